This is an optimization exercise on Yosys and OpenROAD, whose aim is small area, a short achievable clock period and few clock cycles per item, not a production implementation.
RTL that was checked went through simulation tests only; none was proved equivalent to the original.
Runs are listed by start time; runs that overlapped did not see each other's results, and the first one shown may already differ from the original design.
The series may have gaps, and a smaller design here may also do less where the tests do not look.
No functional check of the RTL was part of runs 5 to 9, 12, 14, 17, 18, 22, 23, 25, 26 and 29.
Power and IR drop assume default switching activity.

==> flow/design.v <==
`timescale 1ns / 1ps
package sngf_pkg;
   localparam int WIDTH_CAP_DEFAULT = 4096;
   localparam int CSR_W             = 13;
   localparam int ROW_W             = 12;
   localparam int START_W           = 12;
   localparam int LEN_W             = 13;
   localparam int COLOR_W           = 24;
   localparam int SLOT_COUNT        = 3;
   localparam int QUEUE_DEPTH       = 4;
   localparam logic [CSR_W-1:0] ROW_WIDTH_RESET = 13'd800;
   typedef struct packed {
      logic       sampled;
      logic [7:0] red_in;
      logic [7:0] green_in;
      logic [7:0] blue_in;
   } req_type;
   typedef struct packed {
      logic [START_W-1:0] run_start;
      logic [LEN_W-1:0]   run_length;
      logic [ROW_W-1:0]   row_index;
      logic [7:0]         red_out;
      logic [7:0]         green_out;
      logic [7:0]         blue_out;
      logic               last_run;
   } rsp_type;
   function automatic int entry_width(input int cw);
      entry_width = ROW_W + SLOT_COUNT * (1 + cw + (cw + 1) + COLOR_W);
   endfunction
endpackage
`timescale 1ns / 1ps
module sngf_queue #(
   parameter int WIDTH = 8,
   parameter int DEPTH = sngf_pkg::QUEUE_DEPTH
) (
   input  logic             clock,
   input  logic             reset,
   input  logic             push,
   input  logic [WIDTH-1:0] push_data,
   output logic             full,
   input  logic             pop,
   output logic [WIDTH-1:0] head_data,
   output logic             empty
);
   localparam int IW = (DEPTH > 1) ? $clog2(DEPTH) : 1;
   localparam int NW = $clog2(DEPTH + 1);
   localparam logic [IW-1:0] LAST_IDX = IW'(DEPTH - 1);
   logic [WIDTH-1:0] store_ff [DEPTH];
   logic [IW-1:0]    wr_ptr_ff, wr_ptr_in;
   logic [IW-1:0]    rd_ptr_ff, rd_ptr_in;
   logic [NW-1:0]    count_ff, count_in;
   logic             do_push, do_pop;
   assign full      = (count_ff == NW'(DEPTH));
   assign empty     = (count_ff == '0);
   assign head_data = store_ff[rd_ptr_ff];
   assign do_push   = push && !full;
   assign do_pop    = pop && !empty;
   always_comb begin
      wr_ptr_in = wr_ptr_ff;
      rd_ptr_in = rd_ptr_ff;
      count_in  = count_ff;
      if (do_push) begin
         wr_ptr_in = (wr_ptr_ff == LAST_IDX) ? '0 : wr_ptr_ff + IW'(1);
      end
      if (do_pop) begin
         rd_ptr_in = (rd_ptr_ff == LAST_IDX) ? '0 : rd_ptr_ff + IW'(1);
      end
      if (do_push && !do_pop) begin
         count_in = count_ff + NW'(1);
      end else if (do_pop && !do_push) begin
         count_in = count_ff - NW'(1);
      end
   end
   always_ff @(posedge clock) begin
      if (reset) begin
         wr_ptr_ff <= '0;
         rd_ptr_ff <= '0;
         count_ff  <= '0;
      end else begin
         wr_ptr_ff <= wr_ptr_in;
         rd_ptr_ff <= rd_ptr_in;
         count_ff  <= count_in;
      end
   end
   always_ff @(posedge clock) begin
      if (do_push) begin
         store_ff[wr_ptr_ff] <= push_data;
      end
   end
endmodule
`timescale 1ns / 1ps
module sngf_front #(
   parameter int WIDTH_CAP = sngf_pkg::WIDTH_CAP_DEFAULT
) (
   input  logic                         clock,
   input  logic                         reset,
   input  logic                         csr_valid,
   output logic                         csr_ready,
   input  logic [sngf_pkg::CSR_W-1:0]   csr_data,
   input  logic                         req_push,
   output logic                         req_full,
   input  sngf_pkg::req_type            req_data,
   input  logic                         q_full,
   output logic                         q_push,
   output logic [sngf_pkg::entry_width($clog2(WIDTH_CAP))-1:0] q_data
);
   localparam int CW = $clog2(WIDTH_CAP);
   localparam int EW = CW + 1;
   localparam logic [31:0] CAP_W32 = 32'(WIDTH_CAP);
   typedef struct packed {
      logic                           vld;
      logic [CW-1:0]                  start;
      logic [EW-1:0]                  stop;
      logic [sngf_pkg::COLOR_W-1:0]   color;
   } slot_type;
   logic [sngf_pkg::CSR_W-1:0]   row_width_ff;
   logic [CW-1:0]                col_ff, col_in;
   logic [sngf_pkg::ROW_W-1:0]   row_ff, row_in;
   logic                         seen_ff, seen_in;
   logic [CW-1:0]                smp_col_ff, smp_col_in;
   logic [sngf_pkg::COLOR_W-1:0] smp_color_ff, smp_color_in;
   logic                         accept;
   logic [EW-1:0]                width_eff;
   logic [EW-1:0]                col_ext;
   logic [EW-1:0]                mid_sum;
   logic [CW-1:0]                mid;
   logic                         row_end;
   logic                         sampled;
   logic [sngf_pkg::COLOR_W-1:0] new_color;
   slot_type                     slot0, slot1, slot2;
   assign csr_ready = 1'b1;
   assign req_full  = q_full;
   assign accept    = req_push && !q_full;
   assign q_data    = {row_ff, slot2, slot1, slot0};
   assign q_push    = accept && (slot0.vld || slot1.vld || slot2.vld);
   always_comb begin
      if (row_width_ff == '0) begin
         width_eff = EW'(1);
      end else if (32'(row_width_ff) > CAP_W32) begin
         width_eff = EW'(WIDTH_CAP);
      end else begin
         width_eff = EW'(row_width_ff);
      end
   end
   always_comb begin
      sampled   = req_data.sampled;
      new_color = {req_data.red_in, req_data.green_in, req_data.blue_in};
      col_ext   = {1'b0, col_ff};
      mid_sum   = {1'b0, smp_col_ff} + col_ext;
      mid       = mid_sum[EW-1:1];
      row_end   = (col_ext + EW'(1)) >= width_eff;
      if (!seen_ff) begin
         slot0.start = '0;
         slot0.stop  = col_ext;
         slot0.color = new_color;
      end else begin
         slot0.start = smp_col_ff;
         slot0.stop  = {1'b0, mid};
         slot0.color = smp_color_ff;
      end
      slot0.vld = sampled && (slot0.stop > {1'b0, slot0.start});
      slot1.start = mid;
      slot1.stop  = col_ext;
      slot1.color = new_color;
      slot1.vld   = sampled && seen_ff && (col_ff > mid);
      seen_in      = seen_ff || sampled;
      smp_col_in   = sampled ? col_ff : smp_col_ff;
      smp_color_in = sampled ? new_color : smp_color_ff;
      slot2.start = smp_col_in;
      slot2.stop  = width_eff;
      slot2.color = smp_color_in;
      slot2.vld   = row_end && seen_in && (width_eff > {1'b0, smp_col_in});
      col_in = CW'(col_ext + EW'(1));
      row_in = row_ff;
      if (row_end) begin
         col_in     = '0;
         seen_in    = 1'b0;
         smp_col_in = '0;
         row_in     = row_ff + sngf_pkg::ROW_W'(1);
      end
   end
   always_ff @(posedge clock) begin
      if (reset) begin
         row_width_ff <= sngf_pkg::ROW_WIDTH_RESET;
         col_ff       <= '0;
         row_ff       <= '0;
         seen_ff      <= 1'b0;
         smp_col_ff   <= '0;
         smp_color_ff <= '0;
      end else begin
         if (csr_valid && csr_ready) begin
            row_width_ff <= csr_data;
         end
         if (accept) begin
            col_ff       <= col_in;
            row_ff       <= row_in;
            seen_ff      <= seen_in;
            smp_col_ff   <= smp_col_in;
            smp_color_ff <= smp_color_in;
         end
      end
   end
endmodule
`timescale 1ns / 1ps
module sngf_back #(
   parameter int WIDTH_CAP = sngf_pkg::WIDTH_CAP_DEFAULT
) (
   input  logic                 clock,
   input  logic                 reset,
   input  logic                 q_empty,
   input  logic [sngf_pkg::entry_width($clog2(WIDTH_CAP))-1:0] q_data,
   output logic                 q_pop,
   output logic                 rsp_empty,
   input  logic                 rsp_pop,
   output sngf_pkg::rsp_type    rsp_data
);
   localparam int CW = $clog2(WIDTH_CAP);
   localparam int EW = CW + 1;
   typedef struct packed {
      logic                           vld;
      logic [CW-1:0]                  start;
      logic [EW-1:0]                  stop;
      logic [sngf_pkg::COLOR_W-1:0]   color;
   } slot_type;
   logic [sngf_pkg::ROW_W-1:0] head_row;
   slot_type           head0, head1, head2;
   slot_type           pick;
   logic [2:0]         remain;
   logic [2:0]         sel;
   logic               last;
   logic               load;
   logic [2:0]         used_ff, used_in;
   logic               rsp_valid_ff, rsp_valid_in;
   sngf_pkg::rsp_type  rsp_ff, rsp_in;
   assign {head_row, head2, head1, head0} = q_data;
   assign rsp_empty = !rsp_valid_ff;
   assign rsp_data  = rsp_ff;
   assign load      = !q_empty && (!rsp_valid_ff || rsp_pop);
   assign q_pop     = load && last;
   always_comb begin
      remain = {head2.vld, head1.vld, head0.vld} & ~used_ff;
      if (remain[0]) begin
         sel  = 3'b001;
         pick = head0;
      end else if (remain[1]) begin
         sel  = 3'b010;
         pick = head1;
      end else begin
         sel  = 3'b100;
         pick = head2;
      end
      last = ((remain & ~sel) == 3'b000);
      rsp_in.run_start  = sngf_pkg::START_W'(pick.start);
      rsp_in.run_length = sngf_pkg::LEN_W'(pick.stop - {1'b0, pick.start});
      rsp_in.row_index  = head_row;
      rsp_in.red_out    = pick.color[23:16];
      rsp_in.green_out  = pick.color[15:8];
      rsp_in.blue_out   = pick.color[7:0];
      rsp_in.last_run   = last;
      used_in      = used_ff;
      rsp_valid_in = rsp_valid_ff;
      if (load) begin
         used_in      = last ? 3'b000 : (used_ff | sel);
         rsp_valid_in = 1'b1;
      end else if (rsp_pop) begin
         rsp_valid_in = 1'b0;
      end
   end
   always_ff @(posedge clock) begin
      if (reset) begin
         used_ff      <= '0;
         rsp_valid_ff <= 1'b0;
      end else begin
         used_ff      <= used_in;
         rsp_valid_ff <= rsp_valid_in;
      end
   end
   always_ff @(posedge clock) begin
      if (load) begin
         rsp_ff <= rsp_in;
      end
   end
endmodule
`timescale 1ns / 1ps
module scanline_nearest_gap_fill #(
   parameter int WIDTH_CAP = sngf_pkg::WIDTH_CAP_DEFAULT
) (
   input  logic                        clock,
   input  logic                        reset,
   input  logic                        req_push,
   output logic                        req_full,
   input  logic [24:0]                 req_data,
   output logic                        rsp_empty,
   input  logic                        rsp_pop,
   output logic [61:0]                 rsp_data,
   input  logic                        csr_valid,
   output logic                        csr_ready,
   input  logic [sngf_pkg::CSR_W-1:0]  csr_data
);
   localparam int ENTRY_W = sngf_pkg::entry_width($clog2(WIDTH_CAP));
   logic               q_push;
   logic               q_full;
   logic               q_pop;
   logic               q_empty;
   logic [ENTRY_W-1:0] q_in_data;
   logic [ENTRY_W-1:0] q_head_data;
   sngf_pkg::req_type  req_s;
   sngf_pkg::rsp_type  rsp_s;
   assign req_s    = sngf_pkg::req_type'(req_data);
   assign rsp_data = rsp_s;
   sngf_front #(
      .WIDTH_CAP (WIDTH_CAP)
   ) u_front (
      .clock     (clock),
      .reset     (reset),
      .csr_valid (csr_valid),
      .csr_ready (csr_ready),
      .csr_data  (csr_data),
      .req_push  (req_push),
      .req_full  (req_full),
      .req_data  (req_s),
      .q_full    (q_full),
      .q_push    (q_push),
      .q_data    (q_in_data)
   );
   sngf_queue #(
      .WIDTH (ENTRY_W),
      .DEPTH (sngf_pkg::QUEUE_DEPTH)
   ) u_queue (
      .clock     (clock),
      .reset     (reset),
      .push      (q_push),
      .push_data (q_in_data),
      .full      (q_full),
      .pop       (q_pop),
      .head_data (q_head_data),
      .empty     (q_empty)
   );
   sngf_back #(
      .WIDTH_CAP (WIDTH_CAP)
   ) u_back (
      .clock     (clock),
      .reset     (reset),
      .q_empty   (q_empty),
      .q_data    (q_head_data),
      .q_pop     (q_pop),
      .rsp_empty (rsp_empty),
      .rsp_pop   (rsp_pop),
      .rsp_data  (rsp_s)
   );
endmodule
==> flow/run.sh <==
#!/bin/bash
# synth_recipe.tcl (not shown) runs the flow's synth.tcl, then flattens the netlist and writes it again
# the make line also repeats each setting of config.mk as NAME=value (left out here)
make -C /OpenROAD-flow-scripts/flow DESIGN_CONFIG=/design/flow/config.mk WORK_HOME=/design/flow/orfs CLKGATE_MAP_FILE= SYNTH_SCRIPT=/design/flow/synth_recipe.tcl finish
==> flow/config.mk <==
export PLATFORM = sky130hd
export DESIGN_NAME = scanline_nearest_gap_fill
export DESIGN_NICKNAME = scanline_nearest_gap_fill
export VERILOG_FILES = /design/flow/design.v
export SDC_FILE = /design/flow/constraint.sdc
export NUM_CORES = 4
export LEC_CHECK = 0
export CAP_MARGIN = 20
export CORE_MARGIN = 2
export CORE_UTILIZATION = 40
export SLEW_MARGIN = 20
==> flow/constraint.sdc <==
create_clock -name core_clock -period 5.0 [get_ports {clock}]
set_input_delay 1.0000 -clock core_clock [delete_from_list [all_inputs] [get_ports {clock}]]
set_output_delay 1.0000 -clock core_clock [all_outputs]
set_load 0.01 [all_outputs]
==> results of run 1 <==
==> logic make-up (layout without fill, tap and decap cells) <==
| family | after synthesis | count (layout) | share of synthesized area, % |
|---|---|---|---|
| muxes | 302 | 302 | 15.68 |
| xor gates and xnor gates | 41 | 41 | 1.098 |
| adders and majority gates | 84 | 84 | 3.286 |
| AOI/OAI and AO/OA | 188 | 188 | 3.481 |
| and+or+nand+nor | 322 | 322 | 4.514 |
| other | 1 | 1 | 0.01147 |
| DFF | 789 | 789 | 69.78 |
| buffers and inverters | 167 | 423 | 2.150 |
==> timing repair <==
item	in CTS	in global routing
setup buffers	0	2
endpoints found under the setup margin	0	1
gates resized for setup	0	8
==> layout by cell type, fill, tap and decap left out, drive strengths merged, types with 3 or more instances in the layout <==
master           n
nor2b           10
nand4            9
or2              3
clkdlybuf4s50  104
inv             79
nand2b           9
a211oi           5
clkinvlp         3
a22oi           20
or3              7
nor2           109
mux2i           62
dfxtp           87
buf             88
nor4            10
a21o             4
and3             7
xnor2           29
or4              3
a211o            6
a31oi            5
o21a            10
and2             6
nand3           25
nand2          100
o211ai           6
and4             4
bufinv          15
mux2            80
o21ai           23
mux4           160
clkbuf         105
clkinv          29
nor3            13
xor2            12
fa               3
edfxtp         702
ha              80
a21oi           98
==> through the flow <==
| stage | hold WS [ns] | utilization, % | setup WS (ns) |
|---|---|---|---|
| 3_3_place_gp | 0.4499 | 44.13 | 0.2310 |
| 6_report | 0.4629 | 47.89 | 0.2030 |
| 3_5_place_dp | 0.4565 | 44.13 | 0.1502 |
| 4_1_cts | 0.4647 | 47.84 | 0.1195 |
| 5_1_grt | 0.4871 | 47.89 | 0.008018 |
| 2_1_floorplan | 0.4434 | - | 0.01735 |
==> flip-flops by register name, indices dropped and copies added (netlist names), named ones only <==
| signal | flops |
|---|---|
| u_front.smp_col_ff | 12 |
| u_front.row_width_ff | 13 |
| u_back.used_ff | 3 |
| u_queue.count_ff | 3 |
| u_front.col_ff | 12 |
| u_front.smp_color_ff | 24 |
| u_queue.store_ff | 640 |
| u_back.rsp_valid_ff | 1 |
| u_front.row_ff | 12 |
| u_back.rsp_ff | 62 |
| u_queue.rd_ptr_ff | 2 |
| u_queue.wr_ptr_ff | 2 |
| u_front.seen_ff | 1 |
==> worst max-delay path by stage <==
stage / end / slack, ns / depth (start not counted)
2_1_floorplan: u_queue.store_ff[0][0] / 0.02 / 15
3_3_place_gp: u_queue.count_ff[2] / 0.23 / 20
3_5_place_dp: u_queue.count_ff[2] / 0.15 / 20
4_1_cts: u_queue.count_ff[2] / 0.12 / 20
5_1_grt: u_queue.count_ff[2] / 0.008 / 20
6_report: u_queue.count_ff[2] / 0.20 / 20
==> layout make-up <==
cell class	instances	area [um2]	area share (%)
sequential	789	22830	59.10
clock buffer	105	2258	5.845
timing repair buffer	192	1949	5.045
multi-input combinational	938	9260	23.97
tap	1060	1326	3.433
clock inverter	51	728.2	1.885
inverter	75	281.5	0.7286
==> critical path: stages (launching register included) <==
cell	delay, ns
dfxtp_2	0.33
ha_1	0.29
a31o_1	0.23
a21oi_2	0.22
o21ai_2	0.11
or4_1	0.44
a31oi_2	0.20
xnor2_1	0.11
mux2_4	0.28
ha_1	0.28
nand4_1	0.20
a211o_1	0.32
a31oi_4	0.20
nor2_2	0.11
a21oi_4	0.15
ha_1	0.17
inv_1	0.05
fa_1	0.37
xor2_1	0.18
or3_1	0.30
a21oi_1	0.16
==> layer usage <==
metal / routed length, um / track usage [%] / up-vias
met5: 0 / 0 / -
met4: 1155 / 3.925 / 0
met3: 2909 / 2.574 / 88
met2: 37070 / 29.85 / 355
met1: 30960 / 22.50 / 8911
li1: - / - / 7800
==> power by group through the flow <==
stage | combinational, W | sequential (W) | clock [W]
2_1_floorplan | 0.00291 | 0.00841 | 0
3_3_place_gp | 0.00472 | 0.00831 | 0
3_5_place_dp | 0.00477 | 0.00833 | 0
4_1_cts | 0.00479 | 0.00819 | 0.00680
5_1_grt | 0.00508 | 0.00823 | 0.00705
6_report | 0.00468 | 0.00818 | 0.00664
==> out/metrics.yaml, run 1 <==
critical_path:
  crit_arrival_ns: 5.35
  r2r-end: "u_queue.count_ff[2]"
  worstSetupStartpointType: "register"
  crit_type: "reg -> reg"
  cp_max_fo: 3
  r2r_start: "u_front.col_ff[1]"
  worstPathRequired_ns: 5.55
  cp-end-kind: "register"
  critPathLaunch: "u_front.col_ff[1]"
  reg2reg_depth: 20
  regToRegSetupSlack_ns: 0.20
layout:
  diodes: 0
  drive_above_1_share_pct: 22.93
  areaGrowthSynthToFinish_pct: 18.14
  nets: 2206
  final_area_um2: 38640
  fill_cells: 6747
  final_cells: 3210
yosys:
  syn_avg_cell_area_um2: 17.27
  synth_top_flop_cell: "edfxtp_1"
  async_flop_share_pct: 0
  syn_inst: 1894
  synth_cell_type_count: 62
  synth.area.top_cells: "edfxtp_1 (64%), mux4_2 (11%), dfxtp_1 (5.3%), ha_1 (3.1%), mux2_2 (2.7%)"
  yosys_register_bits: 789
  synth_commonest_cells: "edfxtp_1 (702), mux4_2 (160), nor2_1 (109)"
  netlist_area_um2: 32710
  synth-seq-area-share_pct: 69.78
  synth.most_common_cell: "edfxtp_1"
  yosysTopAreaCell: "edfxtp_1"
  synth-edff-count: 702
  syn_nets: 2020
  synth_top_area_share_pct: 64.45
  ys_warn_count: 3
timing:
  hold_viol: 0
  slew-limit-headroom_pct: 40.36
  period_minus_slack_ns: 4.797
  tightest_slew_ns: 0.8945
  setup_viol: 0
  fin_crit_sh_pct: 95.94
  max_freq_mhz: 208.5
  tns_ns: 0
  slew_violations: 0
  skew_ns: 0.03187
  rsz0062_at_grt: "false"
floorplan:
  die_h_um: 289.9
  rows: 104
  initial_core_util_pct: 40.54
  coreArea_um2: 80680
  fp.dieW_um: 289.9
  io_pins: 108
  die_area_um2: 84070
placement:
  placed_cell_area_um2: 35610
  hpwl_mm: 44.48
  gp_congestion: 0.8109
  placedCellCount: 3052
  io_buffers: 106
clock_tree:
  clk_path_buf_depth: 3
  clk_pin_slew_ns: 0.06
  numCtsBuffers: 84
  cts_hold_buffers: 0
  clk_latency_ns: 0.64
  clkSinkCount: 789
  cts_root_buf: "clkbuf_16"
  cts_tree: "built"
  htreeDepth: 3
job:
  drv_cap: 0
power:
  ir_drop_v: 0.0003044
  internal_power_w: 0.01411
  pwr_density_cell_nw_per_um2: 504.9
  power_frac_clock_pct: 34.1
  p_comb_share_pct: 24.0
  totalPowerFinal_w: 0.01951
  leakage_nw: 13.15
  switching_share_pct: 27.66
  switchingPower_w: 0.005396
  pwr-share-seq_pct: 41.9
grt:
  grt_max_degree: 64
  grt_usage_pct: 17.07
  grt_overflow: 0
  grt_pass1_wl_mm: 109.6
  grt_pass1_vias: 17952
  antenna_found_initial: 0
route:
  route.detailed.drc: 0
  ant_nets: 0
  drt-total-wl_mm: 72.10
  first_pass_iters: 5
  wl_per_cell_um: 22.46
  viasPerCell: 5.344
  drt_iter0_markers: 1155
  vias: 17154
hold_path:
  min_from: "u_front.smp_color_ff[19]"
  whs_path_depth: 2
  holdPathEnd: "u_front.smp_color_ff[19]"
  hold_path_class: "reg -> reg"
run_status:
  status: "finished clean"
Testbench counts, summed over its fixed seeds: cycles 25,623, runs 12,397.
==> run 2: changes to the inputs <==
==> flow/design.v (replaced) <==
`timescale 1ns / 1ps
package sngf_pkg;
   localparam int CSR_W   = 13;
   localparam int ROW_W   = 12;
   localparam int COL_W   = 12;
   localparam int LEN_W   = 13;
   localparam int COLOR_W = 24;
   localparam logic [CSR_W-1:0] ROW_WIDTH_RESET = 13'd800;
endpackage
`timescale 1ns / 1ps
`timescale 1ns / 1ps
`timescale 1ns / 1ps
`timescale 1ns / 1ps
module scanline_nearest_gap_fill (
   input  logic        clock,
   input  logic        reset,
   input  logic        req_push,
   output logic        req_full,
   input  logic [24:0] req_data,
   output logic        rsp_empty,
   input  logic        rsp_pop,
   output logic [61:0] rsp_data,
   input  logic        csr_valid,
   output logic        csr_ready,
   input  logic [12:0] csr_data
);
   logic [12:0] wid_ff;       
   logic [11:0] col_ff;
   logic [11:0] row_ff;
   logic        seen_ff;
   logic [11:0] scol_ff;      
   logic [23:0] sclr_ff;      
   logic        ov_ff;
   logic [11:0] o_start_ff;
   logic [12:0] o_len_ff;
   logic [11:0] o_row_ff;
   logic [23:0] o_clr_ff;
   logic        o_last_ff;
   logic        pb_ff;        
   logic        pt_ff;        
   logic        odd_ff;       
   logic        sampled;
   logic [23:0] new_clr;
   logic        row_end;
   logic        wid_hit;      
   logic        pend;
   logic        out_free;
   logic        accept;
   logic [11:0] gap;
   logic        gap_big;
   logic [12:0] tail_len;
   logic        tail_ok;
   logic [12:0] wid_in;
   logic        load;
   logic [11:0] n_start;
   logic [12:0] n_len;
   logic [11:0] n_row;
   logic [23:0] n_clr;
   logic        n_last;
   logic        n_pb, n_pt, n_odd;
   assign csr_ready = 1'b1;
   assign rsp_empty = !ov_ff;
   assign rsp_data  = {o_start_ff, o_len_ff, o_row_ff, o_clr_ff, o_last_ff};
   assign sampled  = req_data[24];
   assign new_clr  = req_data[23:0];
   assign pend     = pb_ff || pt_ff;
   assign out_free = !ov_ff || rsp_pop;
   assign row_end  = ({1'b0, col_ff} + 13'd1) >= wid_ff;
   assign wid_hit  = ({1'b0, col_ff} + 13'd1) == wid_ff;
   assign req_full = (pend || !out_free) && (sampled || row_end);
   assign accept   = req_push && !req_full;
   assign gap      = col_ff - scol_ff;
   assign gap_big  = (gap[11:1] != 11'd0);
   assign tail_len = wid_ff - {1'b0, scol_ff};
   assign tail_ok  = wid_ff > {1'b0, scol_ff};
   always_comb begin
      if (csr_data == 13'd0)
         wid_in = 13'd1;
      else if (csr_data[12] && (csr_data[11:0] != 12'd0))
         wid_in = 13'd4096;
      else
         wid_in = csr_data;
   end
   always_comb begin
      load    = 1'b0;
      n_start = scol_ff;
      n_len   = 13'd1;
      n_row   = row_ff;
      n_clr   = sclr_ff;
      n_last  = 1'b1;
      n_pb    = pb_ff;
      n_pt    = pt_ff;
      n_odd   = odd_ff;
      if (pend) begin
         n_row = o_row_ff;
         if (out_free) begin
            load = 1'b1;
            if (pb_ff) begin
               n_start = o_start_ff + o_len_ff[11:0];
               n_len   = o_len_ff + {12'd0, odd_ff};
               n_last  = !pt_ff;
               n_pb    = 1'b0;
            end else begin
               n_pt    = 1'b0;
            end
         end
      end else if (accept) begin
         if (sampled && !seen_ff) begin
            if (col_ff != 12'd0) begin
               load    = 1'b1;
               n_start = 12'd0;
               n_len   = {1'b0, col_ff};
               n_clr   = new_clr;
               n_last  = !(row_end && wid_hit);
               n_pt    = row_end && wid_hit;
            end else if (row_end && wid_hit) begin
               load    = 1'b1;
               n_start = col_ff;
               n_clr   = new_clr;
            end
         end else if (sampled) begin
            load = 1'b1;
            if (gap_big) begin
               n_len  = {2'b00, gap[11:1]};
               n_last = 1'b0;
               n_pb   = 1'b1;
               n_odd  = gap[0];
               n_pt   = row_end && wid_hit;
            end else begin
               n_clr  = new_clr;
               n_last = !(row_end && wid_hit);
               n_pt   = row_end && wid_hit;
            end
         end else if (row_end && seen_ff && tail_ok) begin
            load  = 1'b1;
            n_len = tail_len;
         end
      end
   end
   always_ff @(posedge clock) begin
      if (reset) begin
         wid_ff  <= sngf_pkg::ROW_WIDTH_RESET;
         col_ff  <= '0;
         row_ff  <= '0;
         seen_ff <= 1'b0;
         ov_ff   <= 1'b0;
         pb_ff   <= 1'b0;
         pt_ff   <= 1'b0;
      end else begin
         if (csr_valid) wid_ff <= wid_in;
         if (accept) begin
            col_ff  <= row_end ? 12'd0 : col_ff + 12'd1;
            row_ff  <= row_ff + {11'd0, row_end};
            seen_ff <= !row_end && (seen_ff || sampled);
         end
         if (load)
            ov_ff <= 1'b1;
         else if (rsp_pop)
            ov_ff <= 1'b0;
         pb_ff <= n_pb;
         pt_ff <= n_pt;
      end
   end
   always_ff @(posedge clock) begin
      if (accept && sampled) begin
         scol_ff <= col_ff;
         sclr_ff <= new_clr;
      end
      odd_ff <= n_odd;
      if (load) begin
         o_start_ff <= n_start;
         o_len_ff   <= n_len;
         o_row_ff   <= n_row;
         o_clr_ff   <= n_clr;
         o_last_ff  <= n_last;
      end
   end
endmodule
==> out/metrics.yaml, run 2 <==
run_status:
  status: "finished clean"
timing:
  skew_ns: 0.009702
  slew_violations: 0
  rsz0062_at_grt: "false"
  slew-limit-headroom_pct: 42.22
  period_minus_slack_ns: 4.781
  hold_viol: 0
  fin_crit_sh_pct: 95.61
  tightest_slew_ns: 0.8667
  max_freq_mhz: 209.2
  setup_viol: 0
  tns_ns: 0
layout:
  mostFrequentLayoutCells: "clkdlybuf4s50_1 (106), edfxtp_1 (99), nor2_1 (65), ha_1 (53), nand2_1 (50)"
  nets: 964
  drive_above_1_share_pct: 9.112
  layout_commonest_cell: "clkdlybuf4s50_1"
  final_area_um2: 9945
  reg.largest.list: "o_clr_ff (24), sclr_ff (24)"
  diodes: 0
  areaGrowthSynthToFinish_pct: 24.34
  final_cells: 1143
clock_tree:
  numCtsBuffers: 17
  cts_tree: "built"
  cts_root_buf: "clkbuf_16"
  clkSinkCount: 140
  post_cts_buffers: 0
  cts_hold_buffers: 0
  clk_pin_slew_ns: 0.06
  htreeDepth: 4
  clk_path_buf_depth: 2
  clk_latency_ns: 0.43
grt:
  antenna_found_initial: 0
  gr-usage-met3_pct: 3.824
  grt-busiest-layer: "met2"
  grt_pass1_wl_mm: 31.65
  grt_max_degree: 39
  grt_usage_pct: 18.92
  grt_overflow: 0
  grt_util_met1_pct: 27.42
  gr-usage-met2_pct: 29.19
  grt_pass1_vias: 5846
critical_path:
  worstPathRequired_ns: 4.00
  cp-end-kind: "output pin"
  worstSetupStartpointType: "register"
  crit_arrival_ns: 3.78
  cp_max_fo: 9
  crit_type: "reg -> out"
yosys:
  synth-edff-count: 99
  synth.area.mux_share_pct: 5.335
  synth-seq-area-share_pct: 47.43
  synth_top_flop_cell: "edfxtp_1"
  synth.most_common_cell: "edfxtp_1"
  async_flop_share_pct: 0
  netlist_area_um2: 7998
  syn_inst: 751
  synthAdderAreaFrac_pct: 9.043
  synth_comb_area_leader: "simple AND/OR/NAND/NOR gates"
  ys_warn_count: 1
  syn_nets: 850
  synth_commonest_cells: "edfxtp_1 (99), nor2_1 (65), ha_1 (53)"
  syn_avg_cell_area_um2: 10.65
  yosys_register_bits: 140
  synth.area.top_cells: "edfxtp_1 (37%), dfxtp_1 (10%), ha_1 (8.3%), xor2_1 (4.8%), mux2_4 (3.8%)"
  synth_xor_area_share_pct: 7.760
  synth_compound_area_share_pct: 11.64
  yosysTopAreaCell: "edfxtp_1"
  yosys.area_share.simple_pct: 14.97
  synth_cell_type_count: 64
  synth_top_area_share_pct: 37.17
route:
  drt-total-wl_mm: 19.59
  route.detailed.drc: 0
  first_pass_iters: 5
  ant_nets: 0
  drt_iter0_markers: 414
  vias: 6063
  wl_per_cell_um: 17.14
  viasPerCell: 5.304
floorplan:
  die_h_um: 145.4
  die_area_um2: 21140
  rows: 51
  fp.dieW_um: 145.4
  initial_core_util_pct: 40.96
  coreArea_um2: 19530
  io_pins: 108
power:
  power_frac_clock_pct: 40.1
  p_comb_share_pct: 15.0
  ir_drop_v: 0.0002479
  switchingPower_w: 0.0008056
  internal_power_w: 0.002164
  pwr-share-seq_pct: 45.0
  switching_share_pct: 27.13
  pwr_density_cell_nw_per_um2: 298.6
  leakage_nw: 3.881
placement:
  gp_congestion: 0.8902
  hpwl_mm: 14.67
  placedCellCount: 1111
  io_buffers: 106
  placed_cell_area_um2: 9383
job:
  drv_cap: 0
hold_path:
  hold_path_class: "reg -> reg"
[run 2: power by group through the flow]
stage | sequential (W) | combinational, W | clock (W)
3_5_place_dp | 0.00136 | 0.000443 | 0
4_1_cts | 0.00134 | 0.000446 | 0.00122
3_3_place_gp | 0.00136 | 0.000441 | 0
5_1_grt | 0.00134 | 0.000489 | 0.00127
2_1_floorplan | 0.00137 | 0.000256 | 0
6_report | 0.00134 | 0.000444 | 0.00119
[run 2: per-layer routing]
layer | wire length (um) | vias up
met4 | 231 | 0
met5 | 0 | -
met1 | 9490 | 2901
li1 | - | 2981
met2 | 8855 | 158
met3 | 1013 | 23
[run 2: kinds of logic (layout without fill, tap and decap cells)]
logic type                 after synthesis  in the layout
buffers and inverters                   70            197
AOI/OAI and AO/OA                      145            145
other                                    1              1
DFF                                    140            140
and+or+nand+nor                        237            237
xor gates and xnor gates                70             70
muxes                                   32             32
adders and majority gates               56             56
[run 2: stage by stage]
step | util, % | worst slack (ns) | total power (W) | hold WS, ns
2_1_floorplan | - | 0.3387 | 0.001621 | 0.4095
3_3_place_gp | 48.05 | 0.5636 | 0.001800 | 0.4470
3_5_place_dp | 48.05 | 0.4450 | 0.001803 | 0.4429
4_1_cts | 50.88 | 0.02287 | 0.002998 | 0.4686
5_1_grt | 50.93 | 0.004428 | 0.003098 | 0.4702
6_report | 50.93 | 0.2193 | 0.002969 | 0.4649
[run 2: worst max-delay path, stage by stage, from the launching register on]
cell and delay [ns]:
dfxtp_2 0.38, ha_1 0.25, and3_1 0.23, and3_1 0.22, and3_1 0.22, and3_1 0.22
and3_1 0.19, ha_1 0.29, nand4_1 0.17, nor4_2 0.24, nor3_1 0.10, a41o_1 0.27
inv_1 0.05, clkdlybuf4s50_1 0.54
[run 2: final cells by class]
| type | count | area [um2] |
|---|---|---|
| Clock buffer | 17 | 425.4 |
| Inverter | 46 | 172.7 |
| Multi-Input combinational cell | 541 | 3920 |
| Clock inverter | 15 | 126.4 |
| Fill cell | 1815 | 9582 |
| Sequential cell | 140 | 3797 |
| Tap cell | 265 | 331.6 |
| Timing Repair Buffer | 119 | 1171 |
[run 2: final timing paths]
path / startpoint / endpoint / slack [ns] / cells after the start
setup / recovery: col_ff[0] / req_full / 0.22 / 13
hold / removal: row_ff[11] / o_row_ff[11] / 0.46 / 0
setup reg to reg: col_ff[0] / o_len_ff[12] / 0.70 / 15
hold reg to reg: row_ff[11] / o_row_ff[11] / 0.46 / 0
[run 2: what timing repair did]
action | 4_1_cts | 5_1_grt
pin swaps | 0 | 1
resized for setup | 1 | 3
endpoints found under the setup margin | 1 | 1
Testbench counts for the RTL of run 2, summed over its fixed seeds: cycles 27,213, runs 12,397.
==> run 3: changes to the inputs <==
--- a/flow/config.mk
+++ b/flow/config.mk
@@ -8,4 +8,5 @@
 export CAP_MARGIN = 20
 export CORE_MARGIN = 2
 export CORE_UTILIZATION = 40
+export SETUP_SLACK_MARGIN = 2.0
 export SLEW_MARGIN = 20
==> out/metrics.yaml, run 3 <==
yosys:
  async_flop_share_pct: 0
  synth-edff-count: 99
  synth_compound_area_share_pct: 11.64
  synthAdderAreaFrac_pct: 9.043
  syn_nets: 850
  synth_top_area_share_pct: 37.17
  syn_avg_cell_area_um2: 10.65
  syn_inst: 751
  synth_comb_area_leader: "simple AND/OR/NAND/NOR gates"
  synth_xor_area_share_pct: 7.760
  yosys_register_bits: 140
  synth-seq-area-share_pct: 47.43
  synth.area.mux_share_pct: 5.335
  ys_warn_count: 1
  synth_cell_type_count: 64
  synth_top_flop_cell: "edfxtp_1"
  yosysTopAreaCell: "edfxtp_1"
  yosys.area_share.simple_pct: 14.97
  netlist_area_um2: 7998
  synth.most_common_cell: "edfxtp_1"
  synth_commonest_cells: "edfxtp_1 (99), nor2_1 (65), ha_1 (53)"
  synth.area.top_cells: "edfxtp_1 (37%), dfxtp_1 (10%), ha_1 (8.3%), xor2_1 (4.8%), mux2_4 (3.8%)"
placement:
  hpwl_mm: 15.51
  gp_congestion: 0.8767
  io_buffers: 106
layout:
  nets: 1008
  diodes: 0
  drive_above_1_share_pct: 21.69
  mostFrequentLayoutCells: "clkdlybuf4s50_1 (104), edfxtp_1 (99), nor2_1 (56), ha_1 (48), inv_1 (44)"
  fill_cells: 1700
  reg.largest.list: "o_clr_ff (24), sclr_ff (24)"
  layout_commonest_cell: "clkdlybuf4s50_1"
  areaGrowthSynthToFinish_pct: 35.98
route:
  wl_per_cell_um: 18.52
  viasPerCell: 5.414
  route.detailed.drc: 0
  first_pass_iters: 5
  vias: 6426
  drt-total-wl_mm: 21.99
  drt_iter0_markers: 483
  ant_nets: 0
clock_tree:
  numCtsBuffers: 17
  clk_latency_ns: 0.43
  clk_pin_slew_ns: 0.06
  clkSinkCount: 140
  cts_root_buf: "clkbuf_16"
  cts_hold_buffers: 0
  htreeDepth: 4
  clk_path_buf_depth: 2
  cts_tree: "built"
power:
  pwr_density_cell_nw_per_um2: 289.6
  switchingPower_w: 0.0008447
  internal_power_w: 0.002305
  power_frac_clock_pct: 41.1
  totalPowerFinal_w: 0.003150
  ir_drop_v: 0.0002672
  pwr-share-seq_pct: 42.3
  leakage_nw: 4.202
  p_comb_share_pct: 16.6
  switching_share_pct: 26.82
timing:
  skew_ns: 0.01280
  rsz0062_at_grt: "true"
  tns_ns: 0
  tightest_slew_ns: 0.9251
  max_freq_mhz: 241.0
  setup_viol: 0
  slew_violations: 0
  hold_viol: 0
  period_minus_slack_ns: 4.150
  fin_crit_sh_pct: 83.00
  slew-limit-headroom_pct: 37.81
floorplan:
  fp.dieW_um: 145.4
  die_area_um2: 21140
  die_h_um: 145.4
  io_pins: 108
  coreArea_um2: 19530
  initial_core_util_pct: 40.96
  rows: 51
critical_path:
  cp-end-kind: "output pin"
  crit_type: "reg -> out"
  worstSetupStartpointType: "register"
  cp_max_fo: 3
  worstPathRequired_ns: 4.00
  crit_arrival_ns: 3.15
grt:
  antenna_found_initial: 0
  grt_pass1_wl_mm: 34.44
  grt_max_degree: 39
  grt_pass1_vias: 6486
  grt_usage_pct: 20.58
  grt_overflow: 0
hold_path:
  hold_path_class: "reg -> reg"
run_status:
  status: "finished clean"
job:
  drv_cap: 0
-- run 3: cell counts after synthesis --
No cell type changed its count.
-- run 3: metal layers --
metal / global-route usage, % / share of wire (%)
met5: 0 / 0
met4: 6.520 / 1.5
met3: 4.201 / 4.4
met2: 33.29 / 49
met1: 27.87 / 45
-- run 3: path summary, 6_finish.rpt --
check	from	endpoint	slack, ns	cells past startpoint
max reg2reg	col_ff[0]	o_clr_ff[0]	1.24	14
max	col_ff[0]	req_full	0.85	14
min	row_ff[6]	o_row_ff[6]	0.48	0
min reg2reg	row_ff[6]	o_row_ff[6]	0.48	0
-- run 3: final cells by class --
type	count	area, um2	share of cell area (%)
clock buffer	17	425.4	3.912
clock inverter	15	175.2	1.611
inverter	46	180.2	1.657
multi-input combinational	545	4374	40.22
sequential	140	3811	35.04
tap	265	331.6	3.049
timing repair buffer	159	1578	14.51
-- run 3: cell families after synthesis --
logic type	after synthesis
simple gates	237
fa+ha+maj	56
xor+xnor	70
buf+inv	70
flops	140
mux	32
other cells	1
compound gates	145
-- run 3: critical path, cell delays in order (launching register included) --
cell and delay [ns]:
dfxtp_4 0.36, ha_4 0.16, and3_4 0.17, and3_4 0.18
and3_4 0.19, and3_4 0.19, xor2_2 0.15, ha_1 0.33
buf_4 0.14, a211oi_2 0.18, nor2_1 0.09, nor3_2 0.15
a41o_1 0.25, inv_1 0.06, buf_2 0.13
-- run 3: timing repair --
| action | 4_1_cts | 5_1_grt |
|---|---|---|
| endpoints found under the hold margin | 0 | 0 |
| endpoints found under the setup margin | 141 | 142 |
| gates resized for setup | 44 | 57 |
| setup buffers | 29 | 12 |
| cloned | 3 | 3 |
| pin swaps | 18 | 26 |
-- run 3: power groups by stage --
| stage | combinational [W] | sequential (W) | clock (W) |
|---|---|---|---|
| detailed placement | 0.000446 | 0.00136 | 0 |
| floorplan | 0.000267 | 0.00137 | 0 |
| CTS | 0.000489 | 0.00133 | 0.00132 |
| global placement | 0.000440 | 0.00136 | 0 |
| finish | 0.000521 | 0.00133 | 0.00130 |
| global route | 0.000567 | 0.00134 | 0.00138 |
-- run 3: through the flow --
| step | worst slack, ns | instance area, um2 | hold WS [ns] | cells | utilization [%] |
|---|---|---|---|---|---|
| after detailed placement | 0.6238 | 9492 | 0.4422 | 1108 | 48.61 |
| after global placement | 0.6894 | 9492 | 0.4402 | 1108 | 48.61 |
| final | 0.8502 | 10880 | 0.4779 | 1187 | 55.70 |
| after floorplan | 1.360 | 8188 | 0.4095 | 751 | - |
| after global routing | 0.7605 | 10880 | 0.4959 | 1187 | 55.70 |
| after CTS | 0.8246 | 10540 | 0.4697 | 1172 | 53.97 |
==> run 4: changes to the inputs <==
--- a/flow/config.mk
+++ b/flow/config.mk
@@ -5,8 +5,9 @@
 export SDC_FILE = /design/flow/constraint.sdc
 export NUM_CORES = 4
 export LEC_CHECK = 0
+export ABC_CLOCK_PERIOD_IN_PS = 2500
 export CAP_MARGIN = 20
 export CORE_MARGIN = 2
 export CORE_UTILIZATION = 40
-export SETUP_SLACK_MARGIN = 2.0
+export SETUP_SLACK_MARGIN = 2.5
 export SLEW_MARGIN = 20
==> out/metrics.yaml, run 4 <==
hold_path:
  hold_path_class: "reg -> reg"
layout:
  layout_commonest_cell: "clkdlybuf4s50_1"
  reg.largest.list: "o_clr_ff (24), sclr_ff (24)"
  drive_above_1_share_pct: 26.36
  nets: 1042
  final_cells: 1221
  mostFrequentLayoutCells: "clkdlybuf4s50_1 (102), edfxtp_1 (99), nor2_1 (58), buf_4 (49), ha_1 (48)"
  areaGrowthSynthToFinish_pct: 42.54
  diodes: 0
power:
  leakage_nw: 4.449
  ir_drop_v: 0.0002498
  pwr_density_cell_nw_per_um2: 279.0
critical_path:
  path_buf_inv: 2
  crit_path_cell_trace: "ha_4 > and3_4 > and3_4 > and3_4 > and3_4 > xor2_2 > ha_1 > nand4_1 > nor2_2 > o31ai_2 > a41o_1 > inv_2 > buf_6"
  worstSetupStartpointType: "register"
  regToRegSetupSlack_ns: 1.20
  crit_arrival_ns: 3.12
  cpPeakStageDelay_ns: 0.36
  slowest_stage: "dfxtp_4"
  crit_type: "reg -> out"
  worstPathRequired_ns: 4.00
  path_common_cell: "and3_4"
  cp-end-kind: "output pin"
  cp_max_fo: 3
  cp_top_family: "simple AND/OR/NAND/NOR gates"
route:
  wl_per_cell_um: 18.99
  vias: 6571
  viasPerCell: 5.382
  first_pass_iters: 5
  drt_iter0_markers: 541
  drt-total-wl_mm: 23.19
  ant_nets: 0
  route.detailed.drc: 0
yosys:
  syn_inst: 751
  synth_cell_type_count: 64
  synth-edff-count: 99
  ys_warn_count: 1
  synth.most_common_cell: "edfxtp_1"
  synth-seq-area-share_pct: 47.43
  yosysTopAreaCell: "edfxtp_1"
  netlist_area_um2: 7998
  yosys_register_bits: 140
  synth_top_flop_cell: "edfxtp_1"
  syn_nets: 850
  synth.area.top_cells: "edfxtp_1 (37%), dfxtp_1 (10%), ha_1 (8.3%), xor2_1 (4.8%), mux2_4 (3.8%)"
  synth_commonest_cells: "edfxtp_1 (99), nor2_1 (65), ha_1 (53)"
  synth_top_area_share_pct: 37.17
  syn_avg_cell_area_um2: 10.65
  async_flop_share_pct: 0
timing:
  tns_ns: 0
  setup_viol: 0
  skew_ns: 0.01092
  hold_viol: 0
  fin_crit_sh_pct: 82.47
  slew-limit-headroom_pct: 36.60
  tightest_slew_ns: 0.9475
  rsz0062_at_grt: "true"
  max_freq_mhz: 242.5
  period_minus_slack_ns: 4.124
  slew_violations: 0
clock_tree:
  cts_tree: "built"
  clk_latency_ns: 0.44
  cts_root_buf: "clkbuf_16"
  clk_path_buf_depth: 2
  clkSinkCount: 140
  numCtsBuffers: 17
  cts_hold_buffers: 0
  htreeDepth: 4
  clk_pin_slew_ns: 0.07
grt:
  antenna_found_initial: 0
  grt_pass1_wl_mm: 35.04
  grt_overflow: 0
  grt_usage_pct: 21.11
  grt_max_degree: 39
  grt_pass1_vias: 6342
floorplan:
  initial_core_util_pct: 40.96
  die_area_um2: 21140
  fp.dieW_um: 145.4
  die_h_um: 145.4
  io_pins: 108
  coreArea_um2: 19530
  rows: 51
placement:
  hpwl_mm: 15.55
  gp_congestion: 0.8980
  io_buffers: 106
  placedCellCount: 1107
job:
  drv_cap: 0
run_status:
  status: "finished clean"
## run 4: cell types whose count changed in the layout (fill, tap and decap cells not counted), moves of 3 or more
cell     previous run  this run
o21ai_0            27        22
buf_6               7        22
nand2_2             8        17
a21oi_1            37        34
o22ai_2             0         6
nand2_1            39        32
buf_4              37        49
o22ai_1             7         1
o21ai_2             3         6
buf_12              5         9
buf_16              0         4
## run 4: final cells by class
class | instances | area, um2
multi-input combinational | 545 | 4468
tap | 265 | 331.6
inverter | 46 | 180.2
clock inverter | 15 | 150.1
clock buffer | 17 | 425.4
sequential | 140 | 3807
timing repair buffer | 193 | 2037
fill | 1606 | 8127
## run 4: where the power goes
| group | switching (W) | internal, W |
|---|---|---|
| Combinational | 0.000292 | 0.000294 |
| Clock | 0.000562 | 0.000703 |
| Sequential | 0.0000304 | 0.00130 |
## run 4: kinds of logic after synthesis
kind of cell	after synthesis	share of synthesized area, %
AO/OA/AOI/OAI	145	11.64
XOR/XNOR	70	7.760
adder cells (fa/ha/maj)	56	9.043
buffers and inverters	70	3.770
flip-flops	140	47.43
multiplexers	32	5.335
other	1	0.04689
AND/OR/NAND/NOR	237	14.97
## run 4: through the flow
step                      setup WS [ns]  area [um2]  hold WS, ns  util [%]  power [W]
after floorplan                   1.360        8234       0.4095         -   0.001638
after global placement           0.7188        9520       0.4423     48.76   0.001803
after detailed placement         0.6802        9520       0.4490     48.76   0.001813
after CTS                        0.8059       10830       0.4660     55.47   0.003137
after global routing             0.7849       11400       0.4875     58.38   0.003297
final                            0.8765       11400       0.4658     58.38   0.003181
## run 4: path summary, 6_finish.rpt
path / startpoint / to / depth (start not counted)
setup / recovery: col_ff[0] / req_full / 13
hold / removal: row_ff[11] / o_row_ff[11] / 0
setup reg to reg: col_ff[0] / o_len_ff[1] / 19
hold reg to reg: row_ff[11] / o_row_ff[11] / 0
## run 4: worst reg2reg max path, cell delays in order, from the launching register on
cell      delay, ns
dfxtp_4        0.36
ha_4           0.16
and3_4         0.16
and3_4         0.18
and3_4         0.18
buf_6          0.11
xor2_1         0.13
ha_1           0.33
nand4_1        0.20
nor4_4         0.35
nor3_2         0.09
buf_4          0.15
nand3_4        0.08
nor3b_4        0.22
buf_4          0.15
o221ai_4       0.13
buf_6          0.16
buf_6          0.11
buf_12         0.12
o21ai_4        0.11
## run 4: repair_timing
action,in CTS,in global routing
endpoints found under the setup margin,189,191
pin swaps,24,27
gates resized for setup,66,64
setup buffers,37,33
endpoints found under the hold margin,0,0
gates cloned,8,4
## run 4: layer usage
layer | part of all wire (%) | wire [um] | up-vias | global-route usage [%]
li1 | - | - | 3142 | -
met1 | 45 | 10320 | 3194 | 28.78
met2 | 48 | 11160 | 207 | 34.10
met3 | 5.5 | 1274 | 28 | 4.201
met4 | 1.8 | 423 | 0 | 6.471
met5 | 0 | 0 | - | 0
==> run 5: changes to the inputs <==
--- a/flow/design.v
+++ b/flow/design.v
@@ -30,6 +30,12 @@
    logic        seen_ff;
    logic [11:0] scol_ff;      
    logic [23:0] sclr_ff;      
+   logic        blk_ff;       
+   logic        re_ff;        
+   logic        past_ff;      
+   logic        tok_ff;       
+   logic        gbig_ff;      
+   logic        cnz_ff;       
    logic        ov_ff;
    logic [11:0] o_start_ff;
    logic [12:0] o_len_ff;
@@ -41,20 +47,18 @@
    logic        odd_ff;       
    logic        sampled;
    logic [23:0] new_clr;
-   logic        row_end;
-   logic        wid_hit;      
    logic        pend;
    logic        out_free;
    logic        accept;
+   logic        tail_s;
    logic [11:0] gap;
-   logic        gap_big;
    logic [12:0] tail_len;
-   logic        tail_ok;
    logic [12:0] wid_in;
+   logic [12:0] col_x;
    logic        load;
+   logic        ld_row;
    logic [11:0] n_start;
    logic [12:0] n_len;
-   logic [11:0] n_row;
    logic [23:0] n_clr;
    logic        n_last;
    logic        n_pb, n_pt, n_odd;
@@ -65,14 +69,12 @@
    assign new_clr  = req_data[23:0];
    assign pend     = pb_ff || pt_ff;
    assign out_free = !ov_ff || rsp_pop;
-   assign row_end  = ({1'b0, col_ff} + 13'd1) >= wid_ff;
-   assign wid_hit  = ({1'b0, col_ff} + 13'd1) == wid_ff;
-   assign req_full = (pend || !out_free) && (sampled || row_end);
+   assign req_full = blk_ff || ((pend || !out_free) && (sampled || re_ff));
    assign accept   = req_push && !req_full;
+   assign tail_s   = re_ff && !past_ff;
+   assign col_x    = {1'b0, col_ff};
    assign gap      = col_ff - scol_ff;
-   assign gap_big  = (gap[11:1] != 11'd0);
    assign tail_len = wid_ff - {1'b0, scol_ff};
-   assign tail_ok  = wid_ff > {1'b0, scol_ff};
    always_comb begin
       if (csr_data == 13'd0)
          wid_in = 13'd1;
@@ -83,16 +85,15 @@
    end
    always_comb begin
       load    = 1'b0;
+      ld_row  = 1'b0;
       n_start = scol_ff;
       n_len   = 13'd1;
-      n_row   = row_ff;
       n_clr   = sclr_ff;
       n_last  = 1'b1;
       n_pb    = pb_ff;
       n_pt    = pt_ff;
       n_odd   = odd_ff;
       if (pend) begin
-         n_row = o_row_ff;
          if (out_free) begin
             load = 1'b1;
             if (pb_ff) begin
@@ -105,33 +106,34 @@
             end
          end
       end else if (accept) begin
+         ld_row = 1'b1;
          if (sampled && !seen_ff) begin
-            if (col_ff != 12'd0) begin
+            if (cnz_ff) begin
                load    = 1'b1;
                n_start = 12'd0;
-               n_len   = {1'b0, col_ff};
+               n_len   = col_x;
                n_clr   = new_clr;
-               n_last  = !(row_end && wid_hit);
-               n_pt    = row_end && wid_hit;
-            end else if (row_end && wid_hit) begin
+               n_last  = !tail_s;
+               n_pt    = tail_s;
+            end else if (tail_s) begin
                load    = 1'b1;
-               n_start = col_ff;
+               n_start = 12'd0;
                n_clr   = new_clr;
             end
          end else if (sampled) begin
             load = 1'b1;
-            if (gap_big) begin
+            if (gbig_ff) begin
                n_len  = {2'b00, gap[11:1]};
                n_last = 1'b0;
                n_pb   = 1'b1;
                n_odd  = gap[0];
-               n_pt   = row_end && wid_hit;
+               n_pt   = tail_s;
             end else begin
                n_clr  = new_clr;
-               n_last = !(row_end && wid_hit);
-               n_pt   = row_end && wid_hit;
+               n_last = !tail_s;
+               n_pt   = tail_s;
             end
-         end else if (row_end && seen_ff && tail_ok) begin
+         end else if (re_ff && seen_ff && tok_ff) begin
             load  = 1'b1;
             n_len = tail_len;
          end
@@ -143,15 +145,28 @@
          col_ff  <= '0;
          row_ff  <= '0;
          seen_ff <= 1'b0;
+         blk_ff  <= 1'b0;
+         re_ff   <= 1'b0;
+         past_ff <= 1'b0;
+         cnz_ff  <= 1'b0;
          ov_ff   <= 1'b0;
          pb_ff   <= 1'b0;
          pt_ff   <= 1'b0;
       end else begin
+         blk_ff <= csr_valid;
          if (csr_valid) wid_ff <= wid_in;
+         if (blk_ff) begin
+            re_ff   <= (col_x + 13'd1) >= wid_ff;
+            past_ff <= col_x >= wid_ff;
+         end else if (accept) begin
+            re_ff   <= re_ff ? (wid_ff == 13'd1) : ((col_x + 13'd2) >= wid_ff);
+            past_ff <= 1'b0;
+         end
          if (accept) begin
-            col_ff  <= row_end ? 12'd0 : col_ff + 12'd1;
-            row_ff  <= row_ff + {11'd0, row_end};
-            seen_ff <= !row_end && (seen_ff || sampled);
+            col_ff  <= re_ff ? 12'd0 : col_ff + 12'd1;
+            row_ff  <= row_ff + {11'd0, re_ff};
+            seen_ff <= !re_ff && (seen_ff || sampled);
+            cnz_ff  <= !re_ff;
          end
          if (load)
             ov_ff <= 1'b1;
@@ -162,6 +177,11 @@
       end
    end
    always_ff @(posedge clock) begin
+      if (blk_ff)
+         tok_ff <= wid_ff > {1'b0, scol_ff};
+      else if (accept && sampled)
+         tok_ff <= 1'b1;
+      if (accept) gbig_ff <= !sampled;
       if (accept && sampled) begin
          scol_ff <= col_ff;
          sclr_ff <= new_clr;
@@ -170,9 +190,9 @@
       if (load) begin
          o_start_ff <= n_start;
          o_len_ff   <= n_len;
-         o_row_ff   <= n_row;
          o_clr_ff   <= n_clr;
          o_last_ff  <= n_last;
       end
+      if (ld_row && load) o_row_ff <= row_ff;
    end
 endmodule
--- a/flow/config.mk
+++ b/flow/config.mk
@@ -5,9 +5,8 @@
 export SDC_FILE = /design/flow/constraint.sdc
 export NUM_CORES = 4
 export LEC_CHECK = 0
-export ABC_CLOCK_PERIOD_IN_PS = 2500
 export CAP_MARGIN = 20
 export CORE_MARGIN = 2
 export CORE_UTILIZATION = 40
-export SETUP_SLACK_MARGIN = 2.5
+export SETUP_SLACK_MARGIN = 2.7
 export SLEW_MARGIN = 20
==> out/metrics.yaml, run 5 <==
yosys:
  yosysTopAreaCell: "edfxtp_1"
  synth.most_common_cell: "edfxtp_1"
  synthAdderAreaFrac_pct: 11.62
  syn_nets: 988
  syn_inst: 865
  synth.area.mux_share_pct: 3.536
  synth_commonest_cells: "edfxtp_1 (101), ha_1 (77), nor2_1 (68)"
  synth-seq-area-share_pct: 44.65
  ys_warn_count: 1
  syn_avg_cell_area_um2: 10.19
  synth_xor_area_share_pct: 4.970
  synth_comb_area_leader: "compound AO/OA/AOI/OAI gates"
  synth-edff-count: 101
  async_flop_share_pct: 0
  synth_cell_type_count: 80
  synth_top_area_share_pct: 34.42
  synth.area.top_cells: "edfxtp_1 (34%), ha_1 (11%), dfxtp_1 (10%), o21ai_0 (3.1%), a21oi_1 (3.0%)"
  yosys_register_bits: 146
  netlist_area_um2: 8811
  synth_compound_area_share_pct: 17.10
  synth_top_flop_cell: "edfxtp_1"
  yosys.area_share.simple_pct: 14.07
timing:
  skew_ns: 0.01188
  rsz0062_at_grt: "true"
  max_freq_mhz: 374.2
  fin_crit_sh_pct: 53.45
  period_minus_slack_ns: 2.672
  tns_ns: 0
  tightest_slew_ns: 1.084
  slew-limit-headroom_pct: 27.74
  slew_violations: 0
  hold_viol: 0
  setup_viol: 0
  timing.hold.ws_ns: 0.4806
floorplan:
  coreArea_um2: 21690
  fp.dieW_um: 152.4
  initial_core_util_pct: 40.63
  die_h_um: 152.4
  io_pins: 108
  die_area_um2: 23230
  rows: 54
power:
  totalPowerFinal_w: 0.003141
  internal_power_w: 0.002255
  switchingPower_w: 0.0008859
  p_comb_share_pct: 16.8
  pwr_density_cell_nw_per_um2: 258.5
  leakage_nw: 4.814
  ir_drop_v: 0.0002331
  pwr-share-seq_pct: 43.7
  switching_share_pct: 28.21
  power_frac_clock_pct: 39.4
grt:
  antenna_found_initial: 0
  grt_pass1_vias: 7235
  grt_overflow: 0
  grt_max_degree: 27
  grt_usage_pct: 22.22
  grt_pass1_wl_mm: 40.25
clock_tree:
  clk_latency_ns: 0.43
  clk_pin_slew_ns: 0.07
  cts_tree: "built"
  clkSinkCount: 146
  clk_path_buf_depth: 2
  htreeDepth: 4
  cts_root_buf: "clkbuf_16"
  numCtsBuffers: 17
run_status:
  status: "finished clean"
route:
  drt-total-wl_mm: 26.22
  ant_nets: 0
  drt_iter0_markers: 500
  viasPerCell: 5.622
  route.detailed.drc: 0
  first_pass_iters: 5
  vias: 7471
  wl_per_cell_um: 19.73
layout:
  drive_above_1_share_pct: 24.21
  diodes: 0
  nets: 1159
  mostFrequentLayoutCells: "edfxtp_1 (101), nor2_1 (64), nand2_1 (64), ha_1 (64), dlygate4sd2_1 (62)"
  reg.largest.list: "o_clr_ff (24), sclr_ff (24)"
  layout_commonest_cell: "edfxtp_1"
  fin_util_pct: 56.02
  areaGrowthSynthToFinish_pct: 37.90
placement:
  gp_congestion: 0.9192
  hpwl_mm: 17.54
  io_buffers: 106
hold_path:
  hold_path_class: "reg -> reg"
critical_path:
  crit_arrival_ns: 1.67
  worstSetupStartpointType: "input port"
  cp_max_fo: 4
  cp-end-kind: "output pin"
  worstPathRequired_ns: 4.00
  crit_type: "in -> out"
  regToRegSetupSlack_ns: 2.47
job:
  drv_cap: 0
run 5: changes by cell type in the layout (fill, tap and decap cells not counted), moves of 15 or more:
cell | previous run | this run
clkdlybuf4s50_1 | 102 | 38
ha_1 | 48 | 64
xor2_1 | 40 | 23
dlygate4sd2_1 | 0 | 62
nand2_2 | 17 | 2
nand2_1 | 32 | 64
run 5: critical path, stage by stage:
cell	delay [ns]
buf_6	0.09
nand2b_4	0.15
a22o_4	0.24
nand2_2	0.08
buf_6	0.10
run 5: through the flow:
stage / instances / area, um2 / setup WS, ns
2_1_floorplan: 865 / 9010 / 2.413
3_3_place_gp: 1228 / 10280 / 1.259
3_5_place_dp: 1228 / 10280 / 1.279
4_1_cts: 1311 / 11720 / 2.326
5_1_grt: 1329 / 12150 / 2.317
6_report: 1329 / 12150 / 2.328
run 5: layout make-up:
class / instances / area [um2]
Timing Repair inverter: 1 / 7.507
Fill cell: 1863 / 9538
Inverter: 52 / 221.5
Clock inverter: 15 / 143.9
Sequential cell: 146 / 3968
Timing Repair Buffer: 181 / 1869
Tap cell: 280 / 350.3
Clock buffer: 17 / 425.4
Multi-Input combinational cell: 637 / 5165
run 5: repair_timing:
| action | 4_1_cts | 5_1_grt |
|---|---|---|
| resized for setup | 166 | 72 |
| pin swaps | 20 | 34 |
| cloned | 8 | 1 |
| setup endpoints to repair | 252 | 92 |
| setup buffers | 43 | 17 |
| hold buffers | 0 | 0 |
run 5: layer usage:
layer | wire length, um | up-vias | share of wire [%] | GRT usage [%]
li1 | - | 3594 | - | -
met1 | 11340 | 3567 | 43 | 28.65
met2 | 12530 | 233 | 48 | 36.83
met3 | 1434 | 77 | 5.5 | 4.437
met4 | 906 | 0 | 3.5 | 8.818
met5 | 0 | - | 0 | 0
run 5: final timing paths:
path	startpoint	to	cells past startpoint
max reg2reg	col_ff[9]	re_ff	12
min	row_ff[9]	o_row_ff[9]	0
min reg2reg	row_ff[9]	o_row_ff[9]	0
max	rsp_pop	req_full	5
run 5: power groups by stage:
stage,clock network [W],registers (W),logic (W)
after detailed placement,0,0.00141,0.000398
after global placement,0,0.00141,0.000394
after floorplan,0,0.00140,0.000249
final,0.00124,0.00137,0.000529
after global routing,0.00131,0.00138,0.000571
after CTS,0.00126,0.00137,0.000490
run 5: kinds of logic after synthesis:
| kind of cell | count (synthesis) |
|---|---|
| other cells | 1 |
| simple gates | 251 |
| compound gates | 226 |
| flops | 146 |
| fa+ha+maj | 80 |
| buf+inv | 83 |
| mux | 28 |
| xor+xnor | 50 |
==> run 6: changes to the inputs <==
--- a/flow/config.mk
+++ b/flow/config.mk
@@ -8,5 +8,4 @@
 export CAP_MARGIN = 20
 export CORE_MARGIN = 2
 export CORE_UTILIZATION = 40
-export SETUP_SLACK_MARGIN = 2.7
 export SLEW_MARGIN = 20
==> out/metrics.yaml, run 6 <==
yosys:
  syn_inst: 865
  syn_avg_cell_area_um2: 10.19
  yosysTopAreaCell: "edfxtp_1"
  synth_commonest_cells: "edfxtp_1 (101), ha_1 (77), nor2_1 (68)"
  syn_nets: 988
  synth.most_common_cell: "edfxtp_1"
  synthAdderAreaFrac_pct: 11.62
  synth_comb_area_leader: "compound AO/OA/AOI/OAI gates"
  ys_warn_count: 1
  synth.area.mux_share_pct: 3.536
  synth.area.top_cells: "edfxtp_1 (34%), ha_1 (11%), dfxtp_1 (10%), o21ai_0 (3.1%), a21oi_1 (3.0%)"
  synth-edff-count: 101
  synth-seq-area-share_pct: 44.65
  synth_xor_area_share_pct: 4.970
  netlist_area_um2: 8811
  synth_compound_area_share_pct: 17.10
  async_flop_share_pct: 0
  synth_cell_type_count: 80
  yosys_register_bits: 146
  yosys.area_share.simple_pct: 14.07
  synth_top_area_share_pct: 34.42
  synth_top_flop_cell: "edfxtp_1"
hold_path:
  hold_path_class: "reg -> reg"
  min_from: "row_ff[6]"
clock_tree:
  htreeDepth: 4
  cts_root_buf: "clkbuf_16"
  clkSinkCount: 146
  clk_pin_slew_ns: 0.07
  clk_path_buf_depth: 2
  numCtsBuffers: 17
  post_cts_buffers: 0
  cts_tree: "built"
  post_cts_resized: 0
  cts_hold_buffers: 0
  clk_latency_ns: 0.43
grt:
  grt_usage_pct: 19.42
  grt_pass1_vias: 6675
  antenna_found_initial: 0
  grt_max_degree: 34
  grt_overflow: 0
  grt_pass1_wl_mm: 36.00
placement:
  hpwl_mm: 17.01
  gp_congestion: 0.9368
  io_buffers: 106
power:
  internal_power_w: 0.002326
  pwr-share-seq_pct: 44.1
  p_comb_share_pct: 12.2
  switchingPower_w: 0.0007990
  pwr_density_cell_nw_per_um2: 290.0
  ir_drop_v: 0.0002159
  power_frac_clock_pct: 43.7
  switching_share_pct: 25.56
  leakage_nw: 4.109
layout:
  fin_util_pct: 49.70
  diodes: 0
  layout_commonest_cell: "clkdlybuf4s50_1"
  nets: 1090
  areaGrowthSynthToFinish_pct: 22.34
  fill_cells: 1990
  drive_above_1_share_pct: 8.163
  reg.largest.list: "o_clr_ff (24), sclr_ff (24)"
  mostFrequentLayoutCells: "clkdlybuf4s50_1 (106), edfxtp_1 (101), ha_1 (77), nor2_1 (68), nand2_1 (67)"
route:
  drt-total-wl_mm: 22.44
  first_pass_iters: 5
  drt_iter0_markers: 655
  vias: 7043
  viasPerCell: 5.590
  wl_per_cell_um: 17.81
  route.detailed.drc: 0
  ant_nets: 0
timing:
  fin_crit_sh_pct: 75.45
  slew_violations: 0
  tightest_slew_ns: 1.031
  skew_ns: 0.01108
  rsz0062_at_grt: "false"
  max_freq_mhz: 265.1
  slew-limit-headroom_pct: 31.05
  period_minus_slack_ns: 3.772
  hold_viol: 0
  setup_viol: 0
  tns_ns: 0
critical_path:
  path_common_cell: "clkdlybuf4s50_1"
  critPathLaunch: "req_data[24]"
  cp-end-kind: "output pin"
  crit_arrival_ns: 2.77
  worstPathRequired_ns: 4.00
  worstSetupStartpointType: "input port"
  slowest_stage: "clkdlybuf4s50_1"
  crit_path_cell_trace: "clkdlybuf4s50_1 > buf_4 > clkinv_4 > a22o_4 > nand2_1 > clkdlybuf4s50_1"
  cp_max_fo: 16
  cpPeakStageDelay_ns: 0.54
  r2r_start: "col_ff[2]"
  crit_type: "in -> out"
floorplan:
  initial_core_util_pct: 40.63
  rows: 54
  fp.dieW_um: 152.4
  die_area_um2: 23230
  coreArea_um2: 21690
  io_pins: 108
  die_h_um: 152.4
run_status:
  status: "finished clean"
job:
  drv_cap: 0
## run 6: cell types whose count changed in the layout (fill, tap and decap cells not counted), moves of 9 or more
cell,change
clkdlybuf4s50_1,+68
dlygate4sd2_1,-62
buf_4,-39
mux2_4,-24
mux2_2,+18
o21ai_0,+18
buf_6,-14
o21ai_1,-14
ha_1,+13
dfxtp_1,+11
a21oi_1,+9
buf_12,-9
ha_4,-9
inv_1,+9
## run 6: area by class of cell
class	count	area (um2)	area share, %
clock buffer	17	425.4	3.947
clock inverter	15	214.0	1.985
inverter	52	200.2	1.857
multi-input combinational	636	4534	42.07
sequential	146	3934	36.49
tap	280	350.3	3.250
timing repair buffer	114	1121	10.40
## run 6: stage by stage
step                hold WS, ns  cells  total power, W  setup slack [ns]  cell area, um2
floorplan                0.4292    865        0.001631             1.138            8811
global placement         0.4354   1228        0.001781             1.266           10140
detailed placement       0.4506   1228        0.001785             1.245           10140
CTS                      0.4688   1260        0.003150             1.235           10780
global route             0.4768   1260        0.003247             1.201           10780
finish                   0.4685   1260        0.003126             1.228           10780
## run 6: cells by family after synthesis
group | Yosys count
other cells | 1
xor+xnor | 50
fa+ha+maj | 80
flops | 146
compound gates | 226
simple gates | 251
mux | 28
buf+inv | 83
## run 6: metal layers
metal  routed length (um)  GRT usage, %  vias up
met3                 1304         3.726       20
li1                     -             -     3440
met5                    0             0        -
met2                10300         31.06      216
met1                10530         27.04     3367
met4                  307         5.467        0
## run 6: worst paths after layout
check | endpoint | slack [ns] | depth (start not counted)
hold reg to reg | o_row_ff[6] | 0.47 | 0
setup / recovery | req_full | 1.23 | 6
setup reg to reg | re_ff | 1.82 | 11
hold / removal | o_row_ff[6] | 0.47 | 0
## run 6: worst max-delay path, delay by kind of cell
| family | cells | cell delay (ns) |
|---|---|---|
| buffers and inverters | 4 | 1.35 |
| AOI/OAI and AO/OA | 1 | 0.32 |
| and+or+nand+nor | 1 | 0.09 |
## run 6: power groups by stage
stage,Sequential (W),Combinational (W),Clock (W)
2_1_floorplan,0.00140,0.000230,0
3_3_place_gp,0.00140,0.000378,0
3_5_place_dp,0.00140,0.000381,0
4_1_cts,0.00138,0.000385,0.00139
5_1_grt,0.00138,0.000420,0.00144
6_report,0.00138,0.000382,0.00137
==> run 7: changes to the inputs <==
--- a/flow/config.mk
+++ b/flow/config.mk
@@ -8,4 +8,5 @@
 export CAP_MARGIN = 20
 export CORE_MARGIN = 2
 export CORE_UTILIZATION = 40
+export SETUP_SLACK_MARGIN = 2.35
 export SLEW_MARGIN = 20
==> out/metrics.yaml, run 7 <==
clock_tree:
  htreeDepth: 4
  cts_hold_buffers: 0
  clk_pin_slew_ns: 0.06
  clk_latency_ns: 0.43
  numCtsBuffers: 17
  cts_root_buf: "clkbuf_16"
  cts_tree: "built"
  clk_path_buf_depth: 2
  clkSinkCount: 146
yosys:
  syn_nets: 988
  yosys_register_bits: 146
  yosysTopAreaCell: "edfxtp_1"
  synth-edff-count: 101
  synth_top_area_share_pct: 34.42
  netlist_area_um2: 8811
  synth.most_common_cell: "edfxtp_1"
  synth-seq-area-share_pct: 44.65
  syn_inst: 865
  synth_commonest_cells: "edfxtp_1 (101), ha_1 (77), nor2_1 (68)"
  synth_top_flop_cell: "edfxtp_1"
  synth_cell_type_count: 80
  synth.area.top_cells: "edfxtp_1 (34%), ha_1 (11%), dfxtp_1 (10%), o21ai_0 (3.1%), a21oi_1 (3.0%)"
  ys_warn_count: 1
  syn_avg_cell_area_um2: 10.19
  async_flop_share_pct: 0
critical_path:
  worstSetupStartpointType: "input port"
  crit_path_cell_trace: "buf_6 > buf_6 > clkinv_8 > a22o_4 > nand2_4 > buf_6"
  path_common_cell: "buf_6"
  reg2reg_depth: 9
  crit_arrival_ns: 1.69
  cpPeakStageDelay_ns: 0.27
  slowest_stage: "a22o_4"
  cp-end-kind: "output pin"
  worstPathRequired_ns: 4.00
  cp_max_fo: 3
  crit_type: "in -> out"
timing:
  slew_violations: 0
  hold_viol: 0
  skew_ns: 0.01035
  period_minus_slack_ns: 2.691
  setup_viol: 0
  rsz0062_at_grt: "true"
  fin_crit_sh_pct: 53.81
  max_freq_mhz: 371.7
  tightest_slew_ns: 0.5979
  tns_ns: 0
  slew-limit-headroom_pct: 59.11
layout:
  areaGrowthSynthToFinish_pct: 24.68
  nets: 1104
  diodes: 0
  layout_commonest_cell: "clkdlybuf4s50_1"
  seq_area_um2: 3965
  drive_above_1_share_pct: 13.18
  mostFrequentLayoutCells: "clkdlybuf4s50_1 (102), edfxtp_1 (101), ha_1 (76), nor2_1 (66), nand2_1 (65)"
  fin_util_pct: 50.65
  fill_cells: 1960
  final_cells: 1274
  reg.largest.list: "o_clr_ff (24), sclr_ff (24)"
  multi_input_area_um2: 4654
run_status:
  status: "finished clean"
route:
  drt-total-wl_mm: 23.29
  wl_per_cell_um: 18.28
  viasPerCell: 5.526
  ant_nets: 0
  vias: 7040
  drt_iter0_markers: 536
  route.detailed.drc: 0
  first_pass_iters: 5
power:
  totalPowerFinal_w: 0.003000
  ir_drop_v: 0.0002184
  leakage_nw: 4.178
  pwr_density_cell_nw_per_um2: 273.1
floorplan:
  initial_core_util_pct: 40.63
  fp.dieW_um: 152.4
  coreArea_um2: 21690
  die_h_um: 152.4
  rows: 54
  die_area_um2: 23230
  io_pins: 108
placement:
  gp_congestion: 0.9207
  hpwl_mm: 17.27
  io_buffers: 106
  placedCellCount: 1228
grt:
  gr-usage-met2_pct: 32.82
  grt_util_met1_pct: 27.96
  grt_max_degree: 34
  grt_pass1_wl_mm: 37.09
  grt_usage_pct: 20.15
  grt-busiest-layer: "met2"
  grt_pass1_vias: 6796
  grt_overflow: 0
  gr-usage-met3_pct: 3.641
  antenna_found_initial: 0
hold_path:
  hold_path_class: "reg -> reg"
  whs_path_depth: 0
job:
  drv_cap: 0
## run 7: metal layers
metal,up-vias,share of wire [%]
met1,3366,46
met3,28,4.8
met2,184,47
met4,0,1.5
met5,-,0
li1,3462,-
## run 7: critical path: cells and delay by family
family	cells	cell delay, ns
AND/OR/NAND/NOR	1	0.07
buffers and inverters	4	0.34
AO/OA/AOI/OAI	1	0.27
## run 7: final timing paths
path,from,slack (ns),endpoint
worst min-delay path,row_ff[11],0.46,o_row_ff[11]
worst min register to register,row_ff[11],0.46,o_row_ff[11]
worst max-delay path,req_data[24],2.31,req_full
worst max register to register,col_ff[0],2.43,o_len_ff[3]
## run 7: cells by family after synthesis
logic type | after synthesis | share of synthesized area (%)
AO/OA/AOI/OAI | 226 | 17.10
XOR/XNOR | 50 | 4.970
buffers and inverters | 83 | 4.019
adder cells (fa/ha/maj) | 80 | 11.62
multiplexers | 28 | 3.536
other | 1 | 0.04256
AND/OR/NAND/NOR | 251 | 14.07
flip-flops | 146 | 44.65
## run 7: layout make-up
class | instances | share of cell area, %
clock buffer | 17 | 3.872
sequential | 146 | 36.09
multi-input combinational | 637 | 42.37
inverter | 52 | 1.959
timing repair buffer | 127 | 11.20
clock inverter | 15 | 1.321
tap | 280 | 3.189
## run 7: repair_timing
| action | CTS | global route |
|---|---|---|
| pin swaps | 3 | 1 |
| endpoints found under the setup margin | 144 | 97 |
| setup buffers | 6 | 7 |
| gates resized for setup | 43 | 21 |
| gates cloned | 1 | 0 |
## run 7: power by group
part	total, W	switching (W)	internal (W)
clock network	0.00122	0.000565	0.000658
logic	0.000403	0.000217	0.000186
registers	0.00137	0.0000383	0.00134
## run 7: stage by stage
stage	hold WS [ns]	instance area (um2)	worst slack, ns
floorplan	0.4292	8828	2.362
global placement	0.4416	10150	1.241
detailed placement	0.4461	10150	1.233
CTS	0.4591	10870	2.248
global route	0.4798	10990	2.227
finish	0.4551	10990	2.309
==> run 8: changes to the inputs <==
--- a/flow/config.mk
+++ b/flow/config.mk
@@ -8,5 +8,6 @@
 export CAP_MARGIN = 20
 export CORE_MARGIN = 2
 export CORE_UTILIZATION = 40
+export CTS_BUF_LIST = sky130_fd_sc_hd__clkbuf_4 sky130_fd_sc_hd__clkbuf_8
 export SETUP_SLACK_MARGIN = 2.35
 export SLEW_MARGIN = 20
==> out/metrics.yaml, run 8 <==
placement:
  placed_cell_area_um2: 10150
  hpwl_mm: 17.27
  placedCellCount: 1228
  gp_congestion: 0.9207
  io_buffers: 106
timing:
  period_minus_slack_ns: 2.703
  max_freq_mhz: 369.9
  fin_crit_sh_pct: 54.07
  slew-limit-headroom_pct: 41.67
  slew_violations: 0
  setup_viol: 0
  tns_ns: 0
  tightest_slew_ns: 0.8728
  skew_ns: 0.01729
  hold_viol: 0
  rsz0062_at_grt: "true"
layout:
  drive_above_1_share_pct: 14.26
  mostFrequentLayoutCells: "clkdlybuf4s50_1 (102), edfxtp_1 (101), ha_1 (76), nand2_1 (66), nor2_1 (65)"
  reg.largest.list: "o_clr_ff (24), sclr_ff (24)"
  layout_commonest_cell: "clkdlybuf4s50_1"
  areaGrowthSynthToFinish_pct: 23.35
  nets: 1113
  final_cells: 1283
  final_area_um2: 10870
  diodes: 0
  fill_cells: 1972
yosys:
  async_flop_share_pct: 0
  ys_warn_count: 1
  synth_cell_type_count: 80
  synth-edff-count: 101
  syn_inst: 865
  synth_commonest_cells: "edfxtp_1 (101), ha_1 (77), nor2_1 (68)"
  yosys_register_bits: 146
  synth_top_area_share_pct: 34.42
  synth.area.top_cells: "edfxtp_1 (34%), ha_1 (11%), dfxtp_1 (10%), o21ai_0 (3.1%), a21oi_1 (3.0%)"
  syn_nets: 988
  yosysTopAreaCell: "edfxtp_1"
  synth-seq-area-share_pct: 44.65
  synth.most_common_cell: "edfxtp_1"
  synth_top_flop_cell: "edfxtp_1"
  syn_avg_cell_area_um2: 10.19
  netlist_area_um2: 8811
clock_tree:
  clk_path_buf_depth: 2
  clk_pin_slew_ns: 0.09
  numCtsBuffers: 17
  htreeDepth: 4
  cts_tree: "built"
  clk_latency_ns: 0.46
  clkSinkCount: 146
  cts_hold_buffers: 0
  cts_root_buf: "clkbuf_8"
critical_path:
  regToRegSetupSlack_ns: 2.43
  r2r-end: "o_len_ff[8]"
  cp_top_family: "buffers and inverters"
  crit_arrival_ns: 1.70
  path_common_cell: "buf_6"
  critPathLaunch: "req_data[24]"
  cp_max_fo: 3
  crit_type: "in -> out"
  crit_path_cell_trace: "buf_6 > buf_6 > clkinv_8 > a22o_4 > nand2_2 > buf_6"
  r2r_start: "wid_ff[0]"
  worstPathRequired_ns: 4.00
  cp-end-kind: "output pin"
  cpPeakStageDelay_ns: 0.27
  path_buf_inv: 4
  reg2reg_depth: 10
  slowest_stage: "a22o_4"
  worstSetupStartpointType: "input port"
floorplan:
  coreArea_um2: 21690
  io_pins: 108
  die_area_um2: 23230
  initial_core_util_pct: 40.63
  fp.dieW_um: 152.4
  die_h_um: 152.4
  rows: 54
route:
  first_pass_iters: 5
  ant_nets: 0
  viasPerCell: 5.507
  drt_iter0_markers: 594
  drt-total-wl_mm: 23.38
  wl_per_cell_um: 18.22
  route.detailed.drc: 0
  vias: 7065
hold_path:
  hold_path_class: "reg -> reg"
  min_from: "row_ff[11]"
  whs_path_depth: 0
  holdPathEnd: "o_row_ff[11]"
power:
  leakage_nw: 4.140
  pwr_density_cell_nw_per_um2: 244.8
  ir_drop_v: 0.0001878
grt:
  antenna_found_initial: 0
  grt_max_degree: 34
  grt_overflow: 0
  grt_pass1_vias: 6763
  grt_usage_pct: 20.00
  grt_pass1_wl_mm: 36.83
job:
  drv_cap: 0
run_status:
  status: "finished clean"
## run 8: logic make-up after synthesis
logic type	share of synthesized area (%)
adder cells (fa/ha/maj)	11.62
buffers and inverters	4.019
XOR/XNOR	4.970
multiplexers	3.536
other	0.04256
AO/OA/AOI/OAI	17.10
flip-flops	44.65
AND/OR/NAND/NOR	14.07
## run 8: final cells by class
| type | instances | area, um2 | area share, % |
|---|---|---|---|
| clock inverters | 15 | 145.1 | 1.335 |
| clock buffers | 17 | 234.0 | 2.153 |
| flip-flops and latches | 146 | 3966 | 36.50 |
| inverters | 52 | 215.2 | 1.980 |
| repair buffers | 136 | 1295 | 11.92 |
| multi-input cells | 637 | 4662 | 42.90 |
| well taps | 280 | 350.3 | 3.224 |
## run 8: through the flow
step,hold WS [ns],setup WS (ns),utilization [%],power (W)
2_1_floorplan,0.4292,2.362,-,0.001631
3_3_place_gp,0.4416,1.241,46.78,0.001784
3_5_place_dp,0.4461,1.233,46.78,0.001790
4_1_cts,0.4651,2.284,49.17,0.002680
5_1_grt,0.4867,2.282,50.11,0.002782
6_report,0.4608,2.297,50.11,0.002660
## run 8: worst max path at each step
stage	endpoint	slack [ns]	cells after the start
2_1_floorplan	o_clr_ff[10]	2.36	7
3_3_place_gp	req_full	1.24	6
3_5_place_dp	req_full	1.23	6
4_1_cts	req_full	2.28	6
5_1_grt	req_full	2.28	6
6_report	req_full	2.30	6
## run 8: power breakdown
part | switching [W] | leakage [nW] | internal, W
clock | 0.000516 | 0.187 | 0.000366
sequential | 0.0000376 | 1.34 | 0.00133
combinational | 0.000218 | 2.62 | 0.000187
## run 8: repair_timing
item | CTS | global route
setup buffers | 6 | 16
resized for setup | 44 | 23
pin swaps | 3 | 1
gates cloned | 1 | 0
endpoints found under the setup margin | 137 | 88
## run 8: metal layers
| layer | global-route usage, % | vias to the layer above | wire (um) |
|---|---|---|---|
| met5 | 0 | - | 0 |
| met4 | 4.365 | 0 | 280 |
| met3 | 3.555 | 18 | 1008 |
| met2 | 32.84 | 188 | 11130 |
| met1 | 27.84 | 3383 | 10960 |
| li1 | - | 3476 | - |
==> run 9: changes to the inputs <==
--- a/flow/design.v
+++ b/flow/design.v
@@ -30,48 +30,62 @@
    logic        seen_ff;
    logic [11:0] scol_ff;      
    logic [23:0] sclr_ff;      
-   logic        blk_ff;       
+   logic        blkp_ff;      
    logic        re_ff;        
    logic        past_ff;      
    logic        tok_ff;       
    logic        gbig_ff;      
    logic        cnz_ff;       
+   logic        rinc_ff;      
+   logic        full_ff;
+   logic        sk_v_ff;
+   logic        sk_smp_ff;
+   logic [23:0] sk_clr_ff;
    logic        ov_ff;
    logic [11:0] o_start_ff;
    logic [12:0] o_len_ff;
-   logic [11:0] o_row_ff;
    logic [23:0] o_clr_ff;
    logic        o_last_ff;
    logic        pb_ff;        
    logic        pt_ff;        
    logic        odd_ff;       
+   logic        take;
+   logic        cv;
    logic        sampled;
    logic [23:0] new_clr;
    logic        pend;
    logic        out_free;
+   logic        blocked;
    logic        accept;
    logic        tail_s;
+   logic        row_inc;
+   logic        rebuild;
    logic [11:0] gap;
    logic [12:0] tail_len;
    logic [12:0] wid_in;
    logic [12:0] col_x;
    logic        load;
-   logic        ld_row;
    logic [11:0] n_start;
    logic [12:0] n_len;
    logic [23:0] n_clr;
    logic        n_last;
    logic        n_pb, n_pt, n_odd;
+   logic        n_ov, n_sk_v, n_blkp, n_re, n_seen;
    assign csr_ready = 1'b1;
+   assign req_full  = full_ff;
    assign rsp_empty = !ov_ff;
-   assign rsp_data  = {o_start_ff, o_len_ff, o_row_ff, o_clr_ff, o_last_ff};
-   assign sampled  = req_data[24];
-   assign new_clr  = req_data[23:0];
+   assign rsp_data  = {o_start_ff, o_len_ff, row_ff, o_clr_ff, o_last_ff};
+   assign take     = req_push && !full_ff;
+   assign cv       = sk_v_ff || take;
+   assign sampled  = sk_v_ff ? sk_smp_ff : req_data[24];
+   assign new_clr  = sk_v_ff ? sk_clr_ff : req_data[23:0];
    assign pend     = pb_ff || pt_ff;
    assign out_free = !ov_ff || rsp_pop;
-   assign req_full = blk_ff || ((pend || !out_free) && (sampled || re_ff));
-   assign accept   = req_push && !req_full;
+   assign blocked  = (sampled || re_ff) && (pend || !out_free);
+   assign accept   = cv && !blocked;
    assign tail_s   = re_ff && !past_ff;
+   assign row_inc  = rinc_ff && out_free && !pend;
+   assign rebuild  = blkp_ff && !sk_v_ff;
    assign col_x    = {1'b0, col_ff};
    assign gap      = col_ff - scol_ff;
    assign tail_len = wid_ff - {1'b0, scol_ff};
@@ -85,7 +99,6 @@
    end
    always_comb begin
       load    = 1'b0;
-      ld_row  = 1'b0;
       n_start = scol_ff;
       n_len   = 13'd1;
       n_clr   = sclr_ff;
@@ -106,7 +119,6 @@
             end
          end
       end else if (accept) begin
-         ld_row = 1'b1;
          if (sampled && !seen_ff) begin
             if (cnz_ff) begin
                load    = 1'b1;
@@ -139,45 +151,62 @@
          end
       end
    end
+   always_comb begin
+      n_ov   = load || (ov_ff && !rsp_pop);
+      n_sk_v = cv && blocked;
+      n_blkp = csr_valid || (blkp_ff && sk_v_ff);
+      if (rebuild)
+         n_re = (col_x + 13'd1) >= wid_ff;
+      else if (accept)
+         n_re = re_ff ? (wid_ff == 13'd1) : ((col_x + 13'd2) >= wid_ff);
+      else
+         n_re = re_ff;
+      n_seen = accept ? (!re_ff && (seen_ff || sampled)) : seen_ff;
+   end
    always_ff @(posedge clock) begin
       if (reset) begin
          wid_ff  <= sngf_pkg::ROW_WIDTH_RESET;
          col_ff  <= '0;
          row_ff  <= '0;
+         rinc_ff <= 1'b0;
          seen_ff <= 1'b0;
-         blk_ff  <= 1'b0;
+         blkp_ff <= 1'b0;
          re_ff   <= 1'b0;
          past_ff <= 1'b0;
          cnz_ff  <= 1'b0;
+         full_ff <= 1'b0;
+         sk_v_ff <= 1'b0;
          ov_ff   <= 1'b0;
          pb_ff   <= 1'b0;
          pt_ff   <= 1'b0;
       end else begin
-         blk_ff <= csr_valid;
          if (csr_valid) wid_ff <= wid_in;
-         if (blk_ff) begin
-            re_ff   <= (col_x + 13'd1) >= wid_ff;
+         blkp_ff <= n_blkp;
+         re_ff   <= n_re;
+         seen_ff <= n_seen;
+         if (rebuild)
             past_ff <= col_x >= wid_ff;
-         end else if (accept) begin
-            re_ff   <= re_ff ? (wid_ff == 13'd1) : ((col_x + 13'd2) >= wid_ff);
+         else if (accept)
             past_ff <= 1'b0;
+         if (accept) begin
+            col_ff <= re_ff ? 12'd0 : col_ff + 12'd1;
+            cnz_ff <= !re_ff;
          end
-         if (accept) begin
-            col_ff  <= re_ff ? 12'd0 : col_ff + 12'd1;
-            row_ff  <= row_ff + {11'd0, re_ff};
-            seen_ff <= !re_ff && (seen_ff || sampled);
-            cnz_ff  <= !re_ff;
-         end
-         if (load)
-            ov_ff <= 1'b1;
-         else if (rsp_pop)
-            ov_ff <= 1'b0;
-         pb_ff <= n_pb;
-         pt_ff <= n_pt;
+         row_ff  <= row_ff + {11'd0, row_inc};
+         rinc_ff <= (accept && re_ff) || (rinc_ff && !row_inc);
+         sk_v_ff <= n_sk_v;
+         full_ff <= n_sk_v || n_blkp || (n_re && n_seen && (n_ov || n_pb || n_pt));
+         ov_ff   <= n_ov;
+         pb_ff   <= n_pb;
+         pt_ff   <= n_pt;
       end
    end
    always_ff @(posedge clock) begin
-      if (blk_ff)
+      if (!sk_v_ff) begin
+         sk_smp_ff <= req_data[24];
+         sk_clr_ff <= req_data[23:0];
+      end
+      if (rebuild)
          tok_ff <= wid_ff > {1'b0, scol_ff};
       else if (accept && sampled)
          tok_ff <= 1'b1;
@@ -193,6 +222,5 @@
          o_clr_ff   <= n_clr;
          o_last_ff  <= n_last;
       end
-      if (ld_row && load) o_row_ff <= row_ff;
    end
 endmodule
--- a/flow/config.mk
+++ b/flow/config.mk
@@ -9,5 +9,5 @@
 export CORE_MARGIN = 2
 export CORE_UTILIZATION = 40
 export CTS_BUF_LIST = sky130_fd_sc_hd__clkbuf_4 sky130_fd_sc_hd__clkbuf_8
-export SETUP_SLACK_MARGIN = 2.35
+export SETUP_SLACK_MARGIN = 3.0
 export SLEW_MARGIN = 20
==> out/metrics.yaml, run 9 <==
timing:
  setup_viol: 0
  tns_ns: 0
  rsz0062_at_grt: "true"
  hold_viol: 0
  slew-limit-headroom_pct: 37.56
  fin_crit_sh_pct: 50.42
  max_freq_mhz: 396.6
  slew_violations: 0
  timing.hold.ws_ns: 0.4967
  skew_ns: 0.02337
  tightest_slew_ns: 0.9366
  period_minus_slack_ns: 2.521
route:
  ant_nets: 0
  vias: 8651
  first_pass_iters: 7
  drt_iter0_markers: 707
  route.detailed.drc: 0
  viasPerCell: 5.578
  wl_per_cell_um: 19.35
  drt-total-wl_mm: 30.01
power:
  pwr-share-seq_pct: 47.5
  internal_power_w: 0.002181
  ir_drop_v: 0.0001592
  pwr_density_cell_nw_per_um2: 223.9
  p_comb_share_pct: 20.3
  leakage_nw: 5.768
  switchingPower_w: 0.0009670
  switching_share_pct: 30.72
  power_frac_clock_pct: 32.2
yosys:
  yosys_register_bits: 162
  synth.area.mux_share_pct: 7.151
  yosys.area_share.simple_pct: 13.48
  syn_nets: 1056
  netlist_area_um2: 9483
  yosysTopAreaCell: "edfxtp_1"
  synthAdderAreaFrac_pct: 10.79
  synth_cell_type_count: 70
  synth.area.top_cells: "edfxtp_1 (28%), dfxtp_1 (15%), ha_1 (10%), mux2_2 (3.3%), a21oi_1 (3.2%)"
  synth_top_flop_cell: "edfxtp_1"
  syn_inst: 933
  synth_compound_area_share_pct: 16.23
  synth-seq-area-share_pct: 43.59
  synth_top_area_share_pct: 28.18
  ys_warn_count: 1
  synth_commonest_cells: "edfxtp_1 (89), ha_1 (77), nor2_1 (77)"
  synth_xor_area_share_pct: 4.987
  async_flop_share_pct: 0
  synth_comb_area_leader: "compound AO/OA/AOI/OAI gates"
  synth-edff-count: 89
  synth.most_common_cell: "edfxtp_1"
  syn_avg_cell_area_um2: 10.16
layout:
  fill_cells: 1924
  diodes: 0
  areaGrowthSynthToFinish_pct: 48.28
  reg.largest.list: "o_clr_ff (24), sclr_ff (24), sk_clr_ff (24)"
  nets: 1342
  layout_commonest_cell: "buf_4"
  mostFrequentLayoutCells: "buf_4 (108), edfxtp_1 (89), buf_6 (63), nor2_1 (60), buf_2 (58)"
  drive_above_1_share_pct: 42.13
critical_path:
  slowest_stage: "dfxtp_4"
  cp-end-kind: "register"
  cpPeakStageDelay_ns: 0.38
  crit_path_cell_trace: "ha_4 > buf_4 > nand4_1 > nor2_2 > buf_4 > buf_4 > buf_4 > buf_4 > buf_4 > buf_6 > buf_6 > buf_6 > buf_6 > buf_6 > buf_6 > a32o_1"
  cp_top_family: "buffers and inverters"
  crit_type: "reg -> reg"
  cp_max_fo: 5
  crit_arrival_ns: 2.90
  path_buf_inv: 12
  worstSetupStartpointType: "register"
  worstPathRequired_ns: 5.38
placement:
  hpwl_mm: 17.41
  gp_congestion: 0.8955
  io_buffers: 106
clock_tree:
  clk_latency_ns: 0.49
  cts_root_buf: "clkbuf_8"
  clk_path_buf_depth: 2
  cts_tree: "built"
  clk_pin_slew_ns: 0.10
  clkSinkCount: 162
  cts_hold_buffers: 0
  numCtsBuffers: 17
  htreeDepth: 4
grt:
  grt_usage_pct: 23.42
  grt_pass1_wl_mm: 44.49
  antenna_found_initial: 0
  grt_pass1_vias: 8214
  grt_max_degree: 49
  grt_overflow: 0
job:
  drv_cap: 0
floorplan:
  fp.dieW_um: 158.0
  die_area_um2: 24950
  rows: 56
  io_pins: 108
  coreArea_um2: 23400
  initial_core_util_pct: 40.52
  die_h_um: 158.0
run_status:
  status: "finished clean"
hold_path:
  hold_path_class: "reg -> reg"
run 9: cell type report:
cell class	count	area (um2)	area share (%)
Clock buffer	17	234.0	1.664
Clock inverter	15	203.9	1.450
Inverter	49	195.2	1.388
Multi-Input combinational cell	689	5941	42.25
Sequential cell	162	4203	29.89
Tap cell	319	399.1	2.839
Timing Repair Buffer	299	2879	20.48
Timing Repair inverter	1	6.256	0.04449
run 9: kinds of logic after synthesis:
group / after synthesis
AO/OA/AOI/OAI: 234
XOR/XNOR: 54
adder cells (fa/ha/maj): 80
buffers and inverters: 86
flip-flops: 162
multiplexers: 53
other: 1
AND/OR/NAND/NOR: 263
run 9: worst paths after layout:
kind                  start    endpoint  slack [ns]  depth (start not counted)
setup / recovery  col_ff[1]  col_ff[11]        2.48                         16
hold / removal    row_ff[7]   row_ff[7]        0.50                          2
hold reg to reg   row_ff[7]   row_ff[7]        0.50                          2
setup reg to reg  col_ff[1]  col_ff[11]        2.48                         16
run 9: power by group through the flow:
stage	combinational (W)	sequential [W]	clock, W
after floorplan	0.000269	0.00152	0
after global placement	0.000403	0.00153	0
after detailed placement	0.000407	0.00153	0
after CTS	0.000555	0.00149	0.00103
after global routing	0.000684	0.00150	0.00108
final	0.000640	0.00149	0.00101
run 9: layer usage:
layer / vias up / part of all wire (%) / global-route usage [%]
li1: 4047 / - / -
met4: 0 / 3.2 / 8.752
met1: 4193 / 43 / 30.29
met3: 70 / 5.8 / 4.599
met5: - / 0 / 0
met2: 341 / 49 / 38.84
run 9: through the flow:
stage               std cells  cell area [um2]  worst slack, ns  util (%)  power, W
floorplan                 933             9733            1.966         -  0.001793
global placement         1325            11000            1.051     47.02  0.001935
detailed placement       1325            11000           0.9826     47.02  0.001941
CTS                      1501            13210            2.612     56.43  0.003077
global route             1551            14060            2.436     60.08  0.003267
finish                   1551            14060            2.479     60.08  0.003148
run 9: what timing repair did:
| item | in CTS | in global routing |
|---|---|---|
| pin swaps | 67 | 83 |
| gates cloned | 14 | 3 |
| resized for setup | 478 | 116 |
| setup buffers | 130 | 47 |
| endpoints found under the setup margin | 246 | 216 |
run 9: worst min-delay path, cell delays in order, from the launching register on:
cell	delay (ns)
dfxtp_2	0.35
o21ai_0	0.07
a21oi_1	0.06
==> run 10: changes to the inputs <==
--- a/flow/design.v
+++ b/flow/design.v
@@ -30,17 +30,13 @@
    logic        seen_ff;
    logic [11:0] scol_ff;      
    logic [23:0] sclr_ff;      
-   logic        blkp_ff;      
+   logic        blk_ff;       
    logic        re_ff;        
    logic        past_ff;      
    logic        tok_ff;       
    logic        gbig_ff;      
    logic        cnz_ff;       
    logic        rinc_ff;      
-   logic        full_ff;
-   logic        sk_v_ff;
-   logic        sk_smp_ff;
-   logic [23:0] sk_clr_ff;
    logic        ov_ff;
    logic [11:0] o_start_ff;
    logic [12:0] o_len_ff;
@@ -49,43 +45,34 @@
    logic        pb_ff;        
    logic        pt_ff;        
    logic        odd_ff;       
-   logic        take;
-   logic        cv;
    logic        sampled;
    logic [23:0] new_clr;
    logic        pend;
    logic        out_free;
-   logic        blocked;
    logic        accept;
    logic        tail_s;
-   logic        row_inc;
-   logic        rebuild;
    logic [11:0] gap;
    logic [12:0] tail_len;
    logic [12:0] wid_in;
    logic [12:0] col_x;
    logic        load;
+   logic        row_inc;
    logic [11:0] n_start;
    logic [12:0] n_len;
    logic [23:0] n_clr;
    logic        n_last;
    logic        n_pb, n_pt, n_odd;
-   logic        n_ov, n_sk_v, n_blkp, n_re, n_seen;
    assign csr_ready = 1'b1;
-   assign req_full  = full_ff;
    assign rsp_empty = !ov_ff;
    assign rsp_data  = {o_start_ff, o_len_ff, row_ff, o_clr_ff, o_last_ff};
-   assign take     = req_push && !full_ff;
-   assign cv       = sk_v_ff || take;
-   assign sampled  = sk_v_ff ? sk_smp_ff : req_data[24];
-   assign new_clr  = sk_v_ff ? sk_clr_ff : req_data[23:0];
+   assign sampled  = req_data[24];
+   assign new_clr  = req_data[23:0];
    assign pend     = pb_ff || pt_ff;
    assign out_free = !ov_ff || rsp_pop;
-   assign blocked  = (sampled || re_ff) && (pend || !out_free);
-   assign accept   = cv && !blocked;
+   assign req_full = blk_ff || ((pend || !out_free) && (sampled || re_ff));
+   assign accept   = req_push && !req_full;
    assign tail_s   = re_ff && !past_ff;
    assign row_inc  = rinc_ff && out_free && !pend;
-   assign rebuild  = blkp_ff && !sk_v_ff;
    assign col_x    = {1'b0, col_ff};
    assign gap      = col_ff - scol_ff;
    assign tail_len = wid_ff - {1'b0, scol_ff};
@@ -151,18 +138,6 @@
          end
       end
    end
-   always_comb begin
-      n_ov   = load || (ov_ff && !rsp_pop);
-      n_sk_v = cv && blocked;
-      n_blkp = csr_valid || (blkp_ff && sk_v_ff);
-      if (rebuild)
-         n_re = (col_x + 13'd1) >= wid_ff;
-      else if (accept)
-         n_re = re_ff ? (wid_ff == 13'd1) : ((col_x + 13'd2) >= wid_ff);
-      else
-         n_re = re_ff;
-      n_seen = accept ? (!re_ff && (seen_ff || sampled)) : seen_ff;
-   end
    always_ff @(posedge clock) begin
       if (reset) begin
          wid_ff  <= sngf_pkg::ROW_WIDTH_RESET;
@@ -170,43 +145,40 @@
          row_ff  <= '0;
          rinc_ff <= 1'b0;
          seen_ff <= 1'b0;
-         blkp_ff <= 1'b0;
+         blk_ff  <= 1'b0;
          re_ff   <= 1'b0;
          past_ff <= 1'b0;
          cnz_ff  <= 1'b0;
-         full_ff <= 1'b0;
-         sk_v_ff <= 1'b0;
          ov_ff   <= 1'b0;
          pb_ff   <= 1'b0;
          pt_ff   <= 1'b0;
       end else begin
+         blk_ff <= csr_valid;
          if (csr_valid) wid_ff <= wid_in;
-         blkp_ff <= n_blkp;
-         re_ff   <= n_re;
-         seen_ff <= n_seen;
-         if (rebuild)
+         if (blk_ff) begin
+            re_ff   <= (col_x + 13'd1) >= wid_ff;
             past_ff <= col_x >= wid_ff;
-         else if (accept)
+         end else if (accept) begin
+            re_ff   <= re_ff ? (wid_ff == 13'd1) : ((col_x + 13'd2) >= wid_ff);
             past_ff <= 1'b0;
+         end
          if (accept) begin
-            col_ff <= re_ff ? 12'd0 : col_ff + 12'd1;
-            cnz_ff <= !re_ff;
+            col_ff  <= re_ff ? 12'd0 : col_ff + 12'd1;
+            seen_ff <= !re_ff && (seen_ff || sampled);
+            cnz_ff  <= !re_ff;
          end
          row_ff  <= row_ff + {11'd0, row_inc};
          rinc_ff <= (accept && re_ff) || (rinc_ff && !row_inc);
-         sk_v_ff <= n_sk_v;
-         full_ff <= n_sk_v || n_blkp || (n_re && n_seen && (n_ov || n_pb || n_pt));
-         ov_ff   <= n_ov;
-         pb_ff   <= n_pb;
-         pt_ff   <= n_pt;
+         if (load)
+            ov_ff <= 1'b1;
+         else if (rsp_pop)
+            ov_ff <= 1'b0;
+         pb_ff <= n_pb;
+         pt_ff <= n_pt;
       end
    end
    always_ff @(posedge clock) begin
-      if (!sk_v_ff) begin
-         sk_smp_ff <= req_data[24];
-         sk_clr_ff <= req_data[23:0];
-      end
-      if (rebuild)
+      if (blk_ff)
          tok_ff <= wid_ff > {1'b0, scol_ff};
       else if (accept && sampled)
          tok_ff <= 1'b1;
--- a/flow/config.mk
+++ b/flow/config.mk
@@ -9,5 +9,5 @@
 export CORE_MARGIN = 2
 export CORE_UTILIZATION = 40
 export CTS_BUF_LIST = sky130_fd_sc_hd__clkbuf_4 sky130_fd_sc_hd__clkbuf_8
-export SETUP_SLACK_MARGIN = 3.0
+export SETUP_SLACK_MARGIN = 2.35
 export SLEW_MARGIN = 20
==> out/metrics.yaml, run 10 <==
run_status:
  status: "finished clean"
placement:
  placed_cell_area_um2: 9792
  hpwl_mm: 17.64
  gp_congestion: 0.9140
  io_buffers: 106
grt:
  grt_pass1_vias: 6634
  grt_pass1_wl_mm: 36.07
  antenna_found_initial: 0
  grt_max_degree: 48
  grt_overflow: 0
  grt_usage_pct: 21.12
clock_tree:
  clk_latency_ns: 0.44
  cts_root_buf: "clkbuf_8"
  clk_path_buf_depth: 2
  numCtsBuffers: 17
  cts_hold_buffers: 0
  htreeDepth: 4
  cts_tree: "built"
  clkSinkCount: 135
  clk_pin_slew_ns: 0.08
critical_path:
  worstSetupStartpointType: "input port"
  crit_path_cell_trace: "buf_6 > nand2b_4 > a21oi_4 > or2_4 > buf_6"
  path_buf_inv: 2
  cp-end-kind: "output pin"
  cpPeakStageDelay_ns: 0.24
  cp_max_fo: 3
  crit_type: "in -> out"
  worstPathRequired_ns: 4.00
  slowest_stage: "or2_4"
  crit_arrival_ns: 1.64
  path_common_cell: "buf_6"
  cp_top_family: "simple AND/OR/NAND/NOR gates"
layout:
  diodes: 0
  mostFrequentLayoutCells: "clkdlybuf4s50_1 (102), edfxtp_1 (89), ha_1 (75), nand2_1 (65), nor2_1 (62)"
  layout_commonest_cell: "clkdlybuf4s50_1"
  areaGrowthSynthToFinish_pct: 25.23
  nets: 1103
  drive_above_1_share_pct: 12.29
  fin_util_pct: 50.81
  reg.largest.list: "o_clr_ff (24), sclr_ff (24)"
  final_area_um2: 10610
  fill_cells: 1966
hold_path:
  hold_path_class: "reg -> reg"
yosys:
  netlist_area_um2: 8476
  synth_top_flop_cell: "edfxtp_1"
  yosys_register_bits: 135
  async_flop_share_pct: 0
  synth-edff-count: 89
  syn_inst: 860
  synth.most_common_cell: "edfxtp_1"
  syn_nets: 983
  ys_warn_count: 1
  synth_cell_type_count: 74
  synth_top_area_share_pct: 31.53
  yosysTopAreaCell: "edfxtp_1"
  synth.area.top_cells: "edfxtp_1 (32%), ha_1 (11%), dfxtp_1 (11%), a21oi_1 (3.3%), nand2_1 (3.0%)"
  synth-seq-area-share_pct: 42.40
  synth_commonest_cells: "edfxtp_1 (89), ha_1 (77), nand2_1 (68)"
  syn_avg_cell_area_um2: 9.855
route:
  vias: 7122
  ant_nets: 0
  route.detailed.drc: 0
  first_pass_iters: 5
  drt-total-wl_mm: 24.10
  wl_per_cell_um: 19.00
  drt_iter0_markers: 543
  viasPerCell: 5.617
timing:
  tightest_slew_ns: 0.8906
  fin_crit_sh_pct: 52.79
  max_freq_mhz: 378.9
  tns_ns: 0
  slew-limit-headroom_pct: 40.62
  period_minus_slack_ns: 2.639
  slew_violations: 0
  hold_viol: 0
  rsz0062_at_grt: "true"
  setup_viol: 0
  skew_ns: 0.01518
  timing.hold.ws_ns: 0.4776
floorplan:
  rows: 53
  coreArea_um2: 20890
  initial_core_util_pct: 40.58
  fp.dieW_um: 149.6
  io_pins: 108
  die_h_um: 149.6
  die_area_um2: 22370
job:
  drv_cap: 0
power:
  ir_drop_v: 0.0001502
  pwr_density_cell_nw_per_um2: 241.4
  leakage_nw: 4.051
[run 10: cell count changes after synthesis, sizes merged, moves of 7 or more]
| cell | previous run | this run |
|---|---|---|
| nor2 | 77 | 66 |
| xor2 | 20 | 28 |
| dfxtp | 73 | 46 |
| nor2b | 15 | 8 |
| mux2 | 48 | 24 |
| nand2 | 57 | 68 |
| inv | 49 | 42 |
[run 10: where the power goes]
part | total (W) | switching [W] | internal, W
Combinational | 0.000380 | 0.000206 | 0.000174
Sequential | 0.00127 | 0.0000385 | 0.00123
Clock | 0.000915 | 0.000455 | 0.000460
Total | 0.00256 | 0.000699 | 0.00186
[run 10: metrics by stage]
stage                     total power, W  worst slack [ns]  instances
after floorplan                 0.001495             2.358        860
after global placement          0.001639             1.358       1212
after detailed placement        0.001641             1.348       1212
after CTS                       0.002567             2.291       1253
final                           0.002562             2.361       1268
after global routing            0.002665             2.285       1268
[run 10: final cells by class]
class / count / area [um2] / share of cell area [%]
inverter: 42 / 161.4 / 1.521
timing repair inverter: 1 / 5.005 / 0.04715
clock inverter: 14 / 163.9 / 1.544
timing repair buffer: 136 / 1292 / 12.18
sequential: 135 / 3617 / 34.08
tap: 275 / 344.1 / 3.242
multi-input combinational: 647 / 4788 / 45.11
clock buffer: 18 / 241.5 / 2.275
[run 10: cells by family (layout without fill, tap and decap cells)]
family	count (synthesis)	after routing	synth area share [%]
xor+xnor	57	57	5.890
other cells	1	1	0.04424
simple gates	259	259	15.07
buf+inv	79	211	3.809
mux	27	27	3.543
fa+ha+maj	80	80	12.08
compound gates	222	223	17.17
flops	135	135	42.40
[run 10: tightest hold or removal path, stage by stage (launching register included)]
cell and delay, ns:
dfxtp_1 0.31, o21ai_0 0.06, a21oi_1 0.06
[run 10: repair_timing]
action                                  CTS  global route
gates resized for setup                  55            18
pin swaps                                 4             8
endpoints found under the setup margin  132            57
setup buffers                             8            14
cloned                                    1             1
[run 10: routing by layer]
metal  up-vias  track usage [%]  wire (um)
li1       3450                -          -
met1      3443            27.70      10660
met2       193            35.73      11850
met3        36            2.835       1004
met4         0            7.524        577
met5         -                0          0
[run 10: final timing paths]
path / startpoint / endpoint / slack [ns] / depth (start not counted)
min reg2reg: rinc_ff / rinc_ff / 0.48 / 2
min: rinc_ff / rinc_ff / 0.48 / 2
max: rsp_pop / req_full / 2.36 / 5
max reg2reg: col_ff[2] / o_len_ff[6] / 2.42 / 9
Testbench counts for the RTL of run 10, summed over its fixed seeds: cycles 27,221, runs 12,397.
==> run 11: changes to the inputs <==
==> flow/flow/run.sh (new file) <==
#!/bin/bash
# The standard layout, with the ports buffered by a plain buffer cell
# (buffer_ports otherwise picks sky130_fd_sc_hd__clkdlybuf4s50_1).
set -euo pipefail
export BUFFER_PORTS_ARGS="-buffer_cell sky130_fd_sc_hd__buf_2"
bash standard.sh > standard_flow.log 2>&1
==> flow/standard.sh (new file) <==
#!/bin/bash
# synth_recipe.tcl (not shown) runs the flow's synth.tcl, then flattens the netlist and writes it again
# the make line also repeats each setting of config.mk as NAME=value (left out here)
make -C /OpenROAD-flow-scripts/flow DESIGN_CONFIG=/design/flow/config.mk WORK_HOME=/design/flow/orfs CLKGATE_MAP_FILE= SYNTH_SCRIPT=/design/flow/synth_recipe.tcl "${@:-finish}"
removed: flow/run.sh
==> out/metrics.yaml, run 11 <==
critical_path:
  reg2reg_depth: 10
  slowest_stage: "or2_4"
  critPathLaunch: "req_data[24]"
  cpPeakStageDelay_ns: 0.26
  cp_max_fo: 3
  crit_path_cell_trace: "buf_16 > nor2_4 > a21oi_4 > or2_4 > buf_6"
  worstPathRequired_ns: 4.00
  crit_arrival_ns: 1.65
  r2r_start: "wid_ff[0]"
  crit_type: "in -> out"
  worstSetupStartpointType: "input port"
  cp-end-kind: "output pin"
yosys:
  ys_warn_count: 1
  yosys_register_bits: 135
  synth_top_flop_cell: "edfxtp_1"
  synth.most_common_cell: "edfxtp_1"
  syn_avg_cell_area_um2: 9.855
  syn_inst: 860
  netlist_area_um2: 8476
  synth_cell_type_count: 74
  synth.area.top_cells: "edfxtp_1 (32%), ha_1 (11%), dfxtp_1 (11%), a21oi_1 (3.3%), nand2_1 (3.0%)"
  synth-seq-area-share_pct: 42.40
  yosysTopAreaCell: "edfxtp_1"
  syn_nets: 983
  synth-edff-count: 89
  synth_commonest_cells: "edfxtp_1 (89), ha_1 (77), nand2_1 (68)"
  synth_top_area_share_pct: 31.53
  async_flop_share_pct: 0
job:
  drv_cap: 0
timing:
  period_minus_slack_ns: 2.648
  tns_ns: 0
  slew_violations: 0
  max_freq_mhz: 377.7
  hold_viol: 0
  tightest_slew_ns: 0.9135
  slew-limit-headroom_pct: 39.10
  setup_viol: 0
  skew_ns: 0.01357
  setup_slack_ns: 2.352
  rsz0062_at_grt: "true"
  fin_crit_sh_pct: 52.95
floorplan:
  io_pins: 108
  initial_core_util_pct: 40.58
  die_area_um2: 22370
  coreArea_um2: 20890
  die_h_um: 149.6
  rows: 53
  fp.dieW_um: 149.6
layout:
  multi_input_area_um2: 4772
  drive_above_1_share_pct: 21.33
  reg.largest.list: "o_clr_ff (24), sclr_ff (24)"
  seq_area_um2: 3621
  layout_commonest_cell: "buf_2"
  diodes: 0
  fill_cells: 2002
  mostFrequentLayoutCells: "buf_2 (103), edfxtp_1 (89), ha_1 (74), nand2_1 (65), nor2_1 (61)"
  nets: 1090
  areaGrowthSynthToFinish_pct: 18.31
clock_tree:
  clkSinkCount: 135
  clk_pin_slew_ns: 0.08
  htreeDepth: 4
  clk_latency_ns: 0.45
  clk_path_buf_depth: 2
  cts_root_buf: "clkbuf_8"
  cts_hold_buffers: 0
  cts_tree: "built"
  numCtsBuffers: 17
placement:
  hpwl_mm: 17.39
  pre_cts_ws_ns: 1.300
  gp_congestion: 0.9119
  io_buffers: 106
route:
  drt_iter0_markers: 414
  ant_nets: 0
  first_pass_iters: 5
  viasPerCell: 5.620
  vias: 7053
  wl_per_cell_um: 19.17
  drt-total-wl_mm: 24.06
  route.detailed.drc: 0
hold_path:
  hold_path_class: "reg -> reg"
  whs_path_depth: 2
  min_from: "rinc_ff"
power:
  leakage_nw: 4.036
  pwr_density_cell_nw_per_um2: 252.5
  totalPowerFinal_w: 0.002532
  ir_drop_v: 0.0001453
grt:
  grt_max_degree: 48
  grt_usage_pct: 21.78
  grt_pass1_vias: 6933
  antenna_found_initial: 0
  grt_pass1_wl_mm: 37.45
  grt_overflow: 0
run_status:
  status: "finished clean"
[run 11: changes by cell type in the layout (fill, tap and decap cells not counted), sizes merged]
cell,change
clkbuf,-1
buf,+88
inv,+1
clkinv,+5
bufbuf,+1
clkinvlp,-5
clkdlybuf4s50,-102
[run 11: cells by family after synthesis]
family | after synthesis | synth area share (%)
xor+xnor | 57 | 5.890
mux | 27 | 3.543
simple gates | 259 | 15.07
flops | 135 | 42.40
buf+inv | 79 | 3.809
fa+ha+maj | 80 | 12.08
other cells | 1 | 0.04424
compound gates | 222 | 17.17
[run 11: final cells by class]
class	instances	share of cell area, %
multi-input combinational	647	47.59
sequential	135	36.11
timing repair buffer	123	7.200
tap	275	3.432
clock buffer	17	2.333
clock inverter	15	1.647
inverter	42	1.610
timing repair inverter	1	0.07487
[run 11: metrics by stage]
| stage | utilization (%) | hold slack (ns) | instances | cell area, um2 |
|---|---|---|---|---|
| global placement | 44.15 | 0.4644 | 1206 | 9221 |
| detailed placement | 44.15 | 0.4800 | 1206 | 9221 |
| CTS | 47.41 | 0.4939 | 1251 | 9903 |
| finish | 48.00 | 0.4992 | 1255 | 10030 |
| global route | 48.00 | 0.5273 | 1255 | 10030 |
| floorplan | - | 0.4288 | 860 | 8497 |
[run 11: where the power goes]
group	internal, W	switching (W)	leakage (nW)	total (W)
Sequential	0.00123	0.0000357	1.21	0.00126
Clock	0.000454	0.000467	0.204	0.000921
Combinational	0.000142	0.000205	2.62	0.000348
Total	0.00182	0.000708	4.04	0.00253
[run 11: timing repair]
item	CTS	global route
cloned	3	0
pin swaps	2	5
setup buffers	10	4
gates resized for setup	45	18
setup endpoints to repair	117	39
endpoints found under the hold margin	0	0
[run 11: worst paths after layout]
path / to / slack [ns]
worst min register to register: rinc_ff / 0.50
worst max-delay path: req_full / 2.35
worst max register to register: o_len_ff[8] / 2.44
worst min-delay path: rinc_ff / 0.50
[run 11: worst max-delay path, delay by kind of cell]
family	cells	cell delay [ns]
and+or+nand+nor	2	0.37
buffers and inverters	2	0.23
AOI/OAI and AO/OA	1	0.04
[run 11: routing by layer]
metal | track usage (%) | wire length (um)
met1 | 26.99 | 10160
met2 | 37.82 | 12130
met3 | 3.628 | 1084
met4 | 8.476 | 677
met5 | 0 | 0
==> run 12: changes to the inputs <==
==> flow/design.v: back to that of run 9 <==
==> flow/run.sh (new file) <==
#!/bin/bash
# synth_recipe.tcl (not shown) runs the flow's synth.tcl, then flattens the netlist and writes it again
# the make line also repeats each setting of config.mk as NAME=value (left out here)
make -C /OpenROAD-flow-scripts/flow DESIGN_CONFIG=/design/flow/config.mk WORK_HOME=/design/flow/orfs CLKGATE_MAP_FILE= SYNTH_SCRIPT=/design/flow/synth_recipe.tcl finish
--- a/flow/config.mk
+++ b/flow/config.mk
@@ -9,5 +9,5 @@
 export CORE_MARGIN = 2
 export CORE_UTILIZATION = 40
 export CTS_BUF_LIST = sky130_fd_sc_hd__clkbuf_4 sky130_fd_sc_hd__clkbuf_8
-export SETUP_SLACK_MARGIN = 2.35
+export SETUP_SLACK_MARGIN = 2.6
 export SLEW_MARGIN = 20
removed: flow/flow/run.sh
removed: flow/standard.sh
==> out/metrics.yaml, run 12 <==
clock_tree:
  clk_path_buf_depth: 2
  cts_tree: "built"
  clk_latency_ns: 0.47
  htreeDepth: 4
  cts_root_buf: "clkbuf_8"
  numCtsBuffers: 17
  cts_hold_buffers: 0
  clk_pin_slew_ns: 0.10
  clkSinkCount: 162
grt:
  grt_max_degree: 51
  grt_usage_pct: 21.06
  grt_overflow: 0
  grt_pass1_wl_mm: 40.69
  grt_pass1_vias: 7544
  antenna_found_initial: 0
floorplan:
  coreArea_um2: 23400
  io_pins: 108
  fp.dieW_um: 158.0
  die_area_um2: 24950
  die_h_um: 158.0
  rows: 56
  initial_core_util_pct: 40.52
timing:
  timing.hold.ws_ns: 0.4943
  tightest_slew_ns: 0.8877
  skew_ns: 0.01694
  rsz0062_at_grt: "true"
  hold_viol: 0
  slew-limit-headroom_pct: 40.82
  max_freq_mhz: 409.8
  setup_slack_ns: 2.560
  setup_viol: 0
  period_minus_slack_ns: 2.440
  fin_crit_sh_pct: 48.80
  slew_violations: 0
  tns_ns: 0
yosys:
  yosys.area_share.simple_pct: 13.48
  synth-edff-count: 89
  synth_compound_area_share_pct: 16.23
  synth_comb_area_leader: "compound AO/OA/AOI/OAI gates"
  syn_avg_cell_area_um2: 10.16
  synth_top_flop_cell: "edfxtp_1"
  synthAdderAreaFrac_pct: 10.79
  synth_commonest_cells: "edfxtp_1 (89), ha_1 (77), nor2_1 (77)"
  synth_cell_type_count: 70
  synth.most_common_cell: "edfxtp_1"
  syn_inst: 933
  yosysTopAreaCell: "edfxtp_1"
  async_flop_share_pct: 0
  synth-seq-area-share_pct: 43.59
  ys_warn_count: 1
  synth.area.mux_share_pct: 7.151
  synth_top_area_share_pct: 28.18
  synth.area.top_cells: "edfxtp_1 (28%), dfxtp_1 (15%), ha_1 (10%), mux2_2 (3.3%), a21oi_1 (3.2%)"
  synth_xor_area_share_pct: 4.987
  syn_nets: 1056
  netlist_area_um2: 9483
  yosys_register_bits: 162
critical_path:
  path_buf_inv: 1
  endpoint: "re_ff"
  crit_path_cell_trace: "buf_6 > and3_4 > nand3_1 > xnor2_1 > ha_1 > nand4_1 > nor2_1 > a211oi_2 > nor4_2 > o41ai_2 > nor2_1"
  worstPathRequired_ns: 5.32
  regToRegSetupSlack_ns: 2.56
  crit_cells: 11
  crit_type: "reg -> reg"
  cp_top_family: "compound AO/OA/AOI/OAI gates"
  worstSetupStartpointType: "register"
  cp_max_fo: 6
  critPathLaunch: "col_ff[4]"
  r2r_start: "col_ff[4]"
  cpPeakStageDelay_ns: 0.37
  path_common_cell: "nor2_1"
  r2r-end: "re_ff"
  slowest_stage: "dfxtp_4"
  cp-end-kind: "register"
  reg2reg_depth: 11
  crit_arrival_ns: 2.76
power:
  leakage_nw: 5.054
  pwr_density_cell_nw_per_um2: 238.1
  ir_drop_v: 0.0001862
route:
  viasPerCell: 5.477
  first_pass_iters: 5
  ant_nets: 0
  wl_per_cell_um: 18.21
  route.detailed.drc: 0
  vias: 7881
  drt-total-wl_mm: 26.20
  drt_iter0_markers: 542
hold_path:
  hold_path_class: "reg -> reg"
placement:
  io_buffers: 106
  gp_congestion: 0.8831
  placed_cell_area_um2: 10870
  hpwl_mm: 17.45
  pre_cts_ws_ns: 0.9863
layout:
  final_area_um2: 12430
  nets: 1230
  reg.largest.list: "o_clr_ff (24), sclr_ff (24), sk_clr_ff (24)"
  fill_cells: 2134
  diodes: 0
  areaGrowthSynthToFinish_pct: 31.09
  mostFrequentLayoutCells: "edfxtp_1 (89), buf_4 (69), ha_1 (68), nor2_1 (66), clkdlybuf4s50_1 (59)"
  drive_above_1_share_pct: 23.04
  layout_commonest_cell: "edfxtp_1"
run_status:
  status: "finished clean"
job:
  drv_cap: 0
-- run 12: worst min path at each step --
stage                 start  cells past startpoint      endpoint
6_report       sk_clr_ff[2]                      1  sk_clr_ff[2]
5_1_grt        sk_clr_ff[1]                      1  sk_clr_ff[1]
4_1_cts        sk_clr_ff[2]                      1  sk_clr_ff[2]
3_5_place_dp   sk_clr_ff[2]                      1  sk_clr_ff[2]
3_3_place_gp        rinc_ff                      2       rinc_ff
2_1_floorplan    col_ff[11]                      0   scol_ff[11]
-- run 12: report_power, final --
group          internal [W]  leakage, nW  switching [W]  total, W
Combinational      0.000228         3.42       0.000249  0.000477
Clock              0.000385        0.202       0.000603  0.000988
Sequential          0.00146         1.43      0.0000382   0.00150
-- run 12: per-stage QoR --
step                utilization [%]  power [W]  std cells
floorplan                         -   0.001784        933
global placement              46.46   0.001927       1325
detailed placement            46.46   0.001934       1325
CTS                           51.53   0.002956       1421
global route                  53.12   0.003084       1439
finish                        53.12   0.002960       1439
-- run 12: cell type report --
class | count | area [um2] | area share [%]
Clock inverter | 15 | 188.9 | 1.520
Multi-Input combinational cell | 686 | 5431 | 43.69
Sequential cell | 162 | 4178 | 33.61
Clock buffer | 17 | 234.0 | 1.882
Inverter | 49 | 188.9 | 1.520
Tap cell | 319 | 399.1 | 3.211
Timing Repair Buffer | 191 | 1810 | 14.56
-- run 12: layer usage --
metal | wire length (um) | part of all wire [%] | vias to the layer above | global-route usage [%]
li1 | - | - | 3807 | -
met1 | 12240 | 47 | 3759 | 29.40
met2 | 12090 | 46 | 266 | 34.12
met3 | 1256 | 4.8 | 49 | 2.573
met4 | 609 | 2.3 | 0 | 6.607
met5 | 0 | 0 | - | 0
-- run 12: worst register-to-register path: cells and delay by family, from the launching register on --
kind	cells	cell delay [ns]
compound gates	2	0.71
simple gates	6	0.67
flops	1	0.37
fa+ha+maj	1	0.29
xor+xnor	1	0.14
buf+inv	1	0.13
-- run 12: kinds of logic (layout without fill, tap and decap cells) --
| logic type | Yosys count | count (layout) |
|---|---|---|
| xor+xnor | 54 | 54 |
| compound gates | 234 | 235 |
| other cells | 1 | 1 |
| simple gates | 263 | 263 |
| fa+ha+maj | 80 | 80 |
| flops | 162 | 162 |
| mux | 53 | 53 |
| buf+inv | 86 | 272 |
-- run 12: timing repair --
action / in CTS / in global routing
setup buffers: 62 / 17
endpoints found under the setup margin: 202 / 62
resized for setup: 109 / 57
cloned: 2 / 1
hold endpoints to repair: 0 / 0
pin swaps: 26 / 43
==> run 13: changes to the inputs <==
--- a/flow/design.v
+++ b/flow/design.v
@@ -30,17 +30,13 @@
    logic        seen_ff;
    logic [11:0] scol_ff;      
    logic [23:0] sclr_ff;      
-   logic        blkp_ff;      
+   logic        blk_ff;       
    logic        re_ff;        
    logic        past_ff;      
    logic        tok_ff;       
    logic        gbig_ff;      
    logic        cnz_ff;       
    logic        rinc_ff;      
-   logic        full_ff;
-   logic        sk_v_ff;
-   logic        sk_smp_ff;
-   logic [23:0] sk_clr_ff;
    logic        ov_ff;
    logic [11:0] o_start_ff;
    logic [12:0] o_len_ff;
@@ -49,43 +45,39 @@
    logic        pb_ff;        
    logic        pt_ff;        
    logic        odd_ff;       
-   logic        take;
-   logic        cv;
+   logic        pend_ff;      
+   logic        fk0_ff;       
+   logic        fk2_ff;       
    logic        sampled;
    logic [23:0] new_clr;
    logic        pend;
    logic        out_free;
-   logic        blocked;
    logic        accept;
    logic        tail_s;
-   logic        row_inc;
-   logic        rebuild;
    logic [11:0] gap;
    logic [12:0] tail_len;
    logic [12:0] wid_in;
    logic [12:0] col_x;
    logic        load;
+   logic        row_inc;
    logic [11:0] n_start;
    logic [12:0] n_len;
    logic [23:0] n_clr;
    logic        n_last;
    logic        n_pb, n_pt, n_odd;
-   logic        n_ov, n_sk_v, n_blkp, n_re, n_seen;
+   logic        n_re, n_ov;
    assign csr_ready = 1'b1;
-   assign req_full  = full_ff;
    assign rsp_empty = !ov_ff;
    assign rsp_data  = {o_start_ff, o_len_ff, row_ff, o_clr_ff, o_last_ff};
-   assign take     = req_push && !full_ff;
-   assign cv       = sk_v_ff || take;
-   assign sampled  = sk_v_ff ? sk_smp_ff : req_data[24];
-   assign new_clr  = sk_v_ff ? sk_clr_ff : req_data[23:0];
-   assign pend     = pb_ff || pt_ff;
+   assign sampled  = req_data[24];
+   assign new_clr  = req_data[23:0];
+   assign pend     = pend_ff;
    assign out_free = !ov_ff || rsp_pop;
-   assign blocked  = (sampled || re_ff) && (pend || !out_free);
-   assign accept   = cv && !blocked;
+   assign req_full = fk0_ff || (pend_ff && sampled)
+                     || (!rsp_pop && (fk2_ff || (ov_ff && sampled)));
+   assign accept   = req_push && !req_full;
    assign tail_s   = re_ff && !past_ff;
    assign row_inc  = rinc_ff && out_free && !pend;
-   assign rebuild  = blkp_ff && !sk_v_ff;
    assign col_x    = {1'b0, col_ff};
    assign gap      = col_ff - scol_ff;
    assign tail_len = wid_ff - {1'b0, scol_ff};
@@ -152,16 +144,13 @@
       end
    end
    always_comb begin
-      n_ov   = load || (ov_ff && !rsp_pop);
-      n_sk_v = cv && blocked;
-      n_blkp = csr_valid || (blkp_ff && sk_v_ff);
-      if (rebuild)
+      if (blk_ff)
          n_re = (col_x + 13'd1) >= wid_ff;
       else if (accept)
          n_re = re_ff ? (wid_ff == 13'd1) : ((col_x + 13'd2) >= wid_ff);
       else
          n_re = re_ff;
-      n_seen = accept ? (!re_ff && (seen_ff || sampled)) : seen_ff;
+      n_ov = load || (ov_ff && !rsp_pop);
    end
    always_ff @(posedge clock) begin
       if (reset) begin
@@ -170,43 +159,41 @@
          row_ff  <= '0;
          rinc_ff <= 1'b0;
          seen_ff <= 1'b0;
-         blkp_ff <= 1'b0;
+         blk_ff  <= 1'b0;
          re_ff   <= 1'b0;
          past_ff <= 1'b0;
          cnz_ff  <= 1'b0;
-         full_ff <= 1'b0;
-         sk_v_ff <= 1'b0;
          ov_ff   <= 1'b0;
          pb_ff   <= 1'b0;
          pt_ff   <= 1'b0;
+         pend_ff <= 1'b0;
+         fk0_ff  <= 1'b0;
+         fk2_ff  <= 1'b0;
       end else begin
+         blk_ff <= csr_valid;
          if (csr_valid) wid_ff <= wid_in;
-         blkp_ff <= n_blkp;
-         re_ff   <= n_re;
-         seen_ff <= n_seen;
-         if (rebuild)
+         re_ff <= n_re;
+         if (blk_ff)
             past_ff <= col_x >= wid_ff;
          else if (accept)
             past_ff <= 1'b0;
          if (accept) begin
-            col_ff <= re_ff ? 12'd0 : col_ff + 12'd1;
-            cnz_ff <= !re_ff;
+            col_ff  <= re_ff ? 12'd0 : col_ff + 12'd1;
+            seen_ff <= !re_ff && (seen_ff || sampled);
+            cnz_ff  <= !re_ff;
          end
          row_ff  <= row_ff + {11'd0, row_inc};
          rinc_ff <= (accept && re_ff) || (rinc_ff && !row_inc);
-         sk_v_ff <= n_sk_v;
-         full_ff <= n_sk_v || n_blkp || (n_re && n_seen && (n_ov || n_pb || n_pt));
          ov_ff   <= n_ov;
          pb_ff   <= n_pb;
          pt_ff   <= n_pt;
+         pend_ff <= n_pb || n_pt;
+         fk0_ff  <= csr_valid || ((n_pb || n_pt) && n_re);
+         fk2_ff  <= n_ov && n_re;
       end
    end
    always_ff @(posedge clock) begin
-      if (!sk_v_ff) begin
-         sk_smp_ff <= req_data[24];
-         sk_clr_ff <= req_data[23:0];
-      end
-      if (rebuild)
+      if (blk_ff)
          tok_ff <= wid_ff > {1'b0, scol_ff};
       else if (accept && sampled)
          tok_ff <= 1'b1;
==> flow/flow/run.sh (new file) <==
#!/bin/bash
# The standard layout, with the ports buffered by a plain buffer cell
# (buffer_ports otherwise picks sky130_fd_sc_hd__clkdlybuf4s50_1).
set -euo pipefail
export BUFFER_PORTS_ARGS="-buffer_cell sky130_fd_sc_hd__buf_1"
bash standard.sh > standard_flow.log 2>&1
==> flow/standard.sh (new file) <==
#!/bin/bash
# synth_recipe.tcl (not shown) runs the flow's synth.tcl, then flattens the netlist and writes it again
# the make line also repeats each setting of config.mk as NAME=value (left out here)
make -C /OpenROAD-flow-scripts/flow DESIGN_CONFIG=/design/flow/config.mk WORK_HOME=/design/flow/orfs CLKGATE_MAP_FILE= SYNTH_SCRIPT=/design/flow/synth_recipe.tcl "${@:-finish}"
--- a/flow/config.mk
+++ b/flow/config.mk
@@ -9,5 +9,5 @@
 export CORE_MARGIN = 2
 export CORE_UTILIZATION = 40
 export CTS_BUF_LIST = sky130_fd_sc_hd__clkbuf_4 sky130_fd_sc_hd__clkbuf_8
-export SETUP_SLACK_MARGIN = 2.6
+export SETUP_SLACK_MARGIN = 2.55
 export SLEW_MARGIN = 20
removed: flow/run.sh
==> out/metrics.yaml, run 13 <==
critical_path:
  reg2reg_depth: 12
  crit_type: "in -> out"
  cp-end-kind: "output pin"
  slowest_stage: "a21oi_4"
  r2r_start: "col_ff[2]"
  worstSetupStartpointType: "input port"
  cp_max_fo: 3
  crit_cells: 4
  cp_top_family: "buffers and inverters"
  path_buf_inv: 2
  crit_path_cell_trace: "buf_12 > a21oi_4 > o21ai_2 > buf_2"
  regToRegSetupSlack_ns: 2.53
  crit_arrival_ns: 1.49
  worstPathRequired_ns: 4.00
  r2r-end: "fk0_ff"
  cpPeakStageDelay_ns: 0.17
placement:
  gp_congestion: 0.9005
  hpwl_mm: 16.77
  placedCellCount: 1208
  io_buffers: 106
  pre_cts_ws_ns: 1.695
layout:
  layout_commonest_cell: "buf_1"
  drive_above_1_share_pct: 15.93
  multi_input_area_um2: 4908
  fill_cells: 1948
  diodes: 0
  reg.largest.list: "o_clr_ff (24), sclr_ff (24)"
  mostFrequentLayoutCells: "buf_1 (102), edfxtp_1 (89), ha_1 (72), nor2_1 (65), nand2_1 (58)"
  fin_util_pct: 48.70
  areaGrowthSynthToFinish_pct: 19.58
  nets: 1108
  final_cells: 1273
  seq_area_um2: 3694
hold_path:
  whs_path_depth: 2
  hold_path_class: "reg -> reg"
  min_from: "rinc_ff"
  holdPathEnd: "rinc_ff"
floorplan:
  die_h_um: 150.3
  rows: 53
  die_area_um2: 22590
  coreArea_um2: 21020
  io_pins: 108
  fp.dieW_um: 150.3
  initial_core_util_pct: 40.72
timing:
  tns_ns: 0
  rsz0062_at_grt: "true"
  tightest_slew_ns: 0.9109
  hold_viol: 0
  slew_violations: 0
  timing.hold.ws_ns: 0.4724
  max_freq_mhz: 401.9
  period_minus_slack_ns: 2.488
  setup_slack_ns: 2.512
  skew_ns: 0.02180
  slew-limit-headroom_pct: 39.13
  fin_crit_sh_pct: 49.77
  setup_viol: 0
yosys:
  synth_top_flop_cell: "edfxtp_1"
  syn_inst: 857
  yosys_register_bits: 138
  yosysTopAreaCell: "edfxtp_1"
  synth_top_area_share_pct: 31.22
  netlist_area_um2: 8561
  ys_warn_count: 1
  synth.most_common_cell: "edfxtp_1"
  syn_avg_cell_area_um2: 9.989
  async_flop_share_pct: 0
  synth_cell_type_count: 70
  synth_commonest_cells: "edfxtp_1 (89), ha_1 (77), nor2_1 (71)"
  syn_nets: 980
  synth-edff-count: 89
  synth.area.top_cells: "edfxtp_1 (31%), dfxtp_1 (11%), ha_1 (11%), xnor2_1 (3.5%), a21oi_1 (3.2%)"
  synth-seq-area-share_pct: 42.68
clock_tree:
  clk_pin_slew_ns: 0.08
  clk_latency_ns: 0.47
  clkSinkCount: 138
  cts_root_buf: "clkbuf_8"
  clk_path_buf_depth: 2
  numCtsBuffers: 17
  cts_tree: "built"
  htreeDepth: 4
grt:
  grt_usage_pct: 20.35
  grt_overflow: 0
  antenna_found_initial: 0
  grt_pass1_vias: 6710
  grt_max_degree: 51
  grt_pass1_wl_mm: 35.36
route:
  drt-total-wl_mm: 22.67
  route.detailed.drc: 0
  ant_nets: 0
  vias: 6959
  first_pass_iters: 5
  drt_iter0_markers: 442
  wl_per_cell_um: 17.81
  viasPerCell: 5.467
job:
  drv_cap: 0
power:
  switching_share_pct: 31.00
  power_frac_clock_pct: 34.9
  p_comb_share_pct: 15.1
  pwr_density_cell_nw_per_um2: 254.6
  pwr-share-seq_pct: 50.0
  ir_drop_v: 0.0001525
  switchingPower_w: 0.0008078
  leakage_nw: 3.963
  internal_power_w: 0.001798
run_status:
  status: "finished clean"
[run 13: timing repair]
action | 4_1_cts | 5_1_grt
setup buffers | 17 | 16
resized for setup | 51 | 45
pin swaps | 15 | 28
hold buffers | 0 | 0
setup endpoints to repair | 114 | 42
[run 13: metal layers]
metal	up-vias	track usage [%]	routed length, um
met5	-	0	0
met4	0	6.792	480
met3	34	4.152	1165
met2	196	32.64	10450
met1	3293	27.47	10580
li1	3436	-	-
[run 13: power by group through the flow]
stage	sequential (W)	combinational [W]	clock, W
final	0.00130	0.000394	0.000910
after global routing	0.00131	0.000436	0.000974
after CTS	0.00130	0.000373	0.000933
after detailed placement	0.00133	0.000352	0
after global placement	0.00133	0.000349	0
after floorplan	0.00132	0.000248	0
[run 13: layout make-up]
| class | instances | share of cell area (%) |
|---|---|---|
| Clock buffer | 17 | 2.286 |
| Clock inverter | 15 | 1.674 |
| Inverter | 42 | 1.601 |
| Multi-Input combinational cell | 643 | 47.95 |
| Sequential cell | 138 | 36.08 |
| Tap cell | 275 | 3.361 |
| Timing Repair Buffer | 143 | 7.052 |
[run 13: tightest hold or removal path, delay by kind of cell, from the launching register on]
kind	cells	cell delay, ns
compound gates	1	0.06
flops	1	0.31
simple gates	1	0.06
[run 13: kinds of logic (layout without fill, tap and decap cells)]
kind of cell	count (synthesis)	after routing	share of synthesized area, %
simple gates	264	264	15.02
compound gates	202	202	15.92
flops	138	138	42.68
fa+ha+maj	80	80	11.96
buf+inv	76	217	3.727
xor+xnor	64	64	6.548
mux	32	32	4.107
other cells	1	1	0.04380
[run 13: worst max path at each step]
| stage | startpoint | end | slack (ns) |
|---|---|---|---|
| final | req_data[24] | req_full | 2.51 |
| after global routing | col_ff[2] | fk0_ff | 2.41 |
| after CTS | req_data[24] | req_full | 2.46 |
| after detailed placement | req_data[24] | o_len_ff[9] | 1.70 |
| after global placement | req_data[24] | o_len_ff[9] | 1.72 |
| after floorplan | req_data[24] | o_len_ff[9] | 2.55 |
[run 13: through the flow]
step,area (um2),total power (W)
finish,10240,0.002606
floorplan,8651,0.001572
global route,10240,0.002717
CTS,9938,0.002609
detailed placement,9258,0.001687
global placement,9258,0.001682
Testbench counts for the RTL of run 13, summed over its fixed seeds: cycles 27,221, runs 12,397.
==> run 14: changes to the inputs <==
--- a/flow/design.v
+++ b/flow/design.v
@@ -41,7 +41,6 @@
    logic [11:0] o_start_ff;
    logic [12:0] o_len_ff;
    logic [23:0] o_clr_ff;
-   logic        o_last_ff;
    logic        pb_ff;        
    logic        pt_ff;        
    logic        odd_ff;       
@@ -63,12 +62,11 @@
    logic [11:0] n_start;
    logic [12:0] n_len;
    logic [23:0] n_clr;
-   logic        n_last;
    logic        n_pb, n_pt, n_odd;
    logic        n_re, n_ov;
    assign csr_ready = 1'b1;
    assign rsp_empty = !ov_ff;
-   assign rsp_data  = {o_start_ff, o_len_ff, row_ff, o_clr_ff, o_last_ff};
+   assign rsp_data  = {o_start_ff, o_len_ff, row_ff, o_clr_ff, !pend_ff};
    assign sampled  = req_data[24];
    assign new_clr  = req_data[23:0];
    assign pend     = pend_ff;
@@ -94,7 +92,6 @@
       n_start = scol_ff;
       n_len   = 13'd1;
       n_clr   = sclr_ff;
-      n_last  = 1'b1;
       n_pb    = pb_ff;
       n_pt    = pt_ff;
       n_odd   = odd_ff;
@@ -104,7 +101,6 @@
             if (pb_ff) begin
                n_start = o_start_ff + o_len_ff[11:0];
                n_len   = o_len_ff + {12'd0, odd_ff};
-               n_last  = !pt_ff;
                n_pb    = 1'b0;
             end else begin
                n_pt    = 1'b0;
@@ -117,7 +113,6 @@
                n_start = 12'd0;
                n_len   = col_x;
                n_clr   = new_clr;
-               n_last  = !tail_s;
                n_pt    = tail_s;
             end else if (tail_s) begin
                load    = 1'b1;
@@ -128,13 +123,11 @@
             load = 1'b1;
             if (gbig_ff) begin
                n_len  = {2'b00, gap[11:1]};
-               n_last = 1'b0;
                n_pb   = 1'b1;
                n_odd  = gap[0];
                n_pt   = tail_s;
             end else begin
                n_clr  = new_clr;
-               n_last = !tail_s;
                n_pt   = tail_s;
             end
          end else if (re_ff && seen_ff && tok_ff) begin
@@ -207,7 +200,6 @@
          o_start_ff <= n_start;
          o_len_ff   <= n_len;
          o_clr_ff   <= n_clr;
-         o_last_ff  <= n_last;
       end
    end
 endmodule
--- a/flow/config.mk
+++ b/flow/config.mk
@@ -5,6 +5,7 @@
 export SDC_FILE = /design/flow/constraint.sdc
 export NUM_CORES = 4
 export LEC_CHECK = 0
+export ABC_AREA = 1
 export CAP_MARGIN = 20
 export CORE_MARGIN = 2
 export CORE_UTILIZATION = 40
==> out/metrics.yaml, run 14 <==
run_status:
  status: "finished clean"
power:
  leakage_nw: 4.806
  power_frac_clock_pct: 34.8
  pwr_density_cell_nw_per_um2: 255.2
  switchingPower_w: 0.0008598
  pwr-share-seq_pct: 47.2
  totalPowerFinal_w: 0.002771
  ir_drop_v: 0.0001573
  switching_share_pct: 31.03
  internal_power_w: 0.001911
  p_comb_share_pct: 18.0
timing:
  hold_viol: 0
  setup_viol: 0
  rsz0062_at_grt: "true"
  slew-limit-headroom_pct: 35.97
  max_freq_mhz: 409.4
  tightest_slew_ns: 0.9569
  slew_violations: 0
  skew_ns: 0.01971
  tns_ns: 0
  fin_crit_sh_pct: 48.85
  period_minus_slack_ns: 2.443
route:
  first_pass_iters: 5
  ant_nets: 0
  viasPerCell: 5.164
  wl_met3_mm: 1.119
  m1WireLength_mm: 11.20
  drt_iter0_markers: 651
  wl_per_cell_um: 15.77
  route.met2.wl_mm: 12.04
  top_layer_used: "met4"
  route.detailed.drc: 0
  drt-total-wl_mm: 25.45
  vias: 8334
grt:
  grt_max_degree: 31
  antenna_found_initial: 0
  grt_pass1_wl_mm: 40.16
  grt_pass1_vias: 7865
  grt_usage_pct: 21.16
  grt_overflow: 0
yosys:
  synth-edff-count: 88
  synth-seq-area-share_pct: 39.32
  netlist_area_um2: 9216
  yosys_register_bits: 137
  syn_nets: 1301
  synth.area.top_cells: "edfxtp_1 (29%), nand2_1 (12%), dfxtp_1 (11%), ha_1 (10%), inv_1 (6.5%)"
  synth_top_area_share_pct: 28.67
  synth.most_common_cell: "nand2_1"
  synth_commonest_cells: "nand2_1 (298), inv_1 (159), nor2_1 (118)"
  syn_avg_cell_area_um2: 7.824
  async_flop_share_pct: 0
  ys_warn_count: 1
  yosysTopAreaCell: "edfxtp_1"
  syn_inst: 1178
  synth_cell_type_count: 47
  synth_top_flop_cell: "edfxtp_1"
floorplan:
  fp.dieW_um: 155.8
  initial_core_util_pct: 40.71
  die_h_um: 155.8
  rows: 55
  coreArea_um2: 22640
  io_pins: 108
  die_area_um2: 24270
critical_path:
  cpPeakStageDelay_ns: 0.44
  cp-end-kind: "register"
  crit_arrival_ns: 2.83
  cp_top_family: "simple AND/OR/NAND/NOR gates"
  cp_max_fo: 6
  path_buf_inv: 2
  crit_path_cell_trace: "ha_4 > nand2_4 > inv_4 > nand3_4 > nor2_4 > nand2_2 > xor2_2 > ha_1 > nand2_1 > nor2_2 > inv_1 > nor2_1 > nand2_1 > nand3_1 > nor2_2 > nand3b_1 > nor2_1"
  r2r-end: "fk2_ff"
  slowest_stage: "dfxtp_4"
  r2r_start: "col_ff[1]"
  worstSetupStartpointType: "register"
  reg2reg_depth: 17
  crit_type: "reg -> reg"
  regToRegSetupSlack_ns: 2.56
  worstPathRequired_ns: 5.38
hold_path:
  whs_path_depth: 2
  hold_path_class: "reg -> reg"
  holdPathEnd: "rinc_ff"
  min_from: "rinc_ff"
clock_tree:
  clk_latency_ns: 0.45
  cts_tree: "built"
  clkSinkCount: 137
  htreeDepth: 4
  cts_root_buf: "clkbuf_8"
  numCtsBuffers: 17
  clk_path_buf_depth: 2
  clk_pin_slew_ns: 0.09
  cts_hold_buffers: 0
layout:
  layout_commonest_cell: "nand2_1"
  mostFrequentLayoutCells: "nand2_1 (291), inv_1 (150), nor2_1 (105), buf_1 (104)"
  diodes: 0
  drive_above_1_share_pct: 12.64
  areaGrowthSynthToFinish_pct: 17.80
  nets: 1439
  fin_util_pct: 47.95
  final_area_um2: 10860
  reg.largest.list: "o_clr_ff (24), sclr_ff (24)"
placement:
  hpwl_mm: 19.30
  io_buffers: 106
  placed_cell_area_um2: 9941
  gp_congestion: 0.9448
job:
  drv_cap: 0
-- run 14: layout make-up --
class | count | area (um2)
flip-flops and latches | 137 | 3661
well taps | 285 | 356.6
clock buffers | 17 | 234.0
clock inverters | 15 | 180.2
inverters | 161 | 624.3
repair buffers | 143 | 705.7
fillers | 2243 | 11780
repair inverters | 1 | 5.005
multi-input cells | 855 | 5090
-- run 14: per-layer routing --
metal  vias to the layer above  global-route usage, %
met5                         -                      0
met2                       237                  36.43
met3                        61                  2.944
met4                         0                  9.393
met1                      3823                  26.45
li1                       4213                      -
-- run 14: kinds of logic (layout without fill, tap and decap cells) --
logic type                 Yosys count  after routing  synth area share, %
muxes                               24             24                3.747
other                                1              1              0.04069
DFF                                137            137                39.32
AOI/OAI and AO/OA                  164            164                9.829
adders and majority gates           80             80                11.11
buffers and inverters              186            337                7.874
and+or+nand+nor                    562            562                25.81
xor gates and xnor gates            24             24                2.281
-- run 14: worst reg2reg max path: stages, from the launching register on --
cell,delay [ns]
dfxtp_4,0.44
ha_4,0.17
nand2_4,0.07
inv_4,0.07
nand3_4,0.09
nor2_4,0.12
nand2_2,0.07
xor2_2,0.16
ha_1,0.30
nand2_1,0.08
nor2_2,0.13
inv_1,0.05
nor2_1,0.09
nand2_1,0.06
nand3_1,0.10
nor2_2,0.05
nand3b_1,0.19
nor2_1,0.14
-- run 14: power groups by stage --
stage / Clock (W) / Sequential (W) / Combinational [W]
2_1_floorplan: 0 / 0.00134 / 0.000317
3_3_place_gp: 0 / 0.00134 / 0.000456
3_5_place_dp: 0 / 0.00134 / 0.000460
4_1_cts: 0.000991 / 0.00131 / 0.000485
5_1_grt: 0.00103 / 0.00131 / 0.000564
6_report: 0.000963 / 0.00131 / 0.000499
-- run 14: how the worst max path moves through the flow --
stage / startpoint / cells past startpoint / endpoint / slack [ns]
global route: col_ff[1] / 16 / fk2_ff / 2.38
detailed placement: req_data[24] / 9 / o_clr_ff[22] / 1.41
finish: col_ff[1] / 17 / fk2_ff / 2.56
CTS: req_data[24] / 6 / req_full / 2.55
global placement: req_data[24] / 9 / o_clr_ff[22] / 1.49
floorplan: req_data[24] / 7 / o_clr_ff[0] / 2.20
-- run 14: what timing repair did --
| item | in CTS | in global routing |
|---|---|---|
| endpoints found under the setup margin | 125 | 63 |
| gates cloned | 0 | 1 |
| gates resized for setup | 56 | 30 |
| setup buffers | 20 | 10 |
| pin swaps | 13 | 23 |
-- run 14: per-stage QoR --
step / worst slack [ns] / cells / hold slack [ns]
floorplan: 2.199 / 1178 / 0.4448
global placement: 1.487 / 1551 / 0.4518
detailed placement: 1.409 / 1551 / 0.4604
CTS: 2.546 / 1603 / 0.4740
global route: 2.377 / 1614 / 0.4993
finish: 2.557 / 1614 / 0.4702
==> run 15: changes to the inputs <==
--- a/flow/design.v
+++ b/flow/design.v
@@ -43,9 +43,12 @@
    logic [23:0] o_clr_ff;
    logic        pb_ff;        
    logic        pt_ff;        
+   logic        pu_ff;        
+   logic        o_last_ff;
    logic        odd_ff;       
    logic        pend_ff;      
    logic        fk0_ff;       
+   logic        fk1_ff;       
    logic        fk2_ff;       
    logic        sampled;
    logic [23:0] new_clr;
@@ -64,14 +67,15 @@
    logic [23:0] n_clr;
    logic        n_pb, n_pt, n_odd;
    logic        n_re, n_ov;
+   logic        n_pu, n_last, n_seen, n_gbig, n_pend;
    assign csr_ready = 1'b1;
    assign rsp_empty = !ov_ff;
-   assign rsp_data  = {o_start_ff, o_len_ff, row_ff, o_clr_ff, !pend_ff};
+   assign rsp_data  = {o_start_ff, o_len_ff, row_ff, o_clr_ff, o_last_ff};
    assign sampled  = req_data[24];
    assign new_clr  = req_data[23:0];
    assign pend     = pend_ff;
    assign out_free = !ov_ff || rsp_pop;
-   assign req_full = fk0_ff || (pend_ff && sampled)
+   assign req_full = fk0_ff || (fk1_ff && sampled)
                      || (!rsp_pop && (fk2_ff || (ov_ff && sampled)));
    assign accept   = req_push && !req_full;
    assign tail_s   = re_ff && !past_ff;
@@ -94,17 +98,25 @@
       n_clr   = sclr_ff;
       n_pb    = pb_ff;
       n_pt    = pt_ff;
+      n_pu    = pu_ff;
       n_odd   = odd_ff;
+      n_last  = 1'b1;
       if (pend) begin
          if (out_free) begin
             load = 1'b1;
             if (pb_ff) begin
                n_start = o_start_ff + o_len_ff[11:0];
                n_len   = o_len_ff + {12'd0, odd_ff};
+               n_last  = !pt_ff;
                n_pb    = 1'b0;
+            end else if (pu_ff) begin
+               n_start = o_start_ff + o_len_ff[11:0];
+               n_pu    = 1'b0;
             end else begin
                n_pt    = 1'b0;
             end
+            if (accept && sampled)
+               n_pu = 1'b1;
          end
       end else if (accept) begin
          if (sampled && !seen_ff) begin
@@ -113,6 +125,7 @@
                n_start = 12'd0;
                n_len   = col_x;
                n_clr   = new_clr;
+               n_last  = !tail_s;
                n_pt    = tail_s;
             end else if (tail_s) begin
                load    = 1'b1;
@@ -123,11 +136,13 @@
             load = 1'b1;
             if (gbig_ff) begin
                n_len  = {2'b00, gap[11:1]};
+               n_last = 1'b0;
                n_pb   = 1'b1;
                n_odd  = gap[0];
                n_pt   = tail_s;
             end else begin
                n_clr  = new_clr;
+               n_last = !tail_s;
                n_pt   = tail_s;
             end
          end else if (re_ff && seen_ff && tok_ff) begin
@@ -143,7 +158,10 @@
          n_re = re_ff ? (wid_ff == 13'd1) : ((col_x + 13'd2) >= wid_ff);
       else
          n_re = re_ff;
-      n_ov = load || (ov_ff && !rsp_pop);
+      n_ov   = load || (ov_ff && !rsp_pop);
+      n_seen = accept ? (!re_ff && (seen_ff || sampled)) : seen_ff;
+      n_gbig = accept ? !sampled : gbig_ff;
+      n_pend = n_pb || n_pt || n_pu;
    end
    always_ff @(posedge clock) begin
       if (reset) begin
@@ -152,6 +170,8 @@
          row_ff  <= '0;
          rinc_ff <= 1'b0;
          seen_ff <= 1'b0;
+         pu_ff   <= 1'b0;
+         fk1_ff  <= 1'b0;
          blk_ff  <= 1'b0;
          re_ff   <= 1'b0;
          past_ff <= 1'b0;
@@ -172,7 +192,6 @@
             past_ff <= 1'b0;
          if (accept) begin
             col_ff  <= re_ff ? 12'd0 : col_ff + 12'd1;
-            seen_ff <= !re_ff && (seen_ff || sampled);
             cnz_ff  <= !re_ff;
          end
          row_ff  <= row_ff + {11'd0, row_inc};
@@ -180,8 +199,11 @@
          ov_ff   <= n_ov;
          pb_ff   <= n_pb;
          pt_ff   <= n_pt;
-         pend_ff <= n_pb || n_pt;
-         fk0_ff  <= csr_valid || ((n_pb || n_pt) && n_re);
+         pu_ff   <= n_pu;
+         seen_ff <= n_seen;
+         pend_ff <= n_pend;
+         fk0_ff  <= csr_valid || (n_pend && n_re);
+         fk1_ff  <= n_pend && !(n_seen && !n_gbig && !n_re && !n_pt);
          fk2_ff  <= n_ov && n_re;
       end
    end
@@ -190,7 +212,7 @@
          tok_ff <= wid_ff > {1'b0, scol_ff};
       else if (accept && sampled)
          tok_ff <= 1'b1;
-      if (accept) gbig_ff <= !sampled;
+      gbig_ff <= n_gbig;
       if (accept && sampled) begin
          scol_ff <= col_ff;
          sclr_ff <= new_clr;
@@ -200,6 +222,7 @@
          o_start_ff <= n_start;
          o_len_ff   <= n_len;
          o_clr_ff   <= n_clr;
+         o_last_ff  <= n_last;
       end
    end
 endmodule
--- a/flow/config.mk
+++ b/flow/config.mk
@@ -5,7 +5,6 @@
 export SDC_FILE = /design/flow/constraint.sdc
 export NUM_CORES = 4
 export LEC_CHECK = 0
-export ABC_AREA = 1
 export CAP_MARGIN = 20
 export CORE_MARGIN = 2
 export CORE_UTILIZATION = 40
==> out/metrics.yaml, run 15 <==
floorplan:
  fp.dieW_um: 150.1
  io_pins: 108
  die_area_um2: 22540
  die_h_um: 150.1
  initial_core_util_pct: 40.64
  rows: 53
  coreArea_um2: 21020
timing:
  tns_ns: 0
  slew_violations: 0
  max_freq_mhz: 394.2
  fin_crit_sh_pct: 50.74
  tightest_slew_ns: 1.003
  slew-limit-headroom_pct: 33.12
  rsz0062_at_grt: "true"
  period_minus_slack_ns: 2.537
  hold_viol: 0
  setup_slack_ns: 2.463
  setup_viol: 0
  timing.hold.ws_ns: 0.5263
  skew_ns: 0.01912
route:
  drt-total-wl_mm: 21.97
  route.detailed.drc: 0
  viasPerCell: 5.403
  wl_per_cell_um: 17.18
  first_pass_iters: 6
  ant_nets: 0
  drt_iter0_markers: 512
  vias: 6910
yosys:
  async_flop_share_pct: 0
  synth_top_area_share_pct: 30.93
  netlist_area_um2: 8543
  synth_top_flop_cell: "edfxtp_1"
  syn_nets: 979
  yosysTopAreaCell: "edfxtp_1"
  ys_warn_count: 1
  yosys_register_bits: 140
  syn_inst: 856
  syn_avg_cell_area_um2: 9.980
  synth_commonest_cells: "edfxtp_1 (88), ha_1 (77), nor2_1 (77)"
  synth-seq-area-share_pct: 43.12
  synth.area.top_cells: "edfxtp_1 (31%), dfxtp_1 (12%), ha_1 (11%), xor2_1 (3.7%), nor2_1 (3.4%)"
  synth_cell_type_count: 62
  synth.most_common_cell: "edfxtp_1"
  synth-edff-count: 88
grt:
  grt_pass1_wl_mm: 34.54
  grt_pass1_vias: 6567
  antenna_found_initial: 0
  grt_overflow: 0
  grt_max_degree: 51
  grt_usage_pct: 19.59
placement:
  hpwl_mm: 15.57
  pre_cts_ws_ns: 1.411
  gp_congestion: 0.8534
  io_buffers: 106
hold_path:
  whs_path_depth: 2
  hold_path_class: "reg -> reg"
layout:
  reg.largest.list: "o_clr_ff (24), sclr_ff (24)"
  nets: 1114
  mostFrequentLayoutCells: "buf_1 (103), edfxtp_1 (88), nor2_1 (71), ha_1 (69), nand2_1 (56)"
  areaGrowthSynthToFinish_pct: 20.99
  diodes: 0
  layout_commonest_cell: "buf_1"
  fin_util_pct: 49.17
  drive_above_1_share_pct: 17.93
critical_path:
  worstSetupStartpointType: "register"
  worstPathRequired_ns: 5.21
  crit_arrival_ns: 2.75
  cp-end-kind: "register"
  reg2reg_depth: 10
  cpPeakStageDelay_ns: 0.42
  crit_path_cell_trace: "buf_6 > ha_4 > fa_2 > nor2b_2 > o211ai_1 > a21oi_2 > a31oi_1 > xnor2_1 > a221oi_2 > o22ai_1"
  slowest_stage: "edfxtp_1"
  crit_type: "reg -> reg"
  cp_max_fo: 2
clock_tree:
  clkSinkCount: 140
  clk_pin_slew_ns: 0.10
  cts_hold_buffers: 0
  cts_tree: "built"
  clk_path_buf_depth: 2
  numCtsBuffers: 17
  clk_latency_ns: 0.46
  cts_root_buf: "clkbuf_8"
  htreeDepth: 4
job:
  drv_cap: 0
power:
  leakage_nw: 4.056
  ir_drop_v: 0.0001502
  pwr_density_cell_nw_per_um2: 256.5
run_status:
  status: "finished clean"
## run 15: cell types whose count changed in the layout (fill, tap and decap cells not counted), sizes merged, moves of 16 or more
cell | before | now
inv | 166 | 53
nand2 | 300 | 57
xor2 | 20 | 36
xnor2 | 4 | 31
nor2 | 122 | 78
a22oi | 3 | 19
and3 | 0 | 18
a21oi | 89 | 58
nand3 | 94 | 29
## run 15: repair_timing
action	CTS	global route
pin swaps	18	42
setup endpoints to repair	150	41
gates cloned	1	0
gates resized for setup	59	41
endpoints found under the hold margin	0	0
setup buffers	23	17
## run 15: area by class of cell
| cell class | count | area [um2] |
|---|---|---|
| Clock buffer | 17 | 234.0 |
| Clock inverter | 15 | 183.9 |
| Timing Repair Buffer | 151 | 794.5 |
| Sequential cell | 140 | 3716 |
| Multi-Input combinational cell | 636 | 4895 |
| Inverter | 45 | 168.9 |
| Fill cell | 1970 | 10690 |
| Tap cell | 275 | 344.1 |
## run 15: through the flow
step / power (W) / cell area (um2) / std cells
2_1_floorplan: 0.001597 / 8656 / 856
4_1_cts: 0.002657 / 10040 / 1262
6_report: 0.002652 / 10340 / 1279
3_5_place_dp: 0.001701 / 9261 / 1206
3_3_place_gp: 0.001697 / 9261 / 1206
5_1_grt: 0.002774 / 10340 / 1279
## run 15: per-layer routing
layer | GRT usage (%) | part of all wire (%) | up-vias
li1 | - | - | 3429
met5 | 0 | 0 | -
met2 | 30.59 | 46 | 176
met3 | 3.576 | 4.8 | 27
met1 | 27.84 | 48 | 3278
met4 | 5.566 | 1.5 | 0
## run 15: critical path: cells and delay by family, from the launching register on
kind / cells / cell delay, ns
xor+xnor: 1 / 0.15
simple gates: 1 / 0.15
compound gates: 5 / 0.91
fa+ha+maj: 2 / 0.52
buf+inv: 1 / 0.15
flops: 1 / 0.42
## run 15: kinds of logic after synthesis
| kind of cell | Yosys count | synth area share (%) |
|---|---|---|
| and+or+nand+nor | 239 | 13.42 |
| AOI/OAI and AO/OA | 222 | 17.27 |
| DFF | 140 | 43.12 |
| buffers and inverters | 81 | 3.910 |
| adders and majority gates | 80 | 11.98 |
| xor gates and xnor gates | 67 | 6.869 |
| muxes | 26 | 3.398 |
| other | 1 | 0.04389 |
## run 15: path summary, 6_finish.rpt
kind / end / startpoint / slack (ns)
setup / recovery: o_len_ff[9] / scol_ff[0] / 2.46
hold / removal: row_ff[11] / row_ff[11] / 0.53
setup reg to reg: o_len_ff[9] / scol_ff[0] / 2.46
hold reg to reg: row_ff[11] / row_ff[11] / 0.53
## run 15: report_power, final
| group | switching, W | internal (W) | total [W] | leakage (nW) |
|---|---|---|---|---|
| Sequential | 0.0000407 | 0.00128 | 0.00132 | 1.24 |
| Combinational | 0.000228 | 0.000171 | 0.000399 | 2.60 |
| Clock | 0.000549 | 0.000387 | 0.000936 | 0.210 |
Testbench counts for the RTL of run 15, summed over its fixed seeds: cycles 25,740, runs 12,397.
==> run 16: changes to the inputs <==
--- a/flow/config.mk
+++ b/flow/config.mk
@@ -7,7 +7,7 @@
 export LEC_CHECK = 0
 export CAP_MARGIN = 20
 export CORE_MARGIN = 2
-export CORE_UTILIZATION = 40
+export CORE_UTILIZATION = 60
 export CTS_BUF_LIST = sky130_fd_sc_hd__clkbuf_4 sky130_fd_sc_hd__clkbuf_8
 export SETUP_SLACK_MARGIN = 2.55
 export SLEW_MARGIN = 20
==> out/metrics.yaml, run 16 <==
run_status:
  status: "finished clean"
clock_tree:
  clk_latency_ns: 0.46
  clk_pin_slew_ns: 0.09
  clk_path_buf_depth: 2
  htreeDepth: 4
  cts_tree: "built"
  cts_root_buf: "clkbuf_8"
  clkSinkCount: 140
  numCtsBuffers: 17
route:
  drt-total-wl_mm: 21.39
  first_pass_iters: 5
  viasPerCell: 5.997
  drt_iter0_markers: 650
  route.detailed.drc: 0
  vias: 7112
  wl_per_cell_um: 18.04
  ant_nets: 0
grt:
  gr-usage-met2_pct: 48.39
  grt_pass1_wl_mm: 33.18
  grt-busiest-layer: "met2"
  grt_pass1_vias: 6827
  grt_overflow: 0
  grt_usage_pct: 28.29
  antenna_found_initial: 0
  grt_util_met1_pct: 35.44
  grt_max_degree: 51
  gr-usage-met3_pct: 5.166
layout:
  diodes: 0
  mostFrequentLayoutCells: "buf_1 (103), edfxtp_1 (88), nor2_1 (73), ha_1 (69), nand2_1 (56)"
  areaGrowthSynthToFinish_pct: 18.88
  reg.largest.list: "o_clr_ff (24), sclr_ff (24)"
  drive_above_1_share_pct: 17.30
  layout_commonest_cell: "buf_1"
  nets: 1116
yosys:
  synth.most_common_cell: "edfxtp_1"
  synth.area.top_cells: "edfxtp_1 (31%), dfxtp_1 (12%), ha_1 (11%), xor2_1 (3.7%), nor2_1 (3.4%)"
  synth_top_area_share_pct: 30.93
  syn_inst: 856
  async_flop_share_pct: 0
  netlist_area_um2: 8543
  yosysTopAreaCell: "edfxtp_1"
  syn_nets: 979
  synth_cell_type_count: 62
  synth-seq-area-share_pct: 43.12
  synth_commonest_cells: "edfxtp_1 (88), ha_1 (77), nor2_1 (77)"
  yosys_register_bits: 140
  synth-edff-count: 88
  syn_avg_cell_area_um2: 9.980
  ys_warn_count: 1
  synth_top_flop_cell: "edfxtp_1"
placement:
  gp_congestion: 0.9084
  hpwl_mm: 15.23
  io_buffers: 106
critical_path:
  worstSetupStartpointType: "register"
  cp_max_fo: 3
  cp-end-kind: "register"
  crit_type: "reg -> reg"
  reg2reg_depth: 9
  crit_arrival_ns: 2.71
  cp_top_family: "compound AO/OA/AOI/OAI gates"
  r2r_start: "scol_ff[0]"
  crit_cells: 9
  slowest_stage: "edfxtp_1"
  path_buf_inv: 0
  worstPathRequired_ns: 5.20
  crit_path_cell_trace: "ha_2 > fa_2 > nor2b_4 > o211ai_1 > a21oi_2 > a31oi_2 > xnor2_1 > a221oi_2 > o22ai_1"
  cpPeakStageDelay_ns: 0.47
  regToRegSetupSlack_ns: 2.50
  critPathLaunch: "scol_ff[0]"
timing:
  tns_ns: 0
  period_minus_slack_ns: 2.503
  timing.hold.ws_ns: 0.4975
  slew-limit-headroom_pct: 29.17
  tightest_slew_ns: 1.062
  skew_ns: 0.01113
  max_freq_mhz: 399.6
  setup_viol: 0
  slew_violations: 0
  hold_viol: 0
  rsz0062_at_grt: "true"
  fin_crit_sh_pct: 50.05
floorplan:
  fp.dieW_um: 123.3
  die_area_um2: 15210
  die_h_um: 123.3
  rows: 43
  coreArea_um2: 13880
  io_pins: 108
  initial_core_util_pct: 61.55
hold_path:
  hold_path_class: "reg -> reg"
  whs_path_depth: 2
  min_from: "past_ff"
power:
  switchingPower_w: 0.0007745
  ir_drop_v: 0.0001363
  p_comb_share_pct: 15.1
  pwr_density_cell_nw_per_um2: 260.3
  leakage_nw: 4.048
  pwr-share-seq_pct: 49.8
  internal_power_w: 0.001869
  power_frac_clock_pct: 35.0
  switching_share_pct: 29.30
job:
  drv_cap: 0
## run 16: cells by family after synthesis
logic type / Yosys count / share of synthesized area, %
simple gates: 239 / 13.42
mux: 26 / 3.398
fa+ha+maj: 80 / 11.98
xor+xnor: 67 / 6.869
compound gates: 222 / 17.27
flops: 140 / 43.12
other cells: 1 / 0.04389
buf+inv: 81 / 3.910
## run 16: layer usage
| layer | up-vias | wire (um) |
|---|---|---|
| met5 | - | 0 |
| met2 | 275 | 10570 |
| li1 | 3425 | - |
| met4 | 0 | 486 |
| met3 | 42 | 1210 |
| met1 | 3370 | 9125 |
## run 16: worst register-to-register path, delay by kind of cell (launching register included)
kind                       cells  cell delay [ns]
DFF                            1             0.47
and+or+nand+nor                1             0.13
AOI/OAI and AO/OA              5             0.88
adders and majority gates      2             0.63
xor gates and xnor gates       1             0.15
## run 16: stage by stage
stage	setup WS, ns	instances	instance area [um2]	power, W	util (%)
after global routing	2.396	1186	10160	0.002751	73.17
final	2.497	1186	10160	0.002643	73.17
after detailed placement	1.561	1111	9143	0.001702	65.86
after CTS	2.471	1169	9899	0.002637	71.32
after floorplan	2.051	856	8656	0.001597	-
after global placement	1.673	1111	9143	0.001685	65.86
## run 16: power groups by stage
stage / sequential [W] / clock (W) / combinational, W
floorplan: 0.00134 / 0 / 0.000259
global placement: 0.00134 / 0 / 0.000341
detailed placement: 0.00135 / 0 / 0.000356
CTS: 0.00132 / 0.000941 / 0.000381
global route: 0.00132 / 0.000988 / 0.000440
finish: 0.00132 / 0.000926 / 0.000400
## run 16: path summary, 6_finish.rpt
| check | endpoint |
|---|---|
| worst min-delay path | past_ff |
| worst max register to register | o_len_ff[9] |
| worst min register to register | past_ff |
| worst max-delay path | o_len_ff[9] |
## run 16: area by class of cell
class	count	area (um2)
fill	1028	3725
inverter	45	168.9
clock buffer	17	234.0
sequential	140	3715
tap	180	225.2
multi-input combinational	635	4838
clock inverter	15	167.7
timing repair buffer	154	807.0
## run 16: repair_timing
| action | CTS | global route |
|---|---|---|
| gates resized for setup | 58 | 27 |
| hold buffers | 0 | 0 |
| pin swaps | 23 | 28 |
| endpoints found under the setup margin | 150 | 58 |
| setup buffers | 26 | 17 |
==> run 17: changes to the inputs <==
--- a/flow/design.v
+++ b/flow/design.v
@@ -6,6 +6,44 @@
    localparam int LEN_W   = 13;
    localparam int COLOR_W = 24;
    localparam logic [CSR_W-1:0] ROW_WIDTH_RESET = 13'd800;
+   function automatic logic [13:0] add13(input logic [12:0] a, input logic [12:0] b,
+                                         input logic ci);
+      logic [12:0] p, g, gg, pp;
+      logic [13:0] c;
+      int          j;
+      p  = a ^ b;
+      g  = a & b;
+      gg = g;
+      pp = p;
+      gg[0] = g[0] | (p[0] & ci);
+      for (int l = 0; l < 4; l++) begin
+         for (int i = 0; i < 13; i++) begin
+            if (((i >> l) & 1) == 1) begin
+               j = ((i >> (l + 1)) << (l + 1)) + (1 << l) - 1;
+               gg[i] = gg[i] | (pp[i] & gg[j]);
+               pp[i] = pp[i] & pp[j];
+            end
+         end
+      end
+      c[0] = ci;
+      for (int i = 0; i < 13; i++) c[i+1] = gg[i];
+      add13 = {c[13], p ^ c[12:0]};
+   endfunction
+   function automatic logic [12:0] inc13(input logic [12:0] a, input logic ci);
+      logic [12:0] s;
+      logic        run;
+      for (int i = 0; i < 13; i++) begin
+         run = ci;
+         for (int k = 0; k < i; k++) run = run & a[k];
+         s[i] = a[i] ^ run;
+      end
+      inc13 = s;
+   endfunction
+   function automatic logic ge13(input logic [12:0] a, input logic [12:0] b);
+      logic [13:0] r;
+      r = add13(a, ~b, 1'b1);
+      ge13 = r[13];
+   endfunction
 endpackage
 `timescale 1ns / 1ps
 `timescale 1ns / 1ps
@@ -60,6 +98,9 @@
    logic [12:0] tail_len;
    logic [12:0] wid_in;
    logic [12:0] col_x;
+   logic [13:0] sub_g, sub_t, sum_c;
+   logic [12:0] col_p1, col_p2, colh_p1, row_p;
+   logic [11:0] cur;
    logic        load;
    logic        row_inc;
    logic [11:0] n_start;
@@ -81,8 +122,16 @@
    assign tail_s   = re_ff && !past_ff;
    assign row_inc  = rinc_ff && out_free && !pend;
    assign col_x    = {1'b0, col_ff};
-   assign gap      = col_ff - scol_ff;
-   assign tail_len = wid_ff - {1'b0, scol_ff};
+   assign sub_g    = sngf_pkg::add13(col_x, ~{1'b0, scol_ff}, 1'b1);
+   assign sub_t    = sngf_pkg::add13(wid_ff, ~{1'b0, scol_ff}, 1'b1);
+   assign sum_c    = sngf_pkg::add13({1'b0, o_start_ff}, {1'b0, o_len_ff[11:0]}, 1'b0);
+   assign col_p1   = sngf_pkg::inc13(col_x, 1'b1);
+   assign colh_p1  = sngf_pkg::inc13({1'b0, col_x[12:1]}, 1'b1);
+   assign col_p2   = {colh_p1[11:0], col_x[0]};
+   assign row_p    = sngf_pkg::inc13({1'b0, row_ff}, row_inc);
+   assign gap      = sub_g[11:0];
+   assign tail_len = sub_t[12:0];
+   assign cur      = sum_c[11:0];
    always_comb begin
       if (csr_data == 13'd0)
          wid_in = 13'd1;
@@ -105,12 +154,12 @@
          if (out_free) begin
             load = 1'b1;
             if (pb_ff) begin
-               n_start = o_start_ff + o_len_ff[11:0];
-               n_len   = o_len_ff + {12'd0, odd_ff};
+               n_start = cur;
+               n_len   = sngf_pkg::inc13(o_len_ff, odd_ff);
                n_last  = !pt_ff;
                n_pb    = 1'b0;
             end else if (pu_ff) begin
-               n_start = o_start_ff + o_len_ff[11:0];
+               n_start = cur;
                n_pu    = 1'b0;
             end else begin
                n_pt    = 1'b0;
@@ -153,9 +202,9 @@
    end
    always_comb begin
       if (blk_ff)
-         n_re = (col_x + 13'd1) >= wid_ff;
+         n_re = sngf_pkg::ge13(col_p1, wid_ff);
       else if (accept)
-         n_re = re_ff ? (wid_ff == 13'd1) : ((col_x + 13'd2) >= wid_ff);
+         n_re = re_ff ? (wid_ff == 13'd1) : sngf_pkg::ge13(col_p2, wid_ff);
       else
          n_re = re_ff;
       n_ov   = load || (ov_ff && !rsp_pop);
@@ -187,14 +236,14 @@
          if (csr_valid) wid_ff <= wid_in;
          re_ff <= n_re;
          if (blk_ff)
-            past_ff <= col_x >= wid_ff;
+            past_ff <= sngf_pkg::ge13(col_x, wid_ff);
          else if (accept)
             past_ff <= 1'b0;
          if (accept) begin
-            col_ff  <= re_ff ? 12'd0 : col_ff + 12'd1;
+            col_ff  <= re_ff ? 12'd0 : col_p1[11:0];
             cnz_ff  <= !re_ff;
          end
-         row_ff  <= row_ff + {11'd0, row_inc};
+         row_ff  <= row_p[11:0];
          rinc_ff <= (accept && re_ff) || (rinc_ff && !row_inc);
          ov_ff   <= n_ov;
          pb_ff   <= n_pb;
@@ -209,7 +258,7 @@
    end
    always_ff @(posedge clock) begin
       if (blk_ff)
-         tok_ff <= wid_ff > {1'b0, scol_ff};
+         tok_ff <= !sngf_pkg::ge13({1'b0, scol_ff}, wid_ff);
       else if (accept && sampled)
          tok_ff <= 1'b1;
       gbig_ff <= n_gbig;
==> out/metrics.yaml, run 17 <==
run_status:
  status: "finished clean"
power:
  ir_drop_v: 0.0001578
  leakage_nw: 4.125
  pwr_density_cell_nw_per_um2: 235.1
floorplan:
  die_h_um: 123.3
  coreArea_um2: 13880
  rows: 43
  fp.dieW_um: 123.3
  initial_core_util_pct: 61.48
  io_pins: 108
  die_area_um2: 15190
timing:
  tightest_slew_ns: 0.8727
  period_minus_slack_ns: 3.342
  max_freq_mhz: 299.2
  slew_violations: 0
  slew-limit-headroom_pct: 41.70
  hold_viol: 0
  tns_ns: 0
  rsz0062_at_grt: "true"
  setup_viol: 0
  fin_crit_sh_pct: 66.85
  skew_ns: 0.01374
grt:
  grt_pass1_vias: 6797
  grt_overflow: 0
  grt_usage_pct: 30.12
  grt_pass1_wl_mm: 34.64
  grt_max_degree: 44
  antenna_found_initial: 0
layout:
  nets: 1098
  mostFrequentLayoutCells: "buf_1 (102), edfxtp_1 (88), ha_1 (69), a21oi_1 (51), ha_4 (48)"
  layout_commonest_cell: "buf_1"
  diodes: 0
  final_area_um2: 10890
  reg.largest.list: "o_clr_ff (24), sclr_ff (24)"
  drive_above_1_share_pct: 26.02
  fin_util_pct: 78.47
  areaGrowthSynthToFinish_pct: 27.62
critical_path:
  cp_max_fo: 4
  crit_cells: 18
  path_common_cell: "ha_4"
  cp-end-kind: "register"
  cpPeakStageDelay_ns: 0.38
  crit_path_cell_trace: "ha_4 > ha_4 > ha_4 > ha_4 > ha_4 > ha_4 > ha_4 > ha_4 > ha_4 > ha_4 > ha_4 > ha_4 > a21oi_2 > o21ai_2 > a211oi_2 > o31ai_2 > nand3_4 > a31oi_1"
  cp_top_family: "adder cells"
  reg2reg_depth: 18
  worstPathRequired_ns: 5.32
  slowest_stage: "dfxtp_4"
  crit_arrival_ns: 3.66
  path_buf_inv: 0
  worstSetupStartpointType: "register"
  crit_type: "reg -> reg"
yosys:
  synth.area.mux_share_pct: 4.164
  synth-seq-area-share_pct: 43.16
  synth_commonest_cells: "ha_1 (122), edfxtp_1 (88), a21oi_1 (58)"
  synth.most_common_cell: "ha_1"
  yosys_register_bits: 140
  syn_inst: 772
  ys_warn_count: 1
  synth_top_area_share_pct: 30.96
  syn_nets: 949
  synth_xor_area_share_pct: 2.052
  synth_compound_area_share_pct: 15.12
  syn_avg_cell_area_um2: 11.05
  async_flop_share_pct: 0
  yosysTopAreaCell: "edfxtp_1"
  netlist_area_um2: 8534
  synth_top_flop_cell: "edfxtp_1"
  synth-edff-count: 88
  synth_cell_type_count: 61
  synthAdderAreaFrac_pct: 20.82
  synth_comb_area_leader: "adder cells"
  yosys.area_share.simple_pct: 10.80
  synth.area.top_cells: "edfxtp_1 (31%), ha_1 (18%), dfxtp_1 (12%), mux2_4 (3.5%), a21oi_1 (3.4%)"
placement:
  gp_congestion: 0.8683
  placed_cell_area_um2: 9714
  hpwl_mm: 15.61
  io_buffers: 106
clock_tree:
  clk_latency_ns: 0.45
  clkSinkCount: 140
  numCtsBuffers: 17
  htreeDepth: 4
  cts_tree: "built"
  clk_pin_slew_ns: 0.09
  clk_path_buf_depth: 2
  cts_hold_buffers: 0
  cts_root_buf: "clkbuf_8"
route:
  first_pass_iters: 5
  drt-total-wl_mm: 22.69
  wl_per_cell_um: 20.37
  ant_nets: 0
  viasPerCell: 6.149
  route.detailed.drc: 0
  vias: 6850
  drt_iter0_markers: 450
job:
  drv_cap: 0
hold_path:
  whs_path_depth: 2
  hold_path_class: "reg -> reg"
run 17: cell count changes after synthesis, sizes merged, moves of 10 or more:
cell	before	now
nand3	29	14
nor2	78	39
nor2b	9	19
xor2	36	13
ha	77	122
and3	18	7
nand3b	2	14
nand2	57	42
xnor2	31	7
o21ai	48	32
run 17: repair_timing:
item                                    in CTS  in global routing
gates resized for setup                     54                 49
setup buffers                               34                 14
endpoints found under the setup margin     152                 36
gates cloned                                 4                  0
pin swaps                                   30                 26
run 17: final cells by class:
type                    count  area, um2
clock buffers              19      249.0
clock inverters            13      93.84
inverters                  47      176.4
well taps                 180      225.2
multi-input cells         555       5461
fillers                   896       2989
repair buffers            160      982.2
flip-flops and latches    140       3704
run 17: routing by layer:
metal / part of all wire, % / vias to the layer above / track usage (%)
li1: - / 3186 / -
met1: 42 / 3325 / 39.98
met2: 49 / 293 / 49.59
met3: 6.3 / 46 / 4.520
met4: 2.7 / 0 / 12.00
met5: 0 / - / 0
run 17: where the power goes:
part           switching [W]  internal, W
clock network       0.000457     0.000356
registers          0.0000444      0.00127
logic               0.000240     0.000187
total               0.000742      0.00182
run 17: worst min-delay path, cell delays in order (launching register included):
cell     delay, ns
dfxtp_1       0.32
o21ai_0       0.09
a21oi_1       0.07
run 17: stage by stage:
stage	std cells	hold WS [ns]	total power, W	worst slack (ns)
final	1114	0.5291	0.002561	1.658
after floorplan	772	0.4488	0.001576	1.746
after global routing	1114	0.5630	0.002658	1.544
after CTS	1100	0.5100	0.002535	1.707
after detailed placement	1030	0.4895	0.001687	1.341
after global placement	1030	0.4734	0.001670	1.420
run 17: final timing paths:
| kind | from | endpoint | slack [ns] |
|---|---|---|---|
| max reg2reg | col_ff[1] | fk1_ff | 1.66 |
| min reg2reg | rinc_ff | rinc_ff | 0.53 |
| min | rinc_ff | rinc_ff | 0.53 |
| max | col_ff[1] | fk1_ff | 1.66 |
run 17: kinds of logic (layout without fill, tap and decap cells):
logic type                 after synthesis  after routing
AOI/OAI and AO/OA                      193            193
xor gates and xnor gates                20             20
adders and majority gates              135            135
buffers and inverters                   79            239
DFF                                    140            140
muxes                                   25             25
other                                    1              1
and+or+nand+nor                        179            181
==> run 18: changes to the inputs <==
--- a/flow/design.v
+++ b/flow/design.v
@@ -30,14 +30,9 @@
       add13 = {c[13], p ^ c[12:0]};
    endfunction
    function automatic logic [12:0] inc13(input logic [12:0] a, input logic ci);
-      logic [12:0] s;
-      logic        run;
-      for (int i = 0; i < 13; i++) begin
-         run = ci;
-         for (int k = 0; k < i; k++) run = run & a[k];
-         s[i] = a[i] ^ run;
-      end
-      inc13 = s;
+      logic [13:0] r;
+      r = add13(a, 13'd0, ci);
+      inc13 = r[12:0];
    endfunction
    function automatic logic ge13(input logic [12:0] a, input logic [12:0] b);
       logic [13:0] r;
==> out/metrics.yaml, run 18 <==
run_status:
  status: "finished clean"
grt:
  antenna_found_initial: 0
  grt_pass1_wl_mm: 34.04
  grt_overflow: 0
  grt_pass1_vias: 6751
  grt_max_degree: 51
  grt_usage_pct: 29.68
layout:
  layout_commonest_cell: "buf_1"
  fill_cells: 954
  final_area_um2: 10480
  drive_above_1_share_pct: 23.17
  mostFrequentLayoutCells: "buf_1 (102), edfxtp_1 (88), ha_1 (83), nand2_1 (54), nor2_1 (50)"
  diodes: 0
  reg.largest.list: "o_clr_ff (24), sclr_ff (24)"
  areaGrowthSynthToFinish_pct: 23.55
  nets: 1096
timing:
  rsz0062_at_grt: "true"
  tns_ns: 0
  slew-limit-headroom_pct: 49.19
  skew_ns: 0.01349
  timing.hold.ws_ns: 0.4972
  hold_viol: 0
  max_freq_mhz: 338.9
  fin_crit_sh_pct: 59.01
  tightest_slew_ns: 0.7553
  setup_viol: 0
  period_minus_slack_ns: 2.951
  slew_violations: 0
critical_path:
  cp_max_fo: 5
  cp-end-kind: "register"
  worstPathRequired_ns: 5.39
  cp_top_family: "simple AND/OR/NAND/NOR gates"
  crit_arrival_ns: 3.34
  crit_type: "reg -> reg"
  regToRegSetupSlack_ns: 2.05
  path_buf_inv: 0
  slowest_stage: "or4_4"
  worstSetupStartpointType: "register"
  crit_path_cell_trace: "ha_4 > and3_4 > and3_4 > and3_1 > ha_1 > xor2_1 > ha_1 > nand3_2 > nor3_2 > o21ai_1 > nor3b_2 > or4_4 > a31oi_1"
  cpPeakStageDelay_ns: 0.45
power:
  pwr_density_cell_nw_per_um2: 274.9
  pwr-share-seq_pct: 47.7
  p_comb_share_pct: 20.4
  internal_power_w: 0.001979
  power_frac_clock_pct: 31.8
  switching_share_pct: 31.30
  ir_drop_v: 0.0002347
  switchingPower_w: 0.0009014
  leakage_nw: 4.215
route:
  route.detailed.drc: 0
  viasPerCell: 6.047
  ant_nets: 0
  drt-total-wl_mm: 22.25
  first_pass_iters: 5
  wl_per_cell_um: 19.55
  vias: 6881
  drt_iter0_markers: 514
yosys:
  syn_inst: 794
  synth_cell_type_count: 71
  yosysTopAreaCell: "edfxtp_1"
  syn_nets: 945
  synth-edff-count: 88
  synth.most_common_cell: "ha_1"
  ys_warn_count: 1
  async_flop_share_pct: 0
  netlist_area_um2: 8481
  synth.area.top_cells: "edfxtp_1 (31%), ha_1 (14%), dfxtp_1 (12%), a21oi_1 (2.8%), fa_1 (2.8%)"
  synth-seq-area-share_pct: 43.43
  synth_top_area_share_pct: 31.16
  syn_avg_cell_area_um2: 10.68
  yosys_register_bits: 140
  synth_commonest_cells: "ha_1 (96), edfxtp_1 (88), nand2_1 (55)"
  synth_top_flop_cell: "edfxtp_1"
floorplan:
  coreArea_um2: 13830
  initial_core_util_pct: 61.33
  die_area_um2: 15100
  die_h_um: 122.9
  io_pins: 108
  fp.dieW_um: 122.9
  rows: 43
clock_tree:
  numCtsBuffers: 17
  clkSinkCount: 140
  cts_hold_buffers: 0
  cts_tree: "built"
  clk_path_buf_depth: 2
  cts_root_buf: "clkbuf_8"
  clk_pin_slew_ns: 0.09
  clk_latency_ns: 0.47
  htreeDepth: 4
job:
  drv_cap: 0
placement:
  placed_cell_area_um2: 9299
  gp_congestion: 0.8848
  hpwl_mm: 15.86
  io_buffers: 106
hold_path:
  hold_path_class: "reg -> reg"
==> run 18: routing by layer <==
metal  share of wire, %  wire length [um]  global-route usage (%)  up-vias
li1                   -                 -                       -     3236
met1                 43              9585                   39.31     3304
met2                 48             10580                   48.55      295
met3                6.7              1486                   4.613       46
met4                2.7               601                   12.50        0
met5                  0                 0                       0        -
==> run 18: final timing paths <==
| check | from | end | cells after the start |
|---|---|---|---|
| worst min-delay path | past_ff | past_ff | 2 |
| worst max register to register | col_ff[1] | fk1_ff | 13 |
| worst max-delay path | col_ff[1] | fk1_ff | 13 |
| worst min register to register | past_ff | past_ff | 2 |
==> run 18: cells by family after synthesis <==
logic type / Yosys count / share of synthesized area [%]
AO/OA/AOI/OAI: 187 / 14.71
XOR/XNOR: 50 / 5.164
adder cells (fa/ha/maj): 109 / 17.11
buffers and inverters: 72 / 3.555
flip-flops: 140 / 43.43
multiplexers: 29 / 3.777
other: 1 / 0.04422
AND/OR/NAND/NOR: 206 / 12.20
==> run 18: final cells by class <==
class                           instances  area, um2  share of cell area [%]
Clock buffer                           17      234.0                   2.233
Clock inverter                         15      151.4                   1.445
Inverter                               45      175.2                   1.672
Multi-Input combinational cell        583       5099                   48.66
Sequential cell                       140       3712                   35.43
Tap cell                              180      225.2                   2.150
Timing Repair Buffer                  157      873.3                   8.335
Timing Repair inverter                  1      7.507                 0.07165
==> run 18: worst register-to-register path, delay by kind of cell (launching register included) <==
kind	cells	cell delay, ns
simple gates	7	1.40
fa+ha+maj	3	0.67
flops	1	0.38
compound gates	2	0.26
xor+xnor	1	0.15
==> run 18: per-stage QoR <==
stage	instances	setup slack (ns)	util, %	total power, W
floorplan	794	2.040	-	0.001726
global placement	1058	1.673	67.25	0.001850
detailed placement	1058	1.585	67.25	0.001873
CTS	1114	2.077	72.60	0.002825
global route	1138	1.915	75.78	0.003000
finish	1138	2.049	75.78	0.002880
==> run 18: power groups by stage <==
| stage | registers (W) | logic, W | clock network [W] |
|---|---|---|---|
| final | 0.00137 | 0.000588 | 0.000917 |
| after global routing | 0.00138 | 0.000644 | 0.000972 |
| after CTS | 0.00137 | 0.000528 | 0.000925 |
| after detailed placement | 0.00140 | 0.000472 | 0 |
| after global placement | 0.00139 | 0.000456 | 0 |
| after floorplan | 0.00139 | 0.000332 | 0 |
==> run 18: repair_timing <==
| item | in CTS | in global routing |
|---|---|---|
| gates resized for setup | 54 | 54 |
| pin swaps | 39 | 46 |
| setup buffers | 22 | 23 |
| cloned | 2 | 1 |
| endpoints found under the setup margin | 135 | 83 |
==> run 19: changes to the inputs <==
==> flow/design.v: back to that of run 15 <==
--- a/flow/config.mk
+++ b/flow/config.mk
@@ -9,5 +9,5 @@
 export CORE_MARGIN = 2
 export CORE_UTILIZATION = 60
 export CTS_BUF_LIST = sky130_fd_sc_hd__clkbuf_4 sky130_fd_sc_hd__clkbuf_8
-export SETUP_SLACK_MARGIN = 2.55
+export SETUP_SLACK_MARGIN = 2.7
 export SLEW_MARGIN = 20
==> out/metrics.yaml, run 19 <==
run_status:
  status: "finished clean"
job:
  drv_cap: 0
timing:
  slew_violations: 0
  slew-limit-headroom_pct: 57.47
  tightest_slew_ns: 0.6356
  period_minus_slack_ns: 2.497
  max_freq_mhz: 400.5
  timing.hold.ws_ns: 0.5146
  rsz0062_at_grt: "true"
  tns_ns: 0
  setup_viol: 0
  hold_viol: 0
  fin_crit_sh_pct: 49.93
  skew_ns: 0.01467
route:
  wl_per_cell_um: 18.49
  vias: 7330
  first_pass_iters: 5
  viasPerCell: 6.043
  route.detailed.drc: 0
  ant_nets: 0
  drt_iter0_markers: 514
  drt-total-wl_mm: 22.43
layout:
  reg.largest.list: "o_clr_ff (24), sclr_ff (24)"
  mostFrequentLayoutCells: "buf_1 (103), edfxtp_1 (88), nor2_1 (71), buf_4 (66), ha_1 (65)"
  drive_above_1_share_pct: 21.97
  nets: 1143
  layout_commonest_cell: "buf_1"
  fill_cells: 941
  multi_input_area_um2: 5031
  final_area_um2: 10600
  diodes: 0
  areaGrowthSynthToFinish_pct: 24.11
  seq_area_um2: 3720
  final_cells: 1213
power:
  pwr_density_cell_nw_per_um2: 253.1
  ir_drop_v: 0.0001756
  leakage_nw: 4.208
  totalPowerFinal_w: 0.002684
yosys:
  synth-seq-area-share_pct: 43.12
  synth_cell_type_count: 62
  ys_warn_count: 1
  synth_top_area_share_pct: 30.93
  async_flop_share_pct: 0
  yosys_register_bits: 140
  netlist_area_um2: 8543
  synth_commonest_cells: "edfxtp_1 (88), ha_1 (77), nor2_1 (77)"
  syn_inst: 856
  yosysTopAreaCell: "edfxtp_1"
  synth.most_common_cell: "edfxtp_1"
  synth_top_flop_cell: "edfxtp_1"
  syn_avg_cell_area_um2: 9.980
  syn_nets: 979
  synth.area.top_cells: "edfxtp_1 (31%), dfxtp_1 (12%), ha_1 (11%), xor2_1 (3.7%), nor2_1 (3.4%)"
  synth-edff-count: 88
grt:
  grt_pass1_vias: 7043
  grt_pass1_wl_mm: 34.40
  antenna_found_initial: 0
  grt_overflow: 0
  grt_usage_pct: 29.17
  grt_max_degree: 51
critical_path:
  worstPathRequired_ns: 5.21
  cp_max_fo: 2
  regToRegSetupSlack_ns: 2.50
  critPathLaunch: "scol_ff[0]"
  path_buf_inv: 1
  slowest_stage: "edfxtp_1"
  cp-end-kind: "register"
  r2r-end: "o_len_ff[9]"
  cpPeakStageDelay_ns: 0.46
  worstSetupStartpointType: "register"
  crit_arrival_ns: 2.71
  reg2reg_depth: 10
  cp_top_family: "compound AO/OA/AOI/OAI gates"
  crit_type: "reg -> reg"
  r2r_start: "scol_ff[0]"
  crit_path_cell_trace: "buf_6 > ha_4 > fa_2 > nor2b_2 > o211ai_1 > a21oi_2 > a31oi_1 > xnor2_1 > a221oi_2 > o22ai_1"
floorplan:
  fp.dieW_um: 123.3
  initial_core_util_pct: 61.55
  io_pins: 108
  die_area_um2: 15210
  die_h_um: 123.3
  rows: 43
  coreArea_um2: 13880
clock_tree:
  clk_path_buf_depth: 2
  cts_hold_buffers: 0
  clkSinkCount: 140
  htreeDepth: 4
  numCtsBuffers: 17
  clk_pin_slew_ns: 0.08
  cts_tree: "built"
  clk_latency_ns: 0.47
  cts_root_buf: "clkbuf_8"
hold_path:
  hold_path_class: "reg -> reg"
  min_from: "past_ff"
  whs_path_depth: 2
  holdPathEnd: "past_ff"
placement:
  hpwl_mm: 15.13
  placed_cell_area_um2: 9181
  io_buffers: 106
  gp_congestion: 0.9827
  placedCellCount: 1111
[run 19: timing repair]
action | 4_1_cts | 5_1_grt
setup buffers | 43 | 23
pin swaps | 36 | 33
hold endpoints to repair | 0 | 0
setup endpoints to repair | 155 | 116
gates cloned | 0 | 3
gates resized for setup | 81 | 39
[run 19: worst min-delay path, stage by stage (launching register included)]
cell and delay [ns]:
dfxtp_1 0.33, nand3_1 0.07, o21ai_0 0.07
[run 19: cell families after synthesis]
family	Yosys count	share of synthesized area (%)
adder cells (fa/ha/maj)	80	11.98
multiplexers	26	3.398
buffers and inverters	81	3.910
AO/OA/AOI/OAI	222	17.27
other	1	0.04389
XOR/XNOR	67	6.869
AND/OR/NAND/NOR	239	13.42
flip-flops	140	43.12
[run 19: worst max path at each step]
| stage | slack, ns | end | cells after the start |
|---|---|---|---|
| 5_1_grt | 2.41 | o_len_ff[9] | 10 |
| 2_1_floorplan | 2.05 | o_clr_ff[0] | 5 |
| 3_3_place_gp | 1.66 | o_start_ff[11] | 8 |
| 3_5_place_dp | 1.52 | o_start_ff[9] | 8 |
| 6_report | 2.50 | o_len_ff[9] | 10 |
| 4_1_cts | 2.47 | req_full | 4 |
[run 19: power breakdown]
group          total, W  internal, W  switching [W]
registers       0.00132      0.00128      0.0000420
logic          0.000438     0.000196       0.000242
clock network  0.000928     0.000457       0.000471
[run 19: layer usage]
metal / routed length [um] / GRT usage [%] / vias up / share of wire (%)
li1: - / - / 3487 / -
met1: 9438 / 36.60 / 3499 / 42
met2: 11100 / 49.62 / 295 / 49
met3: 1406 / 5.720 / 49 / 6.3
met4: 490 / 11.15 / 0 / 2.2
met5: 0 / 0 / - / 0
[run 19: stage by stage]
step / worst slack [ns] / utilization, %
after floorplan: 2.051 / -
after global routing: 2.414 / 76.38
after detailed placement: 1.523 / 66.14
final: 2.503 / 76.38
after CTS: 2.474 / 73.32
after global placement: 1.657 / 66.14
[run 19: final cells by class]
type / instances / area share [%]
Clock buffer: 18 / 2.278
Timing Repair Buffer: 180 / 9.983
Clock inverter: 14 / 1.487
Inverter: 45 / 1.593
Sequential cell: 140 / 35.08
Multi-Input combinational cell: 636 / 47.45
Tap cell: 180 / 2.124
Testbench counts for the RTL of run 19, summed over its fixed seeds: cycles 25,740, runs 12,397.
==> run 20: changes to the inputs <==
--- a/flow/config.mk
+++ b/flow/config.mk
@@ -7,7 +7,7 @@
 export LEC_CHECK = 0
 export CAP_MARGIN = 20
 export CORE_MARGIN = 2
-export CORE_UTILIZATION = 60
+export CORE_UTILIZATION = 75
 export CTS_BUF_LIST = sky130_fd_sc_hd__clkbuf_4 sky130_fd_sc_hd__clkbuf_8
-export SETUP_SLACK_MARGIN = 2.7
+export SETUP_SLACK_MARGIN = 2.55
 export SLEW_MARGIN = 20
==> out/metrics.yaml, run 20 <==
floorplan:
  io_pins: 108
  initial_core_util_pct: 77.79
  fp.dieW_um: 110.7
  rows: 38
  die_h_um: 110.7
timing:
  repair-timing-grt-worst-ep: "o_len_ff[9]$_DFFE_PP_/D"
  worst-ep-kind: "register input"
run_status:
  status: "stopped before the end"
  haltStage: "global routing (5_1_grt)"
  error_line: "[ERROR GRT-0232] Routing congestion too high. Check the congestion heatmap in the GUI."
clock_tree:
  cts_root_buf: "clkbuf_8"
  htreeDepth: 4
  numCtsBuffers: 17
  clkSinkCount: 140
  clk_path_buf_depth: 2
  cts_hold_buffers: 0
grt:
  grt_overflow: 229
  grt_usage_pct: 82.38
  grt_max_degree: 51
placement:
  gp_congestion: 0.9563
  hpwl_mm: 16.33
  io_buffers: 106
  placed_cell_area_um2: 9092
  placedCellCount: 1071
yosys:
  syn_nets: 979
  synth_top_flop_cell: "edfxtp_1"
  synth_commonest_cells: "edfxtp_1 (88), ha_1 (77), nor2_1 (77)"
  yosysTopAreaCell: "edfxtp_1"
  synth-seq-area-share_pct: 43.12
  yosys_register_bits: 140
  synth_cell_type_count: 62
  ys_warn_count: 1
  synth_top_area_share_pct: 30.93
  syn_avg_cell_area_um2: 9.980
  async_flop_share_pct: 0
  synth.most_common_cell: "edfxtp_1"
  syn_inst: 856
  netlist_area_um2: 8543
  synth-edff-count: 88
  synth.area.top_cells: "edfxtp_1 (31%), dfxtp_1 (12%), ha_1 (11%), xor2_1 (3.7%), nor2_1 (3.4%)"
==> run 20: cell counts after synthesis <==
No cell type changed its count.
==> run 20: cells by family after synthesis <==
kind of cell	Yosys count	synth area share, %
xor gates and xnor gates	67	6.869
adders and majority gates	80	11.98
DFF	140	43.12
AOI/OAI and AO/OA	222	17.27
other	1	0.04389
muxes	26	3.398
and+or+nand+nor	239	13.42
buffers and inverters	81	3.910
==> run 20: worst min path at each step <==
stage / from / endpoint / slack, ns / cells after the start
4_1_cts: col_ff[0] / scol_ff[0] / 0.50 / 0
3_5_place_dp: past_ff / past_ff / 0.50 / 2
3_3_place_gp: past_ff / past_ff / 0.48 / 2
2_1_floorplan: col_ff[11] / scol_ff[11] / 0.43 / 0
==> run 20: stage by stage <==
step	total power, W	hold slack [ns]	setup slack (ns)
after detailed placement	0.001706	0.4996	1.479
after floorplan	0.001597	0.4324	2.051
after CTS	0.002851	0.5022	2.456
after global placement	0.001681	0.4776	1.623
==> run 20: repair_timing <==
| action | in CTS |
|---|---|
| pin swaps | 25 |
| setup buffers | 24 |
| endpoints found under the setup margin | 153 |
| gates resized for setup | 74 |
| gates cloned | 0 |
| hold endpoints to repair | 0 |
==> run 20: power by group through the flow <==
stage	logic [W]	clock network, W	registers (W)
detailed placement	0.000358	0	0.00135
floorplan	0.000259	0	0.00134
global placement	0.000339	0	0.00134
CTS	0.000395	0.00114	0.00132
==> run 20: metal layers <==
metal,overflow,global-route usage (%)
met5,0,7.083
met4,72,87.92
met3,6,65.94
met2,149,100.3
met1,2,81.54
==> run 21: changes to the inputs <==
--- a/flow/config.mk
+++ b/flow/config.mk
@@ -7,7 +7,9 @@
 export LEC_CHECK = 0
 export CAP_MARGIN = 20
 export CORE_MARGIN = 2
-export CORE_UTILIZATION = 75
-export CTS_BUF_LIST = sky130_fd_sc_hd__clkbuf_4 sky130_fd_sc_hd__clkbuf_8
+export CORE_UTILIZATION = 60
+export CTS_BUF_LIST = sky130_fd_sc_hd__clkbuf_8 sky130_fd_sc_hd__clkbuf_16
+export CTS_CLUSTER_DIAMETER = 80
+export CTS_CLUSTER_SIZE = 40
 export SETUP_SLACK_MARGIN = 2.55
 export SLEW_MARGIN = 20
==> out/metrics.yaml, run 21 <==
timing:
  setup_viol: 0
  skew_ns: 0.009485
  period_minus_slack_ns: 2.506
  setup_slack_ns: 2.494
  max_freq_mhz: 399.1
  fin_crit_sh_pct: 50.12
  slew_violations: 0
  tns_ns: 0
  slew-limit-headroom_pct: 25.62
  hold_viol: 0
  tightest_slew_ns: 1.116
  rsz0062_at_grt: "true"
route:
  first_pass_iters: 5
  m1WireLength_mm: 9.036
  wl_per_cell_um: 18.28
  drt_iter0_markers: 508
  top_layer_used: "met4"
  viasPerCell: 6.153
  ant_nets: 0
  route.met2.wl_mm: 10.62
  route.detailed.drc: 0
  drt-total-wl_mm: 21.59
  wl_met3_mm: 1.402
  vias: 7267
critical_path:
  cpPeakStageDelay_ns: 0.41
  worstSetupStartpointType: "register"
  worstPathRequired_ns: 5.27
  crit_arrival_ns: 2.77
  cp-end-kind: "register"
  slowest_stage: "edfxtp_1"
  crit_type: "reg -> reg"
  path_common_cell: "a211oi_2"
  r2r-end: "o_len_ff[10]"
  regToRegSetupSlack_ns: 2.49
  cp_max_fo: 3
  r2r_start: "scol_ff[0]"
  crit_path_cell_trace: "ha_2 > inv_2 > fa_2 > a211o_1 > a211oi_2 > nand4b_1 > buf_4 > a21oi_1 > o21ai_1 > a211oi_2 > o22ai_1"
  reg2reg_depth: 11
grt:
  grt_usage_pct: 28.52
  grt_pass1_vias: 6881
  antenna_found_initial: 0
  grt_max_degree: 51
  grt_pass1_wl_mm: 33.54
  grt_overflow: 0
yosys:
  synth_commonest_cells: "edfxtp_1 (88), ha_1 (77), nor2_1 (77)"
  synth-seq-area-share_pct: 43.12
  synth_cell_type_count: 62
  syn_nets: 979
  syn_inst: 856
  synth-edff-count: 88
  synth_top_area_share_pct: 30.93
  yosysTopAreaCell: "edfxtp_1"
  synth.most_common_cell: "edfxtp_1"
  netlist_area_um2: 8543
  async_flop_share_pct: 0
  syn_avg_cell_area_um2: 9.980
  synth.area.top_cells: "edfxtp_1 (31%), dfxtp_1 (12%), ha_1 (11%), xor2_1 (3.7%), nor2_1 (3.4%)"
  ys_warn_count: 1
  synth_top_flop_cell: "edfxtp_1"
  yosys_register_bits: 140
hold_path:
  hold_path_class: "reg -> reg"
  whs_path_depth: 2
  holdPathEnd: "past_ff"
  min_from: "past_ff"
layout:
  final_area_um2: 10340
  nets: 1111
  final_cells: 1181
  mostFrequentLayoutCells: "buf_1 (103), edfxtp_1 (88), nor2_1 (73), ha_1 (70), nand2_1 (56)"
  diodes: 0
  drive_above_1_share_pct: 17.38
  layout_commonest_cell: "buf_1"
  reg.largest.list: "o_clr_ff (24), sclr_ff (24)"
  areaGrowthSynthToFinish_pct: 21.00
run_status:
  status: "finished clean"
power:
  ir_drop_v: 0.0002129
  totalPowerFinal_w: 0.002980
  pwr_density_cell_nw_per_um2: 288.3
  leakage_nw: 4.115
placement:
  gp_congestion: 0.9084
  placed_cell_area_um2: 9143
  io_buffers: 106
  placedCellCount: 1111
  pre_cts_ws_ns: 1.561
  hpwl_mm: 15.23
clock_tree:
  htreeDepth: 4
  cts_tree: "built"
  numCtsBuffers: 17
  cts_hold_buffers: 0
  clk_latency_ns: 0.43
  clkSinkCount: 140
  clk_pin_slew_ns: 0.07
  cts_root_buf: "clkbuf_16"
  clk_path_buf_depth: 2
floorplan:
  io_pins: 108
  fp.dieW_um: 123.3
  initial_core_util_pct: 61.55
  die_h_um: 123.3
  coreArea_um2: 13880
  die_area_um2: 15210
  rows: 43
job:
  drv_cap: 0
run 21: cell counts after synthesis:
No cell type changed its count.
run 21: kinds of logic (layout without fill, tap and decap cells):
family | count (synthesis) | after routing | share of synthesized area (%)
flip-flops | 140 | 140 | 43.12
multiplexers | 26 | 26 | 3.398
other | 1 | 1 | 0.04389
AND/OR/NAND/NOR | 239 | 239 | 13.42
adder cells (fa/ha/maj) | 80 | 80 | 11.98
XOR/XNOR | 67 | 67 | 6.869
AO/OA/AOI/OAI | 222 | 222 | 17.27
buffers and inverters | 81 | 226 | 3.910
run 21: layout make-up:
cell class	count	area (um2)
multi-input combinational	635	4868
sequential	140	3715
fill	995	3543
timing repair buffer	149	767.0
clock buffer	17	425.4
tap	180	225.2
inverter	45	168.9
clock inverter	15	167.7
run 21: routing by layer:
metal  track usage [%]  vias up
li1                  -     3416
met1             35.89     3487
met2             48.76      315
met3             5.397       49
met4             10.44        0
met5                 0        -
run 21: through the flow:
stage | hold slack [ns] | utilization [%]
after CTS | 0.4816 | 72.72
after global routing | 0.5214 | 74.47
after global placement | 0.4700 | 65.86
after detailed placement | 0.4707 | 65.86
after floorplan | 0.4324 | -
final | 0.4838 | 74.47
run 21: worst max-delay path by stage:
stage / start / endpoint / cells past startpoint / slack, ns
floorplan: req_data[24] / o_clr_ff[0] / 5 / 2.05
global placement: req_data[24] / o_start_ff[11] / 8 / 1.67
detailed placement: req_data[24] / o_start_ff[9] / 8 / 1.56
CTS: req_data[24] / req_full / 4 / 2.47
global route: scol_ff[0] / o_len_ff[9] / 9 / 2.41
finish: scol_ff[0] / o_len_ff[10] / 11 / 2.49
run 21: worst max-delay path: cells and delay by family, from the launching register on:
kind,cells,cell delay [ns]
simple gates,1,0.20
fa+ha+maj,2,0.55
buf+inv,2,0.19
flops,1,0.41
compound gates,6,1.00
run 21: where the power goes:
group,internal (W),switching [W]
Combinational,0.000171,0.000231
Sequential,0.00128,0.0000415
Clock,0.000714,0.000546
Total,0.00216,0.000818
run 21: repair_timing:
action                                  in CTS  in global routing
setup buffers                               22                 16
pin swaps                                   16                 44
endpoints found under the hold margin        0                  0
cloned                                       0                  0
endpoints found under the setup margin     152                 77
resized for setup                           62                 33
==> run 22: changes to the inputs <==
==> flow/design.v (replaced) <==
`timescale 1ns / 1ps
package sngf_pkg;
   localparam int CSR_W   = 13;
   localparam int ROW_W   = 12;
   localparam int COL_W   = 12;
   localparam int LEN_W   = 13;
   localparam int COLOR_W = 24;
   localparam logic [CSR_W-1:0] ROW_WIDTH_RESET = 13'd800;
endpackage
`timescale 1ns / 1ps
`timescale 1ns / 1ps
`timescale 1ns / 1ps
`timescale 1ns / 1ps
module scanline_nearest_gap_fill (
   input  logic        clock,
   input  logic        reset,
   input  logic        req_push,
   output logic        req_full,
   input  logic [24:0] req_data,
   output logic        rsp_empty,
   input  logic        rsp_pop,
   output logic [61:0] rsp_data,
   input  logic        csr_valid,
   output logic        csr_ready,
   input  logic [12:0] csr_data
);
   logic [12:0] wid_ff;       
   logic [11:0] col_ff;
   logic [11:0] row_ff;
   logic        seen_ff;
   logic [11:0] scol_ff;      
   logic [23:0] sclr_ff;      
   logic        blk_ff;       
   logic        re_ff;        
   logic        e2_ff;        
   logic        past_ff;      
   logic        tok_ff;       
   logic        gbig_ff;      
   logic        cnz_ff;       
   logic        rinc_ff;      
   logic        ov_ff;
   logic [11:0] o_start_ff;
   logic [12:0] o_len_ff;
   logic [23:0] o_clr_ff;
   logic        o_last_ff;
   logic        pb_ff;        
   logic        pt_ff;        
   logic        pu_ff;        
   logic        odd_ff;       
   logic        pend_ff;      
   logic        fk0_ff;       
   logic        fk1_ff;       
   logic        fk2_ff;       
   logic        cn_ff;        
   logic        sampled;
   logic [23:0] new_clr;
   logic        out_free;
   logic        accept;
   logic        tail_s;
   logic        row_inc;
   logic [11:0] gap;
   logic [12:0] tail_len;
   logic [11:0] cur;
   logic [12:0] wid_in;
   logic [12:0] col_x;
   logic        ldv;          
   logic [11:0] n_start;
   logic [12:0] n_len, len_s;
   logic [23:0] n_clr;
   logic        n_last;
   logic        n_pb, n_pt, n_pu, n_odd;
   logic        n_ov, n_re, n_seen, n_gbig, n_pend;
   assign csr_ready = 1'b1;
   assign rsp_empty = !ov_ff;
   assign rsp_data  = {o_start_ff, o_len_ff, row_ff, o_clr_ff, o_last_ff};
   assign sampled  = req_data[24];
   assign new_clr  = req_data[23:0];
   assign out_free = !ov_ff || rsp_pop;
   assign req_full = fk0_ff || (fk1_ff && sampled)
                     || (!rsp_pop && (fk2_ff || (ov_ff && sampled)));
   assign accept   = req_push && !req_full;
   assign tail_s   = re_ff && !past_ff;
   assign row_inc  = rinc_ff && out_free && !pend_ff;
   assign col_x    = {1'b0, col_ff};
   assign gap      = col_ff - scol_ff;
   assign tail_len = wid_ff - {1'b0, scol_ff};
   assign cur      = o_start_ff + o_len_ff[11:0];
   always_comb begin
      if (csr_data == 13'd0)
         wid_in = 13'd1;
      else if (csr_data[12] && (csr_data[11:0] != 12'd0))
         wid_in = 13'd4096;
      else
         wid_in = csr_data;
   end
   always_comb begin
      if (!seen_ff)
         len_s = cnz_ff ? col_x : 13'd1;
      else
         len_s = gbig_ff ? {2'b00, gap[11:1]} : 13'd1;
      if (pend_ff)
         n_len = pb_ff ? o_len_ff + {12'd0, odd_ff} : 13'd1;
      else
         n_len = sampled ? len_s : tail_len;
      if (pb_ff || pu_ff)
         n_start = cur;
      else
         n_start = (sampled && !seen_ff && !pend_ff) ? 12'd0 : scol_ff;
      n_clr = (sampled && cn_ff) ? new_clr : sclr_ff;
      if (pend_ff)
         n_last = pb_ff ? !pt_ff : 1'b1;
      else if (!sampled)
         n_last = 1'b1;
      else if (!seen_ff)
         n_last = cnz_ff ? !tail_s : 1'b1;
      else
         n_last = gbig_ff ? 1'b0 : !tail_s;
   end
   always_comb begin
      ldv   = 1'b0;
      n_pb  = pb_ff;
      n_pt  = pt_ff;
      n_pu  = pu_ff;
      n_odd = odd_ff;
      if (pend_ff) begin
         if (out_free) begin
            ldv = 1'b1;
            if (pb_ff)
               n_pb = 1'b0;
            else if (pu_ff)
               n_pu = 1'b0;
            else
               n_pt = 1'b0;
            if (accept && sampled)
               n_pu = 1'b1;
         end
      end else if (accept) begin
         if (sampled && !seen_ff) begin
            ldv  = cnz_ff || tail_s;
            n_pt = cnz_ff && tail_s;
         end else if (sampled) begin
            ldv   = 1'b1;
            n_pb  = gbig_ff;
            n_odd = gap[0];
            n_pt  = tail_s;
         end else begin
            ldv = re_ff && seen_ff && tok_ff;
         end
      end
   end
   always_comb begin
      if (accept)
         n_re = re_ff ? (wid_ff == 13'd1) : e2_ff;
      else
         n_re = re_ff;
      n_ov   = ldv || (ov_ff && !rsp_pop);
      n_seen = accept ? (!re_ff && (seen_ff || sampled)) : seen_ff;
      n_gbig = accept ? !sampled : gbig_ff;
      n_pend = n_pb || n_pt || n_pu;
   end
   always_ff @(posedge clock) begin
      if (reset) begin
         wid_ff  <= sngf_pkg::ROW_WIDTH_RESET;
         col_ff  <= '0;
         row_ff  <= '0;
         rinc_ff <= 1'b0;
         seen_ff <= 1'b0;
         blk_ff  <= 1'b0;
         re_ff   <= 1'b0;
         e2_ff   <= 1'b0;
         past_ff <= 1'b0;
         cnz_ff  <= 1'b0;
         ov_ff   <= 1'b0;
         pb_ff   <= 1'b0;
         pt_ff   <= 1'b0;
         pu_ff   <= 1'b0;
         pend_ff <= 1'b0;
         fk0_ff  <= 1'b0;
         fk1_ff  <= 1'b0;
         fk2_ff  <= 1'b0;
      end else begin
         blk_ff <= csr_valid;
         if (csr_valid) wid_ff <= wid_in;
         if (blk_ff) begin
            re_ff   <= (col_x + 13'd1) >= wid_ff;
            e2_ff   <= (col_x + 13'd2) >= wid_ff;
            past_ff <= col_x >= wid_ff;
         end else begin
            re_ff <= n_re;
            if (accept) begin
               e2_ff   <= re_ff ? (wid_ff <= 13'd2) : ((col_x + 13'd3) >= wid_ff);
               past_ff <= 1'b0;
            end
         end
         if (accept) begin
            col_ff <= re_ff ? 12'd0 : col_ff + 12'd1;
            cnz_ff <= !re_ff;
         end
         seen_ff <= n_seen;
         row_ff  <= row_ff + {11'd0, row_inc};
         rinc_ff <= (accept && re_ff) || (rinc_ff && !row_inc);
         ov_ff   <= n_ov;
         pb_ff   <= n_pb;
         pt_ff   <= n_pt;
         pu_ff   <= n_pu;
         pend_ff <= n_pend;
         fk0_ff  <= csr_valid || blk_ff || (n_pend && n_re);
         fk1_ff  <= n_pend && !(n_seen && !n_gbig && !n_re && !n_pt);
         fk2_ff  <= n_ov && n_re;
      end
   end
   always_ff @(posedge clock) begin
      if (blk_ff)
         tok_ff <= wid_ff > {1'b0, scol_ff};
      else if (accept && sampled)
         tok_ff <= 1'b1;
      gbig_ff <= n_gbig;
      cn_ff   <= !n_pend && !(n_seen && n_gbig);
      if (accept && sampled) begin
         scol_ff <= col_ff;
         sclr_ff <= new_clr;
      end
      odd_ff <= n_odd;
      if (out_free) begin
         o_start_ff <= n_start;
         o_len_ff   <= n_len;
         o_clr_ff   <= n_clr;
         o_last_ff  <= n_last;
      end
   end
endmodule
--- a/flow/config.mk
+++ b/flow/config.mk
@@ -8,8 +8,6 @@
 export CAP_MARGIN = 20
 export CORE_MARGIN = 2
 export CORE_UTILIZATION = 60
-export CTS_BUF_LIST = sky130_fd_sc_hd__clkbuf_8 sky130_fd_sc_hd__clkbuf_16
-export CTS_CLUSTER_DIAMETER = 80
-export CTS_CLUSTER_SIZE = 40
+export CTS_BUF_LIST = sky130_fd_sc_hd__clkbuf_4 sky130_fd_sc_hd__clkbuf_8
 export SETUP_SLACK_MARGIN = 2.55
 export SLEW_MARGIN = 20
==> out/metrics.yaml, run 22 <==
run_status:
  status: "finished clean"
floorplan:
  coreArea_um2: 15030
  io_pins: 108
  die_area_um2: 16270
  die_h_um: 127.6
  fp.dieW_um: 127.6
  rows: 45
  initial_core_util_pct: 60.94
timing:
  fin_crit_sh_pct: 52.27
  slew-limit-headroom_pct: 31.16
  slew_violations: 0
  hold_viol: 0
  period_minus_slack_ns: 2.614
  tightest_slew_ns: 1.033
  setup_viol: 0
  max_freq_mhz: 382.6
  tns_ns: 0
  skew_ns: 0.01217
  rsz0062_at_grt: "true"
grt:
  grt_usage_pct: 29.31
  antenna_found_initial: 0
  grt_max_degree: 52
  grt_overflow: 0
  grt_pass1_wl_mm: 37.66
  grt_pass1_vias: 7445
route:
  vias: 7725
  ant_nets: 0
  viasPerCell: 6.112
  drt-total-wl_mm: 23.64
  first_pass_iters: 5
  drt_iter0_markers: 489
  wl_per_cell_um: 18.70
  route.detailed.drc: 0
yosys:
  syn_avg_cell_area_um2: 9.788
  synth_cell_type_count: 79
  synth_top_flop_cell: "edfxtp_1"
  synth_commonest_cells: "ha_1 (91), nor2_1 (91), edfxtp_1 (88)"
  yosysTopAreaCell: "edfxtp_1"
  yosys_register_bits: 142
  syn_nets: 1073
  synth-seq-area-share_pct: 40.64
  netlist_area_um2: 9161
  async_flop_share_pct: 0
  synth-edff-count: 88
  synth_top_area_share_pct: 28.84
  synth.area.top_cells: "edfxtp_1 (29%), ha_1 (12%), dfxtp_1 (12%), nor2_1 (3.7%), xor2_1 (3.5%)"
  ys_warn_count: 1
  syn_inst: 936
clock_tree:
  numCtsBuffers: 17
  clk_pin_slew_ns: 0.08
  clk_latency_ns: 0.45
  clk_path_buf_depth: 2
  cts_root_buf: "clkbuf_8"
  htreeDepth: 4
  clkSinkCount: 142
  cts_tree: "built"
power:
  switchingPower_w: 0.0009218
  pwr_density_cell_nw_per_um2: 277.3
  pwr-share-seq_pct: 48.3
  p_comb_share_pct: 21.2
  totalPowerFinal_w: 0.002942
  switching_share_pct: 31.33
  internal_power_w: 0.002021
  power_frac_clock_pct: 30.5
  leakage_nw: 4.311
  ir_drop_v: 0.0001566
layout:
  mostFrequentLayoutCells: "buf_1 (102), ha_1 (88), edfxtp_1 (88), nor2_1 (87), nand2_1 (55)"
  diodes: 0
  reg.largest.list: "o_clr_ff (24), sclr_ff (24)"
  areaGrowthSynthToFinish_pct: 15.80
  fill_cells: 1151
  drive_above_1_share_pct: 15.52
  nets: 1200
  final_cells: 1264
  layout_commonest_cell: "buf_1"
hold_path:
  min_from: "rinc_ff"
  whs_path_depth: 2
  hold_path_class: "reg -> reg"
critical_path:
  worstPathRequired_ns: 4.00
  worstSetupStartpointType: "input port"
  critPathLaunch: "req_data[24]"
  r2r_start: "col_ff[1]"
  crit_type: "in -> out"
  crit_arrival_ns: 1.61
  reg2reg_depth: 13
  cp-end-kind: "output pin"
  cp_max_fo: 3
placement:
  gp_congestion: 0.9190
  placedCellCount: 1195
  hpwl_mm: 17.19
  io_buffers: 106
job:
  drv_cap: 0
==> run 22: cell types whose count changed in the layout (fill, tap and decap cells not counted), moves of 14 or more <==
cell	change
clkbuf_16	-17
nor2_1	+14
mux2_2	+19
clkbuf_8	+17
ha_1	+18
mux2_4	-19
==> run 22: path summary, 6_finish.rpt <==
check | end | slack (ns)
hold / removal | rinc_ff | 0.49
setup reg to reg | e2_ff | 2.51
setup / recovery | req_full | 2.39
hold reg to reg | rinc_ff | 0.49
==> run 22: cell families after synthesis <==
kind of cell | share of synthesized area (%)
adders and majority gates | 13.19
and+or+nand+nor | 14.85
other | 0.04093
buffers and inverters | 4.029
AOI/OAI and AO/OA | 17.24
muxes | 3.606
xor gates and xnor gates | 6.405
DFF | 40.64
==> run 22: layer usage <==
| layer | vias up | GRT usage [%] | share of wire [%] |
|---|---|---|---|
| met5 | - | 0 | 0 |
| met4 | 0 | 12.93 | 3.6 |
| met3 | 57 | 4.439 | 6.2 |
| met2 | 322 | 48.54 | 47 |
| met1 | 3649 | 38.26 | 43 |
| li1 | 3697 | - | - |
==> run 22: what timing repair did <==
| action | in CTS | in global routing |
|---|---|---|
| gates resized for setup | 44 | 26 |
| pin swaps | 7 | 7 |
| hold buffers | 0 | 0 |
| setup endpoints to repair | 86 | 40 |
| setup buffers | 12 | 23 |
| gates cloned | 2 | 0 |
==> run 22: layout make-up <==
cell class,count,area (um2),share of cell area [%]
clock buffers,18,241.5,2.276
clock inverters,14,145.1,1.368
inverters,51,198.9,1.875
multi-input cells,704,5234,49.33
flip-flops and latches,142,3764,35.48
well taps,188,235.2,2.217
repair buffers,146,783.3,7.383
repair inverters,1,7.507,0.07076
==> run 22: worst max-delay path, stage by stage <==
cell,delay (ns)
buf_8,0.10
buf_12,0.12
a21oi_4,0.16
o21ai_1,0.08
buf_2,0.15
==> run 22: metrics by stage <==
stage          hold slack (ns)  util [%]  instance area, um2  worst slack (ns)
2_1_floorplan           0.4323         -                9198             2.449
3_3_place_gp            0.4714     64.41                9683             1.827
3_5_place_dp            0.4668     64.41                9683             1.709
4_1_cts                 0.4797     68.72               10330             2.395
5_1_grt                 0.5199     70.57               10610             2.354
6_report                0.4902     70.57               10610             2.386
==> run 22: power groups by stage <==
stage	combinational (W)	sequential [W]	clock, W
2_1_floorplan	0.000389	0.00145	0
3_3_place_gp	0.000552	0.00145	0
3_5_place_dp	0.000568	0.00145	0
4_1_cts	0.000597	0.00142	0.000911
5_1_grt	0.000694	0.00143	0.000955
6_report	0.000625	0.00142	0.000896
==> run 23: changes to the inputs <==
--- a/flow/design.v
+++ b/flow/design.v
@@ -30,7 +30,8 @@
    logic        seen_ff;
    logic [11:0] scol_ff;      
    logic [23:0] sclr_ff;      
-   logic        blk_ff;       
+   logic        blkp_ff;      
+   logic        fkw_ff;       
    logic        re_ff;        
    logic        e2_ff;        
    logic        past_ff;      
@@ -52,6 +53,15 @@
    logic        fk1_ff;       
    logic        fk2_ff;       
    logic        cn_ff;        
+   logic        full_ff;
+   logic        sk_v_ff;
+   logic        sk_smp_ff;
+   logic [23:0] sk_clr_ff;
+   logic        take;
+   logic        cv;
+   logic        blocked;
+   logic        rebuild;
+   logic        n_sk_v, n_blkp, n_fkw;
    logic        sampled;
    logic [23:0] new_clr;
    logic        out_free;
@@ -73,12 +83,16 @@
    assign csr_ready = 1'b1;
    assign rsp_empty = !ov_ff;
    assign rsp_data  = {o_start_ff, o_len_ff, row_ff, o_clr_ff, o_last_ff};
-   assign sampled  = req_data[24];
-   assign new_clr  = req_data[23:0];
+   assign req_full = full_ff;
+   assign take     = req_push && !full_ff;
+   assign cv       = sk_v_ff || take;
+   assign sampled  = sk_v_ff ? sk_smp_ff : req_data[24];
+   assign new_clr  = sk_v_ff ? sk_clr_ff : req_data[23:0];
    assign out_free = !ov_ff || rsp_pop;
-   assign req_full = fk0_ff || (fk1_ff && sampled)
+   assign blocked  = fk0_ff || (fk1_ff && sampled)
                      || (!rsp_pop && (fk2_ff || (ov_ff && sampled)));
-   assign accept   = req_push && !req_full;
+   assign accept   = cv && !blocked;
+   assign rebuild  = blkp_ff && !sk_v_ff;
    assign tail_s   = re_ff && !past_ff;
    assign row_inc  = rinc_ff && out_free && !pend_ff;
    assign col_x    = {1'b0, col_ff};
@@ -157,6 +171,9 @@
       n_seen = accept ? (!re_ff && (seen_ff || sampled)) : seen_ff;
       n_gbig = accept ? !sampled : gbig_ff;
       n_pend = n_pb || n_pt || n_pu;
+      n_sk_v = cv && blocked;
+      n_blkp = csr_valid || (blkp_ff && sk_v_ff);
+      n_fkw  = rebuild;
    end
    always_ff @(posedge clock) begin
       if (reset) begin
@@ -165,7 +182,10 @@
          row_ff  <= '0;
          rinc_ff <= 1'b0;
          seen_ff <= 1'b0;
-         blk_ff  <= 1'b0;
+         blkp_ff <= 1'b0;
+         fkw_ff  <= 1'b0;
+         full_ff <= 1'b0;
+         sk_v_ff <= 1'b0;
          re_ff   <= 1'b0;
          e2_ff   <= 1'b0;
          past_ff <= 1'b0;
@@ -179,9 +199,12 @@
          fk1_ff  <= 1'b0;
          fk2_ff  <= 1'b0;
       end else begin
-         blk_ff <= csr_valid;
+         blkp_ff <= n_blkp;
+         fkw_ff  <= n_fkw;
+         sk_v_ff <= n_sk_v;
+         full_ff <= n_sk_v || n_blkp || n_fkw || (n_re && n_seen && (n_ov || n_pend));
          if (csr_valid) wid_ff <= wid_in;
-         if (blk_ff) begin
+         if (rebuild) begin
             re_ff   <= (col_x + 13'd1) >= wid_ff;
             e2_ff   <= (col_x + 13'd2) >= wid_ff;
             past_ff <= col_x >= wid_ff;
@@ -204,13 +227,17 @@
          pt_ff   <= n_pt;
          pu_ff   <= n_pu;
          pend_ff <= n_pend;
-         fk0_ff  <= csr_valid || blk_ff || (n_pend && n_re);
+         fk0_ff  <= n_pend && n_re;
          fk1_ff  <= n_pend && !(n_seen && !n_gbig && !n_re && !n_pt);
          fk2_ff  <= n_ov && n_re;
       end
    end
    always_ff @(posedge clock) begin
-      if (blk_ff)
+      if (!sk_v_ff) begin
+         sk_smp_ff <= req_data[24];
+         sk_clr_ff <= req_data[23:0];
+      end
+      if (rebuild)
          tok_ff <= wid_ff > {1'b0, scol_ff};
       else if (accept && sampled)
          tok_ff <= 1'b1;
--- a/flow/config.mk
+++ b/flow/config.mk
@@ -9,5 +9,5 @@
 export CORE_MARGIN = 2
 export CORE_UTILIZATION = 60
 export CTS_BUF_LIST = sky130_fd_sc_hd__clkbuf_4 sky130_fd_sc_hd__clkbuf_8
-export SETUP_SLACK_MARGIN = 2.55
+export SETUP_SLACK_MARGIN = 2.8
 export SLEW_MARGIN = 20
==> out/metrics.yaml, run 23 <==
clock_tree:
  clkSinkCount: 169
  clk_path_buf_depth: 2
  cts_root_buf: "clkbuf_8"
  cts_tree: "built"
  cts_hold_buffers: 0
  clk_pin_slew_ns: 0.11
  clk_latency_ns: 0.47
  htreeDepth: 4
  numCtsBuffers: 17
critical_path:
  cp-end-kind: "register"
  crit_arrival_ns: 2.99
  cp_top_family: "simple AND/OR/NAND/NOR gates"
  crit_path_cell_trace: "buf_12 > ha_4 > buf_6 > buf_6 > nand4_1 > nor2_2 > xor2_1 > ha_1 > nand4b_1 > nor4_4 > a2111oi_2 > a221oi_1"
  path_common_cell: "buf_6"
  cpPeakStageDelay_ns: 0.42
  r2r_start: "col_ff[1]"
  reg2reg_depth: 12
  crit_type: "reg -> reg"
  worstSetupStartpointType: "register"
  regToRegSetupSlack_ns: 2.38
  path_buf_inv: 3
  slowest_stage: "dfxtp_4"
  r2r-end: "re_ff"
  cp_max_fo: 4
  worstPathRequired_ns: 5.37
layout:
  mostFrequentLayoutCells: "buf_1 (101), edfxtp_1 (88), buf_4 (85), nor2_1 (72), ha_1 (68)"
  nets: 1362
  fill_cells: 1102
  reg.largest.list: "o_clr_ff (24), sclr_ff (24), sk_clr_ff (24)"
  final_area_um2: 13100
  layout_commonest_cell: "buf_1"
  areaGrowthSynthToFinish_pct: 27.82
  drive_above_1_share_pct: 29.32
  diodes: 0
yosys:
  synth.most_common_cell: "ha_1"
  syn_inst: 1037
  yosysTopAreaCell: "edfxtp_1"
  yosys_register_bits: 169
  synth_cell_type_count: 76
  synth-edff-count: 88
  synth.area.top_cells: "edfxtp_1 (26%), dfxtp_1 (16%), ha_1 (11%), mux2_2 (5.5%), a21oi_1 (3.1%)"
  synth_top_area_share_pct: 25.78
  syn_nets: 1174
  synth_commonest_cells: "ha_1 (91), edfxtp_1 (88), nor2_1 (82)"
  syn_avg_cell_area_um2: 9.883
  async_flop_share_pct: 0
  synth-seq-area-share_pct: 41.61
  synth_top_flop_cell: "edfxtp_1"
  netlist_area_um2: 10250
  ys_warn_count: 1
placement:
  placed_cell_area_um2: 10920
  hpwl_mm: 18.71
  gp_congestion: 0.9189
  io_buffers: 106
route:
  ant_nets: 0
  route.detailed.drc: 0
  drt-total-wl_mm: 29.85
  vias: 9056
  wl_per_cell_um: 20.47
  viasPerCell: 6.211
  first_pass_iters: 5
  drt_iter0_markers: 752
timing:
  skew_ns: 0.01969
  tns_ns: 0
  rsz0062_at_grt: "true"
  max_freq_mhz: 381.0
  period_minus_slack_ns: 2.625
  slew-limit-headroom_pct: 40.82
  fin_crit_sh_pct: 52.50
  slew_violations: 0
  setup_viol: 0
  hold_viol: 0
  tightest_slew_ns: 0.8865
floorplan:
  io_pins: 108
  rows: 47
  die_area_um2: 18140
  fp.dieW_um: 134.7
  initial_core_util_pct: 61.58
  die_h_um: 134.7
  coreArea_um2: 16640
grt:
  grt_max_degree: 45
  grt_pass1_wl_mm: 43.59
  grt_pass1_vias: 8169
  grt_overflow: 0
  grt_usage_pct: 30.85
  antenna_found_initial: 0
power:
  leakage_nw: 5.127
  pwr_density_cell_nw_per_um2: 275.5
  ir_drop_v: 0.0001907
hold_path:
  whs_path_depth: 1
  holdPathEnd: "sk_clr_ff[19]"
  min_from: "sk_clr_ff[19]"
  hold_path_class: "reg -> reg"
job:
  drv_cap: 0
run_status:
  status: "finished clean"
==> run 23: cell types whose count changed in the layout (fill, tap and decap cells not counted), sizes merged, moves of 10 or more <==
cell and change:
nand2 -10, nand3 +14, nor2b +11, dfxtp +27, mux2 +26, buf +75
==> run 23: cells by family after synthesis <==
family	Yosys count	share of synthesized area, %
other	1	0.03659
buffers and inverters	108	4.212
adders and majority gates	95	11.79
muxes	57	6.300
and+or+nand+nor	311	15.51
AOI/OAI and AO/OA	231	14.99
xor gates and xnor gates	65	5.555
DFF	169	41.61
==> run 23: worst register-to-register path, stage by stage (launching register included) <==
cell,delay (ns)
dfxtp_4,0.42
buf_12,0.12
ha_4,0.15
buf_6,0.09
buf_6,0.11
nand4_1,0.21
nor2_2,0.20
xor2_1,0.09
ha_1,0.32
nand4b_1,0.15
nor4_4,0.35
a2111oi_2,0.08
a221oi_1,0.24
==> run 23: worst max-delay path by stage <==
| stage | start | endpoint | slack [ns] | cells after the start |
|---|---|---|---|---|
| final | col_ff[1] | re_ff | 2.38 | 12 |
| after global routing | col_ff[1] | re_ff | 2.29 | 12 |
| after CTS | col_ff[1] | e2_ff | 2.36 | 12 |
| after detailed placement | req_data[24] | sclr_ff[13] | 1.25 | 7 |
| after global placement | req_data[24] | sclr_ff[12] | 1.32 | 7 |
| after floorplan | rsp_pop | full_ff | 2.25 | 7 |
==> run 23: where the power goes <==
part	internal [W]	total (W)	switching, W
registers	0.00158	0.00167	0.0000914
clock network	0.000382	0.000973	0.000592
logic	0.000443	0.000962	0.000520
total	0.00241	0.00361	0.00120
==> run 23: through the flow <==
step / util [%] / hold WS (ns) / setup slack [ns] / instances / total power (W)
finish: 78.72 / 0.4969 / 2.375 / 1458 / 0.003608
global route: 78.72 / 0.5087 / 2.289 / 1458 / 0.003764
CTS: 74.93 / 0.4996 / 2.364 / 1423 / 0.003481
detailed placement: 65.64 / 0.4749 / 1.250 / 1316 / 0.002404
global placement: 65.64 / 0.4633 / 1.319 / 1316 / 0.002392
floorplan: - / 0.4324 / 2.248 / 1037 / 0.002202
==> run 23: layer usage <==
metal | track usage [%] | vias to the layer above | wire, um
li1 | - | 4197 | -
met1 | 42.59 | 4293 | 12640
met2 | 48.93 | 456 | 13950
met3 | 4.392 | 110 | 2027
met4 | 12.87 | 0 | 1236
met5 | 0 | - | 0
==> run 23: layout make-up <==
cell class                 instances  area, um2  area share [%]
sequential                       169       4309           32.89
multi-input combinational        761       6431           49.09
timing repair buffer             221       1449           11.06
clock buffer                      17      234.0           1.786
tap                              220      275.3           2.101
inverter                          55      226.5           1.729
clock inverter                    15      175.2           1.337
==> run 23: timing repair <==
item                                    CTS  global route
cloned                                    1             1
setup buffers                            74            34
pin swaps                                63            58
gates resized for setup                 132            77
endpoints found under the setup margin  117            82
==> run 24: changes to the inputs <==
==> flow/design.v: back to that of run 15 <==
--- a/flow/config.mk
+++ b/flow/config.mk
@@ -5,9 +5,9 @@
 export SDC_FILE = /design/flow/constraint.sdc
 export NUM_CORES = 4
 export LEC_CHECK = 0
-export CAP_MARGIN = 20
+export CAP_MARGIN = 5
 export CORE_MARGIN = 2
 export CORE_UTILIZATION = 60
 export CTS_BUF_LIST = sky130_fd_sc_hd__clkbuf_4 sky130_fd_sc_hd__clkbuf_8
-export SETUP_SLACK_MARGIN = 2.8
-export SLEW_MARGIN = 20
+export SETUP_SLACK_MARGIN = 2.55
+export SLEW_MARGIN = 5
==> out/metrics.yaml, run 24 <==
layout:
  final_area_um2: 10160
  seq_area_um2: 3715
  layout_commonest_cell: "buf_1"
  multi_input_area_um2: 4838
  fin_util_pct: 73.17
  final_cells: 1186
  areaGrowthSynthToFinish_pct: 18.88
  drive_above_1_share_pct: 17.30
  fill_cells: 1028
  mostFrequentLayoutCells: "buf_1 (103), edfxtp_1 (88), nor2_1 (73), ha_1 (69), nand2_1 (56)"
  reg.largest.list: "o_clr_ff (24), sclr_ff (24)"
  nets: 1116
  diodes: 0
power:
  ir_drop_v: 0.0001363
  pwr_density_cell_nw_per_um2: 260.3
  switchingPower_w: 0.0007745
  switching_share_pct: 29.30
  leakage_nw: 4.048
  p_comb_share_pct: 15.1
  pwr-share-seq_pct: 49.8
  power_frac_clock_pct: 35.0
  internal_power_w: 0.001869
yosys:
  synth_top_area_share_pct: 30.93
  syn_avg_cell_area_um2: 9.980
  synth_commonest_cells: "edfxtp_1 (88), ha_1 (77), nor2_1 (77)"
  netlist_area_um2: 8543
  synth-seq-area-share_pct: 43.12
  syn_inst: 856
  synth.area.top_cells: "edfxtp_1 (31%), dfxtp_1 (12%), ha_1 (11%), xor2_1 (3.7%), nor2_1 (3.4%)"
  yosys_register_bits: 140
  ys_warn_count: 1
  synth.most_common_cell: "edfxtp_1"
  synth-edff-count: 88
  synth_cell_type_count: 62
  synth_top_flop_cell: "edfxtp_1"
  async_flop_share_pct: 0
  syn_nets: 979
  yosysTopAreaCell: "edfxtp_1"
timing:
  skew_ns: 0.01113
  slew-limit-headroom_pct: 29.17
  timing.hold.ws_ns: 0.4975
  tightest_slew_ns: 1.062
  period_minus_slack_ns: 2.503
  fin_crit_sh_pct: 50.05
  tns_ns: 0
  max_freq_mhz: 399.6
  setup_viol: 0
  hold_viol: 0
  rsz0062_at_grt: "true"
  slew_violations: 0
clock_tree:
  cts_tree: "built"
  clkSinkCount: 140
  clk_path_buf_depth: 2
  htreeDepth: 4
  numCtsBuffers: 17
  clk_pin_slew_ns: 0.09
  cts_hold_buffers: 0
  clk_latency_ns: 0.46
  cts_root_buf: "clkbuf_8"
route:
  vias: 7112
  first_pass_iters: 5
  drt-total-wl_mm: 21.39
  route.detailed.drc: 0
  ant_nets: 0
  drt_iter0_markers: 650
  viasPerCell: 5.997
  wl_per_cell_um: 18.04
critical_path:
  critPathLaunch: "scol_ff[0]"
  path_buf_inv: 0
  cpPeakStageDelay_ns: 0.47
  regToRegSetupSlack_ns: 2.50
  r2r_start: "scol_ff[0]"
  worstPathRequired_ns: 5.20
  cp_max_fo: 3
  cp-end-kind: "register"
  crit_arrival_ns: 2.71
  slowest_stage: "edfxtp_1"
  worstSetupStartpointType: "register"
  r2r-end: "o_len_ff[9]"
  cp_top_family: "compound AO/OA/AOI/OAI gates"
  reg2reg_depth: 9
  crit_path_cell_trace: "ha_2 > fa_2 > nor2b_4 > o211ai_1 > a21oi_2 > a31oi_2 > xnor2_1 > a221oi_2 > o22ai_1"
  crit_type: "reg -> reg"
grt:
  grt_usage_pct: 28.29
  grt_overflow: 0
  grt_pass1_wl_mm: 33.18
  antenna_found_initial: 0
  grt_max_degree: 51
  grt_pass1_vias: 6827
hold_path:
  min_from: "past_ff"
  holdPathEnd: "past_ff"
  hold_path_class: "reg -> reg"
  whs_path_depth: 2
floorplan:
  rows: 43
  die_h_um: 123.3
  initial_core_util_pct: 61.55
  io_pins: 108
  coreArea_um2: 13880
  fp.dieW_um: 123.3
  die_area_um2: 15210
job:
  drv_cap: 0
placement:
  gp_congestion: 0.9084
  hpwl_mm: 15.23
  placedCellCount: 1111
  io_buffers: 106
  placed_cell_area_um2: 9143
run_status:
  status: "finished clean"
==> run 24: cell type report <==
class,instances,area share [%]
well taps,180,2.218
inverters,45,1.663
repair buffers,154,7.946
clock inverters,15,1.651
flip-flops and latches,140,36.58
clock buffers,17,2.304
multi-input cells,635,47.64
==> run 24: stage by stage <==
stage	total power, W	setup slack, ns
2_1_floorplan	0.001597	2.051
3_5_place_dp	0.001702	1.561
3_3_place_gp	0.001685	1.673
4_1_cts	0.002637	2.471
6_report	0.002643	2.497
5_1_grt	0.002751	2.396
==> run 24: logic make-up (layout without fill, tap and decap cells) <==
kind of cell    count (synthesis)  after routing  synth area share (%)
buf+inv                        81            231                 3.910
flops                         140            140                 43.12
compound gates                222            222                 17.27
xor+xnor                       67             67                 6.869
simple gates                  239            239                 13.42
fa+ha+maj                      80             80                 11.98
other cells                     1              1               0.04389
mux                            26             26                 3.398
==> run 24: power groups by stage <==
stage	logic [W]	registers (W)	clock network, W
6_report	0.000400	0.00132	0.000926
2_1_floorplan	0.000259	0.00134	0
3_3_place_gp	0.000341	0.00134	0
5_1_grt	0.000440	0.00132	0.000988
3_5_place_dp	0.000356	0.00135	0
4_1_cts	0.000381	0.00132	0.000941
==> run 24: worst min-delay path: stages, from the launching register on <==
cell and delay (ns):
dfxtp_1 0.32, nand3_1 0.06, o21ai_0 0.07
==> run 24: layer usage <==
| layer | GRT usage [%] | vias to the layer above | part of all wire, % |
|---|---|---|---|
| met1 | 35.44 | 3370 | 43 |
| met2 | 48.39 | 275 | 49 |
| met3 | 5.166 | 42 | 5.7 |
| met4 | 11.01 | 0 | 2.3 |
| li1 | - | 3425 | - |
| met5 | 0 | - | 0 |
==> run 24: what timing repair did <==
action                                  in CTS  in global routing
gates resized for setup                     58                 27
setup buffers                               26                 17
cloned                                       0                  0
endpoints found under the setup margin     150                 58
pin swaps                                   23                 28
==> run 24: worst max-delay path by stage <==
stage	endpoint	depth (start not counted)
5_1_grt	o_len_ff[9]	9
3_3_place_gp	o_start_ff[11]	8
4_1_cts	req_full	4
3_5_place_dp	o_start_ff[9]	8
2_1_floorplan	o_clr_ff[0]	5
6_report	o_len_ff[9]	9
Testbench counts for the RTL of run 24, summed over its fixed seeds: cycles 25,740, runs 12,397.
==> run 25: changes to the inputs <==
--- a/flow/design.v
+++ b/flow/design.v
@@ -60,10 +60,12 @@
    logic [12:0] tail_len;
    logic [12:0] wid_in;
    logic [12:0] col_x;
+   logic [13:0] tail_d;
+   logic [13:0] cmw;
    logic        load;
    logic        row_inc;
    logic [11:0] n_start;
-   logic [12:0] n_len;
+   logic [12:0] n_len, len_s;
    logic [23:0] n_clr;
    logic        n_pb, n_pt, n_odd;
    logic        n_re, n_ov;
@@ -82,7 +84,9 @@
    assign row_inc  = rinc_ff && out_free && !pend;
    assign col_x    = {1'b0, col_ff};
    assign gap      = col_ff - scol_ff;
-   assign tail_len = wid_ff - {1'b0, scol_ff};
+   assign tail_d   = {1'b0, wid_ff} - {2'b00, scol_ff};
+   assign tail_len = tail_d[12:0];
+   assign cmw      = {2'b00, col_ff} - {1'b0, wid_ff};
    always_comb begin
       if (csr_data == 13'd0)
          wid_in = 13'd1;
@@ -92,25 +96,40 @@
          wid_in = csr_data;
    end
    always_comb begin
+      if (!seen_ff)
+         len_s = cnz_ff ? col_x : 13'd1;
+      else
+         len_s = gbig_ff ? {2'b00, gap[11:1]} : 13'd1;
+      if (pend)
+         n_len = pb_ff ? o_len_ff + {12'd0, odd_ff} : 13'd1;
+      else
+         n_len = sampled ? len_s : tail_len;
+      if (pb_ff || pu_ff)
+         n_start = o_start_ff + o_len_ff[11:0];
+      else
+         n_start = (sampled && !seen_ff && !pend) ? 12'd0 : scol_ff;
+      n_clr = (sampled && !pend && !(seen_ff && gbig_ff)) ? new_clr : sclr_ff;
+      if (pend)
+         n_last = pb_ff ? !pt_ff : 1'b1;
+      else if (!sampled)
+         n_last = 1'b1;
+      else if (!seen_ff)
+         n_last = cnz_ff ? !tail_s : 1'b1;
+      else
+         n_last = gbig_ff ? 1'b0 : !tail_s;
+   end
+   always_comb begin
       load    = 1'b0;
-      n_start = scol_ff;
-      n_len   = 13'd1;
-      n_clr   = sclr_ff;
       n_pb    = pb_ff;
       n_pt    = pt_ff;
       n_pu    = pu_ff;
       n_odd   = odd_ff;
-      n_last  = 1'b1;
       if (pend) begin
          if (out_free) begin
             load = 1'b1;
             if (pb_ff) begin
-               n_start = o_start_ff + o_len_ff[11:0];
-               n_len   = o_len_ff + {12'd0, odd_ff};
-               n_last  = !pt_ff;
                n_pb    = 1'b0;
             end else if (pu_ff) begin
-               n_start = o_start_ff + o_len_ff[11:0];
                n_pu    = 1'b0;
             end else begin
                n_pt    = 1'b0;
@@ -122,40 +141,29 @@
          if (sampled && !seen_ff) begin
             if (cnz_ff) begin
                load    = 1'b1;
-               n_start = 12'd0;
-               n_len   = col_x;
-               n_clr   = new_clr;
-               n_last  = !tail_s;
                n_pt    = tail_s;
             end else if (tail_s) begin
                load    = 1'b1;
-               n_start = 12'd0;
-               n_clr   = new_clr;
             end
          end else if (sampled) begin
             load = 1'b1;
             if (gbig_ff) begin
-               n_len  = {2'b00, gap[11:1]};
-               n_last = 1'b0;
                n_pb   = 1'b1;
                n_odd  = gap[0];
                n_pt   = tail_s;
             end else begin
-               n_clr  = new_clr;
-               n_last = !tail_s;
                n_pt   = tail_s;
             end
          end else if (re_ff && seen_ff && tok_ff) begin
             load  = 1'b1;
-            n_len = tail_len;
          end
       end
    end
    always_comb begin
       if (blk_ff)
-         n_re = (col_x + 13'd1) >= wid_ff;
+         n_re = !cmw[13] || (cmw == 14'h3fff);
       else if (accept)
-         n_re = re_ff ? (wid_ff == 13'd1) : ((col_x + 13'd2) >= wid_ff);
+         n_re = re_ff ? (wid_ff == 13'd1) : (cmw == 14'h3ffe);
       else
          n_re = re_ff;
       n_ov   = load || (ov_ff && !rsp_pop);
@@ -187,7 +195,7 @@
          if (csr_valid) wid_ff <= wid_in;
          re_ff <= n_re;
          if (blk_ff)
-            past_ff <= col_x >= wid_ff;
+            past_ff <= !cmw[13];
          else if (accept)
             past_ff <= 1'b0;
          if (accept) begin
@@ -209,7 +217,7 @@
    end
    always_ff @(posedge clock) begin
       if (blk_ff)
-         tok_ff <= wid_ff > {1'b0, scol_ff};
+         tok_ff <= !tail_d[13] && (tail_d != 14'd0);
       else if (accept && sampled)
          tok_ff <= 1'b1;
       gbig_ff <= n_gbig;
@@ -218,7 +226,7 @@
          sclr_ff <= new_clr;
       end
       odd_ff <= n_odd;
-      if (load) begin
+      if (out_free) begin
          o_start_ff <= n_start;
          o_len_ff   <= n_len;
          o_clr_ff   <= n_clr;
--- a/flow/config.mk
+++ b/flow/config.mk
@@ -5,9 +5,9 @@
 export SDC_FILE = /design/flow/constraint.sdc
 export NUM_CORES = 4
 export LEC_CHECK = 0
-export CAP_MARGIN = 5
+export CAP_MARGIN = 20
 export CORE_MARGIN = 2
 export CORE_UTILIZATION = 60
 export CTS_BUF_LIST = sky130_fd_sc_hd__clkbuf_4 sky130_fd_sc_hd__clkbuf_8
-export SETUP_SLACK_MARGIN = 2.55
-export SLEW_MARGIN = 5
+export SETUP_SLACK_MARGIN = 2.45
+export SLEW_MARGIN = 20
==> out/metrics.yaml, run 25 <==
run_status:
  status: "finished clean"
hold_path:
  hold_path_class: "reg -> reg"
  min_from: "past_ff"
  holdPathEnd: "past_ff"
  whs_path_depth: 2
yosys:
  synth_top_flop_cell: "edfxtp_1"
  synth_top_area_share_pct: 32.73
  yosys_register_bits: 140
  synth-edff-count: 88
  syn_inst: 810
  netlist_area_um2: 8074
  ys_warn_count: 1
  yosysTopAreaCell: "edfxtp_1"
  synth_commonest_cells: "edfxtp_1 (88), nor2_1 (82), nand2_1 (59)"
  synth.most_common_cell: "edfxtp_1"
  async_flop_share_pct: 0
  synth_cell_type_count: 73
  synth-seq-area-share_pct: 45.62
  synth.area.top_cells: "edfxtp_1 (33%), dfxtp_1 (13%), ha_1 (7.9%), nor2_1 (3.8%), xor2_1 (3.7%)"
  syn_nets: 908
  syn_avg_cell_area_um2: 9.968
power:
  power_frac_clock_pct: 30.5
  leakage_nw: 3.686
  switchingPower_w: 0.0009123
  pwr_density_cell_nw_per_um2: 314.2
  pwr-share-seq_pct: 46.7
  p_comb_share_pct: 22.7
  ir_drop_v: 0.0001684
  switching_share_pct: 30.00
  internal_power_w: 0.002129
layout:
  mostFrequentLayoutCells: "buf_1 (103), edfxtp_1 (88), nor2_1 (80), nand2_1 (56), inv_1 (44)"
  seq_area_um2: 3715
  reg.largest.list: "o_clr_ff (24), sclr_ff (24)"
  fin_util_pct: 73.38
  layout_commonest_cell: "buf_1"
  nets: 1033
  fill_cells: 981
  areaGrowthSynthToFinish_pct: 19.88
  final_cells: 1124
  final_area_um2: 9679
  diodes: 0
  multi_input_area_um2: 4501
  drive_above_1_share_pct: 20.04
timing:
  setup_slack_ns: 2.331
  setup_viol: 0
  period_minus_slack_ns: 2.669
  slew_violations: 0
  hold_viol: 0
  tightest_slew_ns: 1.035
  fin_crit_sh_pct: 53.39
  max_freq_mhz: 374.6
  slew-limit-headroom_pct: 31.02
  tns_ns: 0
  skew_ns: 0.01321
  rsz0062_at_grt: "true"
placement:
  placedCellCount: 1067
  io_buffers: 106
  hpwl_mm: 14.03
  pre_cts_ws_ns: 1.467
  placed_cell_area_um2: 8621
  gp_congestion: 0.8653
floorplan:
  rows: 42
  die_area_um2: 14400
  fp.dieW_um: 120
  coreArea_um2: 13190
  io_pins: 108
  initial_core_util_pct: 61.21
  die_h_um: 120
route:
  viasPerCell: 5.929
  drt-total-wl_mm: 20.23
  vias: 6664
  route.detailed.drc: 0
  first_pass_iters: 5
  drt_iter0_markers: 398
  wl_per_cell_um: 18.00
  ant_nets: 0
critical_path:
  reg2reg_depth: 10
  cp-end-kind: "register"
  worstPathRequired_ns: 5.19
  cp_max_fo: 3
  crit_type: "reg -> reg"
  worstSetupStartpointType: "register"
  crit_arrival_ns: 2.86
  r2r_start: "scol_ff[1]"
  r2r-end: "tok_ff"
  regToRegSetupSlack_ns: 2.33
clock_tree:
  cts_hold_buffers: 0
  clk_pin_slew_ns: 0.08
  clk_path_buf_depth: 2
  clk_latency_ns: 0.45
  cts_root_buf: "clkbuf_8"
  clkSinkCount: 140
  cts_tree: "built"
  htreeDepth: 4
  numCtsBuffers: 17
grt:
  grt_overflow: 0
  grt_usage_pct: 27.45
  antenna_found_initial: 0
  grt_max_degree: 54
  grt_pass1_wl_mm: 30.93
  grt_pass1_vias: 6301
job:
  drv_cap: 0
[run 25: what timing repair did]
item                       4_1_cts  5_1_grt
setup buffers                   11       10
setup endpoints to repair       80       26
gates resized for setup         65       59
pin swaps                       26       25
hold endpoints to repair         0        0
cloned                           2        2
[run 25: worst max path at each step]
stage / from / end / slack [ns] / cells past startpoint
CTS: col_ff[0] / fk2_ff / 2.28 / 11
global placement: req_data[24] / fk1_ff / 1.55 / 9
finish: scol_ff[1] / tok_ff / 2.33 / 10
floorplan: req_data[24] / o_clr_ff[10] / 2.44 / 6
global route: col_ff[0] / fk2_ff / 2.26 / 11
detailed placement: req_data[24] / fk1_ff / 1.47 / 9
[run 25: final cells by class]
type	instances	share of cell area, %
Tap cell	176	2.275
Timing Repair Buffer	132	6.735
Multi-Input combinational cell	595	46.50
Inverter	48	1.926
Sequential cell	140	38.38
Clock buffer	23	2.947
Clock inverter	9	1.163
Timing Repair inverter	1	0.07756
[run 25: logic make-up after synthesis]
family          synth area share, %
mux                           3.983
compound gates                15.25
simple gates                  16.10
xor+xnor                      6.075
flops                         45.62
buf+inv                       3.905
fa+ha+maj                     9.019
other cells                 0.04645
[run 25: metal layers]
metal	wire [um]	track usage, %	up-vias	share of wire [%]
li1	-	-	3222	-
met2	9934	45.06	244	49
met5	0	0	-	0
met1	8738	35.99	3163	43
met3	1124	5.371	35	5.6
met4	430	10.51	0	2.1
[run 25: power groups by stage]
stage	clock network (W)	registers (W)	logic (W)
2_1_floorplan	0	0.00146	0.000399
5_1_grt	0.000978	0.00143	0.000759
3_3_place_gp	0	0.00144	0.000572
6_report	0.000929	0.00142	0.000691
4_1_cts	0.000944	0.00142	0.000632
3_5_place_dp	0	0.00144	0.000589
[run 25: worst max-delay path, stage by stage, from the launching register on]
cell,delay [ns]
edfxtp_1,0.47
inv_2,0.12
ha_4,0.20
nor2b_4,0.12
o31a_1,0.25
o41a_1,0.37
a21bo_2,0.22
a211o_1,0.27
nand2_2,0.09
nor3b_4,0.21
a21oi_2,0.10
[run 25: per-stage QoR]
| step | hold WS (ns) | total power, W |
|---|---|---|
| 2_1_floorplan | 0.4510 | 0.001854 |
| 3_3_place_gp | 0.4667 | 0.002009 |
| 3_5_place_dp | 0.4715 | 0.002031 |
| 4_1_cts | 0.4881 | 0.002993 |
| 5_1_grt | 0.5142 | 0.003169 |
| 6_report | 0.4867 | 0.003041 |
==> run 26: changes to the inputs <==
--- a/flow/config.mk
+++ b/flow/config.mk
@@ -9,5 +9,5 @@
 export CORE_MARGIN = 2
 export CORE_UTILIZATION = 60
 export CTS_BUF_LIST = sky130_fd_sc_hd__clkbuf_4 sky130_fd_sc_hd__clkbuf_8
-export SETUP_SLACK_MARGIN = 2.45
+export SETUP_SLACK_MARGIN = 2.55
 export SLEW_MARGIN = 20
==> out/metrics.yaml, run 26 <==
clock_tree:
  numCtsBuffers: 17
  cts_root_buf: "clkbuf_8"
  htreeDepth: 4
  cts_tree: "built"
  clk_path_buf_depth: 2
  clk_pin_slew_ns: 0.08
  clkSinkCount: 140
  clk_latency_ns: 0.46
  cts_hold_buffers: 0
timing:
  setup_slack_ns: 2.207
  timing.hold.ws_ns: 0.5208
  tns_ns: 0
  hold_viol: 0
  rsz0062_at_grt: "true"
  max_freq_mhz: 358.0
  skew_ns: 0.01375
  slew_violations: 0
  slew-limit-headroom_pct: 34.26
  tightest_slew_ns: 0.9861
  setup_viol: 0
  fin_crit_sh_pct: 55.87
  period_minus_slack_ns: 2.794
layout:
  drive_above_1_share_pct: 22.28
  layout_commonest_cell: "buf_1"
  mostFrequentLayoutCells: "buf_1 (104), edfxtp_1 (88), nor2_1 (80), nand2_1 (56)"
  diodes: 0
  fill_cells: 960
  final_cells: 1141
  reg.largest.list: "o_clr_ff (24), sclr_ff (24)"
  areaGrowthSynthToFinish_pct: 22.84
  nets: 1050
hold_path:
  hold_path_class: "reg -> reg"
yosys:
  syn_avg_cell_area_um2: 9.968
  synth.most_common_cell: "edfxtp_1"
  synth_top_flop_cell: "edfxtp_1"
  synth-edff-count: 88
  synth.area.top_cells: "edfxtp_1 (33%), dfxtp_1 (13%), ha_1 (7.9%), nor2_1 (3.8%), xor2_1 (3.7%)"
  async_flop_share_pct: 0
  synth_top_area_share_pct: 32.73
  synth_cell_type_count: 73
  netlist_area_um2: 8074
  synth-seq-area-share_pct: 45.62
  synth_commonest_cells: "edfxtp_1 (88), nor2_1 (82), nand2_1 (59)"
  ys_warn_count: 1
  syn_nets: 908
  yosys_register_bits: 140
  syn_inst: 810
  yosysTopAreaCell: "edfxtp_1"
critical_path:
  crit_arrival_ns: 2.99
  crit_type: "reg -> reg"
  cp_max_fo: 3
  crit_path_cell_trace: "inv_2 > ha_4 > nor2b_4 > o31a_1 > o41a_1 > a21bo_2 > a211o_1 > nand2_2 > nor3b_4 > a21oi_2"
  worstSetupStartpointType: "register"
  slowest_stage: "edfxtp_1"
  worstPathRequired_ns: 5.20
  cpPeakStageDelay_ns: 0.45
  path_buf_inv: 1
  cp_top_family: "compound AO/OA/AOI/OAI gates"
  cp-end-kind: "register"
grt:
  grt_usage_pct: 27.88
  grt_max_degree: 28
  grt_overflow: 0
  grt_pass1_wl_mm: 31.47
  antenna_found_initial: 0
  grt_pass1_vias: 6451
power:
  internal_power_w: 0.002142
  power_frac_clock_pct: 30.8
  switchingPower_w: 0.0009599
  pwr_density_cell_nw_per_um2: 312.8
  switching_share_pct: 30.94
  pwr-share-seq_pct: 45.7
  leakage_nw: 3.767
  totalPowerFinal_w: 0.003102
  p_comb_share_pct: 23.5
  ir_drop_v: 0.0002090
route:
  route.detailed.drc: 0
  drt-total-wl_mm: 20.90
  first_pass_iters: 6
  ant_nets: 0
  vias: 6821
  viasPerCell: 5.978
  drt_iter0_markers: 423
  wl_per_cell_um: 18.31
floorplan:
  coreArea_um2: 13190
  rows: 42
  initial_core_util_pct: 61.21
  io_pins: 108
  die_h_um: 120
  die_area_um2: 14400
  fp.dieW_um: 120
job:
  drv_cap: 0
placement:
  pre_cts_ws_ns: 1.462
  io_buffers: 106
  hpwl_mm: 13.88
  placedCellCount: 1067
  gp_congestion: 0.8959
run_status:
  status: "finished clean"
[run 26: cell counts after synthesis]
No cell type changed its count.
[run 26: worst paths after layout]
path                            slack (ns)        from  endpoint  depth (start not counted)
worst min register to register        0.52     rinc_ff   rinc_ff                          2
worst max-delay path                  2.21  scol_ff[1]    tok_ff                         10
worst min-delay path                  0.52     rinc_ff   rinc_ff                          2
worst max register to register        2.21  scol_ff[1]    tok_ff                         10
[run 26: kinds of logic (layout without fill, tap and decap cells)]
logic type | after synthesis | in the layout | share of synthesized area, %
simple gates | 268 | 270 | 16.10
compound gates | 183 | 183 | 15.25
flops | 140 | 140 | 45.62
buf+inv | 77 | 230 | 3.905
fa+ha+maj | 56 | 56 | 9.019
xor+xnor | 56 | 56 | 6.075
mux | 29 | 29 | 3.983
other cells | 1 | 1 | 0.04645
[run 26: worst min-delay path: cells and delay by family (launching register included)]
| family | cells | cell delay, ns |
|---|---|---|
| AOI/OAI and AO/OA | 1 | 0.08 |
| DFF | 1 | 0.33 |
| and+or+nand+nor | 1 | 0.08 |
[run 26: power by group through the flow]
stage / sequential [W] / combinational, W / clock [W]
after floorplan: 0.00146 / 0.000405 / 0
after global placement: 0.00144 / 0.000578 / 0
after detailed placement: 0.00144 / 0.000591 / 0
after CTS: 0.00141 / 0.000661 / 0.000958
after global routing: 0.00143 / 0.000800 / 0.00101
final: 0.00142 / 0.000729 / 0.000955
[run 26: what timing repair did]
item / in CTS / in global routing
setup endpoints to repair: 83 / 47
resized for setup: 73 / 51
setup buffers: 24 / 14
cloned: 3 / 1
pin swaps: 31 / 34
[run 26: per-layer routing]
| layer | track usage, % | vias to the layer above | share of wire (%) |
|---|---|---|---|
| li1 | - | 3258 | - |
| met1 | 36.52 | 3203 | 42 |
| met2 | 45.06 | 305 | 48 |
| met3 | 6.084 | 55 | 6.7 |
| met4 | 11.18 | 0 | 3.3 |
| met5 | 0 | - | 0 |
[run 26: final cells by class]
type,count,area [um2],share of cell area (%)
multi-input combinational,595,4574,46.12
sequential,140,3714,37.44
timing repair buffer,149,803.3,8.099
clock buffer,19,261.5,2.637
tap,176,220.2,2.220
inverter,48,188.9,1.905
clock inverter,13,148.9,1.501
timing repair inverter,1,7.507,0.07569
[run 26: stage by stage]
step	instance area, um2	utilization [%]
after global routing	9918	75.19
final	9918	75.19
after floorplan	8188	-
after global placement	8677	65.78
after detailed placement	8677	65.78
after CTS	9562	72.49
==> run 27: changes to the inputs <==
==> flow/design.v: back to that of run 15 <==
--- a/flow/config.mk
+++ b/flow/config.mk
@@ -9,5 +9,5 @@
 export CORE_MARGIN = 2
 export CORE_UTILIZATION = 60
 export CTS_BUF_LIST = sky130_fd_sc_hd__clkbuf_4 sky130_fd_sc_hd__clkbuf_8
-export SETUP_SLACK_MARGIN = 2.55
+export SETUP_SLACK_MARGIN = 2.45
 export SLEW_MARGIN = 20
==> out/metrics.yaml, run 27 <==
run_status:
  status: "finished clean"
job:
  drv_cap: 0
timing:
  tns_ns: 0
  hold_viol: 0
  fin_crit_sh_pct: 50.77
  timing.hold.ws_ns: 0.4913
  tightest_slew_ns: 1.084
  period_minus_slack_ns: 2.539
  slew_violations: 0
  skew_ns: 0.01273
  rsz0062_at_grt: "true"
  slew-limit-headroom_pct: 27.71
  max_freq_mhz: 393.9
  setup_viol: 0
  setup_slack_ns: 2.462
yosys:
  syn_avg_cell_area_um2: 9.980
  syn_inst: 856
  synth_top_area_share_pct: 30.93
  netlist_area_um2: 8543
  synth_cell_type_count: 62
  synth.area.top_cells: "edfxtp_1 (31%), dfxtp_1 (12%), ha_1 (11%), xor2_1 (3.7%), nor2_1 (3.4%)"
  ys_warn_count: 1
  yosys_register_bits: 140
  synth_top_flop_cell: "edfxtp_1"
  synth-edff-count: 88
  synth-seq-area-share_pct: 43.12
  synth_commonest_cells: "edfxtp_1 (88), ha_1 (77), nor2_1 (77)"
  yosysTopAreaCell: "edfxtp_1"
  async_flop_share_pct: 0
  syn_nets: 979
  synth.most_common_cell: "edfxtp_1"
layout:
  diodes: 0
  mostFrequentLayoutCells: "buf_1 (103), edfxtp_1 (88), nor2_1 (74), ha_1 (72), nand2_1 (56)"
  final_cells: 1170
  areaGrowthSynthToFinish_pct: 16.90
  nets: 1100
  fill_cells: 1042
  layout_commonest_cell: "buf_1"
  reg.largest.list: "o_clr_ff (24), sclr_ff (24)"
  seq_area_um2: 3715
  drive_above_1_share_pct: 15.05
  multi_input_area_um2: 4792
  final_area_um2: 9987
critical_path:
  r2r-end: "o_len_ff[9]"
  cp-end-kind: "output pin"
  worstPathRequired_ns: 4.00
  slowest_stage: "a21oi_4"
  reg2reg_depth: 9
  crit_type: "in -> out"
  regToRegSetupSlack_ns: 2.50
  cpPeakStageDelay_ns: 0.19
  r2r_start: "scol_ff[0]"
  crit_arrival_ns: 1.54
  crit_path_cell_trace: "buf_12 > a21oi_4 > o21ai_2 > buf_2"
  worstSetupStartpointType: "input port"
  cp_max_fo: 7
floorplan:
  die_area_um2: 15210
  rows: 43
  coreArea_um2: 13880
  io_pins: 108
  initial_core_util_pct: 61.55
  die_h_um: 123.3
  fp.dieW_um: 123.3
clock_tree:
  clkSinkCount: 140
  numCtsBuffers: 17
  cts_tree: "built"
  cts_root_buf: "clkbuf_8"
  clk_path_buf_depth: 2
  htreeDepth: 4
  clk_pin_slew_ns: 0.09
  cts_hold_buffers: 0
  clk_latency_ns: 0.45
power:
  pwr_density_cell_nw_per_um2: 263.7
  ir_drop_v: 0.0001365
  leakage_nw: 3.969
grt:
  antenna_found_initial: 0
  grt_overflow: 0
  grt_max_degree: 51
  grt_usage_pct: 27.89
  grt_pass1_wl_mm: 32.73
  grt_pass1_vias: 6721
placement:
  io_buffers: 106
  gp_congestion: 0.9084
  pre_cts_ws_ns: 1.561
  placed_cell_area_um2: 9143
  hpwl_mm: 15.23
  placedCellCount: 1111
hold_path:
  whs_path_depth: 2
  min_from: "past_ff"
  holdPathEnd: "past_ff"
  hold_path_class: "reg -> reg"
route:
  viasPerCell: 6.047
  route.detailed.drc: 0
  vias: 7075
  wl_per_cell_um: 17.87
  ant_nets: 0
  drt_iter0_markers: 477
  first_pass_iters: 7
  drt-total-wl_mm: 20.91
==> run 27: changes by cell type in the layout (fill, tap and decap cells not counted), sizes merged, moves of 7 or more <==
| cell | before | now |
|---|---|---|
| buf | 148 | 137 |
| a21oi | 44 | 58 |
| nand2b | 14 | 6 |
| a22o | 0 | 10 |
| ha | 51 | 77 |
| xnor2 | 22 | 31 |
| o21a | 7 | 14 |
| a22oi | 12 | 19 |
==> run 27: worst max-delay path, delay by kind of cell <==
| family | cells | cell delay, ns |
|---|---|---|
| AOI/OAI and AO/OA | 2 | 0.28 |
| buffers and inverters | 2 | 0.27 |
==> run 27: what timing repair did <==
item	in CTS	in global routing
gates resized for setup	37	33
pin swaps	12	22
setup endpoints to repair	109	96
setup buffers	12	15
==> run 27: final cells by class <==
class / count / share of cell area [%]
inverters: 45 / 1.691
clock inverters: 15 / 1.679
multi-input cells: 635 / 47.98
flip-flops and latches: 140 / 37.20
clock buffers: 17 / 2.343
well taps: 180 / 2.255
repair buffers: 138 / 6.853
==> run 27: metrics by stage <==
step	power (W)	utilization [%]
CTS	0.002628	70.16
finish	0.002634	71.95
global route	0.002741	71.95
global placement	0.001685	65.86
detailed placement	0.001702	65.86
floorplan	0.001597	-
==> run 27: kinds of logic (layout without fill, tap and decap cells) <==
family	count (synthesis)	in the layout	synth area share [%]
buffers and inverters	81	215	3.910
adder cells (fa/ha/maj)	80	80	11.98
XOR/XNOR	67	67	6.869
multiplexers	26	26	3.398
other	1	1	0.04389
AND/OR/NAND/NOR	239	239	13.42
flip-flops	140	140	43.12
AO/OA/AOI/OAI	222	222	17.27
==> run 27: report_power, final <==
part | leakage, nW | internal, W | switching, W
sequential | 1.24 | 0.00128 | 0.0000414
combinational | 2.53 | 0.000165 | 0.000226
clock | 0.201 | 0.000422 | 0.000504
==> run 27: worst max path at each step <==
| stage | startpoint | end | slack [ns] |
|---|---|---|---|
| after floorplan | req_data[24] | o_clr_ff[0] | 2.05 |
| after global placement | req_data[24] | o_start_ff[11] | 1.67 |
| after detailed placement | req_data[24] | o_start_ff[9] | 1.56 |
| after CTS | req_data[24] | req_full | 2.45 |
| after global routing | scol_ff[0] | o_len_ff[9] | 2.36 |
| final | req_data[24] | req_full | 2.46 |
==> run 27: metal layers <==
layer / global-route usage, % / share of wire (%)
met1: 35.15 / 43
met2: 47.53 / 49
met3: 5.028 / 5.8
met4: 10.80 / 2.0
met5: 0 / 0
Testbench counts for the RTL of run 27, summed over its fixed seeds: cycles 25,740, runs 12,397.
==> run 28: changes to the inputs <==
--- a/flow/design.v
+++ b/flow/design.v
@@ -32,6 +32,7 @@
    logic [23:0] sclr_ff;      
    logic        blk_ff;       
    logic        re_ff;        
+   logic        e2_ff;        
    logic        past_ff;      
    logic        tok_ff;       
    logic        gbig_ff;      
@@ -60,10 +61,11 @@
    logic [12:0] tail_len;
    logic [12:0] wid_in;
    logic [12:0] col_x;
+   logic [13:0] cmw;
    logic        load;
    logic        row_inc;
    logic [11:0] n_start;
-   logic [12:0] n_len;
+   logic [12:0] n_len, len_s;
    logic [23:0] n_clr;
    logic        n_pb, n_pt, n_odd;
    logic        n_re, n_ov;
@@ -83,6 +85,7 @@
    assign col_x    = {1'b0, col_ff};
    assign gap      = col_ff - scol_ff;
    assign tail_len = wid_ff - {1'b0, scol_ff};
+   assign cmw      = {2'b00, col_ff} - {1'b0, wid_ff};
    always_comb begin
       if (csr_data == 13'd0)
          wid_in = 13'd1;
@@ -92,25 +95,40 @@
          wid_in = csr_data;
    end
    always_comb begin
+      if (!seen_ff)
+         len_s = cnz_ff ? col_x : 13'd1;
+      else
+         len_s = gbig_ff ? {2'b00, gap[11:1]} : 13'd1;
+      if (pend)
+         n_len = pb_ff ? o_len_ff + {12'd0, odd_ff} : 13'd1;
+      else
+         n_len = sampled ? len_s : tail_len;
+      if (pb_ff || pu_ff)
+         n_start = o_start_ff + o_len_ff[11:0];
+      else
+         n_start = (sampled && !seen_ff && !pend) ? 12'd0 : scol_ff;
+      n_clr = (sampled && !pend && !(seen_ff && gbig_ff)) ? new_clr : sclr_ff;
+      if (pend)
+         n_last = pb_ff ? !pt_ff : 1'b1;
+      else if (!sampled)
+         n_last = 1'b1;
+      else if (!seen_ff)
+         n_last = cnz_ff ? !tail_s : 1'b1;
+      else
+         n_last = gbig_ff ? 1'b0 : !tail_s;
+   end
+   always_comb begin
       load    = 1'b0;
-      n_start = scol_ff;
-      n_len   = 13'd1;
-      n_clr   = sclr_ff;
       n_pb    = pb_ff;
       n_pt    = pt_ff;
       n_pu    = pu_ff;
       n_odd   = odd_ff;
-      n_last  = 1'b1;
       if (pend) begin
          if (out_free) begin
             load = 1'b1;
             if (pb_ff) begin
-               n_start = o_start_ff + o_len_ff[11:0];
-               n_len   = o_len_ff + {12'd0, odd_ff};
-               n_last  = !pt_ff;
                n_pb    = 1'b0;
             end else if (pu_ff) begin
-               n_start = o_start_ff + o_len_ff[11:0];
                n_pu    = 1'b0;
             end else begin
                n_pt    = 1'b0;
@@ -122,40 +140,29 @@
          if (sampled && !seen_ff) begin
             if (cnz_ff) begin
                load    = 1'b1;
-               n_start = 12'd0;
-               n_len   = col_x;
-               n_clr   = new_clr;
-               n_last  = !tail_s;
                n_pt    = tail_s;
             end else if (tail_s) begin
                load    = 1'b1;
-               n_start = 12'd0;
-               n_clr   = new_clr;
             end
          end else if (sampled) begin
             load = 1'b1;
             if (gbig_ff) begin
-               n_len  = {2'b00, gap[11:1]};
-               n_last = 1'b0;
                n_pb   = 1'b1;
                n_odd  = gap[0];
                n_pt   = tail_s;
             end else begin
-               n_clr  = new_clr;
-               n_last = !tail_s;
                n_pt   = tail_s;
             end
          end else if (re_ff && seen_ff && tok_ff) begin
             load  = 1'b1;
-            n_len = tail_len;
          end
       end
    end
    always_comb begin
       if (blk_ff)
-         n_re = (col_x + 13'd1) >= wid_ff;
+         n_re = !cmw[13] || (cmw == 14'h3fff);
       else if (accept)
-         n_re = re_ff ? (wid_ff == 13'd1) : ((col_x + 13'd2) >= wid_ff);
+         n_re = re_ff ? (wid_ff == 13'd1) : e2_ff;
       else
          n_re = re_ff;
       n_ov   = load || (ov_ff && !rsp_pop);
@@ -174,6 +181,7 @@
          fk1_ff  <= 1'b0;
          blk_ff  <= 1'b0;
          re_ff   <= 1'b0;
+         e2_ff   <= 1'b0;
          past_ff <= 1'b0;
          cnz_ff  <= 1'b0;
          ov_ff   <= 1'b0;
@@ -186,10 +194,13 @@
          blk_ff <= csr_valid;
          if (csr_valid) wid_ff <= wid_in;
          re_ff <= n_re;
-         if (blk_ff)
-            past_ff <= col_x >= wid_ff;
-         else if (accept)
+         if (blk_ff) begin
+            past_ff <= !cmw[13];
+            e2_ff   <= !cmw[13] || (cmw == 14'h3fff) || (cmw == 14'h3ffe);
+         end else if (accept) begin
             past_ff <= 1'b0;
+            e2_ff   <= re_ff ? (wid_ff <= 13'd2) : (e2_ff || (cmw == 14'h3ffd));
+         end
          if (accept) begin
             col_ff  <= re_ff ? 12'd0 : col_ff + 12'd1;
             cnz_ff  <= !re_ff;
@@ -218,7 +229,7 @@
          sclr_ff <= new_clr;
       end
       odd_ff <= n_odd;
-      if (load) begin
+      if (out_free) begin
          o_start_ff <= n_start;
          o_len_ff   <= n_len;
          o_clr_ff   <= n_clr;
==> out/metrics.yaml, run 28 <==
timing:
  setup_viol: 0
  fin_crit_sh_pct: 51.74
  slew_violations: 0
  setup_slack_ns: 2.413
  slew-limit-headroom_pct: 40.01
  hold_viol: 0
  tns_ns: 0
  max_freq_mhz: 386.6
  skew_ns: 0.01171
  rsz0062_at_grt: "true"
  tightest_slew_ns: 0.8980
  period_minus_slack_ns: 2.587
  timing.hold.ws_ns: 0.4655
power:
  leakage_nw: 3.646
  switching_share_pct: 28.88
  pwr_density_cell_nw_per_um2: 299.1
  ir_drop_v: 0.0001988
  pwr-share-seq_pct: 47.9
  totalPowerFinal_w: 0.002877
  power_frac_clock_pct: 34.0
  p_comb_share_pct: 18.1
  switchingPower_w: 0.0008308
  internal_power_w: 0.002046
clock_tree:
  cts_tree: "built"
  htreeDepth: 4
  cts_root_buf: "clkbuf_8"
  clkSinkCount: 141
  clk_pin_slew_ns: 0.08
  clk_path_buf_depth: 2
  numCtsBuffers: 17
  clk_latency_ns: 0.46
critical_path:
  crit_type: "in -> out"
  crit_path_cell_trace: "buf_6 > buf_6 > a21oi_4 > o21ai_2 > buf_2"
  crit_arrival_ns: 1.59
  cp_max_fo: 5
  cp-end-kind: "output pin"
  cpPeakStageDelay_ns: 0.16
  slowest_stage: "a21oi_4"
  worstPathRequired_ns: 4.00
  path_common_cell: "buf_6"
  worstSetupStartpointType: "input port"
run_status:
  status: "finished clean"
route:
  wl_per_cell_um: 18.84
  route.detailed.drc: 0
  ant_nets: 0
  first_pass_iters: 5
  viasPerCell: 6.113
  drt-total-wl_mm: 21.10
  vias: 6847
  drt_iter0_markers: 559
yosys:
  synth_top_flop_cell: "edfxtp_1"
  synth-seq-area-share_pct: 45.81
  synth.most_common_cell: "edfxtp_1"
  synth_commonest_cells: "edfxtp_1 (88), nor2_1 (70), nand2_1 (54)"
  synth_cell_type_count: 67
  syn_inst: 804
  synth.area.top_cells: "edfxtp_1 (33%), dfxtp_1 (13%), ha_1 (7.9%), mux2_2 (3.6%), nor2_1 (3.2%)"
  netlist_area_um2: 8085
  ys_warn_count: 1
  yosysTopAreaCell: "edfxtp_1"
  synth-edff-count: 88
  syn_nets: 902
  yosys_register_bits: 141
  synth_top_area_share_pct: 32.68
  syn_avg_cell_area_um2: 10.06
  async_flop_share_pct: 0
hold_path:
  hold_path_class: "reg -> reg"
floorplan:
  fp.dieW_um: 120.1
  die_h_um: 120.1
  io_pins: 108
  rows: 42
  initial_core_util_pct: 61.30
  coreArea_um2: 13190
  die_area_um2: 14420
layout:
  nets: 1029
  areaGrowthSynthToFinish_pct: 18.97
  mostFrequentLayoutCells: "buf_1 (104), edfxtp_1 (88), nor2_1 (69), nand2_1 (51), inv_1 (45)"
  reg.largest.list: "o_clr_ff (24), sclr_ff (24)"
  drive_above_1_share_pct: 18.22
  fin_util_pct: 72.93
  diodes: 0
  layout_commonest_cell: "buf_1"
grt:
  grt_overflow: 0
  grt_pass1_vias: 6469
  antenna_found_initial: 0
  grt_pass1_wl_mm: 32.44
  grt_usage_pct: 28.92
  grt_max_degree: 39
placement:
  gp_congestion: 0.9333
  hpwl_mm: 14.62
  pre_cts_ws_ns: 1.559
  io_buffers: 106
job:
  drv_cap: 0
run 28: cell types whose count changed after synthesis, sizes merged, moves of 9 or more:
cell and delta:
buf -9, or3 +10, ha -26, a22o -9
a21oi -13, a22oi -11, xnor2 -12
run 28: cells by family after synthesis:
kind of cell / after synthesis / synth area share [%]
and+or+nand+nor: 254 / 15.21
AOI/OAI and AO/OA: 195 / 16.65
DFF: 141 / 45.81
buffers and inverters: 77 / 3.730
adders and majority gates: 56 / 9.007
xor gates and xnor gates: 49 / 5.308
muxes: 31 / 4.240
other: 1 / 0.04638
run 28: final cells by class:
cell class                 instances  area, um2
fill                             969       3571
clock buffer                      18      241.5
multi-input combinational        587       4388
timing repair buffer             135      648.1
inverter                          49      188.9
clock inverter                    14      180.2
sequential                       141       3752
tap                              176      220.2
run 28: timing repair:
action / CTS / global route
setup endpoints to repair: 76 / 41
setup buffers: 10 / 13
cloned: 1 / 0
pin swaps: 11 / 19
gates resized for setup: 45 / 54
endpoints found under the hold margin: 0 / 0
hold buffers: 0 / 0
run 28: through the flow:
step                area [um2]  cells
detailed placement        8705   1063
floorplan                 8188    804
finish                    9619   1120
global route              9619   1120
global placement          8705   1063
CTS                       9311   1106
run 28: power groups by stage:
stage                     logic (W)  registers [W]  clock network [W]
after floorplan            0.000312        0.00141                  0
after global placement     0.000442        0.00140                  0
after detailed placement   0.000455        0.00141                  0
after CTS                  0.000482        0.00138           0.000991
after global routing       0.000570        0.00139            0.00104
final                      0.000521        0.00138           0.000978
run 28: path summary, 6_finish.rpt:
check	start	endpoint	slack, ns	depth (start not counted)
setup / recovery	req_data[24]	req_full	2.41	5
hold / removal	rinc_ff	rinc_ff	0.47	2
setup reg to reg	wid_ff[6]	fk0_ff	2.47	8
hold reg to reg	rinc_ff	rinc_ff	0.47	2
run 28: worst max-delay path: cells and delay by family:
family,cells,cell delay (ns)
AOI/OAI and AO/OA,2,0.23
buffers and inverters,3,0.35
run 28: metal layers:
metal	routed length [um]	global-route usage, %
met5	0	0
met4	442	9.118
met3	1419	6.844
met2	9965	46.38
met1	9270	38.93
Testbench counts for the RTL of run 28, summed over its fixed seeds: cycles 25,740, runs 12,397.
==> run 29: changes to the inputs <==
--- a/flow/design.v
+++ b/flow/design.v
@@ -61,6 +61,8 @@
    logic [12:0] tail_len;
    logic [12:0] wid_in;
    logic [12:0] col_x;
+   logic [12:0] add_a, add_b, add_s;
+   logic [11:0] cur;
    logic [13:0] cmw;
    logic        load;
    logic        row_inc;
@@ -83,7 +85,11 @@
    assign tail_s   = re_ff && !past_ff;
    assign row_inc  = rinc_ff && out_free && !pend;
    assign col_x    = {1'b0, col_ff};
-   assign gap      = col_ff - scol_ff;
+   assign add_a    = pend ? {1'b0, o_start_ff} : {1'b0, col_ff};
+   assign add_b    = pend ? {1'b0, o_len_ff[11:0]} : ~{1'b0, scol_ff};
+   assign add_s    = add_a + add_b + {12'd0, !pend};
+   assign gap      = add_s[11:0];
+   assign cur      = add_s[11:0];
    assign tail_len = wid_ff - {1'b0, scol_ff};
    assign cmw      = {2'b00, col_ff} - {1'b0, wid_ff};
    always_comb begin
@@ -104,7 +110,7 @@
       else
          n_len = sampled ? len_s : tail_len;
       if (pb_ff || pu_ff)
-         n_start = o_start_ff + o_len_ff[11:0];
+         n_start = cur;
       else
          n_start = (sampled && !seen_ff && !pend) ? 12'd0 : scol_ff;
       n_clr = (sampled && !pend && !(seen_ff && gbig_ff)) ? new_clr : sclr_ff;
==> out/metrics.yaml, run 29 <==
run_status:
  status: "finished clean"
power:
  leakage_nw: 3.595
  pwr_density_cell_nw_per_um2: 290.4
  ir_drop_v: 0.0002468
  totalPowerFinal_w: 0.002781
yosys:
  synth_top_area_share_pct: 33.61
  synth.area.top_cells: "edfxtp_1 (34%), dfxtp_1 (13%), ha_1 (6.2%), mux2_2 (4.9%), nor2_1 (3.9%)"
  syn_avg_cell_area_um2: 9.989
  yosys_register_bits: 141
  synth.most_common_cell: "edfxtp_1"
  synthAdderAreaFrac_pct: 7.353
  synth_compound_area_share_pct: 15.85
  yosysTopAreaCell: "edfxtp_1"
  ys_warn_count: 1
  synth-edff-count: 88
  yosys.area_share.simple_pct: 15.17
  syn_inst: 787
  synth_top_flop_cell: "edfxtp_1"
  syn_nets: 873
  synth_xor_area_share_pct: 5.571
  synth_cell_type_count: 69
  netlist_area_um2: 7861
  synth.area.mux_share_pct: 5.252
  synth_commonest_cells: "edfxtp_1 (88), nor2_1 (82), nand2_1 (61)"
  async_flop_share_pct: 0
  synth_comb_area_leader: "compound AO/OA/AOI/OAI gates"
  synth-seq-area-share_pct: 47.11
grt:
  gr-usage-met3_pct: 7.770
  antenna_found_initial: 0
  gr-usage-met2_pct: 49.17
  grt_usage_pct: 30.14
  grt_overflow: 0
  grt_util_met1_pct: 39.70
  grt_pass1_vias: 6352
  grt_pass1_wl_mm: 32.93
  grt_max_degree: 42
  grt-busiest-layer: "met2"
layout:
  mostFrequentLayoutCells: "buf_1 (102), edfxtp_1 (88), nor2_1 (82), nand2_1 (60), o21ai_0 (46)"
  seq_area_um2: 3742
  fill_cells: 884
  areaGrowthSynthToFinish_pct: 21.84
  multi_input_area_um2: 4300
  nets: 1009
  diodes: 0
  layout_commonest_cell: "buf_1"
  drive_above_1_share_pct: 21.79
  reg.largest.list: "o_clr_ff (24), sclr_ff (24)"
placement:
  io_buffers: 106
  hpwl_mm: 14.22
  gp_congestion: 0.9074
route:
  viasPerCell: 6.197
  drt-total-wl_mm: 21.69
  vias: 6866
  wl_per_cell_um: 19.57
  ant_nets: 0
  first_pass_iters: 6
  route.detailed.drc: 0
  drt_iter0_markers: 819
critical_path:
  r2r-end: "o_len_ff[7]"
  reg2reg_depth: 11
  crit_cells: 11
  worstSetupStartpointType: "register"
  slowest_stage: "dfxtp_4"
  crit_arrival_ns: 3.11
  cp_top_family: "compound AO/OA/AOI/OAI gates"
  cp-end-kind: "register"
  worstPathRequired_ns: 5.27
  path_common_cell: "fa_2"
  critPathLaunch: "pend_ff"
  cp_max_fo: 6
  r2r_start: "pend_ff"
  crit_path_cell_trace: "mux2i_2 > fa_2 > inv_2 > fa_2 > a21oi_4 > o211ai_1 > o41ai_2 > buf_4 > xnor2_2 > a21oi_1 > o32ai_1"
  crit_type: "reg -> reg"
  regToRegSetupSlack_ns: 2.16
  endpoint: "o_len_ff[7]"
  path_buf_inv: 2
  cpPeakStageDelay_ns: 0.42
timing:
  period_minus_slack_ns: 2.840
  rsz0062_at_grt: "true"
  fin_crit_sh_pct: 56.79
  setup_viol: 0
  skew_ns: 0.01366
  tightest_slew_ns: 1.236
  slew-limit-headroom_pct: 17.60
  slew_violations: 0
  max_freq_mhz: 352.2
  tns_ns: 0
  hold_viol: 0
clock_tree:
  clk_path_buf_depth: 2
  clk_pin_slew_ns: 0.08
  clk_latency_ns: 0.45
  cts_hold_buffers: 0
  cts_tree: "built"
  cts_root_buf: "clkbuf_8"
  clkSinkCount: 141
  htreeDepth: 4
  numCtsBuffers: 17
job:
  drv_cap: 0
floorplan:
  rows: 41
  die_h_um: 118.5
  fp.dieW_um: 118.5
  die_area_um2: 14030
  coreArea_um2: 12720
  io_pins: 108
  initial_core_util_pct: 61.79
hold_path:
  hold_path_class: "reg -> reg"
## run 29: how the worst min path moves through the flow
stage / from / end / slack, ns / cells after the start
floorplan: col_ff[3] / scol_ff[3] / 0.43 / 0
global placement: rinc_ff / rinc_ff / 0.45 / 2
detailed placement: rinc_ff / rinc_ff / 0.47 / 2
CTS: rinc_ff / rinc_ff / 0.48 / 2
global route: row_ff[11] / row_ff[11] / 0.50 / 2
finish: rinc_ff / rinc_ff / 0.47 / 2
## run 29: per-layer routing
| metal | vias up | wire [um] |
|---|---|---|
| met5 | - | 0 |
| met4 | 0 | 443 |
| met3 | 56 | 2013 |
| met2 | 389 | 10420 |
| met1 | 3255 | 8812 |
| li1 | 3166 | - |
## run 29: repair_timing
item | 4_1_cts | 5_1_grt
gates resized for setup | 50 | 51
endpoints found under the hold margin | 0 | 0
pin swaps | 16 | 22
setup buffers | 23 | 13
gates cloned | 4 | 0
setup endpoints to repair | 60 | 25
## run 29: layout make-up
class	instances	share of cell area, %
Clock buffer	20	2.743
Tap cell	172	2.247
Sequential cell	141	39.07
Clock inverter	12	1.424
Inverter	42	1.698
Multi-Input combinational cell	576	44.90
Timing Repair Buffer	145	7.916
## run 29: cells by family (layout without fill, tap and decap cells)
logic type | count (synthesis) | in the layout
compound gates | 189 | 189
xor+xnor | 50 | 50
fa+ha+maj | 44 | 44
buf+inv | 73 | 219
flops | 141 | 141
mux | 37 | 37
other cells | 1 | 1
simple gates | 252 | 255
## run 29: worst register-to-register path: stages (launching register included)
cell      delay (ns)
dfxtp_4         0.42
mux2i_2         0.25
fa_2            0.24
inv_2           0.04
fa_2            0.37
a21oi_4         0.16
o211ai_1        0.13
o41ai_2         0.41
buf_4           0.19
xnor2_2         0.12
a21oi_1         0.09
o32ai_1         0.24
## run 29: stage by stage
step	worst slack [ns]	cell area, um2	hold WS (ns)	cells	util [%]
floorplan	2.160	7994	0.4323	787	-
global placement	1.726	8454	0.4470	1036	66.45
detailed placement	1.663	8454	0.4653	1036	66.45
CTS	2.306	9264	0.4760	1095	72.82
global route	2.063	9578	0.5047	1108	75.29
finish	2.160	9578	0.4728	1108	75.29
## run 29: power by group
group	internal (W)	switching, W	total [W]
clock	0.000472	0.000454	0.000927
combinational	0.000205	0.000270	0.000475
sequential	0.00132	0.0000641	0.00138
total	0.00199	0.000789	0.00278
==> run 30: changes to the inputs <==
--- a/flow/design.v
+++ b/flow/design.v
@@ -61,8 +61,6 @@
    logic [12:0] tail_len;
    logic [12:0] wid_in;
    logic [12:0] col_x;
-   logic [12:0] add_a, add_b, add_s;
-   logic [11:0] cur;
    logic [13:0] cmw;
    logic        load;
    logic        row_inc;
@@ -85,11 +83,7 @@
    assign tail_s   = re_ff && !past_ff;
    assign row_inc  = rinc_ff && out_free && !pend;
    assign col_x    = {1'b0, col_ff};
-   assign add_a    = pend ? {1'b0, o_start_ff} : {1'b0, col_ff};
-   assign add_b    = pend ? {1'b0, o_len_ff[11:0]} : ~{1'b0, scol_ff};
-   assign add_s    = add_a + add_b + {12'd0, !pend};
-   assign gap      = add_s[11:0];
-   assign cur      = add_s[11:0];
+   assign gap      = col_ff - scol_ff;
    assign tail_len = wid_ff - {1'b0, scol_ff};
    assign cmw      = {2'b00, col_ff} - {1'b0, wid_ff};
    always_comb begin
@@ -110,7 +104,7 @@
       else
          n_len = sampled ? len_s : tail_len;
       if (pb_ff || pu_ff)
-         n_start = cur;
+         n_start = o_start_ff + o_len_ff[11:0];
       else
          n_start = (sampled && !seen_ff && !pend) ? 12'd0 : scol_ff;
       n_clr = (sampled && !pend && !(seen_ff && gbig_ff)) ? new_clr : sclr_ff;
--- a/flow/config.mk
+++ b/flow/config.mk
@@ -9,5 +9,5 @@
 export CORE_MARGIN = 2
 export CORE_UTILIZATION = 60
 export CTS_BUF_LIST = sky130_fd_sc_hd__clkbuf_4 sky130_fd_sc_hd__clkbuf_8
-export SETUP_SLACK_MARGIN = 2.45
+export SETUP_SLACK_MARGIN = 2.3
 export SLEW_MARGIN = 20
==> out/metrics.yaml, run 30 <==
run_status:
  status: "finished clean"
grt:
  antenna_found_initial: 0
  grt-busiest-layer: "met2"
  grt_pass1_wl_mm: 31.66
  gr-usage-met2_pct: 45.70
  grt_overflow: 0
  gr-usage-met3_pct: 4.135
  grt_max_degree: 38
  grt_usage_pct: 28.11
  grt_pass1_vias: 6332
  grt_util_met1_pct: 38.63
layout:
  mostFrequentLayoutCells: "buf_1 (105), edfxtp_1 (88), nor2_1 (69), nand2_1 (51), ha_1 (49)"
  diodes: 0
  fill_cells: 1041
  areaGrowthSynthToFinish_pct: 14.55
  final_cells: 1104
  multi_input_area_um2: 4219
  seq_area_um2: 3716
  nets: 1013
  reg.largest.list: "o_clr_ff (24), sclr_ff (24)"
  drive_above_1_share_pct: 12.07
  layout_commonest_cell: "buf_1"
  fin_util_pct: 70.21
timing:
  slew_violations: 0
  tightest_slew_ns: 0.9576
  max_freq_mhz: 379.1
  setup_viol: 0
  period_minus_slack_ns: 2.638
  skew_ns: 0.008451
  rsz0062_at_grt: "true"
  slew-limit-headroom_pct: 36.03
  setup_slack_ns: 2.362
  hold_viol: 0
  tns_ns: 0
  fin_crit_sh_pct: 52.75
route:
  first_pass_iters: 5
  route.detailed.drc: 0
  drt_iter0_markers: 527
  drt-total-wl_mm: 19.75
  ant_nets: 0
  viasPerCell: 6.014
  wl_per_cell_um: 17.89
  vias: 6640
power:
  switchingPower_w: 0.0007771
  leakage_nw: 3.510
  ir_drop_v: 0.0001616
  pwr-share-seq_pct: 49.5
  p_comb_share_pct: 17.2
  switching_share_pct: 27.81
  pwr_density_cell_nw_per_um2: 301.7
  power_frac_clock_pct: 33.3
  internal_power_w: 0.002017
placement:
  pre_cts_ws_ns: 1.602
  io_buffers: 106
  hpwl_mm: 14.43
  gp_congestion: 0.9119
  placedCellCount: 1063
clock_tree:
  clk_path_buf_depth: 2
  htreeDepth: 4
  numCtsBuffers: 17
  cts_root_buf: "clkbuf_8"
  clk_pin_slew_ns: 0.08
  clk_latency_ns: 0.44
  cts_hold_buffers: 0
  cts_tree: "built"
  clkSinkCount: 141
yosys:
  async_flop_share_pct: 0
  synth_commonest_cells: "edfxtp_1 (88), nor2_1 (70), nand2_1 (54)"
  yosys_register_bits: 141
  synth-seq-area-share_pct: 45.81
  syn_inst: 804
  yosysTopAreaCell: "edfxtp_1"
  syn_nets: 902
  synth_cell_type_count: 67
  synth_top_flop_cell: "edfxtp_1"
  synth.most_common_cell: "edfxtp_1"
  netlist_area_um2: 8085
  syn_avg_cell_area_um2: 10.06
  synth_top_area_share_pct: 32.68
  synth-edff-count: 88
  ys_warn_count: 1
  synth.area.top_cells: "edfxtp_1 (33%), dfxtp_1 (13%), ha_1 (7.9%), mux2_2 (3.6%), nor2_1 (3.2%)"
critical_path:
  crit_type: "in -> out"
  crit_arrival_ns: 1.64
  cp_max_fo: 9
  crit_path_cell_trace: "buf_1 > buf_6 > a21oi_2 > o21ai_1 > buf_2"
  path_buf_inv: 3
  cpPeakStageDelay_ns: 0.18
  worstPathRequired_ns: 4.00
  slowest_stage: "a21oi_2"
  worstSetupStartpointType: "input port"
  cp_top_family: "buffers and inverters"
  cp-end-kind: "output pin"
hold_path:
  hold_path_class: "reg -> reg"
floorplan:
  io_pins: 108
  rows: 42
  die_h_um: 120.1
  die_area_um2: 14420
  fp.dieW_um: 120.1
  initial_core_util_pct: 61.30
  coreArea_um2: 13190
job:
  drv_cap: 0
## run 30: changes by cell type after synthesis, sizes merged, moves of 6 or more
cell,delta
xnor2,-6
or3,+6
a22o,-9
nand3,+7
nor2,-12
inv,+7
mux2,-8
nand2,-7
ha,+12
o21ai,-17
## run 30: worst reg2reg max path: stages (launching register included)
cell and delay [ns]:
edfxtp_1 0.36, inv_1 0.15, ha_1 0.32, a21o_1 0.24, or3_1 0.31, o21bai_1 0.20, o21ai_1 0.15, a2111oi_2 0.47
o21ai_0 0.16
## run 30: logic make-up (layout without fill, tap and decap cells)
family | Yosys count | count (layout) | synth area share, %
multiplexers | 31 | 31 | 4.240
adder cells (fa/ha/maj) | 56 | 56 | 9.007
buffers and inverters | 77 | 199 | 3.730
XOR/XNOR | 49 | 49 | 5.308
AO/OA/AOI/OAI | 195 | 195 | 16.65
flip-flops | 141 | 141 | 45.81
other | 1 | 1 | 0.04638
AND/OR/NAND/NOR | 254 | 256 | 15.21
## run 30: area by class of cell
cell class,instances,share of cell area [%]
well taps,176,2.378
clock inverters,14,1.810
multi-input cells,588,45.56
flip-flops and latches,141,40.12
repair buffers,118,5.539
clock buffers,18,2.607
inverters,49,1.986
## run 30: through the flow
stage          power (W)  hold WS, ns  instance area [um2]
6_report        0.002794       0.4656                 9261
2_1_floorplan   0.001716       0.4363                 8109
5_1_grt         0.002920       0.4942                 9261
4_1_cts         0.002793       0.4668                 9138
3_5_place_dp    0.001859       0.4560                 8666
3_3_place_gp    0.001840       0.4459                 8638
## run 30: power groups by stage
| stage | clock [W] | sequential (W) | combinational [W] |
|---|---|---|---|
| 4_1_cts | 0.000949 | 0.00138 | 0.000463 |
| 3_5_place_dp | 0 | 0.00141 | 0.000453 |
| 5_1_grt | 0.000996 | 0.00139 | 0.000532 |
| 6_report | 0.000931 | 0.00138 | 0.000480 |
| 2_1_floorplan | 0 | 0.00141 | 0.000307 |
| 3_3_place_gp | 0 | 0.00140 | 0.000437 |
## run 30: timing repair
| action | in CTS | in global routing |
|---|---|---|
| pin swaps | 5 | 4 |
| resized for setup | 22 | 20 |
| setup endpoints to repair | 32 | 16 |
| cloned | 1 | 1 |
| setup buffers | 0 | 7 |
| endpoints found under the hold margin | 0 | 0 |
## run 30: final timing paths
check / startpoint / endpoint / slack (ns) / cells after the start
min reg2reg: rinc_ff / rinc_ff / 0.47 / 2
min: rinc_ff / rinc_ff / 0.47 / 2
max reg2reg: scol_ff[5] / tok_ff / 2.38 / 8
max: req_data[24] / req_full / 2.36 / 5
## run 30: layer usage
metal | vias to the layer above | routed length [um]
met4 | 0 | 363
met5 | - | 0
met3 | 23 | 1067
met2 | 225 | 9523
met1 | 3188 | 8799
li1 | 3204 | -
Testbench counts for the RTL of run 30, summed over its fixed seeds: cycles 25,740, runs 12,397.
==> run 31: changes to the inputs <==
--- a/flow/config.mk
+++ b/flow/config.mk
@@ -9,5 +9,5 @@
 export CORE_MARGIN = 2
 export CORE_UTILIZATION = 60
 export CTS_BUF_LIST = sky130_fd_sc_hd__clkbuf_4 sky130_fd_sc_hd__clkbuf_8
-export SETUP_SLACK_MARGIN = 2.3
+export SETUP_SLACK_MARGIN = 2.15
 export SLEW_MARGIN = 20
==> out/metrics.yaml, run 31 <==
yosys:
  ys_warn_count: 1
  syn_inst: 804
  async_flop_share_pct: 0
  netlist_area_um2: 8085
  synth_top_flop_cell: "edfxtp_1"
  syn_nets: 902
  synth_top_area_share_pct: 32.68
  syn_avg_cell_area_um2: 10.06
  yosysTopAreaCell: "edfxtp_1"
  yosys_register_bits: 141
  synth-seq-area-share_pct: 45.81
  synth-edff-count: 88
  synth.area.top_cells: "edfxtp_1 (33%), dfxtp_1 (13%), ha_1 (7.9%), mux2_2 (3.6%), nor2_1 (3.2%)"
  synth_commonest_cells: "edfxtp_1 (88), nor2_1 (70), nand2_1 (54)"
  synth.most_common_cell: "edfxtp_1"
  synth_cell_type_count: 67
floorplan:
  rows: 42
  coreArea_um2: 13190
  fp.dieW_um: 120.1
  die_area_um2: 14420
  initial_core_util_pct: 61.30
  io_pins: 108
  die_h_um: 120.1
layout:
  layout_commonest_cell: "buf_1"
  drive_above_1_share_pct: 9.426
  reg.largest.list: "o_clr_ff (24), sclr_ff (24)"
  areaGrowthSynthToFinish_pct: 12.69
  fin_util_pct: 69.08
  mostFrequentLayoutCells: "buf_1 (106), edfxtp_1 (88), nor2_1 (69), nand2_1 (53), ha_1 (51)"
  diodes: 0
  nets: 1008
route:
  ant_nets: 0
  first_pass_iters: 5
  viasPerCell: 6.040
  drt_iter0_markers: 465
  wl_per_cell_um: 18.30
  route.detailed.drc: 0
  vias: 6638
  drt-total-wl_mm: 20.12
power:
  pwr_density_cell_nw_per_um2: 304.3
  totalPowerFinal_w: 0.002773
  leakage_nw: 3.493
  ir_drop_v: 0.0001843
timing:
  timing.hold.ws_ns: 0.4660
  skew_ns: 0.01146
  period_minus_slack_ns: 2.793
  rsz0062_at_grt: "false"
  hold_viol: 0
  fin_crit_sh_pct: 55.86
  tightest_slew_ns: 0.9673
  slew-limit-headroom_pct: 35.38
  tns_ns: 0
  slew_violations: 0
  max_freq_mhz: 358.0
  setup_viol: 0
clock_tree:
  clkSinkCount: 141
  cts_hold_buffers: 0
  clk_latency_ns: 0.45
  numCtsBuffers: 17
  clk_path_buf_depth: 2
  clk_pin_slew_ns: 0.08
  htreeDepth: 4
  cts_tree: "built"
  cts_root_buf: "clkbuf_8"
critical_path:
  crit_arrival_ns: 3.04
  cp_max_fo: 3
  worstPathRequired_ns: 5.25
  cp-end-kind: "register"
  crit_type: "reg -> reg"
  worstSetupStartpointType: "register"
placement:
  io_buffers: 106
  gp_congestion: 0.8896
  hpwl_mm: 14.60
grt:
  grt_max_degree: 39
  antenna_found_initial: 0
  grt_pass1_vias: 6250
  grt_pass1_wl_mm: 31.51
  grt_overflow: 0
  grt_usage_pct: 28.20
run_status:
  status: "finished clean"
hold_path:
  hold_path_class: "reg -> reg"
job:
  drv_cap: 0
-- run 31: area by class of cell --
type / count / area, um2
inverters: 49 / 183.9
repair buffers: 113 / 462.9
multi-input cells: 588 / 4139
clock buffers: 20 / 262.8
flip-flops and latches: 141 / 3711
clock inverters: 12 / 131.4
well taps: 176 / 220.2
fillers: 1064 / 4079
-- run 31: final timing paths --
| path | startpoint | end | slack [ns] | cells past startpoint |
|---|---|---|---|---|
| setup / recovery | scol_ff[1] | o_len_ff[10] | 2.21 | 9 |
| setup reg to reg | scol_ff[1] | o_len_ff[10] | 2.21 | 9 |
| hold / removal | rinc_ff | rinc_ff | 0.47 | 2 |
| hold reg to reg | rinc_ff | rinc_ff | 0.47 | 2 |
-- run 31: cell families after synthesis --
kind of cell | count (synthesis) | share of synthesized area [%]
AOI/OAI and AO/OA | 195 | 16.65
DFF | 141 | 45.81
adders and majority gates | 56 | 9.007
muxes | 31 | 4.240
buffers and inverters | 77 | 3.730
xor gates and xnor gates | 49 | 5.308
and+or+nand+nor | 254 | 15.21
other | 1 | 0.04638
-- run 31: stage by stage --
stage | worst slack [ns] | cells | area (um2)
floorplan | 2.193 | 804 | 8100
global placement | 1.706 | 1062 | 8631
detailed placement | 1.591 | 1062 | 8631
CTS | 2.133 | 1095 | 9040
global route | 2.155 | 1099 | 9111
finish | 2.207 | 1099 | 9111
-- run 31: critical path, stage by stage (launching register included) --
cell and delay [ns]:
edfxtp_1 0.46, inv_1 0.18, ha_1 0.26, nor2b_1 0.14
o31ai_1 0.35, a21oi_1 0.22, a211oi_2 0.34, a21oi_1 0.12
o211a_1 0.25, o32ai_1 0.28
-- run 31: layer usage --
metal,GRT usage (%),wire length [um],share of wire [%]
met5,0,0,0
met4,11.03,451,2.2
met3,4.800,1206,6.0
met2,44.82,9514,47
met1,38.63,8943,44
-- run 31: power breakdown --
part	total [W]	internal (W)	switching [W]
logic	0.000466	0.000192	0.000274
clock network	0.000923	0.000471	0.000452
registers	0.00138	0.00132	0.0000655
-- run 31: what timing repair did --
item | CTS | global route
setup buffers | 0 | 2
gates cloned | 1 | 1
pin swaps | 0 | 5
resized for setup | 3 | 13
endpoints found under the setup margin | 26 | 10
hold endpoints to repair | 0 | 0
==> run 32: changes to the inputs <==
--- a/flow/config.mk
+++ b/flow/config.mk
@@ -9,5 +9,5 @@
 export CORE_MARGIN = 2
 export CORE_UTILIZATION = 60
 export CTS_BUF_LIST = sky130_fd_sc_hd__clkbuf_4 sky130_fd_sc_hd__clkbuf_8
-export SETUP_SLACK_MARGIN = 2.15
+export SETUP_SLACK_MARGIN = 2.38
 export SLEW_MARGIN = 20
==> out/metrics.yaml, run 32 <==
critical_path:
  worstSetupStartpointType: "input port"
  cp_max_fo: 5
  path_common_cell: "buf_6"
  cpPeakStageDelay_ns: 0.16
  crit_type: "in -> out"
  worstPathRequired_ns: 4.00
  cp_top_family: "buffers and inverters"
  slowest_stage: "a21oi_4"
  crit_path_cell_trace: "buf_6 > buf_6 > a21oi_4 > o21ai_2 > buf_2"
  path_buf_inv: 3
  cp-end-kind: "output pin"
  crit_arrival_ns: 1.60
timing:
  slew_violations: 0
  timing.hold.ws_ns: 0.5000
  tightest_slew_ns: 0.9033
  tns_ns: 0
  setup_slack_ns: 2.397
  fin_crit_sh_pct: 52.05
  max_freq_mhz: 384.2
  hold_viol: 0
  skew_ns: 0.01009
  setup_viol: 0
  period_minus_slack_ns: 2.603
  slew-limit-headroom_pct: 39.66
  rsz0062_at_grt: "true"
job:
  drv_cap: 0
layout:
  layout_commonest_cell: "buf_1"
  diodes: 0
  fill_cells: 1003
  reg.largest.list: "o_clr_ff (24), sclr_ff (24)"
  fin_util_pct: 71.75
  nets: 1022
  mostFrequentLayoutCells: "buf_1 (104), edfxtp_1 (88), nor2_1 (69), nand2_1 (51), ha_1 (48)"
  drive_above_1_share_pct: 14.73
  areaGrowthSynthToFinish_pct: 17.05
route:
  first_pass_iters: 5
  drt_iter0_markers: 531
  wl_per_cell_um: 18.10
  ant_nets: 0
  vias: 6704
  viasPerCell: 6.023
  route.detailed.drc: 0
  drt-total-wl_mm: 20.15
placement:
  hpwl_mm: 14.27
  gp_congestion: 0.9136
  pre_cts_ws_ns: 1.617
  io_buffers: 106
clock_tree:
  numCtsBuffers: 17
  cts_tree: "built"
  clkSinkCount: 141
  clk_pin_slew_ns: 0.08
  htreeDepth: 4
  clk_path_buf_depth: 2
  clk_latency_ns: 0.46
  cts_root_buf: "clkbuf_8"
yosys:
  synth.area.top_cells: "edfxtp_1 (33%), dfxtp_1 (13%), ha_1 (7.9%), mux2_2 (3.6%), nor2_1 (3.2%)"
  syn_inst: 804
  ys_warn_count: 1
  synth_cell_type_count: 67
  syn_nets: 902
  synth.most_common_cell: "edfxtp_1"
  synth-edff-count: 88
  yosysTopAreaCell: "edfxtp_1"
  async_flop_share_pct: 0
  netlist_area_um2: 8085
  yosys_register_bits: 141
  synth_top_area_share_pct: 32.68
  syn_avg_cell_area_um2: 10.06
  synth_top_flop_cell: "edfxtp_1"
  synth-seq-area-share_pct: 45.81
  synth_commonest_cells: "edfxtp_1 (88), nor2_1 (70), nand2_1 (54)"
power:
  leakage_nw: 3.602
  pwr_density_cell_nw_per_um2: 308.0
  ir_drop_v: 0.0002090
  totalPowerFinal_w: 0.002915
floorplan:
  rows: 42
  coreArea_um2: 13190
  io_pins: 108
  initial_core_util_pct: 61.30
  die_area_um2: 14420
  fp.dieW_um: 120.1
  die_h_um: 120.1
grt:
  grt_pass1_vias: 6283
  grt_max_degree: 39
  grt_pass1_wl_mm: 31.19
  antenna_found_initial: 0
  grt_overflow: 0
  grt_usage_pct: 27.88
run_status:
  status: "finished clean"
hold_path:
  hold_path_class: "reg -> reg"
-- run 32: cells by family after synthesis --
| logic type | share of synthesized area, % |
|---|---|
| DFF | 45.81 |
| and+or+nand+nor | 15.21 |
| other | 0.04638 |
| xor gates and xnor gates | 5.308 |
| muxes | 4.240 |
| buffers and inverters | 3.730 |
| AOI/OAI and AO/OA | 16.65 |
| adders and majority gates | 9.007 |
-- run 32: routing by layer --
metal / vias to the layer above / GRT usage, % / part of all wire [%]
li1: 3222 / - / -
met1: 3192 / 38.03 / 44
met2: 255 / 45.10 / 47
met3: 35 / 4.848 / 6.4
met4: 0 / 9.485 / 2.1
met5: - / 0 / 0
-- run 32: path summary, 6_finish.rpt --
| check | startpoint | end | slack, ns | depth (start not counted) |
|---|---|---|---|---|
| worst max-delay path | req_data[24] | req_full | 2.40 | 5 |
| worst min-delay path | rinc_ff | rinc_ff | 0.50 | 2 |
| worst max register to register | scol_ff[5] | tok_ff | 2.42 | 8 |
| worst min register to register | rinc_ff | rinc_ff | 0.50 | 2 |
-- run 32: layout make-up --
class / count / area, um2 / area share [%]
Sequential cell: 141 / 3727 / 39.38
Timing Repair Buffer: 127 / 600.6 / 6.346
Multi-Input combinational cell: 588 / 4283 / 45.25
Inverter: 49 / 186.4 / 1.970
Clock inverter: 14 / 205.2 / 2.168
Clock buffer: 18 / 241.5 / 2.552
Tap cell: 176 / 220.2 / 2.327
-- run 32: power by group --
group,internal [W],switching (W),total (W)
logic,0.000214,0.000285,0.000499
clock network,0.000561,0.000474,0.00103
registers,0.00132,0.0000631,0.00138
total,0.00209,0.000822,0.00291
-- run 32: through the flow --
stage	cells	cell area (um2)
after global routing	1113	9464
final	1113	9464
after floorplan	804	8138
after CTS	1098	9215
after detailed placement	1062	8657
after global placement	1062	8657
-- run 32: tightest hold or removal path, delay by kind of cell, from the launching register on --
family             cells  cell delay (ns)
DFF                    1             0.33
AOI/OAI and AO/OA      1             0.06
and+or+nand+nor        1             0.06
-- run 32: timing repair --
action | in CTS | in global routing
endpoints found under the setup margin | 38 | 19
hold buffers | 0 | 0
cloned | 1 | 1
setup buffers | 3 | 13
pin swaps | 6 | 18
gates resized for setup | 23 | 39
==> run 33: changes to the inputs <==
--- a/flow/config.mk
+++ b/flow/config.mk
@@ -7,7 +7,7 @@
 export LEC_CHECK = 0
 export CAP_MARGIN = 20
 export CORE_MARGIN = 2
-export CORE_UTILIZATION = 60
+export CORE_UTILIZATION = 66
 export CTS_BUF_LIST = sky130_fd_sc_hd__clkbuf_4 sky130_fd_sc_hd__clkbuf_8
-export SETUP_SLACK_MARGIN = 2.38
+export SETUP_SLACK_MARGIN = 2.3
 export SLEW_MARGIN = 20
==> out/metrics.yaml, run 33 <==
run_status:
  status: "finished clean"
floorplan:
  die_h_um: 114.7
  fp.dieW_um: 114.7
  die_area_um2: 13150
  io_pins: 108
  initial_core_util_pct: 67.59
  coreArea_um2: 11960
  rows: 40
yosys:
  synth_cell_type_count: 67
  synth.area.top_cells: "edfxtp_1 (33%), dfxtp_1 (13%), ha_1 (7.9%), mux2_2 (3.6%), nor2_1 (3.2%)"
  async_flop_share_pct: 0
  synth-edff-count: 88
  syn_inst: 804
  synthAdderAreaFrac_pct: 9.006
  synth_top_flop_cell: "edfxtp_1"
  synth.area.mux_share_pct: 4.240
  synth_comb_area_leader: "compound AO/OA/AOI/OAI gates"
  yosysTopAreaCell: "edfxtp_1"
  synth.most_common_cell: "edfxtp_1"
  synth_xor_area_share_pct: 5.308
  netlist_area_um2: 8085
  synth-seq-area-share_pct: 45.81
  ys_warn_count: 1
  syn_avg_cell_area_um2: 10.06
  yosys.area_share.simple_pct: 15.21
  synth_commonest_cells: "edfxtp_1 (88), nor2_1 (70), nand2_1 (54)"
  synth_top_area_share_pct: 32.68
  yosys_register_bits: 141
  synth_compound_area_share_pct: 16.65
  syn_nets: 902
timing:
  slew-limit-headroom_pct: 38.57
  max_freq_mhz: 376.4
  slew_violations: 0
  timing.hold.ws_ns: 0.4905
  tightest_slew_ns: 0.9196
  setup_slack_ns: 2.343
  period_minus_slack_ns: 2.657
  tns_ns: 0
  fin_crit_sh_pct: 53.14
  rsz0062_at_grt: "false"
  skew_ns: 0.01085
  hold_viol: 0
  setup_viol: 0
power:
  ir_drop_v: 0.0002155
  leakage_nw: 3.535
  pwr_density_cell_nw_per_um2: 310.7
critical_path:
  worstPathRequired_ns: 4.00
  crit_type: "in -> out"
  crit_path_cell_trace: "buf_1 > buf_6 > a21oi_2 > o21ai_0 > buf_2"
  cpPeakStageDelay_ns: 0.17
  cp-end-kind: "output pin"
  cp_max_fo: 8
  worstSetupStartpointType: "input port"
  crit_arrival_ns: 1.66
  slowest_stage: "a21oi_2"
layout:
  seq_area_um2: 3720
  areaGrowthSynthToFinish_pct: 14.44
  layout_commonest_cell: "buf_1"
  nets: 1015
  fill_cells: 826
  mostFrequentLayoutCells: "buf_1 (105), edfxtp_1 (88), nor2_1 (69), nand2_1 (52), ha_1 (49)"
  drive_above_1_share_pct: 12.26
  multi_input_area_um2: 4205
  diodes: 0
  reg.largest.list: "o_clr_ff (24), sclr_ff (24)"
  fin_util_pct: 77.35
clock_tree:
  cts_tree: "built"
  clkSinkCount: 141
  clk_pin_slew_ns: 0.08
  cts_root_buf: "clkbuf_8"
  htreeDepth: 4
  numCtsBuffers: 17
  clk_path_buf_depth: 2
  clk_latency_ns: 0.45
  cts_hold_buffers: 0
grt:
  antenna_found_initial: 0
  grt_pass1_vias: 6333
  grt_max_degree: 38
  grt_overflow: 0
  grt_pass1_wl_mm: 31.66
  grt_usage_pct: 31.41
route:
  drt-total-wl_mm: 20.65
  drt_iter0_markers: 597
  wl_per_cell_um: 19.18
  vias: 6819
  ant_nets: 0
  first_pass_iters: 6
  route.detailed.drc: 0
  viasPerCell: 6.331
hold_path:
  hold_path_class: "reg -> reg"
placement:
  hpwl_mm: 14.64
  io_buffers: 106
  gp_congestion: 0.9890
  pre_cts_ws_ns: 1.674
job:
  drv_cap: 0
==> run 33: cell count changes in the layout (fill, tap and decap cells not counted), moves of 2 or more <==
cell / change
a21oi_1: +3
a21oi_4: -2
buf_4: -6
clkinv_4: +2
dfxtp_1: +4
dfxtp_2: -3
fa_1: +2
fa_2: -2
inv_6: -2
inv_8: -2
o21ai_0: +4
o21ai_1: -3
==> run 33: logic make-up after synthesis <==
family	Yosys count
AO/OA/AOI/OAI	195
XOR/XNOR	49
adder cells (fa/ha/maj)	56
buffers and inverters	77
flip-flops	141
multiplexers	31
other	1
AND/OR/NAND/NOR	254
==> run 33: area by class of cell <==
class                           count  area share, %
Clock buffer                       19          2.691
Clock inverter                     13          2.055
Inverter                           49          1.988
Multi-Input combinational cell    588          45.45
Sequential cell                   141          40.20
Tap cell                          147          1.988
Timing Repair Buffer              120          5.625
==> run 33: stage by stage <==
| step | instance area [um2] | power (W) | std cells |
|---|---|---|---|
| floorplan | 8109 | 0.001716 | 804 |
| global placement | 8602 | 0.001837 | 1033 |
| detailed placement | 8622 | 0.001860 | 1034 |
| CTS | 9134 | 0.002858 | 1068 |
| global route | 9253 | 0.002970 | 1077 |
| finish | 9253 | 0.002875 | 1077 |
==> run 33: per-layer routing <==
metal,wire length [um],part of all wire (%),track usage [%],vias to the layer above
met5,0,0,0,-
met4,642,3.1,15.04,0
met3,1407,6.8,5.347,56
met2,9863,48,51.08,320
met1,8739,42,40.97,3219
li1,-,-,-,3224
==> run 33: repair_timing <==
action | CTS | global route
setup endpoints to repair | 32 | 13
gates resized for setup | 22 | 16
hold endpoints to repair | 0 | 0
cloned | 1 | 1
pin swaps | 7 | 4
setup buffers | 1 | 8
==> run 33: worst paths after layout <==
path | to | slack, ns | cells after the start | from
setup / recovery | req_full | 2.34 | 5 | req_data[24]
hold / removal | rinc_ff | 0.49 | 2 | rinc_ff
setup reg to reg | tok_ff | 2.34 | 7 | wid_ff[5]
hold reg to reg | rinc_ff | 0.49 | 2 | rinc_ff
==> run 33: critical path: cells and delay by family <==
kind	cells	cell delay [ns]
compound gates	2	0.28
buf+inv	3	0.37
==> run 33: power by group <==
group / leakage [nW] / total [W] / internal, W / switching, W
clock: 0.217 / 0.00101 / 0.000558 / 0.000452
sequential: 1.34 / 0.00138 / 0.00132 / 0.0000656
combinational: 1.98 / 0.000481 / 0.000198 / 0.000283

-- port drivers added, routing unchanged --
The results above use ideal ports. As a check the final layouts listed here were re-extracted and re-timed, cells and wires unchanged. Step 1: set_driving_cell puts a clkbuf_16 on clock and a buf_2 on each other input, an assumption about the parent block. Step 2 adds t to the input delays and takes it off the output delays; t is the mean of the earliest and latest rising clock arrival at the registers after step 1. Input paths then give back, and output paths get back, about the clock's delay inside the block. Slacks: ideal ports / drivers / drivers and shift; pairs: ideal ports / drivers.
run	shift t [ns]	setup WS [ns]	hold slack, ns	worst slew at a driven data input, ns	pins driven straight from the clock port
run 1	0.678	0.203 / 0.203 / 0.203	0.463 / 0.463 / 0.463	0.07	1
run 2	0.469	0.219 / 0.178 / 0.647	0.465 / 0.465 / 0.465	0.05	1
run 3	0.469	0.850 / 0.805 / 1.241	0.478 / 0.478 / 0.478	0.05	1
run 4	0.474	0.876 / 0.834 / 1.197	0.466 / 0.466 / 0.466	0.05	1
run 5	0.474	2.328 / 2.282 / 2.108	0.481 / 0.481 / 0.481	0.06	1
run 6	0.464	1.228 / 1.177 / 1.177	0.468 / 0.469 / 0.469	0.05	1
run 7	0.468	2.309 / 2.270 / 1.944	0.455 / 0.455 / 0.455	0.05	1
run 8	0.492	2.297 / 2.257 / 1.910	0.461 / 0.461 / 0.461	0.05	1
run 9	0.518	2.479 / 2.479 / 2.109	0.497 / 0.497 / 0.497	0.06	1
run 10	0.476	2.361 / 2.296 / 1.910	0.478 / 0.478 / 0.478	0.06	1
run 11	0.487	2.352 / 2.251 / 1.909	0.499 / 0.499 / 0.499	0.15	1
run 12	0.504	2.560 / 2.560 / 2.160	0.494 / 0.494 / 0.494	0.05	1
run 13	0.504	2.512 / 2.452 / 2.105	0.472 / 0.472 / 0.472	0.08	1
run 14	0.486	2.557 / 2.511 / 2.107	0.470 / 0.470 / 0.470	0.07	1
run 15	0.490	2.463 / 2.432 / 2.104	0.526 / 0.526 / 0.526	0.08	1
run 16	0.493	2.497 / 2.447 / 2.050	0.498 / 0.498 / 0.498	0.07	1
run 17	0.483	1.658 / 1.658 / 1.517	0.529 / 0.529 / 0.529	0.10	1
run 18	0.499	2.049 / 2.049 / 2.038	0.497 / 0.497 / 0.497	0.07	1
run 19	0.499	2.503 / 2.451 / 2.172	0.515 / 0.515 / 0.515	0.07	1
run 21	0.466	2.494 / 2.448 / 2.068	0.484 / 0.484 / 0.484	0.07	1
run 22	0.485	2.386 / 2.346 / 2.147	0.490 / 0.490 / 0.490	0.05	1
run 23	0.497	2.375 / 2.375 / 2.260	0.497 / 0.497 / 0.497	0.04	1
run 24	0.493	2.497 / 2.447 / 2.050	0.498 / 0.498 / 0.498	0.07	1
run 25	0.484	2.331 / 2.331 / 2.094	0.487 / 0.487 / 0.487	0.05	1
run 26	0.488	2.207 / 2.207 / 2.003	0.521 / 0.521 / 0.521	0.06	1
run 27	0.489	2.462 / 2.405 / 2.064	0.491 / 0.491 / 0.491	0.07	1
run 28	0.498	2.413 / 2.381 / 1.962	0.465 / 0.465 / 0.465	0.04	1
run 29	0.487	2.160 / 2.160 / 1.972	0.473 / 0.473 / 0.473	0.05	1
run 30	0.479	2.362 / 2.339 / 1.969	0.466 / 0.466 / 0.466	0.04	1
run 31	0.487	2.207 / 2.207 / 1.932	0.466 / 0.466 / 0.466	0.04	1
run 32	0.494	2.397 / 2.365 / 1.975	0.500 / 0.500 / 0.500	0.04	1
run 33	0.487	2.343 / 2.313 / 1.981	0.491 / 0.491 / 0.491	0.04	1
After both steps every run listed still meets setup and hold.
